Background: an optimization exercise with open tools, aiming at small area, a short achievable clock period and few clock cycles. Do not read the settings as production practice. Where RTL was checked, it was by simulation tests only, not by an equivalence proof against the original. Order is by start time. A run may have started before the one above it ended, and the first run may already hold edits. Not every run is shown, and edits may drop behaviour that the tests do not exercise. For runs 2 to 4, 9 to 11, 13 to 16, 18 to 21 and 25, only the layout was checked, not whether the RTL still works. Power figures rest on the tool's default switching activity, not on a simulated workload.

==> design/flow/design.v <==
package puf_pkg;
  localparam int unsigned C_IOSCNUM_DEF      = 48;
  localparam int unsigned C_IOSCDWIDTH_DEF   = 24;
  localparam int unsigned C_OIDWIDTH_DEF     = 24;
  localparam int unsigned C_MEMDATAWIDTH_DEF = 8;
  localparam int unsigned C_MEMADDRWIDTH_DEF = 24;
  localparam int unsigned C_CHALBASE_DEF     = 0;
  localparam int unsigned C_IDXW = $clog2(C_IOSCNUM_DEF);
  typedef enum logic [2:0] {
    ST_IDLE,
    ST_FETCH_A,
    ST_FETCH_B,
    ST_CMP,
    ST_DONE
  } state_e;
endpackage
module cnt_regfile #(
  parameter int unsigned N  = puf_pkg::C_IOSCNUM_DEF,
  parameter int unsigned DW = puf_pkg::C_IOSCDWIDTH_DEF,
  parameter int unsigned IW = puf_pkg::C_IDXW
) (
  input  logic          I_sclk,
  input  logic          I_rst,
  input  logic          I_we,
  input  logic [IW-1:0] I_wr_idx,
  input  logic [DW-1:0] I_wr_data,
  input  logic [IW-1:0] I_rd_idx,
  output logic [DW-1:0] O_rd_data,
  input  logic          I_clr,
  output logic          O_all_loaded
);
  localparam logic [IW:0] NUM_L = N;
  logic [N-1:0][DW-1:0] cnt_q;
  logic [N-1:0]  loaded_q, loaded_d;
  logic [N-1:0]  wr_mask;
  always_comb begin
    wr_mask = '0;
    if (I_we) wr_mask[I_wr_idx] = 1'b1;
    loaded_d = I_clr ? '0 : (loaded_q | wr_mask);
  end
  assign O_all_loaded = &(loaded_q | wr_mask);
  assign O_rd_data    = ({1'b0, I_rd_idx} < NUM_L) ? cnt_q[I_rd_idx] : '0;
  for (genvar i = 0; i < N; i++) begin : g_cnt
    always_ff @(posedge I_sclk or posedge I_rst) begin
      if (I_rst) cnt_q[i] <= '0;
      else if (wr_mask[i]) cnt_q[i] <= I_wr_data;
    end
  end
  always_ff @(posedge I_sclk or posedge I_rst) begin
    if (I_rst) loaded_q <= '0;
    else       loaded_q <= loaded_d;
  end
endmodule
module puf_resp_gen #(
  parameter int unsigned C_IOSCNUM      = puf_pkg::C_IOSCNUM_DEF,
  parameter int unsigned C_IOSCDWIDTH   = puf_pkg::C_IOSCDWIDTH_DEF,
  parameter int unsigned C_OIDWIDTH     = puf_pkg::C_OIDWIDTH_DEF,
  parameter int unsigned C_MEMDATAWIDTH = puf_pkg::C_MEMDATAWIDTH_DEF,
  parameter int unsigned C_MEMADDRWIDTH = puf_pkg::C_MEMADDRWIDTH_DEF,
  parameter int unsigned C_CHALBASE     = puf_pkg::C_CHALBASE_DEF
) (
  input  logic                      I_sclk,
  input  logic                      I_rst,
  input  logic                      I_cnt_valid,
  input  logic [puf_pkg::C_IDXW-1:0]         I_cnt_idx,
  input  logic [C_IOSCDWIDTH-1:0]   I_cnt_data,
  output logic                      O_cnt_ready,
  input  logic                      I_start,
  output logic                      O_busy,
  output logic [C_MEMADDRWIDTH-1:0] O_mem_addr,
  input  logic [C_MEMDATAWIDTH-1:0] I_mem_data,
  output logic [C_OIDWIDTH-1:0]     O_prim_id,
  output logic                      O_id_valid,
  output logic                      O_err
);
  localparam int unsigned KW     = $clog2(C_OIDWIDTH);
  localparam logic [KW-1:0] K_LAST = C_OIDWIDTH - 1;
  localparam logic [puf_pkg::C_IDXW:0] NUM_L = C_IOSCNUM;
  puf_pkg::state_e                    state_q, state_d;
  logic [KW-1:0]             k_q, k_d;
  logic [C_MEMADDRWIDTH-1:0] addr_q, addr_d;
  logic [C_IOSCDWIDTH-1:0]   cnt_a_q, cnt_a_d;
  logic                      a_bad_q, a_bad_d;
  logic [C_OIDWIDTH-1:0]     shadow_q, shadow_d;
  logic [C_OIDWIDTH-1:0]     prim_id_q, prim_id_d;
  logic                      id_valid_q, id_valid_d;
  logic                      err_q, err_d;
  logic                      busy_q, busy_d;
  logic                      ready_q, ready_d;
  logic                    wr_acc, wr_ok, rd_ok, all_loaded, cmp_bit;
  logic [puf_pkg::C_IDXW-1:0]       rd_idx;
  logic [C_IOSCDWIDTH-1:0] rd_data;
  logic                    unused_mem_hi;
  assign wr_acc        = I_cnt_valid & ready_q;
  assign wr_ok         = {1'b0, I_cnt_idx} < NUM_L;
  assign rd_idx        = I_mem_data[puf_pkg::C_IDXW-1:0];
  assign rd_ok         = {1'b0, rd_idx} < NUM_L;
  assign unused_mem_hi = ^I_mem_data;
  cnt_regfile #(
    .N  (C_IOSCNUM),
    .DW (C_IOSCDWIDTH),
    .IW (puf_pkg::C_IDXW)
  ) u_cnt_regfile (
    .I_sclk       (I_sclk),
    .I_rst        (I_rst),
    .I_we         (wr_acc & wr_ok),
    .I_wr_idx     (I_cnt_idx),
    .I_wr_data    (I_cnt_data),
    .I_rd_idx     (rd_idx),
    .O_rd_data    (rd_data),
    .I_clr        (state_q == puf_pkg::ST_DONE),
    .O_all_loaded (all_loaded)
  );
  function automatic [C_MEMADDRWIDTH-1:0] chal_addr(input [KW-1:0] kk, input odd);
    chal_addr = C_CHALBASE + {kk, odd};
  endfunction
  always_comb begin
    state_d    = state_q;
    k_d        = k_q;
    addr_d     = addr_q;
    cnt_a_d    = cnt_a_q;
    a_bad_d    = a_bad_q;
    shadow_d   = shadow_q;
    prim_id_d  = prim_id_q;
    id_valid_d = 1'b0;
    err_d      = err_q;
    busy_d     = busy_q;
    ready_d    = ready_q;
    cmp_bit    = 1'b0;
    unique case (state_q)
      puf_pkg::ST_IDLE: begin
        if (I_start) begin
          if (all_loaded) begin
            err_d   = 1'b0;
            k_d     = '0;
            addr_d  = chal_addr('0, 1'b0);
            busy_d  = 1'b1;
            ready_d = 1'b0;
            state_d = puf_pkg::ST_FETCH_A;
          end else begin
            err_d = 1'b1;
          end
        end
        if (wr_acc && !wr_ok) err_d = 1'b1;
      end
      puf_pkg::ST_FETCH_A: begin
        addr_d  = chal_addr(k_q, 1'b1);
        state_d = puf_pkg::ST_FETCH_B;
      end
      puf_pkg::ST_FETCH_B: begin
        cnt_a_d = rd_data;
        a_bad_d = !rd_ok;
        state_d = puf_pkg::ST_CMP;
      end
      puf_pkg::ST_CMP: begin
        cmp_bit       = !a_bad_q && rd_ok && (cnt_a_q > rd_data);
        shadow_d[k_q] = cmp_bit;
        if (a_bad_q || !rd_ok) err_d = 1'b1;
        if (k_q == K_LAST) begin
          prim_id_d  = shadow_d;
          id_valid_d = 1'b1;
          addr_d     = '0;
          state_d    = puf_pkg::ST_DONE;
        end else begin
          k_d     = k_q + 1'b1;
          addr_d  = chal_addr(k_q + 1'b1, 1'b0);
          state_d = puf_pkg::ST_FETCH_A;
        end
      end
      puf_pkg::ST_DONE: begin
        busy_d  = 1'b0;
        ready_d = 1'b1;
        state_d = puf_pkg::ST_IDLE;
      end
      default: state_d = puf_pkg::ST_IDLE;
    endcase
  end
  always_ff @(posedge I_sclk or posedge I_rst) begin
    if (I_rst) begin
      state_q    <= puf_pkg::ST_IDLE;
      k_q        <= '0;
      addr_q     <= '0;
      cnt_a_q    <= '0;
      a_bad_q    <= 1'b0;
      shadow_q   <= '0;
      prim_id_q  <= '0;
      id_valid_q <= 1'b0;
      err_q      <= 1'b0;
      busy_q     <= 1'b0;
      ready_q    <= 1'b1;
    end else begin
      state_q    <= state_d;
      k_q        <= k_d;
      addr_q     <= addr_d;
      cnt_a_q    <= cnt_a_d;
      a_bad_q    <= a_bad_d;
      shadow_q   <= shadow_d;
      prim_id_q  <= prim_id_d;
      id_valid_q <= id_valid_d;
      err_q      <= err_d;
      busy_q     <= busy_d;
      ready_q    <= ready_d;
    end
  end
  assign O_cnt_ready = ready_q;
  assign O_busy      = busy_q;
  assign O_mem_addr  = addr_q;
  assign O_prim_id   = prim_id_q;
  assign O_id_valid  = id_valid_q;
  assign O_err       = err_q;
endmodule
==> design/flow/run.sh <==
#!/bin/bash
# synth_recipe.tcl (not shown) runs the flow's synth.tcl, then flattens the netlist and writes it again
# the make line also repeats each setting of config.mk as NAME=value (left out here)
make -C /OpenROAD-flow-scripts/flow DESIGN_CONFIG=/design/flow/config.mk WORK_HOME=/design/flow/orfs CLKGATE_MAP_FILE= SYNTH_SCRIPT=/design/flow/synth_recipe.tcl finish
==> design/flow/config.mk <==
export PLATFORM = sky130hd
export DESIGN_NAME = puf_resp_gen
export DESIGN_NICKNAME = puf_resp_gen
export VERILOG_FILES = /design/flow/design.v
export SDC_FILE = /design/flow/constraint.sdc
export NUM_CORES = 4
export LEC_CHECK = 0
export CAP_MARGIN = 20
export CORE_MARGIN = 2
export CORE_UTILIZATION = 40
export SLEW_MARGIN = 20
==> design/flow/constraint.sdc <==
create_clock -name core_clock -period 6.5 [get_ports {I_sclk}]
set_input_delay 1.3000 -clock core_clock [delete_from_list [all_inputs] [get_ports {I_sclk}]]
set_output_delay 1.3000 -clock core_clock [all_outputs]
set_load 0.01 [all_outputs]
==> run_results.csv, run 1 <==
group,metric,value,unit
run_status,status,"finished clean",
die,die_y,389,um
synth,synth_cell_type_count,72,
routing,drt_iter0_markers,1888,
die,num_rows,141,
hold_path,hold_path_depth,2,
die,core,147000,sq um
sta,clock_skew,31.4,ps
finish,final_layout_size_suffix_gt1_share,48.1,%
setup_path,path_delay_family,"simple AND/OR/NAND/NOR gates",
routing,drc,0,
setup_path,cp_slowest_stage_delay,730,ps
cts,clock_latency,780,ps
synth,synth-seq-cells,1291,
setup_path,required,7160,ps
routing,vias_per_cell,5.62,
synth,synth_edf_count,0,
synth,synth_area,59200,sq um
synth,synthCells,3954,
place,dpl_cell_area,62600,sq um
finish,stdcell_area,67300,sq um
die,initial_utilization,40.2,%
job,cap_violations,0,
die,die-area,151000,sq um
cts,hold_buffers,0,
cts,cts_sinks,1291,
cts,cts_buffer_depth,3,
finish,area_delta_synth_final,13.6,%
sta,fin_crit_sh,78.3,%
setup_path,startpoint_type,"input pin",
sta,final_max_slew_viol_count,0,
sta,setup_viol,0,
grt,antenna_found_initial,10,
place,place.gp.congestion,0.829,
cts,clkTransAtPathRegs,50,ps
power,power_density,306,nW/um^2
sta,finalHoldViolations,0,
synth,yosys_warnings,2,
sta,hold_ws,464,ps
power,peakVddDrop,0.000198,V
setup_path,crit_chain,"clkdlybuf4s50_1 > buf_4 > or4_1 > or3_1 > buf_4 > a21oi_2 > a31oi_1 > a2111oi_2 > nand2_1 > or4_1 > a221oi_2",
finish,nets,4028,
sta,rsz0062_at_grt,"false",
routing,wl_met3,5060,um
setup_path,critical_path_buf_inv_count,3,
grt,grt_overflow,0,
routing,wl_met1,68700,um
sta,fmax,197,MHz
routing,routed_wl,148000,um
routing,first_pass_iters,5,
cts,cts_tree,"built",
cts,cts-root-buf,"clkbuf_16",
grt,grt_pass1_vias,35204,
sta,finalCriticalPeriod,5090,ps
die,num_io_pins,94,
sta,timing.slew.headroom,30.1,%
setup_path,cp-end-kind,"flop",
routing,ant_nets,0,
hold_path,hold_class,"flop to flop",
grt,grt_max_degree,183,
cts,cts.htree.levels,4,
setup_path,slowest_stage,"a2111oi_2",
routing,routed.top_layer,"met4",
routing,routedWlPerCell,24.8,um
routing,num_vias,33665,
grt,track_usage,20.0,%
place,dp_hpwl,88100,um
setup_path,cp_num_cells,11,
cts,numCtsBuffers,143,
synth,syn_avg_cell_area,15.0,sq um
routing,dr_wl_met2,71800,um
grt,grt_first_pass_wirelength,229000,um
setup_path,crit_type,"input pin to flop",
setup_path,crit_arrival,5750,ps
synth,seq_area_frac_synth,54.5,%
setup_path,rr_worst_depth,14,
place,port_buffers,73,
cts,cts_resized,0,
sta,tns,0,ps
cts,postCtsSetupBuffers,0,
sta,worst-slew-pin-transition,1050,ps
power,total_leakage_power,31.1,nW
die,die_w,389,um
synth,async_flop_share,100,%
setup_path,path_max_fanout,11,
synth,yosys_most_used_dff,"dfrtp_1",
## power by group
part / switching (mW) / leakage [nW] / internal [mW]
Combinational: 1.19 / 11.7 / 1.64
Clock: 3.33 / 2.29 / 4.65
Sequential: 0.537 / 17.1 / 9.21
## layout by cell type (no fill, tap or decap), types with 30 or more instances in the layout
master           count
inv_1               30
mux4_2             360
dfrtp_1           1290
mux2i_1             34
clkdlybuf4s50_1     64
ha_1                33
o21ai_0             59
nor2_1             119
nand2_1            155
a21oi_1             90
clkbuf_16          145
buf_4              137
mux2_2            1133
clkbuf_8            38
## flip-flops by register name (all words and copies together), names as in the netlist
register	cells
state_q	3
u_cnt_regfile.loaded_q	48
cnt_a_q	24
id_valid_q	1
addr_q	6
ready_q	1
prim_id_q	24
k_q	5
err_q	1
a_bad_q	1
busy_q	1
shadow_q	24
u_cnt_regfile.cnt_q	1152
## Yosys cell counts, drive strengths merged (5+ instances only)
| master | n | area [sq um] |
|---|---|---|
| mux2 | 1133 | 12800 |
| nor2 | 120 | 450 |
| xnor2 | 6 | 52.6 |
| nand4 | 9 | 56.3 |
| nand2b | 5 | 31.3 |
| o211ai | 14 | 105 |
| a2111oi | 6 | 71.3 |
| buf | 74 | 357 |
| ha | 33 | 413 |
| a21oi | 92 | 468 |
| dfrtp | 1290 | 32300 |
| a211oi | 8 | 97.6 |
| nor4 | 12 | 81.3 |
| nand3 | 20 | 110 |
| nand2 | 157 | 589 |
| a21o | 18 | 135 |
| mux4 | 360 | 8110 |
| a31oi | 13 | 81.3 |
| clkbuf | 325 | 1220 |
| nor2b | 16 | 100 |
| o21a | 6 | 45.0 |
| nor3b | 5 | 37.5 |
| mux2i | 34 | 340 |
| o22ai | 10 | 62.6 |
| or3 | 6 | 37.5 |
| and2 | 13 | 81.3 |
| a221o | 5 | 50.1 |
| o21ai | 60 | 300 |
| and3b | 5 | 43.8 |
| nor3 | 13 | 75.1 |
| inv | 32 | 120 |
## worst min-delay path: stages, from the launching register on
cell     delay (ps)
dfrtp_1         340
nand2_1          50
nand2_1          50
## cell type report
| type | instances | area, sq um |
|---|---|---|
| diodes | 1 | 2.50 |
| clock buffers | 209 | 4250 |
| clock inverters | 39 | 379 |
| fillers | 12894 | 80000 |
| inverters | 33 | 133 |
| multi-input cells | 2248 | 25500 |
| flip-flops and latches | 1291 | 32300 |
| well taps | 1930 | 2410 |
| repair buffers | 236 | 2270 |
## metrics by stage
stage	utilization, %	power, mW	setup WS [ps]	std cells
6_report	45.7	20.6	1410	5987
5_1_grt	45.7	21.5	1070	5987
4_1_cts	45.7	20.8	1430	5986
3_5_place_dp	42.5	12.7	611	5738
3_3_place_gp	42.5	12.6	658	5738
2_1_floorplan	-	12.0	-12650	3971
## per-layer routing
layer	vias up	GRT usage, %
li1	14547	-
met1	18324	28.3
met2	594	32.7
met3	200	2.80
met4	0	4.89
met5	-	0
## path summary, 6_finish.rpt
path                                     startpoint                        to  slack (ps)
setup / recovery                       I_cnt_idx[1]                state_q[0]        1410
hold / removal             u_cnt_regfile.cnt_q[964]  u_cnt_regfile.cnt_q[964]         460
setup reg to reg           u_cnt_regfile.cnt_q[382]               shadow_q[1]        2340
hold reg to reg            u_cnt_regfile.cnt_q[964]  u_cnt_regfile.cnt_q[964]         460
max in group asynchronous                     I_rst  u_cnt_regfile.cnt_q[450]        3990
min in group asynchronous                     I_rst                    k_q[0]        1050
## cell families after synthesis
| family | Yosys count | synth area share, % |
|---|---|---|
| other | 1 | 0.00633 |
| XOR/XNOR | 8 | 0.118 |
| AO/OA/AOI/OAI | 264 | 2.87 |
| adder cells (fa/ha/maj) | 33 | 0.697 |
| flip-flops | 1291 | 54.5 |
| multiplexers | 1527 | 35.8 |
| AND/OR/NAND/NOR | 398 | 3.09 |
| buffers and inverters | 432 | 2.87 |
Testbench counts, summed over its fixed seeds: cycles 23,232.
==> inputs of run 2 (changes only) <==
==> design/flow/design.v (replaced) <==
package puf_pkg;
  localparam int unsigned C_IOSCNUM_DEF      = 48;
  localparam int unsigned C_IOSCDWIDTH_DEF   = 24;
  localparam int unsigned C_OIDWIDTH_DEF     = 24;
  localparam int unsigned C_MEMDATAWIDTH_DEF = 8;
  localparam int unsigned C_MEMADDRWIDTH_DEF = 24;
  localparam int unsigned C_CHALBASE_DEF     = 0;
  localparam int unsigned C_IDXW = $clog2(C_IOSCNUM_DEF);
endpackage
module cnt_regfile #(
  parameter int unsigned N  = puf_pkg::C_IOSCNUM_DEF,
  parameter int unsigned DW = puf_pkg::C_IOSCDWIDTH_DEF,
  parameter int unsigned IW = puf_pkg::C_IDXW
) (
  input  logic          I_sclk,
  input  logic          I_we,
  input  logic [IW-1:0] I_wr_idx,
  input  logic [DW-1:0] I_wr_data,
  input  logic [IW-1:0] I_rd_idx,
  output logic [DW-1:0] O_rd_data
);
  logic [N-1:0][DW-1:0] cnt_q;
  logic [DW-1:0]        rd;
  for (genvar i = 0; i < N; i++) begin : g_cnt
    always_ff @(posedge I_sclk) begin
      if (I_we && I_wr_idx == i) cnt_q[i] <= I_wr_data;
    end
  end
  always_comb begin
    rd = '0;
    for (int i = 0; i < N; i++)
      rd = rd | (cnt_q[i] & {DW{I_rd_idx == i}});
  end
  always_ff @(posedge I_sclk) O_rd_data <= rd;
endmodule
module puf_resp_gen #(
  parameter int unsigned C_IOSCNUM      = puf_pkg::C_IOSCNUM_DEF,
  parameter int unsigned C_IOSCDWIDTH   = puf_pkg::C_IOSCDWIDTH_DEF,
  parameter int unsigned C_OIDWIDTH     = puf_pkg::C_OIDWIDTH_DEF,
  parameter int unsigned C_MEMDATAWIDTH = puf_pkg::C_MEMDATAWIDTH_DEF,
  parameter int unsigned C_MEMADDRWIDTH = puf_pkg::C_MEMADDRWIDTH_DEF,
  parameter int unsigned C_CHALBASE     = puf_pkg::C_CHALBASE_DEF
) (
  input  logic                      I_sclk,
  input  logic                      I_rst,
  input  logic                      I_cnt_valid,
  input  logic [puf_pkg::C_IDXW-1:0]         I_cnt_idx,
  input  logic [C_IOSCDWIDTH-1:0]   I_cnt_data,
  output logic                      O_cnt_ready,
  input  logic                      I_start,
  output logic                      O_busy,
  output logic [C_MEMADDRWIDTH-1:0] O_mem_addr,
  input  logic [C_MEMDATAWIDTH-1:0] I_mem_data,
  output logic [C_OIDWIDTH-1:0]     O_prim_id,
  output logic                      O_id_valid,
  output logic                      O_err
);
  localparam int unsigned IW = puf_pkg::C_IDXW;
  localparam int unsigned NB = 2 * C_OIDWIDTH;    
  localparam logic [IW-1:0] LAST_A = NB - 1;
  logic          busy_q, ready_q, id_valid_q, err_q, fetch_q;
  logic [IW-1:0] addr_q;
  logic [C_IOSCNUM-1:0] loaded_q;
  logic                    wv_q;
  logic [IW-1:0]           widx_q;
  logic [C_IOSCDWIDTH-1:0] wdata_q;
  logic          m_v_q, m_odd_q, r_v_q, r_odd_q, r_bad_q, a_bad_q;
  logic [IW-1:0] m_idx_q;
  logic [C_IOSCDWIDTH-1:0] rd_q, a_q;
  logic [C_OIDWIDTH-1:0]   id_q;
  logic wr_in, wr_oob, all_in, start_acc, shift, cmp_bit;
  logic [C_IOSCNUM-1:0] wmask;
  assign wr_in  = I_cnt_valid & ready_q;
  assign wr_oob = wr_in & ({1'b0, I_cnt_idx} >= C_IOSCNUM);
  always_comb begin
    wmask = '0;
    for (int i = 0; i < C_IOSCNUM; i++) wmask[i] = wr_in & (I_cnt_idx == i);
  end
  assign all_in    = &(loaded_q | wmask);
  assign start_acc = ready_q & I_start & all_in;
  assign shift   = r_v_q & r_odd_q;
  assign cmp_bit = ~a_bad_q & ~r_bad_q & (a_q > rd_q);
  cnt_regfile #(
    .N  (C_IOSCNUM),
    .DW (C_IOSCDWIDTH),
    .IW (IW)
  ) u_cnt_regfile (
    .I_sclk    (I_sclk),
    .I_we      (wv_q),
    .I_wr_idx  (widx_q),
    .I_wr_data (wdata_q),
    .I_rd_idx  (m_idx_q),
    .O_rd_data (rd_q)
  );
  always_ff @(posedge I_sclk) begin
    widx_q  <= I_cnt_idx;
    wdata_q <= I_cnt_data;
    m_idx_q <= I_mem_data[IW-1:0];
    m_odd_q <= ~addr_q[0];
    r_odd_q <= m_odd_q;
    r_bad_q <= {1'b0, m_idx_q} >= C_IOSCNUM;
    a_q     <= rd_q;
    a_bad_q <= r_bad_q;
  end
  always_ff @(posedge I_sclk or posedge I_rst) begin
    if (I_rst) begin
      busy_q     <= 1'b0;
      ready_q    <= 1'b1;
      id_valid_q <= 1'b0;
      err_q      <= 1'b0;
      fetch_q    <= 1'b0;
      addr_q     <= '0;
      loaded_q   <= '0;
      wv_q       <= 1'b0;
      m_v_q      <= 1'b0;
      r_v_q      <= 1'b0;
      id_q       <= '0;
    end else begin
      wv_q  <= wr_in & ~wr_oob;
      m_v_q <= fetch_q;
      r_v_q <= m_v_q;
      id_valid_q <= r_v_q & ~m_v_q;
      if (id_valid_q) loaded_q <= '0;
      else            loaded_q <= loaded_q | wmask;
      if (ready_q) begin
        busy_q  <= start_acc;
        ready_q <= ~start_acc;
        if (I_start) err_q <= all_in ? wr_oob : 1'b1;
        else if (wr_oob) err_q <= 1'b1;
      end else begin
        busy_q  <= ~id_valid_q;
        ready_q <= id_valid_q;
        if (shift && (a_bad_q || r_bad_q)) err_q <= 1'b1;
      end
      fetch_q <= start_acc | (fetch_q & (addr_q != '0));
      if (start_acc)                    addr_q <= 1;
      else if (addr_q == LAST_A)        addr_q <= '0;
      else if (addr_q != '0)            addr_q <= addr_q + 1'b1;
      if (shift) id_q <= {cmp_bit, id_q[C_OIDWIDTH-1:1]};
    end
  end
  assign O_cnt_ready = ready_q;
  assign O_busy      = busy_q;
  assign O_mem_addr  = C_MEMADDRWIDTH'(addr_q);
  assign O_prim_id   = id_q;
  assign O_id_valid  = id_valid_q;
  assign O_err       = err_q;
endmodule
==> run_results.csv, run 2 <==
group,metric,value,unit
run_status,status,"finished clean",
finish,top_regs,"u_cnt_regfile.cnt_q: 1152 flops, loaded_q: 48 flops",
synth,yosys_warnings,2,
finish,final_layout_size_suffix_gt1_share,16.3,%
routing,vias_per_cell,6.51,
cts,hold_buffers,0,
hold_path,hold_class,"flop to flop",
setup_path,path_max_fanout,14,
finish,nets,2908,
sta,setup_viol,0,
setup_path,r2r_start,"ready_q",
synth,synthCells,2642,
die,num_rows,126,
grt,grt_use_met3,5.72,%
cts,numCtsBuffers,137,
cts,cts_sinks,1326,
synth,synthMuxAreaShare,0.772,%
finish,finalCoreUtilization,47.4,%
die,die_y,350,um
cts,cts_buffer_depth,3,
routing,routed_wl,168000,um
finish,mostFrequentLayoutCells,"edfxtp_1 (1,152), a22o_1 (230), a221oi_1 (227), clkbuf_16 (138), buf_4 (123)",
sta,final_max_slew_viol_count,0,
synth,synth_comb_area_leader,"compound AO/OA/AOI/OAI gates",
grt,grt_max_degree,87,
synth,synth_area,47800,sq um
cts,cts_resized,0,
synth,post-synth-top-count-cell,"edfxtp_1",
synth,seq_area_frac_synth,80.5,%
power,power_density,325,nW/um^2
routing,drt_iter0_markers,5063,
setup_path,crit_arrival,4620,ps
synth,synth_cell_type_count,60,
synth,synth_fa_ha_area_share,0.680,%
place,place.gp.congestion,0.853,
synth,syn_avg_cell_area,18.1,sq um
routing,first_pass_iters,6,
setup_path,crit_type,"input pin to flop",
synth,synth-seq-cells,1326,
power,peakVddDrop,0.000242,V
setup_path,cp-end-kind,"flop",
finish,area_delta_synth_final,17.2,%
sta,worst-slew-pin-transition,1030,ps
synth,async_flop_share,6.49,%
cts,clock_latency,780,ps
setup_path,setup.worst_path.start,"I_cnt_idx[0]",
synth,synth.area.top_cells,"edfxtp_1 (72%), dfrtp_1 (4.4%), a22o_1 (4.2%)",
power,total_leakage_power,18.4,nW
setup_path,startpoint_type,"input pin",
die,core,118000,sq um
grt,grt_busiest_layer,"met2",
hold_path,min_from,"m_odd_q",
grt,met1_usage,34.6,%
finish,regMostFlops,"u_cnt_regfile.cnt_q",
place,dp_cells,4237,
cts,cts-root-buf,"clkbuf_16",
sta,timing.slew.headroom,31.4,%
die,die-area,122000,sq um
place,dp_hpwl,84000,um
sta,fin_crit_sh,61.6,%
sta,tns,0,ps
sta,fmax,250,MHz
finish,layout_commonest_cell,"edfxtp_1",
routing,num_vias,29270,
synth,synth_top_area_share,72.3,%
finish,layoutNonFillerInstCount,4493,
grt,grt_overflow,0,
power,finalPower,18.2,mW
die,num_io_pins,94,
place,port_buffers,73,
synth,ys_top_cells_by_count,"edfxtp_1 (1,152), a22o_1 (230), a221oi_1 (227), nor2_1 (146), a22oi_1 (121)",
cts,cts.htree.levels,4,
grt,grt_first_pass_wirelength,226000,um
die,die_w,350,um
sta,rsz0062_at_grt,"false",
synth,yosys.area_share.xor_xnor,0.0366,%
cts,clkTransAtPathRegs,50,ps
grt,antenna_found_initial,2,
sta,finalCriticalPeriod,4000,ps
setup_path,required,7120,ps
synth,yosys_most_used_dff,"edfxtp_1",
synth,synth_top_area_cell,"edfxtp_1",
grt,grt_pass1_vias,27684,
grt,gr-usage-met2,44.0,%
finish,largest_reg_flops,1152,
cts,postCtsSetupBuffers,0,
synth,synth-compound-area-share,11.7,%
sta,hold_ws,328,ps
routing,routedWlPerCell,37.4,um
sta,finalHoldViolations,0,
synth,synthSimpleGateAreaFrac,4.38,%
cts,cts_tree,"built",
synth,synth_edf_count,1152,
job,cap_violations,0,
grt,track_usage,27.2,%
sta,clock_skew,54.3,ps
routing,ant_nets,0,
die,initial_utilization,40.4,%
routing,drc,0,
==> run 2: changes by cell type in the layout (fill, tap and decap cells not counted), moves of 119 or more <==
| cell | previous run | this run |
|---|---|---|
| dfrtp_1 | 1290 | 85 |
| edfxtp_1 | 0 | 1152 |
| mux2_2 | 1133 | 31 |
| mux4_2 | 360 | 0 |
| a22o_1 | 1 | 230 |
| a221oi_1 | 0 | 227 |
| nand2_1 | 155 | 27 |
| a22oi_1 | 2 | 121 |
==> run 2: per-layer routing <==
layer | vias to the layer above | part of all wire (%)
met3 | 488 | 12
met2 | 2338 | 47
li1 | 11411 | -
met1 | 15033 | 35
met5 | - | 0
met4 | 0 | 5.8
==> run 2: path summary, 6_finish.rpt <==
kind	depth (start not counted)	endpoint	slack, ps
max reg2reg	7	addr_q[3]	3110
max in group asynchronous	3	loaded_q[37]	4840
min reg2reg	0	r_odd_q	330
min	0	r_odd_q	330
min in group asynchronous	3	id_q[18]	1080
max	8	addr_q[3]	2500
==> run 2: logic make-up (layout without fill, tap and decap cells) <==
kind of cell / count (synthesis) / count (layout)
XOR/XNOR: 2 / 2
other: 1 / 22
AO/OA/AOI/OAI: 675 / 675
adder cells (fa/ha/maj): 26 / 26
multiplexers: 33 / 33
AND/OR/NAND/NOR: 394 / 394
flip-flops: 1326 / 1326
buffers and inverters: 185 / 479
==> run 2: cell type report <==
cell class              instances  area [sq um]
diodes                          4          10.0
clock buffers                 168          3650
clock inverters                84           987
fillers                      9725         62200
inverters                      30           114
multi-input cells            1148          9200
flip-flops and latches       1326         38500
well taps                    1536          1920
repair buffers                197          1670
==> run 2: critical path: stages <==
cell             delay (ps)
clkdlybuf4s50_1         850
and2_1                  600
a31oi_1                 190
nor4_1                  570
nand4_1                 210
nor4_2                  430
and2_1                  360
nor3_1                  100
==> run 2: per-stage QoR <==
stage / worst slack, ps / cell area, sq um
finish: 2500 / 56100
global route: 2370 / 56100
CTS: 2580 / 56000
detailed placement: 1800 / 51400
global placement: 1760 / 51400
floorplan: 2980 / 47900
==> run 2: power by group <==
part	switching [mW]	total [mW]	leakage, nW	internal (mW)
clock network	3.42	8.07	2.27	4.66
logic	0.427	0.626	3.90	0.199
registers	0.0996	9.49	12.2	9.39
==> inputs of run 3 (changes only) <==
--- a/design/flow/config.mk
+++ b/design/flow/config.mk
@@ -6,6 +6,8 @@
 export NUM_CORES = 4
 export LEC_CHECK = 0
+export ABC_CLOCK_PERIOD_IN_PS = 2800
 export CAP_MARGIN = 20
 export CORE_MARGIN = 2
 export CORE_UTILIZATION = 40
+export SETUP_SLACK_MARGIN = 3.7
 export SLEW_MARGIN = 20
==> run_results.csv, run 3 <==
group,metric,value,unit
setup_path,path_max_fanout,2,
power,p_seq_share,52.8,%
grt,grt_overflow,0,
routing,wl_met1,58100,um
synth,seq_area_frac_synth,80.5,%
sta,rsz0062_at_grt,"true",
finish,regMostFlops,"u_cnt_regfile.cnt_q",
power,total_leakage_power,18.9,nW
synth,synthSimpleGateAreaFrac,4.38,%
synth,yosys.area_share.xor_xnor,0.0366,%
setup_path,startpoint_type,"flop",
power,intPower,14.1,mW
sta,finalHoldViolations,0,
finish,top_regs,"u_cnt_regfile.cnt_q: 1152 flops, loaded_q: 48 flops",
place,dpl_cell_area,51400,sq um
finish,regArea,38500,sq um
routing,routed.top_layer,"met5",
cts,hold_buffers,0,
place,dp_hpwl,83700,um
finish,final_layout_size_suffix_gt1_share,19.3,%
cts,cts_buffer_depth,3,
setup_path,crit_chain,"inv_1 > ha_1 > a21o_1 > a21o_1 > a21oi_1 > o221ai_1 > a22o_1 > a31o_2",
sta,fin_crit_sh,43.4,%
routing,drt_iter0_markers,5406,
die,num_rows,126,
finish,nets,2974,
power,switchingPower,3.87,mW
routing,routed_wl,167000,um
synth,synth.area.top_cells,"edfxtp_1 (72%), dfrtp_1 (4.4%), a22o_1 (4.2%)",
finish,mostFrequentLayoutCells,"edfxtp_1 (1,152), a22o_1 (230), a221oi_1 (227), buf_4 (160), clkbuf_16 (134)",
sta,setup_viol,0,
grt,antenna_found_initial,3,
sta,tns,0,ps
routing,first_pass_iters,8,
grt,grt_pass1_vias,28437,
hold_path,min_from,"m_odd_q",
finish,area_delta_synth_final,18.6,%
die,initial_utilization,40.4,%
die,num_io_pins,94,
sta,finalCriticalPeriod,2820,ps
sta,final_max_slew_viol_count,0,
synth,synthMuxAreaShare,0.772,%
synth,async_flop_share,6.49,%
synth,synth-seq-cells,1326,
setup_path,crit_arrival,3450,ps
grt,grt_max_degree,87,
setup_path,slowest_stage,"a21oi_1",
routing,routedWlPerCell,36.6,um
setup_path,setup.worst_path.start,"u_cnt_regfile.O_rd_data[21]",
routing,ant_nets,0,
die,die_w,350,um
finish,multi_input_area,9380,sq um
synth,ys_top_cells_by_count,"edfxtp_1 (1,152), a22o_1 (230), a221oi_1 (227), nor2_1 (146), a22oi_1 (121)",
sta,worst-slew-pin-transition,998,ps
die,die-area,122000,sq um
die,die_y,350,um
power,peakVddDrop,0.000184,V
power,swShare,21.6,%
synth,synth_fa_ha_area_share,0.680,%
sta,clock_skew,25.4,ps
finish,fill_cells,9584,
synth,synth_comb_area_leader,"compound AO/OA/AOI/OAI gates",
synth,post-synth-top-count-cell,"edfxtp_1",
setup_path,crit_type,"flop to flop",
setup_path,cp-end-kind,"flop",
cts,numCtsBuffers,133,
place,port_buffers,73,
setup_path,required,7120,ps
power,p_clk_share,43.4,%
synth,synthCells,2642,
synth,synth-compound-area-share,11.7,%
cts,clkTransAtPathRegs,60,ps
die,core,118000,sq um
routing,dr_wl_met2,79900,um
routing,wl_met3,20100,um
cts,cts_tree,"built",
finish,layout_commonest_cell,"edfxtp_1",
synth,yosys_most_used_dff,"edfxtp_1",
routing,vias_per_cell,6.52,
finish,largest_reg_flops,1152,
hold_path,hold_class,"flop to flop",
synth,synth_cell_type_count,60,
cts,cts_sinks,1326,
cts,cts.htree.levels,4,
job,cap_violations,0,
place,place.gp.congestion,0.829,
grt,track_usage,27.0,%
sta,fmax,354,MHz
synth,synth_edf_count,1152,
finish,stdcell_area,56700,sq um
synth,syn_avg_cell_area,18.1,sq um
cts,clock_latency,750,ps
setup_path,cp_slowest_stage_delay,660,ps
power,comb_power_share,3.8,%
synth,yosys_warnings,2,
setup_path,r2r_start,"u_cnt_regfile.O_rd_data[21]",
routing,drc,0,
cts,cts-root-buf,"clkbuf_16",
grt,grt_first_pass_wirelength,226000,um
sta,timing.slew.headroom,33.3,%
finish,finalCoreUtilization,48.0,%
place,place_ws,1940,ps
run_status,status,"finished clean",
sta,setup_slack,3680,ps
synth,synth_area,47800,sq um
routing,num_vias,29682,
power,power_density,317,nW/um^2
synth,synth_top_area_cell,"edfxtp_1",
setup_path,cp_common_cell,"a21o_1",
synth,synth_top_area_share,72.3,%
-- run 3: path summary, 6_finish.rpt --
path	end	slack (ps)	cells past startpoint
worst max-delay path	id_q[23]	3680	8
worst min-delay path	r_odd_q	330	0
worst max register to register	id_q[23]	3680	8
worst min register to register	r_odd_q	330	0
max in group asynchronous	addr_q[2]	4780	3
min in group asynchronous	id_q[11]	1140	3
-- run 3: cells by family after synthesis --
kind of cell	after synthesis
mux	33
xor+xnor	2
compound gates	675
fa+ha+maj	26
simple gates	394
other cells	1
buf+inv	185
flops	1326
-- run 3: what timing repair did --
item                                    CTS  global route
resized for setup                       105            26
endpoints found under the setup margin   68            42
gates cloned                              9             0
pin swaps                                 6             5
setup buffers                            47            13
-- run 3: metrics by stage --
stage | hold slack [ps] | std cells | power, mW
CTS | 330 | 4540 | 18.0
detailed placement | 316 | 4238 | 10.3
global route | 343 | 4553 | 18.4
floorplan | 310 | 2659 | 9.99
global placement | 314 | 4237 | 10.2
finish | 327 | 4554 | 18.0
-- run 3: power by group through the flow --
stage               sequential [mW]  combinational (mW)  clock, mW
global placement               9.65               0.596          0
floorplan                      9.67               0.320          0
finish                         9.48               0.677       7.79
detailed placement             9.66               0.617          0
CTS                            9.48               0.647       7.83
global route                   9.49               0.721       8.16
-- run 3: metal layers --
| metal | GRT usage [%] | vias to the layer above |
|---|---|---|
| met5 | 0 | - |
| li1 | - | 11536 |
| met2 | 44.3 | 2373 |
| met4 | 13.1 | 2 |
| met1 | 34.2 | 15334 |
| met3 | 5.73 | 437 |
-- run 3: layout make-up --
cell class / instances / area share [%]
Sequential cell: 1326 / 68.0
Multi-Input combinational cell: 1155 / 16.5
Clock buffer: 180 / 6.43
Timing Repair Buffer: 260 / 4.07
Tap cell: 1536 / 3.39
Clock inverter: 66 / 1.40
Inverter: 30 / 0.205
Antenna cell: 1 / 0.00441
-- run 3: worst max-delay path, delay by kind of cell (launching register included) --
kind | cells | cell delay, ps
AOI/OAI and AO/OA | 6 | 2010
DFF | 1 | 330
adders and majority gates | 1 | 310
buffers and inverters | 1 | 50
==> inputs of run 4 (changes only) <==
--- a/design/flow/config.mk
+++ b/design/flow/config.mk
@@ -6,5 +6,4 @@
 export NUM_CORES = 4
 export LEC_CHECK = 0
-export ABC_CLOCK_PERIOD_IN_PS = 2800
 export CAP_MARGIN = 20
 export CORE_MARGIN = 2
==> run_results.csv, run 4 <==
group,metric,value,unit
run_status,status,"finished clean",
sta,fmax,354,MHz
sta,rsz0062_at_grt,"true",
routing,num_vias,29682,
sta,tns,0,ps
finish,mostFrequentLayoutCells,"edfxtp_1 (1,152), a22o_1 (230), a221oi_1 (227), buf_4 (160), clkbuf_16 (134)",
finish,layout_commonest_cell,"edfxtp_1",
finish,regArea,38500,sq um
synth,yosys_warnings,2,
routing,drc,0,
routing,drt_iter0_markers,5406,
die,core,118000,sq um
synth,synthCells,2642,
setup_path,crit_arrival,3450,ps
synth,post-synth-top-count-cell,"edfxtp_1",
setup_path,cp_num_cells,8,
cts,numCtsBuffers,133,
die,num_rows,126,
setup_path,cp-end-kind,"flop",
routing,routed_wl,167000,um
setup_path,slowest_stage,"a21oi_1",
power,peakVddDrop,0.000184,V
cts,cts.htree.levels,4,
finish,fill_cells,9584,
power,total_leakage_power,18.9,nW
synth,syn_avg_cell_area,18.1,sq um
synth,synth.area.top_cells,"edfxtp_1 (72%), dfrtp_1 (4.4%), a22o_1 (4.2%)",
place,place.gp.congestion,0.829,
synth,synth-seq-cells,1326,
cts,cts-root-buf,"clkbuf_16",
hold_path,hold_class,"flop to flop",
cts,cts_sinks,1326,
finish,regMostFlops,"u_cnt_regfile.cnt_q",
finish,largest_reg_flops,1152,
grt,track_usage,27.0,%
finish,top_regs,"u_cnt_regfile.cnt_q: 1152 flops, loaded_q: 48 flops",
place,dp_hpwl,83700,um
synth,synth_edf_count,1152,
die,die-area,122000,sq um
die,initial_utilization,40.4,%
setup_path,cp_slowest_stage_delay,660,ps
place,dpl_cell_area,51400,sq um
finish,area_delta_synth_final,18.6,%
cts,clock_latency,750,ps
setup_path,rr_worst_depth,8,
job,cap_violations,0,
cts,cts_tree,"built",
routing,ant_nets,0,
sta,setup_viol,0,
sta,finalCriticalPeriod,2820,ps
setup_path,crit_type,"flop to flop",
setup_path,startpoint_type,"flop",
sta,timing.slew.headroom,33.3,%
setup_path,path_delay_family,"compound AO/OA/AOI/OAI gates",
synth,yosys_most_used_dff,"edfxtp_1",
die,die_w,350,um
hold_path,hold_path_depth,0,
synth,seq_area_frac_synth,80.5,%
place,port_buffers,73,
routing,first_pass_iters,8,
synth,synth_top_area_share,72.3,%
routing,vias_per_cell,6.52,
grt,grt_pass1_vias,28437,
grt,grt_overflow,0,
synth,synth_cell_type_count,60,
finish,nets,2974,
sta,clock_skew,25.4,ps
setup_path,cp_common_cell,"a21o_1",
setup_path,critical_path_buf_inv_count,1,
sta,final_max_slew_viol_count,0,
finish,multi_input_area,9380,sq um
grt,grt_max_degree,87,
die,die_y,350,um
setup_path,path_max_fanout,2,
finish,stdcell_area,56700,sq um
grt,antenna_found_initial,3,
sta,worst-slew-pin-transition,998,ps
synth,synth_area,47800,sq um
finish,final_layout_size_suffix_gt1_share,19.3,%
sta,fin_crit_sh,43.4,%
sta,finalHoldViolations,0,
power,power_density,317,nW/um^2
cts,cts_buffer_depth,3,
grt,grt_first_pass_wirelength,226000,um
synth,synth_top_area_cell,"edfxtp_1",
synth,ys_top_cells_by_count,"edfxtp_1 (1,152), a22o_1 (230), a221oi_1 (227), nor2_1 (146), a22oi_1 (121)",
setup_path,required,7120,ps
routing,routedWlPerCell,36.6,um
synth,async_flop_share,6.49,%
die,num_io_pins,94,
setup_path,crit_chain,"inv_1 > ha_1 > a21o_1 > a21o_1 > a21oi_1 > o221ai_1 > a22o_1 > a31o_2",
cts,clkTransAtPathRegs,60,ps
==> run 4: final cells by class <==
| class | count | area share [%] |
|---|---|---|
| clock buffer | 180 | 6.43 |
| sequential | 1326 | 68.0 |
| tap | 1536 | 3.39 |
| inverter | 30 | 0.205 |
| multi-input combinational | 1155 | 16.5 |
| timing repair buffer | 260 | 4.07 |
| antenna | 1 | 0.00441 |
| clock inverter | 66 | 1.40 |
==> run 4: per-layer routing <==
| layer | GRT usage [%] | part of all wire [%] | vias up |
|---|---|---|---|
| met3 | 5.73 | 12 | 437 |
| met2 | 44.3 | 48 | 2373 |
| met4 | 13.1 | 5.2 | 2 |
| met5 | 0 | 0.0084 | - |
| met1 | 34.2 | 35 | 15334 |
| li1 | - | - | 11536 |
==> run 4: per-stage QoR <==
| stage | std cells | power [mW] | hold slack (ps) | setup WS [ps] | util, % |
|---|---|---|---|---|---|
| after global routing | 4553 | 18.4 | 343 | 3670 | 48.0 |
| after global placement | 4237 | 10.2 | 314 | 1990 | 43.5 |
| after CTS | 4540 | 18.0 | 330 | 3690 | 47.8 |
| after detailed placement | 4238 | 10.3 | 316 | 1940 | 43.5 |
| final | 4554 | 18.0 | 327 | 3680 | 48.0 |
| after floorplan | 2659 | 9.99 | 310 | 3600 | - |
==> run 4: where the power goes <==
group / leakage, nW / switching [mW] / internal (mW) / total, mW
logic: 4.52 / 0.451 / 0.226 / 0.677
registers: 12.2 / 0.0945 / 9.39 / 9.48
clock network: 2.17 / 3.33 / 4.47 / 7.79
total: 18.9 / 3.87 / 14.1 / 18.0
==> run 4: logic make-up after synthesis <==
group,count (synthesis),synth area share [%]
flip-flops,1326,80.5
AO/OA/AOI/OAI,675,11.7
AND/OR/NAND/NOR,394,4.38
buffers and inverters,185,1.90
multiplexers,33,0.772
adder cells (fa/ha/maj),26,0.680
XOR/XNOR,2,0.0366
other,1,0.00784
==> run 4: worst paths after layout <==
path | from | end | slack (ps)
worst max-delay path | u_cnt_regfile.O_rd_data[21] | id_q[23] | 3680
worst min-delay path | m_odd_q | r_odd_q | 330
worst max register to register | u_cnt_regfile.O_rd_data[21] | id_q[23] | 3680
worst min register to register | m_odd_q | r_odd_q | 330
max in group asynchronous | I_rst | addr_q[2] | 4780
min in group asynchronous | I_rst | id_q[11] | 1140
==> run 4: repair_timing <==
action / 4_1_cts / 5_1_grt
setup endpoints to repair: 68 / 42
resized for setup: 105 / 26
hold buffers: 0 / 0
gates cloned: 9 / 0
setup buffers: 47 / 13
pin swaps: 6 / 5
==> inputs of run 5 (changes only) <==
--- a/design/flow/design.v
+++ b/design/flow/design.v
@@ -77,5 +77,24 @@
     for (int i = 0; i < C_IOSCNUM; i++) wmask[i] = wr_in & (I_cnt_idx == i);
   end
-  assign all_in    = &(loaded_q | wmask);
+  logic [C_IOSCNUM-1:0] miss;
+  logic [IW-1:0]        miss_idx;
+  logic                 miss_none, miss_one;
+  assign miss      = ~loaded_q;
+  assign miss_none = ~|miss;
+  always_comb begin
+    miss_idx = '0;
+    for (int i = 0; i < C_IOSCNUM; i++)
+      if (miss[i]) miss_idx = miss_idx | IW'(i);
+  end
+  always_comb begin
+    logic seen;
+    seen     = 1'b0;
+    miss_one = 1'b1;
+    for (int i = 0; i < C_IOSCNUM; i++) begin
+      if (miss[i] && seen) miss_one = 1'b0;
+      seen = seen | miss[i];
+    end
+  end
+  assign all_in = miss_none | (wr_in & miss_one & (I_cnt_idx == miss_idx));
   assign start_acc = ready_q & I_start & all_in;
   assign shift   = r_v_q & r_odd_q;
--- a/design/flow/config.mk
+++ b/design/flow/config.mk
@@ -9,4 +9,4 @@
 export CORE_MARGIN = 2
 export CORE_UTILIZATION = 40
-export SETUP_SLACK_MARGIN = 3.7
+export SETUP_SLACK_MARGIN = 4.0
 export SLEW_MARGIN = 20
==> run_results.csv, run 5 <==
group,metric,value,unit
synth,synth_comb_area_leader,"compound AO/OA/AOI/OAI gates",
finish,top_regs,"u_cnt_regfile.cnt_q: 1152 flops, loaded_q: 48 flops",
die,initial_utilization,40.3,%
routing,routed_wl,177000,um
synth,synth_edf_count,1152,
setup_path,critical_path_buf_inv_count,2,
setup_path,path_delay_family,"flip-flops",
synth,synth_fa_ha_area_share,0.696,%
setup_path,path_max_fanout,3,
cts,cts.htree.levels,4,
finish,mostFrequentLayoutCells,"edfxtp_1 (1,152), a22o_1 (234), buf_4 (232), a221oi_1 (157), clkbuf_16 (142)",
hold_path,hold_class,"flop to flop",
cts,cts_tree,"built",
synth,synth.area.top_cells,"edfxtp_1 (72%), dfrtp_1 (4.4%), a22o_1 (4.3%)",
synth,post-synth-top-count-cell,"edfxtp_1",
die,die_w,351,um
setup_path,required,5200,ps
synth,synthCells,2771,
cts,cts-root-buf,"clkbuf_16",
place,dp_cells,4441,
sta,clock_skew,43.7,ps
sta,fin_crit_sh,41.1,%
sta,hold_ws,335,ps
die,core,120000,sq um
synth,async_flop_share,6.49,%
cts,clkTransAtPathRegs,50,ps
routing,routedWlPerCell,36.4,um
sta,worst-slew-pin-transition,1090,ps
finish,final_layout_size_suffix_gt1_share,26.6,%
setup_path,crit_arrival,1370,ps
setup_path,slowest_stage,"dfrtp_2",
finish,layoutNonFillerInstCount,4872,
sta,final_max_slew_viol_count,0,
sta,finalCriticalPeriod,2670,ps
grt,grt_first_pass_wirelength,239000,um
finish,layout_commonest_cell,"edfxtp_1",
die,num_io_pins,94,
setup_path,crit_chain,"buf_12 > buf_6",
synth,synthSimpleGateAreaFrac,5.30,%
setup_path,crit_type,"flop to output pin",
synth,synth_area,48200,sq um
grt,antenna_found_initial,5,
synth,seq_area_frac_synth,79.9,%
finish,nets,3217,
place,port_buffers,73,
synth,synth_top_area_cell,"edfxtp_1",
grt,grt_pass1_vias,29794,
job,cap_violations,0,
setup_path,cp_slowest_stage_delay,420,ps
routing,ant_nets,0,
synth,synth_top_area_share,71.8,%
routing,first_pass_iters,6,
synth,yosys_most_used_dff,"edfxtp_1",
die,die-area,123000,sq um
finish,area_delta_synth_final,23.4,%
synth,syn_avg_cell_area,17.4,sq um
cts,clock_latency,760,ps
setup_path,cp-end-kind,"output pin",
cts,numCtsBuffers,139,
grt,track_usage,28.4,%
die,num_rows,127,
synth,yosys.area_share.xor_xnor,0.109,%
power,peakVddDrop,0.000278,V
synth,synth-seq-cells,1326,
grt,grt_overflow,0,
routing,drc,0,
routing,vias_per_cell,6.41,
synth,yosys_warnings,2,
die,die_y,351,um
finish,regMostFlops,"u_cnt_regfile.cnt_q",
synth,synth-compound-area-share,11.7,%
sta,fmax,374,MHz
run_status,status,"finished clean",
routing,num_vias,31250,
sta,rsz0062_at_grt,"true",
power,finalPower,17.7,mW
setup_path,startpoint_type,"flop",
synth,synthMuxAreaShare,0.558,%
sta,finalHoldViolations,0,
sta,tns,0,ps
grt,grt_max_degree,63,
place,dp_hpwl,88500,um
power,total_leakage_power,19.9,nW
sta,setup_viol,0,
synth,synth_cell_type_count,67,
cts,cts_sinks,1326,
cts,cts_buffer_depth,3,
synth,ys_top_cells_by_count,"edfxtp_1 (1,152), a22o_1 (234), a221oi_1 (231), nor2_1 (171), clkbuf_1 (125)",
place,place.gp.congestion,0.875,
finish,largest_reg_flops,1152,
routing,drt_iter0_markers,5459,
power,power_density,298,nW/um^2
sta,timing.slew.headroom,26.5,%
## run 5: final cells by class
type,instances,area (sq um)
Clock buffer,185,3800
Fill cell,9720,60200
Inverter,30,116
Clock inverter,65,678
Sequential cell,1326,38600
Timing Repair Buffer,377,3650
Antenna cell,2,5.00
Tap cell,1612,2020
Multi-Input combinational cell,1275,10600
## run 5: through the flow
step,area [sq um],setup WS [ps],util [%]
6_report,59400,3830,49.7
5_1_grt,59400,3780,49.7
4_1_cts,58500,3590,48.9
3_5_place_dp,52000,2850,43.5
3_3_place_gp,52000,2860,43.5
2_1_floorplan,48300,3870,-
## run 5: logic make-up (layout without fill, tap and decap cells)
family                   Yosys count  after routing
flip-flops                      1326           1326
AND/OR/NAND/NOR                  498            500
AO/OA/AOI/OAI                    700            700
adder cells (fa/ha/maj)           27             27
multiplexers                      24             24
XOR/XNOR                           6              6
other                              1             20
buffers and inverters            189            657
## run 5: worst reg2reg max path, stage by stage, from the launching register on
cell and delay, ps:
dfrtp_2 400, nand4_1 130, or4_4 580, nor2_4 120
a21oi_2 40, a2111o_1 390, nor4b_4 320, and4_4 320
or3_1 130
## run 5: repair_timing
action / in CTS / in global routing
setup buffers: 123 / 49
setup endpoints to repair: 220 / 73
hold buffers: 0 / 0
resized for setup: 346 / 133
hold endpoints to repair: 0 / 0
pin swaps: 63 / 54
cloned: 6 / 1
## run 5: path summary, 6_finish.rpt
kind | startpoint | to | slack (ps) | cells after the start
worst max-delay path | id_valid_q | O_id_valid | 3830 | 2
worst min-delay path | m_odd_q | r_odd_q | 340 | 0
worst max register to register | loaded_q[4] | fetch_q | 3970 | 8
worst min register to register | m_odd_q | r_odd_q | 340 | 0
max in group asynchronous | I_rst | loaded_q[25] | 4300 | 3
min in group asynchronous | I_rst | id_q[7] | 940 | 2
## run 5: where the power goes
group	internal, mW	switching (mW)
Sequential	9.31	0.0578
Clock	4.47	3.37
Combinational	0.187	0.348
## run 5: layer usage
metal  track usage, %  vias to the layer above  wire length [um]
met2             45.6                     2520             81500
met4             15.2                        4             11600
met5                0                        -                57
li1                 -                    12255                 -
met3             7.05                      593             22700
met1             35.4                    15878             61600
Testbench counts for the RTL of run 5, summed over its fixed seeds: cycles 19,008.
==> inputs of run 6 (changes only) <==
--- a/design/flow/config.mk
+++ b/design/flow/config.mk
@@ -9,4 +9,4 @@
 export CORE_MARGIN = 2
 export CORE_UTILIZATION = 40
-export SETUP_SLACK_MARGIN = 4.0
+export SETUP_SLACK_MARGIN = 4.3
 export SLEW_MARGIN = 20
==> run_results.csv, run 6 <==
group,metric,value,unit
finish,largest_reg_flops,1152,
cts,cts_sinks,1326,
sta,tns,0,ps
sta,fin_crit_sh,41.3,%
finish,layoutNonFillerInstCount,4973,
finish,top_regs,"u_cnt_regfile.cnt_q: 1152 flops, loaded_q: 48 flops",
finish,nets,3310,
place,port_buffers,73,
routing,num_vias,32511,
cts,numCtsBuffers,137,
synth,synthCells,2771,
sta,finalCriticalPeriod,2690,ps
setup_path,crit_arrival,1390,ps
setup_path,required,5200,ps
power,p_seq_share,53.1,%
finish,final_layout_size_suffix_gt1_share,30.6,%
die,core,120000,sq um
synth,synth_edf_count,1152,
finish,fill_cells,9359,
power,p_clk_share,43.5,%
sta,fmax,372,MHz
sta,final_max_slew_viol_count,0,
sta,worst-slew-pin-transition,866,ps
synth,ys_top_cells_by_count,"edfxtp_1 (1,152), a22o_1 (234), a221oi_1 (231), nor2_1 (171), clkbuf_1 (125)",
place,place.gp.congestion,0.850,
grt,antenna_found_initial,5,
hold_path,min_from,"m_odd_q",
finish,regMostFlops,"u_cnt_regfile.cnt_q",
sta,setup_viol,0,
die,initial_utilization,40.3,%
synth,synth_area,48200,sq um
power,power_density,285,nW/um^2
setup_path,rr_worst_depth,9,
setup_path,path_max_fanout,2,
grt,grt_pass1_vias,30586,
finish,mostFrequentLayoutCells,"edfxtp_1 (1,152), a22o_1 (231), buf_4 (218), clkbuf_16 (155), a221oi_2 (139)",
die,die-area,123000,sq um
cts,clkTransAtPathRegs,60,ps
place,dp_cells,4438,
cts,cts-root-buf,"clkbuf_16",
cts,hold_buffers,0,
sta,rsz0062_at_grt,"true",
synth,syn_avg_cell_area,17.4,sq um
die,die_w,351,um
synth,post-synth-top-count-cell,"edfxtp_1",
setup_path,r2r_slack,3860,ps
setup_path,crit_type,"flop to output pin",
synth,synth_cell_type_count,67,
run_status,status,"finished clean",
routing,first_pass_iters,7,
cts,cts_tree,"built",
finish,regArea,38600,sq um
synth,async_flop_share,6.49,%
setup_path,startpoint_type,"flop",
sta,finalHoldViolations,0,
synth,seq_area_frac_synth,79.9,%
grt,track_usage,29.9,%
hold_path,hold_path_depth,0,
routing,drc,0,
die,num_io_pins,94,
routing,routedWlPerCell,38.4,um
synth,yosys_most_used_dff,"edfxtp_1",
synth,yosys_warnings,2,
power,switchingPower,3.72,mW
cts,clock_latency,760,ps
power,total_leakage_power,20.9,nW
die,die_y,351,um
power,comb_power_share,3.4,%
setup_path,r2r_start,"loaded_q[20]",
job,cap_violations,0,
routing,ant_nets,0,
cts,cts_buffer_depth,3,
sta,hold_ws,341,ps
synth,synth_top_area_cell,"edfxtp_1",
place,dp_hpwl,88800,um
setup_path,cp-end-kind,"output pin",
sta,clock_skew,28.1,ps
routing,drt_iter0_markers,5622,
synth,synth.area.top_cells,"edfxtp_1 (72%), dfrtp_1 (4.4%), a22o_1 (4.3%)",
cts,cts.htree.levels,4,
routing,vias_per_cell,6.54,
power,intPower,13.9,mW
hold_path,hold_end,"r_odd_q",
setup_path,rr_endpoint,"addr_q[0]",
finish,layout_commonest_cell,"edfxtp_1",
power,swShare,21.1,%
grt,grt_overflow,0,
grt,grt_first_pass_wirelength,250000,um
grt,grt_max_degree,49,
routing,routed_wl,191000,um
finish,finalCoreUtilization,51.7,%
finish,multi_input_area,11200,sq um
finish,area_delta_synth_final,28.4,%
die,num_rows,127,
hold_path,hold_class,"flop to flop",
power,peakVddDrop,0.000273,V
synth,synth-seq-cells,1326,
synth,synth_top_area_share,71.8,%
sta,timing.slew.headroom,42.3,%
[run 6: changes by cell type in the layout (fill, tap and decap cells not counted), sizes merged]
cell           previous run  this run
nand2b                    9         8
buf                     333       411
nor2                    172       173
clkbuf                  186       197
bufbuf                    4         8
inv                      35        39
dlymetal6s2s              1         2
diode                     2         7
clkdlybuf4s50            35        33
[run 6: cell families (layout without fill, tap and decap cells)]
kind of cell / Yosys count / in the layout / share of synthesized area, %
AOI/OAI and AO/OA: 700 / 700 / 11.7
xor gates and xnor gates: 6 / 6 / 0.109
adders and majority gates: 27 / 27 / 0.696
buffers and inverters: 189 / 753 / 1.66
DFF: 1326 / 1326 / 79.9
muxes: 24 / 24 / 0.558
other: 1 / 25 / 0.00778
and+or+nand+nor: 498 / 500 / 5.30
[run 6: power by group through the flow]
stage               Sequential (mW)  Combinational, mW  Clock [mW]
global placement               9.54              0.440           0
global route                   9.37              0.631        8.04
floorplan                      9.56              0.216           0
CTS                            9.37              0.551        7.70
finish                         9.37              0.601        7.69
detailed placement             9.55              0.453           0
[run 6: per-layer routing]
layer  vias to the layer above  wire length [um]  GRT usage (%)
li1                      12470                 -              -
met1                     16438             64700           37.9
met2                      2923             85400           46.0
met3                       674             27900           8.07
met4                         6             13000           18.1
met5                         -                55              0
[run 6: worst max-delay path by stage]
stage | endpoint | cells after the start | from
after floorplan | addr_q[2] | 8 | I_cnt_idx[2]
after global placement | addr_q[4] | 7 | I_cnt_idx[2]
after detailed placement | addr_q[5] | 7 | I_cnt_idx[2]
after CTS | O_id_valid | 2 | id_valid_q
after global routing | O_id_valid | 2 | id_valid_q
final | O_id_valid | 2 | id_valid_q
[run 6: area by class of cell]
cell class	instances	area share (%)
Clock inverter	69	0.939
Inverter	30	0.188
Multi-Input combinational cell	1275	18.2
Tap cell	1612	3.26
Sequential cell	1326	62.4
Clock buffer	182	6.09
Timing Repair Buffer	472	8.96
Antenna cell	7	0.0283
[run 6: what timing repair did]
action / 4_1_cts / 5_1_grt
gates cloned: 23 / 10
gates resized for setup: 551 / 156
pin swaps: 150 / 102
setup buffers: 189 / 55
endpoints found under the setup margin: 753 / 691
[run 6: worst max-delay path: stages (launching register included)]
cell and delay (ps):
dfrtp_2 420, buf_12 130, buf_6 110
[run 6: stage by stage]
stage	setup WS (ps)	cell area, sq um	power [mW]
after floorplan	3870	48400	9.77
after global placement	2680	52000	9.98
after detailed placement	2690	52000	10.0
after CTS	3770	60400	17.6
after global routing	3770	61800	18.0
final	3810	61900	17.7
==> inputs of run 7 (changes only) <==
--- a/design/flow/config.mk
+++ b/design/flow/config.mk
@@ -9,4 +9,6 @@
 export CORE_MARGIN = 2
 export CORE_UTILIZATION = 40
-export SETUP_SLACK_MARGIN = 4.3
+export CTS_CLUSTER_DIAMETER = 100
+export CTS_CLUSTER_SIZE = 30
+export SETUP_SLACK_MARGIN = 4.0
 export SLEW_MARGIN = 20
==> run_results.csv, run 7 <==
group,metric,value,unit
routing,first_pass_iters,6,
synth,yosys.area_share.xor_xnor,0.109,%
die,die_w,351,um
place,place_ws,2850,ps
power,total_leakage_power,18.4,nW
setup_path,cp_slowest_stage_delay,450,ps
routing,ant_nets,0,
grt,grt_pass1_vias,28759,
setup_path,crit_chain,"buf_12 > buf_6",
cts,cts-root-buf,"clkbuf_16",
synth,seq_area_frac_synth,79.9,%
routing,routedWlPerCell,36.8,um
sta,fin_crit_sh,41.5,%
hold_path,hold_class,"flop to flop",
synth,synth-seq-cells,1326,
synth,ys_top_cells_by_count,"edfxtp_1 (1,152), a22o_1 (234), a221oi_1 (231), nor2_1 (171), clkbuf_1 (125)",
setup_path,critical_path_buf_inv_count,2,
sta,tns,0,ps
sta,final_max_slew_viol_count,0,
cts,numCtsBuffers,53,
synth,post-synth-top-count-cell,"edfxtp_1",
cts,hold_buffers,0,
cts,cts.htree.levels,2,
setup_path,cp-end-kind,"output pin",
cts,clock_latency,750,ps
die,core,120000,sq um
synth,syn_avg_cell_area,17.4,sq um
synth,yosys_most_used_dff,"edfxtp_1",
cts,cts_tree,"built",
sta,timing.slew.headroom,33.7,%
finish,nets,3123,
grt,grt_max_degree,63,
routing,num_vias,30383,
setup_path,path_max_fanout,3,
synth,synth_area,48200,sq um
hold_path,hold_path_depth,0,
setup_path,rr_endpoint,"fetch_q",
finish,area_delta_synth_final,17.1,%
cts,cts_buffer_depth,3,
power,power_density,252,nW/um^2
hold_path,min_from,"m_odd_q",
die,num_rows,127,
synth,synth_fa_ha_area_share,0.696,%
routing,drc,0,
synth,async_flop_share,6.49,%
synth,yosys_warnings,2,
sta,worst-slew-pin-transition,995,ps
setup_path,required,5200,ps
setup_path,r2r_slack,3920,ps
sta,fmax,370,MHz
setup_path,crit_type,"flop to output pin",
synth,synth-compound-area-share,11.7,%
routing,vias_per_cell,6.45,
grt,grt_overflow,0,
setup_path,path_delay_family,"flip-flops",
place,place.gp.congestion,0.875,
setup_path,slowest_stage,"dfrtp_2",
hold_path,hold_end,"r_odd_q",
grt,antenna_found_initial,3,
finish,stdcell_area,56400,sq um
synth,synthSimpleGateAreaFrac,5.30,%
die,num_io_pins,94,
grt,track_usage,27.6,%
finish,finalCoreUtilization,47.1,%
grt,grt_first_pass_wirelength,233000,um
place,dp_hpwl,88500,um
setup_path,r2r_start,"loaded_q[4]",
synth,synthCells,2771,
place,dp_cells,4441,
sta,finalHoldViolations,0,
finish,regMostFlops,"u_cnt_regfile.cnt_q",
synth,synth_top_area_cell,"edfxtp_1",
synth,synth.area.top_cells,"edfxtp_1 (72%), dfrtp_1 (4.4%), a22o_1 (4.3%)",
sta,setup_slack,3800,ps
setup_path,rr_worst_depth,8,
cts,clkTransAtPathRegs,110,ps
run_status,status,"finished clean",
place,dpl_cell_area,52000,sq um
setup_path,crit_arrival,1400,ps
setup_path,startpoint_type,"flop",
finish,largest_reg_flops,1152,
synth,synth_comb_area_leader,"compound AO/OA/AOI/OAI gates",
finish,final_layout_size_suffix_gt1_share,22.5,%
sta,finalCriticalPeriod,2700,ps
die,die_y,351,um
power,peakVddDrop,0.000236,V
sta,clock_skew,62.3,ps
synth,synthMuxAreaShare,0.558,%
die,die-area,123000,sq um
finish,layout_commonest_cell,"edfxtp_1",
sta,rsz0062_at_grt,"true",
job,cap_violations,0,
finish,layoutNonFillerInstCount,4714,
die,initial_utilization,40.3,%
finish,mostFrequentLayoutCells,"edfxtp_1 (1,152), a22o_1 (234), buf_4 (229), a221oi_1 (167), a22oi_1 (117)",
synth,synth_cell_type_count,67,
sta,setup_viol,0,
routing,routed_wl,173000,um
finish,top_regs,"u_cnt_regfile.cnt_q: 1152 flops, loaded_q: 48 flops",
cts,cts_sinks,1326,
synth,synth_edf_count,1152,
routing,drt_iter0_markers,5023,
place,port_buffers,73,
synth,synth_top_area_share,71.8,%
## run 7: cell counts after synthesis
Identical to the previous run, type by type.
## run 7: power breakdown
| part | internal (mW) | leakage [nW] | switching [mW] |
|---|---|---|---|
| logic | 0.183 | 5.35 | 0.345 |
| registers | 9.29 | 12.2 | 0.0576 |
| clock network | 1.68 | 0.811 | 2.67 |
## run 7: area by class of cell
class	instances	area, sq um
fill	9999	63300
clock buffer	86	1470
antenna	2	5.00
inverter	30	116
multi-input combinational	1275	10500
tap	1612	2020
timing repair buffer	369	3510
clock inverter	14	230
sequential	1326	38600
## run 7: stage by stage
stage,total power [mW],hold WS [ps]
after floorplan,9.77,310
after global placement,9.98,319
after detailed placement,10.0,323
after CTS,14.2,349
after global routing,14.6,349
final,14.2,348
## run 7: cell families (layout without fill, tap and decap cells)
kind of cell	count (synthesis)	count (layout)
muxes	24	24
and+or+nand+nor	498	500
AOI/OAI and AO/OA	700	700
other	1	20
xor gates and xnor gates	6	6
adders and majority gates	27	27
DFF	1326	1326
buffers and inverters	189	499
## run 7: metal layers
layer  share of wire [%]  routed length (um)  up-vias  track usage [%]
met3                  12               20300      472             5.91
met5               0.017                  29        -                0
met4                 5.8               10100        6             14.1
met2                  47               81400     2232             45.2
li1                    -                   -    11972                -
met1                  35               61500    15701             34.7
## run 7: how the worst max path moves through the flow
stage / start / to / slack (ps) / depth (start not counted)
after floorplan: I_cnt_idx[2] / addr_q[2] / 3870 / 8
after global placement: I_cnt_idx[2] / addr_q[1] / 2860 / 7
after detailed placement: I_cnt_idx[2] / addr_q[5] / 2850 / 7
after CTS: id_valid_q / O_id_valid / 3600 / 2
after global routing: id_valid_q / O_id_valid / 3770 / 2
final: id_valid_q / O_id_valid / 3800 / 2
## run 7: repair_timing
item / 4_1_cts / 5_1_grt
setup buffers: 126 / 41
endpoints found under the setup margin: 225 / 88
cloned: 3 / 1
pin swaps: 62 / 42
gates resized for setup: 323 / 135
## run 7: worst register-to-register path: cells and delay by family, from the launching register on
kind             cells  cell delay [ps]
flip-flops           1              410
AND/OR/NAND/NOR      6             1660
AO/OA/AOI/OAI        2              470
==> inputs of run 8 (changes only) <==
--- a/design/flow/config.mk
+++ b/design/flow/config.mk
@@ -8,7 +8,7 @@
 export CAP_MARGIN = 20
 export CORE_MARGIN = 2
-export CORE_UTILIZATION = 40
-export CTS_CLUSTER_DIAMETER = 100
-export CTS_CLUSTER_SIZE = 30
+export CORE_UTILIZATION = 70
+export CTS_CLUSTER_DIAMETER = 90
+export CTS_CLUSTER_SIZE = 25
 export SETUP_SLACK_MARGIN = 4.0
 export SLEW_MARGIN = 20
==> run_results.csv, run 8 <==
group,metric,value,unit
sta,clock_skew,38.6,ps
place,dp_cells,3699,
job,cap_violations,1,
finish,regMostFlops,"u_cnt_regfile.cnt_q",
setup_path,cp_slowest_stage_delay,1290,ps
setup_path,crit_chain,"nand2b_4 > buf_12 > buf_12 > nor4_2 > clkbuf_8 > buf_12 > a22o_1 > a221oi_2 > nand4_1 > or4_4",
synth,synth_cell_type_count,67,
finish,largest_reg_flops,1152,
synth,syn_avg_cell_area,17.4,sq um
sta,timing.slew.headroom,-16.4,%
routing,drt_iter0_markers,7183,
sta,finalCriticalPeriod,3330,ps
cts,cts_sinks,1326,
power,switchingPower,3.00,mW
setup_path,required,7130,ps
cts,clkTransAtPathRegs,100,ps
synth,yosys_most_used_dff,"edfxtp_1",
finish,final_layout_size_suffix_gt1_share,24.4,%
synth,synth_area,48200,sq um
finish,mostFrequentLayoutCells,"edfxtp_1 (1,152), buf_4 (244), a22o_1 (232), a221oi_1 (146), a22oi_1 (117)",
setup_path,slowest_stage,"nor4_2",
cts,clock_latency,700,ps
grt,grt_max_degree,68,
finish,area_delta_synth_final,17.1,%
routing,ant_nets,0,
grt,antenna_found_initial,23,
sta,final_max_slew_viol_count,4,
sta,fin_crit_sh,51.3,%
hold_path,hold_class,"flop to flop",
cts,cts_buffer_depth,3,
synth,seq_area_frac_synth,79.9,%
synth,async_flop_share,6.49,%
grt,grt_pass1_vias,29757,
setup_path,r2r_start,"m_idx_q[4]",
place,dp_hpwl,83500,um
synth,yosys_warnings,2,
power,peakVddDrop,0.000330,V
run_status,so.violations,"max-capacitance violations, max-slew violations",
finish,top_regs,"u_cnt_regfile.cnt_q: 1152 flops, loaded_q: 48 flops",
die,die_y,266,um
sta,setup_viol,0,
routing,num_vias,32655,
setup_path,r2r_slack,3170,ps
setup_path,path_max_fanout,6,
power,total_leakage_power,18.8,nW
finish,layoutNonFillerInstCount,4050,
synth,synth_edf_count,1152,
sta,rsz0062_at_grt,"true",
routing,routedWlPerCell,43.4,um
cts,numCtsBuffers,59,
run_status,status,"finished with violations",
synth,post-synth-top-count-cell,"edfxtp_1",
setup_path,rr_worst_depth,10,
finish,layout_commonest_cell,"edfxtp_1",
finish,nets,3178,
power,comb_power_share,3.8,%
setup_path,cp_num_cells,10,
die,initial_utilization,70.5,%
power,power_density,253,nW/um^2
sta,tns,0,ps
grt,grt_overflow,0,
sta,fmax,300,MHz
setup_path,crit_arrival,3960,ps
die,core,68300,sq um
routing,first_pass_iters,8,
sta,finalHoldViolations,0,
setup_path,crit_type,"flop to flop",
die,num_rows,96,
power,p_clk_share,30.3,%
setup_path,setup.worst_path.start,"m_idx_q[4]",
die,num_io_pins,94,
die,die_w,266,um
synth,synth_top_area_share,71.8,%
setup_path,rr_endpoint,"u_cnt_regfile.O_rd_data[13]",
power,swShare,21.0,%
synth,synth.area.top_cells,"edfxtp_1 (72%), dfrtp_1 (4.4%), a22o_1 (4.3%)",
place,port_buffers,73,
synth,synth-seq-cells,1326,
setup_path,cp_common_cell,"buf_12",
synth,synth_top_area_cell,"edfxtp_1",
power,p_seq_share,65.9,%
place,place_ws,2660,ps
sta,worst-slew-pin-transition,1730,ps
routing,vias_per_cell,8.06,
die,die-area,70900,sq um
cts,cts-root-buf,"clkbuf_16",
setup_path,path_delay_family,"simple AND/OR/NAND/NOR gates",
routing,drc,0,
synth,ys_top_cells_by_count,"edfxtp_1 (1,152), a22o_1 (234), a221oi_1 (231), nor2_1 (171), clkbuf_1 (125)",
setup_path,endpoint,"u_cnt_regfile.O_rd_data[13]",
setup_path,startpoint_type,"flop",
cts,cts.htree.levels,2,
sta,setup_slack,3170,ps
grt,grt_first_pass_wirelength,223000,um
power,intPower,11.3,mW
place,place.gp.congestion,0.924,
grt,track_usage,46.7,%
setup_path,critical_path_buf_inv_count,4,
routing,routed_wl,176000,um
setup_path,cp-end-kind,"flop",
synth,synthCells,2771,
cts,cts_tree,"built",
-- run 8: stage by stage --
stage / total power, mW / utilization, % / area (sq um) / hold slack, ps
floorplan: 9.77 / - / 48300 / 310
global placement: 9.96 / 74.6 / 51000 / 316
detailed placement: 9.99 / 74.6 / 51000 / 318
CTS: 14.1 / 80.2 / 54800 / 339
global route: 14.5 / 82.5 / 56400 / 354
finish: 14.3 / 82.5 / 56400 / 344
-- run 8: final cells by class --
type                       instances  area [sq um]
inverter                          30           116
fill                            3151         11900
timing repair buffer             415          4180
sequential                      1326         38600
multi-input combinational       1278         10700
clock inverter                     4          53.8
clock buffer                     107          1670
tap                              882          1100
antenna                            8          20.0
-- run 8: power groups by stage --
stage	Sequential (mW)	Combinational (mW)	Clock, mW
2_1_floorplan	9.56	0.215	0
3_3_place_gp	9.57	0.398	0
3_5_place_dp	9.57	0.412	0
4_1_cts	9.38	0.468	4.23
5_1_grt	9.39	0.562	4.52
6_report	9.39	0.542	4.32
-- run 8: logic make-up after synthesis --
logic type      share of synthesized area [%]
xor+xnor                                0.109
simple gates                             5.30
other cells                           0.00778
flops                                    79.9
buf+inv                                  1.66
mux                                     0.558
compound gates                           11.7
fa+ha+maj                               0.696
-- run 8: per-layer routing --
| layer | track usage [%] | up-vias | share of wire, % |
|---|---|---|---|
| met1 | 58.0 | 15686 | 29 |
| met3 | 15.4 | 1178 | 18 |
| met4 | 33.8 | 32 | 10 |
| met5 | 0 | - | 0.14 |
| met2 | 69.8 | 3670 | 43 |
| li1 | - | 12089 | - |
-- run 8: repair_timing --
item / CTS / global route
endpoints found under the setup margin: 218 / 177
endpoints found under the hold margin: 0 / 0
resized for setup: 349 / 145
gates cloned: 10 / 8
setup buffers: 134 / 79
pin swaps: 62 / 71
hold buffers: 0 / 0
-- run 8: worst register-to-register path, stage by stage (launching register included) --
cell	delay [ps]
dfxtp_4	370
nand2b_4	190
buf_12	170
buf_12	150
nor4_2	1290
clkbuf_8	460
buf_12	170
a22o_1	150
a221oi_2	40
nand4_1	110
or4_4	180
-- run 8: worst min path at each step --
stage | startpoint | end | slack [ps] | cells after the start
final | m_odd_q | r_odd_q | 340 | 0
after global placement | m_odd_q | r_odd_q | 320 | 0
after detailed placement | m_odd_q | r_odd_q | 320 | 0
after CTS | m_odd_q | r_odd_q | 340 | 0
after global routing | m_odd_q | r_odd_q | 350 | 0
after floorplan | m_odd_q | r_odd_q | 310 | 0
==> inputs of run 9 (changes only) <==
--- a/design/flow/design.v
+++ b/design/flow/design.v
@@ -57,19 +57,25 @@
 );
   localparam int unsigned IW = puf_pkg::C_IDXW;
+  localparam int unsigned CW = $clog2(C_IOSCNUM + 1);
   localparam int unsigned NB = 2 * C_OIDWIDTH;    
   localparam logic [IW-1:0] LAST_A = NB - 1;
-  logic          busy_q, ready_q, id_valid_q, err_q, fetch_q;
+  localparam logic [CW-1:0] N_ALL  = C_IOSCNUM;
+  localparam logic [CW-1:0] N_ONE  = C_IOSCNUM - 1;
+  logic          busy_q, ready_q, id_valid_q, err_q;
+  logic          fetch_q, m_v_q, r_v_q, x_v_q;
   logic [IW-1:0] addr_q;
   logic [C_IOSCNUM-1:0] loaded_q;
-  logic                    wv_q;
-  logic [IW-1:0]           widx_q;
-  logic [C_IOSCDWIDTH-1:0] wdata_q;
-  logic          m_v_q, m_odd_q, r_v_q, r_odd_q, r_bad_q, a_bad_q;
+  logic [CW-1:0]        nld_q;
+  logic                 full_q, one_q;
+  logic          m_odd_q, r_odd_q, r_bad_q, a_bad_q;
   logic [IW-1:0] m_idx_q;
   logic [C_IOSCDWIDTH-1:0] rd_q, a_q;
   logic [C_OIDWIDTH-1:0]   id_q;
-  logic wr_in, wr_oob, all_in, start_acc, shift, cmp_bit;
-  logic [C_IOSCNUM-1:0] wmask;
-  assign wr_in  = I_cnt_valid & ready_q;
+  logic idle, run_end, wr_in, wr_oob, wr_new, all_in, start_acc, shift, cmp_bit;
+  logic [C_IOSCNUM-1:0] wmask, loaded_d;
+  logic [CW-1:0]        nld_d;
+  assign idle    = ~(fetch_q | m_v_q | r_v_q | x_v_q);
+  assign run_end = r_v_q & ~m_v_q;
+  assign wr_in  = I_cnt_valid & idle;
   assign wr_oob = wr_in & ({1'b0, I_cnt_idx} >= C_IOSCNUM);
   always_comb begin
@@ -77,25 +83,9 @@
     for (int i = 0; i < C_IOSCNUM; i++) wmask[i] = wr_in & (I_cnt_idx == i);
   end
-  logic [C_IOSCNUM-1:0] miss;
-  logic [IW-1:0]        miss_idx;
-  logic                 miss_none, miss_one;
-  assign miss      = ~loaded_q;
-  assign miss_none = ~|miss;
-  always_comb begin
-    miss_idx = '0;
-    for (int i = 0; i < C_IOSCNUM; i++)
-      if (miss[i]) miss_idx = miss_idx | IW'(i);
-  end
-  always_comb begin
-    logic seen;
-    seen     = 1'b0;
-    miss_one = 1'b1;
-    for (int i = 0; i < C_IOSCNUM; i++) begin
-      if (miss[i] && seen) miss_one = 1'b0;
-      seen = seen | miss[i];
-    end
-  end
-  assign all_in = miss_none | (wr_in & miss_one & (I_cnt_idx == miss_idx));
-  assign start_acc = ready_q & I_start & all_in;
+  assign wr_new = |(wmask & ~loaded_q);
+  assign all_in    = full_q | (one_q & wr_new);
+  assign start_acc = idle & I_start & all_in;
+  assign loaded_d = run_end ? '0 : (loaded_q | wmask);
+  assign nld_d    = run_end ? '0 : (nld_q + CW'(wr_new));
   assign shift   = r_v_q & r_odd_q;
   assign cmp_bit = ~a_bad_q & ~r_bad_q & (a_q > rd_q);
@@ -106,13 +96,11 @@
   ) u_cnt_regfile (
     .I_sclk    (I_sclk),
-    .I_we      (wv_q),
-    .I_wr_idx  (widx_q),
-    .I_wr_data (wdata_q),
+    .I_we      (wr_in & ~wr_oob),
+    .I_wr_idx  (I_cnt_idx),
+    .I_wr_data (I_cnt_data),
     .I_rd_idx  (m_idx_q),
     .O_rd_data (rd_q)
   );
   always_ff @(posedge I_sclk) begin
-    widx_q  <= I_cnt_idx;
-    wdata_q <= I_cnt_data;
     m_idx_q <= I_mem_data[IW-1:0];
     m_odd_q <= ~addr_q[0];
@@ -129,31 +117,33 @@
       err_q      <= 1'b0;
       fetch_q    <= 1'b0;
+      m_v_q      <= 1'b0;
+      r_v_q      <= 1'b0;
+      x_v_q      <= 1'b0;
       addr_q     <= '0;
       loaded_q   <= '0;
-      wv_q       <= 1'b0;
-      m_v_q      <= 1'b0;
-      r_v_q      <= 1'b0;
+      nld_q      <= '0;
+      full_q     <= 1'b0;
+      one_q      <= 1'b0;
       id_q       <= '0;
     end else begin
-      wv_q  <= wr_in & ~wr_oob;
-      m_v_q <= fetch_q;
-      r_v_q <= m_v_q;
-      id_valid_q <= r_v_q & ~m_v_q;
-      if (id_valid_q) loaded_q <= '0;
-      else            loaded_q <= loaded_q | wmask;
-      if (ready_q) begin
-        busy_q  <= start_acc;
-        ready_q <= ~start_acc;
+      fetch_q    <= start_acc | (fetch_q & (addr_q != '0));
+      m_v_q      <= fetch_q;
+      r_v_q      <= m_v_q;
+      x_v_q      <= r_v_q;
+      id_valid_q <= run_end;
+      busy_q     <= start_acc | fetch_q | m_v_q | r_v_q;
+      ready_q    <= ~(start_acc | fetch_q | m_v_q | r_v_q);
+      loaded_q <= loaded_d;
+      nld_q    <= nld_d;
+      full_q   <= nld_d == N_ALL;
+      one_q    <= nld_d == N_ONE;
+      if (idle) begin
         if (I_start) err_q <= all_in ? wr_oob : 1'b1;
         else if (wr_oob) err_q <= 1'b1;
-      end else begin
-        busy_q  <= ~id_valid_q;
-        ready_q <= id_valid_q;
-        if (shift && (a_bad_q || r_bad_q)) err_q <= 1'b1;
+      end else if (shift && (a_bad_q || r_bad_q)) begin
+        err_q <= 1'b1;
       end
-      fetch_q <= start_acc | (fetch_q & (addr_q != '0));
-      if (start_acc)                    addr_q <= 1;
-      else if (addr_q == LAST_A)        addr_q <= '0;
-      else if (addr_q != '0)            addr_q <= addr_q + 1'b1;
+      if (addr_q != '0 && addr_q != LAST_A) addr_q <= addr_q + 1'b1;
+      else                                  addr_q <= IW'(start_acc);
       if (shift) id_q <= {cmp_bit, id_q[C_OIDWIDTH-1:1]};
     end
--- a/design/flow/config.mk
+++ b/design/flow/config.mk
@@ -8,5 +8,5 @@
 export CAP_MARGIN = 20
 export CORE_MARGIN = 2
-export CORE_UTILIZATION = 70
+export CORE_UTILIZATION = 55
 export CTS_CLUSTER_DIAMETER = 90
 export CTS_CLUSTER_SIZE = 25
==> run_results.csv, run 9 <==
group,metric,value,unit
finish,largest_reg_flops,1152,
sta,finalCriticalPeriod,3620,ps
setup_path,startpoint_type,"input pin",
sta,tns,0,ps
cts,hold_buffers,0,
setup_path,crit_type,"input pin to flop",
finish,final_layout_size_suffix_gt1_share,31.9,%
die,die_w,298,um
routing,drt_iter0_markers,7014,
synth,async_flop_share,7.21,%
setup_path,r2r_slack,3210,ps
grt,antenna_found_initial,8,
cts,cts_sinks,1304,
job,cap_violations,0,
cts,numCtsBuffers,59,
synth,synth_cell_type_count,69,
routing,vias_per_cell,7.53,
sta,fin_crit_sh,55.6,%
place,dp_hpwl,88700,um
sta,fmax,276,MHz
routing,routedWlPerCell,46.6,um
synth,syn_avg_cell_area,18.0,sq um
grt,track_usage,41.7,%
synth,post-synth-top-count-cell,"edfxtp_1",
run_status,status,"finished clean",
sta,clock_skew,41.3,ps
sta,setup_slack,2880,ps
die,initial_utilization,55.6,%
place,port_buffers,73,
finish,area_delta_synth_final,30.1,%
synth,synth.area.top_cells,"edfxtp_1 (73%), dfrtp_1 (4.9%), a22o_1 (4.1%)",
synth,synth-seq-cells,1304,
cts,clock_latency,710,ps
power,power_density,241,nW/um^2
setup_path,path_max_fanout,14,
synth,synth_top_area_share,73.0,%
power,total_leakage_power,21.2,nW
grt,grt_pass1_vias,29748,
setup_path,rr_worst_depth,14,
setup_path,required,7150,ps
grt,grt_max_degree,59,
sta,worst-slew-pin-transition,867,ps
sta,hold_ws,357,ps
finish,regMostFlops,"u_cnt_regfile.cnt_q",
grt,grt_overflow,0,
sta,timing.slew.headroom,42.2,%
synth,synth_area,47400,sq um
power,peakVddDrop,0.000291,V
cts,cts_tree,"built",
die,num_rows,107,
routing,ant_nets,0,
synth,synth_top_area_cell,"edfxtp_1",
cts,clkTransAtPathRegs,100,ps
hold_path,hold_path_depth,0,
routing,routed_wl,205000,um
routing,first_pass_iters,6,
setup_path,r2r_start,"m_v_q",
hold_path,min_from,"u_cnt_regfile.O_rd_data[3]",
setup_path,setup.worst_path.start,"I_cnt_idx[2]",
setup_path,crit_arrival,4260,ps
finish,nets,3275,
hold_path,hold_class,"flop to flop",
setup_path,rr_endpoint,"full_q",
sta,final_max_slew_viol_count,0,
synth,synthCells,2626,
routing,num_vias,33165,
setup_path,crit_chain,"buf_4 > buf_12 > nand2b_4 > a2111oi_1 > o21ai_0 > a31o_2 > a31oi_4 > nor3_4 > inv_2 > ha_4 > nand3_4 > xor2_1 > nor2_2 > nor4_2 > and3_1",
die,core,85300,sq um
sta,finalHoldViolations,0,
die,die-area,88500,sq um
finish,top_regs,"u_cnt_regfile.cnt_q: 1152 flops, loaded_q: 48 flops",
place,place_ws,1240,ps
place,place.gp.congestion,0.868,
hold_path,hold_end,"a_q[3]",
finish,layout_commonest_cell,"edfxtp_1",
synth,synth_edf_count,1152,
setup_path,cp_slowest_stage_delay,590,ps
sta,rsz0062_at_grt,"true",
finish,mostFrequentLayoutCells,"edfxtp_1 (1,152), a22o_1 (222), buf_4 (184), buf_12 (168), a22oi_1 (129)",
synth,yosys_most_used_dff,"edfxtp_1",
synth,ys_top_cells_by_count,"edfxtp_1 (1,152), a22o_1 (223), a221oi_1 (221), nor2_1 (159), a22oi_1 (130)",
routing,drc,0,
cts,cts_buffer_depth,3,
power,finalPower,14.9,mW
synth,yosys_warnings,2,
finish,fill_cells,4919,
setup_path,slowest_stage,"a2111oi_1",
die,num_io_pins,94,
setup_path,cp-end-kind,"flop",
cts,cts.htree.levels,2,
cts,cts-root-buf,"clkbuf_16",
grt,grt_first_pass_wirelength,249000,um
synth,seq_area_frac_synth,80.4,%
die,die_y,298,um
sta,setup_viol,0,
[run 9: timing repair]
action	in CTS	in global routing
gates cloned	58	39
setup buffers	257	89
pin swaps	91	89
endpoints found under the setup margin	1272	1042
resized for setup	686	255
[run 9: final cells by class]
type / instances / area [sq um] / share of cell area (%)
sequential: 1304 / 38100 / 61.8
multi-input combinational: 1156 / 10500 / 17.1
timing repair buffer: 650 / 9680 / 15.7
clock buffer: 106 / 1700 / 2.75
tap: 1144 / 1430 / 2.32
inverter: 34 / 135 / 0.219
clock inverter: 5 / 58.8 / 0.0953
antenna: 3 / 7.51 / 0.0122
[run 9: cell families after synthesis]
group	count (synthesis)	synth area share, %
flops	1304	80.4
buf+inv	184	1.85
fa+ha+maj	28	0.739
xor+xnor	7	0.129
simple gates	430	4.78
compound gates	642	11.3
other cells	1	0.00791
mux	30	0.755
[run 9: how the worst max path moves through the flow]
| stage | endpoint | depth (start not counted) |
|---|---|---|
| global placement | full_q | 14 |
| detailed placement | full_q | 14 |
| finish | full_q | 15 |
| CTS | full_q | 14 |
| global route | full_q | 15 |
| floorplan | one_q | 14 |
[run 9: layer usage]
metal	vias up	global-route usage, %	part of all wire [%]
met3	943	11.8	17
met1	16683	56.1	32
li1	12045	-	-
met4	12	25.0	9.5
met5	-	0	0.051
met2	3482	61.0	42
[run 9: worst max-delay path, delay by kind of cell]
family	cells	cell delay [ps]
compound gates	4	1380
xor+xnor	1	210
fa+ha+maj	1	160
buf+inv	3	390
simple gates	6	800
[run 9: metrics by stage]
step                      cells  area (sq um)  utilization, %
final                      4402         61700            72.3
after detailed placement   3845         50900            59.7
after global routing       4400         61700            72.3
after CTS                  4271         58800            69.0
after floorplan            2643         48100               -
after global placement     3842         50800            59.6
[run 9: report_power, final]
part / internal [mW] / switching [mW] / total [mW]
Sequential: 9.27 / 0.140 / 9.40
Clock: 1.80 / 2.63 / 4.42
Combinational: 0.407 / 0.640 / 1.05
==> inputs of run 10 (changes only) <==
--- a/design/flow/design.v
+++ b/design/flow/design.v
@@ -63,11 +63,10 @@
   localparam logic [CW-1:0] N_ONE  = C_IOSCNUM - 1;
   logic          busy_q, ready_q, id_valid_q, err_q;
-  logic          fetch_q, m_v_q, r_v_q, x_v_q;
+  logic          fetch_q, r_v_q, x_v_q;
   logic [IW-1:0] addr_q;
   logic [C_IOSCNUM-1:0] loaded_q;
   logic [CW-1:0]        nld_q;
   logic                 full_q, one_q;
-  logic          m_odd_q, r_odd_q, r_bad_q, a_bad_q;
-  logic [IW-1:0] m_idx_q;
+  logic          r_odd_q, r_bad_q, a_bad_q;
   logic [C_IOSCDWIDTH-1:0] rd_q, a_q;
   logic [C_OIDWIDTH-1:0]   id_q;
@@ -75,6 +74,6 @@
   logic [C_IOSCNUM-1:0] wmask, loaded_d;
   logic [CW-1:0]        nld_d;
-  assign idle    = ~(fetch_q | m_v_q | r_v_q | x_v_q);
-  assign run_end = r_v_q & ~m_v_q;
+  assign idle    = ~(fetch_q | r_v_q | x_v_q);
+  assign run_end = r_v_q & ~fetch_q;
   assign wr_in  = I_cnt_valid & idle;
   assign wr_oob = wr_in & ({1'b0, I_cnt_idx} >= C_IOSCNUM);
@@ -99,12 +98,10 @@
     .I_wr_idx  (I_cnt_idx),
     .I_wr_data (I_cnt_data),
-    .I_rd_idx  (m_idx_q),
+    .I_rd_idx  (I_mem_data[IW-1:0]),
     .O_rd_data (rd_q)
   );
   always_ff @(posedge I_sclk) begin
-    m_idx_q <= I_mem_data[IW-1:0];
-    m_odd_q <= ~addr_q[0];
-    r_odd_q <= m_odd_q;
-    r_bad_q <= {1'b0, m_idx_q} >= C_IOSCNUM;
+    r_odd_q <= ~addr_q[0];
+    r_bad_q <= {1'b0, I_mem_data[IW-1:0]} >= C_IOSCNUM;
     a_q     <= rd_q;
     a_bad_q <= r_bad_q;
@@ -117,5 +114,4 @@
       err_q      <= 1'b0;
       fetch_q    <= 1'b0;
-      m_v_q      <= 1'b0;
       r_v_q      <= 1'b0;
       x_v_q      <= 1'b0;
@@ -128,10 +124,9 @@
     end else begin
       fetch_q    <= start_acc | (fetch_q & (addr_q != '0));
-      m_v_q      <= fetch_q;
-      r_v_q      <= m_v_q;
+      r_v_q      <= fetch_q;
       x_v_q      <= r_v_q;
       id_valid_q <= run_end;
-      busy_q     <= start_acc | fetch_q | m_v_q | r_v_q;
-      ready_q    <= ~(start_acc | fetch_q | m_v_q | r_v_q);
+      busy_q     <= start_acc | fetch_q | r_v_q;
+      ready_q    <= ~(start_acc | fetch_q | r_v_q);
       loaded_q <= loaded_d;
       nld_q    <= nld_d;
==> run_results.csv, run 10 <==
group,metric,value,unit
run_status,status,"finished clean",
grt,antenna_found_initial,13,
sta,fin_crit_sh,50.2,%
cts,cts_sinks,1296,
synth,synth_fa_ha_area_share,0.746,%
routing,drt_iter0_markers,6709,
setup_path,required,6870,ps
sta,clock_skew,31.1,ps
sta,setup_slack,3240,ps
setup_path,path_delay_family,"buffers and inverters",
synth,synth.area.top_cells,"edfxtp_1 (74%), dfrtp_1 (4.9%), a221oi_1 (4.1%)",
grt,grt_overflow,0,
routing,drc,0,
sta,final_max_slew_viol_count,0,
setup_path,cp-end-kind,"flop",
synth,synthMuxAreaShare,0.857,%
routing,num_vias,33693,
cts,cts.htree.levels,2,
sta,tns,0,ps
die,initial_utilization,55.4,%
synth,synth_comb_area_leader,"compound AO/OA/AOI/OAI gates",
synth,synth_cell_type_count,59,
sta,finalCriticalPeriod,3260,ps
grt,grt_first_pass_wirelength,272000,um
finish,finalCoreUtilization,74.7,%
cts,clkTransAtPathRegs,100,ps
grt,grt_pass1_vias,30671,
synth,synthCells,2619,
synth,synthSimpleGateAreaFrac,4.63,%
setup_path,crit_chain,"buf_6 > or4b_4 > or3_4 > buf_4 > buf_6 > buf_6 > buf_6 > buf_12 > buf_6 > nor3_4 > buf_4 > buf_12",
synth,post-synth-top-count-cell,"edfxtp_1",
setup_path,path_max_fanout,13,
routing,routedWlPerCell,47.0,um
power,peakVddDrop,0.000236,V
hold_path,hold_class,"flop to flop",
die,die_w,296,um
routing,first_pass_iters,6,
setup_path,slowest_stage,"or4b_4",
synth,synth-compound-area-share,11.2,%
setup_path,crit_type,"input pin to flop",
cts,cts_buffer_depth,3,
place,place_ws,1380,ps
sta,finalHoldViolations,0,
routing,vias_per_cell,7.47,
synth,yosys_most_used_dff,"edfxtp_1",
sta,fmax,306,MHz
power,total_leakage_power,22.0,nW
synth,yosys.area_share.xor_xnor,0.130,%
finish,area_delta_synth_final,34.9,%
place,dp_hpwl,95000,um
place,place.gp.congestion,0.884,
finish,layoutNonFillerInstCount,4511,
finish,largest_reg_flops,1152,
job,cap_violations,0,
cts,cts_tree,"built",
synth,synth_edf_count,1152,
die,num_io_pins,94,
grt,grt_max_degree,70,
finish,final_layout_size_suffix_gt1_share,36.8,%
synth,synth_area,47000,sq um
finish,top_regs,"u_cnt_regfile.cnt_q: 1152 flops, loaded_q: 48 flops",
sta,rsz0062_at_grt,"true",
die,num_rows,107,
die,die-area,87800,sq um
setup_path,crit_arrival,3630,ps
synth,synth_top_area_share,73.6,%
synth,ys_top_cells_by_count,"edfxtp_1 (1,152), a221oi_1 (221), a22o_1 (221), nor2_1 (185), a22oi_1 (134)",
synth,async_flop_share,7.18,%
routing,routed_wl,212000,um
setup_path,critical_path_buf_inv_count,9,
cts,cts-root-buf,"clkbuf_16",
sta,worst-slew-pin-transition,935,ps
place,port_buffers,73,
synth,synth_top_area_cell,"edfxtp_1",
routing,ant_nets,0,
grt,track_usage,47.7,%
finish,fill_cells,4846,
synth,seq_area_frac_synth,80.8,%
cts,hold_buffers,0,
die,die_y,296,um
finish,mostFrequentLayoutCells,"edfxtp_1 (1,152), a22o_1 (219), buf_4 (214), buf_12 (195), a221oi_2 (181)",
cts,numCtsBuffers,58,
synth,yosys_warnings,2,
finish,regMostFlops,"u_cnt_regfile.cnt_q",
synth,synth-seq-cells,1296,
setup_path,cp_slowest_stage_delay,480,ps
sta,timing.slew.headroom,37.4,%
setup_path,startpoint_type,"input pin",
cts,clock_latency,700,ps
place,dp_cells,3862,
setup_path,cp_common_cell,"buf_6",
synth,syn_avg_cell_area,17.9,sq um
finish,layout_commonest_cell,"edfxtp_1",
die,core,84900,sq um
sta,setup_viol,0,
finish,nets,3381,
power,power_density,233,nW/um^2
[run 10: stage by stage]
| step | total power [mW] | hold WS, ps | cell area (sq um) |
|---|---|---|---|
| floorplan | 9.92 | 331 | 49500 |
| CTS | 14.6 | 356 | 62200 |
| detailed placement | 10.3 | 338 | 51700 |
| global placement | 10.2 | 338 | 51700 |
| global route | 15.1 | 360 | 63400 |
| finish | 14.8 | 358 | 63400 |
[run 10: area by class of cell]
cell class | instances | area (sq um) | area share (%)
Timing Repair Buffer | 767 | 11100 | 17.4
Inverter | 35 | 135 | 0.213
Sequential cell | 1296 | 37900 | 59.9
Clock buffer | 103 | 1640 | 2.59
Multi-Input combinational cell | 1153 | 11100 | 17.5
Antenna cell | 7 | 17.5 | 0.0276
Clock inverter | 6 | 73.8 | 0.116
Tap cell | 1144 | 1430 | 2.26
[run 10: kinds of logic after synthesis]
logic type	count (synthesis)
DFF	1296
AOI/OAI and AO/OA	630
and+or+nand+nor	435
buffers and inverters	187
muxes	35
adders and majority gates	28
xor gates and xnor gates	7
other	1
[run 10: path summary, 6_finish.rpt]
kind | start | endpoint | slack (ps) | cells past startpoint
max | I_cnt_valid | u_cnt_regfile.cnt_q[209] | 3240 | 12
min | u_cnt_regfile.O_rd_data[21] | a_q[21] | 360 | 0
max reg2reg | r_v_q | u_cnt_regfile.cnt_q[209] | 3260 | 11
min reg2reg | u_cnt_regfile.O_rd_data[21] | a_q[21] | 360 | 0
max in group asynchronous | I_rst | loaded_q[40] | 4470 | 3
min in group asynchronous | I_rst | id_q[13] | 1000 | 2
[run 10: power by group]
part           internal (mW)  total (mW)  switching, mW
combinational          0.438        1.08          0.639
clock                   1.78        4.37           2.59
sequential              9.22        9.35          0.128
total                   11.4        14.8           3.36
[run 10: what timing repair did]
| action | CTS | global route |
|---|---|---|
| cloned | 76 | 9 |
| setup buffers | 401 | 47 |
| pin swaps | 191 | 81 |
| resized for setup | 855 | 124 |
| setup endpoints to repair | 1271 | 1098 |
[run 10: layer usage]
metal  global-route usage [%]  share of wire (%)
met5                        0              0.094
met4                     36.2                 10
met3                     18.5                 17
met2                     66.8                 41
met1                     60.1                 32
==> inputs of run 11 (changes only) <==
--- a/design/flow/design.v
+++ b/design/flow/design.v
@@ -18,4 +18,5 @@
   input  logic [DW-1:0] I_wr_data,
   input  logic [IW-1:0] I_rd_idx,
+  input  logic          I_fwd,       
   output logic [DW-1:0] O_rd_data
 );
@@ -32,5 +33,5 @@
       rd = rd | (cnt_q[i] & {DW{I_rd_idx == i}});
   end
-  always_ff @(posedge I_sclk) O_rd_data <= rd;
+  always_ff @(posedge I_sclk) O_rd_data <= I_fwd ? I_wr_data : rd;
 endmodule
 module puf_resp_gen #(
@@ -61,5 +62,5 @@
   localparam logic [IW-1:0] LAST_A = NB - 1;
   localparam logic [CW-1:0] N_ALL  = C_IOSCNUM;
-  localparam logic [CW-1:0] N_ONE  = C_IOSCNUM - 1;
+  localparam logic [CW-1:0] N_TWO  = C_IOSCNUM - 2;
   logic          busy_q, ready_q, id_valid_q, err_q;
   logic          fetch_q, r_v_q, x_v_q;
@@ -73,5 +74,9 @@
   logic idle, run_end, wr_in, wr_oob, wr_new, all_in, start_acc, shift, cmp_bit;
   logic [C_IOSCNUM-1:0] wmask, loaded_d;
-  logic [CW-1:0]        nld_d;
+  logic [CW-1:0]        nld_d, nld_inc;
+  logic                 two;
+  logic                    wv_q;
+  logic [IW-1:0]           widx_q;
+  logic [C_IOSCDWIDTH-1:0] wdata_q;
   assign idle    = ~(fetch_q | r_v_q | x_v_q);
   assign run_end = r_v_q & ~fetch_q;
@@ -86,5 +91,7 @@
   assign start_acc = idle & I_start & all_in;
   assign loaded_d = run_end ? '0 : (loaded_q | wmask);
-  assign nld_d    = run_end ? '0 : (nld_q + CW'(wr_new));
+  assign nld_inc  = nld_q + 1'b1;
+  assign nld_d    = run_end ? '0 : (wr_new ? nld_inc : nld_q);
+  assign two      = nld_q == N_TWO;
   assign shift   = r_v_q & r_odd_q;
   assign cmp_bit = ~a_bad_q & ~r_bad_q & (a_q > rd_q);
@@ -95,11 +102,14 @@
   ) u_cnt_regfile (
     .I_sclk    (I_sclk),
-    .I_we      (wr_in & ~wr_oob),
-    .I_wr_idx  (I_cnt_idx),
-    .I_wr_data (I_cnt_data),
+    .I_we      (wv_q),
+    .I_wr_idx  (widx_q),
+    .I_wr_data (wdata_q),
     .I_rd_idx  (I_mem_data[IW-1:0]),
+    .I_fwd     (wv_q && I_mem_data[IW-1:0] == widx_q),
     .O_rd_data (rd_q)
   );
   always_ff @(posedge I_sclk) begin
+    widx_q  <= I_cnt_idx;
+    wdata_q <= I_cnt_data;
     r_odd_q <= ~addr_q[0];
     r_bad_q <= {1'b0, I_mem_data[IW-1:0]} >= C_IOSCNUM;
@@ -121,4 +131,5 @@
       full_q     <= 1'b0;
       one_q      <= 1'b0;
+      wv_q       <= 1'b0;
       id_q       <= '0;
     end else begin
@@ -131,6 +142,7 @@
       loaded_q <= loaded_d;
       nld_q    <= nld_d;
-      full_q   <= nld_d == N_ALL;
-      one_q    <= nld_d == N_ONE;
+      full_q   <= ~run_end & (full_q | (one_q & wr_new));
+      one_q    <= ~run_end & (one_q ? ~wr_new : (two & wr_new));
+      wv_q     <= wr_in & ~wr_oob;
       if (idle) begin
         if (I_start) err_q <= all_in ? wr_oob : 1'b1;
==> run_results.csv, run 11 <==
group,metric,value,unit
setup_path,r2r_slack,3960,ps
sta,fin_crit_sh,40.4,%
synth,synth_top_area_cell,"edfxtp_1",
grt,grt_pass1_vias,29733,
routing,wl_met1,63900,um
cts,cts_tree,"built",
synth,seq_area_frac_synth,78.6,%
synth,ys_top_cells_by_count,"edfxtp_1 (1,152), a22oi_1 (576), nand2_1 (296), nor2_1 (139), clkbuf_1 (115)",
routing,routedWlPerCell,42.0,um
sta,worst-slew-pin-transition,870,ps
sta,fmax,381,MHz
cts,cts_sinks,1327,
setup_path,rr_endpoint,"u_cnt_regfile.cnt_q[774]",
sta,clock_skew,34.7,ps
routing,dr_wl_met2,83500,um
die,num_rows,109,
routing,routed_wl,190000,um
grt,track_usage,40.6,%
power,peakVddDrop,0.000224,V
synth,synth.area.top_cells,"edfxtp_1 (71%), a22oi_1 (8.8%), dfrtp_1 (4.7%)",
place,place.gp.congestion,0.860,
setup_path,slowest_stage,"dfstp_2",
finish,area_delta_synth_final,16.7,%
setup_path,crit_arrival,1320,ps
finish,layout_commonest_cell,"edfxtp_1",
job,cap_violations,0,
setup_path,r2r_start,"widx_q[0]",
routing,wl_met3,28500,um
hold_path,hold_end,"a_bad_q",
routing,vias_per_cell,7.17,
setup_path,crit_type,"flop to output pin",
place,port_buffers,73,
routing,first_pass_iters,7,
finish,fill_cells,6158,
setup_path,path_delay_family,"flip-flops",
cts,cts-root-buf,"clkbuf_16",
synth,synth_cell_type_count,73,
power,finalPower,14.7,mW
synth,yosys_warnings,2,
grt,grt_overflow,0,
synth,post-synth-top-count-cell,"edfxtp_1",
synth,yosys_most_used_dff,"edfxtp_1",
synth,synth_area,49000,sq um
die,initial_utilization,55.5,%
die,core,88400,sq um
synth,synthCells,3038,
cts,numCtsBuffers,60,
synth,synth_edf_count,1152,
die,die-area,91600,sq um
cts,clock_latency,700,ps
sta,finalCriticalPeriod,2620,ps
run_status,status,"finished clean",
hold_path,hold_path_depth,0,
finish,regMostFlops,"u_cnt_regfile.cnt_q",
setup_path,rr_worst_depth,4,
setup_path,path_max_fanout,1,
hold_path,min_from,"r_bad_q",
grt,grt_max_degree,58,
routing,routed.top_layer,"met5",
finish,final_layout_size_suffix_gt1_share,22.7,%
sta,finalHoldViolations,0,
routing,drt_iter0_markers,6576,
power,power_density,258,nW/um^2
hold_path,hold_class,"flop to flop",
cts,cts.htree.levels,2,
routing,num_vias,32511,
sta,tns,0,ps
routing,ant_nets,0,
synth,async_flop_share,7.08,%
cts,clkTransAtPathRegs,100,ps
die,die_w,303,um
sta,timing.slew.headroom,42.0,%
sta,final_max_slew_viol_count,0,
finish,top_regs,"u_cnt_regfile.cnt_q: 1152 flops, loaded_q: 48 flops",
setup_path,cp-end-kind,"output pin",
grt,grt_first_pass_wirelength,248000,um
finish,nets,3385,
setup_path,critical_path_buf_inv_count,1,
sta,rsz0062_at_grt,"true",
power,total_leakage_power,19.9,nW
setup_path,required,5200,ps
finish,largest_reg_flops,1152,
routing,drc,0,
setup_path,cp_slowest_stage_delay,540,ps
setup_path,crit_chain,"buf_6",
die,die_y,303,um
cts,cts_buffer_depth,3,
sta,setup_viol,0,
synth,synth_top_area_share,70.5,%
setup_path,startpoint_type,"flop",
place,dp_hpwl,91800,um
grt,antenna_found_initial,8,
synth,syn_avg_cell_area,16.1,sq um
die,num_io_pins,94,
synth,synth-seq-cells,1327,
finish,mostFrequentLayoutCells,"edfxtp_1 (1,152), a22oi_1 (503), nand2_1 (289), buf_4 (205), dfrtp_1 (91)",
-- run 11: changes by cell type after synthesis, moves of 20 or more --
| cell | change |
|---|---|
| a21oi_1 | +26 |
| a221oi_1 | -220 |
| a22o_1 | -221 |
| a22oi_1 | +442 |
| a41oi_1 | +24 |
| and2_1 | +46 |
| buf_2 | +38 |
| dfxtp_1 | +30 |
| nand2_1 | +275 |
| nand3_1 | -25 |
| nand4_1 | -54 |
| nor2_1 | -46 |
| nor4_1 | +52 |
| or4_1 | -20 |
-- run 11: what timing repair did --
| action | CTS | global route |
|---|---|---|
| resized for setup | 400 | 158 |
| setup buffers | 136 | 42 |
| cloned | 22 | 9 |
| endpoints found under the setup margin | 538 | 223 |
| pin swaps | 63 | 58 |
| hold buffers | 0 | 0 |
-- run 11: worst max path at each step --
stage | from | end | slack (ps) | cells after the start
after floorplan | I_cnt_idx[0] | err_q | 3600 | 7
after global placement | I_mem_data[5] | u_cnt_regfile.O_rd_data[7] | 1870 | 8
after detailed placement | I_mem_data[1] | u_cnt_regfile.O_rd_data[22] | 1830 | 8
after CTS | ready_q | O_cnt_ready | 3850 | 1
after global routing | ready_q | O_cnt_ready | 3850 | 1
final | ready_q | O_cnt_ready | 3880 | 1
-- run 11: logic make-up (layout without fill, tap and decap cells) --
group                      after synthesis  after routing  synth area share, %
and+or+nand+nor                        681            706                 6.64
adders and majority gates               28             28                0.714
AOI/OAI and AO/OA                      714            714                 10.8
DFF                                   1327           1327                 78.6
muxes                                   37             37                0.822
buffers and inverters                  241            526                 2.22
xor gates and xnor gates                 9              9                0.161
other                                    1             20              0.00765
-- run 11: where the power goes --
part	switching, mW	leakage [nW]	total (mW)	internal (mW)
Sequential	0.0783	12.3	9.42	9.34
Clock	2.65	0.857	4.50	1.86
Combinational	0.479	6.72	0.827	0.349
-- run 11: through the flow --
stage | cell area (sq um) | std cells | setup WS (ps) | util (%) | hold WS (ps)
floorplan | 50100 | 3055 | 3600 | - | 331
global route | 57200 | 4530 | 3850 | 64.8 | 365
finish | 57200 | 4532 | 3880 | 64.8 | 364
global placement | 51900 | 4208 | 1870 | 58.8 | 342
detailed placement | 51900 | 4208 | 1830 | 58.8 | 339
CTS | 55900 | 4478 | 3850 | 63.2 | 358
-- run 11: final cells by class --
| class | instances | area [sq um] | area share (%) |
|---|---|---|---|
| flip-flops and latches | 1327 | 38600 | 67.4 |
| clock inverters | 8 | 140 | 0.245 |
| multi-input cells | 1512 | 11400 | 19.9 |
| diodes | 2 | 5.00 | 0.00874 |
| well taps | 1165 | 1460 | 2.55 |
| inverters | 35 | 135 | 0.236 |
| clock buffers | 104 | 1670 | 2.91 |
| repair buffers | 379 | 3870 | 6.75 |
-- run 11: per-layer routing --
| metal | GRT usage [%] | vias up |
|---|---|---|
| li1 | - | 12482 |
| met1 | 53.6 | 16435 |
| met2 | 61.2 | 2930 |
| met3 | 11.3 | 654 |
| met4 | 23.2 | 10 |
| met5 | 0 | - |
==> inputs of run 12 (changes only) <==
==> design/flow/design.v: back to that of run 5 <==
==> run_results.csv, run 12 <==
group,metric,value,unit
routing,routed_wl,176000,um
place,port_buffers,73,
die,die_y,300,um
grt,gr-usage-met2,61.1,%
power,peakVddDrop,0.000234,V
synth,syn_avg_cell_area,17.4,sq um
grt,grt_max_degree,61,
finish,area_delta_synth_final,16.1,%
power,p_clk_share,30.5,%
sta,rsz0062_at_grt,"true",
power,total_leakage_power,18.4,nW
cts,hold_buffers,0,
die,die_w,300,um
place,place_ws,2710,ps
grt,grt_first_pass_wirelength,230000,um
synth,yosys_warnings,2,
setup_path,r2r_start,"loaded_q[1]",
sta,worst-slew-pin-transition,1100,ps
routing,drc,0,
sta,setup_viol,0,
routing,routedWlPerCell,41.2,um
sta,hold_ws,334,ps
job,cap_violations,0,
synth,synth-seq-cells,1326,
grt,grt_use_met3,7.86,%
hold_path,hold_path_depth,0,
finish,layout_commonest_cell,"edfxtp_1",
setup_path,r2r_slack,3890,ps
cts,clkTransAtPathRegs,90,ps
power,p_seq_share,65.7,%
finish,largest_reg_flops,1152,
cts,cts_buffer_depth,3,
synth,synth_area,48200,sq um
synth,yosys_most_used_dff,"edfxtp_1",
routing,vias_per_cell,7.20,
hold_path,hold_end,"r_odd_q",
synth,synth_edf_count,1152,
sta,setup_slack,3860,ps
setup_path,required,5200,ps
finish,nets,3129,
run_status,status,"finished clean",
grt,grt_busiest_layer,"met2",
setup_path,setup.worst_path.start,"id_valid_q",
setup_path,crit_type,"flop to output pin",
synth,synth_cell_type_count,67,
cts,cts_sinks,1326,
routing,first_pass_iters,6,
synth,synth_top_area_share,71.8,%
finish,finalCoreUtilization,64.5,%
synth,ys_top_cells_by_count,"edfxtp_1 (1,152), a22o_1 (234), a221oi_1 (231), nor2_1 (171), clkbuf_1 (125)",
synth,post-synth-top-count-cell,"edfxtp_1",
die,core,86800,sq um
routing,drt_iter0_markers,5244,
finish,top_regs,"u_cnt_regfile.cnt_q: 1152 flops, loaded_q: 48 flops",
synth,synth.area.top_cells,"edfxtp_1 (72%), dfrtp_1 (4.4%), a22o_1 (4.3%)",
hold_path,min_from,"m_odd_q",
cts,cts_tree,"built",
cts,cts.htree.levels,2,
sta,fin_crit_sh,40.7,%
sta,finalHoldViolations,0,
sta,clock_skew,37.0,ps
sta,timing.slew.headroom,26.1,%
power,power_density,254,nW/um^2
sta,final_max_slew_viol_count,0,
sta,finalCriticalPeriod,2640,ps
synth,synth_top_area_cell,"edfxtp_1",
finish,regArea,38600,sq um
setup_path,cp-end-kind,"output pin",
setup_path,crit_arrival,1340,ps
cts,numCtsBuffers,59,
place,place.gp.congestion,0.909,
finish,multi_input_area,10500,sq um
hold_path,hold_class,"flop to flop",
grt,antenna_found_initial,3,
cts,clock_latency,700,ps
grt,met1_usage,50.5,%
finish,final_layout_size_suffix_gt1_share,22.1,%
power,intPower,11.2,mW
setup_path,startpoint_type,"flop",
power,swShare,21.0,%
grt,grt_pass1_vias,28283,
sta,fmax,378,MHz
place,dp_hpwl,87500,um
power,switchingPower,2.99,mW
synth,synthCells,2771,
finish,regMostFlops,"u_cnt_regfile.cnt_q",
synth,seq_area_frac_synth,79.9,%
die,die-area,90000,sq um
die,initial_utilization,55.5,%
setup_path,rr_worst_depth,11,
power,comb_power_share,3.7,%
grt,grt_overflow,0,
setup_path,rr_endpoint,"err_q",
setup_path,path_max_fanout,2,
routing,ant_nets,0,
die,num_rows,108,
finish,mostFrequentLayoutCells,"edfxtp_1 (1,152), a22o_1 (234), buf_4 (219), a221oi_1 (171), a22oi_1 (117)",
synth,async_flop_share,6.49,%
die,num_io_pins,94,
grt,track_usage,37.8,%
routing,num_vias,30755,
cts,cts-root-buf,"clkbuf_16",
finish,fill_cells,6115,
sta,tns,0,ps
run 12: cell types whose count changed in the layout (fill, tap and decap cells not counted), sizes merged, moves of 24 or more:
cell / delta
a21oi: +29
a221oi: +230
a22o: +234
a22oi: -459
a41oi: -24
and2: -66
buf: -26
nand2: -247
nand3: +50
nand4: +67
nor2: +31
nor4: -41
run 12: how the worst max path moves through the flow:
| stage | end | depth (start not counted) |
|---|---|---|
| 2_1_floorplan | addr_q[2] | 8 |
| 3_3_place_gp | addr_q[4] | 7 |
| 3_5_place_dp | addr_q[4] | 7 |
| 4_1_cts | O_id_valid | 2 |
| 5_1_grt | err_q | 8 |
| 6_report | O_id_valid | 2 |
run 12: layer usage:
| metal | routed length, um | share of wire [%] |
|---|---|---|
| met1 | 61200 | 35 |
| met2 | 81500 | 46 |
| met3 | 23000 | 13 |
| met4 | 10000 | 5.7 |
| met5 | 27 | 0.015 |
run 12: cells by family after synthesis:
kind of cell             after synthesis  share of synthesized area, %
buffers and inverters                189                          1.66
multiplexers                          24                         0.558
adder cells (fa/ha/maj)               27                         0.696
flip-flops                          1326                          79.9
AND/OR/NAND/NOR                      498                          5.30
AO/OA/AOI/OAI                        700                          11.7
other                                  1                       0.00778
XOR/XNOR                               6                         0.109
run 12: repair_timing:
item,4_1_cts,5_1_grt
resized for setup,332,115
gates cloned,5,8
pin swaps,64,39
setup buffers,136,23
hold endpoints to repair,0,0
endpoints found under the setup margin,274,144
run 12: power groups by stage:
stage / Sequential (mW) / Clock (mW) / Combinational [mW]
after global placement: 9.54 / 0 / 0.442
after global routing: 9.36 / 4.62 / 0.559
after floorplan: 9.56 / 0 / 0.215
final: 9.36 / 4.34 / 0.533
after CTS: 9.35 / 4.35 / 0.491
after detailed placement: 9.55 / 0 / 0.453
run 12: final cells by class:
class	instances	share of cell area (%)
antenna	3	0.0134
inverter	30	0.208
tap	1155	2.58
clock buffer	108	3.01
clock inverter	3	0.0984
timing repair buffer	369	6.37
multi-input combinational	1275	18.7
sequential	1326	69.0
run 12: stage by stage:
| step | std cells | area (sq um) | power [mW] |
|---|---|---|---|
| 2_1_floorplan | 2788 | 48300 | 9.77 |
| 3_3_place_gp | 3983 | 51400 | 9.99 |
| 3_5_place_dp | 3983 | 51400 | 10.0 |
| 4_1_cts | 4235 | 55000 | 14.2 |
| 5_1_grt | 4266 | 55900 | 14.5 |
| 6_report | 4269 | 55900 | 14.2 |
run 12: critical path: stages, from the launching register on:
cell     delay [ps]
dfrtp_2         430
buf_12          120
buf_2           130
Testbench counts for the RTL of run 12, summed over its fixed seeds: cycles 19,008.
==> inputs of run 13 (changes only) <==
==> design/flow/design.v: back to that of run 11 <==
--- a/design/flow/config.mk
+++ b/design/flow/config.mk
@@ -11,4 +11,4 @@
 export CTS_CLUSTER_DIAMETER = 90
 export CTS_CLUSTER_SIZE = 25
-export SETUP_SLACK_MARGIN = 4.0
+export SETUP_SLACK_MARGIN = 3.7
 export SLEW_MARGIN = 20
==> run_results.csv, run 13 <==
group,metric,value,unit
die,die_w,303,um
finish,layout_commonest_cell,"edfxtp_1",
synth,synth-seq-cells,1327,
hold_path,hold_class,"flop to flop",
sta,finalCriticalPeriod,2820,ps
sta,rsz0062_at_grt,"true",
finish,finalCoreUtilization,61.6,%
synth,seq_area_frac_synth,78.6,%
place,dp_hpwl,91200,um
setup_path,path_max_fanout,13,
synth,synth_comb_area_leader,"compound AO/OA/AOI/OAI gates",
synth,yosys_most_used_dff,"edfxtp_1",
synth,synth_edf_count,1152,
die,num_io_pins,94,
finish,mostFrequentLayoutCells,"edfxtp_1 (1,152), a22oi_1 (566), nand2_1 (296), buf_4 (148), dfrtp_1 (93)",
synth,async_flop_share,7.08,%
die,die-area,91600,sq um
power,power_density,268,nW/um^2
setup_path,required,6870,ps
finish,regMostFlops,"u_cnt_regfile.cnt_q",
grt,grt_max_degree,66,
sta,timing.slew.headroom,33.8,%
cts,cts_tree,"built",
finish,top_regs,"u_cnt_regfile.cnt_q: 1152 flops, loaded_q: 48 flops",
routing,routedWlPerCell,39.7,um
cts,clock_latency,730,ps
sta,worst-slew-pin-transition,991,ps
grt,antenna_found_initial,7,
sta,finalHoldViolations,0,
setup_path,cp-end-kind,"flop",
setup_path,startpoint_type,"flop",
synth,synth_top_area_cell,"edfxtp_1",
finish,fill_cells,6461,
die,core,88400,sq um
synth,syn_avg_cell_area,16.1,sq um
synth,synth.area.top_cells,"edfxtp_1 (71%), a22oi_1 (8.8%), dfrtp_1 (4.7%)",
cts,cts_sinks,1327,
grt,grt_first_pass_wirelength,231000,um
sta,fmax,354,MHz
setup_path,crit_type,"flop to flop",
sta,setup_viol,0,
synth,ys_top_cells_by_count,"edfxtp_1 (1,152), a22oi_1 (576), nand2_1 (296), nor2_1 (139), clkbuf_1 (115)",
synth,synth_top_area_share,70.5,%
cts,cts_buffer_depth,3,
routing,drt_iter0_markers,5949,
sta,tns,0,ps
place,port_buffers,73,
synth,synthMuxAreaShare,0.822,%
synth,synth_cell_type_count,73,
synth,synthSimpleGateAreaFrac,6.64,%
synth,synth_area,49000,sq um
routing,ant_nets,0,
grt,grt_pass1_vias,28121,
sta,final_max_slew_viol_count,0,
synth,post-synth-top-count-cell,"edfxtp_1",
finish,nets,3232,
die,die_y,303,um
routing,num_vias,30860,
place,place.gp.congestion,0.859,
power,total_leakage_power,18.7,nW
finish,multi_input_area,10300,sq um
cts,numCtsBuffers,60,
routing,drc,0,
power,peakVddDrop,0.000254,V
die,num_rows,109,
grt,grt_overflow,0,
cts,cts.htree.levels,2,
finish,final_layout_size_suffix_gt1_share,13.7,%
finish,area_delta_synth_final,11.1,%
run_status,status,"finished clean",
grt,track_usage,37.6,%
sta,clock_skew,39.2,ps
finish,largest_reg_flops,1152,
synth,yosys_warnings,2,
sta,hold_ws,359,ps
synth,yosys.area_share.xor_xnor,0.161,%
synth,synth-compound-area-share,10.8,%
routing,routed_wl,174000,um
cts,hold_buffers,0,
job,cap_violations,0,
routing,vias_per_cell,7.05,
synth,synth_fa_ha_area_share,0.714,%
routing,first_pass_iters,10,
cts,cts-root-buf,"clkbuf_16",
cts,clkTransAtPathRegs,100,ps
finish,regArea,38600,sq um
die,initial_utilization,55.5,%
setup_path,crit_arrival,3190,ps
synth,synthCells,3038,
sta,fin_crit_sh,43.4,%
==> run 13: cell types whose count changed in the layout (fill, tap and decap cells not counted), moves of 39 or more <==
cell,before,now
a22oi_1,117,566
nand2_1,38,296
a22o_1,234,0
a221oi_1,171,0
buf_4,219,148
nand4_1,89,22
a221oi_2,59,1
dfrtp_1,51,93
nand3_1,61,19
nor2_4,91,49
and2_4,1,40
==> run 13: layout make-up <==
cell class | count | area share (%)
Sequential cell | 1327 | 70.8
Multi-Input combinational cell | 1490 | 18.9
Timing Repair Buffer | 248 | 4.08
Clock buffer | 103 | 3.06
Tap cell | 1165 | 2.68
Inverter | 35 | 0.248
Clock inverter | 8 | 0.232
Antenna cell | 1 | 0.00459
==> run 13: kinds of logic (layout without fill, tap and decap cells) <==
group | Yosys count | count (layout)
AO/OA/AOI/OAI | 714 | 714
adder cells (fa/ha/maj) | 28 | 28
flip-flops | 1327 | 1327
other | 1 | 19
buffers and inverters | 241 | 394
AND/OR/NAND/NOR | 681 | 684
multiplexers | 37 | 37
XOR/XNOR | 9 | 9
==> run 13: critical path, stage by stage, from the launching register on <==
cell and delay [ps]:
dfxtp_1 550, nor2b_1 320, nand2_1 250, nor2_4 830, buf_4 510
==> run 13: repair_timing <==
action,4_1_cts,5_1_grt
cloned,2,1
resized for setup,174,32
setup endpoints to repair,120,61
pin swaps,15,5
setup buffers,47,8
==> run 13: per-layer routing <==
layer	vias up	share of wire, %	global-route usage (%)	wire length, um
met2	2661	44	56.8	76900
met1	15568	36	52.7	61900
met3	473	15	9.68	25900
li1	12146	-	-	-
met5	-	0.044	0	76
met4	12	5.1	15.3	8860
==> run 13: path summary, 6_finish.rpt <==
| kind | cells past startpoint | slack (ps) | endpoint | start |
|---|---|---|---|---|
| hold / removal | 0 | 360 | a_q[18] | u_cnt_regfile.O_rd_data[18] |
| max in group asynchronous | 3 | 4230 | loaded_q[12] | I_rst |
| setup / recovery | 4 | 3680 | u_cnt_regfile.cnt_q[867] | widx_q[2] |
| hold reg to reg | 0 | 360 | a_q[18] | u_cnt_regfile.O_rd_data[18] |
| setup reg to reg | 4 | 3680 | u_cnt_regfile.cnt_q[867] | widx_q[2] |
| min in group asynchronous | 2 | 1020 | id_q[4] | I_rst |
==> run 13: per-stage QoR <==
stage                     setup slack (ps)  area [sq um]  std cells  total power [mW]
after CTS                             3690         54200       4366              14.5
after detailed placement              1690         51700       4206              10.3
after global routing                  3670         54500       4376              14.9
final                                 3680         54500       4377              14.6
after global placement                1770         51700       4206              10.3
after floorplan                       3600         49400       3055              9.95
==> run 13: report_power, final <==
| part | switching, mW | internal, mW |
|---|---|---|
| Sequential | 0.107 | 9.34 |
| Clock | 2.66 | 1.83 |
| Combinational | 0.403 | 0.247 |
| Total | 3.17 | 11.4 |
==> inputs of run 14 (changes only) <==
--- a/design/flow/config.mk
+++ b/design/flow/config.mk
@@ -11,4 +11,4 @@
 export CTS_CLUSTER_DIAMETER = 90
 export CTS_CLUSTER_SIZE = 25
-export SETUP_SLACK_MARGIN = 3.7
+export SETUP_SLACK_MARGIN = 4.2
 export SLEW_MARGIN = 20
==> run_results.csv, run 14 <==
group,metric,value,unit
run_status,status,"finished clean",
synth,async_flop_share,7.08,%
setup_path,crit_chain,"buf_12 > buf_8 > buf_6 > and4bb_4 > and2_4 > buf_4 > buf_4 > a22oi_1 > nand2_1 > nor4_2 > a41oi_1",
routing,routedWlPerCell,43.7,um
finish,fill_cells,5804,
synth,yosys_most_used_dff,"edfxtp_1",
power,p_clk_share,29.7,%
cts,numCtsBuffers,59,
die,num_rows,109,
die,core,88400,sq um
cts,clkTransAtPathRegs,110,ps
sta,finalCriticalPeriod,2770,ps
power,total_leakage_power,21.2,nW
synth,synth_top_area_cell,"edfxtp_1",
cts,clock_latency,700,ps
synth,synth_edf_count,1152,
sta,fmax,360,MHz
sta,worst-slew-pin-transition,895,ps
cts,cts_buffer_depth,3,
grt,antenna_found_initial,15,
finish,finalCoreUtilization,68.4,%
finish,layout_commonest_cell,"edfxtp_1",
finish,area_delta_synth_final,23.3,%
cts,cts_tree,"built",
place,dp_hpwl,92000,um
sta,final_max_slew_viol_count,0,
cts,cts_sinks,1327,
grt,grt_overflow,0,
cts,cts-root-buf,"clkbuf_16",
synth,syn_avg_cell_area,16.1,sq um
die,die_w,303,um
sta,tns,0,ps
setup_path,cp_common_cell,"buf_4",
setup_path,cp-end-kind,"flop",
power,peakVddDrop,0.000235,V
sta,rsz0062_at_grt,"true",
synth,synth-seq-cells,1327,
setup_path,cp_slowest_stage_delay,340,ps
setup_path,crit_arrival,3310,ps
synth,synth_area,49000,sq um
cts,cts.htree.levels,2,
power,p_seq_share,63.9,%
setup_path,critical_path_buf_inv_count,5,
routing,vias_per_cell,7.31,
power,intPower,11.5,mW
die,num_io_pins,94,
routing,drt_iter0_markers,6931,
sta,setup_viol,0,
finish,final_layout_size_suffix_gt1_share,29.8,%
finish,nets,3546,
synth,synthCells,3038,
grt,grt_max_degree,64,
sta,finalHoldViolations,0,
setup_path,required,7040,ps
synth,post-synth-top-count-cell,"edfxtp_1",
place,port_buffers,73,
setup_path,startpoint_type,"input pin",
synth,yosys_warnings,2,
synth,synth.area.top_cells,"edfxtp_1 (71%), a22oi_1 (8.8%), dfrtp_1 (4.7%)",
setup_path,path_delay_family,"simple AND/OR/NAND/NOR gates",
setup_path,slowest_stage,"nor4_2",
setup_path,path_max_fanout,8,
synth,synth_cell_type_count,73,
place,place.gp.congestion,0.874,
routing,routed_wl,205000,um
routing,num_vias,34333,
synth,ys_top_cells_by_count,"edfxtp_1 (1,152), a22oi_1 (576), nand2_1 (296), nor2_1 (139), clkbuf_1 (115)",
finish,regMostFlops,"u_cnt_regfile.cnt_q",
grt,track_usage,44.5,%
power,comb_power_share,6.4,%
finish,multi_input_area,12300,sq um
synth,seq_area_frac_synth,78.6,%
finish,regArea,38600,sq um
grt,grt_pass1_vias,30919,
routing,first_pass_iters,12,
grt,grt_first_pass_wirelength,269000,um
synth,synth_top_area_share,70.5,%
power,power_density,244,nW/um^2
power,swShare,22.0,%
setup_path,crit_type,"input pin to flop",
routing,ant_nets,0,
job,cap_violations,0,
finish,top_regs,"u_cnt_regfile.cnt_q: 1152 flops, loaded_q: 48 flops",
power,switchingPower,3.25,mW
hold_path,hold_class,"flop to flop",
die,die_y,303,um
routing,drc,0,
sta,timing.slew.headroom,40.4,%
cts,hold_buffers,0,
sta,clock_skew,20.4,ps
finish,mostFrequentLayoutCells,"edfxtp_1 (1,152), a22oi_1 (433), nand2_1 (269), buf_4 (243), a22oi_2 (143)",
sta,fin_crit_sh,42.7,%
die,initial_utilization,55.5,%
finish,largest_reg_flops,1152,
die,die-area,91600,sq um
run 14: cell count changes in the layout (fill, tap and decap cells not counted), moves of 22 or more:
cell           before  now
dlygate4sd2_1      33    2
and2_4             40   68
nand2_2             0   27
nand2_1           296  269
buf_8               5   27
buf_6              13   96
buf_2               3   25
nor4_4              8   37
a22oi_1           566  433
a22oi_2            10  143
buf_4             148  243
buf_12             13   98
nor4_1             41    5
run 14: power groups by stage:
stage	Clock, mW	Combinational [mW]	Sequential [mW]
CTS	4.33	0.838	9.41
floorplan	0	0.308	9.65
finish	4.37	0.943	9.42
global placement	0	0.636	9.61
detailed placement	0	0.653	9.61
global route	4.64	0.982	9.42
run 14: layout make-up:
class / instances / area share, %
flip-flops and latches: 1327 / 63.8
diodes: 9 / 0.0373
clock inverters: 4 / 0.0621
well taps: 1165 / 2.41
multi-input cells: 1513 / 20.3
clock buffers: 106 / 2.73
inverters: 35 / 0.224
repair buffers: 540 / 10.4
run 14: timing repair:
action,in CTS,in global routing
endpoints found under the setup margin,684,645
pin swaps,205,87
setup buffers,275,52
gates resized for setup,717,148
endpoints found under the hold margin,0,0
cloned,40,4
run 14: cell families (layout without fill, tap and decap cells):
group,Yosys count,in the layout,synth area share [%]
buf+inv,241,685,2.22
mux,37,37,0.822
simple gates,681,707,6.64
compound gates,714,714,10.8
flops,1327,1327,78.6
fa+ha+maj,28,28,0.714
xor+xnor,9,9,0.161
other cells,1,27,0.00765
run 14: final timing paths:
path / cells after the start / slack, ps / from / endpoint
max in group asynchronous: 3 / 4440 / I_rst / loaded_q[43]
max reg2reg: 5 / 4070 / widx_q[1] / u_cnt_regfile.O_rd_data[19]
max: 11 / 3730 / I_mem_data[0] / u_cnt_regfile.O_rd_data[23]
min in group asynchronous: 2 / 1050 / I_rst / id_q[12]
min reg2reg: 0 / 360 / u_cnt_regfile.O_rd_data[8] / a_q[8]
min: 0 / 360 / u_cnt_regfile.O_rd_data[8] / a_q[8]
run 14: per-stage QoR:
stage	hold slack, ps	std cells	setup slack [ps]	power [mW]	cell area, sq um
after detailed placement	347	4208	1660	10.3	51900
after floorplan	331	3055	3600	9.96	50200
final	360	4699	3730	14.7	60500
after CTS	359	4633	3880	14.6	59100
after global routing	360	4691	3790	15.0	60400
after global placement	342	4208	1710	10.2	51900
run 14: metal layers:
layer	global-route usage, %	up-vias	part of all wire (%)
li1	-	12859	-
met3	18.2	961	17
met5	2.33	-	0.15
met1	57.1	17073	32
met2	63.9	3424	42
met4	26.0	16	8.9
==> inputs of run 15 (changes only) <==
--- a/design/flow/config.mk
+++ b/design/flow/config.mk
@@ -8,7 +8,7 @@
 export CAP_MARGIN = 20
 export CORE_MARGIN = 2
-export CORE_UTILIZATION = 55
+export CORE_UTILIZATION = 62
 export CTS_CLUSTER_DIAMETER = 90
 export CTS_CLUSTER_SIZE = 25
-export SETUP_SLACK_MARGIN = 4.2
+export SETUP_SLACK_MARGIN = 4.0
 export SLEW_MARGIN = 20
==> run_results.csv, run 15 <==
group,metric,value,unit
power,peakVddDrop,0.000234,V
synth,synth-seq-cells,1327,
grt,grt_pass1_vias,29933,
routing,num_vias,33103,
setup_path,crit_arrival,2970,ps
routing,drc,0,
place,port_buffers,73,
synth,synth_edf_count,1152,
hold_path,hold_class,"flop to flop",
finish,mostFrequentLayoutCells,"edfxtp_1 (1,152), a22oi_1 (507), nand2_1 (290), buf_4 (259), dfrtp_1 (91)",
die,die_w,285,um
run_status,status,"finished clean",
synth,synth_top_area_cell,"edfxtp_1",
job,cap_violations,0,
cts,cts_tree,"built",
die,die_y,285,um
routing,first_pass_iters,14,
setup_path,crit_type,"flop to flop",
grt,antenna_found_initial,13,
finish,fill_cells,4809,
setup_path,startpoint_type,"flop",
synth,post-synth-top-count-cell,"edfxtp_1",
synth,synthCells,3038,
synth,yosys_warnings,2,
cts,clkTransAtPathRegs,100,ps
sta,fmax,378,MHz
grt,grt_max_degree,67,
synth,synth_top_area_share,70.5,%
power,total_leakage_power,20.1,nW
sta,worst-slew-pin-transition,1090,ps
grt,grt_first_pass_wirelength,245000,um
synth,yosys_most_used_dff,"edfxtp_1",
synth,synth_cell_type_count,73,
synth,synth_area,49000,sq um
synth,synth.area.top_cells,"edfxtp_1 (71%), a22oi_1 (8.8%), dfrtp_1 (4.7%)",
finish,final_layout_size_suffix_gt1_share,22.9,%
finish,nets,3425,
cts,numCtsBuffers,59,
synth,seq_area_frac_synth,78.6,%
die,num_io_pins,94,
die,die-area,81400,sq um
routing,routed_wl,187000,um
sta,tns,0,ps
sta,final_max_slew_viol_count,0,
finish,largest_reg_flops,1152,
setup_path,path_max_fanout,19,
sta,fin_crit_sh,40.6,%
routing,routedWlPerCell,41.8,um
die,num_rows,103,
synth,syn_avg_cell_area,16.1,sq um
finish,layout_commonest_cell,"edfxtp_1",
cts,cts_sinks,1327,
place,dp_hpwl,89100,um
cts,cts.htree.levels,2,
sta,finalCriticalPeriod,2640,ps
cts,hold_buffers,0,
sta,finalHoldViolations,0,
sta,setup_viol,0,
synth,async_flop_share,7.08,%
power,finalPower,14.7,mW
die,initial_utilization,62.4,%
routing,ant_nets,0,
sta,timing.slew.headroom,27.4,%
grt,grt_overflow,0,
setup_path,required,6830,ps
cts,cts-root-buf,"clkbuf_16",
power,power_density,256,nW/um^2
sta,rsz0062_at_grt,"true",
finish,regMostFlops,"u_cnt_regfile.cnt_q",
synth,ys_top_cells_by_count,"edfxtp_1 (1,152), a22oi_1 (576), nand2_1 (296), nor2_1 (139), clkbuf_1 (115)",
routing,vias_per_cell,7.41,
cts,cts_buffer_depth,3,
cts,clock_latency,700,ps
routing,drt_iter0_markers,7094,
setup_path,cp-end-kind,"flop",
place,place.gp.congestion,0.871,
finish,area_delta_synth_final,17.1,%
finish,top_regs,"u_cnt_regfile.cnt_q: 1152 flops, loaded_q: 48 flops",
finish,multi_input_area,11300,sq um
grt,track_usage,44.8,%
die,core,78600,sq um
sta,clock_skew,15.7,ps
finish,regArea,38600,sq um
-- run 15: final timing paths --
path | cells after the start | startpoint | slack (ps) | endpoint
min in group asynchronous | 2 | I_rst | 1080 | addr_q[4]
hold / removal | 0 | u_cnt_regfile.O_rd_data[4] | 360 | a_q[4]
setup reg to reg | 4 | widx_q[1] | 3860 | u_cnt_regfile.cnt_q[50]
max in group asynchronous | 3 | I_rst | 4440 | loaded_q[22]
setup / recovery | 4 | widx_q[1] | 3860 | u_cnt_regfile.cnt_q[50]
hold reg to reg | 0 | u_cnt_regfile.O_rd_data[4] | 360 | a_q[4]
-- run 15: layout make-up --
cell class,instances,share of cell area (%)
multi-input cells,1507,19.7
well taps,1050,2.29
inverters,35,0.235
clock inverters,5,0.131
flip-flops and latches,1327,67.1
repair buffers,425,7.52
clock buffers,107,2.96
diodes,10,0.0436
-- run 15: per-layer routing --
metal / share of wire (%) / global-route usage (%)
met5: 0.092 / 0
met4: 7.7 / 25.6
met3: 16 / 14.1
met2: 43 / 65.6
met1: 33 / 60.0
-- run 15: kinds of logic after synthesis --
logic type | after synthesis | share of synthesized area (%)
flip-flops | 1327 | 78.6
AO/OA/AOI/OAI | 714 | 10.8
AND/OR/NAND/NOR | 681 | 6.64
buffers and inverters | 241 | 2.22
multiplexers | 37 | 0.822
adder cells (fa/ha/maj) | 28 | 0.714
XOR/XNOR | 9 | 0.161
other | 1 | 0.00765
-- run 15: per-stage QoR --
step,setup WS [ps],util [%],instance area (sq um),instances,hold WS [ps]
floorplan,3600,-,50100,3055,331
global placement,1900,65.9,51800,4095,343
detailed placement,1870,65.9,51800,4095,336
CTS,3870,71.4,56100,4395,356
global route,3850,73.0,57400,4456,373
finish,3860,73.1,57400,4466,356
-- run 15: critical path: stages (launching register included) --
cell	delay (ps)
dfxtp_1	590
nor2b_1	400
nand2_1	290
nor2_4	360
buf_4	590
-- run 15: report_power, final --
group          internal (mW)  switching [mW]
Combinational          0.366           0.501
Clock                   1.83            2.58
Sequential              9.34          0.0771
-- run 15: repair_timing --
action                     in CTS  in global routing
resized for setup             420                122
pin swaps                      73                 67
setup endpoints to repair     390                313
gates cloned                   22                  9
setup buffers                 166                 52
==> inputs of run 16 (changes only) <==
--- a/design/flow/config.mk
+++ b/design/flow/config.mk
@@ -8,7 +8,7 @@
 export CAP_MARGIN = 20
 export CORE_MARGIN = 2
-export CORE_UTILIZATION = 62
-export CTS_CLUSTER_DIAMETER = 90
-export CTS_CLUSTER_SIZE = 25
+export CORE_UTILIZATION = 55
+export CTS_CLUSTER_DIAMETER = 70
+export CTS_CLUSTER_SIZE = 30
 export SETUP_SLACK_MARGIN = 4.0
 export SLEW_MARGIN = 20
==> run_results.csv, run 16 <==
group,metric,value,unit
grt,grt_max_degree,58,
synth,synth_top_area_cell,"edfxtp_1",
place,place.gp.congestion,0.860,
die,num_rows,109,
finish,layout_commonest_cell,"edfxtp_1",
setup_path,cp_slowest_stage_delay,550,ps
setup_path,setup.worst_path.start,"ready_q",
routing,num_vias,32812,
routing,drc,0,
grt,antenna_found_initial,3,
synth,synth_cell_type_count,73,
finish,multi_input_area,11500,sq um
sta,worst-slew-pin-transition,864,ps
synth,post-synth-top-count-cell,"edfxtp_1",
finish,nets,3403,
die,initial_utilization,55.5,%
synth,synth_area,49000,sq um
cts,hold_buffers,0,
sta,tns,0,ps
routing,first_pass_iters,6,
power,peakVddDrop,0.000248,V
finish,fill_cells,6052,
die,die_w,303,um
finish,final_layout_size_suffix_gt1_share,24.7,%
synth,synth.area.top_cells,"edfxtp_1 (71%), a22oi_1 (8.8%), dfrtp_1 (4.7%)",
grt,grt_pass1_vias,29756,
finish,stdcell_area,58000,sq um
setup_path,rr_worst_depth,4,
job,cap_violations,0,
place,port_buffers,73,
finish,finalCoreUtilization,65.7,%
cts,numCtsBuffers,61,
setup_path,startpoint_type,"flop",
setup_path,cp-end-kind,"output pin",
setup_path,path_max_fanout,1,
run_status,status,"finished clean",
cts,clkTransAtPathRegs,100,ps
finish,regArea,38600,sq um
setup_path,endpoint,"O_cnt_ready",
synth,yosys_most_used_dff,"edfxtp_1",
place,place_ws,1830,ps
cts,cts_buffer_depth,3,
grt,grt_overflow,0,
cts,cts-root-buf,"clkbuf_16",
synth,yosys_warnings,2,
setup_path,rr_endpoint,"u_cnt_regfile.cnt_q[237]",
routing,routed_wl,193000,um
setup_path,r2r_start,"widx_q[3]",
die,core,88400,sq um
finish,regMostFlops,"u_cnt_regfile.cnt_q",
sta,setup_slack,3850,ps
finish,top_regs,"u_cnt_regfile.cnt_q: 1152 flops, loaded_q: 48 flops",
grt,grt_first_pass_wirelength,249000,um
synth,synth_top_area_share,70.5,%
grt,track_usage,40.8,%
power,power_density,263,nW/um^2
sta,fmax,377,MHz
setup_path,critical_path_buf_inv_count,1,
synth,synth-seq-cells,1327,
setup_path,crit_arrival,1350,ps
sta,rsz0062_at_grt,"true",
sta,timing.slew.headroom,42.4,%
finish,area_delta_synth_final,18.3,%
routing,drt_iter0_markers,6649,
die,die_y,303,um
synth,synth_edf_count,1152,
setup_path,cp_num_cells,1,
sta,fin_crit_sh,40.8,%
synth,syn_avg_cell_area,16.1,sq um
setup_path,slowest_stage,"dfstp_2",
finish,largest_reg_flops,1152,
hold_path,min_from,"r_bad_q",
place,dp_hpwl,91800,um
cts,clock_latency,730,ps
routing,vias_per_cell,7.20,
power,finalPower,15.3,mW
cts,cts.htree.levels,2,
routing,ant_nets,0,
synth,async_flop_share,7.08,%
synth,ys_top_cells_by_count,"edfxtp_1 (1,152), a22oi_1 (576), nand2_1 (296), nor2_1 (139), clkbuf_1 (115)",
cts,cts_sinks,1327,
die,num_io_pins,94,
setup_path,r2r_slack,3910,ps
setup_path,required,5200,ps
sta,finalCriticalPeriod,2650,ps
sta,clock_skew,38.6,ps
sta,final_max_slew_viol_count,0,
sta,finalHoldViolations,0,
synth,seq_area_frac_synth,78.6,%
cts,cts_tree,"built",
synth,synthCells,3038,
setup_path,crit_type,"flop to output pin",
setup_path,path_delay_family,"flip-flops",
setup_path,crit_chain,"buf_6",
die,die-area,91600,sq um
place,dpl_cell_area,51900,sq um
power,total_leakage_power,20.3,nW
hold_path,hold_class,"flop to flop",
finish,mostFrequentLayoutCells,"edfxtp_1 (1,152), a22oi_1 (489), nand2_1 (288), buf_4 (224), dfrtp_1 (91)",
routing,routedWlPerCell,42.3,um
sta,setup_viol,0,
-- run 16: worst register-to-register path, cell delays in order, from the launching register on --
cell	delay, ps
dfxtp_1	580
nor2b_1	360
nand2_1	270
nor2_4	380
buf_4	600
-- run 16: cells by family after synthesis --
kind of cell | synth area share, %
flops | 78.6
compound gates | 10.8
simple gates | 6.64
buf+inv | 2.22
mux | 0.822
fa+ha+maj | 0.714
xor+xnor | 0.161
other cells | 0.00765
-- run 16: how the worst min path moves through the flow --
stage,to,cells past startpoint
after floorplan,a_q[10],0
after global placement,a_q[18],0
after detailed placement,a_q[18],0
after CTS,a_q[18],0
after global routing,a_q[18],0
final,a_bad_q,0
-- run 16: metrics by stage --
stage	std cells	hold WS [ps]
floorplan	3055	331
detailed placement	4208	339
global placement	4208	342
CTS	4486	360
global route	4551	372
finish	4556	359
-- run 16: cell type report --
type | count | share of cell area (%)
Sequential cell | 1327 | 66.5
Multi-Input combinational cell | 1507 | 19.8
Timing Repair Buffer | 401 | 7.18
Clock buffer | 81 | 2.96
Tap cell | 1165 | 2.51
Clock inverter | 35 | 0.783
Inverter | 35 | 0.233
Antenna cell | 5 | 0.0216
-- run 16: layer usage --
metal  vias up  GRT usage [%]  wire length (um)
met3       676           11.4             30300
met1     16564           54.4             64100
li1      12545              -                 -
met2      3025           60.7             83800
met5         -              0                10
met4         2           23.9             14400
-- run 16: where the power goes --
part | switching [mW] | internal [mW] | leakage (nW)
registers | 0.0786 | 9.34 | 12.3
logic | 0.492 | 0.374 | 6.91
clock network | 2.88 | 2.11 | 1.06
total | 3.45 | 11.8 | 20.3
-- run 16: what timing repair did --
item | in CTS | in global routing
gates cloned | 23 | 10
setup buffers | 139 | 54
pin swaps | 75 | 80
resized for setup | 426 | 177
endpoints found under the setup margin | 520 | 250
==> inputs of run 17 (changes only) <==
--- a/design/flow/design.v
+++ b/design/flow/design.v
@@ -18,5 +18,4 @@
   input  logic [DW-1:0] I_wr_data,
   input  logic [IW-1:0] I_rd_idx,
-  input  logic          I_fwd,       
   output logic [DW-1:0] O_rd_data
 );
@@ -33,5 +32,5 @@
       rd = rd | (cnt_q[i] & {DW{I_rd_idx == i}});
   end
-  always_ff @(posedge I_sclk) O_rd_data <= I_fwd ? I_wr_data : rd;
+  always_ff @(posedge I_sclk) O_rd_data <= rd;
 endmodule
 module puf_resp_gen #(
@@ -64,10 +63,11 @@
   localparam logic [CW-1:0] N_TWO  = C_IOSCNUM - 2;
   logic          busy_q, ready_q, id_valid_q, err_q;
-  logic          fetch_q, r_v_q, x_v_q;
+  logic          fetch_q, m_v_q, r_v_q, x_v_q;
   logic [IW-1:0] addr_q;
   logic [C_IOSCNUM-1:0] loaded_q;
   logic [CW-1:0]        nld_q;
   logic                 full_q, one_q;
-  logic          r_odd_q, r_bad_q, a_bad_q;
+  logic          m_odd_q, r_odd_q, r_bad_q, a_bad_q;
+  logic [IW-1:0] m_idx_q;
   logic [C_IOSCDWIDTH-1:0] rd_q, a_q;
   logic [C_OIDWIDTH-1:0]   id_q;
@@ -79,6 +79,6 @@
   logic [IW-1:0]           widx_q;
   logic [C_IOSCDWIDTH-1:0] wdata_q;
-  assign idle    = ~(fetch_q | r_v_q | x_v_q);
-  assign run_end = r_v_q & ~fetch_q;
+  assign idle    = ~(fetch_q | m_v_q | r_v_q | x_v_q);
+  assign run_end = r_v_q & ~m_v_q;
   assign wr_in  = I_cnt_valid & idle;
   assign wr_oob = wr_in & ({1'b0, I_cnt_idx} >= C_IOSCNUM);
@@ -105,6 +105,5 @@
     .I_wr_idx  (widx_q),
     .I_wr_data (wdata_q),
-    .I_rd_idx  (I_mem_data[IW-1:0]),
-    .I_fwd     (wv_q && I_mem_data[IW-1:0] == widx_q),
+    .I_rd_idx  (m_idx_q),
     .O_rd_data (rd_q)
   );
@@ -112,6 +111,8 @@
     widx_q  <= I_cnt_idx;
     wdata_q <= I_cnt_data;
-    r_odd_q <= ~addr_q[0];
-    r_bad_q <= {1'b0, I_mem_data[IW-1:0]} >= C_IOSCNUM;
+    m_idx_q <= I_mem_data[IW-1:0];
+    m_odd_q <= ~addr_q[0];
+    r_odd_q <= m_odd_q;
+    r_bad_q <= {1'b0, m_idx_q} >= C_IOSCNUM;
     a_q     <= rd_q;
     a_bad_q <= r_bad_q;
@@ -124,4 +125,5 @@
       err_q      <= 1'b0;
       fetch_q    <= 1'b0;
+      m_v_q      <= 1'b0;
       r_v_q      <= 1'b0;
       x_v_q      <= 1'b0;
@@ -135,9 +137,10 @@
     end else begin
       fetch_q    <= start_acc | (fetch_q & (addr_q != '0));
-      r_v_q      <= fetch_q;
+      m_v_q      <= fetch_q;
+      r_v_q      <= m_v_q;
       x_v_q      <= r_v_q;
       id_valid_q <= run_end;
-      busy_q     <= start_acc | fetch_q | r_v_q;
-      ready_q    <= ~(start_acc | fetch_q | r_v_q);
+      busy_q     <= start_acc | fetch_q | m_v_q | r_v_q;
+      ready_q    <= ~(start_acc | fetch_q | m_v_q | r_v_q);
       loaded_q <= loaded_d;
       nld_q    <= nld_d;
--- a/design/flow/config.mk
+++ b/design/flow/config.mk
@@ -9,6 +9,6 @@
 export CORE_MARGIN = 2
 export CORE_UTILIZATION = 55
-export CTS_CLUSTER_DIAMETER = 70
-export CTS_CLUSTER_SIZE = 30
+export CTS_CLUSTER_DIAMETER = 90
+export CTS_CLUSTER_SIZE = 25
 export SETUP_SLACK_MARGIN = 4.0
 export SLEW_MARGIN = 20
==> run_results.csv, run 17 <==
group,metric,value,unit
routing,wl_met3,23400,um
sta,clock_skew,32.6,ps
routing,routedWlPerCell,38.2,um
setup_path,path_max_fanout,7,
power,power_density,265,nW/um^2
die,die_w,301,um
finish,area_delta_synth_final,12.6,%
sta,fin_crit_sh,40.3,%
synth,synth_fa_ha_area_share,0.721,%
cts,hold_buffers,0,
setup_path,cp-end-kind,"flop",
sta,final_max_slew_viol_count,0,
synth,synth_area,48600,sq um
synth,post-synth-top-count-cell,"edfxtp_1",
finish,nets,3260,
sta,finalHoldViolations,0,
die,initial_utilization,55.7,%
setup_path,startpoint_type,"input pin",
die,num_rows,108,
synth,synth_top_area_share,71.2,%
grt,antenna_found_initial,3,
cts,cts.htree.levels,2,
cts,clkTransAtPathRegs,110,ps
place,dp_hpwl,86300,um
routing,vias_per_cell,6.94,
synth,synth_comb_area_leader,"compound AO/OA/AOI/OAI gates",
cts,numCtsBuffers,59,
routing,ant_nets,0,
job,cap_violations,0,
synth,synth_cell_type_count,61,
synth,synthSimpleGateAreaFrac,6.60,%
sta,tns,0,ps
die,die_y,301,um
finish,mostFrequentLayoutCells,"edfxtp_1 (1,152), a22oi_1 (578), nand2_1 (299), buf_4 (180), dfrtp_1 (92)",
finish,fill_cells,6429,
sta,timing.slew.headroom,43.0,%
synth,yosys_warnings,2,
finish,regMostFlops,"u_cnt_regfile.cnt_q",
synth,yosys_most_used_dff,"edfxtp_1",
synth,seq_area_frac_synth,79.8,%
cts,cts_buffer_depth,3,
routing,first_pass_iters,8,
power,total_leakage_power,18.6,nW
routing,drt_iter0_markers,5712,
hold_path,hold_class,"flop to flop",
place,place.gp.congestion,0.860,
routing,dr_wl_met2,75100,um
routing,routed_wl,168000,um
finish,largest_reg_flops,1152,
synth,synthCells,2974,
place,dp_cells,4193,
die,core,87200,sq um
sta,worst-slew-pin-transition,855,ps
routing,routed.top_layer,"met5",
cts,cts_sinks,1335,
synth,synthMuxAreaShare,0.848,%
run_status,status,"finished clean",
grt,grt_first_pass_wirelength,227000,um
sta,setup_viol,0,
synth,synth_edf_count,1152,
cts,cts_tree,"built",
sta,finalCriticalPeriod,2620,ps
power,peakVddDrop,0.000237,V
routing,num_vias,30493,
synth,synth-compound-area-share,10.3,%
setup_path,crit_arrival,3240,ps
finish,layout_commonest_cell,"edfxtp_1",
finish,final_layout_size_suffix_gt1_share,15.6,%
finish,top_regs,"u_cnt_regfile.cnt_q: 1152 flops, loaded_q: 48 flops",
cts,cts-root-buf,"clkbuf_16",
synth,async_flop_share,7.12,%
sta,fmax,382,MHz
grt,grt_max_degree,63,
setup_path,crit_type,"input pin to flop",
die,num_io_pins,94,
synth,ys_top_cells_by_count,"edfxtp_1 (1,152), a22oi_1 (578), nand2_1 (300), nor2_1 (170), clkbuf_1 (115)",
place,port_buffers,73,
routing,drc,0,
synth,synth.area.top_cells,"edfxtp_1 (71%), a22oi_1 (8.9%), dfrtp_1 (4.8%)",
setup_path,required,7120,ps
synth,yosys.area_share.xor_xnor,0.0541,%
finish,layoutNonFillerInstCount,4396,
routing,wl_met1,61400,um
cts,clock_latency,710,ps
die,die-area,90700,sq um
synth,synth-seq-cells,1335,
sta,rsz0062_at_grt,"true",
grt,grt_pass1_vias,28327,
synth,syn_avg_cell_area,16.3,sq um
synth,synth_top_area_cell,"edfxtp_1",
grt,track_usage,37.0,%
grt,grt_overflow,0,
[run 17: cell types whose count changed in the layout (fill, tap and decap cells not counted), sizes merged, moves of 9 or more]
| cell | change |
|---|---|
| a21oi | +9 |
| a41oi | -25 |
| and2 | -64 |
| buf | -108 |
| clkbuf | +18 |
| inv | -20 |
| nand3 | +21 |
| nor2 | +31 |
| nor4 | +10 |
[run 17: per-layer routing]
layer  global-route usage (%)  up-vias
met5                        0        -
met4                     15.0        2
met3                     7.64      396
met2                     55.9     2413
met1                     53.1    15553
li1                         -    12129
[run 17: area by class of cell]
cell class / count / area (sq um) / area share, %
Timing Repair Buffer: 291 / 2590 / 4.74
Sequential cell: 1335 / 38800 / 70.8
Tap cell: 1155 / 1450 / 2.64
Inverter: 35 / 139 / 0.254
Antenna cell: 1 / 2.50 / 0.00457
Clock buffer: 105 / 1650 / 3.01
Clock inverter: 6 / 70.1 / 0.128
Multi-Input combinational cell: 1468 / 10100 / 18.4
[run 17: what timing repair did]
action	4_1_cts	5_1_grt
pin swaps	39	16
gates resized for setup	234	36
setup buffers	76	14
setup endpoints to repair	353	155
hold endpoints to repair	0	0
cloned	1	0
[run 17: through the flow]
| step | power, mW | area [sq um] | hold WS (ps) | setup WS [ps] | util (%) |
|---|---|---|---|---|---|
| after floorplan | 9.96 | 48700 | 310 | 3460 | - |
| final | 14.5 | 54700 | 335 | 3880 | 62.8 |
| after CTS | 14.5 | 54400 | 338 | 3850 | 62.4 |
| after global routing | 14.9 | 54700 | 355 | 3860 | 62.8 |
| after detailed placement | 10.3 | 51800 | 314 | 2040 | 59.5 |
| after global placement | 10.2 | 51800 | 312 | 2110 | 59.4 |
[run 17: path summary, 6_finish.rpt]
path	from	to	slack, ps	cells after the start
worst max-delay path	I_cnt_idx[3]	nld_q[4]	3880	8
worst max register to register	m_idx_q[1]	u_cnt_regfile.O_rd_data[12]	4000	8
worst min-delay path	m_odd_q	r_odd_q	330	0
min in group asynchronous	I_rst	id_q[0]	1080	2
max in group asynchronous	I_rst	loaded_q[23]	4400	3
worst min register to register	m_odd_q	r_odd_q	330	0
[run 17: logic make-up after synthesis]
group,Yosys count
flip-flops,1335
adder cells (fa/ha/maj),28
AO/OA/AOI/OAI,686
other,1
multiplexers,38
AND/OR/NAND/NOR,695
XOR/XNOR,3
buffers and inverters,188
[run 17: critical path: stages]
cell      delay [ps]
buf_12           100
buf_12           130
nor4bb_4         160
a221o_1          370
a311o_1          360
o21a_4           240
or4_1            470
nand4_1          110
[run 17: power breakdown]
part	total [mW]	switching (mW)	internal, mW
Sequential	9.46	0.0778	9.38
Combinational	0.677	0.416	0.261
Clock	4.38	2.60	1.78
Testbench counts for the RTL of run 17, summed over its fixed seeds: cycles 19,008.
==> inputs of run 18 (changes only) <==
--- a/design/flow/design.v
+++ b/design/flow/design.v
@@ -61,4 +61,5 @@
   localparam logic [IW-1:0] LAST_A = NB - 1;
   localparam logic [CW-1:0] N_ALL  = C_IOSCNUM;
+  localparam logic [CW-1:0] N_ONE  = C_IOSCNUM - 1;
   localparam logic [CW-1:0] N_TWO  = C_IOSCNUM - 2;
   logic          busy_q, ready_q, id_valid_q, err_q;
@@ -67,5 +68,5 @@
   logic [C_IOSCNUM-1:0] loaded_q;
   logic [CW-1:0]        nld_q;
-  logic                 full_q, one_q;
+  logic                 new_q, full, one;
   logic          m_odd_q, r_odd_q, r_bad_q, a_bad_q;
   logic [IW-1:0] m_idx_q;
@@ -74,6 +75,4 @@
   logic idle, run_end, wr_in, wr_oob, wr_new, all_in, start_acc, shift, cmp_bit;
   logic [C_IOSCNUM-1:0] wmask, loaded_d;
-  logic [CW-1:0]        nld_d, nld_inc;
-  logic                 two;
   logic                    wv_q;
   logic [IW-1:0]           widx_q;
@@ -88,10 +87,9 @@
   end
   assign wr_new = |(wmask & ~loaded_q);
-  assign all_in    = full_q | (one_q & wr_new);
+  assign full   = (nld_q == N_ALL) | (nld_q == N_ONE & new_q);
+  assign one    = (nld_q == N_ONE & ~new_q) | (nld_q == N_TWO & new_q);
+  assign all_in = full | (one & wr_new);
   assign start_acc = idle & I_start & all_in;
   assign loaded_d = run_end ? '0 : (loaded_q | wmask);
-  assign nld_inc  = nld_q + 1'b1;
-  assign nld_d    = run_end ? '0 : (wr_new ? nld_inc : nld_q);
-  assign two      = nld_q == N_TWO;
   assign shift   = r_v_q & r_odd_q;
   assign cmp_bit = ~a_bad_q & ~r_bad_q & (a_q > rd_q);
@@ -131,6 +129,5 @@
       loaded_q   <= '0;
       nld_q      <= '0;
-      full_q     <= 1'b0;
-      one_q      <= 1'b0;
+      new_q      <= 1'b0;
       wv_q       <= 1'b0;
       id_q       <= '0;
@@ -144,7 +141,6 @@
       ready_q    <= ~(start_acc | fetch_q | m_v_q | r_v_q);
       loaded_q <= loaded_d;
-      nld_q    <= nld_d;
-      full_q   <= ~run_end & (full_q | (one_q & wr_new));
-      one_q    <= ~run_end & (one_q ? ~wr_new : (two & wr_new));
+      nld_q    <= run_end ? '0 : nld_q + CW'(new_q);
+      new_q    <= wr_new;
       wv_q     <= wr_in & ~wr_oob;
       if (idle) begin
==> run_results.csv, run 18 <==
group,metric,value,unit
routing,vias_per_cell,7.23,
hold_path,hold_class,"flop to flop",
setup_path,setup.worst_path.start,"m_idx_q[1]",
synth,post-synth-top-count-cell,"edfxtp_1",
finish,final_layout_size_suffix_gt1_share,26.2,%
job,cap_violations,0,
synth,yosys_most_used_dff,"edfxtp_1",
sta,clock_skew,31.9,ps
setup_path,startpoint_type,"flop",
setup_path,crit_arrival,3160,ps
run_status,status,"finished clean",
sta,fin_crit_sh,42.8,%
place,dp_cells,3950,
routing,routedWlPerCell,41.7,um
sta,finalCriticalPeriod,2780,ps
place,dp_hpwl,88100,um
setup_path,cp_slowest_stage_delay,450,ps
sta,setup_viol,0,
synth,synth_top_area_cell,"edfxtp_1",
routing,num_vias,31622,
cts,cts.htree.levels,2,
setup_path,slowest_stage,"nand4_1",
sta,finalHoldViolations,0,
synth,synthCells,2729,
synth,yosys_warnings,2,
grt,grt_overflow,0,
routing,drt_iter0_markers,6434,
setup_path,cp_common_cell,"nand4_1",
setup_path,required,6880,ps
finish,finalCoreUtilization,66.6,%
finish,regMostFlops,"u_cnt_regfile.cnt_q",
grt,antenna_found_initial,10,
cts,cts-root-buf,"clkbuf_16",
synth,synth-seq-cells,1334,
cts,cts_sinks,1334,
die,die_y,300,um
setup_path,path_max_fanout,7,
power,power_density,257,nW/um^2
sta,rsz0062_at_grt,"true",
cts,numCtsBuffers,59,
die,die-area,89900,sq um
die,initial_utilization,55.5,%
cts,clkTransAtPathRegs,100,ps
cts,clock_latency,700,ps
finish,area_delta_synth_final,19.9,%
cts,hold_buffers,0,
setup_path,r2r_slack,3720,ps
setup_path,path_delay_family,"simple AND/OR/NAND/NOR gates",
setup_path,critical_path_buf_inv_count,3,
grt,grt_max_degree,50,
finish,top_regs,"u_cnt_regfile.cnt_q: 1152 flops, loaded_q: 48 flops",
synth,synth_top_area_share,71.8,%
synth,seq_area_frac_synth,80.4,%
place,dpl_cell_area,51400,sq um
hold_path,min_from,"u_cnt_regfile.O_rd_data[12]",
cts,cts_buffer_depth,3,
place,port_buffers,73,
routing,routed_wl,182000,um
sta,final_max_slew_viol_count,0,
finish,layoutNonFillerInstCount,4371,
finish,stdcell_area,57800,sq um
finish,layout_commonest_cell,"edfxtp_1",
sta,fmax,360,MHz
setup_path,crit_chain,"buf_8 > buf_6 > nand4_1 > nor2_4 > buf_12 > a22o_1 > a221oi_2 > nand3_1 > nor4_4 > nand4_1",
synth,synth_edf_count,1152,
sta,timing.slew.headroom,38.2,%
routing,drc,0,
synth,synth_area,48200,sq um
setup_path,crit_type,"flop to flop",
cts,cts_tree,"built",
finish,mostFrequentLayoutCells,"edfxtp_1 (1,152), buf_4 (300), a22oi_1 (237), a22o_1 (167), dfrtp_1 (92)",
routing,ant_nets,0,
finish,nets,3233,
grt,grt_pass1_vias,28548,
sta,tns,0,ps
finish,fill_cells,5853,
power,total_leakage_power,19.4,nW
routing,first_pass_iters,6,
grt,grt_first_pass_wirelength,234000,um
synth,synth_cell_type_count,70,
sta,worst-slew-pin-transition,927,ps
die,num_rows,108,
place,place.gp.congestion,0.868,
synth,async_flop_share,7.05,%
grt,track_usage,38.7,%
die,die_w,300,um
setup_path,r2r_start,"m_idx_q[1]",
finish,largest_reg_flops,1152,
power,peakVddDrop,0.000227,V
synth,synth.area.top_cells,"edfxtp_1 (72%), dfrtp_1 (4.8%), a22oi_1 (3.8%)",
setup_path,cp-end-kind,"flop",
die,num_io_pins,94,
synth,syn_avg_cell_area,17.6,sq um
die,core,86800,sq um
synth,ys_top_cells_by_count,"edfxtp_1 (1,152), a22oi_1 (246), nor2_1 (171), a22o_1 (168), a221oi_1 (163)",
-- run 18: kinds of logic after synthesis --
| family | after synthesis | synth area share, % |
|---|---|---|
| other | 1 | 0.00779 |
| AOI/OAI and AO/OA | 683 | 11.3 |
| adders and majority gates | 28 | 0.727 |
| xor gates and xnor gates | 7 | 0.127 |
| muxes | 33 | 0.748 |
| and+or+nand+nor | 461 | 5.06 |
| buffers and inverters | 182 | 1.70 |
| DFF | 1334 | 80.4 |
-- run 18: worst register-to-register path, stage by stage (launching register included) --
cell and delay, ps:
dfxtp_4 360, buf_8 140, buf_6 120, nand4_1 250, nor2_4 100, buf_12 170
a22o_1 230, a221oi_2 210, nand3_1 160, nor4_4 280, nand4_1 450
-- run 18: power breakdown --
group          leakage (nW)  total (mW)  internal, mW  switching, mW
Combinational          6.26       0.872         0.335          0.537
Sequential             12.3        9.58          9.45          0.129
Clock                 0.818        4.37          1.77           2.60
Total                  19.4        14.8          11.6           3.27
-- run 18: worst paths after layout --
path	end	cells after the start
min in group asynchronous	addr_q[5]	2
worst max-delay path	u_cnt_regfile.O_rd_data[11]	10
worst max register to register	u_cnt_regfile.O_rd_data[11]	10
worst min-delay path	a_q[12]	0
max in group asynchronous	loaded_q[37]	4
worst min register to register	a_q[12]	0
-- run 18: stage by stage --
step / hold slack, ps / setup slack [ps] / power, mW
finish: 343 / 3720 / 14.8
global route: 351 / 3770 / 15.2
CTS: 344 / 3820 / 14.7
detailed placement: 323 / 2140 / 10.4
global placement: 317 / 2210 / 10.4
floorplan: 310 / 3600 / 10.1
-- run 18: area by class of cell --
type                       count  area (sq um)  area share (%)
antenna                        2          5.00         0.00866
inverter                      30           119           0.206
sequential                  1334         38700            67.1
clock buffer                 106          1670            2.90
tap                         1155          1450            2.50
multi-input combinational   1231         10500            18.1
clock inverter                 6          48.8          0.0845
timing repair buffer         507          5260            9.11
-- run 18: routing by layer --
layer  vias up  share of wire [%]  GRT usage, %
met1     15933                 34          53.2
met3       626                 16          10.7
met5         -              0.057             0
li1      12037                  -             -
met2      3016                 43          57.8
met4        10                6.3          18.4
-- run 18: timing repair --
action,4_1_cts,5_1_grt
pin swaps,88,102
endpoints found under the setup margin,304,177
gates cloned,5,17
setup buffers,167,117
gates resized for setup,404,157
==> inputs of run 19 (changes only) <==
--- a/design/flow/design.v
+++ b/design/flow/design.v
@@ -32,5 +32,5 @@
       rd = rd | (cnt_q[i] & {DW{I_rd_idx == i}});
   end
-  always_ff @(posedge I_sclk) O_rd_data <= rd;
+  assign O_rd_data = rd;
 endmodule
 module puf_resp_gen #(
@@ -64,10 +64,10 @@
   localparam logic [CW-1:0] N_TWO  = C_IOSCNUM - 2;
   logic          busy_q, ready_q, id_valid_q, err_q;
-  logic          fetch_q, m_v_q, r_v_q, x_v_q;
+  logic          fetch_q, m_v_q, x_v_q;
   logic [IW-1:0] addr_q;
   logic [C_IOSCNUM-1:0] loaded_q;
   logic [CW-1:0]        nld_q;
   logic                 new_q, full, one;
-  logic          m_odd_q, r_odd_q, r_bad_q, a_bad_q;
+  logic          m_odd_q, m_bad, a_bad_q;
   logic [IW-1:0] m_idx_q;
   logic [C_IOSCDWIDTH-1:0] rd_q, a_q;
@@ -78,6 +78,6 @@
   logic [IW-1:0]           widx_q;
   logic [C_IOSCDWIDTH-1:0] wdata_q;
-  assign idle    = ~(fetch_q | m_v_q | r_v_q | x_v_q);
-  assign run_end = r_v_q & ~m_v_q;
+  assign idle    = ~(fetch_q | m_v_q | x_v_q);
+  assign run_end = m_v_q & ~fetch_q;
   assign wr_in  = I_cnt_valid & idle;
   assign wr_oob = wr_in & ({1'b0, I_cnt_idx} >= C_IOSCNUM);
@@ -92,6 +92,7 @@
   assign start_acc = idle & I_start & all_in;
   assign loaded_d = run_end ? '0 : (loaded_q | wmask);
-  assign shift   = r_v_q & r_odd_q;
-  assign cmp_bit = ~a_bad_q & ~r_bad_q & (a_q > rd_q);
+  assign m_bad   = {1'b0, m_idx_q} >= C_IOSCNUM;
+  assign shift   = m_v_q & m_odd_q;
+  assign cmp_bit = ~a_bad_q & ~m_bad & (a_q > rd_q);
   cnt_regfile #(
     .N  (C_IOSCNUM),
@@ -111,8 +112,6 @@
     m_idx_q <= I_mem_data[IW-1:0];
     m_odd_q <= ~addr_q[0];
-    r_odd_q <= m_odd_q;
-    r_bad_q <= {1'b0, m_idx_q} >= C_IOSCNUM;
     a_q     <= rd_q;
-    a_bad_q <= r_bad_q;
+    a_bad_q <= m_bad;
   end
   always_ff @(posedge I_sclk or posedge I_rst) begin
@@ -124,5 +123,4 @@
       fetch_q    <= 1'b0;
       m_v_q      <= 1'b0;
-      r_v_q      <= 1'b0;
       x_v_q      <= 1'b0;
       addr_q     <= '0;
@@ -135,9 +133,8 @@
       fetch_q    <= start_acc | (fetch_q & (addr_q != '0));
       m_v_q      <= fetch_q;
-      r_v_q      <= m_v_q;
-      x_v_q      <= r_v_q;
+      x_v_q      <= m_v_q;
       id_valid_q <= run_end;
-      busy_q     <= start_acc | fetch_q | m_v_q | r_v_q;
-      ready_q    <= ~(start_acc | fetch_q | m_v_q | r_v_q);
+      busy_q     <= start_acc | fetch_q | m_v_q;
+      ready_q    <= ~(start_acc | fetch_q | m_v_q);
       loaded_q <= loaded_d;
       nld_q    <= run_end ? '0 : nld_q + CW'(new_q);
@@ -147,5 +144,5 @@
         if (I_start) err_q <= all_in ? wr_oob : 1'b1;
         else if (wr_oob) err_q <= 1'b1;
-      end else if (shift && (a_bad_q || r_bad_q)) begin
+      end else if (shift && (a_bad_q || m_bad)) begin
         err_q <= 1'b1;
       end
==> run_results.csv, run 19 <==
group,metric,value,unit
synth,synthCells,2904,
setup_path,r2r_slack,2760,ps
setup_path,cp_common_cell,"nand4_1",
grt,grt_first_pass_wirelength,243000,um
cts,cts_tree,"built",
synth,synth_cell_type_count,74,
die,die_w,300,um
grt,grt_pass1_vias,29712,
setup_path,required,7060,ps
setup_path,r2r_start,"m_idx_q[5]",
sta,rsz0062_at_grt,"true",
sta,clock_skew,31.1,ps
hold_path,hold_path_depth,2,
setup_path,slowest_stage,"dfxtp_4",
routing,num_vias,32384,
synth,yosys_warnings,2,
setup_path,crit_type,"flop to flop",
routing,ant_nets,0,
die,initial_utilization,55.5,%
die,num_rows,108,
synth,seq_area_frac_synth,79.1,%
setup_path,path_max_fanout,10,
synth,post-synth-top-count-cell,"edfxtp_1",
power,peakVddDrop,0.000227,V
grt,grt_overflow,0,
cts,cts_buffer_depth,3,
setup_path,startpoint_type,"flop",
synth,synth_top_area_cell,"edfxtp_1",
synth,synth.area.top_cells,"edfxtp_1 (72%), a22oi_1 (9.0%), dfrtp_1 (4.8%)",
sta,finalCriticalPeriod,3740,ps
setup_path,cp-end-kind,"flop",
cts,clock_latency,700,ps
power,total_leakage_power,20.1,nW
synth,syn_avg_cell_area,16.6,sq um
power,power_density,250,nW/um^2
sta,final_max_slew_viol_count,0,
finish,top_regs,"u_cnt_regfile.cnt_q: 1152 flops, loaded_q: 48 flops",
synth,synth_top_area_share,71.7,%
sta,finalHoldViolations,0,
place,port_buffers,73,
cts,cts_sinks,1307,
synth,synth_edf_count,1152,
hold_path,hold_class,"flop to flop",
die,die_y,300,um
place,dp_cells,4149,
routing,vias_per_cell,7.09,
cts,cts.htree.levels,2,
setup_path,crit_arrival,4300,ps
cts,hold_buffers,0,
synth,ys_top_cells_by_count,"edfxtp_1 (1,152), a22oi_1 (576), nand2_1 (268), nor2_1 (150), dfrtp_1 (92)",
finish,stdcell_area,57800,sq um
finish,layoutNonFillerInstCount,4568,
setup_path,critical_path_buf_inv_count,4,
die,die-area,90100,sq um
setup_path,rr_worst_depth,16,
grt,track_usage,39.9,%
finish,regMostFlops,"u_cnt_regfile.cnt_q",
place,place.gp.congestion,0.888,
setup_path,cp_slowest_stage_delay,400,ps
finish,finalCoreUtilization,66.5,%
finish,largest_reg_flops,1152,
routing,drc,0,
setup_path,endpoint,"id_q[23]",
cts,numCtsBuffers,58,
sta,setup_viol,0,
routing,routed_wl,183000,um
synth,synth_area,48200,sq um
grt,grt_max_degree,75,
finish,final_layout_size_suffix_gt1_share,25.5,%
job,cap_violations,0,
finish,mostFrequentLayoutCells,"edfxtp_1 (1,152), a22oi_1 (562), buf_4 (315), nand2_1 (259), nor2_4 (91)",
sta,tns,0,ps
sta,fmax,267,MHz
synth,async_flop_share,7.12,%
cts,cts-root-buf,"clkbuf_16",
setup_path,rr_endpoint,"id_q[23]",
die,num_io_pins,94,
sta,worst-slew-pin-transition,957,ps
setup_path,cp_num_cells,16,
cts,clkTransAtPathRegs,100,ps
setup_path,setup.worst_path.start,"m_idx_q[5]",
power,finalPower,14.5,mW
sta,timing.slew.headroom,36.2,%
sta,fin_crit_sh,57.6,%
run_status,status,"finished clean",
grt,antenna_found_initial,8,
routing,drt_iter0_markers,6689,
die,core,86900,sq um
place,dpl_cell_area,51600,sq um
finish,layout_commonest_cell,"edfxtp_1",
synth,yosys_most_used_dff,"edfxtp_1",
routing,first_pass_iters,8,
synth,synth-seq-cells,1307,
finish,area_delta_synth_final,19.7,%
setup_path,crit_chain,"nand2b_4 > buf_12 > buf_4 > nor2_4 > buf_4 > buf_6 > a22oi_2 > nand2_2 > nor4_4 > and3_4 > ha_4 > nand4_1 > nor3_4 > nand4_1 > nand4_1 > a32oi_1",
finish,nets,3430,
setup_path,path_delay_family,"simple AND/OR/NAND/NOR gates",
place,dp_hpwl,96900,um
routing,routedWlPerCell,40.1,um
run 19: cell types whose count changed in the layout (fill, tap and decap cells not counted), moves of 17 or more:
cell,delta
a22oi_1,+325
nand2_1,+228
a22o_1,-167
a221oi_1,-85
a221oi_2,-75
nand4_1,-38
a21oi_2,+30
buf_12,+26
inv_1,-24
dfxtp_1,-23
nor4_2,+20
nor4_1,+17
run 19: worst min-delay path by stage:
stage,startpoint,endpoint
6_report,loaded_q[20],loaded_q[20]
5_1_grt,loaded_q[29],loaded_q[29]
4_1_cts,loaded_q[0],loaded_q[0]
3_5_place_dp,loaded_q[0],loaded_q[0]
3_3_place_gp,loaded_q[6],loaded_q[6]
2_1_floorplan,fetch_q,m_v_q
run 19: final cells by class:
class	count	area, sq um
antenna	3	7.51
clock buffer	105	1650
clock inverter	5	57.6
fill	5892	29100
inverter	7	30.0
multi-input combinational	1457	10900
sequential	1307	38200
tap	1155	1450
timing repair buffer	529	5440
run 19: timing repair:
| item | 4_1_cts | 5_1_grt |
|---|---|---|
| gates resized for setup | 321 | 158 |
| endpoints found under the hold margin | 0 | 0 |
| gates cloned | 2 | 3 |
| setup endpoints to repair | 321 | 215 |
| setup buffers | 235 | 66 |
| pin swaps | 92 | 80 |
run 19: kinds of logic (layout without fill, tap and decap cells):
group                    Yosys count  count (layout)  synth area share (%)
flip-flops                      1307            1307                  79.1
adder cells (fa/ha/maj)           28              28                 0.726
AND/OR/NAND/NOR                  690             690                  7.25
other                              1              21               0.00777
multiplexers                      33              33                 0.765
XOR/XNOR                           7               7                 0.127
AO/OA/AOI/OAI                    681             681                  10.3
buffers and inverters            157             646                  1.74
run 19: where the power goes:
part	internal (mW)	switching, mW	leakage (nW)
Combinational	0.362	0.513	7.14
Clock	1.74	2.59	0.804
Sequential	9.19	0.0705	12.1
Total	11.3	3.17	20.1
run 19: per-stage QoR:
step,worst slack (ps),hold slack [ps]
finish,2760,501
detailed placement,1430,481
global placement,1440,470
floorplan,3670,435
CTS,2850,507
global route,2760,535
run 19: tightest hold or removal path, stage by stage (launching register included):
cell and delay, ps:
dfrtp_1 360, a21oi_1 40, nor2_1 70
run 19: routing by layer:
metal / global-route usage (%) / share of wire (%) / up-vias
met1: 57.4 / 35 / 16442
met4: 18.1 / 5.2 / 6
li1: - / - / 12455
met5: 0 / 0.017 / -
met3: 9.77 / 16 / 554
met2: 58.3 / 43 / 2927
==> inputs of run 20 (changes only) <==
--- a/design/flow/design.v
+++ b/design/flow/design.v
@@ -32,5 +32,5 @@
       rd = rd | (cnt_q[i] & {DW{I_rd_idx == i}});
   end
-  assign O_rd_data = rd;
+  always_ff @(posedge I_sclk) O_rd_data <= rd;
 endmodule
 module puf_resp_gen #(
@@ -64,10 +64,10 @@
   localparam logic [CW-1:0] N_TWO  = C_IOSCNUM - 2;
   logic          busy_q, ready_q, id_valid_q, err_q;
-  logic          fetch_q, m_v_q, x_v_q;
+  logic          fetch_q, m_v_q, r_v_q, x_v_q;
   logic [IW-1:0] addr_q;
   logic [C_IOSCNUM-1:0] loaded_q;
   logic [CW-1:0]        nld_q;
   logic                 new_q, full, one;
-  logic          m_odd_q, m_bad, a_bad_q;
+  logic          m_odd_q, r_odd_q, r_bad_q, a_bad_q;
   logic [IW-1:0] m_idx_q;
   logic [C_IOSCDWIDTH-1:0] rd_q, a_q;
@@ -78,6 +78,6 @@
   logic [IW-1:0]           widx_q;
   logic [C_IOSCDWIDTH-1:0] wdata_q;
-  assign idle    = ~(fetch_q | m_v_q | x_v_q);
-  assign run_end = m_v_q & ~fetch_q;
+  assign idle    = ~(fetch_q | m_v_q | r_v_q | x_v_q);
+  assign run_end = r_v_q & ~m_v_q;
   assign wr_in  = I_cnt_valid & idle;
   assign wr_oob = wr_in & ({1'b0, I_cnt_idx} >= C_IOSCNUM);
@@ -89,10 +89,15 @@
   assign full   = (nld_q == N_ALL) | (nld_q == N_ONE & new_q);
   assign one    = (nld_q == N_ONE & ~new_q) | (nld_q == N_TWO & new_q);
-  assign all_in = full | (one & wr_new);
+  logic [IW-1:0] miss_idx;
+  always_comb begin
+    miss_idx = '0;
+    for (int i = 0; i < C_IOSCNUM; i++)
+      if (!loaded_q[i]) miss_idx = miss_idx | IW'(i);
+  end
+  assign all_in = full | (one & wr_in & (I_cnt_idx == miss_idx));
   assign start_acc = idle & I_start & all_in;
   assign loaded_d = run_end ? '0 : (loaded_q | wmask);
-  assign m_bad   = {1'b0, m_idx_q} >= C_IOSCNUM;
-  assign shift   = m_v_q & m_odd_q;
-  assign cmp_bit = ~a_bad_q & ~m_bad & (a_q > rd_q);
+  assign shift   = r_v_q & r_odd_q;
+  assign cmp_bit = ~a_bad_q & ~r_bad_q & (a_q > rd_q);
   cnt_regfile #(
     .N  (C_IOSCNUM),
@@ -112,6 +117,8 @@
     m_idx_q <= I_mem_data[IW-1:0];
     m_odd_q <= ~addr_q[0];
+    r_odd_q <= m_odd_q;
+    r_bad_q <= {1'b0, m_idx_q} >= C_IOSCNUM;
     a_q     <= rd_q;
-    a_bad_q <= m_bad;
+    a_bad_q <= r_bad_q;
   end
   always_ff @(posedge I_sclk or posedge I_rst) begin
@@ -123,4 +130,5 @@
       fetch_q    <= 1'b0;
       m_v_q      <= 1'b0;
+      r_v_q      <= 1'b0;
       x_v_q      <= 1'b0;
       addr_q     <= '0;
@@ -133,8 +141,9 @@
       fetch_q    <= start_acc | (fetch_q & (addr_q != '0));
       m_v_q      <= fetch_q;
-      x_v_q      <= m_v_q;
+      r_v_q      <= m_v_q;
+      x_v_q      <= r_v_q;
       id_valid_q <= run_end;
-      busy_q     <= start_acc | fetch_q | m_v_q;
-      ready_q    <= ~(start_acc | fetch_q | m_v_q);
+      busy_q     <= start_acc | fetch_q | m_v_q | r_v_q;
+      ready_q    <= ~(start_acc | fetch_q | m_v_q | r_v_q);
       loaded_q <= loaded_d;
       nld_q    <= run_end ? '0 : nld_q + CW'(new_q);
@@ -144,5 +153,5 @@
         if (I_start) err_q <= all_in ? wr_oob : 1'b1;
         else if (wr_oob) err_q <= 1'b1;
-      end else if (shift && (a_bad_q || m_bad)) begin
+      end else if (shift && (a_bad_q || r_bad_q)) begin
         err_q <= 1'b1;
       end
==> run_results.csv, run 20 <==
group,metric,value,unit
setup_path,crit_arrival,1300,ps
grt,grt_first_pass_wirelength,227000,um
setup_path,cp_slowest_stage_delay,540,ps
place,port_buffers,73,
grt,grt_max_degree,56,
die,die_y,302,um
die,num_io_pins,94,
finish,largest_reg_flops,1152,
setup_path,setup.worst_path.start,"ready_q",
sta,hold_ws,334,ps
grt,grt_pass1_vias,27892,
synth,syn_avg_cell_area,16.5,sq um
finish,regArea,38700,sq um
routing,drc,0,
cts,cts-root-buf,"clkbuf_16",
routing,wl_met1,62700,um
routing,wl_met3,22500,um
finish,mostFrequentLayoutCells,"edfxtp_1 (1,152), a22oi_1 (577), nand2_1 (254), buf_4 (189), nor2_4 (92)",
hold_path,hold_class,"flop to flop",
cts,hold_buffers,0,
job,cap_violations,0,
sta,worst-slew-pin-transition,1010,ps
cts,numCtsBuffers,60,
grt,antenna_found_initial,3,
routing,ant_nets,0,
setup_path,crit_type,"flop to output pin",
cts,clkTransAtPathRegs,90,ps
run_status,status,"finished clean",
sta,setup_viol,0,
die,die-area,91000,sq um
die,core,88100,sq um
finish,final_layout_size_suffix_gt1_share,16.2,%
sta,finalHoldViolations,0,
hold_path,hold_path_depth,0,
setup_path,r2r_start,"m_idx_q[2]",
cts,cts_tree,"built",
grt,track_usage,36.9,%
power,peakVddDrop,0.000198,V
grt,grt_overflow,0,
synth,ys_top_cells_by_count,"edfxtp_1 (1,152), a22oi_1 (577), nand2_1 (255), nor2_1 (160), dfrtp_1 (93)",
synth,synth_cell_type_count,64,
die,die_w,302,um
synth,post-synth-top-count-cell,"edfxtp_1",
setup_path,cp_num_cells,1,
finish,top_regs,"u_cnt_regfile.cnt_q: 1152 flops, loaded_q: 48 flops",
place,place.gp.congestion,0.867,
synth,yosys_most_used_dff,"edfxtp_1",
setup_path,cp-end-kind,"output pin",
synth,synth_edf_count,1152,
sta,fmax,385,MHz
synth,async_flop_share,7.05,%
finish,fill_cells,6455,
setup_path,slowest_stage,"dfstp_2",
sta,clock_skew,36.6,ps
sta,final_max_slew_viol_count,0,
synth,synth_top_area_share,71.0,%
die,num_rows,109,
routing,routedWlPerCell,38.5,um
synth,synth.area.top_cells,"edfxtp_1 (71%), a22oi_1 (8.9%), dfrtp_1 (4.8%)",
routing,routed.top_layer,"met5",
routing,vias_per_cell,6.95,
routing,dr_wl_met2,77000,um
setup_path,path_delay_family,"flip-flops",
setup_path,crit_chain,"buf_6",
setup_path,startpoint_type,"flop",
setup_path,rr_worst_depth,7,
cts,cts.htree.levels,2,
synth,synth_top_area_cell,"edfxtp_1",
routing,num_vias,30642,
routing,first_pass_iters,6,
sta,fin_crit_sh,40.0,%
cts,cts_buffer_depth,3,
synth,synth_area,48700,sq um
routing,routed_wl,170000,um
finish,nets,3262,
place,dp_hpwl,89800,um
finish,layout_commonest_cell,"edfxtp_1",
synth,yosys_warnings,2,
sta,finalCriticalPeriod,2600,ps
cts,cts_sinks,1334,
synth,synthCells,2962,
hold_path,min_from,"m_odd_q",
finish,area_delta_synth_final,12.6,%
finish,regMostFlops,"u_cnt_regfile.cnt_q",
power,total_leakage_power,18.4,nW
setup_path,path_max_fanout,1,
sta,rsz0062_at_grt,"true",
cts,clock_latency,700,ps
sta,tns,0,ps
power,power_density,267,nW/um^2
synth,seq_area_frac_synth,79.4,%
routing,drt_iter0_markers,5668,
synth,synth-seq-cells,1334,
sta,timing.slew.headroom,32.4,%
finish,multi_input_area,10200,sq um
die,initial_utilization,55.3,%
setup_path,critical_path_buf_inv_count,1,
setup_path,required,5200,ps
==> run 20: logic make-up after synthesis <==
logic type / synth area share, %
mux: 0.732
flops: 79.4
fa+ha+maj: 0.719
other cells: 0.00769
buf+inv: 1.78
xor+xnor: 0.198
compound gates: 10.2
simple gates: 6.90
==> run 20: per-stage QoR <==
stage          setup slack [ps]  total power [mW]  cells  utilization (%)  cell area (sq um)
5_1_grt                    3860              15.0   4409             62.3              54900
3_5_place_dp               2590              10.3   4190             58.9              51900
3_3_place_gp               2540              10.3   4190             58.9              51800
6_report                   3900              14.6   4412             62.3              54900
2_1_floorplan              3900              10.0   2979                -              48800
4_1_cts                    3860              14.6   4372             61.7              54400
==> run 20: metal layers <==
layer	track usage [%]	up-vias
met4	13.2	4
met5	0	-
met1	52.9	15677
met3	7.36	394
li1	-	12179
met2	56.9	2388
==> run 20: where the power goes <==
group / switching, mW / leakage (nW) / internal, mW
Combinational: 0.430 / 5.23 / 0.259
Sequential: 0.103 / 12.3 / 9.39
Clock: 2.62 / 0.851 / 1.83
Total: 3.16 / 18.4 / 11.5
==> run 20: layout make-up <==
type / count / area share, %
flip-flops and latches: 1334 / 70.6
multi-input cells: 1464 / 18.5
repair buffers: 303 / 4.76
clock buffers: 108 / 3.14
well taps: 1165 / 2.66
inverters: 29 / 0.205
clock inverters: 6 / 0.119
diodes: 3 / 0.0137
==> run 20: repair_timing <==
item,in CTS,in global routing
pin swaps,23,15
gates resized for setup,203,53
cloned,0,1
endpoints found under the setup margin,262,240
setup buffers,68,36
==> run 20: worst paths after layout <==
| kind | slack, ps | to |
|---|---|---|
| max | 3900 | O_cnt_ready |
| min | 330 | r_odd_q |
| max reg2reg | 3940 | u_cnt_regfile.O_rd_data[3] |
| min reg2reg | 330 | r_odd_q |
| max in group asynchronous | 4360 | loaded_q[13] |
| min in group asynchronous | 1100 | id_q[3] |
==> inputs of run 21 (changes only) <==
--- a/design/flow/design.v
+++ b/design/flow/design.v
@@ -63,5 +63,5 @@
   localparam logic [CW-1:0] N_ONE  = C_IOSCNUM - 1;
   localparam logic [CW-1:0] N_TWO  = C_IOSCNUM - 2;
-  logic          busy_q, ready_q, id_valid_q, err_q;
+  logic          busy_q, id_valid_q, err_q;
   logic          fetch_q, m_v_q, r_v_q, x_v_q;
   logic [IW-1:0] addr_q;
@@ -125,5 +125,4 @@
     if (I_rst) begin
       busy_q     <= 1'b0;
-      ready_q    <= 1'b1;
       id_valid_q <= 1'b0;
       err_q      <= 1'b0;
@@ -145,5 +144,4 @@
       id_valid_q <= run_end;
       busy_q     <= start_acc | fetch_q | m_v_q | r_v_q;
-      ready_q    <= ~(start_acc | fetch_q | m_v_q | r_v_q);
       loaded_q <= loaded_d;
       nld_q    <= run_end ? '0 : nld_q + CW'(new_q);
@@ -161,5 +159,5 @@
     end
   end
-  assign O_cnt_ready = ready_q;
+  assign O_cnt_ready = ~busy_q;
   assign O_busy      = busy_q;
   assign O_mem_addr  = C_MEMADDRWIDTH'(addr_q);
==> run_results.csv, run 21 <==
group,metric,value,unit
run_status,status,"finished clean",
synth,synth_top_area_cell,"edfxtp_1",
die,core,88000,sq um
cts,clkTransAtPathRegs,100,ps
die,die_w,301,um
finish,largest_reg_flops,1152,
sta,rsz0062_at_grt,"true",
place,dp_hpwl,95600,um
routing,vias_per_cell,6.91,
synth,synth-seq-cells,1333,
setup_path,required,7050,ps
finish,area_delta_synth_final,13.6,%
sta,finalHoldViolations,0,
routing,first_pass_iters,5,
place,dpl_cell_area,51900,sq um
cts,hold_buffers,0,
place,dp_cells,4219,
cts,cts.htree.levels,2,
die,num_io_pins,94,
synth,synth_edf_count,1152,
synth,seq_area_frac_synth,79.6,%
setup_path,path_max_fanout,9,
setup_path,crit_type,"input pin to flop",
setup_path,cp_slowest_stage_delay,470,ps
power,power_density,264,nW/um^2
finish,mostFrequentLayoutCells,"edfxtp_1 (1,152), a22oi_1 (576), nand2_1 (285), buf_4 (219)",
sta,tns,0,ps
place,port_buffers,73,
synth,yosys_most_used_dff,"edfxtp_1",
sta,clock_skew,24.1,ps
routing,drt_iter0_markers,5347,
setup_path,crit_chain,"buf_2 > nand3b_4 > nor3_1 > a2111oi_1 > a311o_1 > o31ai_1 > or4_1",
routing,ant_nets,0,
hold_path,hold_class,"flop to flop",
finish,stdcell_area,55200,sq um
grt,grt_first_pass_wirelength,228000,um
sta,setup_slack,3880,ps
sta,setup_viol,0,
setup_path,crit_arrival,3160,ps
setup_path,slowest_stage,"or4_1",
cts,cts-root-buf,"clkbuf_16",
job,cap_violations,0,
sta,hold_ws,342,ps
die,die-area,90800,sq um
grt,grt_max_degree,71,
sta,worst-slew-pin-transition,953,ps
synth,synth_cell_type_count,67,
sta,fmax,382,MHz
setup_path,cp-end-kind,"flop",
grt,grt_pass1_vias,28312,
finish,top_regs,"u_cnt_regfile.cnt_q: 1152 flops, loaded_q: 48 flops",
die,num_rows,109,
setup_path,startpoint_type,"input pin",
grt,track_usage,37.2,%
power,finalPower,14.6,mW
synth,ys_top_cells_by_count,"edfxtp_1 (1,152), a22oi_1 (578), nand2_1 (288), nor2_1 (172), clkbuf_1 (97)",
finish,layout_commonest_cell,"edfxtp_1",
sta,finalCriticalPeriod,2620,ps
cts,cts_sinks,1333,
grt,grt_overflow,0,
finish,regMostFlops,"u_cnt_regfile.cnt_q",
synth,yosys_warnings,2,
routing,routed_wl,171000,um
cts,numCtsBuffers,59,
finish,nets,3305,
cts,clock_latency,690,ps
power,total_leakage_power,18.7,nW
synth,post-synth-top-count-cell,"edfxtp_1",
finish,finalCoreUtilization,62.8,%
setup_path,path_delay_family,"simple AND/OR/NAND/NOR gates",
finish,layoutNonFillerInstCount,4455,
grt,antenna_found_initial,5,
power,peakVddDrop,0.000230,V
finish,final_layout_size_suffix_gt1_share,17.1,%
setup_path,critical_path_buf_inv_count,1,
synth,synth.area.top_cells,"edfxtp_1 (71%), a22oi_1 (8.9%), dfrtp_1 (4.8%)",
sta,fin_crit_sh,40.2,%
synth,syn_avg_cell_area,16.3,sq um
routing,drc,0,
synth,synth_area,48600,sq um
cts,cts_buffer_depth,3,
sta,timing.slew.headroom,36.5,%
place,place.gp.congestion,0.866,
die,initial_utilization,55.3,%
sta,final_max_slew_viol_count,0,
synth,synth_top_area_share,71.2,%
routing,routedWlPerCell,38.3,um
cts,cts_tree,"built",
synth,async_flop_share,6.98,%
place,place_ws,2120,ps
routing,num_vias,30767,
die,die_y,301,um
synth,synthCells,2982,
==> run 21: cell types whose count changed after synthesis, moves of 6 or more <==
cell,previous run,this run
nor2_2,18,1
nor4_1,59,86
nand2_1,255,288
a21o_1,4,10
a21oi_1,44,55
nor2b_1,17,10
nand4_1,58,37
a31oi_1,25,4
clkbuf_1,44,97
buf_2,82,32
nor2_1,160,172
==> run 21: power by group <==
group | internal (mW) | total [mW] | switching [mW]
clock network | 1.79 | 4.35 | 2.56
registers | 9.39 | 9.49 | 0.0993
logic | 0.292 | 0.758 | 0.467
total | 11.5 | 14.6 | 3.12
==> run 21: cells by family (layout without fill, tap and decap cells) <==
family | count (synthesis) | after routing | share of synthesized area (%)
other | 1 | 23 | 0.00771
adders and majority gates | 28 | 28 | 0.721
AOI/OAI and AO/OA | 684 | 684 | 10.3
and+or+nand+nor | 709 | 709 | 6.83
muxes | 29 | 29 | 0.661
buffers and inverters | 187 | 473 | 1.71
xor gates and xnor gates | 11 | 11 | 0.198
DFF | 1333 | 1333 | 79.6
==> run 21: repair_timing <==
action | in CTS | in global routing
pin swaps | 46 | 19
setup endpoints to repair | 356 | 152
setup buffers | 83 | 35
resized for setup | 250 | 67
gates cloned | 0 | 2
==> run 21: final cells by class <==
| class | count | area, sq um |
|---|---|---|
| repair buffers | 329 | 2820 |
| inverters | 33 | 128 |
| flip-flops and latches | 1333 | 38700 |
| clock inverters | 4 | 42.5 |
| clock buffers | 107 | 1700 |
| fillers | 6383 | 32700 |
| well taps | 1165 | 1460 |
| multi-input cells | 1479 | 10400 |
| diodes | 5 | 12.5 |
==> run 21: path summary, 6_finish.rpt <==
path	slack, ps	cells after the start	end	from
worst max-delay path	3880	7	new_q	I_cnt_idx[0]
worst min-delay path	340	0	r_odd_q	m_odd_q
worst max register to register	3920	6	new_q	r_v_q
worst min register to register	340	0	r_odd_q	m_odd_q
max in group asynchronous	4450	3	loaded_q[15]	I_rst
min in group asynchronous	1000	2	id_q[4]	I_rst
==> run 21: routing by layer <==
metal | track usage [%] | part of all wire, % | vias to the layer above
li1 | - | - | 12279
met1 | 51.4 | 36 | 15659
met2 | 57.1 | 45 | 2381
met3 | 9.34 | 14 | 440
met4 | 15.5 | 5.2 | 8
met5 | 0 | 0.031 | -
==> inputs of run 22 (changes only) <==
--- a/design/flow/design.v
+++ b/design/flow/design.v
@@ -13,10 +13,11 @@
   parameter int unsigned IW = puf_pkg::C_IDXW
 ) (
-  input  logic          I_sclk,
-  input  logic          I_we,
-  input  logic [IW-1:0] I_wr_idx,
-  input  logic [DW-1:0] I_wr_data,
-  input  logic [IW-1:0] I_rd_idx,
-  output logic [DW-1:0] O_rd_data
+  input  logic                   I_sclk,
+  input  logic [(N+7)/8-1:0]     I_wr_hi,    
+  input  logic [7:0]             I_wr_lo,
+  input  logic [DW-1:0]          I_wr_data,
+  input  logic [(N+7)/8-1:0]     I_rd_hi,    
+  input  logic [7:0]             I_rd_lo,
+  output logic [DW-1:0]          O_rd_data
 );
   logic [N-1:0][DW-1:0] cnt_q;
@@ -24,5 +25,5 @@
   for (genvar i = 0; i < N; i++) begin : g_cnt
     always_ff @(posedge I_sclk) begin
-      if (I_we && I_wr_idx == i) cnt_q[i] <= I_wr_data;
+      if (I_wr_hi[i / 8] && I_wr_lo[i % 8]) cnt_q[i] <= I_wr_data;
     end
   end
@@ -30,5 +31,5 @@
     rd = '0;
     for (int i = 0; i < N; i++)
-      rd = rd | (cnt_q[i] & {DW{I_rd_idx == i}});
+      rd = rd | (cnt_q[i] & {DW{I_rd_hi[i / 8] & I_rd_lo[i % 8]}});
   end
   always_ff @(posedge I_sclk) O_rd_data <= rd;
@@ -70,11 +71,12 @@
   logic                 new_q, full, one;
   logic          m_odd_q, r_odd_q, r_bad_q, a_bad_q;
-  logic [IW-1:0] m_idx_q;
+  logic [7:0]    m_hi_q, m_lo_q;
   logic [C_IOSCDWIDTH-1:0] rd_q, a_q;
   logic [C_OIDWIDTH-1:0]   id_q;
   logic idle, run_end, wr_in, wr_oob, wr_new, all_in, start_acc, shift, cmp_bit;
   logic [C_IOSCNUM-1:0] wmask, loaded_d;
-  logic                    wv_q;
-  logic [IW-1:0]           widx_q;
+  localparam int unsigned NH = (C_IOSCNUM + 7) / 8;
+  logic [NH-1:0]           whi_q;
+  logic [7:0]              wlo_q;
   logic [C_IOSCDWIDTH-1:0] wdata_q;
   assign idle    = ~(fetch_q | m_v_q | r_v_q | x_v_q);
@@ -106,17 +108,21 @@
   ) u_cnt_regfile (
     .I_sclk    (I_sclk),
-    .I_we      (wv_q),
-    .I_wr_idx  (widx_q),
+    .I_wr_hi   (whi_q),
+    .I_wr_lo   (wlo_q),
     .I_wr_data (wdata_q),
-    .I_rd_idx  (m_idx_q),
+    .I_rd_hi   (m_hi_q[NH-1:0]),
+    .I_rd_lo   (m_lo_q),
     .O_rd_data (rd_q)
   );
   always_ff @(posedge I_sclk) begin
-    widx_q  <= I_cnt_idx;
+    for (int j = 0; j < 8; j++) wlo_q[j] <= I_cnt_idx[2:0] == j;
     wdata_q <= I_cnt_data;
-    m_idx_q <= I_mem_data[IW-1:0];
+    for (int j = 0; j < 8; j++) begin
+      m_hi_q[j] <= I_mem_data[5:3] == j;
+      m_lo_q[j] <= I_mem_data[2:0] == j;
+    end
     m_odd_q <= ~addr_q[0];
     r_odd_q <= m_odd_q;
-    r_bad_q <= {1'b0, m_idx_q} >= C_IOSCNUM;
+    r_bad_q <= |m_hi_q[7:NH];
     a_q     <= rd_q;
     a_bad_q <= r_bad_q;
@@ -135,5 +141,5 @@
       nld_q      <= '0;
       new_q      <= 1'b0;
-      wv_q       <= 1'b0;
+      whi_q      <= '0;
       id_q       <= '0;
     end else begin
@@ -147,5 +153,5 @@
       nld_q    <= run_end ? '0 : nld_q + CW'(new_q);
       new_q    <= wr_new;
-      wv_q     <= wr_in & ~wr_oob;
+      for (int j = 0; j < NH; j++) whi_q[j] <= wr_in & (I_cnt_idx[5:3] == j);
       if (idle) begin
         if (I_start) err_q <= all_in ? wr_oob : 1'b1;
==> run_results.csv, run 22 <==
group,metric,value,unit
hold_path,hold_class,"flop to flop",
job,cap_violations,0,
synth,synth.area.top_cells,"edfxtp_1 (70%), dfrtp_1 (5.0%), dfxtp_1 (4.1%)",
routing,vias_per_cell,7.23,
grt,track_usage,36.5,%
finish,final_layout_size_suffix_gt1_share,14.7,%
synth,async_flop_share,7.26,%
grt,grt_overflow,0,
synth,ys_top_cells_by_count,"edfxtp_1 (1,152), a22oi_1 (249), nor2_1 (121), a21oi_1 (118), clkbuf_1 (117)",
finish,top_regs,"u_cnt_regfile.cnt_q: 1152 flops, loaded_q: 48 flops",
sta,hold_ws,336,ps
routing,num_vias,30968,
setup_path,startpoint_type,"flop",
synth,synth_edf_count,1152,
setup_path,cp_slowest_stage_delay,410,ps
sta,fin_crit_sh,39.3,%
cts,clkTransAtPathRegs,100,ps
die,die-area,92000,sq um
grt,antenna_found_initial,10,
routing,routedWlPerCell,39.5,um
finish,largest_reg_flops,1152,
routing,drc,0,
setup_path,slowest_stage,"dfrtp_1",
sta,tns,0,ps
synth,synthCells,2899,
finish,area_delta_synth_final,11.2,%
grt,grt_first_pass_wirelength,229000,um
synth,syn_avg_cell_area,17.0,sq um
routing,drt_iter0_markers,6247,
hold_path,hold_end,"r_odd_q",
sta,setup_viol,0,
sta,worst-slew-pin-transition,1190,ps
cts,clock_latency,700,ps
sta,final_max_slew_viol_count,0,
routing,routed_wl,169000,um
sta,fmax,392,MHz
routing,first_pass_iters,8,
cts,cts_sinks,1350,
setup_path,r2r_start,"m_lo_q[0]",
die,die_y,303,um
power,peakVddDrop,0.000248,V
setup_path,path_delay_family,"flip-flops",
hold_path,min_from,"m_odd_q",
setup_path,r2r_slack,4000,ps
sta,timing.slew.headroom,20.4,%
finish,layout_commonest_cell,"edfxtp_1",
sta,finalHoldViolations,0,
cts,cts-root-buf,"clkbuf_16",
setup_path,rr_worst_depth,8,
setup_path,crit_arrival,1250,ps
power,total_leakage_power,17.9,nW
setup_path,rr_endpoint,"u_cnt_regfile.O_rd_data[18]",
cts,cts_buffer_depth,3,
sta,rsz0062_at_grt,"true",
synth,synth_top_area_cell,"edfxtp_1",
finish,stdcell_area,54800,sq um
synth,synth-seq-cells,1350,
synth,synth_cell_type_count,70,
grt,grt_max_degree,75,
setup_path,required,5200,ps
place,dpl_cell_area,51900,sq um
synth,yosys_most_used_dff,"edfxtp_1",
place,dp_hpwl,88900,um
routing,ant_nets,0,
place,place.gp.congestion,0.890,
die,core,88600,sq um
cts,hold_buffers,0,
die,num_rows,109,
setup_path,critical_path_buf_inv_count,1,
grt,grt_pass1_vias,29011,
finish,nets,3134,
die,initial_utilization,55.6,%
synth,yosys_warnings,2,
hold_path,hold_path_depth,0,
setup_path,crit_type,"flop to output pin",
sta,clock_skew,33.0,ps
run_status,status,"finished clean",
cts,cts.htree.levels,2,
cts,cts_tree,"built",
sta,finalCriticalPeriod,2550,ps
synth,synth_top_area_share,70.2,%
place,port_buffers,73,
cts,numCtsBuffers,60,
setup_path,cp-end-kind,"output pin",
power,power_density,279,nW/um^2
synth,post-synth-top-count-cell,"edfxtp_1",
finish,regMostFlops,"u_cnt_regfile.cnt_q",
die,num_io_pins,94,
setup_path,path_max_fanout,3,
setup_path,crit_chain,"buf_2",
synth,synth_area,49300,sq um
die,die_w,303,um
synth,seq_area_frac_synth,79.2,%
finish,mostFrequentLayoutCells,"edfxtp_1 (1,152), a22oi_1 (249), buf_4 (152), a21oi_1 (118), a222oi_1 (107)",
-- run 22: what timing repair did --
action	CTS	global route
setup buffers	52	22
gates resized for setup	244	28
cloned	2	2
pin swaps	4	10
setup endpoints to repair	119	141
-- run 22: final cells by class --
class                           instances  area, sq um
Inverter                               53          243
Multi-Input combinational cell       1325         9620
Tap cell                             1165         1460
Antenna cell                            2         5.00
Timing Repair Buffer                  274         2630
Clock inverter                          5         48.8
Sequential cell                      1350        39100
Fill cell                            6486        33800
Clock buffer                          108         1700
-- run 22: where the power goes --
group | internal [mW] | switching (mW)
clock | 1.80 | 2.63
combinational | 0.352 | 0.651
sequential | 9.61 | 0.248
total | 11.8 | 3.53
-- run 22: per-layer routing --
metal | GRT usage [%] | wire, um | part of all wire, %
met5 | 0 | 44 | 0.026
met1 | 51.0 | 60700 | 36
met2 | 57.3 | 77700 | 46
met4 | 13.6 | 7800 | 4.6
met3 | 7.45 | 22800 | 13
-- run 22: metrics by stage --
| step | cells | utilization, % | total power [mW] | setup slack (ps) |
|---|---|---|---|---|
| 2_1_floorplan | 2916 | - | 10.5 | 3880 |
| 3_3_place_gp | 4087 | 58.5 | 10.9 | 2560 |
| 3_5_place_dp | 4089 | 58.5 | 10.9 | 2520 |
| 4_1_cts | 4256 | 61.4 | 15.2 | 3910 |
| 5_1_grt | 4280 | 61.8 | 15.7 | 3870 |
| 6_report | 4282 | 61.8 | 15.3 | 3950 |
-- run 22: how the worst max path moves through the flow --
stage / start / end / slack [ps] / cells past startpoint
CTS: busy_q / O_cnt_ready / 3910 / 2
global placement: I_cnt_idx[1] / new_q / 2560 / 7
floorplan: I_cnt_idx[1] / new_q / 3880 / 6
detailed placement: I_cnt_idx[1] / new_q / 2520 / 7
global route: I_cnt_idx[1] / new_q / 3870 / 7
finish: id_q[22] / O_prim_id[22] / 3950 / 1
-- run 22: cell families after synthesis --
group / after synthesis / share of synthesized area (%)
AOI/OAI and AO/OA: 784 / 12.3
xor gates and xnor gates: 11 / 0.196
adders and majority gates: 28 / 0.711
buffers and inverters: 241 / 1.99
DFF: 1350 / 79.2
muxes: 35 / 0.911
other: 1 / 0.00761
and+or+nand+nor: 449 / 4.70
Testbench counts for the RTL of run 22, summed over its fixed seeds: cycles 19,008.
==> inputs of run 23 (changes only) <==
--- a/design/flow/config.mk
+++ b/design/flow/config.mk
@@ -11,4 +11,4 @@
 export CTS_CLUSTER_DIAMETER = 90
 export CTS_CLUSTER_SIZE = 25
-export SETUP_SLACK_MARGIN = 4.0
+export SETUP_SLACK_MARGIN = 4.1
 export SLEW_MARGIN = 20
==> run_results.csv, run 23 <==
group,metric,value,unit
job,cap_violations,0,
synth,syn_avg_cell_area,17.0,sq um
setup_path,crit_arrival,1260,ps
die,num_rows,109,
setup_path,cp_slowest_stage_delay,430,ps
run_status,status,"finished clean",
die,die_w,303,um
grt,grt_first_pass_wirelength,229000,um
sta,finalHoldViolations,0,
power,finalPower,15.3,mW
synth,synth_edf_count,1152,
power,p_seq_share,64.3,%
synth,yosys_most_used_dff,"edfxtp_1",
grt,grt_pass1_vias,28837,
finish,layout_commonest_cell,"edfxtp_1",
setup_path,slowest_stage,"dfrtp_1",
sta,fin_crit_sh,39.4,%
sta,timing.slew.headroom,18.1,%
sta,rsz0062_at_grt,"true",
hold_path,hold_class,"flop to flop",
routing,ant_nets,0,
cts,numCtsBuffers,60,
routing,routed_wl,170000,um
die,die_y,303,um
sta,fmax,391,MHz
power,switchingPower,3.55,mW
finish,final_layout_size_suffix_gt1_share,15.6,%
power,intPower,11.8,mW
sta,finalCriticalPeriod,2560,ps
routing,first_pass_iters,9,
power,total_leakage_power,18.1,nW
routing,vias_per_cell,7.22,
power,peakVddDrop,0.000217,V
synth,async_flop_share,7.26,%
power,comb_power_share,6.6,%
cts,clock_latency,710,ps
routing,drc,0,
synth,ys_top_cells_by_count,"edfxtp_1 (1,152), a22oi_1 (249), nor2_1 (121), a21oi_1 (118), clkbuf_1 (117)",
routing,routedWlPerCell,39.6,um
synth,synth.area.top_cells,"edfxtp_1 (70%), dfrtp_1 (5.0%), dfxtp_1 (4.1%)",
finish,largest_reg_flops,1152,
synth,yosys_warnings,2,
cts,clkTransAtPathRegs,100,ps
setup_path,startpoint_type,"flop",
place,port_buffers,73,
setup_path,crit_chain,"buf_6",
setup_path,crit_type,"flop to output pin",
die,core,88600,sq um
sta,hold_ws,344,ps
cts,cts-root-buf,"clkbuf_16",
synth,synth_area,49300,sq um
setup_path,cp-end-kind,"output pin",
place,dp_hpwl,90100,um
cts,cts_sinks,1350,
finish,top_regs,"u_cnt_regfile.cnt_q: 1152 flops, loaded_q: 48 flops",
sta,final_max_slew_viol_count,0,
synth,post-synth-top-count-cell,"edfxtp_1",
synth,synth_top_area_cell,"edfxtp_1",
die,num_io_pins,94,
synth,synth-seq-cells,1350,
sta,clock_skew,34.9,ps
finish,area_delta_synth_final,11.9,%
grt,grt_max_degree,75,
die,initial_utilization,55.6,%
setup_path,required,5200,ps
grt,grt_overflow,0,
die,die-area,92000,sq um
synth,synth_top_area_share,70.2,%
finish,regMostFlops,"u_cnt_regfile.cnt_q",
power,swShare,23.2,%
finish,mostFrequentLayoutCells,"edfxtp_1 (1,152), a22oi_1 (248), buf_4 (149), a21oi_1 (117), a222oi_1 (107)",
cts,cts_buffer_depth,3,
routing,num_vias,30956,
cts,cts.htree.levels,2,
sta,setup_viol,0,
setup_path,path_delay_family,"flip-flops",
synth,synthCells,2899,
power,p_clk_share,29.1,%
setup_path,path_max_fanout,3,
sta,tns,0,ps
setup_path,critical_path_buf_inv_count,1,
synth,seq_area_frac_synth,79.2,%
routing,drt_iter0_markers,5929,
sta,worst-slew-pin-transition,1230,ps
power,power_density,278,nW/um^2
grt,track_usage,36.6,%
synth,synth_cell_type_count,70,
place,place.gp.congestion,0.918,
cts,cts_tree,"built",
grt,antenna_found_initial,5,
finish,nets,3139,
[run 23: cell type report]
type	instances	area, sq um
fillers	6438	33500
flip-flops and latches	1350	39100
repair buffers	279	2830
diodes	3	7.51
well taps	1165	1460
clock buffers	109	1720
inverters	53	259
clock inverters	5	48.8
multi-input cells	1325	9730
[run 23: timing repair]
item | CTS | global route
setup buffers | 71 | 16
hold buffers | 0 | 0
gates resized for setup | 285 | 49
endpoints found under the setup margin | 120 | 144
cloned | 4 | 2
pin swaps | 13 | 17
[run 23: logic make-up after synthesis]
group / after synthesis / synth area share [%]
compound gates: 784 / 12.3
flops: 1350 / 79.2
fa+ha+maj: 28 / 0.711
mux: 35 / 0.911
buf+inv: 241 / 1.99
other cells: 1 / 0.00761
xor+xnor: 11 / 0.196
simple gates: 449 / 4.70
[run 23: per-layer routing]
layer	vias up	global-route usage, %	wire length (um)
met5	-	0	16
met4	2	12.5	7380
met3	367	7.41	22200
met2	2364	57.4	78100
met1	16046	51.9	62300
li1	12177	-	-
[run 23: final timing paths]
kind / startpoint / endpoint / slack, ps / cells past startpoint
max: id_q[22] / O_prim_id[22] / 3940 / 1
min: m_odd_q / r_odd_q / 340 / 0
max reg2reg: m_lo_q[1] / u_cnt_regfile.O_rd_data[19] / 3970 / 6
min reg2reg: m_odd_q / r_odd_q / 340 / 0
max in group asynchronous: I_rst / loaded_q[14] / 4450 / 3
min in group asynchronous: I_rst / id_q[12] / 1000 / 2
[run 23: per-stage QoR]
stage | instances | utilization (%) | area [sq um] | setup slack, ps
2_1_floorplan | 2916 | - | 49400 | 3880
3_5_place_dp | 4079 | 58.5 | 51800 | 2620
6_report | 4289 | 62.2 | 55100 | 3940
4_1_cts | 4268 | 61.8 | 54800 | 3910
5_1_grt | 4286 | 62.2 | 55100 | 3890
3_3_place_gp | 4076 | 58.4 | 51700 | 2530
[run 23: power by group through the flow]
stage               combinational, mW  clock (mW)  sequential (mW)
detailed placement              0.881           0             10.1
global placement                0.855           0             10.1
floorplan                       0.532           0             9.98
global route                     1.09        4.74             9.88
CTS                             0.979        4.44             9.85
finish                           1.02        4.46             9.86
==> inputs of run 24 (changes only) <==
--- a/design/flow/config.mk
+++ b/design/flow/config.mk
@@ -9,6 +9,6 @@
 export CORE_MARGIN = 2
 export CORE_UTILIZATION = 55
-export CTS_CLUSTER_DIAMETER = 90
-export CTS_CLUSTER_SIZE = 25
-export SETUP_SLACK_MARGIN = 4.1
+export CTS_CLUSTER_DIAMETER = 60
+export CTS_CLUSTER_SIZE = 16
+export SETUP_SLACK_MARGIN = 4.0
 export SLEW_MARGIN = 20
==> run_results.csv, run 24 <==
group,metric,value,unit
finish,layoutNonFillerInstCount,4367,
grt,grt_pass1_vias,29548,
die,initial_utilization,55.6,%
synth,synthCells,2899,
finish,layout_commonest_cell,"edfxtp_1",
place,dpl_cell_area,51900,sq um
routing,num_vias,31125,
setup_path,path_delay_family,"flip-flops",
setup_path,slowest_stage,"dfrtp_2",
cts,cts.htree.levels,3,
synth,synth-seq-cells,1350,
setup_path,path_max_fanout,2,
place,port_buffers,73,
cts,numCtsBuffers,104,
setup_path,required,5200,ps
sta,tns,0,ps
place,dp_hpwl,88900,um
synth,synth_cell_type_count,70,
run_status,status,"finished clean",
setup_path,crit_chain,"buf_6",
cts,clkTransAtPathRegs,70,ps
routing,vias_per_cell,7.13,
die,die-area,92000,sq um
synth,seq_area_frac_synth,79.2,%
finish,mostFrequentLayoutCells,"edfxtp_1 (1,152), a22oi_1 (249), buf_4 (154), a21oi_1 (117), clkbuf_16 (111)",
finish,regMostFlops,"u_cnt_regfile.cnt_q",
routing,ant_nets,0,
synth,yosys_warnings,2,
finish,largest_reg_flops,1152,
sta,finalHoldViolations,0,
job,cap_violations,0,
finish,stdcell_area,56300,sq um
setup_path,cp_slowest_stage_delay,430,ps
sta,fmax,390,MHz
grt,antenna_found_initial,5,
synth,synth_area,49300,sq um
routing,drc,0,
sta,clock_skew,32.2,ps
synth,post-synth-top-count-cell,"edfxtp_1",
synth,ys_top_cells_by_count,"edfxtp_1 (1,152), a22oi_1 (249), nor2_1 (121), a21oi_1 (118), clkbuf_1 (117)",
synth,synth_top_area_share,70.2,%
finish,final_layout_size_suffix_gt1_share,16.8,%
finish,area_delta_synth_final,14.3,%
synth,synth.area.top_cells,"edfxtp_1 (70%), dfrtp_1 (5.0%), dfxtp_1 (4.1%)",
setup_path,startpoint_type,"flop",
routing,routed_wl,171000,um
routing,first_pass_iters,7,
hold_path,hold_class,"flop to flop",
setup_path,cp-end-kind,"output pin",
finish,multi_input_area,9610,sq um
place,dp_cells,4089,
cts,clock_latency,720,ps
finish,regArea,39100,sq um
sta,rsz0062_at_grt,"true",
power,power_density,304,nW/um^2
finish,fill_cells,6367,
setup_path,critical_path_buf_inv_count,1,
synth,syn_avg_cell_area,17.0,sq um
die,core,88600,sq um
routing,routedWlPerCell,39.0,um
synth,synth_top_area_cell,"edfxtp_1",
sta,finalCriticalPeriod,2570,ps
sta,setup_viol,0,
power,total_leakage_power,18.7,nW
sta,final_max_slew_viol_count,0,
power,finalPower,17.1,mW
cts,cts_tree,"built",
power,peakVddDrop,0.000220,V
synth,async_flop_share,7.26,%
die,num_rows,109,
place,place.gp.congestion,0.890,
finish,nets,3180,
cts,cts_buffer_depth,3,
sta,fin_crit_sh,39.5,%
die,num_io_pins,94,
synth,synth_edf_count,1152,
grt,track_usage,36.9,%
sta,worst-slew-pin-transition,1200,ps
grt,grt_overflow,0,
cts,cts_sinks,1350,
finish,top_regs,"u_cnt_regfile.cnt_q: 1152 flops, loaded_q: 48 flops",
setup_path,crit_type,"flop to output pin",
sta,timing.slew.headroom,19.8,%
die,die_w,303,um
grt,grt_first_pass_wirelength,231000,um
finish,antenna_cells,0,
synth,yosys_most_used_dff,"edfxtp_1",
die,die_y,303,um
routing,drt_iter0_markers,6428,
setup_path,crit_arrival,1270,ps
cts,cts-root-buf,"clkbuf_16",
grt,grt_max_degree,75,
==> run 24: cell types whose count changed in the layout (fill, tap and decap cells not counted), moves of 4 or more <==
cell and change:
clkbuf_8 +7, clkinv_2 +7, and2_4 -6, buf_12 -6, clkinvlp_4 +4, nor4_4 -4, buf_4 +5, clkbuf_1 +8
clkbuf_16 +48, inv_4 +5, and2_1 +6
==> run 24: logic make-up (layout without fill, tap and decap cells) <==
| kind of cell | after synthesis | count (layout) | share of synthesized area [%] |
|---|---|---|---|
| other | 1 | 18 | 0.00761 |
| and+or+nand+nor | 449 | 449 | 4.70 |
| buffers and inverters | 241 | 527 | 1.99 |
| adders and majority gates | 28 | 28 | 0.711 |
| DFF | 1350 | 1350 | 79.2 |
| AOI/OAI and AO/OA | 784 | 784 | 12.3 |
| xor gates and xnor gates | 11 | 11 | 0.196 |
| muxes | 35 | 35 | 0.911 |
==> run 24: through the flow <==
| step | worst slack (ps) | utilization [%] | hold WS, ps |
|---|---|---|---|
| finish | 3930 | 63.6 | 328 |
| global route | 3880 | 63.6 | 333 |
| CTS | 3900 | 63.1 | 331 |
| detailed placement | 2520 | 58.5 | 314 |
| global placement | 2560 | 58.5 | 313 |
| floorplan | 3880 | - | 310 |
==> run 24: power breakdown <==
group / internal, mW / leakage, nW / switching, mW
registers: 9.61 / 12.5 / 0.249
clock network: 3.24 / 1.57 / 3.04
logic: 0.354 / 4.64 / 0.650
==> run 24: routing by layer <==
metal	GRT usage, %	wire [um]	vias to the layer above
li1	-	-	12301
met1	51.1	60200	15828
met2	57.2	78500	2562
met3	8.21	23600	434
met4	15.3	8240	0
met5	0	0	-
==> run 24: final timing paths <==
| kind | from | endpoint | slack [ps] | cells past startpoint |
|---|---|---|---|---|
| max in group asynchronous | I_rst | addr_q[3] | 4460 | 3 |
| setup reg to reg | m_lo_q[5] | u_cnt_regfile.O_rd_data[4] | 4000 | 7 |
| min in group asynchronous | I_rst | id_q[15] | 980 | 2 |
| hold reg to reg | m_odd_q | r_odd_q | 330 | 0 |
| setup / recovery | id_q[23] | O_prim_id[23] | 3930 | 1 |
| hold / removal | m_odd_q | r_odd_q | 330 | 0 |
==> run 24: area by class of cell <==
cell class	instances	share of cell area [%]
flip-flops and latches	1350	69.4
clock buffers	172	5.40
repair buffers	276	4.72
clock inverters	26	0.398
well taps	1165	2.59
inverters	53	0.426
multi-input cells	1325	17.1
==> run 24: what timing repair did <==
action | CTS | global route
setup endpoints to repair | 119 | 147
setup buffers | 49 | 27
gates resized for setup | 244 | 30
gates cloned | 2 | 2
pin swaps | 5 | 8
hold buffers | 0 | 0
==> inputs of run 25 (changes only) <==
--- a/design/flow/design.v
+++ b/design/flow/design.v
@@ -11,27 +11,19 @@
   parameter int unsigned N  = puf_pkg::C_IOSCNUM_DEF,
   parameter int unsigned DW = puf_pkg::C_IOSCDWIDTH_DEF,
-  parameter int unsigned IW = puf_pkg::C_IDXW
+  parameter int unsigned NG = 4
 ) (
-  input  logic                   I_sclk,
-  input  logic [(N+7)/8-1:0]     I_wr_hi,    
-  input  logic [7:0]             I_wr_lo,
-  input  logic [DW-1:0]          I_wr_data,
-  input  logic [(N+7)/8-1:0]     I_rd_hi,    
-  input  logic [7:0]             I_rd_lo,
-  output logic [DW-1:0]          O_rd_data
+  input  logic                 I_sclk,
+  input  logic [N-1:0][NG-1:0] I_we,
+  input  logic [N-1:0][NG-1:0] I_we_n,
+  input  logic [DW-1:0]        I_wr_data,
+  output logic [N-1:0][DW-1:0] O_cnt
 );
-  logic [N-1:0][DW-1:0] cnt_q;
-  logic [DW-1:0]        rd;
+  localparam int unsigned GW = DW / NG;
   for (genvar i = 0; i < N; i++) begin : g_cnt
-    always_ff @(posedge I_sclk) begin
-      if (I_wr_hi[i / 8] && I_wr_lo[i % 8]) cnt_q[i] <= I_wr_data;
+    for (genvar b = 0; b < DW; b++) begin : g_bit
+      always_ff @(posedge I_sclk)
+        O_cnt[i][b] <= (O_cnt[i][b] & I_we_n[i][b / GW]) | (I_wr_data[b] & I_we[i][b / GW]);
     end
   end
-  always_comb begin
-    rd = '0;
-    for (int i = 0; i < N; i++)
-      rd = rd | (cnt_q[i] & {DW{I_rd_hi[i / 8] & I_rd_lo[i % 8]}});
-  end
-  always_ff @(posedge I_sclk) O_rd_data <= rd;
 endmodule
 module puf_resp_gen #(
@@ -102,17 +94,30 @@
   assign shift   = r_v_q & r_odd_q;
   assign cmp_bit = ~a_bad_q & ~r_bad_q & (a_q > rd_q);
+  localparam int unsigned NG = 4;
+  logic [C_IOSCNUM-1:0][NG-1:0]           we, we_n;
+  logic [C_IOSCNUM-1:0][C_IOSCDWIDTH-1:0] cnt;
+  logic [C_IOSCDWIDTH-1:0]                rd;
+  always_comb begin
+    for (int i = 0; i < C_IOSCNUM; i++) begin
+      we[i]   = {NG{whi_q[i / 8] & wlo_q[i % 8]}};
+      we_n[i] = ~we[i];
+    end
+  end
   cnt_regfile #(
     .N  (C_IOSCNUM),
     .DW (C_IOSCDWIDTH),
-    .IW (IW)
+    .NG (NG)
   ) u_cnt_regfile (
     .I_sclk    (I_sclk),
-    .I_wr_hi   (whi_q),
-    .I_wr_lo   (wlo_q),
+    .I_we      (we),
+    .I_we_n    (we_n),
     .I_wr_data (wdata_q),
-    .I_rd_hi   (m_hi_q[NH-1:0]),
-    .I_rd_lo   (m_lo_q),
-    .O_rd_data (rd_q)
+    .O_cnt     (cnt)
   );
+  always_comb begin
+    rd = '0;
+    for (int i = 0; i < C_IOSCNUM; i++)
+      rd = rd | (cnt[i] & {C_IOSCDWIDTH{m_hi_q[i / 8] & m_lo_q[i % 8]}});
+  end
   always_ff @(posedge I_sclk) begin
     for (int j = 0; j < 8; j++) wlo_q[j] <= I_cnt_idx[2:0] == j;
@@ -125,4 +130,5 @@
     r_odd_q <= m_odd_q;
     r_bad_q <= |m_hi_q[7:NH];
+    rd_q    <= rd;
     a_q     <= rd_q;
     a_bad_q <= r_bad_q;
--- a/design/flow/config.mk
+++ b/design/flow/config.mk
@@ -9,6 +9,8 @@
 export CORE_MARGIN = 2
 export CORE_UTILIZATION = 55
-export CTS_CLUSTER_DIAMETER = 60
-export CTS_CLUSTER_SIZE = 16
+export CTS_CLUSTER_DIAMETER = 90
+export CTS_CLUSTER_SIZE = 25
 export SETUP_SLACK_MARGIN = 4.0
 export SLEW_MARGIN = 20
+export SYNTH_HIERARCHICAL = 1
+export SYNTH_MINIMUM_KEEP_SIZE = 0
==> run_results.csv, run 25 <==
group,metric,value,unit
synth,yosys_most_used_dff,"dfxtp_1",
synth,syn_avg_cell_area,11.6,sq um
synth,synth_area,49200,sq um
power,finalPower,16.2,mW
routing,num_vias,44391,
sta,hold_ws,355,ps
grt,grt_overflow,0,
sta,fin_crit_sh,42.3,%
finish,mostFrequentLayoutCells,"a22o_1 (1,259), dfxtp_1 (1,211), a22oi_1 (250), buf_4 (194), nor2_1 (118)",
setup_path,required,7090,ps
job,cap_violations,0,
finish,area_delta_synth_final,11.0,%
run_status,status,"finished clean",
grt,antenna_found_initial,19,
hold_path,hold_class,"flop to flop",
setup_path,startpoint_type,"flop",
synth,ys_top_cells_by_count,"a22o_1 (1,260), dfxtp_1 (1,252), a22oi_1 (253), nor2_1 (131), nand2_1 (107)",
die,die_w,303,um
routing,drt_iter0_markers,8909,
synth,synth_cell_type_count,78,
synth,synth_edf_count,0,
finish,top_regs,"u_cnt_regfile.O_cnt: 1152 flops, loaded_q: 48 flops",
place,dpl_cell_area,50900,sq um
hold_path,hold_path_depth,0,
grt,grt_max_degree,67,
sta,fmax,364,MHz
place,place.gp.congestion,0.947,
routing,ant_nets,0,
die,initial_utilization,55.6,%
cts,cts_sinks,1350,
power,intPower,11.9,mW
power,peakVddDrop,0.000291,V
grt,track_usage,50.7,%
sta,rsz0062_at_grt,"true",
cts,clkTransAtPathRegs,100,ps
die,num_io_pins,94,
routing,first_pass_iters,10,
finish,regMostFlops,"u_cnt_regfile.O_cnt",
synth,async_flop_share,7.26,%
die,die_y,303,um
setup_path,r2r_slack,3750,ps
cts,hold_buffers,0,
power,total_leakage_power,22.0,nW
power,power_density,297,nW/um^2
sta,tns,0,ps
power,p_clk_share,27.4,%
setup_path,cp-end-kind,"flop",
die,die-area,91900,sq um
finish,layoutNonFillerInstCount,5549,
synth,seq_area_frac_synth,55.9,%
cts,clock_latency,730,ps
power,swShare,26.5,%
routing,vias_per_cell,8.00,
sta,setup_viol,0,
cts,cts.htree.levels,2,
cts,cts-root-buf,"clkbuf_16",
die,num_rows,109,
setup_path,rr_endpoint,"rd_q[16]",
setup_path,r2r_start,"m_hi_q[0]",
sta,final_max_slew_viol_count,0,
hold_path,min_from,"rd_q[14]",
routing,drc,0,
sta,worst-slew-pin-transition,1340,ps
setup_path,crit_arrival,3340,ps
finish,largest_reg_flops,1152,
power,p_seq_share,62.2,%
synth,synth.area.top_cells,"dfxtp_1 (51%), a22o_1 (22%), dfrtp_1 (5.0%)",
power,comb_power_share,10.3,%
cts,cts_buffer_depth,3,
sta,clock_skew,40.6,ps
setup_path,crit_type,"flop to flop",
finish,nets,4428,
finish,stdcell_area,54600,sq um
setup_path,rr_worst_depth,7,
grt,grt_pass1_vias,39296,
finish,final_layout_size_suffix_gt1_share,13.0,%
synth,synth_top_area_cell,"dfxtp_1",
synth,yosys_warnings,8,
place,port_buffers,73,
grt,grt_first_pass_wirelength,324000,um
synth,synth_top_area_share,50.9,%
place,dp_hpwl,130000,um
finish,layout_commonest_cell,"a22o_1",
synth,post-synth-top-count-cell,"a22o_1",
sta,finalCriticalPeriod,2750,ps
synth,synth-seq-cells,1350,
hold_path,hold_end,"a_q[14]",
routing,routed_wl,243000,um
power,switchingPower,4.30,mW
sta,timing.slew.headroom,10.6,%
synth,synthCells,4253,
cts,cts_tree,"built",
cts,numCtsBuffers,60,
routing,routedWlPerCell,43.7,um
die,core,88500,sq um
setup_path,path_max_fanout,15,
sta,finalHoldViolations,0,
place,dp_cells,5343,
run 25: cell types whose count changed after synthesis, sizes merged, moves of 27 or more:
cell,change
inv,+43
nand3,-27
edfxtp,-1152
and2,-32
nand2,+47
buf,+141
dfxtp,+1152
a22o,+1169
run 25: area by class of cell:
cell class | instances | area, sq um
timing repair buffer | 339 | 3440
clock buffer | 72 | 1580
tap | 1165 | 1460
fill | 7239 | 33900
clock inverter | 2 | 32.5
sequential | 1350 | 27600
multi-input combinational | 2513 | 20000
antenna | 14 | 35.0
inverter | 94 | 402
run 25: repair_timing:
item	in CTS	in global routing
endpoints found under the hold margin	0	0
gates cloned	11	2
resized for setup	313	94
endpoints found under the setup margin	272	215
pin swaps	25	42
setup buffers	51	52
run 25: per-stage QoR:
stage	worst slack (ps)	utilization, %
2_1_floorplan	4010	-
3_3_place_gp	2380	57.5
3_5_place_dp	2420	57.5
4_1_cts	3800	60.7
5_1_grt	3800	61.6
6_report	3750	61.7
run 25: kinds of logic (layout without fill, tap and decap cells):
family          after synthesis  count (layout)  synth area share (%)
compound gates             1955            1955                  33.2
xor+xnor                     11              11                 0.196
fa+ha+maj                    28              28                 0.712
buf+inv                     407             507                  4.44
flops                      1350            1350                  55.9
mux                          32              32                 0.720
other cells                   1              32               0.00762
simple gates                469             469                  4.79
run 25: worst max-delay path, stage by stage, from the launching register on:
cell	delay, ps
dfxtp_4	420
buf_16	190
and2_1	180
buf_6	190
a22oi_1	240
nand4_1	270
or4_4	560
or4_1	530
run 25: worst max path at each step:
stage                  from       end  slack, ps  cells past startpoint
6_report          m_hi_q[0]  rd_q[16]       3750                      7
5_1_grt           m_hi_q[0]  rd_q[16]       3800                      7
4_1_cts           m_lo_q[4]  rd_q[16]       3800                      7
3_5_place_dp   I_cnt_idx[2]     new_q       2420                      7
3_3_place_gp   I_cnt_idx[2]     new_q       2380                      7
2_1_floorplan  I_cnt_idx[1]     new_q       4010                      7
run 25: power by group through the flow:
| stage | clock network (mW) | logic (mW) | registers [mW] |
|---|---|---|---|
| finish | 4.45 | 1.68 | 10.1 |
| global route | 4.68 | 1.77 | 10.2 |
| CTS | 4.40 | 1.59 | 10.0 |
| detailed placement | 0 | 1.48 | 10.2 |
| global placement | 0 | 1.44 | 10.2 |
| floorplan | 0 | 1.26 | 9.88 |
run 25: layer usage:
metal	routed length, um	up-vias	global-route usage [%]
li1	-	17159	-
met1	85400	21425	65.4
met2	90800	4515	66.2
met3	42600	1276	22.4
met4	23600	16	38.1
met5	125	-	0.207
==> inputs of run 26 (changes only) <==
==> design/flow/design.v: back to that of run 22 <==
==> design/flow/flow/run.sh (new file) <==
#!/bin/bash
# The standard layout (standard.sh: the standard flow's own ORFS flow, from synthesis to
# the final DEF), with the port buffers made sky130_fd_sc_hd__buf_4 instead of
# the cell buffer_ports picks by default. Each port still gets one buffer.
set -euo pipefail
export BUFFER_PORTS_ARGS="-buffer_cell sky130_fd_sc_hd__buf_4"
bash standard.sh > standard.log 2>&1
==> design/flow/standard.sh (new file) <==
#!/bin/bash
# synth_recipe.tcl (not shown) runs the flow's synth.tcl, then flattens the netlist and writes it again
# the make line also repeats each setting of config.mk as NAME=value (left out here)
make -C /OpenROAD-flow-scripts/flow DESIGN_CONFIG=/design/flow/config.mk WORK_HOME=/design/flow/orfs CLKGATE_MAP_FILE= SYNTH_SCRIPT=/design/flow/synth_recipe.tcl "${@:-finish}"
--- a/design/flow/config.mk
+++ b/design/flow/config.mk
@@ -13,4 +13,2 @@
 export SETUP_SLACK_MARGIN = 4.0
 export SLEW_MARGIN = 20
-export SYNTH_HIERARCHICAL = 1
-export SYNTH_MINIMUM_KEEP_SIZE = 0
removed: design/flow/run.sh
==> run_results.csv, run 26 <==
group,metric,value,unit
finish,top_regs,"u_cnt_regfile.cnt_q: 1152 flops, loaded_q: 48 flops",
grt,antenna_found_initial,2,
synth,synth_top_area_cell,"edfxtp_1",
die,num_rows,109,
synth,synth_edf_count,1152,
finish,area_delta_synth_final,9.83,%
routing,num_vias,30100,
sta,setup_slack,3910,ps
synth,async_flop_share,7.26,%
finish,antenna_cells,0,
grt,track_usage,35.5,%
cts,cts.htree.levels,2,
grt,grt_first_pass_wirelength,223000,um
setup_path,rr_endpoint,"u_cnt_regfile.O_rd_data[4]",
synth,syn_avg_cell_area,17.0,sq um
die,die_y,303,um
power,total_leakage_power,17.6,nW
sta,setup_viol,0,
cts,hold_buffers,0,
setup_path,crit_chain,"buf_4 > a222oi_1 > nor2_1 > a21oi_1 > o2111ai_1 > or3_1",
place,dp_hpwl,87600,um
power,swShare,22.9,%
power,peakVddDrop,0.000216,V
cts,numCtsBuffers,60,
routing,drc,0,
power,p_seq_share,64.8,%
sta,final_max_slew_viol_count,0,
setup_path,crit_type,"flop to flop",
synth,synthCells,2899,
synth,synth_top_area_share,70.2,%
die,die_w,303,um
setup_path,cp-end-kind,"flop",
finish,final_layout_size_suffix_gt1_share,14.3,%
sta,fin_crit_sh,39.9,%
cts,cts_tree,"built",
cts,cts_buffer_depth,3,
synth,seq_area_frac_synth,79.2,%
synth,post-synth-top-count-cell,"edfxtp_1",
finish,layout_commonest_cell,"edfxtp_1",
routing,first_pass_iters,9,
setup_path,cp_num_cells,6,
place,place.gp.congestion,0.900,
place,place_ws,3210,ps
setup_path,cp_slowest_stage_delay,500,ps
power,intPower,11.7,mW
power,switchingPower,3.48,mW
setup_path,required,7070,ps
cts,clock_latency,700,ps
setup_path,crit_arrival,3160,ps
grt,grt_pass1_vias,28595,
job,cap_violations,0,
routing,ant_nets,0,
finish,layoutNonFillerInstCount,4225,
synth,synth.area.top_cells,"edfxtp_1 (70%), dfrtp_1 (5.0%), dfxtp_1 (4.1%)",
setup_path,r2r_start,"m_lo_q[2]",
finish,largest_reg_flops,1152,
synth,ys_top_cells_by_count,"edfxtp_1 (1,152), a22oi_1 (249), nor2_1 (121), a21oi_1 (118), clkbuf_1 (117)",
setup_path,slowest_stage,"dfxtp_4",
sta,fmax,386,MHz
place,dp_cells,4072,
synth,yosys_most_used_dff,"edfxtp_1",
power,p_clk_share,29.0,%
cts,cts_sinks,1350,
synth,synth-seq-cells,1350,
grt,grt_overflow,0,
power,power_density,281,nW/um^2
sta,rsz0062_at_grt,"true",
synth,synth_cell_type_count,70,
synth,yosys_warnings,2,
die,initial_utilization,55.6,%
run_status,status,"finished clean",
grt,grt_max_degree,75,
finish,regMostFlops,"u_cnt_regfile.cnt_q",
routing,routedWlPerCell,38.9,um
sta,worst-slew-pin-transition,1230,ps
sta,timing.slew.headroom,18.0,%
setup_path,path_max_fanout,45,
finish,finalCoreUtilization,61.1,%
setup_path,critical_path_buf_inv_count,1,
routing,vias_per_cell,7.12,
setup_path,endpoint,"u_cnt_regfile.O_rd_data[4]",
routing,routed_wl,164000,um
finish,fill_cells,6569,
setup_path,rr_worst_depth,6,
sta,finalHoldViolations,0,
setup_path,setup.worst_path.start,"m_lo_q[2]",
synth,synth_area,49300,sq um
die,core,88600,sq um
power,comb_power_share,6.2,%
cts,cts-root-buf,"clkbuf_16",
routing,drt_iter0_markers,5727,
die,num_io_pins,94,
hold_path,hold_class,"flop to flop",
setup_path,startpoint_type,"flop",
finish,mostFrequentLayoutCells,"edfxtp_1 (1,152), a22oi_1 (249), buf_4 (159), a21oi_1 (117), a222oi_1 (107)",
sta,finalCriticalPeriod,2590,ps
hold_path,min_from,"m_odd_q",
die,die-area,92000,sq um
place,port_buffers,73,
setup_path,path_delay_family,"compound AO/OA/AOI/OAI gates",
sta,clock_skew,29.0,ps
setup_path,r2r_slack,3910,ps
finish,nets,3080,
sta,tns,0,ps
cts,clkTransAtPathRegs,100,ps
sta,hold_ws,334,ps
## run 26: cell count changes in the layout (fill, tap and decap cells not counted), moves of 30 or more
cell	delta
a22o_1	-1167
and2_2	+48
buf_2	-30
buf_4	-35
clkbuf_1	+37
clkdlybuf4s50_1	-33
dfxtp_1	-1126
edfxtp_1	+1152
nand2_1	-39
## run 26: layer usage
layer  up-vias  track usage, %  routed length (um)
met5         -               0                   0
met2      2192            55.6               75400
met3       334            7.01               20800
li1      12045               -                   -
met1     15529            50.3               61200
met4         0            12.7                6890
## run 26: timing repair
item	in CTS	in global routing
setup endpoints to repair	97	59
setup buffers	35	6
pin swaps	2	3
gates resized for setup	105	26
## run 26: worst reg2reg max path, delay by kind of cell, from the launching register on
family / cells / cell delay [ps]
DFF: 1 / 500
and+or+nand+nor: 2 / 520
AOI/OAI and AO/OA: 3 / 990
buffers and inverters: 1 / 470
## run 26: area by class of cell
| cell class | instances | area, sq um | area share (%) |
|---|---|---|---|
| flip-flops and latches | 1350 | 39100 | 72.2 |
| repair buffers | 220 | 2020 | 3.74 |
| multi-input cells | 1325 | 9570 | 17.7 |
| clock buffers | 108 | 1700 | 3.15 |
| clock inverters | 4 | 30.0 | 0.0555 |
| well taps | 1165 | 1460 | 2.69 |
| inverters | 53 | 241 | 0.446 |
## run 26: logic make-up (layout without fill, tap and decap cells)
kind of cell	after synthesis	count (layout)	synth area share [%]
simple gates	449	449	4.70
other cells	1	18	0.00761
buf+inv	241	385	1.99
xor+xnor	11	11	0.196
flops	1350	1350	79.2
fa+ha+maj	28	28	0.711
mux	35	35	0.911
compound gates	784	784	12.3
## run 26: worst min path at each step
stage | cells after the start | end | slack (ps)
5_1_grt | 0 | r_odd_q | 340
6_report | 0 | r_odd_q | 330
3_5_place_dp | 0 | r_odd_q | 310
4_1_cts | 0 | r_odd_q | 340
3_3_place_gp | 0 | r_odd_q | 320
2_1_floorplan | 0 | r_odd_q | 310
## run 26: through the flow
step           area [sq um]  total power, mW
3_3_place_gp          51500             10.9
2_1_floorplan         49400             10.5
6_report              54100             15.2
4_1_cts               54000             15.2
5_1_grt               54100             15.6
3_5_place_dp          51600             10.9
## run 26: power groups by stage
| stage | registers (mW) | clock network, mW | logic [mW] |
|---|---|---|---|
| 6_report | 9.85 | 4.41 | 0.942 |
| 5_1_grt | 9.87 | 4.70 | 1.02 |
| 4_1_cts | 9.84 | 4.42 | 0.916 |
| 3_5_place_dp | 10.0 | 0 | 0.880 |
| 3_3_place_gp | 10.0 | 0 | 0.855 |
| 2_1_floorplan | 9.98 | 0 | 0.531 |
Testbench counts for the RTL of run 26, summed over its fixed seeds: cycles 19,008.
==> inputs of run 27 (changes only) <==
==> design/flow/run.sh (new file) <==
#!/bin/bash
# synth_recipe.tcl (not shown) runs the flow's synth.tcl, then flattens the netlist and writes it again
# the make line also repeats each setting of config.mk as NAME=value (left out here)
make -C /OpenROAD-flow-scripts/flow DESIGN_CONFIG=/design/flow/config.mk WORK_HOME=/design/flow/orfs CLKGATE_MAP_FILE= SYNTH_SCRIPT=/design/flow/synth_recipe.tcl finish
--- a/design/flow/config.mk
+++ b/design/flow/config.mk
@@ -8,5 +8,5 @@
 export CAP_MARGIN = 20
 export CORE_MARGIN = 2
-export CORE_UTILIZATION = 55
+export CORE_UTILIZATION = 50
 export CTS_CLUSTER_DIAMETER = 90
 export CTS_CLUSTER_SIZE = 25
removed: design/flow/flow/run.sh
removed: design/flow/standard.sh
==> run_results.csv, run 27 <==
group,metric,value,unit
run_status,status,"finished clean",
routing,routedWlPerCell,38.6,um
sta,clock_skew,45.8,ps
sta,fin_crit_sh,39.7,%
sta,setup_viol,0,
power,p_seq_share,64.3,%
setup_path,cp_slowest_stage_delay,430,ps
cts,cts_sinks,1350,
sta,fmax,387,MHz
grt,antenna_found_initial,3,
cts,cts-root-buf,"clkbuf_16",
setup_path,slowest_stage,"dfrtp_2",
setup_path,rr_worst_depth,6,
finish,regMostFlops,"u_cnt_regfile.cnt_q",
sta,final_max_slew_viol_count,0,
setup_path,crit_chain,"buf_6",
die,num_rows,115,
setup_path,cp-end-kind,"output pin",
die,core,98000,sq um
synth,ys_top_cells_by_count,"edfxtp_1 (1,152), a22oi_1 (249), nor2_1 (121), a21oi_1 (118), clkbuf_1 (117)",
power,total_leakage_power,17.9,nW
job,cap_violations,0,
power,intPower,11.7,mW
synth,synth_cell_type_count,70,
synth,synth_top_area_cell,"edfxtp_1",
cts,cts_buffer_depth,3,
finish,top_regs,"u_cnt_regfile.cnt_q: 1152 flops, loaded_q: 48 flops",
synth,post-synth-top-count-cell,"edfxtp_1",
hold_path,hold_path_depth,0,
cts,cts_tree,"built",
sta,tns,0,ps
routing,first_pass_iters,8,
finish,final_layout_size_suffix_gt1_share,14.6,%
synth,yosys_warnings,2,
setup_path,crit_type,"flop to output pin",
grt,track_usage,32.8,%
setup_path,r2r_start,"m_lo_q[5]",
die,num_io_pins,94,
grt,grt_max_degree,68,
synth,synth_edf_count,1152,
routing,ant_nets,0,
hold_path,min_from,"m_odd_q",
sta,timing.slew.headroom,20.3,%
sta,rsz0062_at_grt,"true",
finish,area_delta_synth_final,11.4,%
cts,clkTransAtPathRegs,100,ps
synth,synthCells,2899,
cts,cts.htree.levels,2,
power,switchingPower,3.59,mW
cts,numCtsBuffers,60,
grt,grt_pass1_vias,29219,
hold_path,hold_end,"r_odd_q",
grt,grt_overflow,0,
finish,mostFrequentLayoutCells,"edfxtp_1 (1,152), a22oi_1 (249), buf_4 (140), a21oi_1 (118), a222oi_1 (107)",
routing,drc,0,
routing,vias_per_cell,7.00,
place,place.gp.congestion,0.875,
setup_path,path_max_fanout,2,
setup_path,path_delay_family,"flip-flops",
hold_path,hold_class,"flop to flop",
setup_path,crit_arrival,1280,ps
die,die-area,101000,sq um
synth,synth-seq-cells,1350,
place,port_buffers,73,
synth,async_flop_share,7.26,%
die,initial_utilization,50.3,%
place,dp_hpwl,88200,um
synth,synth.area.top_cells,"edfxtp_1 (70%), dfrtp_1 (5.0%), dfxtp_1 (4.1%)",
power,comb_power_share,6.5,%
power,swShare,23.4,%
setup_path,critical_path_buf_inv_count,1,
routing,routed_wl,170000,um
setup_path,rr_endpoint,"u_cnt_regfile.O_rd_data[16]",
finish,largest_reg_flops,1152,
synth,synth_area,49300,sq um
setup_path,startpoint_type,"flop",
routing,num_vias,30748,
finish,nets,3120,
die,die_w,318,um
power,power_density,279,nW/um^2
routing,drt_iter0_markers,5813,
cts,clock_latency,750,ps
sta,finalHoldViolations,0,
finish,layoutNonFillerInstCount,4390,
synth,seq_area_frac_synth,79.2,%
synth,yosys_most_used_dff,"edfxtp_1",
setup_path,r2r_slack,3950,ps
setup_path,required,5200,ps
synth,syn_avg_cell_area,17.0,sq um
die,die_y,318,um
finish,layout_commonest_cell,"edfxtp_1",
power,p_clk_share,29.2,%
synth,synth_top_area_share,70.2,%
power,peakVddDrop,0.000235,V
grt,grt_first_pass_wirelength,230000,um
sta,worst-slew-pin-transition,1200,ps
sta,finalCriticalPeriod,2580,ps
place,dp_cells,4198,
==> run 27: metal layers <==
layer / part of all wire [%] / global-route usage [%] / vias up
met2: 45 / 51.1 / 2403
met4: 4.7 / 13.6 / 4
met1: 37 / 45.6 / 15810
met3: 13 / 6.50 / 409
met5: 0.016 / 0 / -
li1: - / - / 12122
==> run 27: cell families (layout without fill, tap and decap cells) <==
group / count (synthesis) / after routing / share of synthesized area (%)
AND/OR/NAND/NOR: 449 / 449 / 4.70
flip-flops: 1350 / 1350 / 79.2
XOR/XNOR: 11 / 11 / 0.196
other: 1 / 19 / 0.00761
adder cells (fa/ha/maj): 28 / 28 / 0.711
multiplexers: 35 / 35 / 0.911
AO/OA/AOI/OAI: 784 / 784 / 12.3
buffers and inverters: 241 / 427 / 1.99
==> run 27: area by class of cell <==
cell class	instances	area [sq um]
tap	1287	1610
inverter	53	235
multi-input combinational	1325	9610
antenna	1	2.50
timing repair buffer	260	2570
clock buffer	108	1690
fill	7562	43100
clock inverter	6	77.6
sequential	1350	39100
==> run 27: repair_timing <==
action | 4_1_cts | 5_1_grt
hold buffers | 0 | 0
hold endpoints to repair | 0 | 0
gates cloned | 3 | 1
gates resized for setup | 252 | 30
setup buffers | 51 | 22
pin swaps | 7 | 12
endpoints found under the setup margin | 121 | 118
==> run 27: worst max-delay path by stage <==
stage / startpoint / to / slack, ps / depth (start not counted)
2_1_floorplan: I_cnt_idx[1] / new_q / 3880 / 6
3_3_place_gp: I_cnt_idx[1] / new_q / 2280 / 6
3_5_place_dp: I_cnt_idx[0] / new_q / 2210 / 7
4_1_cts: id_q[16] / O_prim_id[16] / 3890 / 1
5_1_grt: id_q[16] / O_prim_id[16] / 3880 / 1
6_report: id_q[23] / O_prim_id[23] / 3920 / 1
==> run 27: per-stage QoR <==
stage                     power, mW  utilization, %  cell area [sq um]  worst slack (ps)  hold slack [ps]
final                          15.3            56.0              54900              3920              336
after global routing           15.7            56.0              54900              3880              348
after CTS                      15.3            55.7              54600              3890              340
after detailed placement       10.9            53.0              52000              2210              315
after global placement         10.9            53.0              51900              2280              313
after floorplan                10.5               -              49400              3880              310
==> run 27: power by group through the flow <==
stage	clock (mW)	sequential [mW]	combinational, mW
detailed placement	0	10.1	0.878
CTS	4.48	9.85	0.958
global placement	0	10.1	0.851
floorplan	0	9.98	0.531
finish	4.48	9.85	0.999
global route	4.76	9.87	1.07
==> inputs of run 28 (changes only) <==
--- a/design/flow/config.mk
+++ b/design/flow/config.mk
@@ -8,7 +8,7 @@
 export CAP_MARGIN = 20
 export CORE_MARGIN = 2
-export CORE_UTILIZATION = 50
+export CORE_UTILIZATION = 55
 export CTS_CLUSTER_DIAMETER = 90
 export CTS_CLUSTER_SIZE = 25
-export SETUP_SLACK_MARGIN = 4.0
+export SETUP_SLACK_MARGIN = 3.9
 export SLEW_MARGIN = 20
==> run_results.csv, run 28 <==
group,metric,value,unit
run_status,status,"finished clean",
finish,mostFrequentLayoutCells,"edfxtp_1 (1,152), a22oi_1 (249), buf_4 (137), a21oi_1 (118)",
job,cap_violations,0,
die,num_rows,109,
setup_path,r2r_start,"m_hi_q[2]",
hold_path,hold_class,"flop to flop",
cts,cts_buffer_depth,3,
routing,routedWlPerCell,39.2,um
synth,yosys_warnings,2,
sta,tns,0,ps
hold_path,hold_end,"r_odd_q",
power,finalPower,15.2,mW
sta,fin_crit_sh,40.2,%
sta,setup_viol,0,
routing,first_pass_iters,6,
place,place.gp.congestion,0.903,
finish,largest_reg_flops,1152,
cts,cts-root-buf,"clkbuf_16",
power,power_density,281,nW/um^2
finish,fill_cells,6556,
grt,track_usage,35.9,%
routing,vias_per_cell,7.18,
setup_path,slowest_stage,"or4_1",
power,peakVddDrop,0.000238,V
hold_path,hold_path_depth,0,
setup_path,crit_chain,"buf_6 > clkinvlp_4 > buf_8 > nor2_1 > buf_4 > a22o_1 > a221oi_2 > nand4_1 > or4_1",
cts,cts_sinks,1350,
sta,finalHoldViolations,0,
synth,synth-seq-cells,1350,
synth,synth_cell_type_count,70,
synth,async_flop_share,7.26,%
grt,grt_max_degree,75,
finish,regArea,39100,sq um
die,die_w,303,um
setup_path,critical_path_buf_inv_count,4,
cts,cts.htree.levels,2,
setup_path,r2r_slack,3890,ps
sta,setup_slack,3890,ps
place,place_ws,2590,ps
sta,finalCriticalPeriod,2610,ps
synth,synth.area.top_cells,"edfxtp_1 (70%), dfrtp_1 (5.0%), dfxtp_1 (4.1%)",
setup_path,path_max_fanout,7,
synth,ys_top_cells_by_count,"edfxtp_1 (1,152), a22oi_1 (249), nor2_1 (121), a21oi_1 (118), clkbuf_1 (117)",
routing,drc,0,
grt,grt_first_pass_wirelength,226000,um
routing,routed_wl,166000,um
setup_path,crit_arrival,3180,ps
die,die-area,92000,sq um
finish,antenna_cells,0,
grt,grt_pass1_vias,28896,
synth,synth_top_area_cell,"edfxtp_1",
synth,synth_top_area_share,70.2,%
synth,post-synth-top-count-cell,"edfxtp_1",
setup_path,cp_slowest_stage_delay,530,ps
grt,antenna_found_initial,5,
sta,worst-slew-pin-transition,1200,ps
setup_path,crit_type,"flop to flop",
finish,top_regs,"u_cnt_regfile.cnt_q: 1152 flops, loaded_q: 48 flops",
grt,grt_overflow,0,
sta,hold_ws,340,ps
routing,ant_nets,0,
setup_path,path_delay_family,"simple AND/OR/NAND/NOR gates",
finish,multi_input_area,9570,sq um
setup_path,required,7070,ps
setup_path,cp-end-kind,"flop",
routing,num_vias,30509,
finish,finalCoreUtilization,61.3,%
setup_path,rr_endpoint,"u_cnt_regfile.O_rd_data[3]",
die,core,88600,sq um
cts,cts_tree,"built",
place,port_buffers,73,
cts,numCtsBuffers,60,
routing,drt_iter0_markers,5485,
finish,area_delta_synth_final,10.3,%
synth,synth_area,49300,sq um
die,num_io_pins,94,
sta,rsz0062_at_grt,"true",
sta,final_max_slew_viol_count,0,
synth,synth_edf_count,1152,
synth,synthCells,2899,
cts,clock_latency,700,ps
finish,layout_commonest_cell,"edfxtp_1",
die,initial_utilization,55.6,%
hold_path,min_from,"m_odd_q",
place,dp_hpwl,88100,um
finish,regMostFlops,"u_cnt_regfile.cnt_q",
synth,yosys_most_used_dff,"edfxtp_1",
synth,syn_avg_cell_area,17.0,sq um
cts,hold_buffers,0,
sta,clock_skew,30.6,ps
die,die_y,303,um
finish,final_layout_size_suffix_gt1_share,13.6,%
setup_path,startpoint_type,"flop",
synth,seq_area_frac_synth,79.2,%
setup_path,rr_worst_depth,9,
sta,timing.slew.headroom,19.9,%
cts,clkTransAtPathRegs,100,ps
power,total_leakage_power,17.7,nW
finish,nets,3105,
sta,fmax,383,MHz
-- run 28: changes by cell type in the layout (fill, tap and decap cells not counted), moves of 3 or more --
cell,previous run,this run
and2_4,11,6
buf_16,8,5
buf_2,26,31
buf_4,140,137
buf_6,22,9
inv_1,38,41
inv_2,4,1
-- run 28: logic make-up (layout without fill, tap and decap cells) --
family / after synthesis / in the layout / synth area share, %
AND/OR/NAND/NOR: 449 / 449 / 4.70
XOR/XNOR: 11 / 11 / 0.196
flip-flops: 1350 / 1350 / 79.2
adder cells (fa/ha/maj): 28 / 28 / 0.711
other: 1 / 18 / 0.00761
multiplexers: 35 / 35 / 0.911
AO/OA/AOI/OAI: 784 / 784 / 12.3
buffers and inverters: 241 / 411 / 1.99
-- run 28: worst max path at each step --
stage / start / to / slack (ps) / depth (start not counted)
2_1_floorplan: I_cnt_idx[1] / new_q / 3880 / 6
3_3_place_gp: I_cnt_idx[2] / new_q / 2440 / 6
3_5_place_dp: I_cnt_idx[2] / new_q / 2590 / 7
4_1_cts: I_cnt_idx[3] / new_q / 3900 / 7
5_1_grt: I_cnt_idx[4] / err_q / 3850 / 6
6_report: m_hi_q[2] / u_cnt_regfile.O_rd_data[3] / 3890 / 9
-- run 28: final cells by class --
| type | count | area share (%) |
|---|---|---|
| Clock buffer | 108 | 3.10 |
| Multi-Input combinational cell | 1325 | 17.6 |
| Clock inverter | 5 | 0.101 |
| Tap cell | 1165 | 2.68 |
| Inverter | 53 | 0.430 |
| Sequential cell | 1350 | 71.9 |
| Timing Repair Buffer | 245 | 4.16 |
-- run 28: power by group --
group	internal [mW]	switching [mW]	leakage, nW	total [mW]
registers	9.61	0.254	12.5	9.86
logic	0.337	0.627	4.43	0.964
clock network	1.78	2.64	0.826	4.42
total	11.7	3.53	17.7	15.2
-- run 28: what timing repair did --
action / 4_1_cts / 5_1_grt
setup buffers: 44 / 13
cloned: 1 / 0
pin swaps: 5 / 6
endpoints found under the setup margin: 108 / 24
resized for setup: 197 / 40
-- run 28: through the flow --
step                instance area [sq um]  instances
finish                              54400       4251
global route                        54400       4251
CTS                                 54100       4237
detailed placement                  51800       4079
global placement                    51700       4077
floorplan                           49400       2916
-- run 28: metal layers --
metal | vias to the layer above | track usage (%) | wire, um
li1 | 12083 | - | -
met1 | 15740 | 51.4 | 61600
met2 | 2313 | 56.2 | 76000
met3 | 371 | 6.66 | 21600
met4 | 2 | 12.6 | 7260
met5 | - | 0 | 11
==> inputs of run 29 (changes only) <==
--- a/design/flow/config.mk
+++ b/design/flow/config.mk
@@ -9,6 +9,6 @@
 export CORE_MARGIN = 2
 export CORE_UTILIZATION = 55
-export CTS_CLUSTER_DIAMETER = 90
-export CTS_CLUSTER_SIZE = 25
-export SETUP_SLACK_MARGIN = 3.9
+export CTS_CLUSTER_DIAMETER = 100
+export CTS_CLUSTER_SIZE = 30
+export SETUP_SLACK_MARGIN = 4.0
 export SLEW_MARGIN = 20
==> run_results.csv, run 29 <==
group,metric,value,unit
grt,grt_first_pass_wirelength,228000,um
cts,numCtsBuffers,51,
cts,cts_tree,"built",
power,total_leakage_power,17.9,nW
synth,async_flop_share,7.26,%
hold_path,hold_class,"flop to flop",
finish,layout_commonest_cell,"edfxtp_1",
place,dpl_cell_area,51900,sq um
die,die-area,92000,sq um
finish,area_delta_synth_final,10.7,%
power,finalPower,15.0,mW
finish,regArea,39100,sq um
routing,num_vias,30790,
power,p_clk_share,27.5,%
setup_path,rr_endpoint,"u_cnt_regfile.O_rd_data[0]",
setup_path,r2r_slack,4000,ps
routing,drc,0,
routing,routed.top_layer,"met5",
die,num_io_pins,94,
setup_path,cp_slowest_stage_delay,440,ps
routing,ant_nets,0,
setup_path,rr_worst_depth,8,
power,swShare,23.1,%
setup_path,crit_type,"flop to output pin",
setup_path,critical_path_buf_inv_count,1,
cts,cts.htree.levels,2,
routing,dr_wl_met2,78300,um
synth,synth_edf_count,1152,
finish,finalCoreUtilization,61.6,%
setup_path,slowest_stage,"dfrtp_2",
routing,drt_iter0_markers,6054,
finish,fill_cells,6518,
power,intPower,11.5,mW
finish,mostFrequentLayoutCells,"edfxtp_1 (1,152), a22oi_1 (249), buf_4 (160), a21oi_1 (118)",
grt,grt_pass1_vias,28989,
setup_path,crit_arrival,1230,ps
sta,final_max_slew_viol_count,0,
power,comb_power_share,6.7,%
synth,synth_top_area_share,70.2,%
job,cap_violations,0,
sta,fmax,395,MHz
die,core,88600,sq um
finish,regMostFlops,"u_cnt_regfile.cnt_q",
hold_path,hold_path_depth,0,
synth,synth-seq-cells,1350,
setup_path,r2r_start,"m_lo_q[5]",
synth,ys_top_cells_by_count,"edfxtp_1 (1,152), a22oi_1 (249), nor2_1 (121), a21oi_1 (118), clkbuf_1 (117)",
synth,synth.area.top_cells,"edfxtp_1 (70%), dfrtp_1 (5.0%), dfxtp_1 (4.1%)",
die,initial_utilization,55.6,%
sta,finalHoldViolations,0,
grt,track_usage,36.3,%
sta,clock_skew,27.4,ps
grt,antenna_found_initial,6,
sta,timing.slew.headroom,20.8,%
place,port_buffers,73,
setup_path,path_max_fanout,2,
setup_path,cp-end-kind,"output pin",
finish,largest_reg_flops,1152,
finish,nets,3133,
cts,clkTransAtPathRegs,110,ps
sta,setup_viol,0,
routing,routedWlPerCell,39.5,um
synth,yosys_most_used_dff,"edfxtp_1",
setup_path,path_delay_family,"flip-flops",
sta,tns,0,ps
power,switchingPower,3.45,mW
synth,synth_area,49300,sq um
synth,yosys_warnings,2,
routing,wl_met1,60900,um
finish,stdcell_area,54600,sq um
synth,post-synth-top-count-cell,"edfxtp_1",
routing,routed_wl,168000,um
run_status,status,"finished clean",
cts,cts_buffer_depth,3,
place,place.gp.congestion,0.890,
finish,top_regs,"u_cnt_regfile.cnt_q: 1152 flops, loaded_q: 48 flops",
synth,synthCells,2899,
synth,syn_avg_cell_area,17.0,sq um
hold_path,min_from,"m_odd_q",
cts,cts_sinks,1350,
setup_path,startpoint_type,"flop",
synth,synth_top_area_cell,"edfxtp_1",
cts,cts-root-buf,"clkbuf_16",
sta,fin_crit_sh,38.9,%
sta,worst-slew-pin-transition,1190,ps
finish,final_layout_size_suffix_gt1_share,14.7,%
die,num_rows,109,
hold_path,hold_end,"r_odd_q",
finish,multi_input_area,9610,sq um
finish,antenna_cells,0,
routing,first_pass_iters,9,
cts,clock_latency,680,ps
die,die_w,303,um
setup_path,crit_chain,"buf_6",
synth,seq_area_frac_synth,79.2,%
setup_path,required,5200,ps
power,p_seq_share,65.8,%
power,peakVddDrop,0.000243,V
synth,synth_cell_type_count,70,
power,power_density,274,nW/um^2
die,die_y,303,um
place,dp_hpwl,88900,um
grt,grt_overflow,0,
cts,hold_buffers,0,
sta,finalCriticalPeriod,2530,ps
grt,grt_max_degree,75,
sta,hold_ws,338,ps
routing,vias_per_cell,7.21,
routing,wl_met3,21900,um
sta,rsz0062_at_grt,"true",
-- run 29: power by group through the flow --
stage / clock, mW / sequential (mW) / combinational (mW)
floorplan: 0 / 9.98 / 0.531
global placement: 0 / 10.1 / 0.850
detailed placement: 0 / 10.1 / 0.878
CTS: 4.12 / 9.85 / 0.953
global route: 4.40 / 9.88 / 1.07
finish: 4.11 / 9.86 / 1.00
-- run 29: worst max path at each step --
stage                      start                     endpoint  slack [ps]  cells past startpoint
global route            id_q[22]                O_prim_id[22]        3940                      1
global placement    I_cnt_idx[1]                        new_q        2560                      7
floorplan           I_cnt_idx[1]                        new_q        3880                      6
CTS                    m_lo_q[7]  u_cnt_regfile.O_rd_data[19]        3910                      7
detailed placement  I_cnt_idx[1]                        new_q        2520                      7
finish                  id_q[23]                O_prim_id[23]        3970                      1
-- run 29: per-stage QoR --
stage                     setup WS (ps)  instances
after CTS                          3910       4236
after floorplan                    3880       2916
final                              3970       4269
after detailed placement           2520       4089
after global routing               3940       4269
after global placement             2560       4087
-- run 29: cell type report --
class	count	share of cell area (%)
repair buffers	282	4.90
clock buffers	90	2.66
clock inverters	4	0.0688
inverters	53	0.431
well taps	1165	2.67
flip-flops and latches	1350	71.6
multi-input cells	1325	17.6
-- run 29: logic make-up after synthesis --
logic type	count (synthesis)	share of synthesized area, %
AND/OR/NAND/NOR	449	4.70
adder cells (fa/ha/maj)	28	0.711
XOR/XNOR	11	0.196
buffers and inverters	241	1.99
AO/OA/AOI/OAI	784	12.3
multiplexers	35	0.911
flip-flops	1350	79.2
other	1	0.00761
-- run 29: repair_timing --
action	in CTS	in global routing
setup buffers	51	32
pin swaps	9	9
gates cloned	2	1
resized for setup	240	34
endpoints found under the setup margin	120	142
-- run 29: metal layers --
layer | track usage, % | vias to the layer above
met2 | 57.7 | 2396
met4 | 13.4 | 4
met3 | 7.22 | 371
met1 | 50.3 | 15877
met5 | 0 | -
li1 | - | 12142
==> inputs of run 30 (changes only) <==
--- a/design/flow/config.mk
+++ b/design/flow/config.mk
@@ -9,6 +9,7 @@
 export CORE_MARGIN = 2
 export CORE_UTILIZATION = 55
-export CTS_CLUSTER_DIAMETER = 100
-export CTS_CLUSTER_SIZE = 30
+export CTS_CLUSTER_DIAMETER = 90
+export CTS_CLUSTER_SIZE = 25
+export GPL_ROUTABILITY_DRIVEN = 0
 export SETUP_SLACK_MARGIN = 4.0
 export SLEW_MARGIN = 20
==> run_results.csv, run 30 <==
group,metric,value,unit
setup_path,crit_type,"input pin to flop",
power,p_seq_share,64.4,%
synth,synth.area.top_cells,"edfxtp_1 (70%), dfrtp_1 (5.0%), dfxtp_1 (4.1%)",
routing,num_vias,30899,
sta,timing.slew.headroom,19.5,%
synth,seq_area_frac_synth,79.2,%
cts,cts_tree,"built",
grt,grt_overflow,0,
sta,fmax,385,MHz
die,num_io_pins,94,
setup_path,rr_worst_depth,6,
finish,finalCoreUtilization,61.6,%
synth,post-synth-top-count-cell,"edfxtp_1",
sta,finalHoldViolations,0,
setup_path,required,7040,ps
grt,met1_usage,51.4,%
power,peakVddDrop,0.000280,V
synth,yosys_warnings,2,
sta,finalCriticalPeriod,2590,ps
setup_path,rr_endpoint,"u_cnt_regfile.O_rd_data[5]",
place,port_buffers,73,
die,die_w,303,um
cts,numCtsBuffers,60,
setup_path,crit_arrival,3130,ps
grt,grt_pass1_vias,29093,
job,cap_violations,0,
synth,synth_area,49300,sq um
run_status,status,"finished clean",
routing,routedWlPerCell,39.3,um
cts,cts.htree.levels,2,
power,finalPower,15.3,mW
finish,largest_reg_flops,1152,
sta,rsz0062_at_grt,"true",
cts,cts_buffer_depth,3,
power,intPower,11.8,mW
die,initial_utilization,55.6,%
grt,grt_busiest_layer,"met2",
hold_path,hold_class,"flop to flop",
setup_path,setup.worst_path.start,"I_cnt_idx[5]",
sta,final_max_slew_viol_count,0,
die,die-area,92000,sq um
cts,cts_sinks,1350,
sta,hold_ws,351,ps
routing,routed_wl,168000,um
routing,drt_iter0_markers,6151,
die,num_rows,109,
finish,top_regs,"u_cnt_regfile.cnt_q: 1152 flops, loaded_q: 48 flops",
synth,synth-seq-cells,1350,
grt,track_usage,36.2,%
setup_path,r2r_start,"m_lo_q[1]",
synth,yosys_most_used_dff,"edfxtp_1",
finish,mostFrequentLayoutCells,"edfxtp_1 (1,152), a22oi_1 (249), buf_4 (151), a21oi_1 (116), a222oi_1 (107)",
synth,synth_top_area_cell,"edfxtp_1",
setup_path,crit_chain,"clkdlybuf4s50_1 > nor2b_1 > nand3_1 > nor2_4 > a22o_1 > nor3_1 > nand4_1",
setup_path,startpoint_type,"input pin",
synth,syn_avg_cell_area,17.0,sq um
setup_path,slowest_stage,"clkdlybuf4s50_1",
power,comb_power_share,6.5,%
grt,antenna_found_initial,5,
synth,synth_edf_count,1152,
routing,drc,0,
routing,ant_nets,0,
grt,grt_use_met3,6.99,%
sta,setup_viol,0,
power,power_density,280,nW/um^2
finish,regMostFlops,"u_cnt_regfile.cnt_q",
die,core,88600,sq um
cts,clock_latency,690,ps
setup_path,cp-end-kind,"flop",
synth,ys_top_cells_by_count,"edfxtp_1 (1,152), a22oi_1 (249), nor2_1 (121), a21oi_1 (118), clkbuf_1 (117)",
finish,final_layout_size_suffix_gt1_share,14.5,%
place,dp_cells,4082,
synth,synthCells,2899,
setup_path,path_max_fanout,10,
sta,fin_crit_sh,39.9,%
cts,hold_buffers,0,
cts,cts-root-buf,"clkbuf_16",
cts,clkTransAtPathRegs,100,ps
finish,area_delta_synth_final,10.7,%
setup_path,cp_slowest_stage_delay,670,ps
finish,nets,3121,
routing,first_pass_iters,8,
grt,grt_first_pass_wirelength,228000,um
power,swShare,22.9,%
sta,worst-slew-pin-transition,1210,ps
synth,synth_top_area_share,70.2,%
sta,clock_skew,23.4,ps
routing,vias_per_cell,7.24,
sta,tns,0,ps
grt,grt_max_degree,93,
power,switchingPower,3.49,mW
finish,layoutNonFillerInstCount,4269,
grt,gr-usage-met2,56.1,%
synth,synth_cell_type_count,70,
power,total_leakage_power,17.8,nW
setup_path,endpoint,"new_q",
synth,async_flop_share,7.26,%
finish,layout_commonest_cell,"edfxtp_1",
place,dp_hpwl,88800,um
setup_path,r2r_slack,3970,ps
die,die_y,303,um
power,p_clk_share,29.1,%
==> run 30: cell counts after synthesis <==
Identical to the previous run, type by type.
==> run 30: repair_timing <==
item                                    in CTS  in global routing
endpoints found under the setup margin     115                111
resized for setup                          240                 28
pin swaps                                    7                  5
setup buffers                               49                 21
gates cloned                                 1                  0
hold endpoints to repair                     0                  0
==> run 30: metrics by stage <==
step,area [sq um],setup slack [ps]
after floorplan,49400,3880
after global placement,51800,2450
after detailed placement,51800,2410
after CTS,54200,3920
after global routing,54600,3900
final,54600,3910
==> run 30: worst max-delay path, delay by kind of cell <==
kind	cells	cell delay [ps]
AND/OR/NAND/NOR	5	920
buffers and inverters	1	670
AO/OA/AOI/OAI	1	240
==> run 30: power by group through the flow <==
stage | clock network (mW) | logic, mW | registers [mW]
final | 4.45 | 0.987 | 9.84
after global routing | 4.75 | 1.06 | 9.86
after CTS | 4.46 | 0.941 | 9.84
after detailed placement | 0 | 0.877 | 10.0
after global placement | 0 | 0.855 | 10.0
after floorplan | 0 | 0.531 | 9.98
==> run 30: how the worst min path moves through the flow <==
stage / slack (ps) / startpoint / depth (start not counted) / end
2_1_floorplan: 310 / m_odd_q / 0 / r_odd_q
4_1_cts: 340 / m_odd_q / 0 / r_odd_q
3_5_place_dp: 320 / m_odd_q / 0 / r_odd_q
3_3_place_gp: 310 / m_odd_q / 0 / r_odd_q
5_1_grt: 350 / u_cnt_regfile.O_rd_data[19] / 0 / a_q[19]
6_report: 350 / m_odd_q / 0 / r_odd_q
==> run 30: cells by family (layout without fill, tap and decap cells) <==
group / Yosys count / count (layout) / synth area share [%]
muxes: 35 / 35 / 0.911
xor gates and xnor gates: 11 / 11 / 0.196
DFF: 1350 / 1350 / 79.2
adders and majority gates: 28 / 28 / 0.711
buffers and inverters: 241 / 426 / 1.99
other: 1 / 21 / 0.00761
and+or+nand+nor: 449 / 449 / 4.70
AOI/OAI and AO/OA: 784 / 784 / 12.3
==> run 30: cell type report <==
type                            instances  area [sq um]
Antenna cell                            3          7.51
Clock buffer                          109          1710
Clock inverter                          3          53.8
Fill cell                            6509         34100
Inverter                               53           238
Multi-Input combinational cell       1325          9620
Sequential cell                      1350         39100
Tap cell                             1165          1460
Timing Repair Buffer                  261          2380
==> run 30: layer usage <==
metal  part of all wire [%]  vias up
li1                       -    12134
met1                     37    15849
met2                     45     2512
met3                     13      402
met4                    4.8        2
met5                 0.0077        -
==> inputs of run 31 (changes only) <==
--- a/design/flow/config.mk
+++ b/design/flow/config.mk
@@ -11,5 +11,5 @@
 export CTS_CLUSTER_DIAMETER = 90
 export CTS_CLUSTER_SIZE = 25
-export GPL_ROUTABILITY_DRIVEN = 0
+export PLACE_DENSITY = 0.7
 export SETUP_SLACK_MARGIN = 4.0
 export SLEW_MARGIN = 20
==> run_results.csv, run 31 <==
group,metric,value,unit
routing,routedWlPerCell,37.8,um
job,cap_violations,0,
sta,final_max_slew_viol_count,0,
grt,grt_overflow,0,
die,num_rows,109,
die,die_w,303,um
synth,synth.area.top_cells,"edfxtp_1 (70%), dfrtp_1 (5.0%), dfxtp_1 (4.1%)",
grt,track_usage,34.6,%
routing,num_vias,30682,
finish,final_layout_size_suffix_gt1_share,13.8,%
sta,clock_skew,32.6,ps
hold_path,hold_class,"flop to flop",
place,place.gp.congestion,0.905,
routing,routed_wl,161000,um
setup_path,cp-end-kind,"flop",
finish,mostFrequentLayoutCells,"edfxtp_1 (1,152), a22oi_1 (249), buf_4 (126), a21oi_1 (118), nor2_1 (108)",
place,dp_cells,4066,
setup_path,required,7120,ps
setup_path,critical_path_buf_inv_count,3,
synth,async_flop_share,7.26,%
sta,setup_slack,3880,ps
grt,antenna_found_initial,7,
finish,layout_commonest_cell,"edfxtp_1",
setup_path,path_delay_family,"buffers and inverters",
cts,cts.htree.levels,2,
cts,clkTransAtPathRegs,100,ps
synth,synth_cell_type_count,70,
finish,fill_cells,6296,
synth,synth-seq-cells,1350,
power,finalPower,15.3,mW
sta,worst-slew-pin-transition,1240,ps
sta,fin_crit_sh,40.4,%
cts,clock_latency,700,ps
finish,stdcell_area,54400,sq um
setup_path,slowest_stage,"clkdlybuf4s50_1",
synth,synth_top_area_share,70.2,%
synth,synth_edf_count,1152,
synth,synthSimpleGateAreaFrac,4.70,%
grt,grt_pass1_vias,29423,
synth,synth-compound-area-share,12.3,%
place,place_ws,2560,ps
synth,syn_avg_cell_area,17.0,sq um
die,initial_utilization,55.6,%
synth,seq_area_frac_synth,79.2,%
sta,timing.slew.headroom,17.5,%
synth,synth_fa_ha_area_share,0.711,%
cts,cts_buffer_depth,3,
setup_path,startpoint_type,"input pin",
synth,yosys_warnings,2,
synth,synth_comb_area_leader,"compound AO/OA/AOI/OAI gates",
synth,synthCells,2899,
setup_path,crit_type,"input pin to flop",
grt,grt_max_degree,67,
cts,cts-root-buf,"clkbuf_16",
hold_path,hold_end,"r_odd_q",
finish,area_delta_synth_final,10.4,%
setup_path,crit_chain,"clkdlybuf4s50_1 > buf_4 > clkinv_2 > o32a_1 > a311o_1 > a31o_2 > nand4_1",
sta,rsz0062_at_grt,"true",
hold_path,min_from,"m_odd_q",
routing,drc,0,
die,core,88600,sq um
synth,synth_area,49300,sq um
sta,fmax,381,MHz
power,power_density,281,nW/um^2
grt,grt_first_pass_wirelength,220000,um
sta,finalCriticalPeriod,2620,ps
routing,ant_nets,0,
synth,yosys.area_share.xor_xnor,0.195,%
finish,top_regs,"u_cnt_regfile.cnt_q: 1152 flops, loaded_q: 48 flops",
setup_path,crit_arrival,3240,ps
setup_path,r2r_slack,3980,ps
cts,cts_tree,"built",
die,num_io_pins,94,
setup_path,cp_slowest_stage_delay,450,ps
sta,tns,0,ps
cts,cts_sinks,1350,
finish,layoutNonFillerInstCount,4249,
setup_path,rr_worst_depth,7,
synth,synth_top_area_cell,"edfxtp_1",
routing,vias_per_cell,7.22,
power,total_leakage_power,17.7,nW
sta,setup_viol,0,
synth,post-synth-top-count-cell,"edfxtp_1",
synth,synthMuxAreaShare,0.911,%
cts,numCtsBuffers,61,
setup_path,r2r_start,"m_lo_q[2]",
synth,ys_top_cells_by_count,"edfxtp_1 (1,152), a22oi_1 (249), nor2_1 (121), a21oi_1 (118), clkbuf_1 (117)",
die,die_y,303,um
sta,finalHoldViolations,0,
finish,largest_reg_flops,1152,
synth,yosys_most_used_dff,"edfxtp_1",
routing,drt_iter0_markers,6632,
finish,nets,3097,
setup_path,rr_endpoint,"u_cnt_regfile.O_rd_data[3]",
hold_path,hold_path_depth,0,
die,die-area,92000,sq um
run_status,status,"finished clean",
place,port_buffers,73,
place,dp_hpwl,83300,um
routing,first_pass_iters,8,
power,peakVddDrop,0.000228,V
setup_path,path_max_fanout,19,
finish,regMostFlops,"u_cnt_regfile.cnt_q",
place,dpl_cell_area,51700,sq um
[run 31: cell type report]
| type | instances | area [sq um] | share of cell area (%) |
|---|---|---|---|
| Inverter | 53 | 240 | 0.442 |
| Clock inverter | 7 | 76.3 | 0.140 |
| Clock buffer | 108 | 1710 | 3.15 |
| Sequential cell | 1350 | 39100 | 71.9 |
| Timing Repair Buffer | 236 | 2220 | 4.09 |
| Antenna cell | 5 | 12.5 | 0.0230 |
| Multi-Input combinational cell | 1325 | 9580 | 17.6 |
| Tap cell | 1165 | 1460 | 2.68 |
[run 31: where the power goes]
part | total [mW] | switching [mW] | leakage (nW) | internal [mW]
clock | 4.47 | 2.65 | 0.852 | 1.82
combinational | 0.965 | 0.627 | 4.40 | 0.338
sequential | 9.86 | 0.252 | 12.5 | 9.61
total | 15.3 | 3.52 | 17.7 | 11.8
[run 31: cells by family (layout without fill, tap and decap cells)]
| kind of cell | count (synthesis) | in the layout |
|---|---|---|
| flip-flops | 1350 | 1350 |
| AO/OA/AOI/OAI | 784 | 784 |
| AND/OR/NAND/NOR | 449 | 449 |
| buffers and inverters | 241 | 404 |
| multiplexers | 35 | 35 |
| adder cells (fa/ha/maj) | 28 | 28 |
| XOR/XNOR | 11 | 11 |
| other | 1 | 23 |
[run 31: worst max path at each step]
stage	startpoint	end	slack, ps	depth (start not counted)
global placement	I_cnt_idx[1]	new_q	2550	6
detailed placement	I_cnt_idx[1]	new_q	2560	6
global route	I_cnt_idx[0]	new_q	3800	8
finish	I_cnt_idx[0]	new_q	3880	7
floorplan	I_cnt_idx[1]	new_q	3880	6
CTS	id_q[23]	O_prim_id[23]	3880	1
[run 31: what timing repair did]
item | 4_1_cts | 5_1_grt
gates resized for setup | 224 | 39
setup buffers | 46 | 14
gates cloned | 3 | 0
hold buffers | 0 | 0
pin swaps | 5 | 9
endpoints found under the setup margin | 119 | 141
[run 31: routing by layer]
| layer | wire (um) | track usage, % | up-vias |
|---|---|---|---|
| li1 | - | - | 12086 |
| met1 | 55100 | 47.7 | 15354 |
| met2 | 73000 | 53.7 | 2758 |
| met3 | 24700 | 8.77 | 476 |
| met4 | 7740 | 13.4 | 8 |
| met5 | 79 | 0.207 | - |
[run 31: stage by stage]
stage / hold slack [ps] / utilization (%)
after floorplan: 310 / -
after global placement: 313 / 58.3
after detailed placement: 312 / 58.3
after CTS: 336 / 61.1
after global routing: 341 / 61.4
final: 336 / 61.4
==> inputs of run 32 (changes only) <==
--- a/design/flow/design.v
+++ b/design/flow/design.v
@@ -17,6 +17,5 @@
   input  logic [7:0]             I_wr_lo,
   input  logic [DW-1:0]          I_wr_data,
-  input  logic [(N+7)/8-1:0]     I_rd_hi,    
-  input  logic [7:0]             I_rd_lo,
+  input  logic [N-1:0]           I_rd_sel,   
   output logic [DW-1:0]          O_rd_data
 );
@@ -31,5 +30,5 @@
     rd = '0;
     for (int i = 0; i < N; i++)
-      rd = rd | (cnt_q[i] & {DW{I_rd_hi[i / 8] & I_rd_lo[i % 8]}});
+      rd = rd | (cnt_q[i] & {DW{I_rd_sel[i]}});
   end
   always_ff @(posedge I_sclk) O_rd_data <= rd;
@@ -71,5 +70,6 @@
   logic                 new_q, full, one;
   logic          m_odd_q, r_odd_q, r_bad_q, a_bad_q;
-  logic [7:0]    m_hi_q, m_lo_q;
+  logic [C_IOSCNUM-1:0] m_sel_q;
+  logic                 m_bad_q;
   logic [C_IOSCDWIDTH-1:0] rd_q, a_q;
   logic [C_OIDWIDTH-1:0]   id_q;
@@ -111,6 +111,5 @@
     .I_wr_lo   (wlo_q),
     .I_wr_data (wdata_q),
-    .I_rd_hi   (m_hi_q[NH-1:0]),
-    .I_rd_lo   (m_lo_q),
+    .I_rd_sel  (m_sel_q),
     .O_rd_data (rd_q)
   );
@@ -118,11 +117,9 @@
     for (int j = 0; j < 8; j++) wlo_q[j] <= I_cnt_idx[2:0] == j;
     wdata_q <= I_cnt_data;
-    for (int j = 0; j < 8; j++) begin
-      m_hi_q[j] <= I_mem_data[5:3] == j;
-      m_lo_q[j] <= I_mem_data[2:0] == j;
-    end
+    for (int j = 0; j < C_IOSCNUM; j++) m_sel_q[j] <= I_mem_data[IW-1:0] == j;
+    m_bad_q <= {1'b0, I_mem_data[IW-1:0]} >= C_IOSCNUM;
     m_odd_q <= ~addr_q[0];
     r_odd_q <= m_odd_q;
-    r_bad_q <= |m_hi_q[7:NH];
+    r_bad_q <= m_bad_q;
     a_q     <= rd_q;
     a_bad_q <= r_bad_q;
--- a/design/flow/config.mk
+++ b/design/flow/config.mk
@@ -11,5 +11,4 @@
 export CTS_CLUSTER_DIAMETER = 90
 export CTS_CLUSTER_SIZE = 25
-export PLACE_DENSITY = 0.7
 export SETUP_SLACK_MARGIN = 4.0
 export SLEW_MARGIN = 20
==> run_results.csv, run 32 <==
group,metric,value,unit
run_status,status,"finished clean",
grt,grt_first_pass_wirelength,226000,um
finish,fill_cells,6537,
sta,final_max_slew_viol_count,0,
power,comb_power_share,4.3,%
sta,finalHoldViolations,0,
power,p_clk_share,30.2,%
finish,regMostFlops,"u_cnt_regfile.cnt_q",
sta,timing.slew.headroom,13.7,%
synth,async_flop_share,7.09,%
finish,largest_reg_flops,1152,
finish,nets,2973,
finish,mostFrequentLayoutCells,"edfxtp_1 (1,152), a22o_1 (240), a221oi_1 (240), buf_4 (138), nor2_1 (120)",
hold_path,hold_class,"flop to flop",
routing,ant_nets,0,
synth,ys_top_cells_by_count,"edfxtp_1 (1,152), a221oi_1 (241), a22o_1 (240), dfxtp_1 (133), nor2_1 (123)",
synth,syn_avg_cell_area,17.9,sq um
grt,track_usage,36.7,%
die,num_io_pins,94,
sta,fin_crit_sh,39.6,%
power,power_density,276,nW/um^2
power,swShare,21.0,%
place,place_ws,2760,ps
sta,worst-slew-pin-transition,1290,ps
job,cap_violations,0,
setup_path,path_delay_family,"simple AND/OR/NAND/NOR gates",
routing,first_pass_iters,6,
finish,final_layout_size_suffix_gt1_share,13.5,%
finish,area_delta_synth_final,9.65,%
setup_path,crit_arrival,3080,ps
setup_path,slowest_stage,"a221oi_1",
synth,synth_top_area_share,70.3,%
place,port_buffers,73,
place,dp_hpwl,86000,um
routing,routed_wl,169000,um
setup_path,cp-end-kind,"flop",
routing,drt_iter0_markers,4718,
setup_path,cp_slowest_stage_delay,610,ps
die,die_y,303,um
finish,top_regs,"u_cnt_regfile.cnt_q: 1152 flops, loaded_q: 48 flops, m_sel_q: 48 flops",
cts,numCtsBuffers,61,
sta,tns,0,ps
sta,rsz0062_at_grt,"true",
power,p_seq_share,65.5,%
routing,num_vias,29408,
setup_path,crit_chain,"buf_4 > a221oi_1 > nand4_1 > or4_1",
power,finalPower,14.9,mW
sta,clock_skew,22.8,ps
die,core,88500,sq um
synth,synth_top_area_cell,"edfxtp_1",
setup_path,required,7010,ps
finish,layout_commonest_cell,"edfxtp_1",
cts,cts_buffer_depth,3,
grt,grt_overflow,0,
cts,cts_tree,"built",
routing,vias_per_cell,7.14,
setup_path,crit_type,"flop to flop",
routing,drc,0,
synth,synthCells,2746,
die,die_w,303,um
grt,antenna_found_initial,3,
synth,synth-seq-cells,1383,
synth,synth_cell_type_count,57,
die,num_rows,109,
sta,setup_slack,3930,ps
sta,fmax,388,MHz
synth,yosys_warnings,2,
cts,clock_latency,700,ps
die,initial_utilization,55.6,%
power,switchingPower,3.13,mW
cts,hold_buffers,0,
cts,cts.htree.levels,2,
synth,yosys_most_used_dff,"edfxtp_1",
cts,clkTransAtPathRegs,100,ps
die,die-area,91900,sq um
setup_path,critical_path_buf_inv_count,1,
synth,synth_edf_count,1152,
synth,synth_area,49200,sq um
grt,grt_max_degree,65,
setup_path,startpoint_type,"flop",
sta,finalCriticalPeriod,2570,ps
sta,setup_viol,0,
power,total_leakage_power,17.9,nW
synth,synth.area.top_cells,"edfxtp_1 (70%), dfxtp_1 (5.4%), dfrtp_1 (5.0%)",
synth,seq_area_frac_synth,80.7,%
finish,antenna_cells,0,
synth,post-synth-top-count-cell,"edfxtp_1",
routing,routedWlPerCell,41.1,um
power,intPower,11.8,mW
cts,cts_sinks,1383,
place,place.gp.congestion,0.851,
grt,grt_pass1_vias,27635,
setup_path,path_max_fanout,13,
cts,cts-root-buf,"clkbuf_16",
power,peakVddDrop,0.000213,V
run 32: changes by cell type after synthesis, moves of 27 or more:
cell and delta:
a21oi_1 -58, a221oi_1 +201, a222oi_1 -107, a22o_1 +148
a22oi_1 -152, a32oi_1 -33, buf_1 -43, dfxtp_1 +33
nand4_1 +27, o22ai_1 -56
run 32: path summary, 6_finish.rpt:
kind	from	endpoint	depth (start not counted)	slack, ps
max	m_sel_q[30]	u_cnt_regfile.O_rd_data[8]	4	3930
min	m_odd_q	r_odd_q	0	340
max reg2reg	m_sel_q[30]	u_cnt_regfile.O_rd_data[8]	4	3930
min reg2reg	m_odd_q	r_odd_q	0	340
max in group asynchronous	I_rst	loaded_q[11]	4	4430
min in group asynchronous	I_rst	id_q[1]	3	1070
run 32: kinds of logic after synthesis:
family                     share of synthesized area [%]
buffers and inverters                               1.49
adders and majority gates                          0.712
DFF                                                 80.7
and+or+nand+nor                                     4.76
AOI/OAI and AO/OA                                   11.2
xor gates and xnor gates                           0.196
muxes                                              0.913
other                                            0.00762
run 32: cell type report:
type	count	area (sq um)	area share, %
flip-flops and latches	1383	39800	73.7
well taps	1165	1460	2.70
multi-input cells	1204	8960	16.6
clock inverters	4	28.8	0.0533
clock buffers	111	1770	3.27
inverters	33	128	0.237
repair buffers	220	1830	3.39
run 32: power groups by stage:
stage	logic, mW	clock network [mW]	registers, mW
after detailed placement	0.605	0	9.97
after global placement	0.590	0	9.97
after CTS	0.614	4.53	9.77
after floorplan	0.262	0	10.0
after global routing	0.679	4.82	9.78
final	0.635	4.51	9.77
run 32: per-layer routing:
metal | wire length [um] | up-vias | global-route usage (%)
met3 | 19800 | 419 | 6.95
met4 | 8530 | 2 | 15.2
met1 | 61900 | 15297 | 50.5
li1 | - | 11545 | -
met5 | 13 | - | 0
met2 | 79000 | 2145 | 58.3
run 32: stage by stage:
stage | utilization (%) | hold slack [ps] | cells | instance area [sq um]
final | 60.9 | 339 | 4120 | 53900
after global routing | 60.9 | 353 | 4120 | 53900
after CTS | 60.8 | 339 | 4114 | 53800
after detailed placement | 58.6 | 315 | 3973 | 51900
after global placement | 58.6 | 313 | 3972 | 51800
after floorplan | - | 310 | 2763 | 49300
run 32: worst register-to-register path: stages (launching register included):
cell and delay, ps:
dfxtp_2 540, buf_4 380, a221oi_1 620, nand4_1 230, or4_1 600
run 32: what timing repair did:
item,CTS,global route
cloned,1,2
gates resized for setup,161,11
setup buffers,25,4
endpoints found under the setup margin,81,106
pin swaps,6,2
Testbench counts for the RTL of run 32, summed over its fixed seeds: cycles 19,008.
==> inputs of run 33 (changes only) <==
--- a/design/flow/config.mk
+++ b/design/flow/config.mk
@@ -8,5 +8,5 @@
 export CAP_MARGIN = 20
 export CORE_MARGIN = 2
-export CORE_UTILIZATION = 55
+export CORE_UTILIZATION = 50
 export CTS_CLUSTER_DIAMETER = 90
 export CTS_CLUSTER_SIZE = 25
==> run_results.csv, run 33 <==
group,metric,value,unit
die,initial_utilization,50.2,%
synth,ys_top_cells_by_count,"edfxtp_1 (1,152), a221oi_1 (241), a22o_1 (240), dfxtp_1 (133), nor2_1 (123)",
routing,num_vias,29673,
finish,regMostFlops,"u_cnt_regfile.cnt_q",
grt,track_usage,33.6,%
finish,layout_commonest_cell,"edfxtp_1",
sta,hold_ws,339,ps
die,die_w,318,um
synth,synth_top_area_cell,"edfxtp_1",
synth,post-synth-top-count-cell,"edfxtp_1",
sta,finalHoldViolations,0,
finish,top_regs,"u_cnt_regfile.cnt_q: 1152 flops, loaded_q: 48 flops, m_sel_q: 48 flops",
synth,synth_comb_area_leader,"compound AO/OA/AOI/OAI gates",
sta,setup_viol,0,
sta,final_max_slew_viol_count,0,
routing,routed_wl,172000,um
synth,synthSimpleGateAreaFrac,4.76,%
place,place.gp.congestion,0.887,
power,total_leakage_power,17.9,nW
setup_path,cp_slowest_stage_delay,550,ps
synth,synth.area.top_cells,"edfxtp_1 (70%), dfxtp_1 (5.4%), dfrtp_1 (5.0%)",
finish,layoutNonFillerInstCount,4247,
setup_path,crit_arrival,3130,ps
sta,fin_crit_sh,39.1,%
sta,rsz0062_at_grt,"true",
power,power_density,281,nW/um^2
synth,async_flop_share,7.09,%
sta,fmax,393,MHz
grt,grt_pass1_vias,28116,
place,dp_cells,4096,
cts,cts.htree.levels,3,
synth,synth_top_area_share,70.3,%
finish,nets,2977,
synth,synthMuxAreaShare,0.913,%
sta,worst-slew-pin-transition,1260,ps
cts,cts-root-buf,"clkbuf_16",
setup_path,setup.worst_path.start,"I_cnt_idx[1]",
setup_path,crit_chain,"clkdlybuf4s50_1 > buf_6 > mux4_2 > nor2b_1 > a31oi_1 > and3b_1 > o31ai_1 > nand4_1",
power,peakVddDrop,0.000186,V
synth,synth_edf_count,1152,
sta,tns,0,ps
synth,synth-seq-cells,1383,
sta,finalCriticalPeriod,2540,ps
setup_path,slowest_stage,"mux4_2",
synth,synth_area,49200,sq um
routing,first_pass_iters,5,
setup_path,startpoint_type,"input pin",
die,num_io_pins,94,
place,port_buffers,73,
sta,setup_slack,3960,ps
routing,vias_per_cell,6.99,
grt,grt_first_pass_wirelength,231000,um
synth,seq_area_frac_synth,80.7,%
cts,hold_buffers,0,
routing,drt_iter0_markers,5386,
synth,synthCells,2746,
setup_path,required,7090,ps
finish,area_delta_synth_final,10.1,%
setup_path,critical_path_buf_inv_count,2,
cts,cts_sinks,1383,
job,cap_violations,0,
cts,clock_latency,670,ps
setup_path,path_delay_family,"buffers and inverters",
cts,cts_tree,"built",
run_status,status,"finished clean",
routing,routedWlPerCell,40.4,um
place,place_ws,2690,ps
hold_path,hold_class,"flop to flop",
cts,numCtsBuffers,66,
cts,clkTransAtPathRegs,100,ps
grt,antenna_found_initial,3,
place,dp_hpwl,83900,um
synth,yosys.area_share.xor_xnor,0.196,%
die,num_rows,115,
setup_path,path_max_fanout,22,
sta,clock_skew,30.4,ps
routing,ant_nets,0,
synth,yosys_most_used_dff,"edfxtp_1",
synth,yosys_warnings,2,
finish,fill_cells,7609,
synth,syn_avg_cell_area,17.9,sq um
synth,synth_fa_ha_area_share,0.712,%
sta,timing.slew.headroom,15.9,%
synth,synth-compound-area-share,11.2,%
finish,largest_reg_flops,1152,
hold_path,min_from,"m_bad_q",
grt,grt_overflow,0,
routing,drc,0,
die,core,98000,sq um
cts,cts_buffer_depth,3,
grt,grt_max_degree,75,
finish,mostFrequentLayoutCells,"edfxtp_1 (1,152), a22o_1 (240), a221oi_1 (240), buf_4 (140), nor2_1 (120)",
setup_path,r2r_start,"m_sel_q[18]",
setup_path,cp-end-kind,"flop",
finish,final_layout_size_suffix_gt1_share,13.6,%
die,die_y,318,um
synth,synth_cell_type_count,57,
setup_path,crit_type,"input pin to flop",
die,die-area,101000,sq um
-- run 33: cell counts after synthesis --
Identical to the previous run, type by type.
-- run 33: report_power, final --
group	switching (mW)	internal, mW	total (mW)	leakage, nW
registers	0.0836	9.69	9.77	12.8
logic	0.381	0.248	0.629	4.15
clock network	2.76	2.04	4.80	0.938
-- run 33: metal layers --
| metal | vias up | share of wire (%) | GRT usage [%] |
|---|---|---|---|
| li1 | 11555 | - | - |
| met1 | 15429 | 36 | 44.6 |
| met2 | 2206 | 47 | 53.9 |
| met3 | 483 | 12 | 6.94 |
| met4 | 0 | 5.3 | 14.8 |
| met5 | - | 0 | 0 |
-- run 33: final timing paths --
| path | end | slack, ps | cells after the start |
|---|---|---|---|
| max | new_q | 3960 | 8 |
| min | r_bad_q | 340 | 0 |
| max reg2reg | u_cnt_regfile.O_rd_data[21] | 4090 | 5 |
| min reg2reg | r_bad_q | 340 | 0 |
| max in group asynchronous | loaded_q[33] | 4440 | 3 |
| min in group asynchronous | id_q[17] | 1040 | 2 |
-- run 33: worst reg2reg max path, stage by stage, from the launching register on --
cell,delay [ps]
dfxtp_2,490
buf_4,360
a22o_1,280
a221oi_1,210
nand4_1,200
or4_1,700
-- run 33: logic make-up after synthesis --
group                    Yosys count
AO/OA/AOI/OAI                    678
XOR/XNOR                          11
adder cells (fa/ha/maj)           28
buffers and inverters            176
flip-flops                      1383
multiplexers                      39
other                              1
AND/OR/NAND/NOR                  430
-- run 33: final cells by class --
type	instances	area [sq um]	share of cell area, %
inverters	33	128	0.236
diodes	1	2.50	0.00462
multi-input cells	1204	8950	16.5
clock inverters	6	72.6	0.134
clock buffers	114	1900	3.50
repair buffers	219	1750	3.22
flip-flops and latches	1383	39800	73.4
well taps	1287	1610	2.97
-- run 33: per-stage QoR --
step / utilization, % / cell area [sq um] / total power [mW]
final: 55.3 / 54200 / 15.2
after floorplan: - / 49300 / 10.3
after global placement: 53.1 / 52000 / 10.5
after global routing: 55.3 / 54200 / 15.6
after detailed placement: 53.1 / 52000 / 10.6
after CTS: 55.2 / 54100 / 15.2
-- run 33: timing repair --
action	4_1_cts	5_1_grt
resized for setup	154	10
pin swaps	3	0
setup endpoints to repair	97	136
gates cloned	0	0
setup buffers	26	3
==> inputs of run 34 (changes only) <==
--- a/design/flow/config.mk
+++ b/design/flow/config.mk
@@ -8,7 +8,7 @@
 export CAP_MARGIN = 20
 export CORE_MARGIN = 2
-export CORE_UTILIZATION = 50
+export CORE_UTILIZATION = 55
 export CTS_CLUSTER_DIAMETER = 90
 export CTS_CLUSTER_SIZE = 25
-export SETUP_SLACK_MARGIN = 4.0
+export SETUP_SLACK_MARGIN = 4.1
 export SLEW_MARGIN = 20
==> run_results.csv, run 34 <==
group,metric,value,unit
setup_path,slowest_stage,"dfrtp_1",
routing,vias_per_cell,7.18,
setup_path,required,5200,ps
cts,cts-root-buf,"clkbuf_16",
die,die_w,303,um
synth,synth_area,49200,sq um
synth,synth_edf_count,1152,
synth,synth_top_area_cell,"edfxtp_1",
sta,finalHoldViolations,0,
sta,final_max_slew_viol_count,0,
place,place.gp.congestion,0.875,
setup_path,r2r_slack,4120,ps
sta,tns,0,ps
synth,async_flop_share,7.09,%
synth,synth_cell_type_count,57,
finish,antenna_cells,0,
setup_path,cp-end-kind,"output pin",
hold_path,hold_class,"flop to flop",
place,dpl_cell_area,51900,sq um
place,port_buffers,73,
synth,syn_avg_cell_area,17.9,sq um
setup_path,crit_chain,"buf_6",
sta,worst-slew-pin-transition,1230,ps
die,initial_utilization,55.6,%
synth,yosys_most_used_dff,"edfxtp_1",
synth,synth_top_area_share,70.3,%
sta,fin_crit_sh,39.7,%
die,die-area,91900,sq um
cts,clkTransAtPathRegs,100,ps
finish,mostFrequentLayoutCells,"edfxtp_1 (1,152), a22o_1 (240), a221oi_1 (238), buf_4 (142), nor2_1 (120)",
sta,setup_slack,3920,ps
finish,final_layout_size_suffix_gt1_share,13.5,%
synth,synth.area.top_cells,"edfxtp_1 (70%), dfxtp_1 (5.4%), dfrtp_1 (5.0%)",
routing,routed_wl,171000,um
grt,grt_max_degree,71,
routing,num_vias,29643,
synth,seq_area_frac_synth,80.7,%
setup_path,path_delay_family,"flip-flops",
sta,rsz0062_at_grt,"true",
place,place_ws,2730,ps
routing,ant_nets,0,
setup_path,startpoint_type,"flop",
cts,clock_latency,710,ps
power,peakVddDrop,0.000222,V
routing,drt_iter0_markers,5536,
setup_path,cp_num_cells,1,
synth,synthCells,2746,
run_status,status,"finished clean",
die,num_rows,109,
setup_path,path_max_fanout,3,
setup_path,crit_arrival,1280,ps
sta,finalCriticalPeriod,2580,ps
finish,largest_reg_flops,1152,
finish,finalCoreUtilization,61.1,%
setup_path,rr_worst_depth,5,
setup_path,cp_slowest_stage_delay,440,ps
sta,setup_viol,0,
finish,nets,2979,
cts,cts.htree.levels,2,
finish,regMostFlops,"u_cnt_regfile.cnt_q",
sta,fmax,387,MHz
power,total_leakage_power,17.9,nW
grt,grt_pass1_vias,27647,
setup_path,critical_path_buf_inv_count,1,
finish,area_delta_synth_final,9.85,%
sta,timing.slew.headroom,17.7,%
setup_path,r2r_start,"m_sel_q[30]",
synth,post-synth-top-count-cell,"edfxtp_1",
grt,grt_overflow,0,
cts,cts_tree,"built",
cts,cts_buffer_depth,3,
routing,first_pass_iters,7,
grt,grt_first_pass_wirelength,228000,um
job,cap_violations,0,
power,power_density,277,nW/um^2
cts,cts_sinks,1383,
die,die_y,303,um
setup_path,rr_endpoint,"u_cnt_regfile.O_rd_data[20]",
synth,yosys_warnings,2,
finish,layout_commonest_cell,"edfxtp_1",
finish,top_regs,"u_cnt_regfile.cnt_q: 1152 flops, loaded_q: 48 flops, m_sel_q: 48 flops",
setup_path,crit_type,"flop to output pin",
routing,drc,0,
synth,synth-seq-cells,1383,
power,finalPower,14.9,mW
setup_path,setup.worst_path.start,"id_q[23]",
setup_path,endpoint,"O_prim_id[23]",
grt,track_usage,37.1,%
sta,clock_skew,30.7,ps
synth,ys_top_cells_by_count,"edfxtp_1 (1,152), a221oi_1 (241), a22o_1 (240), dfxtp_1 (133), nor2_1 (123)",
cts,numCtsBuffers,61,
finish,stdcell_area,54000,sq um
place,dp_hpwl,82900,um
routing,routedWlPerCell,41.4,um
die,core,88500,sq um
grt,antenna_found_initial,2,
die,num_io_pins,94,
==> run 34: stage by stage <==
stage                     cells  hold WS (ps)
final                      4127           336
after global routing       4127           346
after CTS                  4123           337
after detailed placement   3975           312
after global placement     3973           314
after floorplan            2763           310
==> run 34: power breakdown <==
group	internal [mW]	leakage [nW]	switching (mW)
Combinational	0.249	4.27	0.384
Sequential	9.69	12.8	0.0892
Clock	1.85	0.851	2.69
==> run 34: worst min path at each step <==
stage            start       to  slack, ps  cells after the start
2_1_floorplan  m_bad_q  r_bad_q        310                      0
3_3_place_gp   m_odd_q  r_odd_q        310                      0
3_5_place_dp   m_odd_q  r_odd_q        310                      0
4_1_cts        m_odd_q  r_odd_q        340                      0
5_1_grt        m_odd_q  r_odd_q        350                      0
6_report       m_odd_q  r_odd_q        340                      0
==> run 34: final cells by class <==
type	count	area (sq um)
flip-flops and latches	1383	39800
fillers	6444	34500
multi-input cells	1204	8980
repair buffers	226	1920
clock buffers	113	1760
well taps	1165	1460
inverters	33	128
clock inverters	3	28.8
==> run 34: cell families (layout without fill, tap and decap cells) <==
logic type	after synthesis	after routing	share of synthesized area, %
and+or+nand+nor	430	430	4.76
adders and majority gates	28	28	0.712
muxes	39	39	0.913
buffers and inverters	176	375	1.49
DFF	1383	1383	80.7
other	1	18	0.00762
xor gates and xnor gates	11	11	0.196
AOI/OAI and AO/OA	678	678	11.2
==> run 34: timing repair <==
action	CTS	global route
gates cloned	2	1
gates resized for setup	162	16
hold buffers	0	0
setup buffers	30	3
setup endpoints to repair	146	52
pin swaps	4	3
==> run 34: layer usage <==
layer	GRT usage [%]	wire length, um	vias up
met2	57.0	77200	2313
met4	15.1	8730	2
li1	-	-	11559
met1	52.5	62300	15296
met5	0.569	41	-
met3	7.59	22300	473
==> inputs of run 35 (changes only) <==
--- a/design/flow/config.mk
+++ b/design/flow/config.mk
@@ -11,4 +11,4 @@
 export CTS_CLUSTER_DIAMETER = 90
 export CTS_CLUSTER_SIZE = 25
-export SETUP_SLACK_MARGIN = 4.1
+export SETUP_SLACK_MARGIN = 4.2
 export SLEW_MARGIN = 20
==> run_results.csv, run 35 <==
group,metric,value,unit
run_status,status,"finished clean",
hold_path,hold_end,"r_bad_q",
setup_path,r2r_start,"m_sel_q[37]",
finish,final_layout_size_suffix_gt1_share,14.1,%
die,num_rows,109,
die,initial_utilization,55.6,%
cts,clock_latency,700,ps
finish,area_delta_synth_final,9.93,%
setup_path,rr_worst_depth,5,
routing,ant_nets,0,
cts,numCtsBuffers,61,
sta,setup_viol,0,
synth,yosys_most_used_dff,"edfxtp_1",
synth,synth_comb_area_leader,"compound AO/OA/AOI/OAI gates",
synth,synth-seq-cells,1383,
cts,cts_tree,"built",
synth,ys_top_cells_by_count,"edfxtp_1 (1,152), a221oi_1 (241), a22o_1 (240), dfxtp_1 (133), nor2_1 (123)",
power,total_leakage_power,17.9,nW
synth,synth_cell_type_count,57,
finish,regMostFlops,"u_cnt_regfile.cnt_q",
hold_path,min_from,"m_bad_q",
die,die_w,303,um
setup_path,startpoint_type,"flop",
finish,fill_cells,6474,
cts,cts.htree.levels,2,
die,die-area,91900,sq um
sta,tns,0,ps
grt,grt_max_degree,60,
grt,grt_pass1_vias,27647,
cts,clkTransAtPathRegs,100,ps
routing,drt_iter0_markers,5717,
setup_path,crit_chain,"buf_6",
sta,timing.slew.headroom,22.5,%
die,die_y,303,um
sta,worst-slew-pin-transition,1160,ps
job,cap_violations,0,
setup_path,cp-end-kind,"output pin",
synth,synth_fa_ha_area_share,0.712,%
synth,yosys.area_share.xor_xnor,0.196,%
routing,routed_wl,171000,um
hold_path,hold_path_depth,0,
finish,multi_input_area,9000,sq um
power,peakVddDrop,0.000247,V
cts,cts_buffer_depth,3,
finish,largest_reg_flops,1152,
synth,synthCells,2746,
finish,stdcell_area,54100,sq um
sta,fin_crit_sh,39.8,%
sta,clock_skew,31.8,ps
routing,routedWlPerCell,41.5,um
synth,synth_area,49200,sq um
synth,synth.area.top_cells,"edfxtp_1 (70%), dfxtp_1 (5.4%), dfrtp_1 (5.0%)",
finish,finalCoreUtilization,61.1,%
finish,regArea,39800,sq um
setup_path,rr_endpoint,"u_cnt_regfile.O_rd_data[1]",
sta,finalCriticalPeriod,2590,ps
synth,synthMuxAreaShare,0.913,%
finish,layout_commonest_cell,"edfxtp_1",
place,place.gp.congestion,0.857,
cts,hold_buffers,0,
sta,fmax,387,MHz
setup_path,r2r_slack,4150,ps
routing,vias_per_cell,7.25,
place,port_buffers,73,
synth,async_flop_share,7.09,%
die,core,88500,sq um
routing,num_vias,29914,
setup_path,crit_type,"flop to output pin",
grt,grt_first_pass_wirelength,228000,um
setup_path,slowest_stage,"dfrtp_2",
synth,synth_edf_count,1152,
sta,final_max_slew_viol_count,0,
cts,cts-root-buf,"clkbuf_16",
setup_path,cp_slowest_stage_delay,460,ps
cts,cts_sinks,1383,
sta,rsz0062_at_grt,"true",
finish,top_regs,"u_cnt_regfile.cnt_q: 1152 flops, loaded_q: 48 flops, m_sel_q: 48 flops",
setup_path,path_max_fanout,5,
synth,synth-compound-area-share,11.2,%
grt,antenna_found_initial,2,
finish,mostFrequentLayoutCells,"edfxtp_1 (1,152), a22o_1 (240), a221oi_1 (240), buf_4 (134), nor2_1 (120)",
power,power_density,276,nW/um^2
synth,post-synth-top-count-cell,"edfxtp_1",
synth,syn_avg_cell_area,17.9,sq um
hold_path,hold_class,"flop to flop",
place,dp_hpwl,83500,um
routing,drc,0,
synth,synth_top_area_share,70.3,%
synth,synthSimpleGateAreaFrac,4.76,%
synth,yosys_warnings,2,
setup_path,critical_path_buf_inv_count,1,
die,num_io_pins,94,
setup_path,path_delay_family,"flip-flops",
sta,finalHoldViolations,0,
sta,hold_ws,336,ps
setup_path,required,5200,ps
place,dpl_cell_area,51900,sq um
grt,grt_overflow,0,
setup_path,crit_arrival,1290,ps
grt,track_usage,37.1,%
synth,seq_area_frac_synth,80.7,%
routing,first_pass_iters,8,
synth,synth_top_area_cell,"edfxtp_1",
finish,nets,2979,
-- run 35: cell types whose count changed in the layout (fill, tap and decap cells not counted), sizes merged --
cell           change
buf                +1
bufbuf             -2
clkdlybuf4s15      -1
clkdlybuf4s18      +1
clkinv             +3
diode              +2
inv                -3
-- run 35: timing repair --
item / in CTS / in global routing
setup buffers: 30 / 4
setup endpoints to repair: 109 / 131
resized for setup: 170 / 27
pin swaps: 8 / 4
cloned: 0 / 2
-- run 35: per-layer routing --
layer / wire length (um) / up-vias / global-route usage, %
met5: 14 / - / 0
met4: 8050 / 2 / 15.0
met3: 22600 / 406 / 6.57
met2: 77600 / 2363 / 56.7
met1: 62900 / 15578 / 53.7
li1: - / 11565 / -
-- run 35: logic make-up (layout without fill, tap and decap cells) --
family	after synthesis	in the layout
AO/OA/AOI/OAI	678	678
XOR/XNOR	11	11
adder cells (fa/ha/maj)	28	28
buffers and inverters	176	374
flip-flops	1383	1383
multiplexers	39	39
other	1	20
AND/OR/NAND/NOR	430	430
-- run 35: where the power goes --
part,switching [mW],leakage (nW),internal (mW),total (mW)
registers,0.0877,12.8,9.69,9.77
clock network,2.66,0.849,1.85,4.51
logic,0.394,4.25,0.258,0.651
total,3.15,17.9,11.8,14.9
-- run 35: through the flow --
| step | cells | worst slack (ps) | total power [mW] |
|---|---|---|---|
| floorplan | 2763 | 3990 | 10.3 |
| global placement | 3974 | 2630 | 10.6 |
| detailed placement | 3975 | 2700 | 10.6 |
| CTS | 4120 | 3870 | 14.9 |
| global route | 4126 | 3900 | 15.3 |
| finish | 4128 | 3910 | 14.9 |
-- run 35: final cells by class --
cell class	count	area share, %
timing repair buffer	226	3.53
antenna	2	0.00925
clock buffer	112	3.25
clock inverter	3	0.0625
sequential	1383	73.6
multi-input combinational	1204	16.6
inverter	33	0.236
tap	1165	2.70
-- run 35: how the worst max path moves through the flow --
| stage | end | depth (start not counted) | startpoint |
|---|---|---|---|
| 2_1_floorplan | new_q | 6 | I_cnt_idx[3] |
| 6_report | O_mem_addr[5] | 1 | addr_q[5] |
| 4_1_cts | O_mem_addr[5] | 1 | addr_q[5] |
| 3_5_place_dp | new_q | 7 | I_cnt_idx[0] |
| 3_3_place_gp | new_q | 6 | I_cnt_idx[0] |
| 5_1_grt | O_mem_addr[5] | 1 | addr_q[5] |
==> inputs of run 36 (changes only) <==
--- a/design/flow/config.mk
+++ b/design/flow/config.mk
@@ -8,7 +8,7 @@
 export CAP_MARGIN = 20
 export CORE_MARGIN = 2
-export CORE_UTILIZATION = 55
+export CORE_UTILIZATION = 50
 export CTS_CLUSTER_DIAMETER = 90
 export CTS_CLUSTER_SIZE = 25
-export SETUP_SLACK_MARGIN = 4.2
+export SETUP_SLACK_MARGIN = 4.1
 export SLEW_MARGIN = 20
==> run_results.csv, run 36 <==
group,metric,value,unit
power,swShare,21.2,%
routing,drc,0,
cts,numCtsBuffers,66,
synth,synth_top_area_share,70.3,%
power,p_clk_share,31.5,%
sta,timing.slew.headroom,16.0,%
finish,fill_cells,7613,
sta,rsz0062_at_grt,"true",
job,cap_violations,0,
synth,synth-seq-cells,1383,
die,initial_utilization,50.2,%
setup_path,startpoint_type,"flop",
die,num_rows,115,
sta,worst-slew-pin-transition,1260,ps
setup_path,crit_type,"flop to output pin",
setup_path,crit_chain,"buf_2",
synth,synthCells,2746,
synth,yosys_warnings,2,
routing,drt_iter0_markers,5300,
sta,fin_crit_sh,38.6,%
cts,cts-root-buf,"clkbuf_16",
place,dp_hpwl,83200,um
grt,grt_first_pass_wirelength,228000,um
setup_path,crit_arrival,1210,ps
sta,clock_skew,35.9,ps
die,num_io_pins,94,
power,comb_power_share,4.2,%
routing,vias_per_cell,7.02,
run_status,status,"finished clean",
power,p_seq_share,64.3,%
cts,cts_sinks,1383,
setup_path,path_delay_family,"flip-flops",
synth,synth_area,49200,sq um
routing,first_pass_iters,6,
finish,nets,2985,
synth,syn_avg_cell_area,17.9,sq um
routing,routedWlPerCell,39.9,um
routing,ant_nets,0,
sta,tns,0,ps
synth,post-synth-top-count-cell,"edfxtp_1",
power,peakVddDrop,0.000247,V
routing,num_vias,29880,
setup_path,required,5200,ps
synth,async_flop_share,7.09,%
sta,setup_viol,0,
routing,routed_wl,170000,um
synth,synth_edf_count,1152,
synth,yosys_most_used_dff,"edfxtp_1",
sta,fmax,398,MHz
setup_path,path_max_fanout,3,
finish,mostFrequentLayoutCells,"edfxtp_1 (1,152), a22o_1 (240), a221oi_1 (240), buf_4 (146), nor2_1 (120)",
die,die_y,318,um
setup_path,critical_path_buf_inv_count,1,
setup_path,slowest_stage,"dfrtp_1",
power,power_density,280,nW/um^2
place,port_buffers,73,
finish,final_layout_size_suffix_gt1_share,13.8,%
cts,clock_latency,670,ps
sta,finalCriticalPeriod,2510,ps
synth,ys_top_cells_by_count,"edfxtp_1 (1,152), a221oi_1 (241), a22o_1 (240), dfxtp_1 (133), nor2_1 (123)",
cts,cts_tree,"built",
place,place.gp.congestion,0.875,
die,die-area,101000,sq um
setup_path,cp_slowest_stage_delay,410,ps
die,core,98000,sq um
finish,regMostFlops,"u_cnt_regfile.cnt_q",
die,die_w,318,um
sta,final_max_slew_viol_count,0,
synth,synth_top_area_cell,"edfxtp_1",
power,finalPower,15.2,mW
cts,clkTransAtPathRegs,100,ps
grt,grt_overflow,0,
finish,layout_commonest_cell,"edfxtp_1",
synth,synth.area.top_cells,"edfxtp_1 (70%), dfxtp_1 (5.4%), dfrtp_1 (5.0%)",
grt,antenna_found_initial,2,
power,switchingPower,3.22,mW
grt,grt_max_degree,80,
synth,seq_area_frac_synth,80.7,%
finish,area_delta_synth_final,10.5,%
cts,cts.htree.levels,3,
setup_path,cp-end-kind,"output pin",
sta,finalHoldViolations,0,
grt,track_usage,33.1,%
finish,finalCoreUtilization,55.5,%
power,intPower,12.0,mW
finish,top_regs,"u_cnt_regfile.cnt_q: 1152 flops, loaded_q: 48 flops, m_sel_q: 48 flops",
grt,grt_pass1_vias,28362,
finish,largest_reg_flops,1152,
cts,cts_buffer_depth,3,
power,total_leakage_power,18.0,nW
hold_path,hold_class,"flop to flop",
synth,synth_cell_type_count,57,
[run 36: changes by cell type in the layout (fill, tap and decap cells not counted), sizes merged]
cell / delta
inv: +4
bufbuf: +2
dlygate4sd2: +2
clkdlybuf4s18: -1
clkinv: -1
diode: -1
dlymetal6s2s: -1
[run 36: path summary, 6_finish.rpt]
| check | cells after the start | slack, ps | from | end |
|---|---|---|---|---|
| worst max-delay path | 1 | 3990 | id_q[16] | O_prim_id[16] |
| worst max register to register | 5 | 4150 | m_sel_q[12] | u_cnt_regfile.O_rd_data[5] |
| min in group asynchronous | 2 | 1000 | I_rst | id_q[13] |
| max in group asynchronous | 3 | 4420 | I_rst | loaded_q[5] |
| worst min register to register | 0 | 330 | m_odd_q | r_odd_q |
| worst min-delay path | 0 | 330 | m_odd_q | r_odd_q |
[run 36: metrics by stage]
stage               hold slack [ps]  worst slack (ps)  std cells  instance area (sq um)
floorplan                       310              3990       2763                  49400
CTS                             339              3950       4245                  54200
detailed placement              316              2940       4097                  52000
global placement                312              2940       4096                  52000
finish                          334              3990       4254                  54400
global route                    342              3940       4253                  54300
[run 36: cell families after synthesis]
| logic type | Yosys count | share of synthesized area [%] |
|---|---|---|
| other | 1 | 0.00762 |
| buffers and inverters | 176 | 1.49 |
| XOR/XNOR | 11 | 0.196 |
| adder cells (fa/ha/maj) | 28 | 0.712 |
| multiplexers | 39 | 0.913 |
| flip-flops | 1383 | 80.7 |
| AO/OA/AOI/OAI | 678 | 11.2 |
| AND/OR/NAND/NOR | 430 | 4.76 |
[run 36: timing repair]
item / in CTS / in global routing
setup buffers: 27 / 7
endpoints found under the hold margin: 0 / 0
pin swaps: 4 / 0
cloned: 2 / 1
endpoints found under the setup margin: 153 / 45
hold buffers: 0 / 0
resized for setup: 174 / 7
[run 36: area by class of cell]
class	instances	area, sq um	share of cell area (%)
Clock buffer	113	1890	3.48
Multi-Input combinational cell	1204	8970	16.5
Timing Repair Buffer	227	1910	3.51
Sequential cell	1383	39800	73.2
Inverter	33	128	0.235
Tap cell	1287	1610	2.96
Antenna cell	1	2.50	0.00460
Clock inverter	6	70.1	0.129
[run 36: power groups by stage]
stage / combinational, mW / sequential, mW / clock (mW)
6_report: 0.641 / 9.77 / 4.78
5_1_grt: 0.688 / 9.79 / 5.10
4_1_cts: 0.621 / 9.77 / 4.80
3_5_place_dp: 0.589 / 9.98 / 0
3_3_place_gp: 0.576 / 9.97 / 0
2_1_floorplan: 0.264 / 10.0 / 0
[run 36: per-layer routing]
layer | global-route usage [%] | up-vias | wire (um)
met4 | 14.2 | 2 | 8320
li1 | - | 11567 | -
met1 | 45.9 | 15578 | 61600
met2 | 51.7 | 2323 | 77900
met3 | 6.20 | 410 | 21700
met5 | 0 | - | 9

==> what the ideal ports hide <==
No port has a modelled driver above. Below, the same layouts with a new extraction and two added sets of constraints. Step 1, drivers: a clkbuf_16 drives I_sclk and a buf_2 each remaining input, both assumed. Step 2 also shifts input and output timing later by t, the mid clock arrival at the registers, as if the neighbouring blocks saw the same clock. a / b / c = no drivers / after step 1 / after step 2; a / b = the first two.
| run | t, ns | setup slack, ns | latest minus earliest clock arrival (ns) | worst register clock-pin slew, ns | pins driven straight from the clock port |
|---|---|---|---|---|---|
| run 1 | 0.841 | 1.412 / 1.467 / 0.626 | 0.032 / 0.032 | 0.06 / 0.06 | 1 |
| run 2 | 0.827 | 2.497 / 2.543 / 1.717 | 0.061 / 0.061 | 0.07 / 0.07 | 1 |
| run 3 | 0.805 | 3.676 / 3.676 / 2.994 | 0.033 / 0.034 | 0.07 / 0.07 | 1 |
| run 4 | 0.805 | 3.676 / 3.676 / 2.994 | 0.033 / 0.034 | 0.07 / 0.07 | 1 |
| run 5 | 0.812 | 3.828 / 3.756 / 3.155 | 0.047 / 0.047 | 0.07 / 0.07 | 1 |
| run 6 | 0.818 | 3.813 / 3.741 / 3.083 | 0.033 / 0.033 | 0.07 / 0.07 | 1 |
| run 7 | 0.792 | 3.800 / 3.727 / 3.202 | 0.064 / 0.064 | 0.12 / 0.12 | 1 |
| run 8 | 0.748 | 3.168 / 3.168 / 3.149 | 0.049 / 0.049 | 0.12 / 0.12 | 1 |
| run 9 | 0.766 | 2.883 / 2.909 / 2.144 | 0.053 / 0.053 | 0.12 / 0.12 | 1 |
| run 10 | 0.753 | 3.237 / 3.257 / 2.516 | 0.039 / 0.040 | 0.11 / 0.11 | 1 |
| run 11 | 0.754 | 3.877 / 3.810 / 3.174 | 0.047 / 0.046 | 0.11 / 0.11 | 1 |
| run 12 | 0.754 | 3.856 / 3.781 / 3.202 | 0.041 / 0.041 | 0.11 / 0.11 | 1 |
| run 13 | 0.778 | 3.678 / 3.678 / 2.926 | 0.046 / 0.047 | 0.11 / 0.11 | 1 |
| run 14 | 0.756 | 3.725 / 3.743 / 2.987 | 0.025 / 0.026 | 0.11 / 0.11 | 1 |
| run 15 | 0.762 | 3.858 / 3.806 / 3.121 | 0.021 / 0.021 | 0.11 / 0.11 | 1 |
| run 16 | 0.775 | 3.851 / 3.783 / 3.091 | 0.055 / 0.054 | 0.12 / 0.12 | 1 |
| run 17 | 0.762 | 3.882 / 3.818 / 3.141 | 0.037 / 0.037 | 0.11 / 0.11 | 1 |
| run 18 | 0.760 | 3.721 / 3.721 / 3.231 | 0.036 / 0.037 | 0.11 / 0.11 | 1 |
| run 19 | 0.761 | 2.758 / 2.758 / 2.758 | 0.035 / 0.034 | 0.11 / 0.11 | 1 |
| run 20 | 0.752 | 3.902 / 3.834 / 3.383 | 0.041 / 0.040 | 0.10 / 0.10 | 1 |
| run 21 | 0.742 | 3.884 / 3.895 / 3.184 | 0.029 / 0.029 | 0.11 / 0.11 | 1 |
| run 22 | 0.758 | 3.946 / 3.877 / 3.274 | 0.041 / 0.041 | 0.11 / 0.11 | 1 |
| run 23 | 0.748 | 3.942 / 3.877 / 3.444 | 0.049 / 0.049 | 0.11 / 0.11 | 1 |
| run 24 | 0.769 | 3.934 / 3.863 / 3.258 | 0.033 / 0.034 | 0.08 / 0.08 | 1 |
| run 25 | 0.782 | 3.750 / 3.750 / 3.412 | 0.044 / 0.043 | 0.11 / 0.11 | 1 |
| run 26 | 0.759 | 3.909 / 3.870 / 3.389 | 0.032 / 0.032 | 0.11 / 0.11 | 1 |
| run 27 | 0.805 | 3.919 / 3.843 / 3.302 | 0.049 / 0.049 | 0.11 / 0.11 | 1 |
| run 28 | 0.753 | 3.888 / 3.870 / 3.229 | 0.034 / 0.034 | 0.10 / 0.10 | 1 |
| run 29 | 0.731 | 3.970 / 3.900 / 3.380 | 0.030 / 0.030 | 0.12 / 0.12 | 1 |
| run 30 | 0.747 | 3.906 / 3.888 / 3.203 | 0.026 / 0.026 | 0.11 / 0.11 | 1 |
| run 31 | 0.756 | 3.876 / 3.838 / 3.166 | 0.040 / 0.039 | 0.11 / 0.11 | 1 |
| run 32 | 0.758 | 3.926 / 3.872 / 3.346 | 0.029 / 0.029 | 0.11 / 0.11 | 1 |
| run 33 | 0.720 | 3.958 / 3.895 / 3.284 | 0.036 / 0.036 | 0.11 / 0.11 | 1 |
| run 34 | 0.774 | 3.918 / 3.842 / 3.486 | 0.033 / 0.033 | 0.11 / 0.11 | 1 |
| run 35 | 0.753 | 3.913 / 3.843 / 3.315 | 0.034 / 0.034 | 0.11 / 0.11 | 1 |
| run 36 | 0.720 | 3.989 / 3.917 / 3.498 | 0.045 / 0.045 | 0.11 / 0.11 | 1 |
The setup slack of run 1, which loses most, moves by +0.055 ns with the drivers and by -0.786 ns with both steps.
